From an optimization exercise on the open Yosys and OpenROAD flow, aimed at small area; shortcuts taken in it are not production practice.
RTL that was checked went through simulation tests only; none was proved equivalent to the original.
Runs are listed by start time; runs that overlapped did not see each other's results, and the first one shown may already differ from the original design.
Not every run is shown, and edits may drop behaviour that the tests do not exercise.
The RTL of runs 2, 8, 14 and 15 was laid out without a check of its function.
Power figures rest on the tool's default switching activity, not on a simulated workload.

[flow/config.mk]
export PLATFORM = sky130hd
export DESIGN_NAME = exec_controller
export DESIGN_NICKNAME = exec_controller
export VERILOG_FILES = /design/flow/design.v
export SDC_FILE = /design/flow/constraint.sdc
export NUM_CORES = 4
export LEC_CHECK = 0
export CAP_MARGIN = 20
export CORE_MARGIN = 2
export CORE_UTILIZATION = 25
export SETUP_SLACK_MARGIN = 0.3
export SLEW_MARGIN = 20
[flow/constraint.sdc]
create_clock -name core_clock -period 14.0 [get_ports {clk}]
set_input_delay 2.8000 -clock core_clock [delete_from_list [all_inputs] [get_ports {clk}]]
set_output_delay 2.8000 -clock core_clock [all_outputs]
set_load 0.01 [all_outputs]
[flow/design.v]
module exec_controller #(
    parameter int OPCODE_WIDTH = 15,
    parameter int PC_WIDTH     = 9,
    parameter int STACK_WIDTH  = 255,
    parameter int STACK_DEPTH  = 127
) (
    input  logic                   clk,
    input  logic                   rst,
    input  logic                   run,
    input  logic [OPCODE_WIDTH:0]  rom_data,
    input  logic [STACK_WIDTH:0]   top0,
    input  logic [STACK_WIDTH:0]   top1,
    output logic                   pc_load_sig,
    output logic                   pc_inc_sig,
    output logic [PC_WIDTH:0]      pc_load_val,
    output logic                   stack_push_sig,
    output logic [STACK_WIDTH:0]   stack_push_data,
    output logic [2:0]             stack_pop_sig,
    output logic [7:0]             depth,
    output logic                   halted,
    output logic                   fault
);
    typedef enum logic [2:0] {
        ST_IDLE  = 3'd0,
        ST_FETCH = 3'd1,
        ST_EXEC  = 3'd2,
        ST_HALT  = 3'd3,
        ST_FAULT = 3'd4
    } state_t;
    localparam logic [8:0] DEPTH_MAX = 9'(STACK_DEPTH + 1);
    state_t     state_q, state_d;
    logic [7:0] depth_q, depth_d;
    logic [3:0]             op;
    logic [2:0]             op_pops;
    logic                   op_push;
    logic [STACK_WIDTH:0]   op_data;
    logic                   op_inc;
    logic                   op_load;
    logic                   op_illegal;
    logic                   op_needs_top;
    logic                   op_halt;
    logic                   underflow;
    logic                   overflow;
    logic                   trap;
    logic [8:0]             depth_after;
    assign op = rom_data[OPCODE_WIDTH -: 4];
    always_comb begin
        op_pops      = 3'd0;
        op_push      = 1'b0;
        op_data      = '0;
        op_inc       = 1'b0;
        op_load      = 1'b0;
        op_illegal   = 1'b0;
        op_needs_top = 1'b0;
        op_halt      = 1'b0;
        unique case (op)
            4'h0: op_inc = 1'b1;
            4'h1: begin
                op_push       = 1'b1;
                op_data[11:0] = rom_data[11:0];
                op_inc        = 1'b1;
            end
            4'h2: begin
                op_pops = 3'd1;
                op_inc  = 1'b1;
            end
            4'h3: begin
                op_push      = 1'b1;
                op_data      = top0;
                op_needs_top = 1'b1;
                op_inc       = 1'b1;
            end
            4'h4: begin
                op_pops = 3'd2;
                op_push = 1'b1;
                op_data = top0 + top1;
                op_inc  = 1'b1;
            end
            4'h5: begin
                op_pops = 3'd2;
                op_push = 1'b1;
                op_data = top0 - top1;
                op_inc  = 1'b1;
            end
            4'h6: op_load = 1'b1;
            4'h7: begin
                op_pops = 3'd1;
                op_load = (top0 == '0);
                op_inc  = (top0 != '0);
            end
            4'hF: op_halt = 1'b1;
            default: op_illegal = 1'b1;
        endcase
    end
    always_comb begin
        depth_after = {1'b0, depth_q} - {6'd0, op_pops} + {8'd0, op_push};
        underflow   = ({5'd0, op_pops} > depth_q) || (op_needs_top && (depth_q == 8'd0));
        overflow    = depth_after > DEPTH_MAX;
        trap        = op_illegal || underflow || overflow;
    end
    always_comb begin
        state_d         = state_q;
        depth_d         = depth_q;
        pc_load_sig     = 1'b0;
        pc_inc_sig      = 1'b0;
        pc_load_val     = '0;
        stack_push_sig  = 1'b0;
        stack_push_data = '0;
        stack_pop_sig   = 3'd0;
        unique case (state_q)
            ST_IDLE:  if (run) state_d = ST_FETCH;
            ST_FETCH: state_d = ST_EXEC;
            ST_EXEC: begin
                if (trap) begin
                    state_d = ST_FAULT;
                end else begin
                    pc_load_sig     = op_load;
                    pc_inc_sig      = op_inc;
                    pc_load_val     = op_load ? rom_data[PC_WIDTH:0] : '0;
                    stack_push_sig  = op_push;
                    stack_push_data = op_push ? op_data : '0;
                    stack_pop_sig   = op_pops;
                    depth_d         = depth_after[7:0];
                    state_d         = op_halt ? ST_HALT : ST_FETCH;
                end
            end
            ST_HALT:  state_d = ST_HALT;
            ST_FAULT: state_d = ST_FAULT;
            default:  state_d = ST_IDLE;
        endcase
    end
    always_ff @(posedge clk or posedge rst) begin
        if (rst) begin
            state_q <= ST_IDLE;
            depth_q <= 8'd0;
        end else begin
            state_q <= state_d;
            depth_q <= depth_d;
        end
    end
    assign depth  = depth_q;
    assign halted = (state_q == ST_HALT);
    assign fault  = (state_q == ST_FAULT);
endmodule
[flow/run.sh]
#!/bin/bash
# synth_recipe.tcl (not shown) runs the flow's synth.tcl, then flattens the netlist and writes it again
# the make line also repeats each setting of config.mk as NAME=value (left out here)
make -C /OpenROAD-flow-scripts/flow DESIGN_CONFIG=/design/flow/config.mk WORK_HOME=/design/flow/orfs CLKGATE_MAP_FILE= SYNTH_SCRIPT=/design/flow/synth_recipe.tcl finish
==> impl_metrics.ini, run 1 <==
[pwr]
leakagePower_nw = 19.9
p_per_area_mw_per_mm2 = 49.8
peakVddDrop_uv = 23.4

[sta]
finalSetupViolations = 0
setup_ws_ns = 0.461
fin_skew_ns = 0.00145
finalHoldViolCount = 0
max_clock_freq_ghz = 0.0739
worstMarginPinSlew_ns = 1.25
rsz0062_at_grt = no
period_share = 0.967
fin_crit_ns = 13.54
slew_violations = 0
relSlewSlack = 0.155
tns_ns = 0

[worst_setup_path]
critPathCaptureType = output port
cpPeakStageDelay_ns = 0.91
worstPathRequired_ns = 11.20
worstSetupStartpointType = primary input
worstPathMaxFanout = 13
crit_slowest_cell = a211oi_1
path_cells = clkdlybuf4s50_1, ha_1, nor4_1, nand2_1, nor3_1, nand3_1, a211oi_1, nor3_2, o21ai_2, a31oi_1, o31ai_4, a21oi_2, o31ai_2, a211oi_1, xor2_1, or3_1, a31oi_1, clkdlybuf4s50_1
crit_type = primary input to output port
arrival_ns = 10.74

[min_path]
hp-class = flip-flop to flip-flop

[clock_network]
clock-sinks = 11
hold_buffers = 0
cts_resized = 0
postCtsSetupBuffers = 0
htreeDepth = 1
cts_buffers = 3
clkTransAtPathRegs_ns = 0.04
ctsRootBufferMaster = clkbuf_16
cts_tree = done
cts_buffer_depth = 2
insertion_delay_ns = 0.24

[run_status]
status = complete, no violations

[global_route]
grt_use_total = 0.370
grt_first_pass_wirelength_mm = 492
grt_overflow = 0
grt_pass1_vias = 61925
grt_max_degree = 135
antenna_found_initial = 48

[drt]
drt_iter0_drc = 9172
drc_errors = 0
first_pass_iters = 8
ant_nets = 0
wirelength_mm = 361
wl_per_cell_um = 34.9
vias = 65314
drt-vias-per-instance = 6.30

[synthesis]
syn_area_per_cell_sq_um = 6.10
synth-seq-cells = 11
async_flop_share = 1.00
yosysWarnings = 1
synth.distinct_cells = 100
synth_ff_type = dfrtp_1
synth_cells = 7382
synthesis.area_sq_mm = 0.0450
synth_nets = 8442
ys_seq_area_frac = 0.00611
synth-edff-count = 0

[floorplan]
io_pins = 813
die_height_um = 428
start_util = 0.252
core_area_sq_mm = 0.179
die_w_um = 428
die_area_sq_mm = 0.183
row_count = 155

[flow_run]
cap_violations = 0

[finish]
area_growth_pct = 24.5
n_fill_cell = 20051
final_layout_size_suffix_gt1_frac = 0.0379
nets = 9035

[placement]
place_congestion = 1.09
io_buffers = 811
place_ws_ns = 0.956
dp_hpwl_mm = 311
==> cell type report <==
class / instances / area, sq um / area share
repair buffers: 964 / 9300 / 0.166
inverters: 592 / 2220 / 0.0396
multi-input cells: 6403 / 41200 / 0.734
diodes: 34 / 85.1 / 0.00152
clock buffers: 4 / 78.8 / 0.00141
well taps: 2355 / 2950 / 0.0526
flip-flops and latches: 11 / 275 / 0.00491
==> registers in the layout, summed over array words and instances, names as in the netlist <==
name	flops
state_q	3
depth_q	8
==> power by group <==
part	switching (mW)	internal, mW	leakage (nW)	total, mW
logic	1.86	0.843	19.7	2.71
clock network	0.0141	0.0382	0.0384	0.0524
registers	0	0.0319	0.143	0.0319
==> cell families (layout without fill, tap and decap cells) <==
group,Yosys count,after routing,synth area share
AO/OA/AOI/OAI,2840,2840,0.400
buffers and inverters,968,1560,0.0833
other,1,35,0.0000833
AND/OR/NAND/NOR,2591,2591,0.277
adder cells (fa/ha/maj),529,529,0.148
XOR/XNOR,430,430,0.0837
flip-flops,11,11,0.00611
multiplexers,12,12,0.00278
==> stage by stage <==
step / std cells / hold WS [ns] / cell area [sq um] / power (mW) / util
detailed placement: 10325 / 0.520 / 55900 / 2.61 / 0.313
global route: 10361 / 0.552 / 56100 / 2.89 / 0.314
floorplan: 7382 / 0.462 / 45000 / 1.49 / -
CTS: 10329 / 0.531 / 56000 / 2.68 / 0.313
finish: 10363 / 0.534 / 56100 / 2.79 / 0.314
global placement: 10324 / 0.497 / 55900 / 2.64 / 0.313
==> routing by layer <==
layer	up-vias	wire length, um	track usage
met5	-	81	0
li1	28579	-	-
met3	934	30500	0.0540
met2	4119	157000	0.579
met1	31668	141000	0.455
met4	14	33200	0.285
==> Yosys cell counts (all sizes together), types with 166 or more instances <==
cell type	count	area, sq um
nand4	268	1680
nand2	608	2280
a21oi	1110	5570
o21bai	234	1770
o21ai	504	2530
nor4	286	1830
xnor2	425	3720
nor3	166	851
clkbuf	269	1010
inv	578	2170
ha	526	6580
o31ai	197	1520
nor2	818	3080
==> critical path, delay by kind of cell <==
family	cells	cell delay, ns
AO/OA/AOI/OAI	8	3.80
AND/OR/NAND/NOR	6	2.17
buffers and inverters	2	1.15
adder cells (fa/ha/maj)	1	0.58
XOR/XNOR	1	0.20
==> cells in the final DEF (no fill, tap or decap), types with 232 or more instances in the layout <==
cell type	n
nand4_1	268
xnor2_1	425
o21ai_0	490
a21oi_1	1107
o21bai_1	232
clkdlybuf4s50_1	810
nor4_1	268
ha_1	526
inv_1	573
nand2_1	605
nor2_1	813
==> final timing paths <==
kind                                   startpoint                     end  slack [ns]  cells past startpoint
min reg2reg                state_q[2]$_DFFE_PP0P_  state_q[0]$_DFFE_PP0P_        0.53                      1
min                        state_q[2]$_DFFE_PP0P_  state_q[0]$_DFFE_PP0P_        0.53                      1
max in group asynchronous                     rst  state_q[1]$_DFFE_PP0P_       10.79                      2
max reg2reg                depth_q[1]$_DFFE_PP0P_  depth_q[1]$_DFFE_PP0P_        9.44                     15
max                                      top0[46]    stack_push_data[255]        0.46                     18
min in group asynchronous                     rst  depth_q[0]$_DFFE_PP0P_        2.89                      2
==> inputs of run 2 (changes only) <==
==> flow/design.v (replaced) <==
module exec_controller #(
    parameter int OPCODE_WIDTH = 15,
    parameter int PC_WIDTH     = 9,
    parameter int STACK_WIDTH  = 255,
    parameter int STACK_DEPTH  = 127
) (
    input  logic                   clk,
    input  logic                   rst,
    input  logic                   run,
    input  logic [OPCODE_WIDTH:0]  rom_data,
    input  logic [STACK_WIDTH:0]   top0,
    input  logic [STACK_WIDTH:0]   top1,
    output logic                   pc_load_sig,
    output logic                   pc_inc_sig,
    output logic [PC_WIDTH:0]      pc_load_val,
    output logic                   stack_push_sig,
    output logic [STACK_WIDTH:0]   stack_push_data,
    output logic [2:0]             stack_pop_sig,
    output logic [7:0]             depth,
    output logic                   halted,
    output logic                   fault
);
    logic [2:0] state_q;
    logic [7:0] depth_q;
    wire [3:0] op = rom_data[15:12];
    wire st_exec  = state_q[1] & ~state_q[2];
    wire st_idle  = ~(state_q[0] | state_q[1] | state_q[2]);
    wire st_fetch = state_q[0];
    wire op_lo    = ~op[3];                           
    wire o_nop    = op == 4'h0;
    wire o_pushi  = op == 4'h1;
    wire o_pop    = op == 4'h2;
    wire o_dup    = op == 4'h3;
    wire o_arith  = op_lo & op[2] & ~op[1];           
    wire o_jmp    = op == 4'h6;
    wire o_jz     = op == 4'h7;
    wire o_halt   = op == 4'hF;
    wire o_push   = o_pushi | o_dup | o_arith;
    wire o_pop1   = o_pop | o_jz;
    wire d_zero   = depth_q == 8'd0;
    wire d_one    = depth_q == 8'd1;
    wire d_full   = depth_q[7];
    wire illegal  = op[3] & ~(op[2] & op[1] & op[0]);
    wire underflow = (d_zero & (o_pop1 | o_dup | o_arith)) | (d_one & o_arith);
    wire overflow  = d_full & (o_pushi | o_dup);
    wire trap      = illegal | underflow | overflow;
    wire ok        = st_exec & ~trap;
    wire bx = op[2] & (op[1] | ~op[0]);    
    wire by = op[2] & op[0];               
    wire ci = op[2] & op[0] & ~op[1];      
    wire [255:0] a = top0;
    wire [255:0] b = (top1 & {256{bx}}) | (~top1 & {256{by}});
    wire [255:0] s;
    wire         cout;
    wire [16:0] c0;
    assign c0[0] = ci;
    assign s[0] = a[0] ^ b[0] ^ c0[0];
    assign c0[1] = (a[0] & b[0]) | (c0[0] & (a[0] ^ b[0]));
    assign s[1] = a[1] ^ b[1] ^ c0[1];
    assign c0[2] = (a[1] & b[1]) | (c0[1] & (a[1] ^ b[1]));
    assign s[2] = a[2] ^ b[2] ^ c0[2];
    assign c0[3] = (a[2] & b[2]) | (c0[2] & (a[2] ^ b[2]));
    assign s[3] = a[3] ^ b[3] ^ c0[3];
    assign c0[4] = (a[3] & b[3]) | (c0[3] & (a[3] ^ b[3]));
    assign s[4] = a[4] ^ b[4] ^ c0[4];
    assign c0[5] = (a[4] & b[4]) | (c0[4] & (a[4] ^ b[4]));
    assign s[5] = a[5] ^ b[5] ^ c0[5];
    assign c0[6] = (a[5] & b[5]) | (c0[5] & (a[5] ^ b[5]));
    assign s[6] = a[6] ^ b[6] ^ c0[6];
    assign c0[7] = (a[6] & b[6]) | (c0[6] & (a[6] ^ b[6]));
    assign s[7] = a[7] ^ b[7] ^ c0[7];
    assign c0[8] = (a[7] & b[7]) | (c0[7] & (a[7] ^ b[7]));
    assign s[8] = a[8] ^ b[8] ^ c0[8];
    assign c0[9] = (a[8] & b[8]) | (c0[8] & (a[8] ^ b[8]));
    assign s[9] = a[9] ^ b[9] ^ c0[9];
    assign c0[10] = (a[9] & b[9]) | (c0[9] & (a[9] ^ b[9]));
    assign s[10] = a[10] ^ b[10] ^ c0[10];
    assign c0[11] = (a[10] & b[10]) | (c0[10] & (a[10] ^ b[10]));
    assign s[11] = a[11] ^ b[11] ^ c0[11];
    assign c0[12] = (a[11] & b[11]) | (c0[11] & (a[11] ^ b[11]));
    assign s[12] = a[12] ^ b[12] ^ c0[12];
    assign c0[13] = (a[12] & b[12]) | (c0[12] & (a[12] ^ b[12]));
    assign s[13] = a[13] ^ b[13] ^ c0[13];
    assign c0[14] = (a[13] & b[13]) | (c0[13] & (a[13] ^ b[13]));
    assign s[14] = a[14] ^ b[14] ^ c0[14];
    assign c0[15] = (a[14] & b[14]) | (c0[14] & (a[14] ^ b[14]));
    assign s[15] = a[15] ^ b[15] ^ c0[15];
    assign c0[16] = (a[15] & b[15]) | (c0[15] & (a[15] ^ b[15]));
    wire [30:0] bg, bp;   
    assign bg[0] = c0[16];
    assign bp[0] = 1'b0;
    wire [8:0] c1;
    wire [7:0] s0_1;
    assign c1[0] = 1'b0;
    assign s0_1[0] = a[16] ^ b[16];
    assign c1[1] = a[16] & b[16];
    assign s0_1[1] = a[17] ^ b[17] ^ c1[1];
    assign c1[2] = (a[17] & b[17]) | (c1[1] & (a[17] ^ b[17]));
    assign s0_1[2] = a[18] ^ b[18] ^ c1[2];
    assign c1[3] = (a[18] & b[18]) | (c1[2] & (a[18] ^ b[18]));
    assign s0_1[3] = a[19] ^ b[19] ^ c1[3];
    assign c1[4] = (a[19] & b[19]) | (c1[3] & (a[19] ^ b[19]));
    assign s0_1[4] = a[20] ^ b[20] ^ c1[4];
    assign c1[5] = (a[20] & b[20]) | (c1[4] & (a[20] ^ b[20]));
    assign s0_1[5] = a[21] ^ b[21] ^ c1[5];
    assign c1[6] = (a[21] & b[21]) | (c1[5] & (a[21] ^ b[21]));
    assign s0_1[6] = a[22] ^ b[22] ^ c1[6];
    assign c1[7] = (a[22] & b[22]) | (c1[6] & (a[22] ^ b[22]));
    assign s0_1[7] = a[23] ^ b[23] ^ c1[7];
    assign c1[8] = (a[23] & b[23]) | (c1[7] & (a[23] ^ b[23]));
    assign bg[1] = c1[8];
    assign bp[1] = &s0_1;
    wire [8:0] c2;
    wire [7:0] s0_2;
    assign c2[0] = 1'b0;
    assign s0_2[0] = a[24] ^ b[24];
    assign c2[1] = a[24] & b[24];
    assign s0_2[1] = a[25] ^ b[25] ^ c2[1];
    assign c2[2] = (a[25] & b[25]) | (c2[1] & (a[25] ^ b[25]));
    assign s0_2[2] = a[26] ^ b[26] ^ c2[2];
    assign c2[3] = (a[26] & b[26]) | (c2[2] & (a[26] ^ b[26]));
    assign s0_2[3] = a[27] ^ b[27] ^ c2[3];
    assign c2[4] = (a[27] & b[27]) | (c2[3] & (a[27] ^ b[27]));
    assign s0_2[4] = a[28] ^ b[28] ^ c2[4];
    assign c2[5] = (a[28] & b[28]) | (c2[4] & (a[28] ^ b[28]));
    assign s0_2[5] = a[29] ^ b[29] ^ c2[5];
    assign c2[6] = (a[29] & b[29]) | (c2[5] & (a[29] ^ b[29]));
    assign s0_2[6] = a[30] ^ b[30] ^ c2[6];
    assign c2[7] = (a[30] & b[30]) | (c2[6] & (a[30] ^ b[30]));
    assign s0_2[7] = a[31] ^ b[31] ^ c2[7];
    assign c2[8] = (a[31] & b[31]) | (c2[7] & (a[31] ^ b[31]));
    assign bg[2] = c2[8];
    assign bp[2] = &s0_2;
    wire [8:0] c3;
    wire [7:0] s0_3;
    assign c3[0] = 1'b0;
    assign s0_3[0] = a[32] ^ b[32];
    assign c3[1] = a[32] & b[32];
    assign s0_3[1] = a[33] ^ b[33] ^ c3[1];
    assign c3[2] = (a[33] & b[33]) | (c3[1] & (a[33] ^ b[33]));
    assign s0_3[2] = a[34] ^ b[34] ^ c3[2];
    assign c3[3] = (a[34] & b[34]) | (c3[2] & (a[34] ^ b[34]));
    assign s0_3[3] = a[35] ^ b[35] ^ c3[3];
    assign c3[4] = (a[35] & b[35]) | (c3[3] & (a[35] ^ b[35]));
    assign s0_3[4] = a[36] ^ b[36] ^ c3[4];
    assign c3[5] = (a[36] & b[36]) | (c3[4] & (a[36] ^ b[36]));
    assign s0_3[5] = a[37] ^ b[37] ^ c3[5];
    assign c3[6] = (a[37] & b[37]) | (c3[5] & (a[37] ^ b[37]));
    assign s0_3[6] = a[38] ^ b[38] ^ c3[6];
    assign c3[7] = (a[38] & b[38]) | (c3[6] & (a[38] ^ b[38]));
    assign s0_3[7] = a[39] ^ b[39] ^ c3[7];
    assign c3[8] = (a[39] & b[39]) | (c3[7] & (a[39] ^ b[39]));
    assign bg[3] = c3[8];
    assign bp[3] = &s0_3;
    wire [8:0] c4;
    wire [7:0] s0_4;
    assign c4[0] = 1'b0;
    assign s0_4[0] = a[40] ^ b[40];
    assign c4[1] = a[40] & b[40];
    assign s0_4[1] = a[41] ^ b[41] ^ c4[1];
    assign c4[2] = (a[41] & b[41]) | (c4[1] & (a[41] ^ b[41]));
    assign s0_4[2] = a[42] ^ b[42] ^ c4[2];
    assign c4[3] = (a[42] & b[42]) | (c4[2] & (a[42] ^ b[42]));
    assign s0_4[3] = a[43] ^ b[43] ^ c4[3];
    assign c4[4] = (a[43] & b[43]) | (c4[3] & (a[43] ^ b[43]));
    assign s0_4[4] = a[44] ^ b[44] ^ c4[4];
    assign c4[5] = (a[44] & b[44]) | (c4[4] & (a[44] ^ b[44]));
    assign s0_4[5] = a[45] ^ b[45] ^ c4[5];
    assign c4[6] = (a[45] & b[45]) | (c4[5] & (a[45] ^ b[45]));
    assign s0_4[6] = a[46] ^ b[46] ^ c4[6];
    assign c4[7] = (a[46] & b[46]) | (c4[6] & (a[46] ^ b[46]));
    assign s0_4[7] = a[47] ^ b[47] ^ c4[7];
    assign c4[8] = (a[47] & b[47]) | (c4[7] & (a[47] ^ b[47]));
    assign bg[4] = c4[8];
    assign bp[4] = &s0_4;
    wire [8:0] c5;
    wire [7:0] s0_5;
    assign c5[0] = 1'b0;
    assign s0_5[0] = a[48] ^ b[48];
    assign c5[1] = a[48] & b[48];
    assign s0_5[1] = a[49] ^ b[49] ^ c5[1];
    assign c5[2] = (a[49] & b[49]) | (c5[1] & (a[49] ^ b[49]));
    assign s0_5[2] = a[50] ^ b[50] ^ c5[2];
    assign c5[3] = (a[50] & b[50]) | (c5[2] & (a[50] ^ b[50]));
    assign s0_5[3] = a[51] ^ b[51] ^ c5[3];
    assign c5[4] = (a[51] & b[51]) | (c5[3] & (a[51] ^ b[51]));
    assign s0_5[4] = a[52] ^ b[52] ^ c5[4];
    assign c5[5] = (a[52] & b[52]) | (c5[4] & (a[52] ^ b[52]));
    assign s0_5[5] = a[53] ^ b[53] ^ c5[5];
    assign c5[6] = (a[53] & b[53]) | (c5[5] & (a[53] ^ b[53]));
    assign s0_5[6] = a[54] ^ b[54] ^ c5[6];
    assign c5[7] = (a[54] & b[54]) | (c5[6] & (a[54] ^ b[54]));
    assign s0_5[7] = a[55] ^ b[55] ^ c5[7];
    assign c5[8] = (a[55] & b[55]) | (c5[7] & (a[55] ^ b[55]));
    assign bg[5] = c5[8];
    assign bp[5] = &s0_5;
    wire [8:0] c6;
    wire [7:0] s0_6;
    assign c6[0] = 1'b0;
    assign s0_6[0] = a[56] ^ b[56];
    assign c6[1] = a[56] & b[56];
    assign s0_6[1] = a[57] ^ b[57] ^ c6[1];
    assign c6[2] = (a[57] & b[57]) | (c6[1] & (a[57] ^ b[57]));
    assign s0_6[2] = a[58] ^ b[58] ^ c6[2];
    assign c6[3] = (a[58] & b[58]) | (c6[2] & (a[58] ^ b[58]));
    assign s0_6[3] = a[59] ^ b[59] ^ c6[3];
    assign c6[4] = (a[59] & b[59]) | (c6[3] & (a[59] ^ b[59]));
    assign s0_6[4] = a[60] ^ b[60] ^ c6[4];
    assign c6[5] = (a[60] & b[60]) | (c6[4] & (a[60] ^ b[60]));
    assign s0_6[5] = a[61] ^ b[61] ^ c6[5];
    assign c6[6] = (a[61] & b[61]) | (c6[5] & (a[61] ^ b[61]));
    assign s0_6[6] = a[62] ^ b[62] ^ c6[6];
    assign c6[7] = (a[62] & b[62]) | (c6[6] & (a[62] ^ b[62]));
    assign s0_6[7] = a[63] ^ b[63] ^ c6[7];
    assign c6[8] = (a[63] & b[63]) | (c6[7] & (a[63] ^ b[63]));
    assign bg[6] = c6[8];
    assign bp[6] = &s0_6;
    wire [8:0] c7;
    wire [7:0] s0_7;
    assign c7[0] = 1'b0;
    assign s0_7[0] = a[64] ^ b[64];
    assign c7[1] = a[64] & b[64];
    assign s0_7[1] = a[65] ^ b[65] ^ c7[1];
    assign c7[2] = (a[65] & b[65]) | (c7[1] & (a[65] ^ b[65]));
    assign s0_7[2] = a[66] ^ b[66] ^ c7[2];
    assign c7[3] = (a[66] & b[66]) | (c7[2] & (a[66] ^ b[66]));
    assign s0_7[3] = a[67] ^ b[67] ^ c7[3];
    assign c7[4] = (a[67] & b[67]) | (c7[3] & (a[67] ^ b[67]));
    assign s0_7[4] = a[68] ^ b[68] ^ c7[4];
    assign c7[5] = (a[68] & b[68]) | (c7[4] & (a[68] ^ b[68]));
    assign s0_7[5] = a[69] ^ b[69] ^ c7[5];
    assign c7[6] = (a[69] & b[69]) | (c7[5] & (a[69] ^ b[69]));
    assign s0_7[6] = a[70] ^ b[70] ^ c7[6];
    assign c7[7] = (a[70] & b[70]) | (c7[6] & (a[70] ^ b[70]));
    assign s0_7[7] = a[71] ^ b[71] ^ c7[7];
    assign c7[8] = (a[71] & b[71]) | (c7[7] & (a[71] ^ b[71]));
    assign bg[7] = c7[8];
    assign bp[7] = &s0_7;
    wire [8:0] c8;
    wire [7:0] s0_8;
    assign c8[0] = 1'b0;
    assign s0_8[0] = a[72] ^ b[72];
    assign c8[1] = a[72] & b[72];
    assign s0_8[1] = a[73] ^ b[73] ^ c8[1];
    assign c8[2] = (a[73] & b[73]) | (c8[1] & (a[73] ^ b[73]));
    assign s0_8[2] = a[74] ^ b[74] ^ c8[2];
    assign c8[3] = (a[74] & b[74]) | (c8[2] & (a[74] ^ b[74]));
    assign s0_8[3] = a[75] ^ b[75] ^ c8[3];
    assign c8[4] = (a[75] & b[75]) | (c8[3] & (a[75] ^ b[75]));
    assign s0_8[4] = a[76] ^ b[76] ^ c8[4];
    assign c8[5] = (a[76] & b[76]) | (c8[4] & (a[76] ^ b[76]));
    assign s0_8[5] = a[77] ^ b[77] ^ c8[5];
    assign c8[6] = (a[77] & b[77]) | (c8[5] & (a[77] ^ b[77]));
    assign s0_8[6] = a[78] ^ b[78] ^ c8[6];
    assign c8[7] = (a[78] & b[78]) | (c8[6] & (a[78] ^ b[78]));
    assign s0_8[7] = a[79] ^ b[79] ^ c8[7];
    assign c8[8] = (a[79] & b[79]) | (c8[7] & (a[79] ^ b[79]));
    assign bg[8] = c8[8];
    assign bp[8] = &s0_8;
    wire [8:0] c9;
    wire [7:0] s0_9;
    assign c9[0] = 1'b0;
    assign s0_9[0] = a[80] ^ b[80];
    assign c9[1] = a[80] & b[80];
    assign s0_9[1] = a[81] ^ b[81] ^ c9[1];
    assign c9[2] = (a[81] & b[81]) | (c9[1] & (a[81] ^ b[81]));
    assign s0_9[2] = a[82] ^ b[82] ^ c9[2];
    assign c9[3] = (a[82] & b[82]) | (c9[2] & (a[82] ^ b[82]));
    assign s0_9[3] = a[83] ^ b[83] ^ c9[3];
    assign c9[4] = (a[83] & b[83]) | (c9[3] & (a[83] ^ b[83]));
    assign s0_9[4] = a[84] ^ b[84] ^ c9[4];
    assign c9[5] = (a[84] & b[84]) | (c9[4] & (a[84] ^ b[84]));
    assign s0_9[5] = a[85] ^ b[85] ^ c9[5];
    assign c9[6] = (a[85] & b[85]) | (c9[5] & (a[85] ^ b[85]));
    assign s0_9[6] = a[86] ^ b[86] ^ c9[6];
    assign c9[7] = (a[86] & b[86]) | (c9[6] & (a[86] ^ b[86]));
    assign s0_9[7] = a[87] ^ b[87] ^ c9[7];
    assign c9[8] = (a[87] & b[87]) | (c9[7] & (a[87] ^ b[87]));
    assign bg[9] = c9[8];
    assign bp[9] = &s0_9;
    wire [8:0] c10;
    wire [7:0] s0_10;
    assign c10[0] = 1'b0;
    assign s0_10[0] = a[88] ^ b[88];
    assign c10[1] = a[88] & b[88];
    assign s0_10[1] = a[89] ^ b[89] ^ c10[1];
    assign c10[2] = (a[89] & b[89]) | (c10[1] & (a[89] ^ b[89]));
    assign s0_10[2] = a[90] ^ b[90] ^ c10[2];
    assign c10[3] = (a[90] & b[90]) | (c10[2] & (a[90] ^ b[90]));
    assign s0_10[3] = a[91] ^ b[91] ^ c10[3];
    assign c10[4] = (a[91] & b[91]) | (c10[3] & (a[91] ^ b[91]));
    assign s0_10[4] = a[92] ^ b[92] ^ c10[4];
    assign c10[5] = (a[92] & b[92]) | (c10[4] & (a[92] ^ b[92]));
    assign s0_10[5] = a[93] ^ b[93] ^ c10[5];
    assign c10[6] = (a[93] & b[93]) | (c10[5] & (a[93] ^ b[93]));
    assign s0_10[6] = a[94] ^ b[94] ^ c10[6];
    assign c10[7] = (a[94] & b[94]) | (c10[6] & (a[94] ^ b[94]));
    assign s0_10[7] = a[95] ^ b[95] ^ c10[7];
    assign c10[8] = (a[95] & b[95]) | (c10[7] & (a[95] ^ b[95]));
    assign bg[10] = c10[8];
    assign bp[10] = &s0_10;
    wire [8:0] c11;
    wire [7:0] s0_11;
    assign c11[0] = 1'b0;
    assign s0_11[0] = a[96] ^ b[96];
    assign c11[1] = a[96] & b[96];
    assign s0_11[1] = a[97] ^ b[97] ^ c11[1];
    assign c11[2] = (a[97] & b[97]) | (c11[1] & (a[97] ^ b[97]));
    assign s0_11[2] = a[98] ^ b[98] ^ c11[2];
    assign c11[3] = (a[98] & b[98]) | (c11[2] & (a[98] ^ b[98]));
    assign s0_11[3] = a[99] ^ b[99] ^ c11[3];
    assign c11[4] = (a[99] & b[99]) | (c11[3] & (a[99] ^ b[99]));
    assign s0_11[4] = a[100] ^ b[100] ^ c11[4];
    assign c11[5] = (a[100] & b[100]) | (c11[4] & (a[100] ^ b[100]));
    assign s0_11[5] = a[101] ^ b[101] ^ c11[5];
    assign c11[6] = (a[101] & b[101]) | (c11[5] & (a[101] ^ b[101]));
    assign s0_11[6] = a[102] ^ b[102] ^ c11[6];
    assign c11[7] = (a[102] & b[102]) | (c11[6] & (a[102] ^ b[102]));
    assign s0_11[7] = a[103] ^ b[103] ^ c11[7];
    assign c11[8] = (a[103] & b[103]) | (c11[7] & (a[103] ^ b[103]));
    assign bg[11] = c11[8];
    assign bp[11] = &s0_11;
    wire [8:0] c12;
    wire [7:0] s0_12;
    assign c12[0] = 1'b0;
    assign s0_12[0] = a[104] ^ b[104];
    assign c12[1] = a[104] & b[104];
    assign s0_12[1] = a[105] ^ b[105] ^ c12[1];
    assign c12[2] = (a[105] & b[105]) | (c12[1] & (a[105] ^ b[105]));
    assign s0_12[2] = a[106] ^ b[106] ^ c12[2];
    assign c12[3] = (a[106] & b[106]) | (c12[2] & (a[106] ^ b[106]));
    assign s0_12[3] = a[107] ^ b[107] ^ c12[3];
    assign c12[4] = (a[107] & b[107]) | (c12[3] & (a[107] ^ b[107]));
    assign s0_12[4] = a[108] ^ b[108] ^ c12[4];
    assign c12[5] = (a[108] & b[108]) | (c12[4] & (a[108] ^ b[108]));
    assign s0_12[5] = a[109] ^ b[109] ^ c12[5];
    assign c12[6] = (a[109] & b[109]) | (c12[5] & (a[109] ^ b[109]));
    assign s0_12[6] = a[110] ^ b[110] ^ c12[6];
    assign c12[7] = (a[110] & b[110]) | (c12[6] & (a[110] ^ b[110]));
    assign s0_12[7] = a[111] ^ b[111] ^ c12[7];
    assign c12[8] = (a[111] & b[111]) | (c12[7] & (a[111] ^ b[111]));
    assign bg[12] = c12[8];
    assign bp[12] = &s0_12;
    wire [8:0] c13;
    wire [7:0] s0_13;
    assign c13[0] = 1'b0;
    assign s0_13[0] = a[112] ^ b[112];
    assign c13[1] = a[112] & b[112];
    assign s0_13[1] = a[113] ^ b[113] ^ c13[1];
    assign c13[2] = (a[113] & b[113]) | (c13[1] & (a[113] ^ b[113]));
    assign s0_13[2] = a[114] ^ b[114] ^ c13[2];
    assign c13[3] = (a[114] & b[114]) | (c13[2] & (a[114] ^ b[114]));
    assign s0_13[3] = a[115] ^ b[115] ^ c13[3];
    assign c13[4] = (a[115] & b[115]) | (c13[3] & (a[115] ^ b[115]));
    assign s0_13[4] = a[116] ^ b[116] ^ c13[4];
    assign c13[5] = (a[116] & b[116]) | (c13[4] & (a[116] ^ b[116]));
    assign s0_13[5] = a[117] ^ b[117] ^ c13[5];
    assign c13[6] = (a[117] & b[117]) | (c13[5] & (a[117] ^ b[117]));
    assign s0_13[6] = a[118] ^ b[118] ^ c13[6];
    assign c13[7] = (a[118] & b[118]) | (c13[6] & (a[118] ^ b[118]));
    assign s0_13[7] = a[119] ^ b[119] ^ c13[7];
    assign c13[8] = (a[119] & b[119]) | (c13[7] & (a[119] ^ b[119]));
    assign bg[13] = c13[8];
    assign bp[13] = &s0_13;
    wire [8:0] c14;
    wire [7:0] s0_14;
    assign c14[0] = 1'b0;
    assign s0_14[0] = a[120] ^ b[120];
    assign c14[1] = a[120] & b[120];
    assign s0_14[1] = a[121] ^ b[121] ^ c14[1];
    assign c14[2] = (a[121] & b[121]) | (c14[1] & (a[121] ^ b[121]));
    assign s0_14[2] = a[122] ^ b[122] ^ c14[2];
    assign c14[3] = (a[122] & b[122]) | (c14[2] & (a[122] ^ b[122]));
    assign s0_14[3] = a[123] ^ b[123] ^ c14[3];
    assign c14[4] = (a[123] & b[123]) | (c14[3] & (a[123] ^ b[123]));
    assign s0_14[4] = a[124] ^ b[124] ^ c14[4];
    assign c14[5] = (a[124] & b[124]) | (c14[4] & (a[124] ^ b[124]));
    assign s0_14[5] = a[125] ^ b[125] ^ c14[5];
    assign c14[6] = (a[125] & b[125]) | (c14[5] & (a[125] ^ b[125]));
    assign s0_14[6] = a[126] ^ b[126] ^ c14[6];
    assign c14[7] = (a[126] & b[126]) | (c14[6] & (a[126] ^ b[126]));
    assign s0_14[7] = a[127] ^ b[127] ^ c14[7];
    assign c14[8] = (a[127] & b[127]) | (c14[7] & (a[127] ^ b[127]));
    assign bg[14] = c14[8];
    assign bp[14] = &s0_14;
    wire [8:0] c15;
    wire [7:0] s0_15;
    assign c15[0] = 1'b0;
    assign s0_15[0] = a[128] ^ b[128];
    assign c15[1] = a[128] & b[128];
    assign s0_15[1] = a[129] ^ b[129] ^ c15[1];
    assign c15[2] = (a[129] & b[129]) | (c15[1] & (a[129] ^ b[129]));
    assign s0_15[2] = a[130] ^ b[130] ^ c15[2];
    assign c15[3] = (a[130] & b[130]) | (c15[2] & (a[130] ^ b[130]));
    assign s0_15[3] = a[131] ^ b[131] ^ c15[3];
    assign c15[4] = (a[131] & b[131]) | (c15[3] & (a[131] ^ b[131]));
    assign s0_15[4] = a[132] ^ b[132] ^ c15[4];
    assign c15[5] = (a[132] & b[132]) | (c15[4] & (a[132] ^ b[132]));
    assign s0_15[5] = a[133] ^ b[133] ^ c15[5];
    assign c15[6] = (a[133] & b[133]) | (c15[5] & (a[133] ^ b[133]));
    assign s0_15[6] = a[134] ^ b[134] ^ c15[6];
    assign c15[7] = (a[134] & b[134]) | (c15[6] & (a[134] ^ b[134]));
    assign s0_15[7] = a[135] ^ b[135] ^ c15[7];
    assign c15[8] = (a[135] & b[135]) | (c15[7] & (a[135] ^ b[135]));
    assign bg[15] = c15[8];
    assign bp[15] = &s0_15;
    wire [8:0] c16;
    wire [7:0] s0_16;
    assign c16[0] = 1'b0;
    assign s0_16[0] = a[136] ^ b[136];
    assign c16[1] = a[136] & b[136];
    assign s0_16[1] = a[137] ^ b[137] ^ c16[1];
    assign c16[2] = (a[137] & b[137]) | (c16[1] & (a[137] ^ b[137]));
    assign s0_16[2] = a[138] ^ b[138] ^ c16[2];
    assign c16[3] = (a[138] & b[138]) | (c16[2] & (a[138] ^ b[138]));
    assign s0_16[3] = a[139] ^ b[139] ^ c16[3];
    assign c16[4] = (a[139] & b[139]) | (c16[3] & (a[139] ^ b[139]));
    assign s0_16[4] = a[140] ^ b[140] ^ c16[4];
    assign c16[5] = (a[140] & b[140]) | (c16[4] & (a[140] ^ b[140]));
    assign s0_16[5] = a[141] ^ b[141] ^ c16[5];
    assign c16[6] = (a[141] & b[141]) | (c16[5] & (a[141] ^ b[141]));
    assign s0_16[6] = a[142] ^ b[142] ^ c16[6];
    assign c16[7] = (a[142] & b[142]) | (c16[6] & (a[142] ^ b[142]));
    assign s0_16[7] = a[143] ^ b[143] ^ c16[7];
    assign c16[8] = (a[143] & b[143]) | (c16[7] & (a[143] ^ b[143]));
    assign bg[16] = c16[8];
    assign bp[16] = &s0_16;
    wire [8:0] c17;
    wire [7:0] s0_17;
    assign c17[0] = 1'b0;
    assign s0_17[0] = a[144] ^ b[144];
    assign c17[1] = a[144] & b[144];
    assign s0_17[1] = a[145] ^ b[145] ^ c17[1];
    assign c17[2] = (a[145] & b[145]) | (c17[1] & (a[145] ^ b[145]));
    assign s0_17[2] = a[146] ^ b[146] ^ c17[2];
    assign c17[3] = (a[146] & b[146]) | (c17[2] & (a[146] ^ b[146]));
    assign s0_17[3] = a[147] ^ b[147] ^ c17[3];
    assign c17[4] = (a[147] & b[147]) | (c17[3] & (a[147] ^ b[147]));
    assign s0_17[4] = a[148] ^ b[148] ^ c17[4];
    assign c17[5] = (a[148] & b[148]) | (c17[4] & (a[148] ^ b[148]));
    assign s0_17[5] = a[149] ^ b[149] ^ c17[5];
    assign c17[6] = (a[149] & b[149]) | (c17[5] & (a[149] ^ b[149]));
    assign s0_17[6] = a[150] ^ b[150] ^ c17[6];
    assign c17[7] = (a[150] & b[150]) | (c17[6] & (a[150] ^ b[150]));
    assign s0_17[7] = a[151] ^ b[151] ^ c17[7];
    assign c17[8] = (a[151] & b[151]) | (c17[7] & (a[151] ^ b[151]));
    assign bg[17] = c17[8];
    assign bp[17] = &s0_17;
    wire [8:0] c18;
    wire [7:0] s0_18;
    assign c18[0] = 1'b0;
    assign s0_18[0] = a[152] ^ b[152];
    assign c18[1] = a[152] & b[152];
    assign s0_18[1] = a[153] ^ b[153] ^ c18[1];
    assign c18[2] = (a[153] & b[153]) | (c18[1] & (a[153] ^ b[153]));
    assign s0_18[2] = a[154] ^ b[154] ^ c18[2];
    assign c18[3] = (a[154] & b[154]) | (c18[2] & (a[154] ^ b[154]));
    assign s0_18[3] = a[155] ^ b[155] ^ c18[3];
    assign c18[4] = (a[155] & b[155]) | (c18[3] & (a[155] ^ b[155]));
    assign s0_18[4] = a[156] ^ b[156] ^ c18[4];
    assign c18[5] = (a[156] & b[156]) | (c18[4] & (a[156] ^ b[156]));
    assign s0_18[5] = a[157] ^ b[157] ^ c18[5];
    assign c18[6] = (a[157] & b[157]) | (c18[5] & (a[157] ^ b[157]));
    assign s0_18[6] = a[158] ^ b[158] ^ c18[6];
    assign c18[7] = (a[158] & b[158]) | (c18[6] & (a[158] ^ b[158]));
    assign s0_18[7] = a[159] ^ b[159] ^ c18[7];
    assign c18[8] = (a[159] & b[159]) | (c18[7] & (a[159] ^ b[159]));
    assign bg[18] = c18[8];
    assign bp[18] = &s0_18;
    wire [8:0] c19;
    wire [7:0] s0_19;
    assign c19[0] = 1'b0;
    assign s0_19[0] = a[160] ^ b[160];
    assign c19[1] = a[160] & b[160];
    assign s0_19[1] = a[161] ^ b[161] ^ c19[1];
    assign c19[2] = (a[161] & b[161]) | (c19[1] & (a[161] ^ b[161]));
    assign s0_19[2] = a[162] ^ b[162] ^ c19[2];
    assign c19[3] = (a[162] & b[162]) | (c19[2] & (a[162] ^ b[162]));
    assign s0_19[3] = a[163] ^ b[163] ^ c19[3];
    assign c19[4] = (a[163] & b[163]) | (c19[3] & (a[163] ^ b[163]));
    assign s0_19[4] = a[164] ^ b[164] ^ c19[4];
    assign c19[5] = (a[164] & b[164]) | (c19[4] & (a[164] ^ b[164]));
    assign s0_19[5] = a[165] ^ b[165] ^ c19[5];
    assign c19[6] = (a[165] & b[165]) | (c19[5] & (a[165] ^ b[165]));
    assign s0_19[6] = a[166] ^ b[166] ^ c19[6];
    assign c19[7] = (a[166] & b[166]) | (c19[6] & (a[166] ^ b[166]));
    assign s0_19[7] = a[167] ^ b[167] ^ c19[7];
    assign c19[8] = (a[167] & b[167]) | (c19[7] & (a[167] ^ b[167]));
    assign bg[19] = c19[8];
    assign bp[19] = &s0_19;
    wire [8:0] c20;
    wire [7:0] s0_20;
    assign c20[0] = 1'b0;
    assign s0_20[0] = a[168] ^ b[168];
    assign c20[1] = a[168] & b[168];
    assign s0_20[1] = a[169] ^ b[169] ^ c20[1];
    assign c20[2] = (a[169] & b[169]) | (c20[1] & (a[169] ^ b[169]));
    assign s0_20[2] = a[170] ^ b[170] ^ c20[2];
    assign c20[3] = (a[170] & b[170]) | (c20[2] & (a[170] ^ b[170]));
    assign s0_20[3] = a[171] ^ b[171] ^ c20[3];
    assign c20[4] = (a[171] & b[171]) | (c20[3] & (a[171] ^ b[171]));
    assign s0_20[4] = a[172] ^ b[172] ^ c20[4];
    assign c20[5] = (a[172] & b[172]) | (c20[4] & (a[172] ^ b[172]));
    assign s0_20[5] = a[173] ^ b[173] ^ c20[5];
    assign c20[6] = (a[173] & b[173]) | (c20[5] & (a[173] ^ b[173]));
    assign s0_20[6] = a[174] ^ b[174] ^ c20[6];
    assign c20[7] = (a[174] & b[174]) | (c20[6] & (a[174] ^ b[174]));
    assign s0_20[7] = a[175] ^ b[175] ^ c20[7];
    assign c20[8] = (a[175] & b[175]) | (c20[7] & (a[175] ^ b[175]));
    assign bg[20] = c20[8];
    assign bp[20] = &s0_20;
    wire [8:0] c21;
    wire [7:0] s0_21;
    assign c21[0] = 1'b0;
    assign s0_21[0] = a[176] ^ b[176];
    assign c21[1] = a[176] & b[176];
    assign s0_21[1] = a[177] ^ b[177] ^ c21[1];
    assign c21[2] = (a[177] & b[177]) | (c21[1] & (a[177] ^ b[177]));
    assign s0_21[2] = a[178] ^ b[178] ^ c21[2];
    assign c21[3] = (a[178] & b[178]) | (c21[2] & (a[178] ^ b[178]));
    assign s0_21[3] = a[179] ^ b[179] ^ c21[3];
    assign c21[4] = (a[179] & b[179]) | (c21[3] & (a[179] ^ b[179]));
    assign s0_21[4] = a[180] ^ b[180] ^ c21[4];
    assign c21[5] = (a[180] & b[180]) | (c21[4] & (a[180] ^ b[180]));
    assign s0_21[5] = a[181] ^ b[181] ^ c21[5];
    assign c21[6] = (a[181] & b[181]) | (c21[5] & (a[181] ^ b[181]));
    assign s0_21[6] = a[182] ^ b[182] ^ c21[6];
    assign c21[7] = (a[182] & b[182]) | (c21[6] & (a[182] ^ b[182]));
    assign s0_21[7] = a[183] ^ b[183] ^ c21[7];
    assign c21[8] = (a[183] & b[183]) | (c21[7] & (a[183] ^ b[183]));
    assign bg[21] = c21[8];
    assign bp[21] = &s0_21;
    wire [8:0] c22;
    wire [7:0] s0_22;
    assign c22[0] = 1'b0;
    assign s0_22[0] = a[184] ^ b[184];
    assign c22[1] = a[184] & b[184];
    assign s0_22[1] = a[185] ^ b[185] ^ c22[1];
    assign c22[2] = (a[185] & b[185]) | (c22[1] & (a[185] ^ b[185]));
    assign s0_22[2] = a[186] ^ b[186] ^ c22[2];
    assign c22[3] = (a[186] & b[186]) | (c22[2] & (a[186] ^ b[186]));
    assign s0_22[3] = a[187] ^ b[187] ^ c22[3];
    assign c22[4] = (a[187] & b[187]) | (c22[3] & (a[187] ^ b[187]));
    assign s0_22[4] = a[188] ^ b[188] ^ c22[4];
    assign c22[5] = (a[188] & b[188]) | (c22[4] & (a[188] ^ b[188]));
    assign s0_22[5] = a[189] ^ b[189] ^ c22[5];
    assign c22[6] = (a[189] & b[189]) | (c22[5] & (a[189] ^ b[189]));
    assign s0_22[6] = a[190] ^ b[190] ^ c22[6];
    assign c22[7] = (a[190] & b[190]) | (c22[6] & (a[190] ^ b[190]));
    assign s0_22[7] = a[191] ^ b[191] ^ c22[7];
    assign c22[8] = (a[191] & b[191]) | (c22[7] & (a[191] ^ b[191]));
    assign bg[22] = c22[8];
    assign bp[22] = &s0_22;
    wire [8:0] c23;
    wire [7:0] s0_23;
    assign c23[0] = 1'b0;
    assign s0_23[0] = a[192] ^ b[192];
    assign c23[1] = a[192] & b[192];
    assign s0_23[1] = a[193] ^ b[193] ^ c23[1];
    assign c23[2] = (a[193] & b[193]) | (c23[1] & (a[193] ^ b[193]));
    assign s0_23[2] = a[194] ^ b[194] ^ c23[2];
    assign c23[3] = (a[194] & b[194]) | (c23[2] & (a[194] ^ b[194]));
    assign s0_23[3] = a[195] ^ b[195] ^ c23[3];
    assign c23[4] = (a[195] & b[195]) | (c23[3] & (a[195] ^ b[195]));
    assign s0_23[4] = a[196] ^ b[196] ^ c23[4];
    assign c23[5] = (a[196] & b[196]) | (c23[4] & (a[196] ^ b[196]));
    assign s0_23[5] = a[197] ^ b[197] ^ c23[5];
    assign c23[6] = (a[197] & b[197]) | (c23[5] & (a[197] ^ b[197]));
    assign s0_23[6] = a[198] ^ b[198] ^ c23[6];
    assign c23[7] = (a[198] & b[198]) | (c23[6] & (a[198] ^ b[198]));
    assign s0_23[7] = a[199] ^ b[199] ^ c23[7];
    assign c23[8] = (a[199] & b[199]) | (c23[7] & (a[199] ^ b[199]));
    assign bg[23] = c23[8];
    assign bp[23] = &s0_23;
    wire [8:0] c24;
    wire [7:0] s0_24;
    assign c24[0] = 1'b0;
    assign s0_24[0] = a[200] ^ b[200];
    assign c24[1] = a[200] & b[200];
    assign s0_24[1] = a[201] ^ b[201] ^ c24[1];
    assign c24[2] = (a[201] & b[201]) | (c24[1] & (a[201] ^ b[201]));
    assign s0_24[2] = a[202] ^ b[202] ^ c24[2];
    assign c24[3] = (a[202] & b[202]) | (c24[2] & (a[202] ^ b[202]));
    assign s0_24[3] = a[203] ^ b[203] ^ c24[3];
    assign c24[4] = (a[203] & b[203]) | (c24[3] & (a[203] ^ b[203]));
    assign s0_24[4] = a[204] ^ b[204] ^ c24[4];
    assign c24[5] = (a[204] & b[204]) | (c24[4] & (a[204] ^ b[204]));
    assign s0_24[5] = a[205] ^ b[205] ^ c24[5];
    assign c24[6] = (a[205] & b[205]) | (c24[5] & (a[205] ^ b[205]));
    assign s0_24[6] = a[206] ^ b[206] ^ c24[6];
    assign c24[7] = (a[206] & b[206]) | (c24[6] & (a[206] ^ b[206]));
    assign s0_24[7] = a[207] ^ b[207] ^ c24[7];
    assign c24[8] = (a[207] & b[207]) | (c24[7] & (a[207] ^ b[207]));
    assign bg[24] = c24[8];
    assign bp[24] = &s0_24;
    wire [8:0] c25;
    wire [7:0] s0_25;
    assign c25[0] = 1'b0;
    assign s0_25[0] = a[208] ^ b[208];
    assign c25[1] = a[208] & b[208];
    assign s0_25[1] = a[209] ^ b[209] ^ c25[1];
    assign c25[2] = (a[209] & b[209]) | (c25[1] & (a[209] ^ b[209]));
    assign s0_25[2] = a[210] ^ b[210] ^ c25[2];
    assign c25[3] = (a[210] & b[210]) | (c25[2] & (a[210] ^ b[210]));
    assign s0_25[3] = a[211] ^ b[211] ^ c25[3];
    assign c25[4] = (a[211] & b[211]) | (c25[3] & (a[211] ^ b[211]));
    assign s0_25[4] = a[212] ^ b[212] ^ c25[4];
    assign c25[5] = (a[212] & b[212]) | (c25[4] & (a[212] ^ b[212]));
    assign s0_25[5] = a[213] ^ b[213] ^ c25[5];
    assign c25[6] = (a[213] & b[213]) | (c25[5] & (a[213] ^ b[213]));
    assign s0_25[6] = a[214] ^ b[214] ^ c25[6];
    assign c25[7] = (a[214] & b[214]) | (c25[6] & (a[214] ^ b[214]));
    assign s0_25[7] = a[215] ^ b[215] ^ c25[7];
    assign c25[8] = (a[215] & b[215]) | (c25[7] & (a[215] ^ b[215]));
    assign bg[25] = c25[8];
    assign bp[25] = &s0_25;
    wire [8:0] c26;
    wire [7:0] s0_26;
    assign c26[0] = 1'b0;
    assign s0_26[0] = a[216] ^ b[216];
    assign c26[1] = a[216] & b[216];
    assign s0_26[1] = a[217] ^ b[217] ^ c26[1];
    assign c26[2] = (a[217] & b[217]) | (c26[1] & (a[217] ^ b[217]));
    assign s0_26[2] = a[218] ^ b[218] ^ c26[2];
    assign c26[3] = (a[218] & b[218]) | (c26[2] & (a[218] ^ b[218]));
    assign s0_26[3] = a[219] ^ b[219] ^ c26[3];
    assign c26[4] = (a[219] & b[219]) | (c26[3] & (a[219] ^ b[219]));
    assign s0_26[4] = a[220] ^ b[220] ^ c26[4];
    assign c26[5] = (a[220] & b[220]) | (c26[4] & (a[220] ^ b[220]));
    assign s0_26[5] = a[221] ^ b[221] ^ c26[5];
    assign c26[6] = (a[221] & b[221]) | (c26[5] & (a[221] ^ b[221]));
    assign s0_26[6] = a[222] ^ b[222] ^ c26[6];
    assign c26[7] = (a[222] & b[222]) | (c26[6] & (a[222] ^ b[222]));
    assign s0_26[7] = a[223] ^ b[223] ^ c26[7];
    assign c26[8] = (a[223] & b[223]) | (c26[7] & (a[223] ^ b[223]));
    assign bg[26] = c26[8];
    assign bp[26] = &s0_26;
    wire [8:0] c27;
    wire [7:0] s0_27;
    assign c27[0] = 1'b0;
    assign s0_27[0] = a[224] ^ b[224];
    assign c27[1] = a[224] & b[224];
    assign s0_27[1] = a[225] ^ b[225] ^ c27[1];
    assign c27[2] = (a[225] & b[225]) | (c27[1] & (a[225] ^ b[225]));
    assign s0_27[2] = a[226] ^ b[226] ^ c27[2];
    assign c27[3] = (a[226] & b[226]) | (c27[2] & (a[226] ^ b[226]));
    assign s0_27[3] = a[227] ^ b[227] ^ c27[3];
    assign c27[4] = (a[227] & b[227]) | (c27[3] & (a[227] ^ b[227]));
    assign s0_27[4] = a[228] ^ b[228] ^ c27[4];
    assign c27[5] = (a[228] & b[228]) | (c27[4] & (a[228] ^ b[228]));
    assign s0_27[5] = a[229] ^ b[229] ^ c27[5];
    assign c27[6] = (a[229] & b[229]) | (c27[5] & (a[229] ^ b[229]));
    assign s0_27[6] = a[230] ^ b[230] ^ c27[6];
    assign c27[7] = (a[230] & b[230]) | (c27[6] & (a[230] ^ b[230]));
    assign s0_27[7] = a[231] ^ b[231] ^ c27[7];
    assign c27[8] = (a[231] & b[231]) | (c27[7] & (a[231] ^ b[231]));
    assign bg[27] = c27[8];
    assign bp[27] = &s0_27;
    wire [8:0] c28;
    wire [7:0] s0_28;
    assign c28[0] = 1'b0;
    assign s0_28[0] = a[232] ^ b[232];
    assign c28[1] = a[232] & b[232];
    assign s0_28[1] = a[233] ^ b[233] ^ c28[1];
    assign c28[2] = (a[233] & b[233]) | (c28[1] & (a[233] ^ b[233]));
    assign s0_28[2] = a[234] ^ b[234] ^ c28[2];
    assign c28[3] = (a[234] & b[234]) | (c28[2] & (a[234] ^ b[234]));
    assign s0_28[3] = a[235] ^ b[235] ^ c28[3];
    assign c28[4] = (a[235] & b[235]) | (c28[3] & (a[235] ^ b[235]));
    assign s0_28[4] = a[236] ^ b[236] ^ c28[4];
    assign c28[5] = (a[236] & b[236]) | (c28[4] & (a[236] ^ b[236]));
    assign s0_28[5] = a[237] ^ b[237] ^ c28[5];
    assign c28[6] = (a[237] & b[237]) | (c28[5] & (a[237] ^ b[237]));
    assign s0_28[6] = a[238] ^ b[238] ^ c28[6];
    assign c28[7] = (a[238] & b[238]) | (c28[6] & (a[238] ^ b[238]));
    assign s0_28[7] = a[239] ^ b[239] ^ c28[7];
    assign c28[8] = (a[239] & b[239]) | (c28[7] & (a[239] ^ b[239]));
    assign bg[28] = c28[8];
    assign bp[28] = &s0_28;
    wire [8:0] c29;
    wire [7:0] s0_29;
    assign c29[0] = 1'b0;
    assign s0_29[0] = a[240] ^ b[240];
    assign c29[1] = a[240] & b[240];
    assign s0_29[1] = a[241] ^ b[241] ^ c29[1];
    assign c29[2] = (a[241] & b[241]) | (c29[1] & (a[241] ^ b[241]));
    assign s0_29[2] = a[242] ^ b[242] ^ c29[2];
    assign c29[3] = (a[242] & b[242]) | (c29[2] & (a[242] ^ b[242]));
    assign s0_29[3] = a[243] ^ b[243] ^ c29[3];
    assign c29[4] = (a[243] & b[243]) | (c29[3] & (a[243] ^ b[243]));
    assign s0_29[4] = a[244] ^ b[244] ^ c29[4];
    assign c29[5] = (a[244] & b[244]) | (c29[4] & (a[244] ^ b[244]));
    assign s0_29[5] = a[245] ^ b[245] ^ c29[5];
    assign c29[6] = (a[245] & b[245]) | (c29[5] & (a[245] ^ b[245]));
    assign s0_29[6] = a[246] ^ b[246] ^ c29[6];
    assign c29[7] = (a[246] & b[246]) | (c29[6] & (a[246] ^ b[246]));
    assign s0_29[7] = a[247] ^ b[247] ^ c29[7];
    assign c29[8] = (a[247] & b[247]) | (c29[7] & (a[247] ^ b[247]));
    assign bg[29] = c29[8];
    assign bp[29] = &s0_29;
    wire [8:0] c30;
    wire [7:0] s0_30;
    assign c30[0] = 1'b0;
    assign s0_30[0] = a[248] ^ b[248];
    assign c30[1] = a[248] & b[248];
    assign s0_30[1] = a[249] ^ b[249] ^ c30[1];
    assign c30[2] = (a[249] & b[249]) | (c30[1] & (a[249] ^ b[249]));
    assign s0_30[2] = a[250] ^ b[250] ^ c30[2];
    assign c30[3] = (a[250] & b[250]) | (c30[2] & (a[250] ^ b[250]));
    assign s0_30[3] = a[251] ^ b[251] ^ c30[3];
    assign c30[4] = (a[251] & b[251]) | (c30[3] & (a[251] ^ b[251]));
    assign s0_30[4] = a[252] ^ b[252] ^ c30[4];
    assign c30[5] = (a[252] & b[252]) | (c30[4] & (a[252] ^ b[252]));
    assign s0_30[5] = a[253] ^ b[253] ^ c30[5];
    assign c30[6] = (a[253] & b[253]) | (c30[5] & (a[253] ^ b[253]));
    assign s0_30[6] = a[254] ^ b[254] ^ c30[6];
    assign c30[7] = (a[254] & b[254]) | (c30[6] & (a[254] ^ b[254]));
    assign s0_30[7] = a[255] ^ b[255] ^ c30[7];
    assign c30[8] = (a[255] & b[255]) | (c30[7] & (a[255] ^ b[255]));
    assign bg[30] = c30[8];
    assign bp[30] = &s0_30;
    wire [30:0] g_l0, p_l0;
    assign g_l0[0] = bg[0];
    assign p_l0[0] = bp[0];
    assign g_l0[1] = bg[1] | (bp[1] & bg[0]);
    assign p_l0[1] = bp[1] & bp[0];
    assign g_l0[2] = bg[2];
    assign p_l0[2] = bp[2];
    assign g_l0[3] = bg[3] | (bp[3] & bg[2]);
    assign p_l0[3] = bp[3] & bp[2];
    assign g_l0[4] = bg[4];
    assign p_l0[4] = bp[4];
    assign g_l0[5] = bg[5] | (bp[5] & bg[4]);
    assign p_l0[5] = bp[5] & bp[4];
    assign g_l0[6] = bg[6];
    assign p_l0[6] = bp[6];
    assign g_l0[7] = bg[7] | (bp[7] & bg[6]);
    assign p_l0[7] = bp[7] & bp[6];
    assign g_l0[8] = bg[8];
    assign p_l0[8] = bp[8];
    assign g_l0[9] = bg[9] | (bp[9] & bg[8]);
    assign p_l0[9] = bp[9] & bp[8];
    assign g_l0[10] = bg[10];
    assign p_l0[10] = bp[10];
    assign g_l0[11] = bg[11] | (bp[11] & bg[10]);
    assign p_l0[11] = bp[11] & bp[10];
    assign g_l0[12] = bg[12];
    assign p_l0[12] = bp[12];
    assign g_l0[13] = bg[13] | (bp[13] & bg[12]);
    assign p_l0[13] = bp[13] & bp[12];
    assign g_l0[14] = bg[14];
    assign p_l0[14] = bp[14];
    assign g_l0[15] = bg[15] | (bp[15] & bg[14]);
    assign p_l0[15] = bp[15] & bp[14];
    assign g_l0[16] = bg[16];
    assign p_l0[16] = bp[16];
    assign g_l0[17] = bg[17] | (bp[17] & bg[16]);
    assign p_l0[17] = bp[17] & bp[16];
    assign g_l0[18] = bg[18];
    assign p_l0[18] = bp[18];
    assign g_l0[19] = bg[19] | (bp[19] & bg[18]);
    assign p_l0[19] = bp[19] & bp[18];
    assign g_l0[20] = bg[20];
    assign p_l0[20] = bp[20];
    assign g_l0[21] = bg[21] | (bp[21] & bg[20]);
    assign p_l0[21] = bp[21] & bp[20];
    assign g_l0[22] = bg[22];
    assign p_l0[22] = bp[22];
    assign g_l0[23] = bg[23] | (bp[23] & bg[22]);
    assign p_l0[23] = bp[23] & bp[22];
    assign g_l0[24] = bg[24];
    assign p_l0[24] = bp[24];
    assign g_l0[25] = bg[25] | (bp[25] & bg[24]);
    assign p_l0[25] = bp[25] & bp[24];
    assign g_l0[26] = bg[26];
    assign p_l0[26] = bp[26];
    assign g_l0[27] = bg[27] | (bp[27] & bg[26]);
    assign p_l0[27] = bp[27] & bp[26];
    assign g_l0[28] = bg[28];
    assign p_l0[28] = bp[28];
    assign g_l0[29] = bg[29] | (bp[29] & bg[28]);
    assign p_l0[29] = bp[29] & bp[28];
    assign g_l0[30] = bg[30];
    assign p_l0[30] = bp[30];
    wire [30:0] g_l1, p_l1;
    assign g_l1[0] = g_l0[0];
    assign p_l1[0] = p_l0[0];
    assign g_l1[1] = g_l0[1];
    assign p_l1[1] = p_l0[1];
    assign g_l1[2] = g_l0[2] | (p_l0[2] & g_l0[1]);
    assign p_l1[2] = p_l0[2] & p_l0[1];
    assign g_l1[3] = g_l0[3] | (p_l0[3] & g_l0[1]);
    assign p_l1[3] = p_l0[3] & p_l0[1];
    assign g_l1[4] = g_l0[4];
    assign p_l1[4] = p_l0[4];
    assign g_l1[5] = g_l0[5];
    assign p_l1[5] = p_l0[5];
    assign g_l1[6] = g_l0[6] | (p_l0[6] & g_l0[5]);
    assign p_l1[6] = p_l0[6] & p_l0[5];
    assign g_l1[7] = g_l0[7] | (p_l0[7] & g_l0[5]);
    assign p_l1[7] = p_l0[7] & p_l0[5];
    assign g_l1[8] = g_l0[8];
    assign p_l1[8] = p_l0[8];
    assign g_l1[9] = g_l0[9];
    assign p_l1[9] = p_l0[9];
    assign g_l1[10] = g_l0[10] | (p_l0[10] & g_l0[9]);
    assign p_l1[10] = p_l0[10] & p_l0[9];
    assign g_l1[11] = g_l0[11] | (p_l0[11] & g_l0[9]);
    assign p_l1[11] = p_l0[11] & p_l0[9];
    assign g_l1[12] = g_l0[12];
    assign p_l1[12] = p_l0[12];
    assign g_l1[13] = g_l0[13];
    assign p_l1[13] = p_l0[13];
    assign g_l1[14] = g_l0[14] | (p_l0[14] & g_l0[13]);
    assign p_l1[14] = p_l0[14] & p_l0[13];
    assign g_l1[15] = g_l0[15] | (p_l0[15] & g_l0[13]);
    assign p_l1[15] = p_l0[15] & p_l0[13];
    assign g_l1[16] = g_l0[16];
    assign p_l1[16] = p_l0[16];
    assign g_l1[17] = g_l0[17];
    assign p_l1[17] = p_l0[17];
    assign g_l1[18] = g_l0[18] | (p_l0[18] & g_l0[17]);
    assign p_l1[18] = p_l0[18] & p_l0[17];
    assign g_l1[19] = g_l0[19] | (p_l0[19] & g_l0[17]);
    assign p_l1[19] = p_l0[19] & p_l0[17];
    assign g_l1[20] = g_l0[20];
    assign p_l1[20] = p_l0[20];
    assign g_l1[21] = g_l0[21];
    assign p_l1[21] = p_l0[21];
    assign g_l1[22] = g_l0[22] | (p_l0[22] & g_l0[21]);
    assign p_l1[22] = p_l0[22] & p_l0[21];
    assign g_l1[23] = g_l0[23] | (p_l0[23] & g_l0[21]);
    assign p_l1[23] = p_l0[23] & p_l0[21];
    assign g_l1[24] = g_l0[24];
    assign p_l1[24] = p_l0[24];
    assign g_l1[25] = g_l0[25];
    assign p_l1[25] = p_l0[25];
    assign g_l1[26] = g_l0[26] | (p_l0[26] & g_l0[25]);
    assign p_l1[26] = p_l0[26] & p_l0[25];
    assign g_l1[27] = g_l0[27] | (p_l0[27] & g_l0[25]);
    assign p_l1[27] = p_l0[27] & p_l0[25];
    assign g_l1[28] = g_l0[28];
    assign p_l1[28] = p_l0[28];
    assign g_l1[29] = g_l0[29];
    assign p_l1[29] = p_l0[29];
    assign g_l1[30] = g_l0[30] | (p_l0[30] & g_l0[29]);
    assign p_l1[30] = p_l0[30] & p_l0[29];
    wire [30:0] g_l2, p_l2;
    assign g_l2[0] = g_l1[0];
    assign p_l2[0] = p_l1[0];
    assign g_l2[1] = g_l1[1];
    assign p_l2[1] = p_l1[1];
    assign g_l2[2] = g_l1[2];
    assign p_l2[2] = p_l1[2];
    assign g_l2[3] = g_l1[3];
    assign p_l2[3] = p_l1[3];
    assign g_l2[4] = g_l1[4] | (p_l1[4] & g_l1[3]);
    assign p_l2[4] = p_l1[4] & p_l1[3];
    assign g_l2[5] = g_l1[5] | (p_l1[5] & g_l1[3]);
    assign p_l2[5] = p_l1[5] & p_l1[3];
    assign g_l2[6] = g_l1[6] | (p_l1[6] & g_l1[3]);
    assign p_l2[6] = p_l1[6] & p_l1[3];
    assign g_l2[7] = g_l1[7] | (p_l1[7] & g_l1[3]);
    assign p_l2[7] = p_l1[7] & p_l1[3];
    assign g_l2[8] = g_l1[8];
    assign p_l2[8] = p_l1[8];
    assign g_l2[9] = g_l1[9];
    assign p_l2[9] = p_l1[9];
    assign g_l2[10] = g_l1[10];
    assign p_l2[10] = p_l1[10];
    assign g_l2[11] = g_l1[11];
    assign p_l2[11] = p_l1[11];
    assign g_l2[12] = g_l1[12] | (p_l1[12] & g_l1[11]);
    assign p_l2[12] = p_l1[12] & p_l1[11];
    assign g_l2[13] = g_l1[13] | (p_l1[13] & g_l1[11]);
    assign p_l2[13] = p_l1[13] & p_l1[11];
    assign g_l2[14] = g_l1[14] | (p_l1[14] & g_l1[11]);
    assign p_l2[14] = p_l1[14] & p_l1[11];
    assign g_l2[15] = g_l1[15] | (p_l1[15] & g_l1[11]);
    assign p_l2[15] = p_l1[15] & p_l1[11];
    assign g_l2[16] = g_l1[16];
    assign p_l2[16] = p_l1[16];
    assign g_l2[17] = g_l1[17];
    assign p_l2[17] = p_l1[17];
    assign g_l2[18] = g_l1[18];
    assign p_l2[18] = p_l1[18];
    assign g_l2[19] = g_l1[19];
    assign p_l2[19] = p_l1[19];
    assign g_l2[20] = g_l1[20] | (p_l1[20] & g_l1[19]);
    assign p_l2[20] = p_l1[20] & p_l1[19];
    assign g_l2[21] = g_l1[21] | (p_l1[21] & g_l1[19]);
    assign p_l2[21] = p_l1[21] & p_l1[19];
    assign g_l2[22] = g_l1[22] | (p_l1[22] & g_l1[19]);
    assign p_l2[22] = p_l1[22] & p_l1[19];
    assign g_l2[23] = g_l1[23] | (p_l1[23] & g_l1[19]);
    assign p_l2[23] = p_l1[23] & p_l1[19];
    assign g_l2[24] = g_l1[24];
    assign p_l2[24] = p_l1[24];
    assign g_l2[25] = g_l1[25];
    assign p_l2[25] = p_l1[25];
    assign g_l2[26] = g_l1[26];
    assign p_l2[26] = p_l1[26];
    assign g_l2[27] = g_l1[27];
    assign p_l2[27] = p_l1[27];
    assign g_l2[28] = g_l1[28] | (p_l1[28] & g_l1[27]);
    assign p_l2[28] = p_l1[28] & p_l1[27];
    assign g_l2[29] = g_l1[29] | (p_l1[29] & g_l1[27]);
    assign p_l2[29] = p_l1[29] & p_l1[27];
    assign g_l2[30] = g_l1[30] | (p_l1[30] & g_l1[27]);
    assign p_l2[30] = p_l1[30] & p_l1[27];
    wire [30:0] g_l3, p_l3;
    assign g_l3[0] = g_l2[0];
    assign p_l3[0] = p_l2[0];
    assign g_l3[1] = g_l2[1];
    assign p_l3[1] = p_l2[1];
    assign g_l3[2] = g_l2[2];
    assign p_l3[2] = p_l2[2];
    assign g_l3[3] = g_l2[3];
    assign p_l3[3] = p_l2[3];
    assign g_l3[4] = g_l2[4];
    assign p_l3[4] = p_l2[4];
    assign g_l3[5] = g_l2[5];
    assign p_l3[5] = p_l2[5];
    assign g_l3[6] = g_l2[6];
    assign p_l3[6] = p_l2[6];
    assign g_l3[7] = g_l2[7];
    assign p_l3[7] = p_l2[7];
    assign g_l3[8] = g_l2[8] | (p_l2[8] & g_l2[7]);
    assign p_l3[8] = p_l2[8] & p_l2[7];
    assign g_l3[9] = g_l2[9] | (p_l2[9] & g_l2[7]);
    assign p_l3[9] = p_l2[9] & p_l2[7];
    assign g_l3[10] = g_l2[10] | (p_l2[10] & g_l2[7]);
    assign p_l3[10] = p_l2[10] & p_l2[7];
    assign g_l3[11] = g_l2[11] | (p_l2[11] & g_l2[7]);
    assign p_l3[11] = p_l2[11] & p_l2[7];
    assign g_l3[12] = g_l2[12] | (p_l2[12] & g_l2[7]);
    assign p_l3[12] = p_l2[12] & p_l2[7];
    assign g_l3[13] = g_l2[13] | (p_l2[13] & g_l2[7]);
    assign p_l3[13] = p_l2[13] & p_l2[7];
    assign g_l3[14] = g_l2[14] | (p_l2[14] & g_l2[7]);
    assign p_l3[14] = p_l2[14] & p_l2[7];
    assign g_l3[15] = g_l2[15] | (p_l2[15] & g_l2[7]);
    assign p_l3[15] = p_l2[15] & p_l2[7];
    assign g_l3[16] = g_l2[16];
    assign p_l3[16] = p_l2[16];
    assign g_l3[17] = g_l2[17];
    assign p_l3[17] = p_l2[17];
    assign g_l3[18] = g_l2[18];
    assign p_l3[18] = p_l2[18];
    assign g_l3[19] = g_l2[19];
    assign p_l3[19] = p_l2[19];
    assign g_l3[20] = g_l2[20];
    assign p_l3[20] = p_l2[20];
    assign g_l3[21] = g_l2[21];
    assign p_l3[21] = p_l2[21];
    assign g_l3[22] = g_l2[22];
    assign p_l3[22] = p_l2[22];
    assign g_l3[23] = g_l2[23];
    assign p_l3[23] = p_l2[23];
    assign g_l3[24] = g_l2[24] | (p_l2[24] & g_l2[23]);
    assign p_l3[24] = p_l2[24] & p_l2[23];
    assign g_l3[25] = g_l2[25] | (p_l2[25] & g_l2[23]);
    assign p_l3[25] = p_l2[25] & p_l2[23];
    assign g_l3[26] = g_l2[26] | (p_l2[26] & g_l2[23]);
    assign p_l3[26] = p_l2[26] & p_l2[23];
    assign g_l3[27] = g_l2[27] | (p_l2[27] & g_l2[23]);
    assign p_l3[27] = p_l2[27] & p_l2[23];
    assign g_l3[28] = g_l2[28] | (p_l2[28] & g_l2[23]);
    assign p_l3[28] = p_l2[28] & p_l2[23];
    assign g_l3[29] = g_l2[29] | (p_l2[29] & g_l2[23]);
    assign p_l3[29] = p_l2[29] & p_l2[23];
    assign g_l3[30] = g_l2[30] | (p_l2[30] & g_l2[23]);
    assign p_l3[30] = p_l2[30] & p_l2[23];
    wire [30:0] g_l4, p_l4;
    assign g_l4[0] = g_l3[0];
    assign p_l4[0] = p_l3[0];
    assign g_l4[1] = g_l3[1];
    assign p_l4[1] = p_l3[1];
    assign g_l4[2] = g_l3[2];
    assign p_l4[2] = p_l3[2];
    assign g_l4[3] = g_l3[3];
    assign p_l4[3] = p_l3[3];
    assign g_l4[4] = g_l3[4];
    assign p_l4[4] = p_l3[4];
    assign g_l4[5] = g_l3[5];
    assign p_l4[5] = p_l3[5];
    assign g_l4[6] = g_l3[6];
    assign p_l4[6] = p_l3[6];
    assign g_l4[7] = g_l3[7];
    assign p_l4[7] = p_l3[7];
    assign g_l4[8] = g_l3[8];
    assign p_l4[8] = p_l3[8];
    assign g_l4[9] = g_l3[9];
    assign p_l4[9] = p_l3[9];
    assign g_l4[10] = g_l3[10];
    assign p_l4[10] = p_l3[10];
    assign g_l4[11] = g_l3[11];
    assign p_l4[11] = p_l3[11];
    assign g_l4[12] = g_l3[12];
    assign p_l4[12] = p_l3[12];
    assign g_l4[13] = g_l3[13];
    assign p_l4[13] = p_l3[13];
    assign g_l4[14] = g_l3[14];
    assign p_l4[14] = p_l3[14];
    assign g_l4[15] = g_l3[15];
    assign p_l4[15] = p_l3[15];
    assign g_l4[16] = g_l3[16] | (p_l3[16] & g_l3[15]);
    assign p_l4[16] = p_l3[16] & p_l3[15];
    assign g_l4[17] = g_l3[17] | (p_l3[17] & g_l3[15]);
    assign p_l4[17] = p_l3[17] & p_l3[15];
    assign g_l4[18] = g_l3[18] | (p_l3[18] & g_l3[15]);
    assign p_l4[18] = p_l3[18] & p_l3[15];
    assign g_l4[19] = g_l3[19] | (p_l3[19] & g_l3[15]);
    assign p_l4[19] = p_l3[19] & p_l3[15];
    assign g_l4[20] = g_l3[20] | (p_l3[20] & g_l3[15]);
    assign p_l4[20] = p_l3[20] & p_l3[15];
    assign g_l4[21] = g_l3[21] | (p_l3[21] & g_l3[15]);
    assign p_l4[21] = p_l3[21] & p_l3[15];
    assign g_l4[22] = g_l3[22] | (p_l3[22] & g_l3[15]);
    assign p_l4[22] = p_l3[22] & p_l3[15];
    assign g_l4[23] = g_l3[23] | (p_l3[23] & g_l3[15]);
    assign p_l4[23] = p_l3[23] & p_l3[15];
    assign g_l4[24] = g_l3[24] | (p_l3[24] & g_l3[15]);
    assign p_l4[24] = p_l3[24] & p_l3[15];
    assign g_l4[25] = g_l3[25] | (p_l3[25] & g_l3[15]);
    assign p_l4[25] = p_l3[25] & p_l3[15];
    assign g_l4[26] = g_l3[26] | (p_l3[26] & g_l3[15]);
    assign p_l4[26] = p_l3[26] & p_l3[15];
    assign g_l4[27] = g_l3[27] | (p_l3[27] & g_l3[15]);
    assign p_l4[27] = p_l3[27] & p_l3[15];
    assign g_l4[28] = g_l3[28] | (p_l3[28] & g_l3[15]);
    assign p_l4[28] = p_l3[28] & p_l3[15];
    assign g_l4[29] = g_l3[29] | (p_l3[29] & g_l3[15]);
    assign p_l4[29] = p_l3[29] & p_l3[15];
    assign g_l4[30] = g_l3[30] | (p_l3[30] & g_l3[15]);
    assign p_l4[30] = p_l3[30] & p_l3[15];
    assign cout = g_l4[30];
    wire [7:0] x1;
    assign x1[0] = g_l4[0];
    assign x1[1] = x1[0] & s0_1[0];
    assign x1[2] = x1[1] & s0_1[1];
    assign x1[3] = x1[2] & s0_1[2];
    assign x1[4] = x1[3] & s0_1[3];
    assign x1[5] = x1[4] & s0_1[4];
    assign x1[6] = x1[5] & s0_1[5];
    assign x1[7] = x1[6] & s0_1[6];
    assign s[23:16] = s0_1 ^ x1;
    wire [7:0] x2;
    assign x2[0] = g_l4[1];
    assign x2[1] = x2[0] & s0_2[0];
    assign x2[2] = x2[1] & s0_2[1];
    assign x2[3] = x2[2] & s0_2[2];
    assign x2[4] = x2[3] & s0_2[3];
    assign x2[5] = x2[4] & s0_2[4];
    assign x2[6] = x2[5] & s0_2[5];
    assign x2[7] = x2[6] & s0_2[6];
    assign s[31:24] = s0_2 ^ x2;
    wire [7:0] x3;
    assign x3[0] = g_l4[2];
    assign x3[1] = x3[0] & s0_3[0];
    assign x3[2] = x3[1] & s0_3[1];
    assign x3[3] = x3[2] & s0_3[2];
    assign x3[4] = x3[3] & s0_3[3];
    assign x3[5] = x3[4] & s0_3[4];
    assign x3[6] = x3[5] & s0_3[5];
    assign x3[7] = x3[6] & s0_3[6];
    assign s[39:32] = s0_3 ^ x3;
    wire [7:0] x4;
    assign x4[0] = g_l4[3];
    assign x4[1] = x4[0] & s0_4[0];
    assign x4[2] = x4[1] & s0_4[1];
    assign x4[3] = x4[2] & s0_4[2];
    assign x4[4] = x4[3] & s0_4[3];
    assign x4[5] = x4[4] & s0_4[4];
    assign x4[6] = x4[5] & s0_4[5];
    assign x4[7] = x4[6] & s0_4[6];
    assign s[47:40] = s0_4 ^ x4;
    wire [7:0] x5;
    assign x5[0] = g_l4[4];
    assign x5[1] = x5[0] & s0_5[0];
    assign x5[2] = x5[1] & s0_5[1];
    assign x5[3] = x5[2] & s0_5[2];
    assign x5[4] = x5[3] & s0_5[3];
    assign x5[5] = x5[4] & s0_5[4];
    assign x5[6] = x5[5] & s0_5[5];
    assign x5[7] = x5[6] & s0_5[6];
    assign s[55:48] = s0_5 ^ x5;
    wire [7:0] x6;
    assign x6[0] = g_l4[5];
    assign x6[1] = x6[0] & s0_6[0];
    assign x6[2] = x6[1] & s0_6[1];
    assign x6[3] = x6[2] & s0_6[2];
    assign x6[4] = x6[3] & s0_6[3];
    assign x6[5] = x6[4] & s0_6[4];
    assign x6[6] = x6[5] & s0_6[5];
    assign x6[7] = x6[6] & s0_6[6];
    assign s[63:56] = s0_6 ^ x6;
    wire [7:0] x7;
    assign x7[0] = g_l4[6];
    assign x7[1] = x7[0] & s0_7[0];
    assign x7[2] = x7[1] & s0_7[1];
    assign x7[3] = x7[2] & s0_7[2];
    assign x7[4] = x7[3] & s0_7[3];
    assign x7[5] = x7[4] & s0_7[4];
    assign x7[6] = x7[5] & s0_7[5];
    assign x7[7] = x7[6] & s0_7[6];
    assign s[71:64] = s0_7 ^ x7;
    wire [7:0] x8;
    assign x8[0] = g_l4[7];
    assign x8[1] = x8[0] & s0_8[0];
    assign x8[2] = x8[1] & s0_8[1];
    assign x8[3] = x8[2] & s0_8[2];
    assign x8[4] = x8[3] & s0_8[3];
    assign x8[5] = x8[4] & s0_8[4];
    assign x8[6] = x8[5] & s0_8[5];
    assign x8[7] = x8[6] & s0_8[6];
    assign s[79:72] = s0_8 ^ x8;
    wire [7:0] x9;
    assign x9[0] = g_l4[8];
    assign x9[1] = x9[0] & s0_9[0];
    assign x9[2] = x9[1] & s0_9[1];
    assign x9[3] = x9[2] & s0_9[2];
    assign x9[4] = x9[3] & s0_9[3];
    assign x9[5] = x9[4] & s0_9[4];
    assign x9[6] = x9[5] & s0_9[5];
    assign x9[7] = x9[6] & s0_9[6];
    assign s[87:80] = s0_9 ^ x9;
    wire [7:0] x10;
    assign x10[0] = g_l4[9];
    assign x10[1] = x10[0] & s0_10[0];
    assign x10[2] = x10[1] & s0_10[1];
    assign x10[3] = x10[2] & s0_10[2];
    assign x10[4] = x10[3] & s0_10[3];
    assign x10[5] = x10[4] & s0_10[4];
    assign x10[6] = x10[5] & s0_10[5];
    assign x10[7] = x10[6] & s0_10[6];
    assign s[95:88] = s0_10 ^ x10;
    wire [7:0] x11;
    assign x11[0] = g_l4[10];
    assign x11[1] = x11[0] & s0_11[0];
    assign x11[2] = x11[1] & s0_11[1];
    assign x11[3] = x11[2] & s0_11[2];
    assign x11[4] = x11[3] & s0_11[3];
    assign x11[5] = x11[4] & s0_11[4];
    assign x11[6] = x11[5] & s0_11[5];
    assign x11[7] = x11[6] & s0_11[6];
    assign s[103:96] = s0_11 ^ x11;
    wire [7:0] x12;
    assign x12[0] = g_l4[11];
    assign x12[1] = x12[0] & s0_12[0];
    assign x12[2] = x12[1] & s0_12[1];
    assign x12[3] = x12[2] & s0_12[2];
    assign x12[4] = x12[3] & s0_12[3];
    assign x12[5] = x12[4] & s0_12[4];
    assign x12[6] = x12[5] & s0_12[5];
    assign x12[7] = x12[6] & s0_12[6];
    assign s[111:104] = s0_12 ^ x12;
    wire [7:0] x13;
    assign x13[0] = g_l4[12];
    assign x13[1] = x13[0] & s0_13[0];
    assign x13[2] = x13[1] & s0_13[1];
    assign x13[3] = x13[2] & s0_13[2];
    assign x13[4] = x13[3] & s0_13[3];
    assign x13[5] = x13[4] & s0_13[4];
    assign x13[6] = x13[5] & s0_13[5];
    assign x13[7] = x13[6] & s0_13[6];
    assign s[119:112] = s0_13 ^ x13;
    wire [7:0] x14;
    assign x14[0] = g_l4[13];
    assign x14[1] = x14[0] & s0_14[0];
    assign x14[2] = x14[1] & s0_14[1];
    assign x14[3] = x14[2] & s0_14[2];
    assign x14[4] = x14[3] & s0_14[3];
    assign x14[5] = x14[4] & s0_14[4];
    assign x14[6] = x14[5] & s0_14[5];
    assign x14[7] = x14[6] & s0_14[6];
    assign s[127:120] = s0_14 ^ x14;
    wire [7:0] x15;
    assign x15[0] = g_l4[14];
    assign x15[1] = x15[0] & s0_15[0];
    assign x15[2] = x15[1] & s0_15[1];
    assign x15[3] = x15[2] & s0_15[2];
    assign x15[4] = x15[3] & s0_15[3];
    assign x15[5] = x15[4] & s0_15[4];
    assign x15[6] = x15[5] & s0_15[5];
    assign x15[7] = x15[6] & s0_15[6];
    assign s[135:128] = s0_15 ^ x15;
    wire [7:0] x16;
    assign x16[0] = g_l4[15];
    assign x16[1] = x16[0] & s0_16[0];
    assign x16[2] = x16[1] & s0_16[1];
    assign x16[3] = x16[2] & s0_16[2];
    assign x16[4] = x16[3] & s0_16[3];
    assign x16[5] = x16[4] & s0_16[4];
    assign x16[6] = x16[5] & s0_16[5];
    assign x16[7] = x16[6] & s0_16[6];
    assign s[143:136] = s0_16 ^ x16;
    wire [7:0] x17;
    assign x17[0] = g_l4[16];
    assign x17[1] = x17[0] & s0_17[0];
    assign x17[2] = x17[1] & s0_17[1];
    assign x17[3] = x17[2] & s0_17[2];
    assign x17[4] = x17[3] & s0_17[3];
    assign x17[5] = x17[4] & s0_17[4];
    assign x17[6] = x17[5] & s0_17[5];
    assign x17[7] = x17[6] & s0_17[6];
    assign s[151:144] = s0_17 ^ x17;
    wire [7:0] x18;
    assign x18[0] = g_l4[17];
    assign x18[1] = x18[0] & s0_18[0];
    assign x18[2] = x18[1] & s0_18[1];
    assign x18[3] = x18[2] & s0_18[2];
    assign x18[4] = x18[3] & s0_18[3];
    assign x18[5] = x18[4] & s0_18[4];
    assign x18[6] = x18[5] & s0_18[5];
    assign x18[7] = x18[6] & s0_18[6];
    assign s[159:152] = s0_18 ^ x18;
    wire [7:0] x19;
    assign x19[0] = g_l4[18];
    assign x19[1] = x19[0] & s0_19[0];
    assign x19[2] = x19[1] & s0_19[1];
    assign x19[3] = x19[2] & s0_19[2];
    assign x19[4] = x19[3] & s0_19[3];
    assign x19[5] = x19[4] & s0_19[4];
    assign x19[6] = x19[5] & s0_19[5];
    assign x19[7] = x19[6] & s0_19[6];
    assign s[167:160] = s0_19 ^ x19;
    wire [7:0] x20;
    assign x20[0] = g_l4[19];
    assign x20[1] = x20[0] & s0_20[0];
    assign x20[2] = x20[1] & s0_20[1];
    assign x20[3] = x20[2] & s0_20[2];
    assign x20[4] = x20[3] & s0_20[3];
    assign x20[5] = x20[4] & s0_20[4];
    assign x20[6] = x20[5] & s0_20[5];
    assign x20[7] = x20[6] & s0_20[6];
    assign s[175:168] = s0_20 ^ x20;
    wire [7:0] x21;
    assign x21[0] = g_l4[20];
    assign x21[1] = x21[0] & s0_21[0];
    assign x21[2] = x21[1] & s0_21[1];
    assign x21[3] = x21[2] & s0_21[2];
    assign x21[4] = x21[3] & s0_21[3];
    assign x21[5] = x21[4] & s0_21[4];
    assign x21[6] = x21[5] & s0_21[5];
    assign x21[7] = x21[6] & s0_21[6];
    assign s[183:176] = s0_21 ^ x21;
    wire [7:0] x22;
    assign x22[0] = g_l4[21];
    assign x22[1] = x22[0] & s0_22[0];
    assign x22[2] = x22[1] & s0_22[1];
    assign x22[3] = x22[2] & s0_22[2];
    assign x22[4] = x22[3] & s0_22[3];
    assign x22[5] = x22[4] & s0_22[4];
    assign x22[6] = x22[5] & s0_22[5];
    assign x22[7] = x22[6] & s0_22[6];
    assign s[191:184] = s0_22 ^ x22;
    wire [7:0] x23;
    assign x23[0] = g_l4[22];
    assign x23[1] = x23[0] & s0_23[0];
    assign x23[2] = x23[1] & s0_23[1];
    assign x23[3] = x23[2] & s0_23[2];
    assign x23[4] = x23[3] & s0_23[3];
    assign x23[5] = x23[4] & s0_23[4];
    assign x23[6] = x23[5] & s0_23[5];
    assign x23[7] = x23[6] & s0_23[6];
    assign s[199:192] = s0_23 ^ x23;
    wire [7:0] x24;
    assign x24[0] = g_l4[23];
    assign x24[1] = x24[0] & s0_24[0];
    assign x24[2] = x24[1] & s0_24[1];
    assign x24[3] = x24[2] & s0_24[2];
    assign x24[4] = x24[3] & s0_24[3];
    assign x24[5] = x24[4] & s0_24[4];
    assign x24[6] = x24[5] & s0_24[5];
    assign x24[7] = x24[6] & s0_24[6];
    assign s[207:200] = s0_24 ^ x24;
    wire [7:0] x25;
    assign x25[0] = g_l4[24];
    assign x25[1] = x25[0] & s0_25[0];
    assign x25[2] = x25[1] & s0_25[1];
    assign x25[3] = x25[2] & s0_25[2];
    assign x25[4] = x25[3] & s0_25[3];
    assign x25[5] = x25[4] & s0_25[4];
    assign x25[6] = x25[5] & s0_25[5];
    assign x25[7] = x25[6] & s0_25[6];
    assign s[215:208] = s0_25 ^ x25;
    wire [7:0] x26;
    assign x26[0] = g_l4[25];
    assign x26[1] = x26[0] & s0_26[0];
    assign x26[2] = x26[1] & s0_26[1];
    assign x26[3] = x26[2] & s0_26[2];
    assign x26[4] = x26[3] & s0_26[3];
    assign x26[5] = x26[4] & s0_26[4];
    assign x26[6] = x26[5] & s0_26[5];
    assign x26[7] = x26[6] & s0_26[6];
    assign s[223:216] = s0_26 ^ x26;
    wire [7:0] x27;
    assign x27[0] = g_l4[26];
    assign x27[1] = x27[0] & s0_27[0];
    assign x27[2] = x27[1] & s0_27[1];
    assign x27[3] = x27[2] & s0_27[2];
    assign x27[4] = x27[3] & s0_27[3];
    assign x27[5] = x27[4] & s0_27[4];
    assign x27[6] = x27[5] & s0_27[5];
    assign x27[7] = x27[6] & s0_27[6];
    assign s[231:224] = s0_27 ^ x27;
    wire [7:0] x28;
    assign x28[0] = g_l4[27];
    assign x28[1] = x28[0] & s0_28[0];
    assign x28[2] = x28[1] & s0_28[1];
    assign x28[3] = x28[2] & s0_28[2];
    assign x28[4] = x28[3] & s0_28[3];
    assign x28[5] = x28[4] & s0_28[4];
    assign x28[6] = x28[5] & s0_28[5];
    assign x28[7] = x28[6] & s0_28[6];
    assign s[239:232] = s0_28 ^ x28;
    wire [7:0] x29;
    assign x29[0] = g_l4[28];
    assign x29[1] = x29[0] & s0_29[0];
    assign x29[2] = x29[1] & s0_29[1];
    assign x29[3] = x29[2] & s0_29[2];
    assign x29[4] = x29[3] & s0_29[3];
    assign x29[5] = x29[4] & s0_29[4];
    assign x29[6] = x29[5] & s0_29[5];
    assign x29[7] = x29[6] & s0_29[6];
    assign s[247:240] = s0_29 ^ x29;
    wire [7:0] x30;
    assign x30[0] = g_l4[29];
    assign x30[1] = x30[0] & s0_30[0];
    assign x30[2] = x30[1] & s0_30[1];
    assign x30[3] = x30[2] & s0_30[2];
    assign x30[4] = x30[3] & s0_30[3];
    assign x30[5] = x30[4] & s0_30[4];
    assign x30[6] = x30[5] & s0_30[5];
    assign x30[7] = x30[6] & s0_30[6];
    assign s[255:248] = s0_30 ^ x30;
    wire nz = cout;   
    wire en_arith = ok & (o_dup | o_arith);
    wire en_imm   = ok & o_pushi;
    wire load     = ok & (o_jmp | (o_jz & ~nz));
    assign pc_load_sig     = load;
    assign pc_inc_sig      = ok & ((op_lo & ~(op[2] & op[1])) | (o_jz & nz));
    assign pc_load_val     = rom_data[9:0] & {10{load}};
    assign stack_push_sig  = ok & o_push;
    assign stack_push_data = (s & {256{en_arith}}) | {244'd0, rom_data[11:0] & {12{en_imm}}};
    assign stack_pop_sig   = {1'b0, ok & o_arith, ok & o_pop1};
    logic [2:0] state_d;
    always_comb begin
        state_d = state_q;
        if (st_idle) state_d = run ? 3'b001 : 3'b000;
        else if (st_fetch) state_d = 3'b010;
        else if (st_exec) state_d = trap ? 3'b110 : (o_halt ? 3'b100 : 3'b001);
    end
    wire d_inc = ok & (o_pushi | o_dup);
    wire d_dec = ok & (o_pop1 | o_arith);
    wire [7:0] depth_d = d_inc ? depth_q + 8'd1 : (d_dec ? depth_q - 8'd1 : depth_q);
    always_ff @(posedge clk or posedge rst) begin
        if (rst) begin
            state_q <= 3'b000;
            depth_q <= 8'd0;
        end else begin
            state_q <= state_d;
            depth_q <= depth_d;
        end
    end
    assign depth  = depth_q;
    assign halted = state_q[2] & ~state_q[1];
    assign fault  = state_q[2] & state_q[1];
endmodule
==> run 2 against run 1 <==
  * The layout now fails its checks (negative setup slack)
  * Sequential share of layout area increased by 0.47 points
  * Core utilization increased by 18 points
  * Largest cell class unchanged
  * Final cell count decreased by 67%
  * Sequential cell count unchanged
  * Register-to-register slack improved by 1.5 ns
  * Combinational power decreased by 45%
  * Synthesized area decreased by 68%
  * Critical path depth increased by 24
  * Count of clock-buffer cells in the layout unchanged
  * Critical endpoint is now stack_push_data[247]
  * Sequential power increased by 130%
  * Via count decreased by 74%
  * First-iteration DRC count decreased by 91%
  * Critical path type unchanged
==> impl_metrics.ini, run 2 <==
[synthesis]
yosysMostFrequentCell = nand2_1
synth_area_leader_cell = fa_1
ys_top_cells_by_area = fa_1 (31%), ha_1 (21%), and3_1 (9.4%)
synthTopCellsByCount = nand2_1 (255), ha_1 (244), o21ai_0 (235), fa_1 (226), and3_1 (219)
synth_ff_type = dfrtp_1
synth_cells = 1762
synth-seq-cells = 11
synth-edff-count = 0
syn_area_per_cell_sq_um = 8.23
yosysWarnings = 1
synthesis.area_sq_mm = 0.0145
synth_nets = 2763
ys_seq_area_frac = 0.0190
synth_top_area_frac = 0.312
synth.distinct_cells = 63
async_flop_share = 1.00

[worst_setup_path]
worstSetupStartpointType = primary input
r2r_cells = 10
worstPathRequired_ns = 11.20
worst-r2r-setup-slack_ns = 10.94
cpPeakStageDelay_ns = 0.43
r2r_end = depth_q[5]$_DFFE_PP0P_
cp_common_cell = fa_2
critPathCaptureType = output port
r2r_start = depth_q[1]$_DFFE_PP0P_
crit_type = primary input to output port
arrival_ns = 12.23
worstPathMaxFanout = 4
crit_slowest_cell = fa_2

[placement]
io_buffers = 811
dp_hpwl_mm = 72.9
place_congestion = 0.987
placed_area_sq_mm = 0.0268

[floorplan]
core_area_sq_mm = 0.0575
io_pins = 813
die_height_um = 245
die_w_um = 245
row_count = 88
start_util = 0.252
die_area_sq_mm = 0.0600

[finish]
n_fill_cell = 5379
nets = 3634
largest_reg_flops = 8
register_area_sq_um = 275
layout_common_cells = clkdlybuf4s50_1 (561), nand2_1 (243), o21ai_0 (232), buf_6 (218), fa_1 (210)
reg_top3 = depth_q x8, state_q x3
postLayoutCoreUtil = 0.496
finalInstanceArea_sq_mm = 0.0285
multi_input_area_sq_mm = 0.0173
final_common_cell = clkdlybuf4s50_1
regMostFlops = depth_q
area_growth_pct = 96.5
final_layout_size_suffix_gt1_frac = 0.338

[global_route]
grt_max_degree = 100
antenna_found_initial = 39
grt_use_total = 0.275
grt_first_pass_wirelength_mm = 122
grt_pass1_vias = 18388
grt_overflow = 0

[clock_network]
htreeDepth = 1
cts_buffers = 3
cts_buffer_depth = 2
cts_tree = done
insertion_delay_ns = 0.24
ctsRootBufferMaster = clkbuf_16
clkTransAtPathRegs_ns = 0.04
clock-sinks = 11

[pwr]
leakagePower_nw = 11.5
finalPower_mw = 1.62
p_per_area_mw_per_mm2 = 56.7
peakVddDrop_uv = 50.3

[sta]
tns_ns = -100.72
fin_skew_ns = 0.00422
slew_violations = 0
period_share = 1.07
worstMarginPinSlew_ns = 1.11
relSlewSlack = 0.260
max_clock_freq_ghz = 0.0665
finalSetupViolations = 187
finalHoldViolCount = 0
setup_ws_ns = -1.03
fin_crit_ns = 15.03
fin_hold_ws_ns = 0.465
rsz0062_at_grt = yes

[run_status]
status = complete, but fails checks
violations = negative setup slack

[drt]
wirelength_mm = 85.7
ant_nets = 0
drc_errors = 0
first_pass_iters = 7
wl_per_cell_um = 25.0
drt-vias-per-instance = 4.98
drt_iter0_drc = 856
vias = 17056

[flow_run]
cap_violations = 0

[min_path]
min_to = state_q[0]$_DFF_PP0_
hold-path-cell-count = 1
hp-class = flip-flop to flip-flop
min_from = state_q[0]$_DFF_PP0_
## run 2: changes by cell type after synthesis, moves of 169 or more
| cell | previous run | this run |
|---|---|---|
| a21oi_1 | 1107 | 45 |
| and3_1 | 34 | 219 |
| clkbuf_1 | 269 | 100 |
| fa_1 | 3 | 226 |
| ha_1 | 526 | 244 |
| inv_1 | 573 | 80 |
| nand2_1 | 607 | 255 |
| nand4_1 | 268 | 34 |
| nor2_1 | 816 | 99 |
| nor4_1 | 282 | 9 |
| o21ai_0 | 490 | 235 |
| o21bai_1 | 232 | 2 |
| o31ai_1 | 193 | 10 |
| xnor2_1 | 425 | 11 |
## run 2: worst max-delay path by stage
stage | start | to | slack, ns | cells past startpoint
finish | rom_data[12] | stack_push_data[247] | -1.03 | 42
floorplan | rom_data[14] | stack_push_data[191] | -0.72 | 39
detailed placement | rom_data[12] | stack_push_data[167] | -1.91 | 38
global route | rom_data[14] | stack_push_data[199] | -1.34 | 39
global placement | rom_data[12] | stack_push_data[151] | -1.77 | 37
CTS | rom_data[14] | stack_push_data[190] | -1.13 | 38
## run 2: through the flow
stage               setup WS [ns]  instances
finish                      -1.03       3426
global route                -1.34       3422
CTS                         -1.13       3391
detailed placement          -1.91       3357
global placement            -1.77       3357
floorplan                  -0.720       1762
## run 2: logic make-up after synthesis
kind of cell	synth area share
AND/OR/NAND/NOR	0.241
adder cells (fa/ha/maj)	0.522
AO/OA/AOI/OAI	0.140
buffers and inverters	0.0530
XOR/XNOR	0.0236
flip-flops	0.0190
other	0.000259
multiplexers	0.000776
## run 2: critical path, delay by kind of cell
family / cells / cell delay [ns]
AOI/OAI and AO/OA: 4 / 0.51
xor gates and xnor gates: 1 / 0.13
adders and majority gates: 23 / 7.03
buffers and inverters: 8 / 1.01
and+or+nand+nor: 6 / 0.73
## run 2: cell type report
| cell class | instances | area share |
|---|---|---|
| tap | 765 | 0.0336 |
| timing repair buffer | 983 | 0.334 |
| clock buffer | 4 | 0.00277 |
| inverter | 80 | 0.0109 |
| sequential | 11 | 0.00966 |
| antenna | 29 | 0.00255 |
| multi-input combinational | 1554 | 0.606 |
## run 2: repair_timing
action	4_1_cts	5_1_grt
setup buffers	30	6
endpoints found under the setup margin	250	248
gates resized for setup	1435	52
pin swaps	147	44
hold buffers	0	0
## run 2: routing by layer
metal	part of all wire	vias up	wire [um]	GRT usage
met3	0.076	136	6490	0.0762
met5	0.0014	-	119	0
met4	0.039	20	3350	0.110
met2	0.50	673	43200	0.489
li1	-	7942	-	-
met1	0.38	8285	32500	0.309
## run 2: power breakdown
group	leakage [nW]	internal, mW	switching, mW	total [mW]
clock network	0.0383	0.0384	0.0153	0.0537
logic	11.3	0.747	0.741	1.49
registers	0.136	0.0474	0.0274	0.0748
total	11.5	0.832	0.784	1.62
==> inputs of run 3 (changes only) <==
==> flow/design.v (replaced) <==
module exec_controller #(
    parameter int OPCODE_WIDTH = 15,
    parameter int PC_WIDTH     = 9,
    parameter int STACK_WIDTH  = 255,
    parameter int STACK_DEPTH  = 127
) (
    input  logic                   clk,
    input  logic                   rst,
    input  logic                   run,
    input  logic [OPCODE_WIDTH:0]  rom_data,
    input  logic [STACK_WIDTH:0]   top0,
    input  logic [STACK_WIDTH:0]   top1,
    output logic                   pc_load_sig,
    output logic                   pc_inc_sig,
    output logic [PC_WIDTH:0]      pc_load_val,
    output logic                   stack_push_sig,
    output logic [STACK_WIDTH:0]   stack_push_data,
    output logic [2:0]             stack_pop_sig,
    output logic [7:0]             depth,
    output logic                   halted,
    output logic                   fault
);
    logic [2:0] state_q;
    logic [7:0] depth_q;
    wire [3:0] op = rom_data[15:12];
    wire st_exec  = state_q[1] & ~state_q[2];
    wire st_idle  = ~(state_q[0] | state_q[1] | state_q[2]);
    wire st_fetch = state_q[0];
    wire op_lo    = ~op[3];                           
    wire o_nop    = op == 4'h0;
    wire o_pushi  = op == 4'h1;
    wire o_pop    = op == 4'h2;
    wire o_dup    = op == 4'h3;
    wire o_arith  = op_lo & op[2] & ~op[1];           
    wire o_jmp    = op == 4'h6;
    wire o_jz     = op == 4'h7;
    wire o_halt   = op == 4'hF;
    wire o_push   = o_pushi | o_dup | o_arith;
    wire o_pop1   = o_pop | o_jz;
    wire d_zero   = depth_q == 8'd0;
    wire d_one    = depth_q == 8'd1;
    wire d_full   = depth_q[7];
    wire illegal  = op[3] & ~(op[2] & op[1] & op[0]);
    wire underflow = (d_zero & (o_pop1 | o_dup | o_arith)) | (d_one & o_arith);
    wire overflow  = d_full & (o_pushi | o_dup);
    wire trap      = illegal | underflow | overflow;
    wire ok        = st_exec & ~trap;
    wire bx = op[2] & (op[1] | ~op[0]);    
    wire by = op[2] & op[0];               
    wire ci = op[2] & op[0] & ~op[1];      
    wire [255:0] a = top0;
    wire [255:0] b = (top1 & {256{bx}}) | (~top1 & {256{by}});
    wire [255:0] s;
    wire         cout;
    wire [8:0] c0;
    assign c0[0] = ci;
    assign s[0] = a[0] ^ b[0] ^ c0[0];
    assign c0[1] = (a[0] & b[0]) | (c0[0] & (a[0] ^ b[0]));
    assign s[1] = a[1] ^ b[1] ^ c0[1];
    assign c0[2] = (a[1] & b[1]) | (c0[1] & (a[1] ^ b[1]));
    assign s[2] = a[2] ^ b[2] ^ c0[2];
    assign c0[3] = (a[2] & b[2]) | (c0[2] & (a[2] ^ b[2]));
    assign s[3] = a[3] ^ b[3] ^ c0[3];
    assign c0[4] = (a[3] & b[3]) | (c0[3] & (a[3] ^ b[3]));
    assign s[4] = a[4] ^ b[4] ^ c0[4];
    assign c0[5] = (a[4] & b[4]) | (c0[4] & (a[4] ^ b[4]));
    assign s[5] = a[5] ^ b[5] ^ c0[5];
    assign c0[6] = (a[5] & b[5]) | (c0[5] & (a[5] ^ b[5]));
    assign s[6] = a[6] ^ b[6] ^ c0[6];
    assign c0[7] = (a[6] & b[6]) | (c0[6] & (a[6] ^ b[6]));
    assign s[7] = a[7] ^ b[7] ^ c0[7];
    assign c0[8] = (a[7] & b[7]) | (c0[7] & (a[7] ^ b[7]));
    wire [31:0] bg, bp;   
    assign bg[0] = c0[8];
    assign bp[0] = 1'b0;
    wire [8:0] c1;
    wire [7:0] s0_1;
    assign c1[0] = 1'b0;
    assign s0_1[0] = a[8] ^ b[8];
    assign c1[1] = a[8] & b[8];
    assign s0_1[1] = a[9] ^ b[9] ^ c1[1];
    assign c1[2] = (a[9] & b[9]) | (c1[1] & (a[9] ^ b[9]));
    assign s0_1[2] = a[10] ^ b[10] ^ c1[2];
    assign c1[3] = (a[10] & b[10]) | (c1[2] & (a[10] ^ b[10]));
    assign s0_1[3] = a[11] ^ b[11] ^ c1[3];
    assign c1[4] = (a[11] & b[11]) | (c1[3] & (a[11] ^ b[11]));
    assign s0_1[4] = a[12] ^ b[12] ^ c1[4];
    assign c1[5] = (a[12] & b[12]) | (c1[4] & (a[12] ^ b[12]));
    assign s0_1[5] = a[13] ^ b[13] ^ c1[5];
    assign c1[6] = (a[13] & b[13]) | (c1[5] & (a[13] ^ b[13]));
    assign s0_1[6] = a[14] ^ b[14] ^ c1[6];
    assign c1[7] = (a[14] & b[14]) | (c1[6] & (a[14] ^ b[14]));
    assign s0_1[7] = a[15] ^ b[15] ^ c1[7];
    assign c1[8] = (a[15] & b[15]) | (c1[7] & (a[15] ^ b[15]));
    assign bg[1] = c1[8];
    assign bp[1] = &s0_1;
    wire [8:0] c2;
    wire [7:0] s0_2;
    assign c2[0] = 1'b0;
    assign s0_2[0] = a[16] ^ b[16];
    assign c2[1] = a[16] & b[16];
    assign s0_2[1] = a[17] ^ b[17] ^ c2[1];
    assign c2[2] = (a[17] & b[17]) | (c2[1] & (a[17] ^ b[17]));
    assign s0_2[2] = a[18] ^ b[18] ^ c2[2];
    assign c2[3] = (a[18] & b[18]) | (c2[2] & (a[18] ^ b[18]));
    assign s0_2[3] = a[19] ^ b[19] ^ c2[3];
    assign c2[4] = (a[19] & b[19]) | (c2[3] & (a[19] ^ b[19]));
    assign s0_2[4] = a[20] ^ b[20] ^ c2[4];
    assign c2[5] = (a[20] & b[20]) | (c2[4] & (a[20] ^ b[20]));
    assign s0_2[5] = a[21] ^ b[21] ^ c2[5];
    assign c2[6] = (a[21] & b[21]) | (c2[5] & (a[21] ^ b[21]));
    assign s0_2[6] = a[22] ^ b[22] ^ c2[6];
    assign c2[7] = (a[22] & b[22]) | (c2[6] & (a[22] ^ b[22]));
    assign s0_2[7] = a[23] ^ b[23] ^ c2[7];
    assign c2[8] = (a[23] & b[23]) | (c2[7] & (a[23] ^ b[23]));
    assign bg[2] = c2[8];
    assign bp[2] = &s0_2;
    wire [8:0] c3;
    wire [7:0] s0_3;
    assign c3[0] = 1'b0;
    assign s0_3[0] = a[24] ^ b[24];
    assign c3[1] = a[24] & b[24];
    assign s0_3[1] = a[25] ^ b[25] ^ c3[1];
    assign c3[2] = (a[25] & b[25]) | (c3[1] & (a[25] ^ b[25]));
    assign s0_3[2] = a[26] ^ b[26] ^ c3[2];
    assign c3[3] = (a[26] & b[26]) | (c3[2] & (a[26] ^ b[26]));
    assign s0_3[3] = a[27] ^ b[27] ^ c3[3];
    assign c3[4] = (a[27] & b[27]) | (c3[3] & (a[27] ^ b[27]));
    assign s0_3[4] = a[28] ^ b[28] ^ c3[4];
    assign c3[5] = (a[28] & b[28]) | (c3[4] & (a[28] ^ b[28]));
    assign s0_3[5] = a[29] ^ b[29] ^ c3[5];
    assign c3[6] = (a[29] & b[29]) | (c3[5] & (a[29] ^ b[29]));
    assign s0_3[6] = a[30] ^ b[30] ^ c3[6];
    assign c3[7] = (a[30] & b[30]) | (c3[6] & (a[30] ^ b[30]));
    assign s0_3[7] = a[31] ^ b[31] ^ c3[7];
    assign c3[8] = (a[31] & b[31]) | (c3[7] & (a[31] ^ b[31]));
    assign bg[3] = c3[8];
    assign bp[3] = &s0_3;
    wire [8:0] c4;
    wire [7:0] s0_4;
    assign c4[0] = 1'b0;
    assign s0_4[0] = a[32] ^ b[32];
    assign c4[1] = a[32] & b[32];
    assign s0_4[1] = a[33] ^ b[33] ^ c4[1];
    assign c4[2] = (a[33] & b[33]) | (c4[1] & (a[33] ^ b[33]));
    assign s0_4[2] = a[34] ^ b[34] ^ c4[2];
    assign c4[3] = (a[34] & b[34]) | (c4[2] & (a[34] ^ b[34]));
    assign s0_4[3] = a[35] ^ b[35] ^ c4[3];
    assign c4[4] = (a[35] & b[35]) | (c4[3] & (a[35] ^ b[35]));
    assign s0_4[4] = a[36] ^ b[36] ^ c4[4];
    assign c4[5] = (a[36] & b[36]) | (c4[4] & (a[36] ^ b[36]));
    assign s0_4[5] = a[37] ^ b[37] ^ c4[5];
    assign c4[6] = (a[37] & b[37]) | (c4[5] & (a[37] ^ b[37]));
    assign s0_4[6] = a[38] ^ b[38] ^ c4[6];
    assign c4[7] = (a[38] & b[38]) | (c4[6] & (a[38] ^ b[38]));
    assign s0_4[7] = a[39] ^ b[39] ^ c4[7];
    assign c4[8] = (a[39] & b[39]) | (c4[7] & (a[39] ^ b[39]));
    assign bg[4] = c4[8];
    assign bp[4] = &s0_4;
    wire [8:0] c5;
    wire [7:0] s0_5;
    assign c5[0] = 1'b0;
    assign s0_5[0] = a[40] ^ b[40];
    assign c5[1] = a[40] & b[40];
    assign s0_5[1] = a[41] ^ b[41] ^ c5[1];
    assign c5[2] = (a[41] & b[41]) | (c5[1] & (a[41] ^ b[41]));
    assign s0_5[2] = a[42] ^ b[42] ^ c5[2];
    assign c5[3] = (a[42] & b[42]) | (c5[2] & (a[42] ^ b[42]));
    assign s0_5[3] = a[43] ^ b[43] ^ c5[3];
    assign c5[4] = (a[43] & b[43]) | (c5[3] & (a[43] ^ b[43]));
    assign s0_5[4] = a[44] ^ b[44] ^ c5[4];
    assign c5[5] = (a[44] & b[44]) | (c5[4] & (a[44] ^ b[44]));
    assign s0_5[5] = a[45] ^ b[45] ^ c5[5];
    assign c5[6] = (a[45] & b[45]) | (c5[5] & (a[45] ^ b[45]));
    assign s0_5[6] = a[46] ^ b[46] ^ c5[6];
    assign c5[7] = (a[46] & b[46]) | (c5[6] & (a[46] ^ b[46]));
    assign s0_5[7] = a[47] ^ b[47] ^ c5[7];
    assign c5[8] = (a[47] & b[47]) | (c5[7] & (a[47] ^ b[47]));
    assign bg[5] = c5[8];
    assign bp[5] = &s0_5;
    wire [8:0] c6;
    wire [7:0] s0_6;
    assign c6[0] = 1'b0;
    assign s0_6[0] = a[48] ^ b[48];
    assign c6[1] = a[48] & b[48];
    assign s0_6[1] = a[49] ^ b[49] ^ c6[1];
    assign c6[2] = (a[49] & b[49]) | (c6[1] & (a[49] ^ b[49]));
    assign s0_6[2] = a[50] ^ b[50] ^ c6[2];
    assign c6[3] = (a[50] & b[50]) | (c6[2] & (a[50] ^ b[50]));
    assign s0_6[3] = a[51] ^ b[51] ^ c6[3];
    assign c6[4] = (a[51] & b[51]) | (c6[3] & (a[51] ^ b[51]));
    assign s0_6[4] = a[52] ^ b[52] ^ c6[4];
    assign c6[5] = (a[52] & b[52]) | (c6[4] & (a[52] ^ b[52]));
    assign s0_6[5] = a[53] ^ b[53] ^ c6[5];
    assign c6[6] = (a[53] & b[53]) | (c6[5] & (a[53] ^ b[53]));
    assign s0_6[6] = a[54] ^ b[54] ^ c6[6];
    assign c6[7] = (a[54] & b[54]) | (c6[6] & (a[54] ^ b[54]));
    assign s0_6[7] = a[55] ^ b[55] ^ c6[7];
    assign c6[8] = (a[55] & b[55]) | (c6[7] & (a[55] ^ b[55]));
    assign bg[6] = c6[8];
    assign bp[6] = &s0_6;
    wire [8:0] c7;
    wire [7:0] s0_7;
    assign c7[0] = 1'b0;
    assign s0_7[0] = a[56] ^ b[56];
    assign c7[1] = a[56] & b[56];
    assign s0_7[1] = a[57] ^ b[57] ^ c7[1];
    assign c7[2] = (a[57] & b[57]) | (c7[1] & (a[57] ^ b[57]));
    assign s0_7[2] = a[58] ^ b[58] ^ c7[2];
    assign c7[3] = (a[58] & b[58]) | (c7[2] & (a[58] ^ b[58]));
    assign s0_7[3] = a[59] ^ b[59] ^ c7[3];
    assign c7[4] = (a[59] & b[59]) | (c7[3] & (a[59] ^ b[59]));
    assign s0_7[4] = a[60] ^ b[60] ^ c7[4];
    assign c7[5] = (a[60] & b[60]) | (c7[4] & (a[60] ^ b[60]));
    assign s0_7[5] = a[61] ^ b[61] ^ c7[5];
    assign c7[6] = (a[61] & b[61]) | (c7[5] & (a[61] ^ b[61]));
    assign s0_7[6] = a[62] ^ b[62] ^ c7[6];
    assign c7[7] = (a[62] & b[62]) | (c7[6] & (a[62] ^ b[62]));
    assign s0_7[7] = a[63] ^ b[63] ^ c7[7];
    assign c7[8] = (a[63] & b[63]) | (c7[7] & (a[63] ^ b[63]));
    assign bg[7] = c7[8];
    assign bp[7] = &s0_7;
    wire [8:0] c8;
    wire [7:0] s0_8;
    assign c8[0] = 1'b0;
    assign s0_8[0] = a[64] ^ b[64];
    assign c8[1] = a[64] & b[64];
    assign s0_8[1] = a[65] ^ b[65] ^ c8[1];
    assign c8[2] = (a[65] & b[65]) | (c8[1] & (a[65] ^ b[65]));
    assign s0_8[2] = a[66] ^ b[66] ^ c8[2];
    assign c8[3] = (a[66] & b[66]) | (c8[2] & (a[66] ^ b[66]));
    assign s0_8[3] = a[67] ^ b[67] ^ c8[3];
    assign c8[4] = (a[67] & b[67]) | (c8[3] & (a[67] ^ b[67]));
    assign s0_8[4] = a[68] ^ b[68] ^ c8[4];
    assign c8[5] = (a[68] & b[68]) | (c8[4] & (a[68] ^ b[68]));
    assign s0_8[5] = a[69] ^ b[69] ^ c8[5];
    assign c8[6] = (a[69] & b[69]) | (c8[5] & (a[69] ^ b[69]));
    assign s0_8[6] = a[70] ^ b[70] ^ c8[6];
    assign c8[7] = (a[70] & b[70]) | (c8[6] & (a[70] ^ b[70]));
    assign s0_8[7] = a[71] ^ b[71] ^ c8[7];
    assign c8[8] = (a[71] & b[71]) | (c8[7] & (a[71] ^ b[71]));
    assign bg[8] = c8[8];
    assign bp[8] = &s0_8;
    wire [8:0] c9;
    wire [7:0] s0_9;
    assign c9[0] = 1'b0;
    assign s0_9[0] = a[72] ^ b[72];
    assign c9[1] = a[72] & b[72];
    assign s0_9[1] = a[73] ^ b[73] ^ c9[1];
    assign c9[2] = (a[73] & b[73]) | (c9[1] & (a[73] ^ b[73]));
    assign s0_9[2] = a[74] ^ b[74] ^ c9[2];
    assign c9[3] = (a[74] & b[74]) | (c9[2] & (a[74] ^ b[74]));
    assign s0_9[3] = a[75] ^ b[75] ^ c9[3];
    assign c9[4] = (a[75] & b[75]) | (c9[3] & (a[75] ^ b[75]));
    assign s0_9[4] = a[76] ^ b[76] ^ c9[4];
    assign c9[5] = (a[76] & b[76]) | (c9[4] & (a[76] ^ b[76]));
    assign s0_9[5] = a[77] ^ b[77] ^ c9[5];
    assign c9[6] = (a[77] & b[77]) | (c9[5] & (a[77] ^ b[77]));
    assign s0_9[6] = a[78] ^ b[78] ^ c9[6];
    assign c9[7] = (a[78] & b[78]) | (c9[6] & (a[78] ^ b[78]));
    assign s0_9[7] = a[79] ^ b[79] ^ c9[7];
    assign c9[8] = (a[79] & b[79]) | (c9[7] & (a[79] ^ b[79]));
    assign bg[9] = c9[8];
    assign bp[9] = &s0_9;
    wire [8:0] c10;
    wire [7:0] s0_10;
    assign c10[0] = 1'b0;
    assign s0_10[0] = a[80] ^ b[80];
    assign c10[1] = a[80] & b[80];
    assign s0_10[1] = a[81] ^ b[81] ^ c10[1];
    assign c10[2] = (a[81] & b[81]) | (c10[1] & (a[81] ^ b[81]));
    assign s0_10[2] = a[82] ^ b[82] ^ c10[2];
    assign c10[3] = (a[82] & b[82]) | (c10[2] & (a[82] ^ b[82]));
    assign s0_10[3] = a[83] ^ b[83] ^ c10[3];
    assign c10[4] = (a[83] & b[83]) | (c10[3] & (a[83] ^ b[83]));
    assign s0_10[4] = a[84] ^ b[84] ^ c10[4];
    assign c10[5] = (a[84] & b[84]) | (c10[4] & (a[84] ^ b[84]));
    assign s0_10[5] = a[85] ^ b[85] ^ c10[5];
    assign c10[6] = (a[85] & b[85]) | (c10[5] & (a[85] ^ b[85]));
    assign s0_10[6] = a[86] ^ b[86] ^ c10[6];
    assign c10[7] = (a[86] & b[86]) | (c10[6] & (a[86] ^ b[86]));
    assign s0_10[7] = a[87] ^ b[87] ^ c10[7];
    assign c10[8] = (a[87] & b[87]) | (c10[7] & (a[87] ^ b[87]));
    assign bg[10] = c10[8];
    assign bp[10] = &s0_10;
    wire [8:0] c11;
    wire [7:0] s0_11;
    assign c11[0] = 1'b0;
    assign s0_11[0] = a[88] ^ b[88];
    assign c11[1] = a[88] & b[88];
    assign s0_11[1] = a[89] ^ b[89] ^ c11[1];
    assign c11[2] = (a[89] & b[89]) | (c11[1] & (a[89] ^ b[89]));
    assign s0_11[2] = a[90] ^ b[90] ^ c11[2];
    assign c11[3] = (a[90] & b[90]) | (c11[2] & (a[90] ^ b[90]));
    assign s0_11[3] = a[91] ^ b[91] ^ c11[3];
    assign c11[4] = (a[91] & b[91]) | (c11[3] & (a[91] ^ b[91]));
    assign s0_11[4] = a[92] ^ b[92] ^ c11[4];
    assign c11[5] = (a[92] & b[92]) | (c11[4] & (a[92] ^ b[92]));
    assign s0_11[5] = a[93] ^ b[93] ^ c11[5];
    assign c11[6] = (a[93] & b[93]) | (c11[5] & (a[93] ^ b[93]));
    assign s0_11[6] = a[94] ^ b[94] ^ c11[6];
    assign c11[7] = (a[94] & b[94]) | (c11[6] & (a[94] ^ b[94]));
    assign s0_11[7] = a[95] ^ b[95] ^ c11[7];
    assign c11[8] = (a[95] & b[95]) | (c11[7] & (a[95] ^ b[95]));
    assign bg[11] = c11[8];
    assign bp[11] = &s0_11;
    wire [8:0] c12;
    wire [7:0] s0_12;
    assign c12[0] = 1'b0;
    assign s0_12[0] = a[96] ^ b[96];
    assign c12[1] = a[96] & b[96];
    assign s0_12[1] = a[97] ^ b[97] ^ c12[1];
    assign c12[2] = (a[97] & b[97]) | (c12[1] & (a[97] ^ b[97]));
    assign s0_12[2] = a[98] ^ b[98] ^ c12[2];
    assign c12[3] = (a[98] & b[98]) | (c12[2] & (a[98] ^ b[98]));
    assign s0_12[3] = a[99] ^ b[99] ^ c12[3];
    assign c12[4] = (a[99] & b[99]) | (c12[3] & (a[99] ^ b[99]));
    assign s0_12[4] = a[100] ^ b[100] ^ c12[4];
    assign c12[5] = (a[100] & b[100]) | (c12[4] & (a[100] ^ b[100]));
    assign s0_12[5] = a[101] ^ b[101] ^ c12[5];
    assign c12[6] = (a[101] & b[101]) | (c12[5] & (a[101] ^ b[101]));
    assign s0_12[6] = a[102] ^ b[102] ^ c12[6];
    assign c12[7] = (a[102] & b[102]) | (c12[6] & (a[102] ^ b[102]));
    assign s0_12[7] = a[103] ^ b[103] ^ c12[7];
    assign c12[8] = (a[103] & b[103]) | (c12[7] & (a[103] ^ b[103]));
    assign bg[12] = c12[8];
    assign bp[12] = &s0_12;
    wire [8:0] c13;
    wire [7:0] s0_13;
    assign c13[0] = 1'b0;
    assign s0_13[0] = a[104] ^ b[104];
    assign c13[1] = a[104] & b[104];
    assign s0_13[1] = a[105] ^ b[105] ^ c13[1];
    assign c13[2] = (a[105] & b[105]) | (c13[1] & (a[105] ^ b[105]));
    assign s0_13[2] = a[106] ^ b[106] ^ c13[2];
    assign c13[3] = (a[106] & b[106]) | (c13[2] & (a[106] ^ b[106]));
    assign s0_13[3] = a[107] ^ b[107] ^ c13[3];
    assign c13[4] = (a[107] & b[107]) | (c13[3] & (a[107] ^ b[107]));
    assign s0_13[4] = a[108] ^ b[108] ^ c13[4];
    assign c13[5] = (a[108] & b[108]) | (c13[4] & (a[108] ^ b[108]));
    assign s0_13[5] = a[109] ^ b[109] ^ c13[5];
    assign c13[6] = (a[109] & b[109]) | (c13[5] & (a[109] ^ b[109]));
    assign s0_13[6] = a[110] ^ b[110] ^ c13[6];
    assign c13[7] = (a[110] & b[110]) | (c13[6] & (a[110] ^ b[110]));
    assign s0_13[7] = a[111] ^ b[111] ^ c13[7];
    assign c13[8] = (a[111] & b[111]) | (c13[7] & (a[111] ^ b[111]));
    assign bg[13] = c13[8];
    assign bp[13] = &s0_13;
    wire [8:0] c14;
    wire [7:0] s0_14;
    assign c14[0] = 1'b0;
    assign s0_14[0] = a[112] ^ b[112];
    assign c14[1] = a[112] & b[112];
    assign s0_14[1] = a[113] ^ b[113] ^ c14[1];
    assign c14[2] = (a[113] & b[113]) | (c14[1] & (a[113] ^ b[113]));
    assign s0_14[2] = a[114] ^ b[114] ^ c14[2];
    assign c14[3] = (a[114] & b[114]) | (c14[2] & (a[114] ^ b[114]));
    assign s0_14[3] = a[115] ^ b[115] ^ c14[3];
    assign c14[4] = (a[115] & b[115]) | (c14[3] & (a[115] ^ b[115]));
    assign s0_14[4] = a[116] ^ b[116] ^ c14[4];
    assign c14[5] = (a[116] & b[116]) | (c14[4] & (a[116] ^ b[116]));
    assign s0_14[5] = a[117] ^ b[117] ^ c14[5];
    assign c14[6] = (a[117] & b[117]) | (c14[5] & (a[117] ^ b[117]));
    assign s0_14[6] = a[118] ^ b[118] ^ c14[6];
    assign c14[7] = (a[118] & b[118]) | (c14[6] & (a[118] ^ b[118]));
    assign s0_14[7] = a[119] ^ b[119] ^ c14[7];
    assign c14[8] = (a[119] & b[119]) | (c14[7] & (a[119] ^ b[119]));
    assign bg[14] = c14[8];
    assign bp[14] = &s0_14;
    wire [8:0] c15;
    wire [7:0] s0_15;
    assign c15[0] = 1'b0;
    assign s0_15[0] = a[120] ^ b[120];
    assign c15[1] = a[120] & b[120];
    assign s0_15[1] = a[121] ^ b[121] ^ c15[1];
    assign c15[2] = (a[121] & b[121]) | (c15[1] & (a[121] ^ b[121]));
    assign s0_15[2] = a[122] ^ b[122] ^ c15[2];
    assign c15[3] = (a[122] & b[122]) | (c15[2] & (a[122] ^ b[122]));
    assign s0_15[3] = a[123] ^ b[123] ^ c15[3];
    assign c15[4] = (a[123] & b[123]) | (c15[3] & (a[123] ^ b[123]));
    assign s0_15[4] = a[124] ^ b[124] ^ c15[4];
    assign c15[5] = (a[124] & b[124]) | (c15[4] & (a[124] ^ b[124]));
    assign s0_15[5] = a[125] ^ b[125] ^ c15[5];
    assign c15[6] = (a[125] & b[125]) | (c15[5] & (a[125] ^ b[125]));
    assign s0_15[6] = a[126] ^ b[126] ^ c15[6];
    assign c15[7] = (a[126] & b[126]) | (c15[6] & (a[126] ^ b[126]));
    assign s0_15[7] = a[127] ^ b[127] ^ c15[7];
    assign c15[8] = (a[127] & b[127]) | (c15[7] & (a[127] ^ b[127]));
    assign bg[15] = c15[8];
    assign bp[15] = &s0_15;
    wire [8:0] c16;
    wire [7:0] s0_16;
    assign c16[0] = 1'b0;
    assign s0_16[0] = a[128] ^ b[128];
    assign c16[1] = a[128] & b[128];
    assign s0_16[1] = a[129] ^ b[129] ^ c16[1];
    assign c16[2] = (a[129] & b[129]) | (c16[1] & (a[129] ^ b[129]));
    assign s0_16[2] = a[130] ^ b[130] ^ c16[2];
    assign c16[3] = (a[130] & b[130]) | (c16[2] & (a[130] ^ b[130]));
    assign s0_16[3] = a[131] ^ b[131] ^ c16[3];
    assign c16[4] = (a[131] & b[131]) | (c16[3] & (a[131] ^ b[131]));
    assign s0_16[4] = a[132] ^ b[132] ^ c16[4];
    assign c16[5] = (a[132] & b[132]) | (c16[4] & (a[132] ^ b[132]));
    assign s0_16[5] = a[133] ^ b[133] ^ c16[5];
    assign c16[6] = (a[133] & b[133]) | (c16[5] & (a[133] ^ b[133]));
    assign s0_16[6] = a[134] ^ b[134] ^ c16[6];
    assign c16[7] = (a[134] & b[134]) | (c16[6] & (a[134] ^ b[134]));
    assign s0_16[7] = a[135] ^ b[135] ^ c16[7];
    assign c16[8] = (a[135] & b[135]) | (c16[7] & (a[135] ^ b[135]));
    assign bg[16] = c16[8];
    assign bp[16] = &s0_16;
    wire [8:0] c17;
    wire [7:0] s0_17;
    assign c17[0] = 1'b0;
    assign s0_17[0] = a[136] ^ b[136];
    assign c17[1] = a[136] & b[136];
    assign s0_17[1] = a[137] ^ b[137] ^ c17[1];
    assign c17[2] = (a[137] & b[137]) | (c17[1] & (a[137] ^ b[137]));
    assign s0_17[2] = a[138] ^ b[138] ^ c17[2];
    assign c17[3] = (a[138] & b[138]) | (c17[2] & (a[138] ^ b[138]));
    assign s0_17[3] = a[139] ^ b[139] ^ c17[3];
    assign c17[4] = (a[139] & b[139]) | (c17[3] & (a[139] ^ b[139]));
    assign s0_17[4] = a[140] ^ b[140] ^ c17[4];
    assign c17[5] = (a[140] & b[140]) | (c17[4] & (a[140] ^ b[140]));
    assign s0_17[5] = a[141] ^ b[141] ^ c17[5];
    assign c17[6] = (a[141] & b[141]) | (c17[5] & (a[141] ^ b[141]));
    assign s0_17[6] = a[142] ^ b[142] ^ c17[6];
    assign c17[7] = (a[142] & b[142]) | (c17[6] & (a[142] ^ b[142]));
    assign s0_17[7] = a[143] ^ b[143] ^ c17[7];
    assign c17[8] = (a[143] & b[143]) | (c17[7] & (a[143] ^ b[143]));
    assign bg[17] = c17[8];
    assign bp[17] = &s0_17;
    wire [8:0] c18;
    wire [7:0] s0_18;
    assign c18[0] = 1'b0;
    assign s0_18[0] = a[144] ^ b[144];
    assign c18[1] = a[144] & b[144];
    assign s0_18[1] = a[145] ^ b[145] ^ c18[1];
    assign c18[2] = (a[145] & b[145]) | (c18[1] & (a[145] ^ b[145]));
    assign s0_18[2] = a[146] ^ b[146] ^ c18[2];
    assign c18[3] = (a[146] & b[146]) | (c18[2] & (a[146] ^ b[146]));
    assign s0_18[3] = a[147] ^ b[147] ^ c18[3];
    assign c18[4] = (a[147] & b[147]) | (c18[3] & (a[147] ^ b[147]));
    assign s0_18[4] = a[148] ^ b[148] ^ c18[4];
    assign c18[5] = (a[148] & b[148]) | (c18[4] & (a[148] ^ b[148]));
    assign s0_18[5] = a[149] ^ b[149] ^ c18[5];
    assign c18[6] = (a[149] & b[149]) | (c18[5] & (a[149] ^ b[149]));
    assign s0_18[6] = a[150] ^ b[150] ^ c18[6];
    assign c18[7] = (a[150] & b[150]) | (c18[6] & (a[150] ^ b[150]));
    assign s0_18[7] = a[151] ^ b[151] ^ c18[7];
    assign c18[8] = (a[151] & b[151]) | (c18[7] & (a[151] ^ b[151]));
    assign bg[18] = c18[8];
    assign bp[18] = &s0_18;
    wire [8:0] c19;
    wire [7:0] s0_19;
    assign c19[0] = 1'b0;
    assign s0_19[0] = a[152] ^ b[152];
    assign c19[1] = a[152] & b[152];
    assign s0_19[1] = a[153] ^ b[153] ^ c19[1];
    assign c19[2] = (a[153] & b[153]) | (c19[1] & (a[153] ^ b[153]));
    assign s0_19[2] = a[154] ^ b[154] ^ c19[2];
    assign c19[3] = (a[154] & b[154]) | (c19[2] & (a[154] ^ b[154]));
    assign s0_19[3] = a[155] ^ b[155] ^ c19[3];
    assign c19[4] = (a[155] & b[155]) | (c19[3] & (a[155] ^ b[155]));
    assign s0_19[4] = a[156] ^ b[156] ^ c19[4];
    assign c19[5] = (a[156] & b[156]) | (c19[4] & (a[156] ^ b[156]));
    assign s0_19[5] = a[157] ^ b[157] ^ c19[5];
    assign c19[6] = (a[157] & b[157]) | (c19[5] & (a[157] ^ b[157]));
    assign s0_19[6] = a[158] ^ b[158] ^ c19[6];
    assign c19[7] = (a[158] & b[158]) | (c19[6] & (a[158] ^ b[158]));
    assign s0_19[7] = a[159] ^ b[159] ^ c19[7];
    assign c19[8] = (a[159] & b[159]) | (c19[7] & (a[159] ^ b[159]));
    assign bg[19] = c19[8];
    assign bp[19] = &s0_19;
    wire [8:0] c20;
    wire [7:0] s0_20;
    assign c20[0] = 1'b0;
    assign s0_20[0] = a[160] ^ b[160];
    assign c20[1] = a[160] & b[160];
    assign s0_20[1] = a[161] ^ b[161] ^ c20[1];
    assign c20[2] = (a[161] & b[161]) | (c20[1] & (a[161] ^ b[161]));
    assign s0_20[2] = a[162] ^ b[162] ^ c20[2];
    assign c20[3] = (a[162] & b[162]) | (c20[2] & (a[162] ^ b[162]));
    assign s0_20[3] = a[163] ^ b[163] ^ c20[3];
    assign c20[4] = (a[163] & b[163]) | (c20[3] & (a[163] ^ b[163]));
    assign s0_20[4] = a[164] ^ b[164] ^ c20[4];
    assign c20[5] = (a[164] & b[164]) | (c20[4] & (a[164] ^ b[164]));
    assign s0_20[5] = a[165] ^ b[165] ^ c20[5];
    assign c20[6] = (a[165] & b[165]) | (c20[5] & (a[165] ^ b[165]));
    assign s0_20[6] = a[166] ^ b[166] ^ c20[6];
    assign c20[7] = (a[166] & b[166]) | (c20[6] & (a[166] ^ b[166]));
    assign s0_20[7] = a[167] ^ b[167] ^ c20[7];
    assign c20[8] = (a[167] & b[167]) | (c20[7] & (a[167] ^ b[167]));
    assign bg[20] = c20[8];
    assign bp[20] = &s0_20;
    wire [8:0] c21;
    wire [7:0] s0_21;
    assign c21[0] = 1'b0;
    assign s0_21[0] = a[168] ^ b[168];
    assign c21[1] = a[168] & b[168];
    assign s0_21[1] = a[169] ^ b[169] ^ c21[1];
    assign c21[2] = (a[169] & b[169]) | (c21[1] & (a[169] ^ b[169]));
    assign s0_21[2] = a[170] ^ b[170] ^ c21[2];
    assign c21[3] = (a[170] & b[170]) | (c21[2] & (a[170] ^ b[170]));
    assign s0_21[3] = a[171] ^ b[171] ^ c21[3];
    assign c21[4] = (a[171] & b[171]) | (c21[3] & (a[171] ^ b[171]));
    assign s0_21[4] = a[172] ^ b[172] ^ c21[4];
    assign c21[5] = (a[172] & b[172]) | (c21[4] & (a[172] ^ b[172]));
    assign s0_21[5] = a[173] ^ b[173] ^ c21[5];
    assign c21[6] = (a[173] & b[173]) | (c21[5] & (a[173] ^ b[173]));
    assign s0_21[6] = a[174] ^ b[174] ^ c21[6];
    assign c21[7] = (a[174] & b[174]) | (c21[6] & (a[174] ^ b[174]));
    assign s0_21[7] = a[175] ^ b[175] ^ c21[7];
    assign c21[8] = (a[175] & b[175]) | (c21[7] & (a[175] ^ b[175]));
    assign bg[21] = c21[8];
    assign bp[21] = &s0_21;
    wire [8:0] c22;
    wire [7:0] s0_22;
    assign c22[0] = 1'b0;
    assign s0_22[0] = a[176] ^ b[176];
    assign c22[1] = a[176] & b[176];
    assign s0_22[1] = a[177] ^ b[177] ^ c22[1];
    assign c22[2] = (a[177] & b[177]) | (c22[1] & (a[177] ^ b[177]));
    assign s0_22[2] = a[178] ^ b[178] ^ c22[2];
    assign c22[3] = (a[178] & b[178]) | (c22[2] & (a[178] ^ b[178]));
    assign s0_22[3] = a[179] ^ b[179] ^ c22[3];
    assign c22[4] = (a[179] & b[179]) | (c22[3] & (a[179] ^ b[179]));
    assign s0_22[4] = a[180] ^ b[180] ^ c22[4];
    assign c22[5] = (a[180] & b[180]) | (c22[4] & (a[180] ^ b[180]));
    assign s0_22[5] = a[181] ^ b[181] ^ c22[5];
    assign c22[6] = (a[181] & b[181]) | (c22[5] & (a[181] ^ b[181]));
    assign s0_22[6] = a[182] ^ b[182] ^ c22[6];
    assign c22[7] = (a[182] & b[182]) | (c22[6] & (a[182] ^ b[182]));
    assign s0_22[7] = a[183] ^ b[183] ^ c22[7];
    assign c22[8] = (a[183] & b[183]) | (c22[7] & (a[183] ^ b[183]));
    assign bg[22] = c22[8];
    assign bp[22] = &s0_22;
    wire [8:0] c23;
    wire [7:0] s0_23;
    assign c23[0] = 1'b0;
    assign s0_23[0] = a[184] ^ b[184];
    assign c23[1] = a[184] & b[184];
    assign s0_23[1] = a[185] ^ b[185] ^ c23[1];
    assign c23[2] = (a[185] & b[185]) | (c23[1] & (a[185] ^ b[185]));
    assign s0_23[2] = a[186] ^ b[186] ^ c23[2];
    assign c23[3] = (a[186] & b[186]) | (c23[2] & (a[186] ^ b[186]));
    assign s0_23[3] = a[187] ^ b[187] ^ c23[3];
    assign c23[4] = (a[187] & b[187]) | (c23[3] & (a[187] ^ b[187]));
    assign s0_23[4] = a[188] ^ b[188] ^ c23[4];
    assign c23[5] = (a[188] & b[188]) | (c23[4] & (a[188] ^ b[188]));
    assign s0_23[5] = a[189] ^ b[189] ^ c23[5];
    assign c23[6] = (a[189] & b[189]) | (c23[5] & (a[189] ^ b[189]));
    assign s0_23[6] = a[190] ^ b[190] ^ c23[6];
    assign c23[7] = (a[190] & b[190]) | (c23[6] & (a[190] ^ b[190]));
    assign s0_23[7] = a[191] ^ b[191] ^ c23[7];
    assign c23[8] = (a[191] & b[191]) | (c23[7] & (a[191] ^ b[191]));
    assign bg[23] = c23[8];
    assign bp[23] = &s0_23;
    wire [8:0] c24;
    wire [7:0] s0_24;
    assign c24[0] = 1'b0;
    assign s0_24[0] = a[192] ^ b[192];
    assign c24[1] = a[192] & b[192];
    assign s0_24[1] = a[193] ^ b[193] ^ c24[1];
    assign c24[2] = (a[193] & b[193]) | (c24[1] & (a[193] ^ b[193]));
    assign s0_24[2] = a[194] ^ b[194] ^ c24[2];
    assign c24[3] = (a[194] & b[194]) | (c24[2] & (a[194] ^ b[194]));
    assign s0_24[3] = a[195] ^ b[195] ^ c24[3];
    assign c24[4] = (a[195] & b[195]) | (c24[3] & (a[195] ^ b[195]));
    assign s0_24[4] = a[196] ^ b[196] ^ c24[4];
    assign c24[5] = (a[196] & b[196]) | (c24[4] & (a[196] ^ b[196]));
    assign s0_24[5] = a[197] ^ b[197] ^ c24[5];
    assign c24[6] = (a[197] & b[197]) | (c24[5] & (a[197] ^ b[197]));
    assign s0_24[6] = a[198] ^ b[198] ^ c24[6];
    assign c24[7] = (a[198] & b[198]) | (c24[6] & (a[198] ^ b[198]));
    assign s0_24[7] = a[199] ^ b[199] ^ c24[7];
    assign c24[8] = (a[199] & b[199]) | (c24[7] & (a[199] ^ b[199]));
    assign bg[24] = c24[8];
    assign bp[24] = &s0_24;
    wire [8:0] c25;
    wire [7:0] s0_25;
    assign c25[0] = 1'b0;
    assign s0_25[0] = a[200] ^ b[200];
    assign c25[1] = a[200] & b[200];
    assign s0_25[1] = a[201] ^ b[201] ^ c25[1];
    assign c25[2] = (a[201] & b[201]) | (c25[1] & (a[201] ^ b[201]));
    assign s0_25[2] = a[202] ^ b[202] ^ c25[2];
    assign c25[3] = (a[202] & b[202]) | (c25[2] & (a[202] ^ b[202]));
    assign s0_25[3] = a[203] ^ b[203] ^ c25[3];
    assign c25[4] = (a[203] & b[203]) | (c25[3] & (a[203] ^ b[203]));
    assign s0_25[4] = a[204] ^ b[204] ^ c25[4];
    assign c25[5] = (a[204] & b[204]) | (c25[4] & (a[204] ^ b[204]));
    assign s0_25[5] = a[205] ^ b[205] ^ c25[5];
    assign c25[6] = (a[205] & b[205]) | (c25[5] & (a[205] ^ b[205]));
    assign s0_25[6] = a[206] ^ b[206] ^ c25[6];
    assign c25[7] = (a[206] & b[206]) | (c25[6] & (a[206] ^ b[206]));
    assign s0_25[7] = a[207] ^ b[207] ^ c25[7];
    assign c25[8] = (a[207] & b[207]) | (c25[7] & (a[207] ^ b[207]));
    assign bg[25] = c25[8];
    assign bp[25] = &s0_25;
    wire [8:0] c26;
    wire [7:0] s0_26;
    assign c26[0] = 1'b0;
    assign s0_26[0] = a[208] ^ b[208];
    assign c26[1] = a[208] & b[208];
    assign s0_26[1] = a[209] ^ b[209] ^ c26[1];
    assign c26[2] = (a[209] & b[209]) | (c26[1] & (a[209] ^ b[209]));
    assign s0_26[2] = a[210] ^ b[210] ^ c26[2];
    assign c26[3] = (a[210] & b[210]) | (c26[2] & (a[210] ^ b[210]));
    assign s0_26[3] = a[211] ^ b[211] ^ c26[3];
    assign c26[4] = (a[211] & b[211]) | (c26[3] & (a[211] ^ b[211]));
    assign s0_26[4] = a[212] ^ b[212] ^ c26[4];
    assign c26[5] = (a[212] & b[212]) | (c26[4] & (a[212] ^ b[212]));
    assign s0_26[5] = a[213] ^ b[213] ^ c26[5];
    assign c26[6] = (a[213] & b[213]) | (c26[5] & (a[213] ^ b[213]));
    assign s0_26[6] = a[214] ^ b[214] ^ c26[6];
    assign c26[7] = (a[214] & b[214]) | (c26[6] & (a[214] ^ b[214]));
    assign s0_26[7] = a[215] ^ b[215] ^ c26[7];
    assign c26[8] = (a[215] & b[215]) | (c26[7] & (a[215] ^ b[215]));
    assign bg[26] = c26[8];
    assign bp[26] = &s0_26;
    wire [8:0] c27;
    wire [7:0] s0_27;
    assign c27[0] = 1'b0;
    assign s0_27[0] = a[216] ^ b[216];
    assign c27[1] = a[216] & b[216];
    assign s0_27[1] = a[217] ^ b[217] ^ c27[1];
    assign c27[2] = (a[217] & b[217]) | (c27[1] & (a[217] ^ b[217]));
    assign s0_27[2] = a[218] ^ b[218] ^ c27[2];
    assign c27[3] = (a[218] & b[218]) | (c27[2] & (a[218] ^ b[218]));
    assign s0_27[3] = a[219] ^ b[219] ^ c27[3];
    assign c27[4] = (a[219] & b[219]) | (c27[3] & (a[219] ^ b[219]));
    assign s0_27[4] = a[220] ^ b[220] ^ c27[4];
    assign c27[5] = (a[220] & b[220]) | (c27[4] & (a[220] ^ b[220]));
    assign s0_27[5] = a[221] ^ b[221] ^ c27[5];
    assign c27[6] = (a[221] & b[221]) | (c27[5] & (a[221] ^ b[221]));
    assign s0_27[6] = a[222] ^ b[222] ^ c27[6];
    assign c27[7] = (a[222] & b[222]) | (c27[6] & (a[222] ^ b[222]));
    assign s0_27[7] = a[223] ^ b[223] ^ c27[7];
    assign c27[8] = (a[223] & b[223]) | (c27[7] & (a[223] ^ b[223]));
    assign bg[27] = c27[8];
    assign bp[27] = &s0_27;
    wire [8:0] c28;
    wire [7:0] s0_28;
    assign c28[0] = 1'b0;
    assign s0_28[0] = a[224] ^ b[224];
    assign c28[1] = a[224] & b[224];
    assign s0_28[1] = a[225] ^ b[225] ^ c28[1];
    assign c28[2] = (a[225] & b[225]) | (c28[1] & (a[225] ^ b[225]));
    assign s0_28[2] = a[226] ^ b[226] ^ c28[2];
    assign c28[3] = (a[226] & b[226]) | (c28[2] & (a[226] ^ b[226]));
    assign s0_28[3] = a[227] ^ b[227] ^ c28[3];
    assign c28[4] = (a[227] & b[227]) | (c28[3] & (a[227] ^ b[227]));
    assign s0_28[4] = a[228] ^ b[228] ^ c28[4];
    assign c28[5] = (a[228] & b[228]) | (c28[4] & (a[228] ^ b[228]));
    assign s0_28[5] = a[229] ^ b[229] ^ c28[5];
    assign c28[6] = (a[229] & b[229]) | (c28[5] & (a[229] ^ b[229]));
    assign s0_28[6] = a[230] ^ b[230] ^ c28[6];
    assign c28[7] = (a[230] & b[230]) | (c28[6] & (a[230] ^ b[230]));
    assign s0_28[7] = a[231] ^ b[231] ^ c28[7];
    assign c28[8] = (a[231] & b[231]) | (c28[7] & (a[231] ^ b[231]));
    assign bg[28] = c28[8];
    assign bp[28] = &s0_28;
    wire [8:0] c29;
    wire [7:0] s0_29;
    assign c29[0] = 1'b0;
    assign s0_29[0] = a[232] ^ b[232];
    assign c29[1] = a[232] & b[232];
    assign s0_29[1] = a[233] ^ b[233] ^ c29[1];
    assign c29[2] = (a[233] & b[233]) | (c29[1] & (a[233] ^ b[233]));
    assign s0_29[2] = a[234] ^ b[234] ^ c29[2];
    assign c29[3] = (a[234] & b[234]) | (c29[2] & (a[234] ^ b[234]));
    assign s0_29[3] = a[235] ^ b[235] ^ c29[3];
    assign c29[4] = (a[235] & b[235]) | (c29[3] & (a[235] ^ b[235]));
    assign s0_29[4] = a[236] ^ b[236] ^ c29[4];
    assign c29[5] = (a[236] & b[236]) | (c29[4] & (a[236] ^ b[236]));
    assign s0_29[5] = a[237] ^ b[237] ^ c29[5];
    assign c29[6] = (a[237] & b[237]) | (c29[5] & (a[237] ^ b[237]));
    assign s0_29[6] = a[238] ^ b[238] ^ c29[6];
    assign c29[7] = (a[238] & b[238]) | (c29[6] & (a[238] ^ b[238]));
    assign s0_29[7] = a[239] ^ b[239] ^ c29[7];
    assign c29[8] = (a[239] & b[239]) | (c29[7] & (a[239] ^ b[239]));
    assign bg[29] = c29[8];
    assign bp[29] = &s0_29;
    wire [8:0] c30;
    wire [7:0] s0_30;
    assign c30[0] = 1'b0;
    assign s0_30[0] = a[240] ^ b[240];
    assign c30[1] = a[240] & b[240];
    assign s0_30[1] = a[241] ^ b[241] ^ c30[1];
    assign c30[2] = (a[241] & b[241]) | (c30[1] & (a[241] ^ b[241]));
    assign s0_30[2] = a[242] ^ b[242] ^ c30[2];
    assign c30[3] = (a[242] & b[242]) | (c30[2] & (a[242] ^ b[242]));
    assign s0_30[3] = a[243] ^ b[243] ^ c30[3];
    assign c30[4] = (a[243] & b[243]) | (c30[3] & (a[243] ^ b[243]));
    assign s0_30[4] = a[244] ^ b[244] ^ c30[4];
    assign c30[5] = (a[244] & b[244]) | (c30[4] & (a[244] ^ b[244]));
    assign s0_30[5] = a[245] ^ b[245] ^ c30[5];
    assign c30[6] = (a[245] & b[245]) | (c30[5] & (a[245] ^ b[245]));
    assign s0_30[6] = a[246] ^ b[246] ^ c30[6];
    assign c30[7] = (a[246] & b[246]) | (c30[6] & (a[246] ^ b[246]));
    assign s0_30[7] = a[247] ^ b[247] ^ c30[7];
    assign c30[8] = (a[247] & b[247]) | (c30[7] & (a[247] ^ b[247]));
    assign bg[30] = c30[8];
    assign bp[30] = &s0_30;
    wire [8:0] c31;
    wire [7:0] s0_31;
    assign c31[0] = 1'b0;
    assign s0_31[0] = a[248] ^ b[248];
    assign c31[1] = a[248] & b[248];
    assign s0_31[1] = a[249] ^ b[249] ^ c31[1];
    assign c31[2] = (a[249] & b[249]) | (c31[1] & (a[249] ^ b[249]));
    assign s0_31[2] = a[250] ^ b[250] ^ c31[2];
    assign c31[3] = (a[250] & b[250]) | (c31[2] & (a[250] ^ b[250]));
    assign s0_31[3] = a[251] ^ b[251] ^ c31[3];
    assign c31[4] = (a[251] & b[251]) | (c31[3] & (a[251] ^ b[251]));
    assign s0_31[4] = a[252] ^ b[252] ^ c31[4];
    assign c31[5] = (a[252] & b[252]) | (c31[4] & (a[252] ^ b[252]));
    assign s0_31[5] = a[253] ^ b[253] ^ c31[5];
    assign c31[6] = (a[253] & b[253]) | (c31[5] & (a[253] ^ b[253]));
    assign s0_31[6] = a[254] ^ b[254] ^ c31[6];
    assign c31[7] = (a[254] & b[254]) | (c31[6] & (a[254] ^ b[254]));
    assign s0_31[7] = a[255] ^ b[255] ^ c31[7];
    assign c31[8] = (a[255] & b[255]) | (c31[7] & (a[255] ^ b[255]));
    assign bg[31] = c31[8];
    assign bp[31] = &s0_31;
    wire [31:0] g_l0, p_l0;
    assign g_l0[0] = bg[0];
    assign p_l0[0] = bp[0];
    assign g_l0[1] = bg[1] | (bp[1] & bg[0]);
    assign p_l0[1] = bp[1] & bp[0];
    assign g_l0[2] = bg[2];
    assign p_l0[2] = bp[2];
    assign g_l0[3] = bg[3] | (bp[3] & bg[2]);
    assign p_l0[3] = bp[3] & bp[2];
    assign g_l0[4] = bg[4];
    assign p_l0[4] = bp[4];
    assign g_l0[5] = bg[5] | (bp[5] & bg[4]);
    assign p_l0[5] = bp[5] & bp[4];
    assign g_l0[6] = bg[6];
    assign p_l0[6] = bp[6];
    assign g_l0[7] = bg[7] | (bp[7] & bg[6]);
    assign p_l0[7] = bp[7] & bp[6];
    assign g_l0[8] = bg[8];
    assign p_l0[8] = bp[8];
    assign g_l0[9] = bg[9] | (bp[9] & bg[8]);
    assign p_l0[9] = bp[9] & bp[8];
    assign g_l0[10] = bg[10];
    assign p_l0[10] = bp[10];
    assign g_l0[11] = bg[11] | (bp[11] & bg[10]);
    assign p_l0[11] = bp[11] & bp[10];
    assign g_l0[12] = bg[12];
    assign p_l0[12] = bp[12];
    assign g_l0[13] = bg[13] | (bp[13] & bg[12]);
    assign p_l0[13] = bp[13] & bp[12];
    assign g_l0[14] = bg[14];
    assign p_l0[14] = bp[14];
    assign g_l0[15] = bg[15] | (bp[15] & bg[14]);
    assign p_l0[15] = bp[15] & bp[14];
    assign g_l0[16] = bg[16];
    assign p_l0[16] = bp[16];
    assign g_l0[17] = bg[17] | (bp[17] & bg[16]);
    assign p_l0[17] = bp[17] & bp[16];
    assign g_l0[18] = bg[18];
    assign p_l0[18] = bp[18];
    assign g_l0[19] = bg[19] | (bp[19] & bg[18]);
    assign p_l0[19] = bp[19] & bp[18];
    assign g_l0[20] = bg[20];
    assign p_l0[20] = bp[20];
    assign g_l0[21] = bg[21] | (bp[21] & bg[20]);
    assign p_l0[21] = bp[21] & bp[20];
    assign g_l0[22] = bg[22];
    assign p_l0[22] = bp[22];
    assign g_l0[23] = bg[23] | (bp[23] & bg[22]);
    assign p_l0[23] = bp[23] & bp[22];
    assign g_l0[24] = bg[24];
    assign p_l0[24] = bp[24];
    assign g_l0[25] = bg[25] | (bp[25] & bg[24]);
    assign p_l0[25] = bp[25] & bp[24];
    assign g_l0[26] = bg[26];
    assign p_l0[26] = bp[26];
    assign g_l0[27] = bg[27] | (bp[27] & bg[26]);
    assign p_l0[27] = bp[27] & bp[26];
    assign g_l0[28] = bg[28];
    assign p_l0[28] = bp[28];
    assign g_l0[29] = bg[29] | (bp[29] & bg[28]);
    assign p_l0[29] = bp[29] & bp[28];
    assign g_l0[30] = bg[30];
    assign p_l0[30] = bp[30];
    assign g_l0[31] = bg[31] | (bp[31] & bg[30]);
    assign p_l0[31] = bp[31] & bp[30];
    wire [31:0] g_l1, p_l1;
    assign g_l1[0] = g_l0[0];
    assign p_l1[0] = p_l0[0];
    assign g_l1[1] = g_l0[1];
    assign p_l1[1] = p_l0[1];
    assign g_l1[2] = g_l0[2] | (p_l0[2] & g_l0[1]);
    assign p_l1[2] = p_l0[2] & p_l0[1];
    assign g_l1[3] = g_l0[3] | (p_l0[3] & g_l0[1]);
    assign p_l1[3] = p_l0[3] & p_l0[1];
    assign g_l1[4] = g_l0[4];
    assign p_l1[4] = p_l0[4];
    assign g_l1[5] = g_l0[5];
    assign p_l1[5] = p_l0[5];
    assign g_l1[6] = g_l0[6] | (p_l0[6] & g_l0[5]);
    assign p_l1[6] = p_l0[6] & p_l0[5];
    assign g_l1[7] = g_l0[7] | (p_l0[7] & g_l0[5]);
    assign p_l1[7] = p_l0[7] & p_l0[5];
    assign g_l1[8] = g_l0[8];
    assign p_l1[8] = p_l0[8];
    assign g_l1[9] = g_l0[9];
    assign p_l1[9] = p_l0[9];
    assign g_l1[10] = g_l0[10] | (p_l0[10] & g_l0[9]);
    assign p_l1[10] = p_l0[10] & p_l0[9];
    assign g_l1[11] = g_l0[11] | (p_l0[11] & g_l0[9]);
    assign p_l1[11] = p_l0[11] & p_l0[9];
    assign g_l1[12] = g_l0[12];
    assign p_l1[12] = p_l0[12];
    assign g_l1[13] = g_l0[13];
    assign p_l1[13] = p_l0[13];
    assign g_l1[14] = g_l0[14] | (p_l0[14] & g_l0[13]);
    assign p_l1[14] = p_l0[14] & p_l0[13];
    assign g_l1[15] = g_l0[15] | (p_l0[15] & g_l0[13]);
    assign p_l1[15] = p_l0[15] & p_l0[13];
    assign g_l1[16] = g_l0[16];
    assign p_l1[16] = p_l0[16];
    assign g_l1[17] = g_l0[17];
    assign p_l1[17] = p_l0[17];
    assign g_l1[18] = g_l0[18] | (p_l0[18] & g_l0[17]);
    assign p_l1[18] = p_l0[18] & p_l0[17];
    assign g_l1[19] = g_l0[19] | (p_l0[19] & g_l0[17]);
    assign p_l1[19] = p_l0[19] & p_l0[17];
    assign g_l1[20] = g_l0[20];
    assign p_l1[20] = p_l0[20];
    assign g_l1[21] = g_l0[21];
    assign p_l1[21] = p_l0[21];
    assign g_l1[22] = g_l0[22] | (p_l0[22] & g_l0[21]);
    assign p_l1[22] = p_l0[22] & p_l0[21];
    assign g_l1[23] = g_l0[23] | (p_l0[23] & g_l0[21]);
    assign p_l1[23] = p_l0[23] & p_l0[21];
    assign g_l1[24] = g_l0[24];
    assign p_l1[24] = p_l0[24];
    assign g_l1[25] = g_l0[25];
    assign p_l1[25] = p_l0[25];
    assign g_l1[26] = g_l0[26] | (p_l0[26] & g_l0[25]);
    assign p_l1[26] = p_l0[26] & p_l0[25];
    assign g_l1[27] = g_l0[27] | (p_l0[27] & g_l0[25]);
    assign p_l1[27] = p_l0[27] & p_l0[25];
    assign g_l1[28] = g_l0[28];
    assign p_l1[28] = p_l0[28];
    assign g_l1[29] = g_l0[29];
    assign p_l1[29] = p_l0[29];
    assign g_l1[30] = g_l0[30] | (p_l0[30] & g_l0[29]);
    assign p_l1[30] = p_l0[30] & p_l0[29];
    assign g_l1[31] = g_l0[31] | (p_l0[31] & g_l0[29]);
    assign p_l1[31] = p_l0[31] & p_l0[29];
    wire [31:0] g_l2, p_l2;
    assign g_l2[0] = g_l1[0];
    assign p_l2[0] = p_l1[0];
    assign g_l2[1] = g_l1[1];
    assign p_l2[1] = p_l1[1];
    assign g_l2[2] = g_l1[2];
    assign p_l2[2] = p_l1[2];
    assign g_l2[3] = g_l1[3];
    assign p_l2[3] = p_l1[3];
    assign g_l2[4] = g_l1[4] | (p_l1[4] & g_l1[3]);
    assign p_l2[4] = p_l1[4] & p_l1[3];
    assign g_l2[5] = g_l1[5] | (p_l1[5] & g_l1[3]);
    assign p_l2[5] = p_l1[5] & p_l1[3];
    assign g_l2[6] = g_l1[6] | (p_l1[6] & g_l1[3]);
    assign p_l2[6] = p_l1[6] & p_l1[3];
    assign g_l2[7] = g_l1[7] | (p_l1[7] & g_l1[3]);
    assign p_l2[7] = p_l1[7] & p_l1[3];
    assign g_l2[8] = g_l1[8];
    assign p_l2[8] = p_l1[8];
    assign g_l2[9] = g_l1[9];
    assign p_l2[9] = p_l1[9];
    assign g_l2[10] = g_l1[10];
    assign p_l2[10] = p_l1[10];
    assign g_l2[11] = g_l1[11];
    assign p_l2[11] = p_l1[11];
    assign g_l2[12] = g_l1[12] | (p_l1[12] & g_l1[11]);
    assign p_l2[12] = p_l1[12] & p_l1[11];
    assign g_l2[13] = g_l1[13] | (p_l1[13] & g_l1[11]);
    assign p_l2[13] = p_l1[13] & p_l1[11];
    assign g_l2[14] = g_l1[14] | (p_l1[14] & g_l1[11]);
    assign p_l2[14] = p_l1[14] & p_l1[11];
    assign g_l2[15] = g_l1[15] | (p_l1[15] & g_l1[11]);
    assign p_l2[15] = p_l1[15] & p_l1[11];
    assign g_l2[16] = g_l1[16];
    assign p_l2[16] = p_l1[16];
    assign g_l2[17] = g_l1[17];
    assign p_l2[17] = p_l1[17];
    assign g_l2[18] = g_l1[18];
    assign p_l2[18] = p_l1[18];
    assign g_l2[19] = g_l1[19];
    assign p_l2[19] = p_l1[19];
    assign g_l2[20] = g_l1[20] | (p_l1[20] & g_l1[19]);
    assign p_l2[20] = p_l1[20] & p_l1[19];
    assign g_l2[21] = g_l1[21] | (p_l1[21] & g_l1[19]);
    assign p_l2[21] = p_l1[21] & p_l1[19];
    assign g_l2[22] = g_l1[22] | (p_l1[22] & g_l1[19]);
    assign p_l2[22] = p_l1[22] & p_l1[19];
    assign g_l2[23] = g_l1[23] | (p_l1[23] & g_l1[19]);
    assign p_l2[23] = p_l1[23] & p_l1[19];
    assign g_l2[24] = g_l1[24];
    assign p_l2[24] = p_l1[24];
    assign g_l2[25] = g_l1[25];
    assign p_l2[25] = p_l1[25];
    assign g_l2[26] = g_l1[26];
    assign p_l2[26] = p_l1[26];
    assign g_l2[27] = g_l1[27];
    assign p_l2[27] = p_l1[27];
    assign g_l2[28] = g_l1[28] | (p_l1[28] & g_l1[27]);
    assign p_l2[28] = p_l1[28] & p_l1[27];
    assign g_l2[29] = g_l1[29] | (p_l1[29] & g_l1[27]);
    assign p_l2[29] = p_l1[29] & p_l1[27];
    assign g_l2[30] = g_l1[30] | (p_l1[30] & g_l1[27]);
    assign p_l2[30] = p_l1[30] & p_l1[27];
    assign g_l2[31] = g_l1[31] | (p_l1[31] & g_l1[27]);
    assign p_l2[31] = p_l1[31] & p_l1[27];
    wire [31:0] g_l3, p_l3;
    assign g_l3[0] = g_l2[0];
    assign p_l3[0] = p_l2[0];
    assign g_l3[1] = g_l2[1];
    assign p_l3[1] = p_l2[1];
    assign g_l3[2] = g_l2[2];
    assign p_l3[2] = p_l2[2];
    assign g_l3[3] = g_l2[3];
    assign p_l3[3] = p_l2[3];
    assign g_l3[4] = g_l2[4];
    assign p_l3[4] = p_l2[4];
    assign g_l3[5] = g_l2[5];
    assign p_l3[5] = p_l2[5];
    assign g_l3[6] = g_l2[6];
    assign p_l3[6] = p_l2[6];
    assign g_l3[7] = g_l2[7];
    assign p_l3[7] = p_l2[7];
    assign g_l3[8] = g_l2[8] | (p_l2[8] & g_l2[7]);
    assign p_l3[8] = p_l2[8] & p_l2[7];
    assign g_l3[9] = g_l2[9] | (p_l2[9] & g_l2[7]);
    assign p_l3[9] = p_l2[9] & p_l2[7];
    assign g_l3[10] = g_l2[10] | (p_l2[10] & g_l2[7]);
    assign p_l3[10] = p_l2[10] & p_l2[7];
    assign g_l3[11] = g_l2[11] | (p_l2[11] & g_l2[7]);
    assign p_l3[11] = p_l2[11] & p_l2[7];
    assign g_l3[12] = g_l2[12] | (p_l2[12] & g_l2[7]);
    assign p_l3[12] = p_l2[12] & p_l2[7];
    assign g_l3[13] = g_l2[13] | (p_l2[13] & g_l2[7]);
    assign p_l3[13] = p_l2[13] & p_l2[7];
    assign g_l3[14] = g_l2[14] | (p_l2[14] & g_l2[7]);
    assign p_l3[14] = p_l2[14] & p_l2[7];
    assign g_l3[15] = g_l2[15] | (p_l2[15] & g_l2[7]);
    assign p_l3[15] = p_l2[15] & p_l2[7];
    assign g_l3[16] = g_l2[16];
    assign p_l3[16] = p_l2[16];
    assign g_l3[17] = g_l2[17];
    assign p_l3[17] = p_l2[17];
    assign g_l3[18] = g_l2[18];
    assign p_l3[18] = p_l2[18];
    assign g_l3[19] = g_l2[19];
    assign p_l3[19] = p_l2[19];
    assign g_l3[20] = g_l2[20];
    assign p_l3[20] = p_l2[20];
    assign g_l3[21] = g_l2[21];
    assign p_l3[21] = p_l2[21];
    assign g_l3[22] = g_l2[22];
    assign p_l3[22] = p_l2[22];
    assign g_l3[23] = g_l2[23];
    assign p_l3[23] = p_l2[23];
    assign g_l3[24] = g_l2[24] | (p_l2[24] & g_l2[23]);
    assign p_l3[24] = p_l2[24] & p_l2[23];
    assign g_l3[25] = g_l2[25] | (p_l2[25] & g_l2[23]);
    assign p_l3[25] = p_l2[25] & p_l2[23];
    assign g_l3[26] = g_l2[26] | (p_l2[26] & g_l2[23]);
    assign p_l3[26] = p_l2[26] & p_l2[23];
    assign g_l3[27] = g_l2[27] | (p_l2[27] & g_l2[23]);
    assign p_l3[27] = p_l2[27] & p_l2[23];
    assign g_l3[28] = g_l2[28] | (p_l2[28] & g_l2[23]);
    assign p_l3[28] = p_l2[28] & p_l2[23];
    assign g_l3[29] = g_l2[29] | (p_l2[29] & g_l2[23]);
    assign p_l3[29] = p_l2[29] & p_l2[23];
    assign g_l3[30] = g_l2[30] | (p_l2[30] & g_l2[23]);
    assign p_l3[30] = p_l2[30] & p_l2[23];
    assign g_l3[31] = g_l2[31] | (p_l2[31] & g_l2[23]);
    assign p_l3[31] = p_l2[31] & p_l2[23];
    wire [31:0] g_l4, p_l4;
    assign g_l4[0] = g_l3[0];
    assign p_l4[0] = p_l3[0];
    assign g_l4[1] = g_l3[1];
    assign p_l4[1] = p_l3[1];
    assign g_l4[2] = g_l3[2];
    assign p_l4[2] = p_l3[2];
    assign g_l4[3] = g_l3[3];
    assign p_l4[3] = p_l3[3];
    assign g_l4[4] = g_l3[4];
    assign p_l4[4] = p_l3[4];
    assign g_l4[5] = g_l3[5];
    assign p_l4[5] = p_l3[5];
    assign g_l4[6] = g_l3[6];
    assign p_l4[6] = p_l3[6];
    assign g_l4[7] = g_l3[7];
    assign p_l4[7] = p_l3[7];
    assign g_l4[8] = g_l3[8];
    assign p_l4[8] = p_l3[8];
    assign g_l4[9] = g_l3[9];
    assign p_l4[9] = p_l3[9];
    assign g_l4[10] = g_l3[10];
    assign p_l4[10] = p_l3[10];
    assign g_l4[11] = g_l3[11];
    assign p_l4[11] = p_l3[11];
    assign g_l4[12] = g_l3[12];
    assign p_l4[12] = p_l3[12];
    assign g_l4[13] = g_l3[13];
    assign p_l4[13] = p_l3[13];
    assign g_l4[14] = g_l3[14];
    assign p_l4[14] = p_l3[14];
    assign g_l4[15] = g_l3[15];
    assign p_l4[15] = p_l3[15];
    assign g_l4[16] = g_l3[16] | (p_l3[16] & g_l3[15]);
    assign p_l4[16] = p_l3[16] & p_l3[15];
    assign g_l4[17] = g_l3[17] | (p_l3[17] & g_l3[15]);
    assign p_l4[17] = p_l3[17] & p_l3[15];
    assign g_l4[18] = g_l3[18] | (p_l3[18] & g_l3[15]);
    assign p_l4[18] = p_l3[18] & p_l3[15];
    assign g_l4[19] = g_l3[19] | (p_l3[19] & g_l3[15]);
    assign p_l4[19] = p_l3[19] & p_l3[15];
    assign g_l4[20] = g_l3[20] | (p_l3[20] & g_l3[15]);
    assign p_l4[20] = p_l3[20] & p_l3[15];
    assign g_l4[21] = g_l3[21] | (p_l3[21] & g_l3[15]);
    assign p_l4[21] = p_l3[21] & p_l3[15];
    assign g_l4[22] = g_l3[22] | (p_l3[22] & g_l3[15]);
    assign p_l4[22] = p_l3[22] & p_l3[15];
    assign g_l4[23] = g_l3[23] | (p_l3[23] & g_l3[15]);
    assign p_l4[23] = p_l3[23] & p_l3[15];
    assign g_l4[24] = g_l3[24] | (p_l3[24] & g_l3[15]);
    assign p_l4[24] = p_l3[24] & p_l3[15];
    assign g_l4[25] = g_l3[25] | (p_l3[25] & g_l3[15]);
    assign p_l4[25] = p_l3[25] & p_l3[15];
    assign g_l4[26] = g_l3[26] | (p_l3[26] & g_l3[15]);
    assign p_l4[26] = p_l3[26] & p_l3[15];
    assign g_l4[27] = g_l3[27] | (p_l3[27] & g_l3[15]);
    assign p_l4[27] = p_l3[27] & p_l3[15];
    assign g_l4[28] = g_l3[28] | (p_l3[28] & g_l3[15]);
    assign p_l4[28] = p_l3[28] & p_l3[15];
    assign g_l4[29] = g_l3[29] | (p_l3[29] & g_l3[15]);
    assign p_l4[29] = p_l3[29] & p_l3[15];
    assign g_l4[30] = g_l3[30] | (p_l3[30] & g_l3[15]);
    assign p_l4[30] = p_l3[30] & p_l3[15];
    assign g_l4[31] = g_l3[31] | (p_l3[31] & g_l3[15]);
    assign p_l4[31] = p_l3[31] & p_l3[15];
    assign cout = g_l4[31];
    wire [7:0] x1;
    assign x1[0] = g_l4[0];
    assign x1[1] = x1[0] & s0_1[0];
    assign x1[2] = x1[1] & s0_1[1];
    assign x1[3] = x1[2] & s0_1[2];
    assign x1[4] = x1[3] & s0_1[3];
    assign x1[5] = x1[4] & s0_1[4];
    assign x1[6] = x1[5] & s0_1[5];
    assign x1[7] = x1[6] & s0_1[6];
    assign s[15:8] = s0_1 ^ x1;
    wire [7:0] x2;
    assign x2[0] = g_l4[1];
    assign x2[1] = x2[0] & s0_2[0];
    assign x2[2] = x2[1] & s0_2[1];
    assign x2[3] = x2[2] & s0_2[2];
    assign x2[4] = x2[3] & s0_2[3];
    assign x2[5] = x2[4] & s0_2[4];
    assign x2[6] = x2[5] & s0_2[5];
    assign x2[7] = x2[6] & s0_2[6];
    assign s[23:16] = s0_2 ^ x2;
    wire [7:0] x3;
    assign x3[0] = g_l4[2];
    assign x3[1] = x3[0] & s0_3[0];
    assign x3[2] = x3[1] & s0_3[1];
    assign x3[3] = x3[2] & s0_3[2];
    assign x3[4] = x3[3] & s0_3[3];
    assign x3[5] = x3[4] & s0_3[4];
    assign x3[6] = x3[5] & s0_3[5];
    assign x3[7] = x3[6] & s0_3[6];
    assign s[31:24] = s0_3 ^ x3;
    wire [7:0] x4;
    assign x4[0] = g_l4[3];
    assign x4[1] = x4[0] & s0_4[0];
    assign x4[2] = x4[1] & s0_4[1];
    assign x4[3] = x4[2] & s0_4[2];
    assign x4[4] = x4[3] & s0_4[3];
    assign x4[5] = x4[4] & s0_4[4];
    assign x4[6] = x4[5] & s0_4[5];
    assign x4[7] = x4[6] & s0_4[6];
    assign s[39:32] = s0_4 ^ x4;
    wire [7:0] x5;
    assign x5[0] = g_l4[4];
    assign x5[1] = x5[0] & s0_5[0];
    assign x5[2] = x5[1] & s0_5[1];
    assign x5[3] = x5[2] & s0_5[2];
    assign x5[4] = x5[3] & s0_5[3];
    assign x5[5] = x5[4] & s0_5[4];
    assign x5[6] = x5[5] & s0_5[5];
    assign x5[7] = x5[6] & s0_5[6];
    assign s[47:40] = s0_5 ^ x5;
    wire [7:0] x6;
    assign x6[0] = g_l4[5];
    assign x6[1] = x6[0] & s0_6[0];
    assign x6[2] = x6[1] & s0_6[1];
    assign x6[3] = x6[2] & s0_6[2];
    assign x6[4] = x6[3] & s0_6[3];
    assign x6[5] = x6[4] & s0_6[4];
    assign x6[6] = x6[5] & s0_6[5];
    assign x6[7] = x6[6] & s0_6[6];
    assign s[55:48] = s0_6 ^ x6;
    wire [7:0] x7;
    assign x7[0] = g_l4[6];
    assign x7[1] = x7[0] & s0_7[0];
    assign x7[2] = x7[1] & s0_7[1];
    assign x7[3] = x7[2] & s0_7[2];
    assign x7[4] = x7[3] & s0_7[3];
    assign x7[5] = x7[4] & s0_7[4];
    assign x7[6] = x7[5] & s0_7[5];
    assign x7[7] = x7[6] & s0_7[6];
    assign s[63:56] = s0_7 ^ x7;
    wire [7:0] x8;
    assign x8[0] = g_l4[7];
    assign x8[1] = x8[0] & s0_8[0];
    assign x8[2] = x8[1] & s0_8[1];
    assign x8[3] = x8[2] & s0_8[2];
    assign x8[4] = x8[3] & s0_8[3];
    assign x8[5] = x8[4] & s0_8[4];
    assign x8[6] = x8[5] & s0_8[5];
    assign x8[7] = x8[6] & s0_8[6];
    assign s[71:64] = s0_8 ^ x8;
    wire [7:0] x9;
    assign x9[0] = g_l4[8];
    assign x9[1] = x9[0] & s0_9[0];
    assign x9[2] = x9[1] & s0_9[1];
    assign x9[3] = x9[2] & s0_9[2];
    assign x9[4] = x9[3] & s0_9[3];
    assign x9[5] = x9[4] & s0_9[4];
    assign x9[6] = x9[5] & s0_9[5];
    assign x9[7] = x9[6] & s0_9[6];
    assign s[79:72] = s0_9 ^ x9;
    wire [7:0] x10;
    assign x10[0] = g_l4[9];
    assign x10[1] = x10[0] & s0_10[0];
    assign x10[2] = x10[1] & s0_10[1];
    assign x10[3] = x10[2] & s0_10[2];
    assign x10[4] = x10[3] & s0_10[3];
    assign x10[5] = x10[4] & s0_10[4];
    assign x10[6] = x10[5] & s0_10[5];
    assign x10[7] = x10[6] & s0_10[6];
    assign s[87:80] = s0_10 ^ x10;
    wire [7:0] x11;
    assign x11[0] = g_l4[10];
    assign x11[1] = x11[0] & s0_11[0];
    assign x11[2] = x11[1] & s0_11[1];
    assign x11[3] = x11[2] & s0_11[2];
    assign x11[4] = x11[3] & s0_11[3];
    assign x11[5] = x11[4] & s0_11[4];
    assign x11[6] = x11[5] & s0_11[5];
    assign x11[7] = x11[6] & s0_11[6];
    assign s[95:88] = s0_11 ^ x11;
    wire [7:0] x12;
    assign x12[0] = g_l4[11];
    assign x12[1] = x12[0] & s0_12[0];
    assign x12[2] = x12[1] & s0_12[1];
    assign x12[3] = x12[2] & s0_12[2];
    assign x12[4] = x12[3] & s0_12[3];
    assign x12[5] = x12[4] & s0_12[4];
    assign x12[6] = x12[5] & s0_12[5];
    assign x12[7] = x12[6] & s0_12[6];
    assign s[103:96] = s0_12 ^ x12;
    wire [7:0] x13;
    assign x13[0] = g_l4[12];
    assign x13[1] = x13[0] & s0_13[0];
    assign x13[2] = x13[1] & s0_13[1];
    assign x13[3] = x13[2] & s0_13[2];
    assign x13[4] = x13[3] & s0_13[3];
    assign x13[5] = x13[4] & s0_13[4];
    assign x13[6] = x13[5] & s0_13[5];
    assign x13[7] = x13[6] & s0_13[6];
    assign s[111:104] = s0_13 ^ x13;
    wire [7:0] x14;
    assign x14[0] = g_l4[13];
    assign x14[1] = x14[0] & s0_14[0];
    assign x14[2] = x14[1] & s0_14[1];
    assign x14[3] = x14[2] & s0_14[2];
    assign x14[4] = x14[3] & s0_14[3];
    assign x14[5] = x14[4] & s0_14[4];
    assign x14[6] = x14[5] & s0_14[5];
    assign x14[7] = x14[6] & s0_14[6];
    assign s[119:112] = s0_14 ^ x14;
    wire [7:0] x15;
    assign x15[0] = g_l4[14];
    assign x15[1] = x15[0] & s0_15[0];
    assign x15[2] = x15[1] & s0_15[1];
    assign x15[3] = x15[2] & s0_15[2];
    assign x15[4] = x15[3] & s0_15[3];
    assign x15[5] = x15[4] & s0_15[4];
    assign x15[6] = x15[5] & s0_15[5];
    assign x15[7] = x15[6] & s0_15[6];
    assign s[127:120] = s0_15 ^ x15;
    wire [7:0] x16;
    assign x16[0] = g_l4[15];
    assign x16[1] = x16[0] & s0_16[0];
    assign x16[2] = x16[1] & s0_16[1];
    assign x16[3] = x16[2] & s0_16[2];
    assign x16[4] = x16[3] & s0_16[3];
    assign x16[5] = x16[4] & s0_16[4];
    assign x16[6] = x16[5] & s0_16[5];
    assign x16[7] = x16[6] & s0_16[6];
    assign s[135:128] = s0_16 ^ x16;
    wire [7:0] x17;
    assign x17[0] = g_l4[16];
    assign x17[1] = x17[0] & s0_17[0];
    assign x17[2] = x17[1] & s0_17[1];
    assign x17[3] = x17[2] & s0_17[2];
    assign x17[4] = x17[3] & s0_17[3];
    assign x17[5] = x17[4] & s0_17[4];
    assign x17[6] = x17[5] & s0_17[5];
    assign x17[7] = x17[6] & s0_17[6];
    assign s[143:136] = s0_17 ^ x17;
    wire [7:0] x18;
    assign x18[0] = g_l4[17];
    assign x18[1] = x18[0] & s0_18[0];
    assign x18[2] = x18[1] & s0_18[1];
    assign x18[3] = x18[2] & s0_18[2];
    assign x18[4] = x18[3] & s0_18[3];
    assign x18[5] = x18[4] & s0_18[4];
    assign x18[6] = x18[5] & s0_18[5];
    assign x18[7] = x18[6] & s0_18[6];
    assign s[151:144] = s0_18 ^ x18;
    wire [7:0] x19;
    assign x19[0] = g_l4[18];
    assign x19[1] = x19[0] & s0_19[0];
    assign x19[2] = x19[1] & s0_19[1];
    assign x19[3] = x19[2] & s0_19[2];
    assign x19[4] = x19[3] & s0_19[3];
    assign x19[5] = x19[4] & s0_19[4];
    assign x19[6] = x19[5] & s0_19[5];
    assign x19[7] = x19[6] & s0_19[6];
    assign s[159:152] = s0_19 ^ x19;
    wire [7:0] x20;
    assign x20[0] = g_l4[19];
    assign x20[1] = x20[0] & s0_20[0];
    assign x20[2] = x20[1] & s0_20[1];
    assign x20[3] = x20[2] & s0_20[2];
    assign x20[4] = x20[3] & s0_20[3];
    assign x20[5] = x20[4] & s0_20[4];
    assign x20[6] = x20[5] & s0_20[5];
    assign x20[7] = x20[6] & s0_20[6];
    assign s[167:160] = s0_20 ^ x20;
    wire [7:0] x21;
    assign x21[0] = g_l4[20];
    assign x21[1] = x21[0] & s0_21[0];
    assign x21[2] = x21[1] & s0_21[1];
    assign x21[3] = x21[2] & s0_21[2];
    assign x21[4] = x21[3] & s0_21[3];
    assign x21[5] = x21[4] & s0_21[4];
    assign x21[6] = x21[5] & s0_21[5];
    assign x21[7] = x21[6] & s0_21[6];
    assign s[175:168] = s0_21 ^ x21;
    wire [7:0] x22;
    assign x22[0] = g_l4[21];
    assign x22[1] = x22[0] & s0_22[0];
    assign x22[2] = x22[1] & s0_22[1];
    assign x22[3] = x22[2] & s0_22[2];
    assign x22[4] = x22[3] & s0_22[3];
    assign x22[5] = x22[4] & s0_22[4];
    assign x22[6] = x22[5] & s0_22[5];
    assign x22[7] = x22[6] & s0_22[6];
    assign s[183:176] = s0_22 ^ x22;
    wire [7:0] x23;
    assign x23[0] = g_l4[22];
    assign x23[1] = x23[0] & s0_23[0];
    assign x23[2] = x23[1] & s0_23[1];
    assign x23[3] = x23[2] & s0_23[2];
    assign x23[4] = x23[3] & s0_23[3];
    assign x23[5] = x23[4] & s0_23[4];
    assign x23[6] = x23[5] & s0_23[5];
    assign x23[7] = x23[6] & s0_23[6];
    assign s[191:184] = s0_23 ^ x23;
    wire [7:0] x24;
    assign x24[0] = g_l4[23];
    assign x24[1] = x24[0] & s0_24[0];
    assign x24[2] = x24[1] & s0_24[1];
    assign x24[3] = x24[2] & s0_24[2];
    assign x24[4] = x24[3] & s0_24[3];
    assign x24[5] = x24[4] & s0_24[4];
    assign x24[6] = x24[5] & s0_24[5];
    assign x24[7] = x24[6] & s0_24[6];
    assign s[199:192] = s0_24 ^ x24;
    wire [7:0] x25;
    assign x25[0] = g_l4[24];
    assign x25[1] = x25[0] & s0_25[0];
    assign x25[2] = x25[1] & s0_25[1];
    assign x25[3] = x25[2] & s0_25[2];
    assign x25[4] = x25[3] & s0_25[3];
    assign x25[5] = x25[4] & s0_25[4];
    assign x25[6] = x25[5] & s0_25[5];
    assign x25[7] = x25[6] & s0_25[6];
    assign s[207:200] = s0_25 ^ x25;
    wire [7:0] x26;
    assign x26[0] = g_l4[25];
    assign x26[1] = x26[0] & s0_26[0];
    assign x26[2] = x26[1] & s0_26[1];
    assign x26[3] = x26[2] & s0_26[2];
    assign x26[4] = x26[3] & s0_26[3];
    assign x26[5] = x26[4] & s0_26[4];
    assign x26[6] = x26[5] & s0_26[5];
    assign x26[7] = x26[6] & s0_26[6];
    assign s[215:208] = s0_26 ^ x26;
    wire [7:0] x27;
    assign x27[0] = g_l4[26];
    assign x27[1] = x27[0] & s0_27[0];
    assign x27[2] = x27[1] & s0_27[1];
    assign x27[3] = x27[2] & s0_27[2];
    assign x27[4] = x27[3] & s0_27[3];
    assign x27[5] = x27[4] & s0_27[4];
    assign x27[6] = x27[5] & s0_27[5];
    assign x27[7] = x27[6] & s0_27[6];
    assign s[223:216] = s0_27 ^ x27;
    wire [7:0] x28;
    assign x28[0] = g_l4[27];
    assign x28[1] = x28[0] & s0_28[0];
    assign x28[2] = x28[1] & s0_28[1];
    assign x28[3] = x28[2] & s0_28[2];
    assign x28[4] = x28[3] & s0_28[3];
    assign x28[5] = x28[4] & s0_28[4];
    assign x28[6] = x28[5] & s0_28[5];
    assign x28[7] = x28[6] & s0_28[6];
    assign s[231:224] = s0_28 ^ x28;
    wire [7:0] x29;
    assign x29[0] = g_l4[28];
    assign x29[1] = x29[0] & s0_29[0];
    assign x29[2] = x29[1] & s0_29[1];
    assign x29[3] = x29[2] & s0_29[2];
    assign x29[4] = x29[3] & s0_29[3];
    assign x29[5] = x29[4] & s0_29[4];
    assign x29[6] = x29[5] & s0_29[5];
    assign x29[7] = x29[6] & s0_29[6];
    assign s[239:232] = s0_29 ^ x29;
    wire [7:0] x30;
    assign x30[0] = g_l4[29];
    assign x30[1] = x30[0] & s0_30[0];
    assign x30[2] = x30[1] & s0_30[1];
    assign x30[3] = x30[2] & s0_30[2];
    assign x30[4] = x30[3] & s0_30[3];
    assign x30[5] = x30[4] & s0_30[4];
    assign x30[6] = x30[5] & s0_30[5];
    assign x30[7] = x30[6] & s0_30[6];
    assign s[247:240] = s0_30 ^ x30;
    wire [7:0] x31;
    assign x31[0] = g_l4[30];
    assign x31[1] = x31[0] & s0_31[0];
    assign x31[2] = x31[1] & s0_31[1];
    assign x31[3] = x31[2] & s0_31[2];
    assign x31[4] = x31[3] & s0_31[3];
    assign x31[5] = x31[4] & s0_31[4];
    assign x31[6] = x31[5] & s0_31[5];
    assign x31[7] = x31[6] & s0_31[6];
    assign s[255:248] = s0_31 ^ x31;
    wire nz = cout;   
    wire en_arith = ok & (o_dup | o_arith);
    wire en_imm   = ok & o_pushi;
    wire load     = ok & (o_jmp | (o_jz & ~nz));
    assign pc_load_sig     = load;
    assign pc_inc_sig      = ok & ((op_lo & ~(op[2] & op[1])) | (o_jz & nz));
    assign pc_load_val     = rom_data[9:0] & {10{load}};
    assign stack_push_sig  = ok & o_push;
    assign stack_push_data = (s & {256{en_arith}}) | {244'd0, rom_data[11:0] & {12{en_imm}}};
    assign stack_pop_sig   = {1'b0, ok & o_arith, ok & o_pop1};
    logic [2:0] state_d;
    always_comb begin
        state_d = state_q;
        if (st_idle) state_d = run ? 3'b001 : 3'b000;
        else if (st_fetch) state_d = 3'b010;
        else if (st_exec) state_d = trap ? 3'b110 : (o_halt ? 3'b100 : 3'b001);
    end
    wire d_inc = ok & (o_pushi | o_dup);
    wire d_dec = ok & (o_pop1 | o_arith);
    wire [7:0] depth_d = d_inc ? depth_q + 8'd1 : (d_dec ? depth_q - 8'd1 : depth_q);
    always_ff @(posedge clk or posedge rst) begin
        if (rst) begin
            state_q <= 3'b000;
            depth_q <= 8'd0;
        end else begin
            state_q <= state_d;
            depth_q <= depth_d;
        end
    end
    assign depth  = depth_q;
    assign halted = state_q[2] & ~state_q[1];
    assign fault  = state_q[2] & state_q[1];
endmodule
--- a/flow/config.mk
+++ b/flow/config.mk
@@ -9,4 +9,3 @@
 export CORE_MARGIN = 2
-export CORE_UTILIZATION = 25
-export SETUP_SLACK_MARGIN = 0.3
+export CORE_UTILIZATION = 50
 export SLEW_MARGIN = 20
==> run 3 against run 2 <==
  * Synthesized cell count decreased by 1.2%
  * The run now fails in 3_2_place_iop
  * Synthesized area about the same
==> impl_metrics.ini, run 3 <==
[synthesis]
synth.distinct_cells = 61
synth-seq-cells = 11
syn_area_per_cell_sq_um = 8.33
ys_top_cells_by_area = fa_1 (31%), ha_1 (22%), and2_1 (9.4%)
async_flop_share = 1.00
synth_area_leader_cell = fa_1
synth-edff-count = 0
synth_ff_type = dfrtp_1
synthTopCellsByCount = nand2_1 (255), ha_1 (252), o21ai_0 (238), fa_1 (225), and2_1 (217)
synthesis.area_sq_mm = 0.0145
synth_nets = 2749
ys_seq_area_frac = 0.0190
yosysMostFrequentCell = nand2_1
synth_top_area_frac = 0.311
synth_cells = 1741
yosysWarnings = 1

[run_status]
error_line = [ERROR PPL-0024] Number of IO pins (813) exceeds maximum number of available positions (624). Increase the die perimeter from 697.04um to 1105.68um.
status = aborted with a tool error
haltStage = 3_2_place_iop

[floorplan]
die_w_um = 174
start_util = 0.506
row_count = 62
die_height_um = 174
## run 3: kinds of logic after synthesis
logic type	count (synthesis)	share of synthesized area
AO/OA/AOI/OAI	341	0.132
flip-flops	11	0.0190
buffers and inverters	171	0.0481
adder cells (fa/ha/maj)	477	0.528
multiplexers	2	0.00138
other	1	0.000259
XOR/XNOR	39	0.0236
AND/OR/NAND/NOR	699	0.247
==> inputs of run 4 (changes only) <==
--- a/flow/config.mk
+++ b/flow/config.mk
@@ -9,3 +9,4 @@
 export CORE_MARGIN = 2
-export CORE_UTILIZATION = 50
+export CORE_UTILIZATION = 25
+export SETUP_SLACK_MARGIN = 0.3
 export SLEW_MARGIN = 20
==> run 4 against run 3 <==
  * Now clean on timing, DRC and antenna
  * Synthesized area did not move
  * Synthesized cell count did not move
==> impl_metrics.ini, run 4 <==
[synthesis]
synth_cells = 1741
synth_ff_type = dfrtp_1
yosysMostFrequentCell = nand2_1
ys_top_cells_by_area = fa_1 (31%), ha_1 (22%), and2_1 (9.4%)
synthesis.area_sq_mm = 0.0145
yosysWarnings = 1
synth_top_area_frac = 0.311
synth-edff-count = 0
synth_area_leader_cell = fa_1
synth-seq-cells = 11
ys_seq_area_frac = 0.0190
synthTopCellsByCount = nand2_1 (255), ha_1 (252), o21ai_0 (238), fa_1 (225), and2_1 (217)
synth_nets = 2749
syn_area_per_cell_sq_um = 8.33
synth.distinct_cells = 61
async_flop_share = 1.00

[finish]
area_growth_pct = 70.5
nets = 3584
final_common_cell = clkdlybuf4s50_1
multi_input_area_sq_mm = 0.0139
final_layout_size_suffix_gt1_frac = 0.0874
reg_top3 = depth_q x8, state_q x3
regMostFlops = depth_q
register_area_sq_um = 275
layout_common_cells = clkdlybuf4s50_1 (782), nand2_1 (254), ha_1 (248), o21ai_0 (229), and2_1 (217)
largest_reg_flops = 8
postLayoutCoreUtil = 0.430
n_fill_cell = 5814

[drt]
wl_per_cell_um = 25.5
ant_nets = 0
first_pass_iters = 5
drc_errors = 0
drt_iter0_drc = 704
drt-vias-per-instance = 4.86
wirelength_mm = 85.4
vias = 16294

[worst_setup_path]
r2r_start = depth_q[2]$_DFFE_PP0P_
worst-r2r-setup-slack_ns = 10.87
cp_common_cell = ha_1
crit_path_end = stack_push_data[135]
crit_slowest_cell = clkdlybuf4s50_1
critPathCaptureType = output port
r2r_cells = 8
arrival_ns = 10.56
crit_type = primary input to output port
worstPathRequired_ns = 11.20
cpPeakStageDelay_ns = 0.61
r2r_end = depth_q[6]$_DFFE_PP0P_
crit_start = rom_data[14]
worstPathMaxFanout = 4
worstSetupStartpointType = primary input

[sta]
fin_crit_ns = 13.36
finalHoldViolCount = 0
slew_violations = 0
tns_ns = 0
worstMarginPinSlew_ns = 1.10
period_share = 0.955
finalSetupViolations = 0
fin_skew_ns = 0.000933
rsz0062_at_grt = no
max_clock_freq_ghz = 0.0748
relSlewSlack = 0.268

[pwr]
p_per_area_mw_per_mm2 = 51.4
leakagePower_nw = 10.8
finalPower_mw = 1.27
peakVddDrop_uv = 53.8

[placement]
io_buffers = 811
place_congestion = 1.02
dp_hpwl_mm = 74.7

[floorplan]
io_pins = 813
start_util = 0.252
row_count = 88
die_area_sq_mm = 0.0599
die_w_um = 245
core_area_sq_mm = 0.0575
die_height_um = 245

[run_status]
status = complete, no violations

[clock_network]
cts_tree = done
clkTransAtPathRegs_ns = 0.04
htreeDepth = 1
clock-sinks = 11
hold_buffers = 0
ctsRootBufferMaster = clkbuf_16
cts_buffers = 3
cts_buffer_depth = 2
insertion_delay_ns = 0.24

[min_path]
hp-class = flip-flop to flip-flop

[global_route]
grt_use_total = 0.271
grt_max_degree = 114
grt_pass1_vias = 17044
grt_first_pass_wirelength_mm = 118
antenna_found_initial = 30
grt_overflow = 0

[flow_run]
cap_violations = 0
==> run 4: kinds of logic (layout without fill, tap and decap cells) <==
| kind of cell | count (synthesis) | in the layout | share of synthesized area |
|---|---|---|---|
| muxes | 2 | 2 | 0.00138 |
| buffers and inverters | 171 | 1005 | 0.0481 |
| adders and majority gates | 477 | 477 | 0.528 |
| and+or+nand+nor | 699 | 699 | 0.247 |
| other | 1 | 16 | 0.000259 |
| DFF | 11 | 11 | 0.0190 |
| xor gates and xnor gates | 39 | 39 | 0.0236 |
| AOI/OAI and AO/OA | 341 | 341 | 0.132 |
==> run 4: layout make-up <==
| cell class | count | area share |
|---|---|---|
| Multi-Input combinational cell | 1559 | 0.563 |
| Timing Repair Buffer | 922 | 0.371 |
| Tap cell | 765 | 0.0387 |
| Inverter | 79 | 0.0120 |
| Sequential cell | 11 | 0.0111 |
| Clock buffer | 4 | 0.00319 |
| Antenna cell | 15 | 0.00152 |
==> run 4: through the flow <==
step | hold slack [ns] | instances | worst slack [ns] | cell area (sq um)
5_1_grt | 0.489 | 3354 | 0.346 | 24700
3_3_place_gp | 0.441 | 3309 | -0.100 | 23900
2_1_floorplan | 0.420 | 1741 | 1.43 | 14500
6_report | 0.456 | 3355 | 0.637 | 24700
3_5_place_dp | 0.449 | 3309 | -0.173 | 23900
4_1_cts | 0.455 | 3318 | 0.200 | 24200
==> run 4: critical path, delay by kind of cell <==
family / cells / cell delay [ns]
AO/OA/AOI/OAI: 6 / 1.08
buffers and inverters: 6 / 1.44
XOR/XNOR: 1 / 0.14
AND/OR/NAND/NOR: 5 / 0.48
adder cells (fa/ha/maj): 15 / 4.57
==> run 4: layer usage <==
layer  wire [um]  GRT usage
met1       33500      0.316
met5         167          0
met2       42300      0.477
met4        2960     0.0898
met3        6450     0.0725
==> run 4: report_power, final <==
part           internal, mW  total, mW  leakage, nW  switching [mW]
Clock                0.0384     0.0541       0.0382          0.0157
Combinational         0.570       1.14         10.6           0.568
Sequential           0.0477     0.0789        0.135          0.0312
==> run 4: timing repair <==
| action | 4_1_cts | 5_1_grt |
|---|---|---|
| gates cloned | 1 | 1 |
| setup endpoints to repair | 51 | 72 |
| gates resized for setup | 33 | 114 |
| setup buffers | 4 | 20 |
| pin swaps | 9 | 41 |
==> run 4: worst min path at each step <==
stage | start | to | slack [ns] | depth (start not counted)
after global routing | state_q[0]$_DFF_PP0_ | state_q[2]$_DFFE_PP0P_ | 0.49 | 1
final | state_q[0]$_DFF_PP0_ | state_q[2]$_DFFE_PP0P_ | 0.46 | 1
after floorplan | state_q[0]$_DFF_PP0_ | state_q[2]$_DFFE_PP0P_ | 0.42 | 1
after detailed placement | state_q[0]$_DFF_PP0_ | state_q[2]$_DFFE_PP0P_ | 0.45 | 1
after CTS | state_q[0]$_DFF_PP0_ | state_q[2]$_DFFE_PP0P_ | 0.46 | 1
after global placement | state_q[0]$_DFF_PP0_ | state_q[2]$_DFFE_PP0P_ | 0.44 | 1
==> inputs of run 5 (changes only) <==
==> flow/flow/run.sh (new file) <==
#!/bin/bash
# Standard ORFS layout, with two changes: the port buffers are the smallest plain buffer
# (buf_1) instead of the delay cell buffer_ports picks by default, and after global routing
# non-critical gates are sized down (power/area recovery).
set -euo pipefail
bash standard.sh \
  BUFFER_PORTS_ARGS="-buffer_cell sky130_fd_sc_hd__buf_1" \
  RECOVER_POWER=100 \
  finish > standard.log 2>&1
==> flow/standard.sh (new file) <==
#!/bin/bash
# synth_recipe.tcl (not shown) runs the flow's synth.tcl, then flattens the netlist and writes it again
# the make line also repeats each setting of config.mk as NAME=value (left out here)
make -C /OpenROAD-flow-scripts/flow DESIGN_CONFIG=/design/flow/config.mk WORK_HOME=/design/flow/orfs CLKGATE_MAP_FILE= SYNTH_SCRIPT=/design/flow/synth_recipe.tcl "${@:-finish}"
removed: flow/run.sh
==> run 5 against run 4 <==
  * Clock skew rose by 0.0028 ns
  * Die area is the same
  * Synthesized cell count did not move
  * First-iteration DRC count is 31% higher
  * Register-to-register slack lost 0.04 ns
  * Global-route usage down 4.4 points
  * Synthesized area did not move
  * Sequential share of layout area increased by 0.35 points
  * Non-clock buffer count shrank 54
  * Clock power fell by 3.9%
  * Combinational power is 22% lower
  * Setup slack worse by 0.16 ns
  * Largest power group unchanged
  * Highest routed layer unchanged
==> impl_metrics.ini, run 5 <==
[synthesis]
ys_top_cells_by_area = fa_1 (31%), ha_1 (22%), and2_1 (9.4%)
synthesis.area_sq_mm = 0.0145
synth.distinct_cells = 61
ys_seq_area_frac = 0.0190
synth_ff_type = dfrtp_1
synth_nets = 2749
synth_area_leader_cell = fa_1
synth-seq-cells = 11
synth_top_area_frac = 0.311
synth_cells = 1741
syn_area_per_cell_sq_um = 8.33
yosysWarnings = 1
synthTopCellsByCount = nand2_1 (255), ha_1 (252), o21ai_0 (238), fa_1 (225), and2_1 (217)
synth-edff-count = 0
yosysMostFrequentCell = nand2_1
async_flop_share = 1.00

[clock_network]
htreeDepth = 1
ctsRootBufferMaster = clkbuf_16
insertion_delay_ns = 0.24
clock-sinks = 11
clkTransAtPathRegs_ns = 0.04
hold_buffers = 0
cts_buffer_depth = 2
cts_buffers = 3
cts_tree = done

[worst_setup_path]
cp_common_cell = fa_1
worstPathMaxFanout = 10
worstPathRequired_ns = 11.20
critPathCaptureType = output port
arrival_ns = 10.72
cpPeakStageDelay_ns = 0.47
crit_slowest_cell = fa_1
crit_type = primary input to output port
worstSetupStartpointType = primary input

[global_route]
antenna_found_initial = 14
grt_overflow = 0
grt_pass1_vias = 15643
grt_use_total = 0.226
grt_first_pass_wirelength_mm = 101
grt_max_degree = 125

[drt]
vias = 15825
drc_errors = 0
wl_per_cell_um = 21.6
first_pass_iters = 5
ant_nets = 0
drt-vias-per-instance = 4.81
wirelength_mm = 71.1
drt_iter0_drc = 920

[placement]
place_congestion = 0.961
io_buffers = 811
dp_hpwl_mm = 63.9
place_ws_ns = 0.346

[finish]
nets = 3531
final_layout_size_suffix_gt1_frac = 0.0309
regMostFlops = depth_q
largest_reg_flops = 8
layout_common_cells = buf_1 (808), nand2_1 (254), ha_1 (252), o21ai_0 (237), fa_1 (225)
reg_top3 = depth_q x8, state_q x3
n_fill_cell = 6276
area_growth_pct = 29.5
postLayoutCoreUtil = 0.326
final_common_cell = buf_1

[sta]
max_clock_freq_ghz = 0.0740
slew_violations = 0
fin_skew_ns = 0.00376
finalSetupViolations = 0
finalHoldViolCount = 0
tns_ns = 0
setup_ws_ns = 0.478
relSlewSlack = 0.305
period_share = 0.966
rsz0062_at_grt = yes
fin_crit_ns = 13.52
worstMarginPinSlew_ns = 1.04
fin_hold_ws_ns = 0.453

[floorplan]
core_area_sq_mm = 0.0575
io_pins = 813
start_util = 0.252
die_area_sq_mm = 0.0599
die_height_um = 245
die_w_um = 245
row_count = 88

[min_path]
hp-class = flip-flop to flip-flop

[pwr]
leakagePower_nw = 7.97
p_per_area_mw_per_mm2 = 54.2
finalPower_mw = 1.02
peakVddDrop_uv = 85.9

[flow_run]
cap_violations = 0

[run_status]
status = complete, no violations
run 5: timing repair:
item,in CTS,in global routing
endpoints found under the setup margin,0,35
setup buffers,0,9
resized for setup,0,16
run 5: worst max-delay path: cells and delay by family:
kind	cells	cell delay [ns]
simple gates	4	0.45
fa+ha+maj	15	4.78
buf+inv	7	1.11
compound gates	6	1.55
run 5: power breakdown:
group | internal (mW) | switching (mW)
Combinational | 0.360 | 0.526
Sequential | 0.0477 | 0.0321
Clock | 0.0382 | 0.0138
run 5: final cells by class:
type	instances	area, sq um	area share
Tap cell	765	957	0.0510
Sequential cell	11	275	0.0147
Antenna cell	3	7.51	0.000400
Multi-Input combinational cell	1560	13600	0.725
Clock buffer	4	78.8	0.00420
Inverter	79	297	0.0158
Timing Repair Buffer	868	3540	0.189
run 5: cell families after synthesis:
logic type      count (synthesis)  share of synthesized area
fa+ha+maj                     477                      0.528
other cells                     1                   0.000259
flops                          11                     0.0190
xor+xnor                       39                     0.0236
mux                             2                    0.00138
simple gates                  699                      0.247
compound gates                341                      0.132
buf+inv                       171                     0.0481
run 5: final timing paths:
path	from	end	slack, ns	cells after the start
setup / recovery	rom_data[14]	stack_push_data[198]	0.48	32
hold / removal	state_q[0]$_DFF_PP0_	state_q[2]$_DFFE_PP0P_	0.45	1
setup reg to reg	depth_q[2]$_DFFE_PP0P_	depth_q[6]$_DFFE_PP0P_	10.83	8
hold reg to reg	state_q[0]$_DFF_PP0_	state_q[2]$_DFFE_PP0P_	0.45	1
max in group asynchronous	rst	state_q[1]$_DFFE_PP0P_	11.14	2
min in group asynchronous	rst	depth_q[5]$_DFFE_PP0P_	2.54	2
run 5: layer usage:
metal	up-vias	GRT usage	routed length, um
met5	-	0	103
met4	16	0.0398	1420
met3	85	0.0469	5710
met2	717	0.394	34900
met1	7512	0.290	29000
li1	7495	-	-
run 5: stage by stage:
step / cells / instance area (sq um)
global placement: 3272 / 18500
finish: 3290 / 18800
CTS: 3276 / 18600
detailed placement: 3272 / 18500
global route: 3289 / 18800
floorplan: 1741 / 14500
==> inputs of run 6 (changes only) <==
--- a/flow/config.mk
+++ b/flow/config.mk
@@ -7,6 +7,7 @@
 export LEC_CHECK = 0
-export CAP_MARGIN = 20
+export CAP_MARGIN = 0
 export CORE_MARGIN = 2
 export CORE_UTILIZATION = 25
-export SETUP_SLACK_MARGIN = 0.3
-export SLEW_MARGIN = 20
+export CTS_BUF_LIST = sky130_fd_sc_hd__clkbuf_2 sky130_fd_sc_hd__clkbuf_4
+export SETUP_SLACK_MARGIN = 0
+export SLEW_MARGIN = 0
==> run 6 against run 5 <==
  * Fmax up 0.17%
  * Cell area down 1.0%
  * Via count down 0.32%
  * Global-route usage about the same
  * Register-to-register slack worse by 0.04 ns
  * Clock skew up 0.0080 ns
  * Worst hold slack better by 0.0038 ns
==> impl_metrics.ini, run 6 <==
[run_status]
status = complete, no violations

[drt]
drc_errors = 0
wl_per_cell_um = 21.6
ant_nets = 0
vias = 15774
drt-vias-per-instance = 4.81
drt_iter0_drc = 914
wirelength_mm = 70.8
first_pass_iters = 6

[sta]
period_share = 0.964
setup_ws_ns = 0.501
finalSetupViolations = 0
tns_ns = 0
worstMarginPinSlew_ns = 1.17
fin_crit_ns = 13.50
max_clock_freq_ghz = 0.0741
rsz0062_at_grt = no
fin_hold_ws_ns = 0.457
slew_violations = 0
finalHoldViolCount = 0
fin_skew_ns = 0.0118
relSlewSlack = 0.217

[worst_setup_path]
worst-r2r-setup-slack_ns = 10.79
worstPathMaxFanout = 9
r2r_start = depth_q[2]$_DFFE_PP0P_
worstPathRequired_ns = 11.20
cpPeakStageDelay_ns = 0.46
cp_common_cell = fa_1
worstSetupStartpointType = primary input
arrival_ns = 10.70
critPathCaptureType = output port
crit_type = primary input to output port
crit_start = rom_data[14]
crit_slowest_cell = fa_1

[pwr]
p_per_area_mw_per_mm2 = 52.8
combinationalPowerShare = 0.894
p_seq_frac = 0.081
p_int_mw = 0.415
switching_share = 0.576
peakVddDrop_uv = 84.4
leakagePower_nw = 7.86
clkPwrFrac = 0.025
netSwitchingPower_mw = 0.565
finalPower_mw = 0.980

[finish]
n_fill_cell = 6287
layout_common_cells = buf_1 (808), nand2_1 (254), ha_1 (252), o21ai_0 (237), fa_1 (225)
regMostFlops = depth_q
postLayoutCoreUtil = 0.323
nets = 3520
layoutNonFillerInstCount = 3280
multi_input_area_sq_mm = 0.0136
register_area_sq_um = 275
largest_reg_flops = 8
reg_top3 = depth_q x8, state_q x3
final_common_cell = buf_1
area_growth_pct = 28.1
final_layout_size_suffix_gt1_frac = 0.0243
finalInstanceArea_sq_mm = 0.0186

[synthesis]
synth_nets = 2749
synth-seq-cells = 11
yosysMostFrequentCell = nand2_1
synth.distinct_cells = 61
synth_ff_type = dfrtp_1
synth_area_leader_cell = fa_1
async_flop_share = 1.00
synth-edff-count = 0
synth_top_area_frac = 0.311
ys_top_cells_by_area = fa_1 (31%), ha_1 (22%), and2_1 (9.4%)
yosysWarnings = 1
ys_seq_area_frac = 0.0190
synthTopCellsByCount = nand2_1 (255), ha_1 (252), o21ai_0 (238), fa_1 (225), and2_1 (217)
syn_area_per_cell_sq_um = 8.33
synth_cells = 1741
synthesis.area_sq_mm = 0.0145

[clock_network]
hold_buffers = 0
htreeDepth = 1
insertion_delay_ns = 0.27
ctsRootBufferMaster = clkbuf_4
cts_tree = done
cts_buffer_depth = 2
cts_buffers = 3
cts_resized = 0
postCtsSetupBuffers = 0
clock-sinks = 11
clkTransAtPathRegs_ns = 0.07

[floorplan]
start_util = 0.252
die_area_sq_mm = 0.0599
core_area_sq_mm = 0.0575
die_w_um = 245
row_count = 88
io_pins = 813
die_height_um = 245

[min_path]
min_from = state_q[0]$_DFF_PP0_
hp-class = flip-flop to flip-flop

[placement]
placed_area_sq_mm = 0.0185
place_ws_ns = 0.346
dpl.cell_count = 3272
place_congestion = 0.961
dp_hpwl_mm = 63.9
io_buffers = 811

[global_route]
grt_overflow = 0
grt_pass1_vias = 15632
grt_max_degree = 125
grt_use_total = 0.226
grtUsageMet2 = 0.394
antenna_found_initial = 14
met3_usage = 0.0469
grt_busiest_layer = met2
use_met1 = 0.289
grt_first_pass_wirelength_mm = 101

[flow_run]
cap_violations = 0
-- run 6: final timing paths --
check | cells past startpoint | to
hold reg to reg | 1 | state_q[2]$_DFFE_PP0P_
hold / removal | 1 | state_q[2]$_DFFE_PP0P_
setup reg to reg | 8 | depth_q[6]$_DFFE_PP0P_
setup / recovery | 31 | stack_push_data[198]
max in group asynchronous | 2 | state_q[1]$_DFFE_PP0P_
min in group asynchronous | 2 | depth_q[3]$_DFFE_PP0P_
-- run 6: final cells by class --
type,count,share of cell area
multi-input combinational,1559,0.730
timing repair buffer,858,0.186
tap,765,0.0515
inverter,79,0.0160
sequential,11,0.0148
clock buffer,4,0.00162
antenna,4,0.000539
-- run 6: critical path, delay by kind of cell --
kind	cells	cell delay, ns
AND/OR/NAND/NOR	4	0.57
adder cells (fa/ha/maj)	15	4.78
buffers and inverters	6	0.91
AO/OA/AOI/OAI	6	1.62
-- run 6: power by group through the flow --
| stage | clock network, mW | logic [mW] | registers, mW |
|---|---|---|---|
| after floorplan | 0 | 0.520 | 0.0725 |
| after global placement | 0 | 0.876 | 0.0792 |
| after detailed placement | 0 | 0.874 | 0.0786 |
| after CTS | 0.0245 | 0.883 | 0.0782 |
| after global routing | 0.0267 | 0.986 | 0.0829 |
| final | 0.0245 | 0.876 | 0.0792 |
-- run 6: cells by family after synthesis --
logic type               after synthesis  synth area share
AO/OA/AOI/OAI                        341             0.132
other                                  1          0.000259
XOR/XNOR                              39            0.0236
AND/OR/NAND/NOR                      699             0.247
buffers and inverters                171            0.0481
multiplexers                           2           0.00138
flip-flops                            11            0.0190
adder cells (fa/ha/maj)              477             0.528
-- run 6: per-layer routing --
metal,vias up,wire [um]
met5,-,106
met4,16,1430
met3,82,5650
met2,717,34500
met1,7487,29100
li1,7472,-
==> inputs of run 7 (changes only) <==
--- a/flow/config.mk
+++ b/flow/config.mk
@@ -11,2 +11,3 @@
 export CTS_BUF_LIST = sky130_fd_sc_hd__clkbuf_2 sky130_fd_sc_hd__clkbuf_4
+export GPL_TIMING_DRIVEN = 1
 export SETUP_SLACK_MARGIN = 0
==> run 7 against run 6 <==
  * Largest power group unchanged
  * Die area is the same
  * Fmax is the same
  * Global-route usage did not move
  * Highest routed layer unchanged
  * Critical path depth did not move
  * Sequential cell count is the same
  * Largest cell class unchanged
  * Count of clock-buffer cells in the layout did not move
  * Power is the same
==> impl_metrics.ini, run 7 <==
[synthesis]
synthTopCellsByCount = nand2_1 (255), ha_1 (252), o21ai_0 (238), fa_1 (225), and2_1 (217)
synth_area_leader_cell = fa_1
synth-edff-count = 0
synth.distinct_cells = 61
synth_top_area_frac = 0.311
synth-seq-cells = 11
ys_seq_area_frac = 0.0190
async_flop_share = 1.00
yosysMostFrequentCell = nand2_1
synth_ff_type = dfrtp_1
synthesis.area_sq_mm = 0.0145
synth_cells = 1741
ys_top_cells_by_area = fa_1 (31%), ha_1 (22%), and2_1 (9.4%)
yosysWarnings = 1
synth_nets = 2749
syn_area_per_cell_sq_um = 8.33

[flow_run]
cap_violations = 0

[sta]
fin_crit_ns = 13.50
worstMarginPinSlew_ns = 1.17
relSlewSlack = 0.217
rsz0062_at_grt = no
finalHoldViolCount = 0
finalSetupViolations = 0
period_share = 0.964
tns_ns = 0
slew_violations = 0
max_clock_freq_ghz = 0.0741
fin_skew_ns = 0.0118

[worst_setup_path]
r2r_end = depth_q[6]$_DFFE_PP0P_
r2r_start = depth_q[2]$_DFFE_PP0P_
crit_type = primary input to output port
worstSetupStartpointType = primary input
critPathCaptureType = output port
worstPathRequired_ns = 11.20
r2r_cells = 8
cpPeakStageDelay_ns = 0.46
cp_common_cell = fa_1
worstPathMaxFanout = 9
arrival_ns = 10.70
worst-r2r-setup-slack_ns = 10.79
crit_slowest_cell = fa_1

[finish]
regMostFlops = depth_q
register_area_sq_um = 275
largest_reg_flops = 8
multi_input_area_sq_mm = 0.0136
postLayoutCoreUtil = 0.323
final_common_cell = buf_1
n_fill_cell = 6287
area_growth_pct = 28.1
reg_top3 = depth_q x8, state_q x3
layout_common_cells = buf_1 (808), nand2_1 (254), ha_1 (252), o21ai_0 (237), fa_1 (225)
final_layout_size_suffix_gt1_frac = 0.0243
nets = 3520

[drt]
drc_errors = 0
ant_nets = 0
drt_iter0_drc = 914
wirelength_mm = 70.8
first_pass_iters = 6
wl_per_cell_um = 21.6
vias = 15774
drt-vias-per-instance = 4.81

[global_route]
use_met1 = 0.289
met3_usage = 0.0469
antenna_found_initial = 14
grtUsageMet2 = 0.394
grt_busiest_layer = met2
grt_first_pass_wirelength_mm = 101
grt_max_degree = 125
grt_use_total = 0.226
grt_pass1_vias = 15632
grt_overflow = 0

[min_path]
hp-class = flip-flop to flip-flop
hold-path-cell-count = 1
min_from = state_q[0]$_DFF_PP0_
min_to = state_q[2]$_DFFE_PP0P_

[floorplan]
io_pins = 813
die_area_sq_mm = 0.0599
die_w_um = 245
row_count = 88
start_util = 0.252
core_area_sq_mm = 0.0575
die_height_um = 245

[clock_network]
cts_buffer_depth = 2
ctsRootBufferMaster = clkbuf_4
hold_buffers = 0
postCtsSetupBuffers = 0
cts_tree = done
clkTransAtPathRegs_ns = 0.07
clock-sinks = 11
cts_resized = 0
cts_buffers = 3
insertion_delay_ns = 0.27
htreeDepth = 1

[pwr]
p_per_area_mw_per_mm2 = 52.8
peakVddDrop_uv = 84.4
leakagePower_nw = 7.86

[placement]
dp_hpwl_mm = 63.9
io_buffers = 811
place_congestion = 0.961

[run_status]
status = complete, no violations
[run 7: cell counts after synthesis]
No cell type changed its count.
[run 7: logic make-up (layout without fill, tap and decap cells)]
family | Yosys count | in the layout | share of synthesized area
XOR/XNOR | 39 | 39 | 0.0236
flip-flops | 11 | 11 | 0.0190
buffers and inverters | 171 | 941 | 0.0481
AND/OR/NAND/NOR | 699 | 699 | 0.247
AO/OA/AOI/OAI | 341 | 341 | 0.132
other | 1 | 5 | 0.000259
multiplexers | 2 | 2 | 0.00138
adder cells (fa/ha/maj) | 477 | 477 | 0.528
[run 7: area by class of cell]
cell class,instances,area share
Antenna cell,4,0.000539
Clock buffer,4,0.00162
Inverter,79,0.0160
Multi-Input combinational cell,1559,0.730
Sequential cell,11,0.0148
Tap cell,765,0.0515
Timing Repair Buffer,858,0.186
[run 7: critical path: cells and delay by family]
| kind | cells | cell delay, ns |
|---|---|---|
| adder cells (fa/ha/maj) | 15 | 4.78 |
| buffers and inverters | 6 | 0.91 |
| AO/OA/AOI/OAI | 6 | 1.62 |
| AND/OR/NAND/NOR | 4 | 0.57 |
[run 7: power by group]
group,total [mW],internal (mW),switching [mW]
Clock,0.0245,0.0130,0.0115
Sequential,0.0792,0.0475,0.0317
Combinational,0.876,0.355,0.521
Total,0.980,0.415,0.565
[run 7: worst max path at each step]
stage	start	end	slack (ns)	cells after the start
3_5_place_dp	rom_data[12]	stack_push_data[255]	0.35	32
3_3_place_gp	rom_data[12]	stack_push_data[222]	0.40	30
6_report	rom_data[14]	stack_push_data[198]	0.50	31
2_1_floorplan	rom_data[14]	stack_push_data[255]	1.43	30
4_1_cts	rom_data[12]	stack_push_data[223]	0.35	31
5_1_grt	rom_data[14]	stack_push_data[255]	0.04	33
[run 7: per-layer routing]
metal	wire, um	vias up
li1	-	7472
met1	29100	7487
met2	34500	717
met3	5650	82
met4	1430	16
met5	106	-
[run 7: metrics by stage]
step                power (mW)  worst slack, ns  hold WS [ns]  cells  cell area (sq um)
finish                   0.980            0.501         0.457   3280              18600
CTS                      0.985            0.349         0.460   3276              18600
global route              1.10           0.0444         0.502   3278              18600
global placement         0.955            0.398         0.446   3272              18500
detailed placement       0.952            0.346         0.451   3272              18500
floorplan                0.593             1.43         0.420   1741              14500
==> inputs of run 8 (changes only) <==
--- a/flow/design.v
+++ b/flow/design.v
@@ -726,330 +726,263 @@
     assign bp[31] = &s0_31;
-    wire [31:0] g_l0, p_l0;
-    assign g_l0[0] = bg[0];
-    assign p_l0[0] = bp[0];
-    assign g_l0[1] = bg[1] | (bp[1] & bg[0]);
-    assign p_l0[1] = bp[1] & bp[0];
-    assign g_l0[2] = bg[2];
-    assign p_l0[2] = bp[2];
-    assign g_l0[3] = bg[3] | (bp[3] & bg[2]);
-    assign p_l0[3] = bp[3] & bp[2];
-    assign g_l0[4] = bg[4];
-    assign p_l0[4] = bp[4];
-    assign g_l0[5] = bg[5] | (bp[5] & bg[4]);
-    assign p_l0[5] = bp[5] & bp[4];
-    assign g_l0[6] = bg[6];
-    assign p_l0[6] = bp[6];
-    assign g_l0[7] = bg[7] | (bp[7] & bg[6]);
-    assign p_l0[7] = bp[7] & bp[6];
-    assign g_l0[8] = bg[8];
-    assign p_l0[8] = bp[8];
-    assign g_l0[9] = bg[9] | (bp[9] & bg[8]);
-    assign p_l0[9] = bp[9] & bp[8];
-    assign g_l0[10] = bg[10];
-    assign p_l0[10] = bp[10];
-    assign g_l0[11] = bg[11] | (bp[11] & bg[10]);
-    assign p_l0[11] = bp[11] & bp[10];
-    assign g_l0[12] = bg[12];
-    assign p_l0[12] = bp[12];
-    assign g_l0[13] = bg[13] | (bp[13] & bg[12]);
-    assign p_l0[13] = bp[13] & bp[12];
-    assign g_l0[14] = bg[14];
-    assign p_l0[14] = bp[14];
-    assign g_l0[15] = bg[15] | (bp[15] & bg[14]);
-    assign p_l0[15] = bp[15] & bp[14];
-    assign g_l0[16] = bg[16];
-    assign p_l0[16] = bp[16];
-    assign g_l0[17] = bg[17] | (bp[17] & bg[16]);
-    assign p_l0[17] = bp[17] & bp[16];
-    assign g_l0[18] = bg[18];
-    assign p_l0[18] = bp[18];
-    assign g_l0[19] = bg[19] | (bp[19] & bg[18]);
-    assign p_l0[19] = bp[19] & bp[18];
-    assign g_l0[20] = bg[20];
-    assign p_l0[20] = bp[20];
-    assign g_l0[21] = bg[21] | (bp[21] & bg[20]);
-    assign p_l0[21] = bp[21] & bp[20];
-    assign g_l0[22] = bg[22];
-    assign p_l0[22] = bp[22];
-    assign g_l0[23] = bg[23] | (bp[23] & bg[22]);
-    assign p_l0[23] = bp[23] & bp[22];
-    assign g_l0[24] = bg[24];
-    assign p_l0[24] = bp[24];
-    assign g_l0[25] = bg[25] | (bp[25] & bg[24]);
-    assign p_l0[25] = bp[25] & bp[24];
-    assign g_l0[26] = bg[26];
-    assign p_l0[26] = bp[26];
-    assign g_l0[27] = bg[27] | (bp[27] & bg[26]);
-    assign p_l0[27] = bp[27] & bp[26];
-    assign g_l0[28] = bg[28];
-    assign p_l0[28] = bp[28];
-    assign g_l0[29] = bg[29] | (bp[29] & bg[28]);
-    assign p_l0[29] = bp[29] & bp[28];
-    assign g_l0[30] = bg[30];
-    assign p_l0[30] = bp[30];
-    assign g_l0[31] = bg[31] | (bp[31] & bg[30]);
-    assign p_l0[31] = bp[31] & bp[30];
-    wire [31:0] g_l1, p_l1;
-    assign g_l1[0] = g_l0[0];
-    assign p_l1[0] = p_l0[0];
-    assign g_l1[1] = g_l0[1];
-    assign p_l1[1] = p_l0[1];
-    assign g_l1[2] = g_l0[2] | (p_l0[2] & g_l0[1]);
-    assign p_l1[2] = p_l0[2] & p_l0[1];
-    assign g_l1[3] = g_l0[3] | (p_l0[3] & g_l0[1]);
-    assign p_l1[3] = p_l0[3] & p_l0[1];
-    assign g_l1[4] = g_l0[4];
-    assign p_l1[4] = p_l0[4];
-    assign g_l1[5] = g_l0[5];
-    assign p_l1[5] = p_l0[5];
-    assign g_l1[6] = g_l0[6] | (p_l0[6] & g_l0[5]);
-    assign p_l1[6] = p_l0[6] & p_l0[5];
-    assign g_l1[7] = g_l0[7] | (p_l0[7] & g_l0[5]);
-    assign p_l1[7] = p_l0[7] & p_l0[5];
-    assign g_l1[8] = g_l0[8];
-    assign p_l1[8] = p_l0[8];
-    assign g_l1[9] = g_l0[9];
-    assign p_l1[9] = p_l0[9];
-    assign g_l1[10] = g_l0[10] | (p_l0[10] & g_l0[9]);
-    assign p_l1[10] = p_l0[10] & p_l0[9];
-    assign g_l1[11] = g_l0[11] | (p_l0[11] & g_l0[9]);
-    assign p_l1[11] = p_l0[11] & p_l0[9];
-    assign g_l1[12] = g_l0[12];
-    assign p_l1[12] = p_l0[12];
-    assign g_l1[13] = g_l0[13];
-    assign p_l1[13] = p_l0[13];
-    assign g_l1[14] = g_l0[14] | (p_l0[14] & g_l0[13]);
-    assign p_l1[14] = p_l0[14] & p_l0[13];
-    assign g_l1[15] = g_l0[15] | (p_l0[15] & g_l0[13]);
-    assign p_l1[15] = p_l0[15] & p_l0[13];
-    assign g_l1[16] = g_l0[16];
-    assign p_l1[16] = p_l0[16];
-    assign g_l1[17] = g_l0[17];
-    assign p_l1[17] = p_l0[17];
-    assign g_l1[18] = g_l0[18] | (p_l0[18] & g_l0[17]);
-    assign p_l1[18] = p_l0[18] & p_l0[17];
-    assign g_l1[19] = g_l0[19] | (p_l0[19] & g_l0[17]);
-    assign p_l1[19] = p_l0[19] & p_l0[17];
-    assign g_l1[20] = g_l0[20];
-    assign p_l1[20] = p_l0[20];
-    assign g_l1[21] = g_l0[21];
-    assign p_l1[21] = p_l0[21];
-    assign g_l1[22] = g_l0[22] | (p_l0[22] & g_l0[21]);
-    assign p_l1[22] = p_l0[22] & p_l0[21];
-    assign g_l1[23] = g_l0[23] | (p_l0[23] & g_l0[21]);
-    assign p_l1[23] = p_l0[23] & p_l0[21];
-    assign g_l1[24] = g_l0[24];
-    assign p_l1[24] = p_l0[24];
-    assign g_l1[25] = g_l0[25];
-    assign p_l1[25] = p_l0[25];
-    assign g_l1[26] = g_l0[26] | (p_l0[26] & g_l0[25]);
-    assign p_l1[26] = p_l0[26] & p_l0[25];
-    assign g_l1[27] = g_l0[27] | (p_l0[27] & g_l0[25]);
-    assign p_l1[27] = p_l0[27] & p_l0[25];
-    assign g_l1[28] = g_l0[28];
-    assign p_l1[28] = p_l0[28];
-    assign g_l1[29] = g_l0[29];
-    assign p_l1[29] = p_l0[29];
-    assign g_l1[30] = g_l0[30] | (p_l0[30] & g_l0[29]);
-    assign p_l1[30] = p_l0[30] & p_l0[29];
-    assign g_l1[31] = g_l0[31] | (p_l0[31] & g_l0[29]);
-    assign p_l1[31] = p_l0[31] & p_l0[29];
-    wire [31:0] g_l2, p_l2;
-    assign g_l2[0] = g_l1[0];
-    assign p_l2[0] = p_l1[0];
-    assign g_l2[1] = g_l1[1];
-    assign p_l2[1] = p_l1[1];
-    assign g_l2[2] = g_l1[2];
-    assign p_l2[2] = p_l1[2];
-    assign g_l2[3] = g_l1[3];
-    assign p_l2[3] = p_l1[3];
-    assign g_l2[4] = g_l1[4] | (p_l1[4] & g_l1[3]);
-    assign p_l2[4] = p_l1[4] & p_l1[3];
-    assign g_l2[5] = g_l1[5] | (p_l1[5] & g_l1[3]);
-    assign p_l2[5] = p_l1[5] & p_l1[3];
-    assign g_l2[6] = g_l1[6] | (p_l1[6] & g_l1[3]);
-    assign p_l2[6] = p_l1[6] & p_l1[3];
-    assign g_l2[7] = g_l1[7] | (p_l1[7] & g_l1[3]);
-    assign p_l2[7] = p_l1[7] & p_l1[3];
-    assign g_l2[8] = g_l1[8];
-    assign p_l2[8] = p_l1[8];
-    assign g_l2[9] = g_l1[9];
-    assign p_l2[9] = p_l1[9];
-    assign g_l2[10] = g_l1[10];
-    assign p_l2[10] = p_l1[10];
-    assign g_l2[11] = g_l1[11];
-    assign p_l2[11] = p_l1[11];
-    assign g_l2[12] = g_l1[12] | (p_l1[12] & g_l1[11]);
-    assign p_l2[12] = p_l1[12] & p_l1[11];
-    assign g_l2[13] = g_l1[13] | (p_l1[13] & g_l1[11]);
-    assign p_l2[13] = p_l1[13] & p_l1[11];
-    assign g_l2[14] = g_l1[14] | (p_l1[14] & g_l1[11]);
-    assign p_l2[14] = p_l1[14] & p_l1[11];
-    assign g_l2[15] = g_l1[15] | (p_l1[15] & g_l1[11]);
-    assign p_l2[15] = p_l1[15] & p_l1[11];
-    assign g_l2[16] = g_l1[16];
-    assign p_l2[16] = p_l1[16];
-    assign g_l2[17] = g_l1[17];
-    assign p_l2[17] = p_l1[17];
-    assign g_l2[18] = g_l1[18];
-    assign p_l2[18] = p_l1[18];
-    assign g_l2[19] = g_l1[19];
-    assign p_l2[19] = p_l1[19];
-    assign g_l2[20] = g_l1[20] | (p_l1[20] & g_l1[19]);
-    assign p_l2[20] = p_l1[20] & p_l1[19];
-    assign g_l2[21] = g_l1[21] | (p_l1[21] & g_l1[19]);
-    assign p_l2[21] = p_l1[21] & p_l1[19];
-    assign g_l2[22] = g_l1[22] | (p_l1[22] & g_l1[19]);
-    assign p_l2[22] = p_l1[22] & p_l1[19];
-    assign g_l2[23] = g_l1[23] | (p_l1[23] & g_l1[19]);
-    assign p_l2[23] = p_l1[23] & p_l1[19];
-    assign g_l2[24] = g_l1[24];
-    assign p_l2[24] = p_l1[24];
-    assign g_l2[25] = g_l1[25];
-    assign p_l2[25] = p_l1[25];
-    assign g_l2[26] = g_l1[26];
-    assign p_l2[26] = p_l1[26];
-    assign g_l2[27] = g_l1[27];
-    assign p_l2[27] = p_l1[27];
-    assign g_l2[28] = g_l1[28] | (p_l1[28] & g_l1[27]);
-    assign p_l2[28] = p_l1[28] & p_l1[27];
-    assign g_l2[29] = g_l1[29] | (p_l1[29] & g_l1[27]);
-    assign p_l2[29] = p_l1[29] & p_l1[27];
-    assign g_l2[30] = g_l1[30] | (p_l1[30] & g_l1[27]);
-    assign p_l2[30] = p_l1[30] & p_l1[27];
-    assign g_l2[31] = g_l1[31] | (p_l1[31] & g_l1[27]);
-    assign p_l2[31] = p_l1[31] & p_l1[27];
-    wire [31:0] g_l3, p_l3;
-    assign g_l3[0] = g_l2[0];
-    assign p_l3[0] = p_l2[0];
-    assign g_l3[1] = g_l2[1];
-    assign p_l3[1] = p_l2[1];
-    assign g_l3[2] = g_l2[2];
-    assign p_l3[2] = p_l2[2];
-    assign g_l3[3] = g_l2[3];
-    assign p_l3[3] = p_l2[3];
-    assign g_l3[4] = g_l2[4];
-    assign p_l3[4] = p_l2[4];
-    assign g_l3[5] = g_l2[5];
-    assign p_l3[5] = p_l2[5];
-    assign g_l3[6] = g_l2[6];
-    assign p_l3[6] = p_l2[6];
-    assign g_l3[7] = g_l2[7];
-    assign p_l3[7] = p_l2[7];
-    assign g_l3[8] = g_l2[8] | (p_l2[8] & g_l2[7]);
-    assign p_l3[8] = p_l2[8] & p_l2[7];
-    assign g_l3[9] = g_l2[9] | (p_l2[9] & g_l2[7]);
-    assign p_l3[9] = p_l2[9] & p_l2[7];
-    assign g_l3[10] = g_l2[10] | (p_l2[10] & g_l2[7]);
-    assign p_l3[10] = p_l2[10] & p_l2[7];
-    assign g_l3[11] = g_l2[11] | (p_l2[11] & g_l2[7]);
-    assign p_l3[11] = p_l2[11] & p_l2[7];
-    assign g_l3[12] = g_l2[12] | (p_l2[12] & g_l2[7]);
-    assign p_l3[12] = p_l2[12] & p_l2[7];
-    assign g_l3[13] = g_l2[13] | (p_l2[13] & g_l2[7]);
-    assign p_l3[13] = p_l2[13] & p_l2[7];
-    assign g_l3[14] = g_l2[14] | (p_l2[14] & g_l2[7]);
-    assign p_l3[14] = p_l2[14] & p_l2[7];
-    assign g_l3[15] = g_l2[15] | (p_l2[15] & g_l2[7]);
-    assign p_l3[15] = p_l2[15] & p_l2[7];
-    assign g_l3[16] = g_l2[16];
-    assign p_l3[16] = p_l2[16];
-    assign g_l3[17] = g_l2[17];
-    assign p_l3[17] = p_l2[17];
-    assign g_l3[18] = g_l2[18];
-    assign p_l3[18] = p_l2[18];
-    assign g_l3[19] = g_l2[19];
-    assign p_l3[19] = p_l2[19];
-    assign g_l3[20] = g_l2[20];
-    assign p_l3[20] = p_l2[20];
-    assign g_l3[21] = g_l2[21];
-    assign p_l3[21] = p_l2[21];
-    assign g_l3[22] = g_l2[22];
-    assign p_l3[22] = p_l2[22];
-    assign g_l3[23] = g_l2[23];
-    assign p_l3[23] = p_l2[23];
-    assign g_l3[24] = g_l2[24] | (p_l2[24] & g_l2[23]);
-    assign p_l3[24] = p_l2[24] & p_l2[23];
-    assign g_l3[25] = g_l2[25] | (p_l2[25] & g_l2[23]);
-    assign p_l3[25] = p_l2[25] & p_l2[23];
-    assign g_l3[26] = g_l2[26] | (p_l2[26] & g_l2[23]);
-    assign p_l3[26] = p_l2[26] & p_l2[23];
-    assign g_l3[27] = g_l2[27] | (p_l2[27] & g_l2[23]);
-    assign p_l3[27] = p_l2[27] & p_l2[23];
-    assign g_l3[28] = g_l2[28] | (p_l2[28] & g_l2[23]);
-    assign p_l3[28] = p_l2[28] & p_l2[23];
-    assign g_l3[29] = g_l2[29] | (p_l2[29] & g_l2[23]);
-    assign p_l3[29] = p_l2[29] & p_l2[23];
-    assign g_l3[30] = g_l2[30] | (p_l2[30] & g_l2[23]);
-    assign p_l3[30] = p_l2[30] & p_l2[23];
-    assign g_l3[31] = g_l2[31] | (p_l2[31] & g_l2[23]);
-    assign p_l3[31] = p_l2[31] & p_l2[23];
-    wire [31:0] g_l4, p_l4;
-    assign g_l4[0] = g_l3[0];
-    assign p_l4[0] = p_l3[0];
-    assign g_l4[1] = g_l3[1];
-    assign p_l4[1] = p_l3[1];
-    assign g_l4[2] = g_l3[2];
-    assign p_l4[2] = p_l3[2];
-    assign g_l4[3] = g_l3[3];
-    assign p_l4[3] = p_l3[3];
-    assign g_l4[4] = g_l3[4];
-    assign p_l4[4] = p_l3[4];
-    assign g_l4[5] = g_l3[5];
-    assign p_l4[5] = p_l3[5];
-    assign g_l4[6] = g_l3[6];
-    assign p_l4[6] = p_l3[6];
-    assign g_l4[7] = g_l3[7];
-    assign p_l4[7] = p_l3[7];
-    assign g_l4[8] = g_l3[8];
-    assign p_l4[8] = p_l3[8];
-    assign g_l4[9] = g_l3[9];
-    assign p_l4[9] = p_l3[9];
-    assign g_l4[10] = g_l3[10];
-    assign p_l4[10] = p_l3[10];
-    assign g_l4[11] = g_l3[11];
-    assign p_l4[11] = p_l3[11];
-    assign g_l4[12] = g_l3[12];
-    assign p_l4[12] = p_l3[12];
-    assign g_l4[13] = g_l3[13];
-    assign p_l4[13] = p_l3[13];
-    assign g_l4[14] = g_l3[14];
-    assign p_l4[14] = p_l3[14];
-    assign g_l4[15] = g_l3[15];
-    assign p_l4[15] = p_l3[15];
-    assign g_l4[16] = g_l3[16] | (p_l3[16] & g_l3[15]);
-    assign p_l4[16] = p_l3[16] & p_l3[15];
-    assign g_l4[17] = g_l3[17] | (p_l3[17] & g_l3[15]);
-    assign p_l4[17] = p_l3[17] & p_l3[15];
-    assign g_l4[18] = g_l3[18] | (p_l3[18] & g_l3[15]);
-    assign p_l4[18] = p_l3[18] & p_l3[15];
-    assign g_l4[19] = g_l3[19] | (p_l3[19] & g_l3[15]);
-    assign p_l4[19] = p_l3[19] & p_l3[15];
-    assign g_l4[20] = g_l3[20] | (p_l3[20] & g_l3[15]);
-    assign p_l4[20] = p_l3[20] & p_l3[15];
-    assign g_l4[21] = g_l3[21] | (p_l3[21] & g_l3[15]);
-    assign p_l4[21] = p_l3[21] & p_l3[15];
-    assign g_l4[22] = g_l3[22] | (p_l3[22] & g_l3[15]);
-    assign p_l4[22] = p_l3[22] & p_l3[15];
-    assign g_l4[23] = g_l3[23] | (p_l3[23] & g_l3[15]);
-    assign p_l4[23] = p_l3[23] & p_l3[15];
-    assign g_l4[24] = g_l3[24] | (p_l3[24] & g_l3[15]);
-    assign p_l4[24] = p_l3[24] & p_l3[15];
-    assign g_l4[25] = g_l3[25] | (p_l3[25] & g_l3[15]);
-    assign p_l4[25] = p_l3[25] & p_l3[15];
-    assign g_l4[26] = g_l3[26] | (p_l3[26] & g_l3[15]);
-    assign p_l4[26] = p_l3[26] & p_l3[15];
-    assign g_l4[27] = g_l3[27] | (p_l3[27] & g_l3[15]);
-    assign p_l4[27] = p_l3[27] & p_l3[15];
-    assign g_l4[28] = g_l3[28] | (p_l3[28] & g_l3[15]);
-    assign p_l4[28] = p_l3[28] & p_l3[15];
-    assign g_l4[29] = g_l3[29] | (p_l3[29] & g_l3[15]);
-    assign p_l4[29] = p_l3[29] & p_l3[15];
-    assign g_l4[30] = g_l3[30] | (p_l3[30] & g_l3[15]);
-    assign p_l4[30] = p_l3[30] & p_l3[15];
-    assign g_l4[31] = g_l3[31] | (p_l3[31] & g_l3[15]);
-    assign p_l4[31] = p_l3[31] & p_l3[15];
-    assign cout = g_l4[31];
+    wire pg1 = bg[1] | (bp[1] & bg[0]);
+    wire pp1 = bp[1] & bp[0];
+    wire pg2 = bg[2] | (bp[2] & bg[1]);
+    wire pp2 = bp[2] & bp[1];
+    wire pg3 = bg[3] | (bp[3] & bg[2]);
+    wire pp3 = bp[3] & bp[2];
+    wire pg4 = bg[4] | (bp[4] & bg[3]);
+    wire pp4 = bp[4] & bp[3];
+    wire pg5 = bg[5] | (bp[5] & bg[4]);
+    wire pp5 = bp[5] & bp[4];
+    wire pg6 = bg[6] | (bp[6] & bg[5]);
+    wire pp6 = bp[6] & bp[5];
+    wire pg7 = bg[7] | (bp[7] & bg[6]);
+    wire pp7 = bp[7] & bp[6];
+    wire pg8 = bg[8] | (bp[8] & bg[7]);
+    wire pp8 = bp[8] & bp[7];
+    wire pg9 = bg[9] | (bp[9] & bg[8]);
+    wire pp9 = bp[9] & bp[8];
+    wire pg10 = bg[10] | (bp[10] & bg[9]);
+    wire pp10 = bp[10] & bp[9];
+    wire pg11 = bg[11] | (bp[11] & bg[10]);
+    wire pp11 = bp[11] & bp[10];
+    wire pg12 = bg[12] | (bp[12] & bg[11]);
+    wire pp12 = bp[12] & bp[11];
+    wire pg13 = bg[13] | (bp[13] & bg[12]);
+    wire pp13 = bp[13] & bp[12];
+    wire pg14 = bg[14] | (bp[14] & bg[13]);
+    wire pp14 = bp[14] & bp[13];
+    wire pg15 = bg[15] | (bp[15] & bg[14]);
+    wire pp15 = bp[15] & bp[14];
+    wire pg16 = bg[16] | (bp[16] & bg[15]);
+    wire pp16 = bp[16] & bp[15];
+    wire pg17 = bg[17] | (bp[17] & bg[16]);
+    wire pp17 = bp[17] & bp[16];
+    wire pg18 = bg[18] | (bp[18] & bg[17]);
+    wire pp18 = bp[18] & bp[17];
+    wire pg19 = bg[19] | (bp[19] & bg[18]);
+    wire pp19 = bp[19] & bp[18];
+    wire pg20 = bg[20] | (bp[20] & bg[19]);
+    wire pp20 = bp[20] & bp[19];
+    wire pg21 = bg[21] | (bp[21] & bg[20]);
+    wire pp21 = bp[21] & bp[20];
+    wire pg22 = bg[22] | (bp[22] & bg[21]);
+    wire pp22 = bp[22] & bp[21];
+    wire pg23 = bg[23] | (bp[23] & bg[22]);
+    wire pp23 = bp[23] & bp[22];
+    wire pg24 = bg[24] | (bp[24] & bg[23]);
+    wire pp24 = bp[24] & bp[23];
+    wire pg25 = bg[25] | (bp[25] & bg[24]);
+    wire pp25 = bp[25] & bp[24];
+    wire pg26 = bg[26] | (bp[26] & bg[25]);
+    wire pp26 = bp[26] & bp[25];
+    wire pg27 = bg[27] | (bp[27] & bg[26]);
+    wire pp27 = bp[27] & bp[26];
+    wire pg28 = bg[28] | (bp[28] & bg[27]);
+    wire pp28 = bp[28] & bp[27];
+    wire pg29 = bg[29] | (bp[29] & bg[28]);
+    wire pp29 = bp[29] & bp[28];
+    wire pg30 = bg[30] | (bp[30] & bg[29]);
+    wire pp30 = bp[30] & bp[29];
+    wire pg31 = bg[31] | (bp[31] & bg[30]);
+    wire pp31 = bp[31] & bp[30];
+    wire pg32 = pg2 | (pp2 & bg[0]);
+    wire pp32 = pp2 & bp[0];
+    wire pg33 = pg3 | (pp3 & pg1);
+    wire pp33 = pp3 & pp1;
+    wire pg34 = pg4 | (pp4 & pg2);
+    wire pp34 = pp4 & pp2;
+    wire pg35 = pg5 | (pp5 & pg3);
+    wire pp35 = pp5 & pp3;
+    wire pg36 = pg6 | (pp6 & pg4);
+    wire pp36 = pp6 & pp4;
+    wire pg37 = pg7 | (pp7 & pg5);
+    wire pp37 = pp7 & pp5;
+    wire pg38 = pg8 | (pp8 & pg6);
+    wire pp38 = pp8 & pp6;
+    wire pg39 = pg9 | (pp9 & pg7);
+    wire pp39 = pp9 & pp7;
+    wire pg40 = pg10 | (pp10 & pg8);
+    wire pp40 = pp10 & pp8;
+    wire pg41 = pg11 | (pp11 & pg9);
+    wire pp41 = pp11 & pp9;
+    wire pg42 = pg12 | (pp12 & pg10);
+    wire pp42 = pp12 & pp10;
+    wire pg43 = pg13 | (pp13 & pg11);
+    wire pp43 = pp13 & pp11;
+    wire pg44 = pg14 | (pp14 & pg12);
+    wire pp44 = pp14 & pp12;
+    wire pg45 = pg15 | (pp15 & pg13);
+    wire pp45 = pp15 & pp13;
+    wire pg46 = pg16 | (pp16 & pg14);
+    wire pp46 = pp16 & pp14;
+    wire pg47 = pg17 | (pp17 & pg15);
+    wire pp47 = pp17 & pp15;
+    wire pg48 = pg18 | (pp18 & pg16);
+    wire pp48 = pp18 & pp16;
+    wire pg49 = pg19 | (pp19 & pg17);
+    wire pp49 = pp19 & pp17;
+    wire pg50 = pg20 | (pp20 & pg18);
+    wire pp50 = pp20 & pp18;
+    wire pg51 = pg21 | (pp21 & pg19);
+    wire pp51 = pp21 & pp19;
+    wire pg52 = pg22 | (pp22 & pg20);
+    wire pp52 = pp22 & pp20;
+    wire pg53 = pg23 | (pp23 & pg21);
+    wire pp53 = pp23 & pp21;
+    wire pg54 = pg24 | (pp24 & pg22);
+    wire pp54 = pp24 & pp22;
+    wire pg55 = pg25 | (pp25 & pg23);
+    wire pp55 = pp25 & pp23;
+    wire pg56 = pg26 | (pp26 & pg24);
+    wire pp56 = pp26 & pp24;
+    wire pg57 = pg27 | (pp27 & pg25);
+    wire pp57 = pp27 & pp25;
+    wire pg58 = pg28 | (pp28 & pg26);
+    wire pp58 = pp28 & pp26;
+    wire pg59 = pg29 | (pp29 & pg27);
+    wire pp59 = pp29 & pp27;
+    wire pg60 = pg30 | (pp30 & pg28);
+    wire pp60 = pp30 & pp28;
+    wire pg61 = pg31 | (pp31 & pg29);
+    wire pp61 = pp31 & pp29;
+    wire pg62 = pg34 | (pp34 & bg[0]);
+    wire pp62 = pp34 & bp[0];
+    wire pg63 = pg35 | (pp35 & pg1);
+    wire pp63 = pp35 & pp1;
+    wire pg64 = pg36 | (pp36 & pg32);
+    wire pp64 = pp36 & pp32;
+    wire pg65 = pg37 | (pp37 & pg33);
+    wire pp65 = pp37 & pp33;
+    wire pg66 = pg38 | (pp38 & pg34);
+    wire pp66 = pp38 & pp34;
+    wire pg67 = pg39 | (pp39 & pg35);
+    wire pp67 = pp39 & pp35;
+    wire pg68 = pg40 | (pp40 & pg36);
+    wire pp68 = pp40 & pp36;
+    wire pg69 = pg41 | (pp41 & pg37);
+    wire pp69 = pp41 & pp37;
+    wire pg70 = pg42 | (pp42 & pg38);
+    wire pp70 = pp42 & pp38;
+    wire pg71 = pg43 | (pp43 & pg39);
+    wire pp71 = pp43 & pp39;
+    wire pg72 = pg44 | (pp44 & pg40);
+    wire pp72 = pp44 & pp40;
+    wire pg73 = pg45 | (pp45 & pg41);
+    wire pp73 = pp45 & pp41;
+    wire pg74 = pg46 | (pp46 & pg42);
+    wire pp74 = pp46 & pp42;
+    wire pg75 = pg47 | (pp47 & pg43);
+    wire pp75 = pp47 & pp43;
+    wire pg76 = pg48 | (pp48 & pg44);
+    wire pp76 = pp48 & pp44;
+    wire pg77 = pg49 | (pp49 & pg45);
+    wire pp77 = pp49 & pp45;
+    wire pg78 = pg50 | (pp50 & pg46);
+    wire pp78 = pp50 & pp46;
+    wire pg79 = pg51 | (pp51 & pg47);
+    wire pp79 = pp51 & pp47;
+    wire pg80 = pg52 | (pp52 & pg48);
+    wire pp80 = pp52 & pp48;
+    wire pg81 = pg53 | (pp53 & pg49);
+    wire pp81 = pp53 & pp49;
+    wire pg82 = pg54 | (pp54 & pg50);
+    wire pp82 = pp54 & pp50;
+    wire pg83 = pg55 | (pp55 & pg51);
+    wire pp83 = pp55 & pp51;
+    wire pg84 = pg56 | (pp56 & pg52);
+    wire pp84 = pp56 & pp52;
+    wire pg85 = pg57 | (pp57 & pg53);
+    wire pp85 = pp57 & pp53;
+    wire pg86 = pg58 | (pp58 & pg54);
+    wire pp86 = pp58 & pp54;
+    wire pg87 = pg59 | (pp59 & pg55);
+    wire pp87 = pp59 & pp55;
+    wire pg88 = pg60 | (pp60 & pg56);
+    wire pp88 = pp60 & pp56;
+    wire pg89 = pg61 | (pp61 & pg57);
+    wire pp89 = pp61 & pp57;
+    wire pg90 = pg66 | (pp66 & bg[0]);
+    wire pp90 = pp66 & bp[0];
+    wire pg91 = pg67 | (pp67 & pg1);
+    wire pp91 = pp67 & pp1;
+    wire pg92 = pg68 | (pp68 & pg32);
+    wire pp92 = pp68 & pp32;
+    wire pg93 = pg69 | (pp69 & pg33);
+    wire pp93 = pp69 & pp33;
+    wire pg94 = pg70 | (pp70 & pg62);
+    wire pp94 = pp70 & pp62;
+    wire pg95 = pg71 | (pp71 & pg63);
+    wire pp95 = pp71 & pp63;
+    wire pg96 = pg72 | (pp72 & pg64);
+    wire pp96 = pp72 & pp64;
+    wire pg97 = pg73 | (pp73 & pg65);
+    wire pp97 = pp73 & pp65;
+    wire pg98 = pg74 | (pp74 & pg66);
+    wire pp98 = pp74 & pp66;
+    wire pg99 = pg75 | (pp75 & pg67);
+    wire pp99 = pp75 & pp67;
+    wire pg100 = pg76 | (pp76 & pg68);
+    wire pp100 = pp76 & pp68;
+    wire pg101 = pg77 | (pp77 & pg69);
+    wire pp101 = pp77 & pp69;
+    wire pg102 = pg78 | (pp78 & pg70);
+    wire pp102 = pp78 & pp70;
+    wire pg103 = pg79 | (pp79 & pg71);
+    wire pp103 = pp79 & pp71;
+    wire pg104 = pg80 | (pp80 & pg72);
+    wire pp104 = pp80 & pp72;
+    wire pg105 = pg81 | (pp81 & pg73);
+    wire pp105 = pp81 & pp73;
+    wire pg106 = pg82 | (pp82 & pg74);
+    wire pp106 = pp82 & pp74;
+    wire pg107 = pg83 | (pp83 & pg75);
+    wire pp107 = pp83 & pp75;
+    wire pg108 = pg84 | (pp84 & pg76);
+    wire pp108 = pp84 & pp76;
+    wire pg109 = pg85 | (pp85 & pg77);
+    wire pp109 = pp85 & pp77;
+    wire pg110 = pg86 | (pp86 & pg78);
+    wire pp110 = pp86 & pp78;
+    wire pg111 = pg87 | (pp87 & pg79);
+    wire pp111 = pp87 & pp79;
+    wire pg112 = pg88 | (pp88 & pg80);
+    wire pp112 = pp88 & pp80;
+    wire pg113 = pg89 | (pp89 & pg81);
+    wire pp113 = pp89 & pp81;
+    wire pg114 = pg98 | (pp98 & bg[0]);
+    wire pp114 = pp98 & bp[0];
+    wire pg115 = pg99 | (pp99 & pg1);
+    wire pp115 = pp99 & pp1;
+    wire pg116 = pg100 | (pp100 & pg32);
+    wire pp116 = pp100 & pp32;
+    wire pg117 = pg101 | (pp101 & pg33);
+    wire pp117 = pp101 & pp33;
+    wire pg118 = pg102 | (pp102 & pg62);
+    wire pp118 = pp102 & pp62;
+    wire pg119 = pg103 | (pp103 & pg63);
+    wire pp119 = pp103 & pp63;
+    wire pg120 = pg104 | (pp104 & pg64);
+    wire pp120 = pp104 & pp64;
+    wire pg121 = pg105 | (pp105 & pg65);
+    wire pp121 = pp105 & pp65;
+    wire pg122 = pg106 | (pp106 & pg90);
+    wire pp122 = pp106 & pp90;
+    wire pg123 = pg107 | (pp107 & pg91);
+    wire pp123 = pp107 & pp91;
+    wire pg124 = pg108 | (pp108 & pg92);
+    wire pp124 = pp108 & pp92;
+    wire pg125 = pg109 | (pp109 & pg93);
+    wire pp125 = pp109 & pp93;
+    wire pg126 = pg110 | (pp110 & pg94);
+    wire pp126 = pp110 & pp94;
+    wire pg127 = pg111 | (pp111 & pg95);
+    wire pp127 = pp111 & pp95;
+    wire pg128 = pg112 | (pp112 & pg96);
+    wire pp128 = pp112 & pp96;
+    wire pg129 = pg113 | (pp113 & pg97);
+    wire pp129 = pp113 & pp97;
+    assign cout = pg129;
     wire [7:0] x1;
-    assign x1[0] = g_l4[0];
+    assign x1[0] = bg[0];
     assign x1[1] = x1[0] & s0_1[0];
@@ -1063,3 +996,3 @@
     wire [7:0] x2;
-    assign x2[0] = g_l4[1];
+    assign x2[0] = pg1;
     assign x2[1] = x2[0] & s0_2[0];
@@ -1073,3 +1006,3 @@
     wire [7:0] x3;
-    assign x3[0] = g_l4[2];
+    assign x3[0] = pg32;
     assign x3[1] = x3[0] & s0_3[0];
@@ -1083,3 +1016,3 @@
     wire [7:0] x4;
-    assign x4[0] = g_l4[3];
+    assign x4[0] = pg33;
     assign x4[1] = x4[0] & s0_4[0];
@@ -1093,3 +1026,3 @@
     wire [7:0] x5;
-    assign x5[0] = g_l4[4];
+    assign x5[0] = pg62;
     assign x5[1] = x5[0] & s0_5[0];
@@ -1103,3 +1036,3 @@
     wire [7:0] x6;
-    assign x6[0] = g_l4[5];
+    assign x6[0] = pg63;
     assign x6[1] = x6[0] & s0_6[0];
@@ -1113,3 +1046,3 @@
     wire [7:0] x7;
-    assign x7[0] = g_l4[6];
+    assign x7[0] = pg64;
     assign x7[1] = x7[0] & s0_7[0];
@@ -1123,3 +1056,3 @@
     wire [7:0] x8;
-    assign x8[0] = g_l4[7];
+    assign x8[0] = pg65;
     assign x8[1] = x8[0] & s0_8[0];
@@ -1133,3 +1066,3 @@
     wire [7:0] x9;
-    assign x9[0] = g_l4[8];
+    assign x9[0] = pg90;
     assign x9[1] = x9[0] & s0_9[0];
@@ -1143,3 +1076,3 @@
     wire [7:0] x10;
-    assign x10[0] = g_l4[9];
+    assign x10[0] = pg91;
     assign x10[1] = x10[0] & s0_10[0];
@@ -1153,3 +1086,3 @@
     wire [7:0] x11;
-    assign x11[0] = g_l4[10];
+    assign x11[0] = pg92;
     assign x11[1] = x11[0] & s0_11[0];
@@ -1163,3 +1096,3 @@
     wire [7:0] x12;
-    assign x12[0] = g_l4[11];
+    assign x12[0] = pg93;
     assign x12[1] = x12[0] & s0_12[0];
@@ -1173,3 +1106,3 @@
     wire [7:0] x13;
-    assign x13[0] = g_l4[12];
+    assign x13[0] = pg94;
     assign x13[1] = x13[0] & s0_13[0];
@@ -1183,3 +1116,3 @@
     wire [7:0] x14;
-    assign x14[0] = g_l4[13];
+    assign x14[0] = pg95;
     assign x14[1] = x14[0] & s0_14[0];
@@ -1193,3 +1126,3 @@
     wire [7:0] x15;
-    assign x15[0] = g_l4[14];
+    assign x15[0] = pg96;
     assign x15[1] = x15[0] & s0_15[0];
@@ -1203,3 +1136,3 @@
     wire [7:0] x16;
-    assign x16[0] = g_l4[15];
+    assign x16[0] = pg97;
     assign x16[1] = x16[0] & s0_16[0];
@@ -1213,3 +1146,3 @@
     wire [7:0] x17;
-    assign x17[0] = g_l4[16];
+    assign x17[0] = pg114;
     assign x17[1] = x17[0] & s0_17[0];
@@ -1223,3 +1156,3 @@
     wire [7:0] x18;
-    assign x18[0] = g_l4[17];
+    assign x18[0] = pg115;
     assign x18[1] = x18[0] & s0_18[0];
@@ -1233,3 +1166,3 @@
     wire [7:0] x19;
-    assign x19[0] = g_l4[18];
+    assign x19[0] = pg116;
     assign x19[1] = x19[0] & s0_19[0];
@@ -1243,3 +1176,3 @@
     wire [7:0] x20;
-    assign x20[0] = g_l4[19];
+    assign x20[0] = pg117;
     assign x20[1] = x20[0] & s0_20[0];
@@ -1253,3 +1186,3 @@
     wire [7:0] x21;
-    assign x21[0] = g_l4[20];
+    assign x21[0] = pg118;
     assign x21[1] = x21[0] & s0_21[0];
@@ -1263,3 +1196,3 @@
     wire [7:0] x22;
-    assign x22[0] = g_l4[21];
+    assign x22[0] = pg119;
     assign x22[1] = x22[0] & s0_22[0];
@@ -1273,3 +1206,3 @@
     wire [7:0] x23;
-    assign x23[0] = g_l4[22];
+    assign x23[0] = pg120;
     assign x23[1] = x23[0] & s0_23[0];
@@ -1283,3 +1216,3 @@
     wire [7:0] x24;
-    assign x24[0] = g_l4[23];
+    assign x24[0] = pg121;
     assign x24[1] = x24[0] & s0_24[0];
@@ -1293,3 +1226,3 @@
     wire [7:0] x25;
-    assign x25[0] = g_l4[24];
+    assign x25[0] = pg122;
     assign x25[1] = x25[0] & s0_25[0];
@@ -1303,3 +1236,3 @@
     wire [7:0] x26;
-    assign x26[0] = g_l4[25];
+    assign x26[0] = pg123;
     assign x26[1] = x26[0] & s0_26[0];
@@ -1313,3 +1246,3 @@
     wire [7:0] x27;
-    assign x27[0] = g_l4[26];
+    assign x27[0] = pg124;
     assign x27[1] = x27[0] & s0_27[0];
@@ -1323,3 +1256,3 @@
     wire [7:0] x28;
-    assign x28[0] = g_l4[27];
+    assign x28[0] = pg125;
     assign x28[1] = x28[0] & s0_28[0];
@@ -1333,3 +1266,3 @@
     wire [7:0] x29;
-    assign x29[0] = g_l4[28];
+    assign x29[0] = pg126;
     assign x29[1] = x29[0] & s0_29[0];
@@ -1343,3 +1276,3 @@
     wire [7:0] x30;
-    assign x30[0] = g_l4[29];
+    assign x30[0] = pg127;
     assign x30[1] = x30[0] & s0_30[0];
@@ -1353,3 +1286,3 @@
     wire [7:0] x31;
-    assign x31[0] = g_l4[30];
+    assign x31[0] = pg128;
     assign x31[1] = x31[0] & s0_31[0];
--- a/flow/config.mk
+++ b/flow/config.mk
@@ -11,3 +11,2 @@
 export CTS_BUF_LIST = sky130_fd_sc_hd__clkbuf_2 sky130_fd_sc_hd__clkbuf_4
-export GPL_TIMING_DRIVEN = 1
 export SETUP_SLACK_MARGIN = 0
==> run 8 against run 7 <==
  * Sequential cell count unchanged
  * First-iteration DRC count decreased by 6.9%
  * Power hardly changed
  * Synthesized area grew 0.98%
  * Non-clock buffer count rose by 11
  * Via count rose by 5.4%
  * Setup slack got worse by 0.10 ns
  * Global-route usage is 1.4 points higher
  * Clock skew is 0.012 ns lower
  * Core utilization is 0.24 points higher
  * Critical path type unchanged
  * Largest power group unchanged
==> impl_metrics.ini, run 8 <==
[run_status]
status = complete, no violations

[drt]
drc_errors = 0
met1_length_mm = 29.5
ant_nets = 0
wl_per_cell_um = 22.8
vias = 16627
drt_iter0_drc = 851
drt-vias-per-instance = 4.98
highest_layer = met5
wirelength_mm = 76.0
dr_wl_met2_mm = 38.2
wl_met3_mm = 5.12
first_pass_iters = 5

[synthesis]
ys_top_cells_by_area = fa_1 (31%), ha_1 (22%), and3_1 (9.2%)
synth_top_area_frac = 0.308
synth_cells = 1795
synth_comb_area_leader = adder cells
synth.distinct_cells = 60
synthesis.area_sq_mm = 0.0146
synth-seq-cells = 11
synth_ff_type = dfrtp_1
synthTopCellsByCount = nand2_1 (270), ha_1 (252), o21ai_0 (242), fa_1 (225), and3_1 (216)
synth-edff-count = 0
syn_area_per_cell_sq_um = 8.15
yosysMostFrequentCell = nand2_1
synth-xor-area-share = 0.0239
yosysWarnings = 1
synth_area_leader_cell = fa_1
synth_nets = 2803
synth_fa_ha_area_frac = 0.523
synth-simple-area-share = 0.245
ys_seq_area_frac = 0.0188
synth_mux_area_frac = 0.000684
synth-compound-area-share = 0.135
async_flop_share = 1.00

[global_route]
grt_first_pass_wirelength_mm = 108
grt_pass1_vias = 16395
grt_use_total = 0.240
grt_max_degree = 219
antenna_found_initial = 30
grt_overflow = 0

[pwr]
finalPower_mw = 0.979
peakVddDrop_uv = 60.4
leakagePower_nw = 8.74
p_per_area_mw_per_mm2 = 52.0

[worst_setup_path]
worstPathRequired_ns = 11.20
worstPathMaxFanout = 31
arrival_ns = 10.80
crit_type = primary input to output port
critPathCaptureType = output port
crit_slowest_cell = fa_1
critPathTopFamily = adder cells
cpPeakStageDelay_ns = 0.45
worstSetupStartpointType = primary input
path_buf_inv = 6

[sta]
max_clock_freq_ghz = 0.0735
worstMarginPinSlew_ns = 1.18
fin_skew_ns = 0.000259
finalHoldViolCount = 0
fin_crit_ns = 13.60
fin_hold_ws_ns = 0.453
relSlewSlack = 0.211
tns_ns = 0
finalSetupViolations = 0
rsz0062_at_grt = no
slew_violations = 0
period_share = 0.972

[finish]
area_growth_pct = 28.6
reg_top3 = depth_q x8, state_q x3
regMostFlops = depth_q
finalInstanceArea_sq_mm = 0.0188
nets = 3560
layout_common_cells = buf_1 (808), nand2_1 (268), ha_1 (252), o21ai_0 (243), fa_1 (225)
final_layout_size_suffix_gt1_frac = 0.0290
final_common_cell = buf_1
largest_reg_flops = 8

[floorplan]
start_util = 0.253
io_pins = 813
die_area_sq_mm = 0.0605
core_area_sq_mm = 0.0578
die_w_um = 246
die_height_um = 246
row_count = 88

[clock_network]
hold_buffers = 0
postCtsSetupBuffers = 0
insertion_delay_ns = 0.27
clock-sinks = 11
cts_buffers = 3
clkTransAtPathRegs_ns = 0.08
cts_buffer_depth = 2
ctsRootBufferMaster = clkbuf_4
htreeDepth = 1
cts_tree = done

[placement]
placed_area_sq_mm = 0.0187
place_congestion = 0.982
dp_hpwl_mm = 67.0
io_buffers = 811

[min_path]
hp-class = flip-flop to flip-flop

[flow_run]
cap_violations = 0
run 8: repair_timing:
action	4_1_cts	5_1_grt
setup endpoints to repair	0	14
resized for setup	0	2
endpoints found under the hold margin	0	0
run 8: logic make-up after synthesis:
logic type               Yosys count
AO/OA/AOI/OAI                    357
XOR/XNOR                          40
adder cells (fa/ha/maj)          477
buffers and inverters            200
flip-flops                        11
multiplexers                       1
other                              1
AND/OR/NAND/NOR                  708
run 8: metrics by stage:
step | util | cells | setup WS, ns
after floorplan | - | 1795 | 1.26
after global placement | 0.324 | 3312 | 0.109
after detailed placement | 0.324 | 3312 | 0.0908
after CTS | 0.325 | 3316 | 0.0767
after global routing | 0.325 | 3335 | 0.0169
final | 0.325 | 3338 | 0.396
run 8: worst paths after layout:
path	start	to	slack, ns	depth (start not counted)
min in group asynchronous	rst	depth_q[5]$_DFFE_PP0P_	2.51	2
max in group asynchronous	rst	depth_q[3]$_DFFE_PP0P_	11.16	2
worst max-delay path	rom_data[12]	stack_push_data[159]	0.40	32
worst min-delay path	state_q[0]$_DFF_PP0_	state_q[2]$_DFFE_PP0P_	0.45	1
worst min register to register	state_q[0]$_DFF_PP0_	state_q[2]$_DFFE_PP0P_	0.45	1
worst max register to register	depth_q[1]$_DFFE_PP0P_	depth_q[5]$_DFFE_PP0P_	10.15	11
run 8: layout make-up:
class | instances | area [sq um]
Fill cell | 6404 | 39000
Inverter | 83 | 312
Antenna cell | 22 | 55.1
Sequential cell | 11 | 275
Timing Repair Buffer | 869 | 3560
Tap cell | 765 | 957
Multi-Input combinational cell | 1584 | 13600
Clock buffer | 4 | 30.0
run 8: power breakdown:
group | leakage [nW] | internal (mW) | switching [mW]
Sequential | 0.136 | 0.0451 | 0.0244
Combinational | 8.59 | 0.352 | 0.533
Clock | 0.0185 | 0.0130 | 0.0115
run 8: worst register-to-register path: stages (launching register included):
cell and delay [ns]:
dfrtp_1 0.51, inv_1 0.16, ha_1 0.20, nor2b_1 0.12
o221a_2 0.25, a311o_1 0.35, nor3b_1 0.47, buf_12 0.49
nand2_1 0.44, or3_1 0.45, a21oi_1 0.17, xnor2_1 0.16
run 8: layer usage:
metal / vias up / GRT usage
met3: 128 / 0.0393
met4: 8 / 0.108
met2: 787 / 0.421
li1: 7824 / -
met1: 7880 / 0.286
met5: - / 0
==> inputs of run 9 (changes only) <==
--- a/flow/design.v
+++ b/flow/design.v
@@ -728,259 +728,161 @@
     wire pp1 = bp[1] & bp[0];
-    wire pg2 = bg[2] | (bp[2] & bg[1]);
-    wire pp2 = bp[2] & bp[1];
-    wire pg3 = bg[3] | (bp[3] & bg[2]);
-    wire pp3 = bp[3] & bp[2];
-    wire pg4 = bg[4] | (bp[4] & bg[3]);
-    wire pp4 = bp[4] & bp[3];
-    wire pg5 = bg[5] | (bp[5] & bg[4]);
-    wire pp5 = bp[5] & bp[4];
-    wire pg6 = bg[6] | (bp[6] & bg[5]);
-    wire pp6 = bp[6] & bp[5];
-    wire pg7 = bg[7] | (bp[7] & bg[6]);
-    wire pp7 = bp[7] & bp[6];
-    wire pg8 = bg[8] | (bp[8] & bg[7]);
-    wire pp8 = bp[8] & bp[7];
-    wire pg9 = bg[9] | (bp[9] & bg[8]);
-    wire pp9 = bp[9] & bp[8];
-    wire pg10 = bg[10] | (bp[10] & bg[9]);
-    wire pp10 = bp[10] & bp[9];
-    wire pg11 = bg[11] | (bp[11] & bg[10]);
-    wire pp11 = bp[11] & bp[10];
-    wire pg12 = bg[12] | (bp[12] & bg[11]);
-    wire pp12 = bp[12] & bp[11];
-    wire pg13 = bg[13] | (bp[13] & bg[12]);
-    wire pp13 = bp[13] & bp[12];
-    wire pg14 = bg[14] | (bp[14] & bg[13]);
-    wire pp14 = bp[14] & bp[13];
-    wire pg15 = bg[15] | (bp[15] & bg[14]);
-    wire pp15 = bp[15] & bp[14];
-    wire pg16 = bg[16] | (bp[16] & bg[15]);
-    wire pp16 = bp[16] & bp[15];
-    wire pg17 = bg[17] | (bp[17] & bg[16]);
-    wire pp17 = bp[17] & bp[16];
-    wire pg18 = bg[18] | (bp[18] & bg[17]);
-    wire pp18 = bp[18] & bp[17];
-    wire pg19 = bg[19] | (bp[19] & bg[18]);
-    wire pp19 = bp[19] & bp[18];
-    wire pg20 = bg[20] | (bp[20] & bg[19]);
-    wire pp20 = bp[20] & bp[19];
-    wire pg21 = bg[21] | (bp[21] & bg[20]);
-    wire pp21 = bp[21] & bp[20];
-    wire pg22 = bg[22] | (bp[22] & bg[21]);
-    wire pp22 = bp[22] & bp[21];
-    wire pg23 = bg[23] | (bp[23] & bg[22]);
-    wire pp23 = bp[23] & bp[22];
-    wire pg24 = bg[24] | (bp[24] & bg[23]);
-    wire pp24 = bp[24] & bp[23];
-    wire pg25 = bg[25] | (bp[25] & bg[24]);
-    wire pp25 = bp[25] & bp[24];
-    wire pg26 = bg[26] | (bp[26] & bg[25]);
-    wire pp26 = bp[26] & bp[25];
-    wire pg27 = bg[27] | (bp[27] & bg[26]);
-    wire pp27 = bp[27] & bp[26];
-    wire pg28 = bg[28] | (bp[28] & bg[27]);
-    wire pp28 = bp[28] & bp[27];
-    wire pg29 = bg[29] | (bp[29] & bg[28]);
-    wire pp29 = bp[29] & bp[28];
-    wire pg30 = bg[30] | (bp[30] & bg[29]);
-    wire pp30 = bp[30] & bp[29];
-    wire pg31 = bg[31] | (bp[31] & bg[30]);
-    wire pp31 = bp[31] & bp[30];
-    wire pg32 = pg2 | (pp2 & bg[0]);
-    wire pp32 = pp2 & bp[0];
-    wire pg33 = pg3 | (pp3 & pg1);
-    wire pp33 = pp3 & pp1;
-    wire pg34 = pg4 | (pp4 & pg2);
-    wire pp34 = pp4 & pp2;
-    wire pg35 = pg5 | (pp5 & pg3);
-    wire pp35 = pp5 & pp3;
-    wire pg36 = pg6 | (pp6 & pg4);
-    wire pp36 = pp6 & pp4;
-    wire pg37 = pg7 | (pp7 & pg5);
-    wire pp37 = pp7 & pp5;
-    wire pg38 = pg8 | (pp8 & pg6);
-    wire pp38 = pp8 & pp6;
-    wire pg39 = pg9 | (pp9 & pg7);
-    wire pp39 = pp9 & pp7;
-    wire pg40 = pg10 | (pp10 & pg8);
-    wire pp40 = pp10 & pp8;
-    wire pg41 = pg11 | (pp11 & pg9);
-    wire pp41 = pp11 & pp9;
-    wire pg42 = pg12 | (pp12 & pg10);
-    wire pp42 = pp12 & pp10;
-    wire pg43 = pg13 | (pp13 & pg11);
-    wire pp43 = pp13 & pp11;
-    wire pg44 = pg14 | (pp14 & pg12);
-    wire pp44 = pp14 & pp12;
-    wire pg45 = pg15 | (pp15 & pg13);
-    wire pp45 = pp15 & pp13;
-    wire pg46 = pg16 | (pp16 & pg14);
-    wire pp46 = pp16 & pp14;
-    wire pg47 = pg17 | (pp17 & pg15);
-    wire pp47 = pp17 & pp15;
-    wire pg48 = pg18 | (pp18 & pg16);
-    wire pp48 = pp18 & pp16;
-    wire pg49 = pg19 | (pp19 & pg17);
-    wire pp49 = pp19 & pp17;
-    wire pg50 = pg20 | (pp20 & pg18);
-    wire pp50 = pp20 & pp18;
-    wire pg51 = pg21 | (pp21 & pg19);
-    wire pp51 = pp21 & pp19;
-    wire pg52 = pg22 | (pp22 & pg20);
-    wire pp52 = pp22 & pp20;
-    wire pg53 = pg23 | (pp23 & pg21);
-    wire pp53 = pp23 & pp21;
-    wire pg54 = pg24 | (pp24 & pg22);
-    wire pp54 = pp24 & pp22;
-    wire pg55 = pg25 | (pp25 & pg23);
-    wire pp55 = pp25 & pp23;
-    wire pg56 = pg26 | (pp26 & pg24);
-    wire pp56 = pp26 & pp24;
-    wire pg57 = pg27 | (pp27 & pg25);
-    wire pp57 = pp27 & pp25;
-    wire pg58 = pg28 | (pp28 & pg26);
-    wire pp58 = pp28 & pp26;
-    wire pg59 = pg29 | (pp29 & pg27);
-    wire pp59 = pp29 & pp27;
-    wire pg60 = pg30 | (pp30 & pg28);
-    wire pp60 = pp30 & pp28;
-    wire pg61 = pg31 | (pp31 & pg29);
-    wire pp61 = pp31 & pp29;
-    wire pg62 = pg34 | (pp34 & bg[0]);
-    wire pp62 = pp34 & bp[0];
-    wire pg63 = pg35 | (pp35 & pg1);
-    wire pp63 = pp35 & pp1;
-    wire pg64 = pg36 | (pp36 & pg32);
-    wire pp64 = pp36 & pp32;
-    wire pg65 = pg37 | (pp37 & pg33);
-    wire pp65 = pp37 & pp33;
-    wire pg66 = pg38 | (pp38 & pg34);
-    wire pp66 = pp38 & pp34;
-    wire pg67 = pg39 | (pp39 & pg35);
-    wire pp67 = pp39 & pp35;
-    wire pg68 = pg40 | (pp40 & pg36);
-    wire pp68 = pp40 & pp36;
-    wire pg69 = pg41 | (pp41 & pg37);
-    wire pp69 = pp41 & pp37;
-    wire pg70 = pg42 | (pp42 & pg38);
-    wire pp70 = pp42 & pp38;
-    wire pg71 = pg43 | (pp43 & pg39);
-    wire pp71 = pp43 & pp39;
-    wire pg72 = pg44 | (pp44 & pg40);
-    wire pp72 = pp44 & pp40;
-    wire pg73 = pg45 | (pp45 & pg41);
-    wire pp73 = pp45 & pp41;
-    wire pg74 = pg46 | (pp46 & pg42);
-    wire pp74 = pp46 & pp42;
-    wire pg75 = pg47 | (pp47 & pg43);
-    wire pp75 = pp47 & pp43;
-    wire pg76 = pg48 | (pp48 & pg44);
-    wire pp76 = pp48 & pp44;
-    wire pg77 = pg49 | (pp49 & pg45);
-    wire pp77 = pp49 & pp45;
-    wire pg78 = pg50 | (pp50 & pg46);
-    wire pp78 = pp50 & pp46;
-    wire pg79 = pg51 | (pp51 & pg47);
-    wire pp79 = pp51 & pp47;
-    wire pg80 = pg52 | (pp52 & pg48);
-    wire pp80 = pp52 & pp48;
-    wire pg81 = pg53 | (pp53 & pg49);
-    wire pp81 = pp53 & pp49;
-    wire pg82 = pg54 | (pp54 & pg50);
-    wire pp82 = pp54 & pp50;
-    wire pg83 = pg55 | (pp55 & pg51);
-    wire pp83 = pp55 & pp51;
-    wire pg84 = pg56 | (pp56 & pg52);
-    wire pp84 = pp56 & pp52;
-    wire pg85 = pg57 | (pp57 & pg53);
-    wire pp85 = pp57 & pp53;
-    wire pg86 = pg58 | (pp58 & pg54);
-    wire pp86 = pp58 & pp54;
-    wire pg87 = pg59 | (pp59 & pg55);
-    wire pp87 = pp59 & pp55;
-    wire pg88 = pg60 | (pp60 & pg56);
-    wire pp88 = pp60 & pp56;
-    wire pg89 = pg61 | (pp61 & pg57);
-    wire pp89 = pp61 & pp57;
-    wire pg90 = pg66 | (pp66 & bg[0]);
-    wire pp90 = pp66 & bp[0];
-    wire pg91 = pg67 | (pp67 & pg1);
-    wire pp91 = pp67 & pp1;
-    wire pg92 = pg68 | (pp68 & pg32);
-    wire pp92 = pp68 & pp32;
-    wire pg93 = pg69 | (pp69 & pg33);
-    wire pp93 = pp69 & pp33;
-    wire pg94 = pg70 | (pp70 & pg62);
-    wire pp94 = pp70 & pp62;
-    wire pg95 = pg71 | (pp71 & pg63);
-    wire pp95 = pp71 & pp63;
-    wire pg96 = pg72 | (pp72 & pg64);
-    wire pp96 = pp72 & pp64;
-    wire pg97 = pg73 | (pp73 & pg65);
-    wire pp97 = pp73 & pp65;
-    wire pg98 = pg74 | (pp74 & pg66);
-    wire pp98 = pp74 & pp66;
-    wire pg99 = pg75 | (pp75 & pg67);
-    wire pp99 = pp75 & pp67;
-    wire pg100 = pg76 | (pp76 & pg68);
-    wire pp100 = pp76 & pp68;
-    wire pg101 = pg77 | (pp77 & pg69);
-    wire pp101 = pp77 & pp69;
-    wire pg102 = pg78 | (pp78 & pg70);
-    wire pp102 = pp78 & pp70;
-    wire pg103 = pg79 | (pp79 & pg71);
-    wire pp103 = pp79 & pp71;
-    wire pg104 = pg80 | (pp80 & pg72);
-    wire pp104 = pp80 & pp72;
-    wire pg105 = pg81 | (pp81 & pg73);
-    wire pp105 = pp81 & pp73;
-    wire pg106 = pg82 | (pp82 & pg74);
-    wire pp106 = pp82 & pp74;
-    wire pg107 = pg83 | (pp83 & pg75);
-    wire pp107 = pp83 & pp75;
-    wire pg108 = pg84 | (pp84 & pg76);
-    wire pp108 = pp84 & pp76;
-    wire pg109 = pg85 | (pp85 & pg77);
-    wire pp109 = pp85 & pp77;
-    wire pg110 = pg86 | (pp86 & pg78);
-    wire pp110 = pp86 & pp78;
-    wire pg111 = pg87 | (pp87 & pg79);
-    wire pp111 = pp87 & pp79;
-    wire pg112 = pg88 | (pp88 & pg80);
-    wire pp112 = pp88 & pp80;
-    wire pg113 = pg89 | (pp89 & pg81);
-    wire pp113 = pp89 & pp81;
-    wire pg114 = pg98 | (pp98 & bg[0]);
-    wire pp114 = pp98 & bp[0];
-    wire pg115 = pg99 | (pp99 & pg1);
-    wire pp115 = pp99 & pp1;
-    wire pg116 = pg100 | (pp100 & pg32);
-    wire pp116 = pp100 & pp32;
-    wire pg117 = pg101 | (pp101 & pg33);
-    wire pp117 = pp101 & pp33;
-    wire pg118 = pg102 | (pp102 & pg62);
-    wire pp118 = pp102 & pp62;
-    wire pg119 = pg103 | (pp103 & pg63);
-    wire pp119 = pp103 & pp63;
-    wire pg120 = pg104 | (pp104 & pg64);
-    wire pp120 = pp104 & pp64;
-    wire pg121 = pg105 | (pp105 & pg65);
-    wire pp121 = pp105 & pp65;
-    wire pg122 = pg106 | (pp106 & pg90);
-    wire pp122 = pp106 & pp90;
-    wire pg123 = pg107 | (pp107 & pg91);
-    wire pp123 = pp107 & pp91;
-    wire pg124 = pg108 | (pp108 & pg92);
-    wire pp124 = pp108 & pp92;
-    wire pg125 = pg109 | (pp109 & pg93);
-    wire pp125 = pp109 & pp93;
-    wire pg126 = pg110 | (pp110 & pg94);
-    wire pp126 = pp110 & pp94;
-    wire pg127 = pg111 | (pp111 & pg95);
-    wire pp127 = pp111 & pp95;
-    wire pg128 = pg112 | (pp112 & pg96);
-    wire pp128 = pp112 & pp96;
-    wire pg129 = pg113 | (pp113 & pg97);
-    wire pp129 = pp113 & pp97;
-    assign cout = pg129;
+    wire pg2 = bg[3] | (bp[3] & bg[2]);
+    wire pp2 = bp[3] & bp[2];
+    wire pg3 = bg[5] | (bp[5] & bg[4]);
+    wire pp3 = bp[5] & bp[4];
+    wire pg4 = bg[7] | (bp[7] & bg[6]);
+    wire pp4 = bp[7] & bp[6];
+    wire pg5 = bg[9] | (bp[9] & bg[8]);
+    wire pp5 = bp[9] & bp[8];
+    wire pg6 = bg[11] | (bp[11] & bg[10]);
+    wire pp6 = bp[11] & bp[10];
+    wire pg7 = bg[13] | (bp[13] & bg[12]);
+    wire pp7 = bp[13] & bp[12];
+    wire pg8 = bg[15] | (bp[15] & bg[14]);
+    wire pp8 = bp[15] & bp[14];
+    wire pg9 = bg[17] | (bp[17] & bg[16]);
+    wire pp9 = bp[17] & bp[16];
+    wire pg10 = bg[19] | (bp[19] & bg[18]);
+    wire pp10 = bp[19] & bp[18];
+    wire pg11 = bg[21] | (bp[21] & bg[20]);
+    wire pp11 = bp[21] & bp[20];
+    wire pg12 = bg[23] | (bp[23] & bg[22]);
+    wire pp12 = bp[23] & bp[22];
+    wire pg13 = bg[25] | (bp[25] & bg[24]);
+    wire pp13 = bp[25] & bp[24];
+    wire pg14 = bg[27] | (bp[27] & bg[26]);
+    wire pp14 = bp[27] & bp[26];
+    wire pg15 = bg[29] | (bp[29] & bg[28]);
+    wire pp15 = bp[29] & bp[28];
+    wire pg16 = bg[31] | (bp[31] & bg[30]);
+    wire pp16 = bp[31] & bp[30];
+    wire pg17 = bg[2] | (bp[2] & pg1);
+    wire pp17 = bp[2] & pp1;
+    wire pg18 = pg2 | (pp2 & pg1);
+    wire pp18 = pp2 & pp1;
+    wire pg19 = bg[6] | (bp[6] & pg3);
+    wire pp19 = bp[6] & pp3;
+    wire pg20 = pg4 | (pp4 & pg3);
+    wire pp20 = pp4 & pp3;
+    wire pg21 = bg[10] | (bp[10] & pg5);
+    wire pp21 = bp[10] & pp5;
+    wire pg22 = pg6 | (pp6 & pg5);
+    wire pp22 = pp6 & pp5;
+    wire pg23 = bg[14] | (bp[14] & pg7);
+    wire pp23 = bp[14] & pp7;
+    wire pg24 = pg8 | (pp8 & pg7);
+    wire pp24 = pp8 & pp7;
+    wire pg25 = bg[18] | (bp[18] & pg9);
+    wire pp25 = bp[18] & pp9;
+    wire pg26 = pg10 | (pp10 & pg9);
+    wire pp26 = pp10 & pp9;
+    wire pg27 = bg[22] | (bp[22] & pg11);
+    wire pp27 = bp[22] & pp11;
+    wire pg28 = pg12 | (pp12 & pg11);
+    wire pp28 = pp12 & pp11;
+    wire pg29 = bg[26] | (bp[26] & pg13);
+    wire pp29 = bp[26] & pp13;
+    wire pg30 = pg14 | (pp14 & pg13);
+    wire pp30 = pp14 & pp13;
+    wire pg31 = bg[30] | (bp[30] & pg15);
+    wire pp31 = bp[30] & pp15;
+    wire pg32 = pg16 | (pp16 & pg15);
+    wire pp32 = pp16 & pp15;
+    wire pg33 = bg[4] | (bp[4] & pg18);
+    wire pp33 = bp[4] & pp18;
+    wire pg34 = pg3 | (pp3 & pg18);
+    wire pp34 = pp3 & pp18;
+    wire pg35 = pg19 | (pp19 & pg18);
+    wire pp35 = pp19 & pp18;
+    wire pg36 = pg20 | (pp20 & pg18);
+    wire pp36 = pp20 & pp18;
+    wire pg37 = bg[12] | (bp[12] & pg22);
+    wire pp37 = bp[12] & pp22;
+    wire pg38 = pg7 | (pp7 & pg22);
+    wire pp38 = pp7 & pp22;
+    wire pg39 = pg23 | (pp23 & pg22);
+    wire pp39 = pp23 & pp22;
+    wire pg40 = pg24 | (pp24 & pg22);
+    wire pp40 = pp24 & pp22;
+    wire pg41 = bg[20] | (bp[20] & pg26);
+    wire pp41 = bp[20] & pp26;
+    wire pg42 = pg11 | (pp11 & pg26);
+    wire pp42 = pp11 & pp26;
+    wire pg43 = pg27 | (pp27 & pg26);
+    wire pp43 = pp27 & pp26;
+    wire pg44 = pg28 | (pp28 & pg26);
+    wire pp44 = pp28 & pp26;
+    wire pg45 = bg[28] | (bp[28] & pg30);
+    wire pp45 = bp[28] & pp30;
+    wire pg46 = pg15 | (pp15 & pg30);
+    wire pp46 = pp15 & pp30;
+    wire pg47 = pg31 | (pp31 & pg30);
+    wire pp47 = pp31 & pp30;
+    wire pg48 = pg32 | (pp32 & pg30);
+    wire pp48 = pp32 & pp30;
+    wire pg49 = bg[8] | (bp[8] & pg36);
+    wire pp49 = bp[8] & pp36;
+    wire pg50 = pg5 | (pp5 & pg36);
+    wire pp50 = pp5 & pp36;
+    wire pg51 = pg21 | (pp21 & pg36);
+    wire pp51 = pp21 & pp36;
+    wire pg52 = pg22 | (pp22 & pg36);
+    wire pp52 = pp22 & pp36;
+    wire pg53 = pg37 | (pp37 & pg36);
+    wire pp53 = pp37 & pp36;
+    wire pg54 = pg38 | (pp38 & pg36);
+    wire pp54 = pp38 & pp36;
+    wire pg55 = pg39 | (pp39 & pg36);
+    wire pp55 = pp39 & pp36;
+    wire pg56 = pg40 | (pp40 & pg36);
+    wire pp56 = pp40 & pp36;
+    wire pg57 = bg[24] | (bp[24] & pg44);
+    wire pp57 = bp[24] & pp44;
+    wire pg58 = pg13 | (pp13 & pg44);
+    wire pp58 = pp13 & pp44;
+    wire pg59 = pg29 | (pp29 & pg44);
+    wire pp59 = pp29 & pp44;
+    wire pg60 = pg30 | (pp30 & pg44);
+    wire pp60 = pp30 & pp44;
+    wire pg61 = pg45 | (pp45 & pg44);
+    wire pp61 = pp45 & pp44;
+    wire pg62 = pg46 | (pp46 & pg44);
+    wire pp62 = pp46 & pp44;
+    wire pg63 = pg47 | (pp47 & pg44);
+    wire pp63 = pp47 & pp44;
+    wire pg64 = pg48 | (pp48 & pg44);
+    wire pp64 = pp48 & pp44;
+    wire pg65 = bg[16] | (bp[16] & pg56);
+    wire pp65 = bp[16] & pp56;
+    wire pg66 = pg9 | (pp9 & pg56);
+    wire pp66 = pp9 & pp56;
+    wire pg67 = pg25 | (pp25 & pg56);
+    wire pp67 = pp25 & pp56;
+    wire pg68 = pg26 | (pp26 & pg56);
+    wire pp68 = pp26 & pp56;
+    wire pg69 = pg41 | (pp41 & pg56);
+    wire pp69 = pp41 & pp56;
+    wire pg70 = pg42 | (pp42 & pg56);
+    wire pp70 = pp42 & pp56;
+    wire pg71 = pg43 | (pp43 & pg56);
+    wire pp71 = pp43 & pp56;
+    wire pg72 = pg44 | (pp44 & pg56);
+    wire pp72 = pp44 & pp56;
+    wire pg73 = pg57 | (pp57 & pg56);
+    wire pp73 = pp57 & pp56;
+    wire pg74 = pg58 | (pp58 & pg56);
+    wire pp74 = pp58 & pp56;
+    wire pg75 = pg59 | (pp59 & pg56);
+    wire pp75 = pp59 & pp56;
+    wire pg76 = pg60 | (pp60 & pg56);
+    wire pp76 = pp60 & pp56;
+    wire pg77 = pg61 | (pp61 & pg56);
+    wire pp77 = pp61 & pp56;
+    wire pg78 = pg62 | (pp62 & pg56);
+    wire pp78 = pp62 & pp56;
+    wire pg79 = pg63 | (pp63 & pg56);
+    wire pp79 = pp63 & pp56;
+    wire pg80 = pg64 | (pp64 & pg56);
+    wire pp80 = pp64 & pp56;
+    assign cout = pg80;
     wire [7:0] x1;
@@ -1006,3 +908,3 @@
     wire [7:0] x3;
-    assign x3[0] = pg32;
+    assign x3[0] = pg17;
     assign x3[1] = x3[0] & s0_3[0];
@@ -1016,3 +918,3 @@
     wire [7:0] x4;
-    assign x4[0] = pg33;
+    assign x4[0] = pg18;
     assign x4[1] = x4[0] & s0_4[0];
@@ -1026,3 +928,3 @@
     wire [7:0] x5;
-    assign x5[0] = pg62;
+    assign x5[0] = pg33;
     assign x5[1] = x5[0] & s0_5[0];
@@ -1036,3 +938,3 @@
     wire [7:0] x6;
-    assign x6[0] = pg63;
+    assign x6[0] = pg34;
     assign x6[1] = x6[0] & s0_6[0];
@@ -1046,3 +948,3 @@
     wire [7:0] x7;
-    assign x7[0] = pg64;
+    assign x7[0] = pg35;
     assign x7[1] = x7[0] & s0_7[0];
@@ -1056,3 +958,3 @@
     wire [7:0] x8;
-    assign x8[0] = pg65;
+    assign x8[0] = pg36;
     assign x8[1] = x8[0] & s0_8[0];
@@ -1066,3 +968,3 @@
     wire [7:0] x9;
-    assign x9[0] = pg90;
+    assign x9[0] = pg49;
     assign x9[1] = x9[0] & s0_9[0];
@@ -1076,3 +978,3 @@
     wire [7:0] x10;
-    assign x10[0] = pg91;
+    assign x10[0] = pg50;
     assign x10[1] = x10[0] & s0_10[0];
@@ -1086,3 +988,3 @@
     wire [7:0] x11;
-    assign x11[0] = pg92;
+    assign x11[0] = pg51;
     assign x11[1] = x11[0] & s0_11[0];
@@ -1096,3 +998,3 @@
     wire [7:0] x12;
-    assign x12[0] = pg93;
+    assign x12[0] = pg52;
     assign x12[1] = x12[0] & s0_12[0];
@@ -1106,3 +1008,3 @@
     wire [7:0] x13;
-    assign x13[0] = pg94;
+    assign x13[0] = pg53;
     assign x13[1] = x13[0] & s0_13[0];
@@ -1116,3 +1018,3 @@
     wire [7:0] x14;
-    assign x14[0] = pg95;
+    assign x14[0] = pg54;
     assign x14[1] = x14[0] & s0_14[0];
@@ -1126,3 +1028,3 @@
     wire [7:0] x15;
-    assign x15[0] = pg96;
+    assign x15[0] = pg55;
     assign x15[1] = x15[0] & s0_15[0];
@@ -1136,3 +1038,3 @@
     wire [7:0] x16;
-    assign x16[0] = pg97;
+    assign x16[0] = pg56;
     assign x16[1] = x16[0] & s0_16[0];
@@ -1146,3 +1048,3 @@
     wire [7:0] x17;
-    assign x17[0] = pg114;
+    assign x17[0] = pg65;
     assign x17[1] = x17[0] & s0_17[0];
@@ -1156,3 +1058,3 @@
     wire [7:0] x18;
-    assign x18[0] = pg115;
+    assign x18[0] = pg66;
     assign x18[1] = x18[0] & s0_18[0];
@@ -1166,3 +1068,3 @@
     wire [7:0] x19;
-    assign x19[0] = pg116;
+    assign x19[0] = pg67;
     assign x19[1] = x19[0] & s0_19[0];
@@ -1176,3 +1078,3 @@
     wire [7:0] x20;
-    assign x20[0] = pg117;
+    assign x20[0] = pg68;
     assign x20[1] = x20[0] & s0_20[0];
@@ -1186,3 +1088,3 @@
     wire [7:0] x21;
-    assign x21[0] = pg118;
+    assign x21[0] = pg69;
     assign x21[1] = x21[0] & s0_21[0];
@@ -1196,3 +1098,3 @@
     wire [7:0] x22;
-    assign x22[0] = pg119;
+    assign x22[0] = pg70;
     assign x22[1] = x22[0] & s0_22[0];
@@ -1206,3 +1108,3 @@
     wire [7:0] x23;
-    assign x23[0] = pg120;
+    assign x23[0] = pg71;
     assign x23[1] = x23[0] & s0_23[0];
@@ -1216,3 +1118,3 @@
     wire [7:0] x24;
-    assign x24[0] = pg121;
+    assign x24[0] = pg72;
     assign x24[1] = x24[0] & s0_24[0];
@@ -1226,3 +1128,3 @@
     wire [7:0] x25;
-    assign x25[0] = pg122;
+    assign x25[0] = pg73;
     assign x25[1] = x25[0] & s0_25[0];
@@ -1236,3 +1138,3 @@
     wire [7:0] x26;
-    assign x26[0] = pg123;
+    assign x26[0] = pg74;
     assign x26[1] = x26[0] & s0_26[0];
@@ -1246,3 +1148,3 @@
     wire [7:0] x27;
-    assign x27[0] = pg124;
+    assign x27[0] = pg75;
     assign x27[1] = x27[0] & s0_27[0];
@@ -1256,3 +1158,3 @@
     wire [7:0] x28;
-    assign x28[0] = pg125;
+    assign x28[0] = pg76;
     assign x28[1] = x28[0] & s0_28[0];
@@ -1266,3 +1168,3 @@
     wire [7:0] x29;
-    assign x29[0] = pg126;
+    assign x29[0] = pg77;
     assign x29[1] = x29[0] & s0_29[0];
@@ -1276,3 +1178,3 @@
     wire [7:0] x30;
-    assign x30[0] = pg127;
+    assign x30[0] = pg78;
     assign x30[1] = x30[0] & s0_30[0];
@@ -1286,3 +1188,3 @@
     wire [7:0] x31;
-    assign x31[0] = pg128;
+    assign x31[0] = pg79;
     assign x31[1] = x31[0] & s0_31[0];
@@ -1314,3 +1216,11 @@
     wire d_dec = ok & (o_pop1 | o_arith);
-    wire [7:0] depth_d = d_inc ? depth_q + 8'd1 : (d_dec ? depth_q - 8'd1 : depth_q);
+    wire       d_chg = d_inc | d_dec;
+    wire [7:0] d_w   = depth_q ^ {8{d_dec}};
+    wire [7:0] d_run;
+    assign d_run[0] = d_chg;
+    genvar gi;
+    for (gi = 1; gi < 8; gi++) begin : g_dr
+        assign d_run[gi] = d_run[gi-1] & d_w[gi-1];
+    end
+    wire [7:0] depth_d = depth_q ^ d_run;
     always_ff @(posedge clk or posedge rst) begin
==> run 9 against run 8 <==
  * Register-to-register slack improved by 0.76 ns
  * Sequential share of layout area about the same
  * Sequential cell count unchanged
  * Largest power group unchanged
  * Global-route usage decreased by 1.2 points
  * Power decreased by 11%
  * Wire length decreased by 4.4%
  * Via count decreased by 3.3%
  * Highest routed layer unchanged
  * Fmax decreased by 0.82%
==> impl_metrics.ini, run 9 <==
[sta]
finalHoldViolCount = 0
period_share = 0.980
fin_hold_ws_ns = 0.472
worstMarginPinSlew_ns = 1.13
setup_ws_ns = 0.283
rsz0062_at_grt = no
slew_violations = 0
fin_crit_ns = 13.72
finalSetupViolations = 0
relSlewSlack = 0.246
tns_ns = 0
max_clock_freq_ghz = 0.0729
fin_skew_ns = 0.00193

[synthesis]
ys_seq_area_frac = 0.0188
synth.distinct_cells = 69
synth-seq-cells = 11
ys_top_cells_by_area = fa_1 (31%), ha_1 (21%), and2_1 (9.2%)
yosysWarnings = 1
synthesis.area_sq_mm = 0.0147
async_flop_share = 1.00
synth_top_area_frac = 0.307
syn_area_per_cell_sq_um = 8.30
yosysMostFrequentCell = nand2_1
synth_ff_type = dfrtp_1
synth-edff-count = 0
synth_area_leader_cell = fa_1
synth_cells = 1766
synth_nets = 2770
synthTopCellsByCount = nand2_1 (254), ha_1 (248), o21ai_0 (239), fa_1 (225), and2_1 (215)

[clock_network]
cts_buffers = 3
htreeDepth = 1
clkTransAtPathRegs_ns = 0.06
ctsRootBufferMaster = clkbuf_4
postCtsSetupBuffers = 0
cts_buffer_depth = 2
cts_tree = done
insertion_delay_ns = 0.27
clock-sinks = 11

[drt]
ant_nets = 0
drc_errors = 0
vias = 16076
first_pass_iters = 5
wirelength_mm = 72.7
drt-vias-per-instance = 4.87
wl_per_cell_um = 22.0
drt_iter0_drc = 921

[global_route]
grtUsageMet2 = 0.371
antenna_found_initial = 25
grt_use_total = 0.228
grt_busiest_layer = met2
grt_overflow = 0
grt_pass1_vias = 16046
met3_usage = 0.0432
grt_first_pass_wirelength_mm = 103
use_met1 = 0.304
grt_max_degree = 110

[pwr]
peakVddDrop_uv = 25.5
clkPwrFrac = 0.026
p_int_mw = 0.381
p_seq_frac = 0.071
netSwitchingPower_mw = 0.490
p_per_area_mw_per_mm2 = 46.7
combinationalPowerShare = 0.903
leakagePower_nw = 7.81
switching_share = 0.562

[worst_setup_path]
worstPathMaxFanout = 58
worst-r2r-setup-slack_ns = 10.91
worstSetupStartpointType = primary input
r2r_start = depth_q[0]$_DFF_PP0_
arrival_ns = 10.92
r2r_end = depth_q[7]$_DFF_PP0_
cpPeakStageDelay_ns = 0.58
crit_slowest_cell = o311ai_0
crit_type = primary input to output port
critPathCaptureType = output port
r2r_cells = 8
worstPathRequired_ns = 11.20

[run_status]
status = complete, no violations

[finish]
largest_reg_flops = 8
multi_input_area_sq_mm = 0.0137
area_growth_pct = 27.5
nets = 3527
final_layout_size_suffix_gt1_frac = 0.0266
regMostFlops = depth_q
n_fill_cell = 6411
finalInstanceArea_sq_mm = 0.0187
reg_top3 = depth_q x8, state_q x3
final_common_cell = buf_1
register_area_sq_um = 275
layout_common_cells = buf_1 (807), nand2_1 (252), o21ai_0 (248), ha_1 (248), fa_1 (225)

[floorplan]
io_pins = 813
row_count = 88
die_w_um = 246
start_util = 0.254
core_area_sq_mm = 0.0578
die_height_um = 246
die_area_sq_mm = 0.0606

[min_path]
min_to = state_q[2]$_DFFE_PP0P_
hp-class = flip-flop to flip-flop
min_from = state_q[0]$_DFF_PP0_
hold-path-cell-count = 1

[placement]
io_buffers = 811
place_congestion = 1.01
placed_area_sq_mm = 0.0187
place_ws_ns = 0.293
dp_hpwl_mm = 64.7

[flow_run]
cap_violations = 0
[run 9: power by group through the flow]
stage | Sequential, mW | Clock, mW | Combinational, mW
2_1_floorplan | 0.0578 | 0 | 0.460
3_3_place_gp | 0.0609 | 0 | 0.780
3_5_place_dp | 0.0619 | 0 | 0.778
4_1_cts | 0.0614 | 0.0240 | 0.787
5_1_grt | 0.0638 | 0.0259 | 0.887
6_report | 0.0616 | 0.0229 | 0.787
[run 9: cells by family (layout without fill, tap and decap cells)]
group / Yosys count / count (layout) / share of synthesized area
buffers and inverters: 178 / 934 / 0.0470
other: 1 / 16 / 0.000256
AOI/OAI and AO/OA: 360 / 360 / 0.144
xor gates and xnor gates: 42 / 42 / 0.0251
adders and majority gates: 473 / 473 / 0.519
muxes: 2 / 2 / 0.00145
DFF: 11 / 11 / 0.0188
and+or+nand+nor: 699 / 699 / 0.244
[run 9: final cells by class]
| class | instances | share of cell area |
|---|---|---|
| antenna | 15 | 0.00201 |
| timing repair buffer | 851 | 0.182 |
| clock buffer | 4 | 0.00161 |
| sequential | 11 | 0.0147 |
| tap | 765 | 0.0512 |
| multi-input combinational | 1577 | 0.733 |
| inverter | 79 | 0.0159 |
[run 9: worst max-delay path, delay by kind of cell]
kind / cells / cell delay [ns]
compound gates: 7 / 1.85
fa+ha+maj: 14 / 4.20
buf+inv: 7 / 1.19
simple gates: 4 / 0.79
[run 9: timing repair]
action | CTS | global route
endpoints found under the setup margin | 0 | 18
hold buffers | 0 | 0
gates resized for setup | 0 | 4
[run 9: worst max-delay path by stage]
stage	startpoint	endpoint	slack (ns)	depth (start not counted)
final	rom_data[13]	stack_push_data[118]	0.28	32
after global routing	rom_data[14]	stack_push_data[239]	0.005	31
after CTS	rom_data[13]	stack_push_data[118]	0.28	32
after detailed placement	rom_data[13]	stack_push_data[118]	0.29	32
after global placement	rom_data[13]	stack_push_data[199]	0.41	34
after floorplan	rom_data[12]	stack_push_data[246]	1.38	29
[run 9: metrics by stage]
| step | util | power [mW] | instances |
|---|---|---|---|
| after floorplan | - | 0.518 | 1766 |
| after global placement | 0.323 | 0.841 | 3283 |
| after detailed placement | 0.323 | 0.840 | 3283 |
| after CTS | 0.323 | 0.873 | 3287 |
| after global routing | 0.323 | 0.977 | 3298 |
| final | 0.323 | 0.872 | 3302 |
[run 9: per-layer routing]
layer,share of wire,vias up
li1,-,7562
met1,0.42,7602
met2,0.46,785
met3,0.082,119
met4,0.036,8
met5,0.00067,-
==> inputs of run 10 (changes only) <==
==> flow/design.v: back to that of run 3 <==
==> flow/flow/run.sh (replaced) <==
#!/bin/bash
# Standard ORFS layout, with three changes: Yosys's synth runs without its early generic ABC
# pass (SYNTH_ARGS=-noabc; the full ABC mapping after adder extraction still runs), the port
# buffers are the smallest plain buffer (buf_1) instead of the delay cell buffer_ports picks by
# default, and after global routing non-critical gates are sized down (power/area recovery).
set -euo pipefail
bash standard.sh \
  SYNTH_ARGS=-noabc \
  BUFFER_PORTS_ARGS="-buffer_cell sky130_fd_sc_hd__buf_1" \
  RECOVER_POWER=100 \
  finish > standard.log 2>&1
==> run 10 against run 9 <==
  * Now fails the layout checks on max-capacitance violations, max-slew violations
  * Sequential power rose by 21%
  * Wire length fell by 3.8%
  * Fmax grew 1.3%
  * Global-route usage increased by 0.052 points
  * Largest cell class unchanged
  * Critical path type unchanged
  * First-iteration DRC count shrank 13%
  * Core utilization decreased by 0.19 points
  * Count of clock-buffer cells in the layout unchanged
  * Clock power increased by 5%
  * Die area decreased by 3.0%
  * Final cell count fell by 3.2%
==> impl_metrics.ini, run 10 <==
[worst_setup_path]
worstSetupStartpointType = primary input
critPathCaptureType = output port
r2r_end = depth_q[2]$_DFFE_PP0P_
cpPeakStageDelay_ns = 0.49
crit_slowest_cell = fa_1
worstPathRequired_ns = 11.20
worstPathMaxFanout = 63
r2r_cells = 8
r2r_start = depth_q[0]$_DFFE_PP0P_
crit_type = primary input to output port
worst-r2r-setup-slack_ns = 7.50
cp_common_cell = ha_1
arrival_ns = 10.74

[pwr]
switching_share = 0.592
clkPwrFrac = 0.023
netSwitchingPower_mw = 0.618
leakagePower_nw = 8.20
combinationalPowerShare = 0.905
p_int_mw = 0.426
p_per_area_mw_per_mm2 = 57.7
peakVddDrop_uv = 40.0
p_seq_frac = 0.072

[global_route]
grt_max_degree = 171
grt_first_pass_wirelength_mm = 102
antenna_found_initial = 19
grt_pass1_vias = 15993
grt_overflow = 0
grt_use_total = 0.229

[clock_network]
insertion_delay_ns = 0.27
clkTransAtPathRegs_ns = 0.07
cts_buffers = 3
clock-sinks = 11
cts_buffer_depth = 2
cts_tree = done
htreeDepth = 1
hold_buffers = 0
cts_resized = 0
ctsRootBufferMaster = clkbuf_4
postCtsSetupBuffers = 0

[synthesis]
synth_fa_ha_area_frac = 0.538
synth_nets = 2709
synth-compound-area-share = 0.135
yosysWarnings = 1
synthesis.area_sq_mm = 0.0142
synth_top_area_frac = 0.317
synth-simple-area-share = 0.240
synth-seq-cells = 11
ys_top_cells_by_area = fa_1 (32%), ha_1 (22%), and3_1 (9.5%)
ys_seq_area_frac = 0.0194
synth_ff_type = dfrtp_1
synthTopCellsByCount = nand2_1 (279), o21ai_0 (266), ha_1 (251), fa_1 (225), and3_1 (215)
synth_cells = 1702
syn_area_per_cell_sq_um = 8.35
synth.distinct_cells = 51
synth_comb_area_leader = adder cells
yosysMostFrequentCell = nand2_1
synth_area_leader_cell = fa_1
synth-xor-area-share = 0.0253
async_flop_share = 1.00
synth-edff-count = 0
synth_mux_area_frac = 0

[sta]
finalHoldViolCount = 0
slew_violations = 76
worstMarginPinSlew_ns = 3.13
fin_skew_ns = 0.0101
rsz0062_at_grt = no
max_clock_freq_ghz = 0.0739
finalSetupViolations = 0
period_share = 0.967
tns_ns = 0
fin_crit_ns = 13.54
relSlewSlack = -1.09

[run_status]
violations = max-capacitance violations, max-slew violations
status = complete, but fails checks

[finish]
multi_input_area_sq_mm = 0.0134
reg_top3 = depth_q x8, state_q x3
register_area_sq_um = 275
postLayoutCoreUtil = 0.321
regMostFlops = depth_q
final_layout_size_suffix_gt1_frac = 0.0165
area_growth_pct = 27.3
final_common_cell = buf_1
layout_common_cells = buf_1 (805), nand2_1 (277), o21ai_0 (267), ha_1 (251), fa_1 (225)
largest_reg_flops = 8
nets = 3435
n_fill_cell = 6214

[min_path]
hp-class = flip-flop to flip-flop
min_from = state_q[0]$_DFF_PP0_
hold-path-cell-count = 1
min_to = state_q[0]$_DFF_PP0_

[floorplan]
core_area_sq_mm = 0.0563
die_height_um = 242
io_pins = 813
die_area_sq_mm = 0.0587
row_count = 87
start_util = 0.252
die_w_um = 242

[placement]
dp_hpwl_mm = 61.3
place_congestion = 1.02
io_buffers = 811

[drt]
drt_iter0_drc = 799
drt-vias-per-instance = 4.87
ant_nets = 0
drc_errors = 0
first_pass_iters = 7
vias = 15579
wl_per_cell_um = 21.9
wirelength_mm = 69.9

[flow_run]
cap_violations = 1
-- run 10: changes by cell type after synthesis, moves of 11 or more --
cell      delta
and2_1     -213
and3_1     +212
inv_1       -55
nand4b_1    -37
nor2_1      -31
xor2_1      -30
xnor2_1     +29
o21ai_0     +27
nand2_1     +25
nand4_1     +24
a21oi_1     -23
a21o_1      +14
nor3_1      +13
clkbuf_1    +11
-- run 10: per-stage QoR --
step | cell area [sq um] | power (mW) | worst slack, ns | hold WS, ns | std cells
detailed placement | 18000 | 1.01 | 0.169 | 0.453 | 3179
global placement | 18000 | 1.01 | 0.245 | 0.454 | 3179
finish | 18100 | 1.04 | 0.461 | 0.467 | 3196
floorplan | 14200 | 0.632 | 1.41 | 0.428 | 1702
global route | 18100 | 1.16 | 0.0792 | 0.489 | 3189
CTS | 18100 | 1.04 | 0.168 | 0.463 | 3183
-- run 10: kinds of logic (layout without fill, tap and decap cells) --
kind of cell    Yosys count  after routing
simple gates            686            686
fa+ha+maj               476            476
compound gates          344            344
buf+inv                 143            868
xor+xnor                 41             41
flops                    11             11
other cells               1             14
-- run 10: critical path: cells and delay by family --
family | cells | cell delay, ns
AOI/OAI and AO/OA | 7 | 1.69
buffers and inverters | 7 | 1.17
adders and majority gates | 15 | 4.50
and+or+nand+nor | 4 | 0.53
-- run 10: worst max path at each step --
| stage | startpoint | to | slack [ns] | depth (start not counted) |
|---|---|---|---|---|
| floorplan | rom_data[12] | stack_push_data[254] | 1.41 | 30 |
| global placement | rom_data[12] | stack_push_data[255] | 0.24 | 33 |
| detailed placement | rom_data[12] | stack_push_data[207] | 0.17 | 33 |
| CTS | rom_data[12] | stack_push_data[207] | 0.17 | 33 |
| global route | rom_data[12] | stack_push_data[255] | 0.08 | 33 |
| finish | rom_data[12] | stack_push_data[246] | 0.46 | 33 |
-- run 10: cell type report --
| type | count | share of cell area |
|---|---|---|
| diodes | 13 | 0.00180 |
| clock buffers | 4 | 0.00166 |
| repair buffers | 840 | 0.184 |
| inverters | 24 | 0.00498 |
| well taps | 756 | 0.0523 |
| flip-flops and latches | 11 | 0.0152 |
| multi-input cells | 1548 | 0.740 |
-- run 10: power groups by stage --
stage	clock, mW	combinational [mW]	sequential [mW]
final	0.0240	0.945	0.0747
after CTS	0.0244	0.945	0.0741
after detailed placement	0	0.936	0.0749
after global placement	0	0.939	0.0746
after global routing	0.0275	1.05	0.0779
after floorplan	0	0.565	0.0671
-- run 10: metal layers --
layer  global-route usage  up-vias  share of wire
met1                0.292     7362           0.42
met2                0.382      623           0.47
met3               0.0564       97          0.078
li1                     -     7483              -
met4               0.0646       14          0.029
met5                    0        -         0.0014
==> inputs of run 11 (changes only) <==
==> flow/design.v: back to that of run 9 <==
==> run 11 against run 10 <==
  * Now clean on timing, DRC and antenna
  * Power is 21% lower
  * Final cell count shrank 0.31%
  * Non-clock buffer count grew 3
  * Critical path type unchanged
  * Largest cell class unchanged
==> impl_metrics.ini, run 11 <==
[run_status]
status = complete, no violations

[synthesis]
syn_area_per_cell_sq_um = 8.41
synth-edff-count = 0
synthTopCellsByCount = nand2_1 (280), o21ai_0 (266), ha_1 (248), fa_1 (225), and2_1 (216)
synth-simple-area-share = 0.238
synth-compound-area-share = 0.138
yosysWarnings = 1
synth_comb_area_leader = adder cells
synth_fa_ha_area_frac = 0.545
ys_seq_area_frac = 0.0197
synth_top_area_frac = 0.322
synth.distinct_cells = 55
synth_cells = 1661
synth_nets = 2665
synthesis.area_sq_mm = 0.0140
synth-seq-cells = 11
synth_mux_area_frac = 0.00170
ys_top_cells_by_area = fa_1 (32%), ha_1 (22%), and2_1 (9.7%)
synth_area_leader_cell = fa_1
synth_ff_type = dfrtp_1
yosysMostFrequentCell = nand2_1
async_flop_share = 1.00
synth-xor-area-share = 0.0251

[global_route]
grt_use_total = 0.220
grt_max_degree = 226
antenna_found_initial = 29
grt_overflow = 0
grt_pass1_vias = 15320
grt_first_pass_wirelength_mm = 94.8

[clock_network]
postCtsSetupBuffers = 0
clkTransAtPathRegs_ns = 0.07
cts_buffer_depth = 2
insertion_delay_ns = 0.27
hold_buffers = 0
ctsRootBufferMaster = clkbuf_4
cts_buffers = 3
htreeDepth = 1
clock-sinks = 11
cts_tree = done

[flow_run]
cap_violations = 0

[drt]
drt_iter0_drc = 740
first_pass_iters = 5
ant_nets = 0
drc_errors = 0
wirelength_mm = 66.4
vias = 15104
drt-vias-per-instance = 4.74
wl_per_cell_um = 20.8

[finish]
register_area_sq_um = 275
final_common_cell = buf_1
layout_common_cells = buf_1 (805), nand2_1 (279), o21ai_0 (267), ha_1 (248), fa_1 (225)
multi_input_area_sq_mm = 0.0132
nets = 3423
largest_reg_flops = 8
final_layout_size_suffix_gt1_frac = 0.0207
area_growth_pct = 28.7
n_fill_cell = 6084
regMostFlops = depth_q
reg_top3 = depth_q x8, state_q x3
finalInstanceArea_sq_mm = 0.0180

[floorplan]
die_height_um = 240
io_pins = 813
core_area_sq_mm = 0.0552
die_w_um = 240
row_count = 86
die_area_sq_mm = 0.0578
start_util = 0.253

[placement]
io_buffers = 811
dp_hpwl_mm = 59.2
placed_area_sq_mm = 0.0179
place_congestion = 0.953

[pwr]
leakagePower_nw = 7.53
finalPower_mw = 0.821
p_per_area_mw_per_mm2 = 45.6
peakVddDrop_uv = 27.9

[min_path]
hp-class = flip-flop to flip-flop

[worst_setup_path]
r2r_cells = 9
crit_path_end = stack_push_data[159]
worst-r2r-setup-slack_ns = 10.94
cp_common_cell = ha_1
r2r_start = depth_q[4]$_DFF_PP0_
arrival_ns = 10.68
crit_start = rom_data[13]
worstSetupStartpointType = primary input
r2r_end = depth_q[7]$_DFF_PP0_
cpPeakStageDelay_ns = 0.49
worstPathMaxFanout = 38
crit_slowest_cell = fa_1
crit_type = primary input to output port
critPathCaptureType = output port
worstPathRequired_ns = 11.20

[sta]
worstMarginPinSlew_ns = 0.940
finalSetupViolations = 0
fin_skew_ns = 0.00102
max_clock_freq_ghz = 0.0742
finalHoldViolCount = 0
fin_crit_ns = 13.48
relSlewSlack = 0.374
tns_ns = 0
period_share = 0.963
fin_hold_ws_ns = 0.456
slew_violations = 0
rsz0062_at_grt = no
run 11: logic make-up after synthesis:
group | after synthesis
DFF | 11
AOI/OAI and AO/OA | 342
other | 1
buffers and inverters | 117
adders and majority gates | 473
and+or+nand+nor | 675
muxes | 2
xor gates and xnor gates | 40
run 11: where the power goes:
part           switching, mW  leakage (nW)  internal (mW)
Sequential            0.0192         0.140         0.0434
Clock                 0.0106        0.0185         0.0130
Combinational          0.423          7.37          0.312
Total                  0.452          7.53          0.368
run 11: what timing repair did:
action / CTS / global route
gates resized for setup: 0 / 1
setup endpoints to repair: 0 / 1
hold endpoints to repair: 0 / 0
run 11: metrics by stage:
| step | util | cells | setup WS, ns |
|---|---|---|---|
| 6_report | 0.326 | 3186 | 0.520 |
| 5_1_grt | 0.326 | 3185 | 0.0782 |
| 4_1_cts | 0.325 | 3166 | 0.391 |
| 3_5_place_dp | 0.325 | 3162 | 0.389 |
| 3_3_place_gp | 0.325 | 3162 | 0.480 |
| 2_1_floorplan | - | 1661 | 1.52 |
run 11: worst min-delay path by stage:
| stage | from | end | slack, ns | depth (start not counted) |
|---|---|---|---|---|
| 2_1_floorplan | state_q[0]$_DFF_PP0_ | state_q[0]$_DFF_PP0_ | 0.42 | 1 |
| 3_3_place_gp | state_q[0]$_DFF_PP0_ | state_q[0]$_DFF_PP0_ | 0.45 | 1 |
| 3_5_place_dp | state_q[0]$_DFF_PP0_ | state_q[0]$_DFF_PP0_ | 0.45 | 1 |
| 4_1_cts | state_q[0]$_DFF_PP0_ | state_q[0]$_DFF_PP0_ | 0.46 | 1 |
| 5_1_grt | state_q[0]$_DFF_PP0_ | state_q[0]$_DFF_PP0_ | 0.47 | 1 |
| 6_report | state_q[0]$_DFF_PP0_ | state_q[0]$_DFF_PP0_ | 0.46 | 1 |
run 11: worst max-delay path: cells and delay by family:
kind	cells	cell delay, ns
xor gates and xnor gates	1	0.30
buffers and inverters	4	0.76
adders and majority gates	15	4.34
and+or+nand+nor	6	0.85
AOI/OAI and AO/OA	7	1.62
run 11: per-layer routing:
| metal | part of all wire | vias to the layer above | track usage |
|---|---|---|---|
| met2 | 0.49 | 664 | 0.380 |
| met3 | 0.073 | 134 | 0.0447 |
| met5 | 0.00060 | - | 0 |
| met4 | 0.053 | 8 | 0.108 |
| met1 | 0.38 | 7087 | 0.259 |
| li1 | - | 7211 | - |
run 11: cell type report:
cell class,count,share of cell area
inverter,27,0.00564
sequential,11,0.0153
multi-input combinational,1533,0.736
clock buffer,4,0.00167
timing repair buffer,843,0.186
tap,748,0.0521
antenna,20,0.00278
==> inputs of run 12 (changes only) <==
==> flow/flow/run.sh (replaced) <==
#!/bin/bash
# Standard ORFS layout, with two changes: Yosys's synth runs without its early generic ABC
# pass (SYNTH_ARGS=-noabc; the full ABC mapping after adder extraction still runs), and the
# port buffers are the smallest plain buffer (buf_1) instead of the delay cell buffer_ports
# picks by default.
set -euo pipefail
bash standard.sh \
  SYNTH_ARGS=-noabc \
  BUFFER_PORTS_ARGS="-buffer_cell sky130_fd_sc_hd__buf_1" \
  finish > standard.log 2>&1
==> run 12 against run 11 <==
  * Still clean
  * Count of clock-buffer cells in the layout unchanged
  * Fmax up 0.21%
  * Sequential power about the same
  * Synthesized area unchanged
  * Highest routed layer unchanged
==> impl_metrics.ini, run 12 <==
[sta]
finalSetupViolations = 0
finalHoldViolCount = 0
worstMarginPinSlew_ns = 0.934
slew_violations = 0
relSlewSlack = 0.371
fin_crit_ns = 13.45
fin_hold_ws_ns = 0.454
period_share = 0.961
rsz0062_at_grt = no
max_clock_freq_ghz = 0.0743
fin_skew_ns = 0.00294
tns_ns = 0

[worst_setup_path]
critPathCaptureType = output port
worstSetupStartpointType = primary input
crit_type = primary input to output port
cpPeakStageDelay_ns = 0.49
worstPathRequired_ns = 11.20
crit_slowest_cell = fa_1
critPathTopFamily = adder cells
arrival_ns = 10.65
r2r_end = depth_q[7]$_DFF_PP0_
r2r_start = depth_q[4]$_DFF_PP0_
worst-r2r-setup-slack_ns = 11.29
cp_common_cell = ha_1
path_buf_inv = 4
r2r_cells = 9
worstPathMaxFanout = 38
crit_start = rom_data[13]

[floorplan]
row_count = 86
core_area_sq_mm = 0.0552
die_w_um = 240
die_height_um = 240
io_pins = 813
die_area_sq_mm = 0.0578
start_util = 0.253

[global_route]
grt_max_degree = 226
grt_first_pass_wirelength_mm = 94.8
grt_pass1_vias = 15320
grt_overflow = 0
grt_use_total = 0.220
antenna_found_initial = 29

[clock_network]
cts_tree = done
htreeDepth = 1
cts_buffer_depth = 2
clock-sinks = 11
clkTransAtPathRegs_ns = 0.07
ctsRootBufferMaster = clkbuf_4
cts_buffers = 3
insertion_delay_ns = 0.27

[synthesis]
yosysWarnings = 1
async_flop_share = 1.00
synthTopCellsByCount = nand2_1 (280), o21ai_0 (266), ha_1 (248), fa_1 (225), and2_1 (216)
synth_cells = 1661
synth_top_area_frac = 0.322
syn_area_per_cell_sq_um = 8.41
synth-edff-count = 0
ys_top_cells_by_area = fa_1 (32%), ha_1 (22%), and2_1 (9.7%)
ys_seq_area_frac = 0.0197
synth-seq-cells = 11
synth_nets = 2665
yosysMostFrequentCell = nand2_1
synth_ff_type = dfrtp_1
synthesis.area_sq_mm = 0.0140
synth_area_leader_cell = fa_1
synth.distinct_cells = 55

[finish]
layout_common_cells = buf_1 (811), nand2_1 (279), o21ai_0 (266), ha_1 (248), fa_1 (225)
largest_reg_flops = 8
nets = 3423
area_growth_pct = 28.9
reg_top3 = depth_q x8, state_q x3
final_common_cell = buf_1
regMostFlops = depth_q
postLayoutCoreUtil = 0.326
multi_input_area_sq_mm = 0.0133
register_area_sq_um = 275
final_layout_size_suffix_gt1_frac = 0.0244
n_fill_cell = 6076

[drt]
drt_iter0_drc = 720
drc_errors = 0
first_pass_iters = 5
wirelength_mm = 66.5
vias = 15078
ant_nets = 0
drt-vias-per-instance = 4.73
wl_per_cell_um = 20.9

[flow_run]
cap_violations = 0

[placement]
place_congestion = 0.953
dp_hpwl_mm = 59.2
io_buffers = 811

[min_path]
min_to = state_q[0]$_DFF_PP0_
hp-class = flip-flop to flip-flop
min_from = state_q[0]$_DFF_PP0_
hold-path-cell-count = 1

[pwr]
leakagePower_nw = 7.67
peakVddDrop_uv = 28.0
p_per_area_mw_per_mm2 = 45.7
finalPower_mw = 0.822

[run_status]
status = complete, no violations
==> run 12: cell count changes in the layout (fill, tap and decap cells not counted), moves of 3 or more <==
cell / previous run / this run
and2_0: 131 / 0
and2_1: 85 / 216
clkbuf_1: 9 / 0
buf_1: 805 / 811
buf_4: 23 / 26
==> run 12: timing repair <==
action,in CTS,in global routing
endpoints found under the setup margin,0,1
hold buffers,0,0
setup buffers,0,0
gates resized for setup,0,1
==> run 12: cells by family after synthesis <==
logic type,Yosys count,share of synthesized area
other,1,0.000268
muxes,2,0.00170
and+or+nand+nor,675,0.238
AOI/OAI and AO/OA,342,0.138
DFF,11,0.0197
buffers and inverters,117,0.0330
xor gates and xnor gates,40,0.0251
adders and majority gates,473,0.545
==> run 12: final cells by class <==
class | instances | share of cell area
multi-input combinational | 1533 | 0.736
inverter | 27 | 0.00563
clock buffer | 4 | 0.00167
tap | 748 | 0.0520
antenna | 20 | 0.00278
timing repair buffer | 843 | 0.187
sequential | 11 | 0.0153
==> run 12: worst reg2reg max path: stages (launching register included) <==
cell and delay, ns:
dfrtp_1 0.48, or3_1 0.19, nor3_1 0.06, a21oi_1 0.23
nand4bb_1 0.50, nor2b_2 0.40, nand4_1 0.18, mux2i_2 0.29
nand2_1 0.12, xnor2_1 0.14
==> run 12: per-stage QoR <==
step	cells	worst slack (ns)	area [sq um]
detailed placement	3162	0.389	17900
finish	3186	0.548	18000
CTS	3166	0.391	18000
global placement	3162	0.480	17900
global route	3185	0.157	18000
floorplan	1661	1.52	14000
==> run 12: layer usage <==
metal | wire [um] | global-route usage
met1 | 25600 | 0.259
met5 | 46 | 0
met3 | 4780 | 0.0447
met4 | 3590 | 0.108
met2 | 32500 | 0.380
==> run 12: worst max path at each step <==
stage	cells past startpoint	to	slack, ns
floorplan	33	stack_push_data[247]	1.52
global placement	33	stack_push_data[222]	0.48
detailed placement	35	stack_push_data[247]	0.39
CTS	34	stack_push_data[255]	0.39
global route	34	stack_push_data[239]	0.16
finish	33	stack_push_data[159]	0.55
==> run 12: where the power goes <==
part	internal (mW)	leakage (nW)	switching, mW
registers	0.0434	0.140	0.0193
clock network	0.0130	0.0185	0.0107
logic	0.313	7.51	0.423
total	0.369	7.67	0.453
==> inputs of run 13 (changes only) <==
--- a/flow/config.mk
+++ b/flow/config.mk
@@ -7,3 +7,3 @@
 export LEC_CHECK = 0
-export CAP_MARGIN = 0
+export CAP_MARGIN = 10
 export CORE_MARGIN = 2
@@ -12,2 +12,2 @@
 export SETUP_SLACK_MARGIN = 0
-export SLEW_MARGIN = 0
+export SLEW_MARGIN = 10
==> run 13 against run 12 <==
  * Still clean on timing, DRC and antenna
  * Non-clock buffer count did not move
  * Register-to-register slack barely moved
  * Critical path depth did not move
  * Sequential power barely moved
  * Via count did not move
  * Global-route usage did not move
  * First-iteration DRC count did not move
  * Cell area did not move
  * Power did not move
==> impl_metrics.ini, run 13 <==
[run_status]
status = complete, no violations

[synthesis]
ys_top_cells_by_area = fa_1 (32%), ha_1 (22%), and2_1 (9.7%)
yosysWarnings = 1
synth_cells = 1661
synth_top_area_frac = 0.322
synth.distinct_cells = 55
ys_seq_area_frac = 0.0197
syn_area_per_cell_sq_um = 8.41
synth_area_leader_cell = fa_1
synth-edff-count = 0
async_flop_share = 1.00
synth_nets = 2665
synth_ff_type = dfrtp_1
synthTopCellsByCount = nand2_1 (280), o21ai_0 (266), ha_1 (248), fa_1 (225), and2_1 (216)
yosysMostFrequentCell = nand2_1
synthesis.area_sq_mm = 0.0140
synth-seq-cells = 11

[global_route]
grt_first_pass_wirelength_mm = 94.8
grt_use_total = 0.220
grt_overflow = 0
antenna_found_initial = 29
grt_pass1_vias = 15320
grt_max_degree = 226

[floorplan]
io_pins = 813
die_area_sq_mm = 0.0578
die_height_um = 240
core_area_sq_mm = 0.0552
start_util = 0.253
die_w_um = 240
row_count = 86

[sta]
fin_hold_ws_ns = 0.454
rsz0062_at_grt = no
relSlewSlack = 0.371
period_share = 0.961
slew_violations = 0
setup_ws_ns = 0.548
max_clock_freq_ghz = 0.0743
finalHoldViolCount = 0
fin_skew_ns = 0.00294
worstMarginPinSlew_ns = 0.934
fin_crit_ns = 13.45
tns_ns = 0
finalSetupViolations = 0

[drt]
highest_layer = met5
ant_nets = 0
drt_iter0_drc = 720
drc_errors = 0
wirelength_mm = 66.5
met1_length_mm = 25.6
vias = 15078
wl_per_cell_um = 20.9
drt-vias-per-instance = 4.73
wl_met3_mm = 4.78
first_pass_iters = 5
dr_wl_met2_mm = 32.5

[worst_setup_path]
critPathCaptureType = output port
r2r_end = depth_q[7]$_DFF_PP0_
worst-r2r-setup-slack_ns = 11.29
crit_type = primary input to output port
cpPeakStageDelay_ns = 0.49
critPathTopFamily = adder cells
path_buf_inv = 4
arrival_ns = 10.65
r2r_cells = 9
worstPathMaxFanout = 38
crit_slowest_cell = fa_1
worstSetupStartpointType = primary input
cp_common_cell = ha_1
r2r_start = depth_q[4]$_DFF_PP0_
worstPathRequired_ns = 11.20

[min_path]
min_from = state_q[0]$_DFF_PP0_
hold-path-cell-count = 1
min_to = state_q[0]$_DFF_PP0_
hp-class = flip-flop to flip-flop

[finish]
finalInstanceArea_sq_mm = 0.0180
nets = 3423
postLayoutCoreUtil = 0.326
layout_common_cells = buf_1 (811), nand2_1 (279), o21ai_0 (266), ha_1 (248), fa_1 (225)
regMostFlops = depth_q
reg_top3 = depth_q x8, state_q x3
final_layout_size_suffix_gt1_frac = 0.0244
layoutNonFillerInstCount = 3186
final_common_cell = buf_1
area_growth_pct = 28.9
largest_reg_flops = 8

[placement]
placed_area_sq_mm = 0.0179
place_ws_ns = 0.389
io_buffers = 811
place_congestion = 0.953
dp_hpwl_mm = 59.2
dpl.cell_count = 3162

[clock_network]
postCtsSetupBuffers = 0
clkTransAtPathRegs_ns = 0.07
insertion_delay_ns = 0.27
cts_tree = done
hold_buffers = 0
cts_resized = 0
cts_buffer_depth = 2
htreeDepth = 1
ctsRootBufferMaster = clkbuf_4
cts_buffers = 3
clock-sinks = 11

[pwr]
leakagePower_nw = 7.67
p_per_area_mw_per_mm2 = 45.7
peakVddDrop_uv = 28.0
finalPower_mw = 0.822

[flow_run]
cap_violations = 0
-- run 13: cell counts after synthesis --
Identical to the previous run, type by type.
-- run 13: how the worst max path moves through the flow --
stage / start / end / depth (start not counted)
after floorplan: rom_data[12] / stack_push_data[247] / 33
after global placement: rom_data[14] / stack_push_data[222] / 33
after detailed placement: rom_data[14] / stack_push_data[247] / 35
after CTS: rom_data[14] / stack_push_data[255] / 34
after global routing: rom_data[13] / stack_push_data[239] / 34
final: rom_data[13] / stack_push_data[159] / 33
-- run 13: logic make-up (layout without fill, tap and decap cells) --
logic type | after synthesis | in the layout | synth area share
buffers and inverters | 117 | 874 | 0.0330
muxes | 2 | 2 | 0.00170
other | 1 | 21 | 0.000268
adders and majority gates | 473 | 473 | 0.545
and+or+nand+nor | 675 | 675 | 0.238
AOI/OAI and AO/OA | 342 | 342 | 0.138
xor gates and xnor gates | 40 | 40 | 0.0251
DFF | 11 | 11 | 0.0197
-- run 13: metal layers --
metal | vias up | global-route usage
li1 | 7211 | -
met1 | 7067 | 0.259
met2 | 656 | 0.380
met3 | 136 | 0.0447
met4 | 8 | 0.108
met5 | - | 0
-- run 13: final cells by class --
| class | count | area (sq um) |
|---|---|---|
| clock buffers | 4 | 30.0 |
| inverters | 27 | 101 |
| fillers | 6076 | 37200 |
| multi-input cells | 1533 | 13300 |
| diodes | 20 | 50.0 |
| flip-flops and latches | 11 | 275 |
| repair buffers | 843 | 3360 |
| well taps | 748 | 936 |
-- run 13: power breakdown --
group / internal, mW / total [mW] / switching (mW)
Clock: 0.0130 / 0.0237 / 0.0107
Sequential: 0.0434 / 0.0626 / 0.0193
Combinational: 0.313 / 0.736 / 0.423
Total: 0.369 / 0.822 / 0.453
==> inputs of run 14 (changes only) <==
--- a/flow/design.v
+++ b/flow/design.v
@@ -758,131 +758,85 @@
     wire pp16 = bp[31] & bp[30];
-    wire pg17 = bg[2] | (bp[2] & pg1);
-    wire pp17 = bp[2] & pp1;
-    wire pg18 = pg2 | (pp2 & pg1);
-    wire pp18 = pp2 & pp1;
-    wire pg19 = bg[6] | (bp[6] & pg3);
-    wire pp19 = bp[6] & pp3;
-    wire pg20 = pg4 | (pp4 & pg3);
-    wire pp20 = pp4 & pp3;
-    wire pg21 = bg[10] | (bp[10] & pg5);
-    wire pp21 = bp[10] & pp5;
-    wire pg22 = pg6 | (pp6 & pg5);
-    wire pp22 = pp6 & pp5;
-    wire pg23 = bg[14] | (bp[14] & pg7);
-    wire pp23 = bp[14] & pp7;
-    wire pg24 = pg8 | (pp8 & pg7);
-    wire pp24 = pp8 & pp7;
-    wire pg25 = bg[18] | (bp[18] & pg9);
-    wire pp25 = bp[18] & pp9;
-    wire pg26 = pg10 | (pp10 & pg9);
-    wire pp26 = pp10 & pp9;
-    wire pg27 = bg[22] | (bp[22] & pg11);
-    wire pp27 = bp[22] & pp11;
-    wire pg28 = pg12 | (pp12 & pg11);
-    wire pp28 = pp12 & pp11;
-    wire pg29 = bg[26] | (bp[26] & pg13);
-    wire pp29 = bp[26] & pp13;
-    wire pg30 = pg14 | (pp14 & pg13);
-    wire pp30 = pp14 & pp13;
-    wire pg31 = bg[30] | (bp[30] & pg15);
-    wire pp31 = bp[30] & pp15;
-    wire pg32 = pg16 | (pp16 & pg15);
-    wire pp32 = pp16 & pp15;
-    wire pg33 = bg[4] | (bp[4] & pg18);
-    wire pp33 = bp[4] & pp18;
-    wire pg34 = pg3 | (pp3 & pg18);
-    wire pp34 = pp3 & pp18;
-    wire pg35 = pg19 | (pp19 & pg18);
-    wire pp35 = pp19 & pp18;
-    wire pg36 = pg20 | (pp20 & pg18);
-    wire pp36 = pp20 & pp18;
-    wire pg37 = bg[12] | (bp[12] & pg22);
-    wire pp37 = bp[12] & pp22;
-    wire pg38 = pg7 | (pp7 & pg22);
-    wire pp38 = pp7 & pp22;
-    wire pg39 = pg23 | (pp23 & pg22);
-    wire pp39 = pp23 & pp22;
-    wire pg40 = pg24 | (pp24 & pg22);
-    wire pp40 = pp24 & pp22;
-    wire pg41 = bg[20] | (bp[20] & pg26);
-    wire pp41 = bp[20] & pp26;
-    wire pg42 = pg11 | (pp11 & pg26);
-    wire pp42 = pp11 & pp26;
-    wire pg43 = pg27 | (pp27 & pg26);
-    wire pp43 = pp27 & pp26;
-    wire pg44 = pg28 | (pp28 & pg26);
-    wire pp44 = pp28 & pp26;
-    wire pg45 = bg[28] | (bp[28] & pg30);
-    wire pp45 = bp[28] & pp30;
-    wire pg46 = pg15 | (pp15 & pg30);
-    wire pp46 = pp15 & pp30;
-    wire pg47 = pg31 | (pp31 & pg30);
-    wire pp47 = pp31 & pp30;
-    wire pg48 = pg32 | (pp32 & pg30);
-    wire pp48 = pp32 & pp30;
-    wire pg49 = bg[8] | (bp[8] & pg36);
-    wire pp49 = bp[8] & pp36;
-    wire pg50 = pg5 | (pp5 & pg36);
-    wire pp50 = pp5 & pp36;
-    wire pg51 = pg21 | (pp21 & pg36);
-    wire pp51 = pp21 & pp36;
-    wire pg52 = pg22 | (pp22 & pg36);
-    wire pp52 = pp22 & pp36;
-    wire pg53 = pg37 | (pp37 & pg36);
-    wire pp53 = pp37 & pp36;
-    wire pg54 = pg38 | (pp38 & pg36);
-    wire pp54 = pp38 & pp36;
-    wire pg55 = pg39 | (pp39 & pg36);
-    wire pp55 = pp39 & pp36;
-    wire pg56 = pg40 | (pp40 & pg36);
-    wire pp56 = pp40 & pp36;
-    wire pg57 = bg[24] | (bp[24] & pg44);
-    wire pp57 = bp[24] & pp44;
-    wire pg58 = pg13 | (pp13 & pg44);
-    wire pp58 = pp13 & pp44;
-    wire pg59 = pg29 | (pp29 & pg44);
-    wire pp59 = pp29 & pp44;
-    wire pg60 = pg30 | (pp30 & pg44);
-    wire pp60 = pp30 & pp44;
-    wire pg61 = pg45 | (pp45 & pg44);
-    wire pp61 = pp45 & pp44;
-    wire pg62 = pg46 | (pp46 & pg44);
-    wire pp62 = pp46 & pp44;
-    wire pg63 = pg47 | (pp47 & pg44);
-    wire pp63 = pp47 & pp44;
-    wire pg64 = pg48 | (pp48 & pg44);
-    wire pp64 = pp48 & pp44;
-    wire pg65 = bg[16] | (bp[16] & pg56);
-    wire pp65 = bp[16] & pp56;
-    wire pg66 = pg9 | (pp9 & pg56);
-    wire pp66 = pp9 & pp56;
-    wire pg67 = pg25 | (pp25 & pg56);
-    wire pp67 = pp25 & pp56;
-    wire pg68 = pg26 | (pp26 & pg56);
-    wire pp68 = pp26 & pp56;
-    wire pg69 = pg41 | (pp41 & pg56);
-    wire pp69 = pp41 & pp56;
-    wire pg70 = pg42 | (pp42 & pg56);
-    wire pp70 = pp42 & pp56;
-    wire pg71 = pg43 | (pp43 & pg56);
-    wire pp71 = pp43 & pp56;
-    wire pg72 = pg44 | (pp44 & pg56);
-    wire pp72 = pp44 & pp56;
-    wire pg73 = pg57 | (pp57 & pg56);
-    wire pp73 = pp57 & pp56;
-    wire pg74 = pg58 | (pp58 & pg56);
-    wire pp74 = pp58 & pp56;
-    wire pg75 = pg59 | (pp59 & pg56);
-    wire pp75 = pp59 & pp56;
-    wire pg76 = pg60 | (pp60 & pg56);
-    wire pp76 = pp60 & pp56;
-    wire pg77 = pg61 | (pp61 & pg56);
-    wire pp77 = pp61 & pp56;
-    wire pg78 = pg62 | (pp62 & pg56);
-    wire pp78 = pp62 & pp56;
-    wire pg79 = pg63 | (pp63 & pg56);
-    wire pp79 = pp63 & pp56;
-    wire pg80 = pg64 | (pp64 & pg56);
-    wire pp80 = pp64 & pp56;
-    assign cout = pg80;
+    wire pg17 = pg2 | (pp2 & pg1);
+    wire pp17 = pp2 & pp1;
+    wire pg18 = pg4 | (pp4 & pg3);
+    wire pp18 = pp4 & pp3;
+    wire pg19 = pg6 | (pp6 & pg5);
+    wire pp19 = pp6 & pp5;
+    wire pg20 = pg8 | (pp8 & pg7);
+    wire pp20 = pp8 & pp7;
+    wire pg21 = pg10 | (pp10 & pg9);
+    wire pp21 = pp10 & pp9;
+    wire pg22 = pg12 | (pp12 & pg11);
+    wire pp22 = pp12 & pp11;
+    wire pg23 = pg14 | (pp14 & pg13);
+    wire pp23 = pp14 & pp13;
+    wire pg24 = pg16 | (pp16 & pg15);
+    wire pp24 = pp16 & pp15;
+    wire pg25 = pg18 | (pp18 & pg17);
+    wire pp25 = pp18 & pp17;
+    wire pg26 = pg20 | (pp20 & pg19);
+    wire pp26 = pp20 & pp19;
+    wire pg27 = pg22 | (pp22 & pg21);
+    wire pp27 = pp22 & pp21;
+    wire pg28 = pg24 | (pp24 & pg23);
+    wire pp28 = pp24 & pp23;
+    wire pg29 = pg26 | (pp26 & pg25);
+    wire pp29 = pp26 & pp25;
+    wire pg30 = pg28 | (pp28 & pg27);
+    wire pp30 = pp28 & pp27;
+    wire pg31 = pg30 | (pp30 & pg29);
+    wire pp31 = pp30 & pp29;
+    wire pg32 = pg27 | (pp27 & pg29);
+    wire pp32 = pp27 & pp29;
+    wire pg33 = pg19 | (pp19 & pg25);
+    wire pp33 = pp19 & pp25;
+    wire pg34 = pg21 | (pp21 & pg29);
+    wire pp34 = pp21 & pp29;
+    wire pg35 = pg23 | (pp23 & pg32);
+    wire pp35 = pp23 & pp32;
+    wire pg36 = pg3 | (pp3 & pg17);
+    wire pp36 = pp3 & pp17;
+    wire pg37 = pg5 | (pp5 & pg25);
+    wire pp37 = pp5 & pp25;
+    wire pg38 = pg7 | (pp7 & pg33);
+    wire pp38 = pp7 & pp33;
+    wire pg39 = pg9 | (pp9 & pg29);
+    wire pp39 = pp9 & pp29;
+    wire pg40 = pg11 | (pp11 & pg34);
+    wire pp40 = pp11 & pp34;
+    wire pg41 = pg13 | (pp13 & pg32);
+    wire pp41 = pp13 & pp32;
+    wire pg42 = pg15 | (pp15 & pg35);
+    wire pp42 = pp15 & pp35;
+    wire pg43 = bg[2] | (bp[2] & pg1);
+    wire pp43 = bp[2] & pp1;
+    wire pg44 = bg[4] | (bp[4] & pg17);
+    wire pp44 = bp[4] & pp17;
+    wire pg45 = bg[6] | (bp[6] & pg36);
+    wire pp45 = bp[6] & pp36;
+    wire pg46 = bg[8] | (bp[8] & pg25);
+    wire pp46 = bp[8] & pp25;
+    wire pg47 = bg[10] | (bp[10] & pg37);
+    wire pp47 = bp[10] & pp37;
+    wire pg48 = bg[12] | (bp[12] & pg33);
+    wire pp48 = bp[12] & pp33;
+    wire pg49 = bg[14] | (bp[14] & pg38);
+    wire pp49 = bp[14] & pp38;
+    wire pg50 = bg[16] | (bp[16] & pg29);
+    wire pp50 = bp[16] & pp29;
+    wire pg51 = bg[18] | (bp[18] & pg39);
+    wire pp51 = bp[18] & pp39;
+    wire pg52 = bg[20] | (bp[20] & pg34);
+    wire pp52 = bp[20] & pp34;
+    wire pg53 = bg[22] | (bp[22] & pg40);
+    wire pp53 = bp[22] & pp40;
+    wire pg54 = bg[24] | (bp[24] & pg32);
+    wire pp54 = bp[24] & pp32;
+    wire pg55 = bg[26] | (bp[26] & pg41);
+    wire pp55 = bp[26] & pp41;
+    wire pg56 = bg[28] | (bp[28] & pg35);
+    wire pp56 = bp[28] & pp35;
+    wire pg57 = bg[30] | (bp[30] & pg42);
+    wire pp57 = bp[30] & pp42;
+    assign cout = pg31;
     wire [7:0] x1;
@@ -908,3 +862,3 @@
     wire [7:0] x3;
-    assign x3[0] = pg17;
+    assign x3[0] = pg43;
     assign x3[1] = x3[0] & s0_3[0];
@@ -918,3 +872,3 @@
     wire [7:0] x4;
-    assign x4[0] = pg18;
+    assign x4[0] = pg17;
     assign x4[1] = x4[0] & s0_4[0];
@@ -928,3 +882,3 @@
     wire [7:0] x5;
-    assign x5[0] = pg33;
+    assign x5[0] = pg44;
     assign x5[1] = x5[0] & s0_5[0];
@@ -938,3 +892,3 @@
     wire [7:0] x6;
-    assign x6[0] = pg34;
+    assign x6[0] = pg36;
     assign x6[1] = x6[0] & s0_6[0];
@@ -948,3 +902,3 @@
     wire [7:0] x7;
-    assign x7[0] = pg35;
+    assign x7[0] = pg45;
     assign x7[1] = x7[0] & s0_7[0];
@@ -958,3 +912,3 @@
     wire [7:0] x8;
-    assign x8[0] = pg36;
+    assign x8[0] = pg25;
     assign x8[1] = x8[0] & s0_8[0];
@@ -968,3 +922,3 @@
     wire [7:0] x9;
-    assign x9[0] = pg49;
+    assign x9[0] = pg46;
     assign x9[1] = x9[0] & s0_9[0];
@@ -978,3 +932,3 @@
     wire [7:0] x10;
-    assign x10[0] = pg50;
+    assign x10[0] = pg37;
     assign x10[1] = x10[0] & s0_10[0];
@@ -988,3 +942,3 @@
     wire [7:0] x11;
-    assign x11[0] = pg51;
+    assign x11[0] = pg47;
     assign x11[1] = x11[0] & s0_11[0];
@@ -998,3 +952,3 @@
     wire [7:0] x12;
-    assign x12[0] = pg52;
+    assign x12[0] = pg33;
     assign x12[1] = x12[0] & s0_12[0];
@@ -1008,3 +962,3 @@
     wire [7:0] x13;
-    assign x13[0] = pg53;
+    assign x13[0] = pg48;
     assign x13[1] = x13[0] & s0_13[0];
@@ -1018,3 +972,3 @@
     wire [7:0] x14;
-    assign x14[0] = pg54;
+    assign x14[0] = pg38;
     assign x14[1] = x14[0] & s0_14[0];
@@ -1028,3 +982,3 @@
     wire [7:0] x15;
-    assign x15[0] = pg55;
+    assign x15[0] = pg49;
     assign x15[1] = x15[0] & s0_15[0];
@@ -1038,3 +992,3 @@
     wire [7:0] x16;
-    assign x16[0] = pg56;
+    assign x16[0] = pg29;
     assign x16[1] = x16[0] & s0_16[0];
@@ -1048,3 +1002,3 @@
     wire [7:0] x17;
-    assign x17[0] = pg65;
+    assign x17[0] = pg50;
     assign x17[1] = x17[0] & s0_17[0];
@@ -1058,3 +1012,3 @@
     wire [7:0] x18;
-    assign x18[0] = pg66;
+    assign x18[0] = pg39;
     assign x18[1] = x18[0] & s0_18[0];
@@ -1068,3 +1022,3 @@
     wire [7:0] x19;
-    assign x19[0] = pg67;
+    assign x19[0] = pg51;
     assign x19[1] = x19[0] & s0_19[0];
@@ -1078,3 +1032,3 @@
     wire [7:0] x20;
-    assign x20[0] = pg68;
+    assign x20[0] = pg34;
     assign x20[1] = x20[0] & s0_20[0];
@@ -1088,3 +1042,3 @@
     wire [7:0] x21;
-    assign x21[0] = pg69;
+    assign x21[0] = pg52;
     assign x21[1] = x21[0] & s0_21[0];
@@ -1098,3 +1052,3 @@
     wire [7:0] x22;
-    assign x22[0] = pg70;
+    assign x22[0] = pg40;
     assign x22[1] = x22[0] & s0_22[0];
@@ -1108,3 +1062,3 @@
     wire [7:0] x23;
-    assign x23[0] = pg71;
+    assign x23[0] = pg53;
     assign x23[1] = x23[0] & s0_23[0];
@@ -1118,3 +1072,3 @@
     wire [7:0] x24;
-    assign x24[0] = pg72;
+    assign x24[0] = pg32;
     assign x24[1] = x24[0] & s0_24[0];
@@ -1128,3 +1082,3 @@
     wire [7:0] x25;
-    assign x25[0] = pg73;
+    assign x25[0] = pg54;
     assign x25[1] = x25[0] & s0_25[0];
@@ -1138,3 +1092,3 @@
     wire [7:0] x26;
-    assign x26[0] = pg74;
+    assign x26[0] = pg41;
     assign x26[1] = x26[0] & s0_26[0];
@@ -1148,3 +1102,3 @@
     wire [7:0] x27;
-    assign x27[0] = pg75;
+    assign x27[0] = pg55;
     assign x27[1] = x27[0] & s0_27[0];
@@ -1158,3 +1112,3 @@
     wire [7:0] x28;
-    assign x28[0] = pg76;
+    assign x28[0] = pg35;
     assign x28[1] = x28[0] & s0_28[0];
@@ -1168,3 +1122,3 @@
     wire [7:0] x29;
-    assign x29[0] = pg77;
+    assign x29[0] = pg56;
     assign x29[1] = x29[0] & s0_29[0];
@@ -1178,3 +1132,3 @@
     wire [7:0] x30;
-    assign x30[0] = pg78;
+    assign x30[0] = pg42;
     assign x30[1] = x30[0] & s0_30[0];
@@ -1188,3 +1142,3 @@
     wire [7:0] x31;
-    assign x31[0] = pg79;
+    assign x31[0] = pg57;
     assign x31[1] = x31[0] & s0_31[0];
==> run 14 against run 13 <==
  * Still clean on timing, DRC and antenna
  * Cell area up 1.2%
  * Sequential share of layout area about the same
  * Die area rose by 2.5%
  * Count of clock-buffer cells in the layout unchanged
  * Synthesized cell count rose by 1.6%
  * Synthesized area is 2.5% higher
  * Non-clock buffer count shrank 6
  * Critical path depth down 3
  * Highest routed layer unchanged
==> impl_metrics.ini, run 14 <==
[finish]
regMostFlops = depth_q
multi_input_area_sq_mm = 0.0136
reg_top3 = depth_q x8, state_q x3
final_common_cell = buf_1
largest_reg_flops = 8
final_layout_size_suffix_gt1_frac = 0.0303
area_growth_pct = 27.2
nets = 3416
register_area_sq_um = 275
layout_common_cells = buf_1 (810), nand2_1 (267), o21ai_0 (261), ha_1 (248), fa_1 (225)
n_fill_cell = 6194

[drt]
drt_iter0_drc = 869
vias = 15754
drt-vias-per-instance = 4.95
drc_errors = 0
wirelength_mm = 68.6
first_pass_iters = 6
ant_nets = 0
wl_per_cell_um = 21.6

[placement]
io_buffers = 811
place_congestion = 0.966
place_ws_ns = 0.570
dp_hpwl_mm = 59.9

[sta]
slew_violations = 0
finalHoldViolCount = 0
fin_crit_ns = 13.41
setup_ws_ns = 0.587
finalSetupViolations = 0
relSlewSlack = 0.152
fin_skew_ns = 0.00885
period_share = 0.958
tns_ns = 0
worstMarginPinSlew_ns = 1.26
rsz0062_at_grt = no
max_clock_freq_ghz = 0.0746

[clock_network]
ctsRootBufferMaster = clkbuf_4
clkTransAtPathRegs_ns = 0.07
clock-sinks = 11
postCtsSetupBuffers = 0
cts_buffers = 3
cts_buffer_depth = 2
htreeDepth = 1
cts_resized = 0
hold_buffers = 0
cts_tree = done
insertion_delay_ns = 0.27

[min_path]
hp-class = flip-flop to flip-flop

[worst_setup_path]
critPathCaptureType = output port
cpPeakStageDelay_ns = 0.46
worstPathRequired_ns = 11.20
crit_slowest_cell = fa_1
crit_type = primary input to output port
cp_common_cell = fa_1
worstPathMaxFanout = 21
arrival_ns = 10.61
worstSetupStartpointType = primary input

[synthesis]
synth_area_leader_cell = fa_1
async_flop_share = 1.00
syn_area_per_cell_sq_um = 8.49
yosysWarnings = 1
synth-seq-cells = 11
synth-edff-count = 0
synth.distinct_cells = 65
ys_top_cells_by_area = fa_1 (31%), ha_1 (22%), and3_1 (9.5%)
synth_cells = 1687
synth_nets = 2691
synthesis.area_sq_mm = 0.0143
yosysMostFrequentCell = nand2_1
synthTopCellsByCount = nand2_1 (270), o21ai_0 (261), ha_1 (248), fa_1 (225), and3_1 (217)
synth_top_area_frac = 0.314
ys_seq_area_frac = 0.0192
synth_ff_type = dfrtp_1

[global_route]
grt_max_degree = 104
grt_overflow = 0
grt_use_total = 0.221
antenna_found_initial = 27
grt_first_pass_wirelength_mm = 101
grt_pass1_vias = 15878

[flow_run]
cap_violations = 0

[pwr]
p_per_area_mw_per_mm2 = 50.1
peakVddDrop_uv = 35.1
leakagePower_nw = 8.26
finalPower_mw = 0.914

[floorplan]
die_area_sq_mm = 0.0592
die_height_um = 243
die_w_um = 243
start_util = 0.254
core_area_sq_mm = 0.0565
io_pins = 813
row_count = 87

[run_status]
status = complete, no violations
==> run 14: changes by cell type after synthesis, moves of 6 or more <==
cell      previous run  this run
and3_1               0       217
and2_1             216         1
clkbuf_1            80       108
inv_1               26         9
nor2_1              82        70
nand2_1            280       270
nor3b_2              0         9
a21o_1              20        14
a21oi_1             13        19
==> run 14: where the power goes <==
part	total, mW	internal (mW)	switching (mW)
Sequential	0.0694	0.0452	0.0243
Clock	0.0248	0.0130	0.0118
Combinational	0.819	0.333	0.487
==> run 14: final timing paths <==
| path | start | endpoint | slack [ns] | cells past startpoint |
|---|---|---|---|---|
| max in group asynchronous | rst | depth_q[0]$_DFF_PP0_ | 11.17 | 2 |
| worst max-delay path | rom_data[12] | stack_push_data[223] | 0.59 | 30 |
| min in group asynchronous | rst | depth_q[2]$_DFF_PP0_ | 2.50 | 2 |
| worst max register to register | depth_q[4]$_DFF_PP0_ | depth_q[7]$_DFF_PP0_ | 11.72 | 6 |
| worst min-delay path | state_q[0]$_DFF_PP0_ | state_q[0]$_DFF_PP0_ | 0.48 | 1 |
| worst min register to register | state_q[0]$_DFF_PP0_ | state_q[0]$_DFF_PP0_ | 0.48 | 1 |
==> run 14: area by class of cell <==
class                      count  area share
inverter                      10     0.00213
tap                          756      0.0519
clock buffer                   4     0.00165
sequential                    11      0.0151
multi-input combinational   1549       0.746
timing repair buffer         837       0.181
antenna                       16     0.00220
==> run 14: cell families after synthesis <==
kind of cell             synth area share
adder cells (fa/ha/maj)             0.531
XOR/XNOR                           0.0257
AND/OR/NAND/NOR                     0.246
buffers and inverters              0.0347
other                            0.000262
AO/OA/AOI/OAI                       0.143
flip-flops                         0.0192
==> run 14: critical path, delay by kind of cell <==
kind / cells / cell delay [ns]
xor gates and xnor gates: 1 / 0.14
and+or+nand+nor: 4 / 0.68
AOI/OAI and AO/OA: 7 / 1.87
buffers and inverters: 3 / 0.56
adders and majority gates: 15 / 4.56
==> run 14: layer usage <==
layer  share of wire  vias to the layer above  global-route usage
met3           0.064                      106              0.0274
li1                -                     7474                   -
met1            0.40                     7423               0.280
met5         0.00019                        -                   0
met2            0.50                      749               0.388
met4           0.034                        2              0.0727
==> run 14: through the flow <==
step	hold WS (ns)	instances	util	cell area, sq um
after global placement	0.455	3163	0.321	18200
after floorplan	0.423	1687	-	14300
after CTS	0.471	3167	0.322	18200
after global routing	0.493	3181	0.322	18200
final	0.478	3183	0.323	18200
after detailed placement	0.459	3163	0.321	18200
==> inputs of run 15 (changes only) <==
--- a/flow/design.v
+++ b/flow/design.v
@@ -95,3 +95,4 @@
     assign bg[1] = c1[8];
-    assign bp[1] = &s0_1;
+    wire q1 = &s0_1[3:0];   
+    assign bp[1] = q1 & (&s0_1[7:4]);
     wire [8:0] c2;
@@ -116,3 +117,4 @@
     assign bg[2] = c2[8];
-    assign bp[2] = &s0_2;
+    wire q2 = &s0_2[3:0];   
+    assign bp[2] = q2 & (&s0_2[7:4]);
     wire [8:0] c3;
@@ -137,3 +139,4 @@
     assign bg[3] = c3[8];
-    assign bp[3] = &s0_3;
+    wire q3 = &s0_3[3:0];   
+    assign bp[3] = q3 & (&s0_3[7:4]);
     wire [8:0] c4;
@@ -158,3 +161,4 @@
     assign bg[4] = c4[8];
-    assign bp[4] = &s0_4;
+    wire q4 = &s0_4[3:0];   
+    assign bp[4] = q4 & (&s0_4[7:4]);
     wire [8:0] c5;
@@ -179,3 +183,4 @@
     assign bg[5] = c5[8];
-    assign bp[5] = &s0_5;
+    wire q5 = &s0_5[3:0];   
+    assign bp[5] = q5 & (&s0_5[7:4]);
     wire [8:0] c6;
@@ -200,3 +205,4 @@
     assign bg[6] = c6[8];
-    assign bp[6] = &s0_6;
+    wire q6 = &s0_6[3:0];   
+    assign bp[6] = q6 & (&s0_6[7:4]);
     wire [8:0] c7;
@@ -221,3 +227,4 @@
     assign bg[7] = c7[8];
-    assign bp[7] = &s0_7;
+    wire q7 = &s0_7[3:0];   
+    assign bp[7] = q7 & (&s0_7[7:4]);
     wire [8:0] c8;
@@ -242,3 +249,4 @@
     assign bg[8] = c8[8];
-    assign bp[8] = &s0_8;
+    wire q8 = &s0_8[3:0];   
+    assign bp[8] = q8 & (&s0_8[7:4]);
     wire [8:0] c9;
@@ -263,3 +271,4 @@
     assign bg[9] = c9[8];
-    assign bp[9] = &s0_9;
+    wire q9 = &s0_9[3:0];   
+    assign bp[9] = q9 & (&s0_9[7:4]);
     wire [8:0] c10;
@@ -284,3 +293,4 @@
     assign bg[10] = c10[8];
-    assign bp[10] = &s0_10;
+    wire q10 = &s0_10[3:0];   
+    assign bp[10] = q10 & (&s0_10[7:4]);
     wire [8:0] c11;
@@ -305,3 +315,4 @@
     assign bg[11] = c11[8];
-    assign bp[11] = &s0_11;
+    wire q11 = &s0_11[3:0];   
+    assign bp[11] = q11 & (&s0_11[7:4]);
     wire [8:0] c12;
@@ -326,3 +337,4 @@
     assign bg[12] = c12[8];
-    assign bp[12] = &s0_12;
+    wire q12 = &s0_12[3:0];   
+    assign bp[12] = q12 & (&s0_12[7:4]);
     wire [8:0] c13;
@@ -347,3 +359,4 @@
     assign bg[13] = c13[8];
-    assign bp[13] = &s0_13;
+    wire q13 = &s0_13[3:0];   
+    assign bp[13] = q13 & (&s0_13[7:4]);
     wire [8:0] c14;
@@ -368,3 +381,4 @@
     assign bg[14] = c14[8];
-    assign bp[14] = &s0_14;
+    wire q14 = &s0_14[3:0];   
+    assign bp[14] = q14 & (&s0_14[7:4]);
     wire [8:0] c15;
@@ -389,3 +403,4 @@
     assign bg[15] = c15[8];
-    assign bp[15] = &s0_15;
+    wire q15 = &s0_15[3:0];   
+    assign bp[15] = q15 & (&s0_15[7:4]);
     wire [8:0] c16;
@@ -410,3 +425,4 @@
     assign bg[16] = c16[8];
-    assign bp[16] = &s0_16;
+    wire q16 = &s0_16[3:0];   
+    assign bp[16] = q16 & (&s0_16[7:4]);
     wire [8:0] c17;
@@ -431,3 +447,4 @@
     assign bg[17] = c17[8];
-    assign bp[17] = &s0_17;
+    wire q17 = &s0_17[3:0];   
+    assign bp[17] = q17 & (&s0_17[7:4]);
     wire [8:0] c18;
@@ -452,3 +469,4 @@
     assign bg[18] = c18[8];
-    assign bp[18] = &s0_18;
+    wire q18 = &s0_18[3:0];   
+    assign bp[18] = q18 & (&s0_18[7:4]);
     wire [8:0] c19;
@@ -473,3 +491,4 @@
     assign bg[19] = c19[8];
-    assign bp[19] = &s0_19;
+    wire q19 = &s0_19[3:0];   
+    assign bp[19] = q19 & (&s0_19[7:4]);
     wire [8:0] c20;
@@ -494,3 +513,4 @@
     assign bg[20] = c20[8];
-    assign bp[20] = &s0_20;
+    wire q20 = &s0_20[3:0];   
+    assign bp[20] = q20 & (&s0_20[7:4]);
     wire [8:0] c21;
@@ -515,3 +535,4 @@
     assign bg[21] = c21[8];
-    assign bp[21] = &s0_21;
+    wire q21 = &s0_21[3:0];   
+    assign bp[21] = q21 & (&s0_21[7:4]);
     wire [8:0] c22;
@@ -536,3 +557,4 @@
     assign bg[22] = c22[8];
-    assign bp[22] = &s0_22;
+    wire q22 = &s0_22[3:0];   
+    assign bp[22] = q22 & (&s0_22[7:4]);
     wire [8:0] c23;
@@ -557,3 +579,4 @@
     assign bg[23] = c23[8];
-    assign bp[23] = &s0_23;
+    wire q23 = &s0_23[3:0];   
+    assign bp[23] = q23 & (&s0_23[7:4]);
     wire [8:0] c24;
@@ -578,3 +601,4 @@
     assign bg[24] = c24[8];
-    assign bp[24] = &s0_24;
+    wire q24 = &s0_24[3:0];   
+    assign bp[24] = q24 & (&s0_24[7:4]);
     wire [8:0] c25;
@@ -599,3 +623,4 @@
     assign bg[25] = c25[8];
-    assign bp[25] = &s0_25;
+    wire q25 = &s0_25[3:0];   
+    assign bp[25] = q25 & (&s0_25[7:4]);
     wire [8:0] c26;
@@ -620,3 +645,4 @@
     assign bg[26] = c26[8];
-    assign bp[26] = &s0_26;
+    wire q26 = &s0_26[3:0];   
+    assign bp[26] = q26 & (&s0_26[7:4]);
     wire [8:0] c27;
@@ -641,3 +667,4 @@
     assign bg[27] = c27[8];
-    assign bp[27] = &s0_27;
+    wire q27 = &s0_27[3:0];   
+    assign bp[27] = q27 & (&s0_27[7:4]);
     wire [8:0] c28;
@@ -662,3 +689,4 @@
     assign bg[28] = c28[8];
-    assign bp[28] = &s0_28;
+    wire q28 = &s0_28[3:0];   
+    assign bp[28] = q28 & (&s0_28[7:4]);
     wire [8:0] c29;
@@ -683,3 +711,4 @@
     assign bg[29] = c29[8];
-    assign bp[29] = &s0_29;
+    wire q29 = &s0_29[3:0];   
+    assign bp[29] = q29 & (&s0_29[7:4]);
     wire [8:0] c30;
@@ -704,3 +733,4 @@
     assign bg[30] = c30[8];
-    assign bp[30] = &s0_30;
+    wire q30 = &s0_30[3:0];   
+    assign bp[30] = q30 & (&s0_30[7:4]);
     wire [8:0] c31;
@@ -725,3 +755,4 @@
     assign bg[31] = c31[8];
-    assign bp[31] = &s0_31;
+    wire q31 = &s0_31[3:0];   
+    assign bp[31] = q31 & (&s0_31[7:4]);
     wire pg1 = bg[1] | (bp[1] & bg[0]);
@@ -758,85 +789,131 @@
     wire pp16 = bp[31] & bp[30];
-    wire pg17 = pg2 | (pp2 & pg1);
-    wire pp17 = pp2 & pp1;
-    wire pg18 = pg4 | (pp4 & pg3);
-    wire pp18 = pp4 & pp3;
-    wire pg19 = pg6 | (pp6 & pg5);
-    wire pp19 = pp6 & pp5;
-    wire pg20 = pg8 | (pp8 & pg7);
-    wire pp20 = pp8 & pp7;
-    wire pg21 = pg10 | (pp10 & pg9);
-    wire pp21 = pp10 & pp9;
-    wire pg22 = pg12 | (pp12 & pg11);
-    wire pp22 = pp12 & pp11;
-    wire pg23 = pg14 | (pp14 & pg13);
-    wire pp23 = pp14 & pp13;
-    wire pg24 = pg16 | (pp16 & pg15);
-    wire pp24 = pp16 & pp15;
-    wire pg25 = pg18 | (pp18 & pg17);
-    wire pp25 = pp18 & pp17;
-    wire pg26 = pg20 | (pp20 & pg19);
-    wire pp26 = pp20 & pp19;
-    wire pg27 = pg22 | (pp22 & pg21);
-    wire pp27 = pp22 & pp21;
-    wire pg28 = pg24 | (pp24 & pg23);
-    wire pp28 = pp24 & pp23;
-    wire pg29 = pg26 | (pp26 & pg25);
-    wire pp29 = pp26 & pp25;
-    wire pg30 = pg28 | (pp28 & pg27);
-    wire pp30 = pp28 & pp27;
-    wire pg31 = pg30 | (pp30 & pg29);
-    wire pp31 = pp30 & pp29;
-    wire pg32 = pg27 | (pp27 & pg29);
-    wire pp32 = pp27 & pp29;
-    wire pg33 = pg19 | (pp19 & pg25);
-    wire pp33 = pp19 & pp25;
-    wire pg34 = pg21 | (pp21 & pg29);
-    wire pp34 = pp21 & pp29;
-    wire pg35 = pg23 | (pp23 & pg32);
-    wire pp35 = pp23 & pp32;
-    wire pg36 = pg3 | (pp3 & pg17);
-    wire pp36 = pp3 & pp17;
-    wire pg37 = pg5 | (pp5 & pg25);
-    wire pp37 = pp5 & pp25;
-    wire pg38 = pg7 | (pp7 & pg33);
-    wire pp38 = pp7 & pp33;
-    wire pg39 = pg9 | (pp9 & pg29);
-    wire pp39 = pp9 & pp29;
-    wire pg40 = pg11 | (pp11 & pg34);
-    wire pp40 = pp11 & pp34;
-    wire pg41 = pg13 | (pp13 & pg32);
-    wire pp41 = pp13 & pp32;
-    wire pg42 = pg15 | (pp15 & pg35);
-    wire pp42 = pp15 & pp35;
-    wire pg43 = bg[2] | (bp[2] & pg1);
-    wire pp43 = bp[2] & pp1;
-    wire pg44 = bg[4] | (bp[4] & pg17);
-    wire pp44 = bp[4] & pp17;
-    wire pg45 = bg[6] | (bp[6] & pg36);
-    wire pp45 = bp[6] & pp36;
-    wire pg46 = bg[8] | (bp[8] & pg25);
-    wire pp46 = bp[8] & pp25;
-    wire pg47 = bg[10] | (bp[10] & pg37);
-    wire pp47 = bp[10] & pp37;
-    wire pg48 = bg[12] | (bp[12] & pg33);
-    wire pp48 = bp[12] & pp33;
-    wire pg49 = bg[14] | (bp[14] & pg38);
-    wire pp49 = bp[14] & pp38;
-    wire pg50 = bg[16] | (bp[16] & pg29);
-    wire pp50 = bp[16] & pp29;
-    wire pg51 = bg[18] | (bp[18] & pg39);
-    wire pp51 = bp[18] & pp39;
-    wire pg52 = bg[20] | (bp[20] & pg34);
-    wire pp52 = bp[20] & pp34;
-    wire pg53 = bg[22] | (bp[22] & pg40);
-    wire pp53 = bp[22] & pp40;
-    wire pg54 = bg[24] | (bp[24] & pg32);
-    wire pp54 = bp[24] & pp32;
-    wire pg55 = bg[26] | (bp[26] & pg41);
-    wire pp55 = bp[26] & pp41;
-    wire pg56 = bg[28] | (bp[28] & pg35);
-    wire pp56 = bp[28] & pp35;
-    wire pg57 = bg[30] | (bp[30] & pg42);
-    wire pp57 = bp[30] & pp42;
-    assign cout = pg31;
+    wire pg17 = bg[2] | (bp[2] & pg1);
+    wire pp17 = bp[2] & pp1;
+    wire pg18 = pg2 | (pp2 & pg1);
+    wire pp18 = pp2 & pp1;
+    wire pg19 = bg[6] | (bp[6] & pg3);
+    wire pp19 = bp[6] & pp3;
+    wire pg20 = pg4 | (pp4 & pg3);
+    wire pp20 = pp4 & pp3;
+    wire pg21 = bg[10] | (bp[10] & pg5);
+    wire pp21 = bp[10] & pp5;
+    wire pg22 = pg6 | (pp6 & pg5);
+    wire pp22 = pp6 & pp5;
+    wire pg23 = bg[14] | (bp[14] & pg7);
+    wire pp23 = bp[14] & pp7;
+    wire pg24 = pg8 | (pp8 & pg7);
+    wire pp24 = pp8 & pp7;
+    wire pg25 = bg[18] | (bp[18] & pg9);
+    wire pp25 = bp[18] & pp9;
+    wire pg26 = pg10 | (pp10 & pg9);
+    wire pp26 = pp10 & pp9;
+    wire pg27 = bg[22] | (bp[22] & pg11);
+    wire pp27 = bp[22] & pp11;
+    wire pg28 = pg12 | (pp12 & pg11);
+    wire pp28 = pp12 & pp11;
+    wire pg29 = bg[26] | (bp[26] & pg13);
+    wire pp29 = bp[26] & pp13;
+    wire pg30 = pg14 | (pp14 & pg13);
+    wire pp30 = pp14 & pp13;
+    wire pg31 = bg[30] | (bp[30] & pg15);
+    wire pp31 = bp[30] & pp15;
+    wire pg32 = pg16 | (pp16 & pg15);
+    wire pp32 = pp16 & pp15;
+    wire pg33 = bg[4] | (bp[4] & pg18);
+    wire pp33 = bp[4] & pp18;
+    wire pg34 = pg3 | (pp3 & pg18);
+    wire pp34 = pp3 & pp18;
+    wire pg35 = pg19 | (pp19 & pg18);
+    wire pp35 = pp19 & pp18;
+    wire pg36 = pg20 | (pp20 & pg18);
+    wire pp36 = pp20 & pp18;
+    wire pg37 = bg[12] | (bp[12] & pg22);
+    wire pp37 = bp[12] & pp22;
+    wire pg38 = pg7 | (pp7 & pg22);
+    wire pp38 = pp7 & pp22;
+    wire pg39 = pg23 | (pp23 & pg22);
+    wire pp39 = pp23 & pp22;
+    wire pg40 = pg24 | (pp24 & pg22);
+    wire pp40 = pp24 & pp22;
+    wire pg41 = bg[20] | (bp[20] & pg26);
+    wire pp41 = bp[20] & pp26;
+    wire pg42 = pg11 | (pp11 & pg26);
+    wire pp42 = pp11 & pp26;
+    wire pg43 = pg27 | (pp27 & pg26);
+    wire pp43 = pp27 & pp26;
+    wire pg44 = pg28 | (pp28 & pg26);
+    wire pp44 = pp28 & pp26;
+    wire pg45 = bg[28] | (bp[28] & pg30);
+    wire pp45 = bp[28] & pp30;
+    wire pg46 = pg15 | (pp15 & pg30);
+    wire pp46 = pp15 & pp30;
+    wire pg47 = pg31 | (pp31 & pg30);
+    wire pp47 = pp31 & pp30;
+    wire pg48 = pg32 | (pp32 & pg30);
+    wire pp48 = pp32 & pp30;
+    wire pg49 = bg[8] | (bp[8] & pg36);
+    wire pp49 = bp[8] & pp36;
+    wire pg50 = pg5 | (pp5 & pg36);
+    wire pp50 = pp5 & pp36;
+    wire pg51 = pg21 | (pp21 & pg36);
+    wire pp51 = pp21 & pp36;
+    wire pg52 = pg22 | (pp22 & pg36);
+    wire pp52 = pp22 & pp36;
+    wire pg53 = pg37 | (pp37 & pg36);
+    wire pp53 = pp37 & pp36;
+    wire pg54 = pg38 | (pp38 & pg36);
+    wire pp54 = pp38 & pp36;
+    wire pg55 = pg39 | (pp39 & pg36);
+    wire pp55 = pp39 & pp36;
+    wire pg56 = pg40 | (pp40 & pg36);
+    wire pp56 = pp40 & pp36;
+    wire pg57 = bg[24] | (bp[24] & pg44);
+    wire pp57 = bp[24] & pp44;
+    wire pg58 = pg13 | (pp13 & pg44);
+    wire pp58 = pp13 & pp44;
+    wire pg59 = pg29 | (pp29 & pg44);
+    wire pp59 = pp29 & pp44;
+    wire pg60 = pg30 | (pp30 & pg44);
+    wire pp60 = pp30 & pp44;
+    wire pg61 = pg45 | (pp45 & pg44);
+    wire pp61 = pp45 & pp44;
+    wire pg62 = pg46 | (pp46 & pg44);
+    wire pp62 = pp46 & pp44;
+    wire pg63 = pg47 | (pp47 & pg44);
+    wire pp63 = pp47 & pp44;
+    wire pg64 = pg48 | (pp48 & pg44);
+    wire pp64 = pp48 & pp44;
+    wire pg65 = bg[16] | (bp[16] & pg56);
+    wire pp65 = bp[16] & pp56;
+    wire pg66 = pg9 | (pp9 & pg56);
+    wire pp66 = pp9 & pp56;
+    wire pg67 = pg25 | (pp25 & pg56);
+    wire pp67 = pp25 & pp56;
+    wire pg68 = pg26 | (pp26 & pg56);
+    wire pp68 = pp26 & pp56;
+    wire pg69 = pg41 | (pp41 & pg56);
+    wire pp69 = pp41 & pp56;
+    wire pg70 = pg42 | (pp42 & pg56);
+    wire pp70 = pp42 & pp56;
+    wire pg71 = pg43 | (pp43 & pg56);
+    wire pp71 = pp43 & pp56;
+    wire pg72 = pg44 | (pp44 & pg56);
+    wire pp72 = pp44 & pp56;
+    wire pg73 = pg57 | (pp57 & pg56);
+    wire pp73 = pp57 & pp56;
+    wire pg74 = pg58 | (pp58 & pg56);
+    wire pp74 = pp58 & pp56;
+    wire pg75 = pg59 | (pp59 & pg56);
+    wire pp75 = pp59 & pp56;
+    wire pg76 = pg60 | (pp60 & pg56);
+    wire pp76 = pp60 & pp56;
+    wire pg77 = pg61 | (pp61 & pg56);
+    wire pp77 = pp61 & pp56;
+    wire pg78 = pg62 | (pp62 & pg56);
+    wire pp78 = pp62 & pp56;
+    wire pg79 = pg63 | (pp63 & pg56);
+    wire pp79 = pp63 & pp56;
+    wire pg80 = pg64 | (pp64 & pg56);
+    wire pp80 = pp64 & pp56;
+    assign cout = pg80;
     wire [7:0] x1;
@@ -846,3 +923,3 @@
     assign x1[3] = x1[2] & s0_1[2];
-    assign x1[4] = x1[3] & s0_1[3];
+    assign x1[4] = x1[0] & q1;
     assign x1[5] = x1[4] & s0_1[4];
@@ -856,3 +933,3 @@
     assign x2[3] = x2[2] & s0_2[2];
-    assign x2[4] = x2[3] & s0_2[3];
+    assign x2[4] = x2[0] & q2;
     assign x2[5] = x2[4] & s0_2[4];
@@ -862,3 +939,3 @@
     wire [7:0] x3;
-    assign x3[0] = pg43;
+    assign x3[0] = pg17;
     assign x3[1] = x3[0] & s0_3[0];
@@ -866,3 +943,3 @@
     assign x3[3] = x3[2] & s0_3[2];
-    assign x3[4] = x3[3] & s0_3[3];
+    assign x3[4] = x3[0] & q3;
     assign x3[5] = x3[4] & s0_3[4];
@@ -872,3 +949,3 @@
     wire [7:0] x4;
-    assign x4[0] = pg17;
+    assign x4[0] = pg18;
     assign x4[1] = x4[0] & s0_4[0];
@@ -876,3 +953,3 @@
     assign x4[3] = x4[2] & s0_4[2];
-    assign x4[4] = x4[3] & s0_4[3];
+    assign x4[4] = x4[0] & q4;
     assign x4[5] = x4[4] & s0_4[4];
@@ -882,3 +959,3 @@
     wire [7:0] x5;
-    assign x5[0] = pg44;
+    assign x5[0] = pg33;
     assign x5[1] = x5[0] & s0_5[0];
@@ -886,3 +963,3 @@
     assign x5[3] = x5[2] & s0_5[2];
-    assign x5[4] = x5[3] & s0_5[3];
+    assign x5[4] = x5[0] & q5;
     assign x5[5] = x5[4] & s0_5[4];
@@ -892,3 +969,3 @@
     wire [7:0] x6;
-    assign x6[0] = pg36;
+    assign x6[0] = pg34;
     assign x6[1] = x6[0] & s0_6[0];
@@ -896,3 +973,3 @@
     assign x6[3] = x6[2] & s0_6[2];
-    assign x6[4] = x6[3] & s0_6[3];
+    assign x6[4] = x6[0] & q6;
     assign x6[5] = x6[4] & s0_6[4];
@@ -902,3 +979,3 @@
     wire [7:0] x7;
-    assign x7[0] = pg45;
+    assign x7[0] = pg35;
     assign x7[1] = x7[0] & s0_7[0];
@@ -906,3 +983,3 @@
     assign x7[3] = x7[2] & s0_7[2];
-    assign x7[4] = x7[3] & s0_7[3];
+    assign x7[4] = x7[0] & q7;
     assign x7[5] = x7[4] & s0_7[4];
@@ -912,3 +989,3 @@
     wire [7:0] x8;
-    assign x8[0] = pg25;
+    assign x8[0] = pg36;
     assign x8[1] = x8[0] & s0_8[0];
@@ -916,3 +993,3 @@
     assign x8[3] = x8[2] & s0_8[2];
-    assign x8[4] = x8[3] & s0_8[3];
+    assign x8[4] = x8[0] & q8;
     assign x8[5] = x8[4] & s0_8[4];
@@ -922,3 +999,3 @@
     wire [7:0] x9;
-    assign x9[0] = pg46;
+    assign x9[0] = pg49;
     assign x9[1] = x9[0] & s0_9[0];
@@ -926,3 +1003,3 @@
     assign x9[3] = x9[2] & s0_9[2];
-    assign x9[4] = x9[3] & s0_9[3];
+    assign x9[4] = x9[0] & q9;
     assign x9[5] = x9[4] & s0_9[4];
@@ -932,3 +1009,3 @@
     wire [7:0] x10;
-    assign x10[0] = pg37;
+    assign x10[0] = pg50;
     assign x10[1] = x10[0] & s0_10[0];
@@ -936,3 +1013,3 @@
     assign x10[3] = x10[2] & s0_10[2];
-    assign x10[4] = x10[3] & s0_10[3];
+    assign x10[4] = x10[0] & q10;
     assign x10[5] = x10[4] & s0_10[4];
@@ -942,3 +1019,3 @@
     wire [7:0] x11;
-    assign x11[0] = pg47;
+    assign x11[0] = pg51;
     assign x11[1] = x11[0] & s0_11[0];
@@ -946,3 +1023,3 @@
     assign x11[3] = x11[2] & s0_11[2];
-    assign x11[4] = x11[3] & s0_11[3];
+    assign x11[4] = x11[0] & q11;
     assign x11[5] = x11[4] & s0_11[4];
@@ -952,3 +1029,3 @@
     wire [7:0] x12;
-    assign x12[0] = pg33;
+    assign x12[0] = pg52;
     assign x12[1] = x12[0] & s0_12[0];
@@ -956,3 +1033,3 @@
     assign x12[3] = x12[2] & s0_12[2];
-    assign x12[4] = x12[3] & s0_12[3];
+    assign x12[4] = x12[0] & q12;
     assign x12[5] = x12[4] & s0_12[4];
@@ -962,3 +1039,3 @@
     wire [7:0] x13;
-    assign x13[0] = pg48;
+    assign x13[0] = pg53;
     assign x13[1] = x13[0] & s0_13[0];
@@ -966,3 +1043,3 @@
     assign x13[3] = x13[2] & s0_13[2];
-    assign x13[4] = x13[3] & s0_13[3];
+    assign x13[4] = x13[0] & q13;
     assign x13[5] = x13[4] & s0_13[4];
@@ -972,3 +1049,3 @@
     wire [7:0] x14;
-    assign x14[0] = pg38;
+    assign x14[0] = pg54;
     assign x14[1] = x14[0] & s0_14[0];
@@ -976,3 +1053,3 @@
     assign x14[3] = x14[2] & s0_14[2];
-    assign x14[4] = x14[3] & s0_14[3];
+    assign x14[4] = x14[0] & q14;
     assign x14[5] = x14[4] & s0_14[4];
@@ -982,3 +1059,3 @@
     wire [7:0] x15;
-    assign x15[0] = pg49;
+    assign x15[0] = pg55;
     assign x15[1] = x15[0] & s0_15[0];
@@ -986,3 +1063,3 @@
     assign x15[3] = x15[2] & s0_15[2];
-    assign x15[4] = x15[3] & s0_15[3];
+    assign x15[4] = x15[0] & q15;
     assign x15[5] = x15[4] & s0_15[4];
@@ -992,3 +1069,3 @@
     wire [7:0] x16;
-    assign x16[0] = pg29;
+    assign x16[0] = pg56;
     assign x16[1] = x16[0] & s0_16[0];
@@ -996,3 +1073,3 @@
     assign x16[3] = x16[2] & s0_16[2];
-    assign x16[4] = x16[3] & s0_16[3];
+    assign x16[4] = x16[0] & q16;
     assign x16[5] = x16[4] & s0_16[4];
@@ -1002,3 +1079,3 @@
     wire [7:0] x17;
-    assign x17[0] = pg50;
+    assign x17[0] = pg65;
     assign x17[1] = x17[0] & s0_17[0];
@@ -1006,3 +1083,3 @@
     assign x17[3] = x17[2] & s0_17[2];
-    assign x17[4] = x17[3] & s0_17[3];
+    assign x17[4] = x17[0] & q17;
     assign x17[5] = x17[4] & s0_17[4];
@@ -1012,3 +1089,3 @@
     wire [7:0] x18;
-    assign x18[0] = pg39;
+    assign x18[0] = pg66;
     assign x18[1] = x18[0] & s0_18[0];
@@ -1016,3 +1093,3 @@
     assign x18[3] = x18[2] & s0_18[2];
-    assign x18[4] = x18[3] & s0_18[3];
+    assign x18[4] = x18[0] & q18;
     assign x18[5] = x18[4] & s0_18[4];
@@ -1022,3 +1099,3 @@
     wire [7:0] x19;
-    assign x19[0] = pg51;
+    assign x19[0] = pg67;
     assign x19[1] = x19[0] & s0_19[0];
@@ -1026,3 +1103,3 @@
     assign x19[3] = x19[2] & s0_19[2];
-    assign x19[4] = x19[3] & s0_19[3];
+    assign x19[4] = x19[0] & q19;
     assign x19[5] = x19[4] & s0_19[4];
@@ -1032,3 +1109,3 @@
     wire [7:0] x20;
-    assign x20[0] = pg34;
+    assign x20[0] = pg68;
     assign x20[1] = x20[0] & s0_20[0];
@@ -1036,3 +1113,3 @@
     assign x20[3] = x20[2] & s0_20[2];
-    assign x20[4] = x20[3] & s0_20[3];
+    assign x20[4] = x20[0] & q20;
     assign x20[5] = x20[4] & s0_20[4];
@@ -1042,3 +1119,3 @@
     wire [7:0] x21;
-    assign x21[0] = pg52;
+    assign x21[0] = pg69;
     assign x21[1] = x21[0] & s0_21[0];
@@ -1046,3 +1123,3 @@
     assign x21[3] = x21[2] & s0_21[2];
-    assign x21[4] = x21[3] & s0_21[3];
+    assign x21[4] = x21[0] & q21;
     assign x21[5] = x21[4] & s0_21[4];
@@ -1052,3 +1129,3 @@
     wire [7:0] x22;
-    assign x22[0] = pg40;
+    assign x22[0] = pg70;
     assign x22[1] = x22[0] & s0_22[0];
@@ -1056,3 +1133,3 @@
     assign x22[3] = x22[2] & s0_22[2];
-    assign x22[4] = x22[3] & s0_22[3];
+    assign x22[4] = x22[0] & q22;
     assign x22[5] = x22[4] & s0_22[4];
@@ -1062,3 +1139,3 @@
     wire [7:0] x23;
-    assign x23[0] = pg53;
+    assign x23[0] = pg71;
     assign x23[1] = x23[0] & s0_23[0];
@@ -1066,3 +1143,3 @@
     assign x23[3] = x23[2] & s0_23[2];
-    assign x23[4] = x23[3] & s0_23[3];
+    assign x23[4] = x23[0] & q23;
     assign x23[5] = x23[4] & s0_23[4];
@@ -1072,3 +1149,3 @@
     wire [7:0] x24;
-    assign x24[0] = pg32;
+    assign x24[0] = pg72;
     assign x24[1] = x24[0] & s0_24[0];
@@ -1076,3 +1153,3 @@
     assign x24[3] = x24[2] & s0_24[2];
-    assign x24[4] = x24[3] & s0_24[3];
+    assign x24[4] = x24[0] & q24;
     assign x24[5] = x24[4] & s0_24[4];
@@ -1082,3 +1159,3 @@
     wire [7:0] x25;
-    assign x25[0] = pg54;
+    assign x25[0] = pg73;
     assign x25[1] = x25[0] & s0_25[0];
@@ -1086,3 +1163,3 @@
     assign x25[3] = x25[2] & s0_25[2];
-    assign x25[4] = x25[3] & s0_25[3];
+    assign x25[4] = x25[0] & q25;
     assign x25[5] = x25[4] & s0_25[4];
@@ -1092,3 +1169,3 @@
     wire [7:0] x26;
-    assign x26[0] = pg41;
+    assign x26[0] = pg74;
     assign x26[1] = x26[0] & s0_26[0];
@@ -1096,3 +1173,3 @@
     assign x26[3] = x26[2] & s0_26[2];
-    assign x26[4] = x26[3] & s0_26[3];
+    assign x26[4] = x26[0] & q26;
     assign x26[5] = x26[4] & s0_26[4];
@@ -1102,3 +1179,3 @@
     wire [7:0] x27;
-    assign x27[0] = pg55;
+    assign x27[0] = pg75;
     assign x27[1] = x27[0] & s0_27[0];
@@ -1106,3 +1183,3 @@
     assign x27[3] = x27[2] & s0_27[2];
-    assign x27[4] = x27[3] & s0_27[3];
+    assign x27[4] = x27[0] & q27;
     assign x27[5] = x27[4] & s0_27[4];
@@ -1112,3 +1189,3 @@
     wire [7:0] x28;
-    assign x28[0] = pg35;
+    assign x28[0] = pg76;
     assign x28[1] = x28[0] & s0_28[0];
@@ -1116,3 +1193,3 @@
     assign x28[3] = x28[2] & s0_28[2];
-    assign x28[4] = x28[3] & s0_28[3];
+    assign x28[4] = x28[0] & q28;
     assign x28[5] = x28[4] & s0_28[4];
@@ -1122,3 +1199,3 @@
     wire [7:0] x29;
-    assign x29[0] = pg56;
+    assign x29[0] = pg77;
     assign x29[1] = x29[0] & s0_29[0];
@@ -1126,3 +1203,3 @@
     assign x29[3] = x29[2] & s0_29[2];
-    assign x29[4] = x29[3] & s0_29[3];
+    assign x29[4] = x29[0] & q29;
     assign x29[5] = x29[4] & s0_29[4];
@@ -1132,3 +1209,3 @@
     wire [7:0] x30;
-    assign x30[0] = pg42;
+    assign x30[0] = pg78;
     assign x30[1] = x30[0] & s0_30[0];
@@ -1136,3 +1213,3 @@
     assign x30[3] = x30[2] & s0_30[2];
-    assign x30[4] = x30[3] & s0_30[3];
+    assign x30[4] = x30[0] & q30;
     assign x30[5] = x30[4] & s0_30[4];
@@ -1142,3 +1219,3 @@
     wire [7:0] x31;
-    assign x31[0] = pg57;
+    assign x31[0] = pg79;
     assign x31[1] = x31[0] & s0_31[0];
@@ -1146,3 +1223,3 @@
     assign x31[3] = x31[2] & s0_31[2];
-    assign x31[4] = x31[3] & s0_31[3];
+    assign x31[4] = x31[0] & q31;
     assign x31[5] = x31[4] & s0_31[4];
==> run 15 against run 14 <==
  * Still clean
  * Cell area rose by 0.27%
  * Synthesized cell count rose by 3.1%
  * Register-to-register slack worse by 0.59 ns
  * Highest routed layer unchanged
==> impl_metrics.ini, run 15 <==
[run_status]
status = complete, no violations

[sta]
slew_violations = 0
fin_skew_ns = 0.00481
max_clock_freq_ghz = 0.0761
relSlewSlack = 0.314
rsz0062_at_grt = no
worstMarginPinSlew_ns = 1.03
fin_crit_ns = 13.13
finalSetupViolations = 0
period_share = 0.938
tns_ns = 0
finalHoldViolCount = 0

[drt]
drt_iter0_drc = 807
wl_per_cell_um = 21.5
wirelength_mm = 69.7
ant_nets = 0
drt-vias-per-instance = 4.97
drc_errors = 0
first_pass_iters = 5
vias = 16116

[synthesis]
ys_seq_area_frac = 0.0192
synth_nets = 2713
synth.distinct_cells = 62
synth_ff_type = dfrtp_1
yosysWarnings = 1
synthesis.area_sq_mm = 0.0144
synth_area_leader_cell = fa_1
synth_cells = 1740
ys_top_cells_by_area = fa_1 (31%), ha_1 (19%), o21ai_0 (9.1%)
yosysMostFrequentCell = nand2_1
synth-seq-cells = 11
synthTopCellsByCount = nand2_1 (283), o21ai_0 (261), fa_1 (225), ha_1 (217), and3_1 (185)
syn_area_per_cell_sq_um = 8.26
synth-edff-count = 0
synth_top_area_frac = 0.313
async_flop_share = 1.00

[global_route]
grt_use_total = 0.222
antenna_found_initial = 17
grt_overflow = 0
grt_max_degree = 189
grt_first_pass_wirelength_mm = 100
grt_pass1_vias = 16064

[min_path]
min_from = state_q[0]$_DFF_PP0_
hp-class = flip-flop to flip-flop

[floorplan]
core_area_sq_mm = 0.0566
die_height_um = 244
row_count = 87
start_util = 0.254
io_pins = 813
die_w_um = 244
die_area_sq_mm = 0.0594

[worst_setup_path]
worstPathRequired_ns = 11.20
r2r_cells = 8
r2r_end = depth_q[6]$_DFF_PP0_
r2r_start = depth_q[0]$_DFF_PP0_
crit_start = rom_data[12]
worstSetupStartpointType = primary input
critPathCaptureType = output port
arrival_ns = 10.33
worst-r2r-setup-slack_ns = 11.13
crit_type = primary input to output port
crit_path_end = stack_push_data[186]
worstPathMaxFanout = 50

[clock_network]
clkTransAtPathRegs_ns = 0.06
cts_buffer_depth = 2
ctsRootBufferMaster = clkbuf_4
cts_buffers = 3
cts_resized = 0
clock-sinks = 11
hold_buffers = 0
postCtsSetupBuffers = 0
htreeDepth = 1
insertion_delay_ns = 0.27
cts_tree = done

[finish]
n_fill_cell = 6207
nets = 3448
finalInstanceArea_sq_mm = 0.0183
final_layout_size_suffix_gt1_frac = 0.0283
largest_reg_flops = 8
reg_top3 = depth_q x8, state_q x3
multi_input_area_sq_mm = 0.0136
register_area_sq_um = 275
final_common_cell = buf_1
area_growth_pct = 27.2
layout_common_cells = buf_1 (811), nand2_1 (280), o21ai_0 (261), fa_1 (225), ha_1 (217)
layoutNonFillerInstCount = 3240
regMostFlops = depth_q

[pwr]
p_seq_frac = 0.069
p_per_area_mw_per_mm2 = 48.1
switching_share = 0.565
combinationalPowerShare = 0.904
netSwitchingPower_mw = 0.496
finalPower_mw = 0.878
clkPwrFrac = 0.027
peakVddDrop_uv = 33.3
p_int_mw = 0.382
leakagePower_nw = 8.03

[flow_run]
cap_violations = 0

[placement]
dp_hpwl_mm = 60.2
io_buffers = 811
place_congestion = 0.974
dpl.cell_count = 3226
placed_area_sq_mm = 0.0182
run 15: cell count changes after synthesis, moves of 12 or more:
cell	delta
and3_1	-32
ha_1	-31
inv_1	+16
nand2_1	+13
nor2_1	+40
nor2b_1	+12
xnor2_1	+30
run 15: worst min path at each step:
stage                                 endpoint  slack [ns]  cells after the start
after floorplan           state_q[0]$_DFF_PP0_        0.43                      1
after global placement    state_q[0]$_DFF_PP0_        0.45                      1
after detailed placement  state_q[0]$_DFF_PP0_        0.45                      1
after CTS                 state_q[0]$_DFF_PP0_        0.46                      1
after global routing      state_q[0]$_DFF_PP0_        0.49                      1
final                     state_q[0]$_DFF_PP0_        0.46                      1
run 15: logic make-up after synthesis:
family,share of synthesized area
AO/OA/AOI/OAI,0.142
XOR/XNOR,0.0439
adder cells (fa/ha/maj),0.502
buffers and inverters,0.0383
flip-flops,0.0192
other,0.000261
AND/OR/NAND/NOR,0.254
run 15: cell type report:
cell class	instances	share of cell area
antenna	10	0.00137
sequential	11	0.0151
tap	756	0.0518
timing repair buffer	841	0.181
multi-input combinational	1592	0.744
clock buffer	4	0.00164
inverter	26	0.00534
run 15: layer usage:
layer / GRT usage / vias to the layer above / share of wire
met2: 0.387 / 765 / 0.49
met3: 0.0449 / 110 / 0.078
met5: 0 / - / 0.00092
met1: 0.276 / 7630 / 0.40
met4: 0.0622 / 10 / 0.033
li1: - / 7601 / -
run 15: power by group through the flow:
| stage | combinational (mW) | clock (mW) | sequential (mW) |
|---|---|---|---|
| 4_1_cts | 0.789 | 0.0239 | 0.0601 |
| 5_1_grt | 0.885 | 0.0252 | 0.0631 |
| 2_1_floorplan | 0.478 | 0 | 0.0596 |
| 3_3_place_gp | 0.781 | 0 | 0.0605 |
| 6_report | 0.794 | 0.0238 | 0.0606 |
| 3_5_place_dp | 0.782 | 0 | 0.0608 |
run 15: critical path, stage by stage:
cell and delay [ns]:
buf_1 0.24, nand2_4 0.53, buf_4 0.27, o21ai_0 0.09
ha_1 0.22, fa_1 0.39, fa_1 0.40, fa_1 0.41
fa_1 0.40, fa_1 0.39, fa_1 0.40, fa_1 0.53
nand4_1 0.22, nor4_4 0.40, o2111ai_1 0.23, a21oi_1 0.54
o31ai_1 0.16, o211ai_1 0.30, a31oi_1 0.24, inv_1 0.13
a21o_1 0.20, ha_1 0.17, ha_1 0.14, ha_1 0.22
and3_1 0.14, buf_1 0.12
run 15: through the flow:
step / hold slack (ns) / utilization / worst slack (ns)
after global routing: 0.487 / 0.323 / 0.321
after global placement: 0.447 / 0.322 / 0.843
final: 0.456 / 0.323 / 0.866
after floorplan: 0.427 / - / 2.15
after CTS: 0.456 / 0.322 / 0.729
after detailed placement: 0.448 / 0.322 / 0.757
==> inputs of run 16 (changes only) <==
==> flow/design.v: back to that of run 9 <==
--- a/flow/config.mk
+++ b/flow/config.mk
@@ -9,3 +9,3 @@
 export CORE_MARGIN = 2
-export CORE_UTILIZATION = 25
+export CORE_UTILIZATION = 30
 export CTS_BUF_LIST = sky130_fd_sc_hd__clkbuf_2 sky130_fd_sc_hd__clkbuf_4
==> run 16 against run 15 <==
  * The flow now stops in 3_2_place_iop
  * Synthesized cell count decreased by 4.5%
  * Synthesized area shrank 2.8%
==> impl_metrics.ini, run 16 <==
[floorplan]
row_count = 79
start_util = 0.302
die_height_um = 220
die_w_um = 220

[synthesis]
synth_top_area_frac = 0.322
synth-seq-cells = 11
synth_nets = 2665
ys_top_cells_by_area = fa_1 (32%), ha_1 (22%), and2_1 (9.7%)
synth_cells = 1661
synth_ff_type = dfrtp_1
async_flop_share = 1.00
synth-edff-count = 0
yosysMostFrequentCell = nand2_1
synth.distinct_cells = 55
synthTopCellsByCount = nand2_1 (280), o21ai_0 (266), ha_1 (248), fa_1 (225), and2_1 (216)
ys_seq_area_frac = 0.0197
synth_area_leader_cell = fa_1
syn_area_per_cell_sq_um = 8.41
synthesis.area_sq_mm = 0.0140
yosysWarnings = 1

[run_status]
status = aborted with a tool error
haltStage = 3_2_place_iop
error_line = [ERROR PPL-0024] Number of IO pins (813) exceeds maximum number of available positions (790). Increase the die perimeter from 879.16um to 1105.68um.
==> run 16: changes by cell type after synthesis, sizes merged, moves of 21 or more <==
cell,before,now
and3,185,0
xnor2,66,37
ha,217,248
and2,4,216
clkbuf,101,80
nor2,111,82
==> run 16: kinds of logic after synthesis <==
kind of cell,after synthesis,synth area share
AO/OA/AOI/OAI,342,0.138
XOR/XNOR,40,0.0251
adder cells (fa/ha/maj),473,0.545
buffers and inverters,117,0.0330
flip-flops,11,0.0197
multiplexers,2,0.00170
other,1,0.000268
AND/OR/NAND/NOR,675,0.238
==> inputs of run 17 (changes only) <==
--- a/flow/config.mk
+++ b/flow/config.mk
@@ -9,3 +9,3 @@
 export CORE_MARGIN = 2
-export CORE_UTILIZATION = 30
+export CORE_UTILIZATION = 35
 export CTS_BUF_LIST = sky130_fd_sc_hd__clkbuf_2 sky130_fd_sc_hd__clkbuf_4
==> run 17 against run 16 <==
  * The flow again stops in 3_2_place_iop
  * Synthesized cell count is the same
  * Synthesized area stayed put
==> impl_metrics.ini, run 17 <==
[run_status]
status = aborted with a tool error
haltStage = 3_2_place_iop
error_line = [ERROR PPL-0024] Number of IO pins (813) exceeds maximum number of available positions (732). Increase the die perimeter from 815.14um to 1105.68um.

[synthesis]
ys_seq_area_frac = 0.0197
synth_nets = 2665
synth_top_area_frac = 0.322
ys_top_cells_by_area = fa_1 (32%), ha_1 (22%), and2_1 (9.7%)
synth_ff_type = dfrtp_1
yosysMostFrequentCell = nand2_1
synthesis.area_sq_mm = 0.0140
synth.distinct_cells = 55
async_flop_share = 1.00
synth_area_leader_cell = fa_1
synth-seq-cells = 11
synth_comb_area_leader = adder cells
synth-xor-area-share = 0.0251
synth_mux_area_frac = 0.00170
synth-compound-area-share = 0.138
synth_fa_ha_area_frac = 0.545
synth-simple-area-share = 0.238
syn_area_per_cell_sq_um = 8.41
yosysWarnings = 1
synth-edff-count = 0
synthTopCellsByCount = nand2_1 (280), o21ai_0 (266), ha_1 (248), fa_1 (225), and2_1 (216)
synth_cells = 1661

[floorplan]
start_util = 0.353
row_count = 73
die_w_um = 204
die_height_um = 204
==> run 17: cell counts after synthesis <==
No cell type changed its count.
==> run 17: cell families after synthesis <==
logic type | Yosys count
DFF | 11
xor gates and xnor gates | 40
muxes | 2
buffers and inverters | 117
adders and majority gates | 473
AOI/OAI and AO/OA | 342
and+or+nand+nor | 675
other | 1
==> inputs of run 18 (changes only) <==
--- a/flow/config.mk
+++ b/flow/config.mk
@@ -9,4 +9,5 @@
 export CORE_MARGIN = 2
-export CORE_UTILIZATION = 35
+export CORE_UTILIZATION = 25
 export CTS_BUF_LIST = sky130_fd_sc_hd__clkbuf_2 sky130_fd_sc_hd__clkbuf_4
+export PLACE_DENSITY = 0.45
 export SETUP_SLACK_MARGIN = 0
==> run 18 against run 17 <==
  * Now clean on timing, DRC and antenna
  * Synthesized cell count did not move
  * Synthesized area unchanged
==> impl_metrics.ini, run 18 <==
[worst_setup_path]
worstPathMaxFanout = 30
cpPeakStageDelay_ns = 0.46
critPathCaptureType = output port
worstSetupStartpointType = primary input
crit_slowest_cell = fa_1
r2r_start = depth_q[4]$_DFF_PP0_
arrival_ns = 10.69
crit_type = primary input to output port
cp_common_cell = ha_1
worstPathRequired_ns = 11.20
crit_start = rom_data[12]

[sta]
tns_ns = 0
period_share = 0.964
fin_skew_ns = 0.00256
finalHoldViolCount = 0
finalSetupViolations = 0
fin_crit_ns = 13.49
relSlewSlack = 0.441
max_clock_freq_ghz = 0.0741
worstMarginPinSlew_ns = 0.837
setup_ws_ns = 0.507
slew_violations = 0
rsz0062_at_grt = no

[synthesis]
yosysWarnings = 1
ys_seq_area_frac = 0.0197
synthTopCellsByCount = nand2_1 (280), o21ai_0 (266), ha_1 (248), fa_1 (225), and2_1 (216)
synth-edff-count = 0
synth_cells = 1661
synthesis.area_sq_mm = 0.0140
synth_ff_type = dfrtp_1
syn_area_per_cell_sq_um = 8.41
synth-seq-cells = 11
synth_nets = 2665
synth_area_leader_cell = fa_1
async_flop_share = 1.00
yosysMostFrequentCell = nand2_1
synth_top_area_frac = 0.322
ys_top_cells_by_area = fa_1 (32%), ha_1 (22%), and2_1 (9.7%)
synth.distinct_cells = 55

[global_route]
grt_pass1_vias = 15545
grt_max_degree = 86
grt_first_pass_wirelength_mm = 102
antenna_found_initial = 21
grt_overflow = 0
grt_use_total = 0.239

[min_path]
min_from = state_q[0]$_DFF_PP0_
hp-class = flip-flop to flip-flop

[clock_network]
clock-sinks = 11
cts_buffers = 3
clkTransAtPathRegs_ns = 0.06
hold_buffers = 0
htreeDepth = 1
cts_tree = done
cts_buffer_depth = 2
cts_resized = 0
postCtsSetupBuffers = 0
insertion_delay_ns = 0.27
ctsRootBufferMaster = clkbuf_4

[flow_run]
cap_violations = 0

[drt]
ant_nets = 0
wl_per_cell_um = 22.7
drc_errors = 0
first_pass_iters = 5
vias = 15129
wirelength_mm = 72.1
drt-vias-per-instance = 4.76
drt_iter0_drc = 642

[floorplan]
die_w_um = 240
core_area_sq_mm = 0.0552
start_util = 0.253
io_pins = 813
die_height_um = 240
row_count = 86
die_area_sq_mm = 0.0578

[placement]
place_ws_ns = 0.432
place_congestion = 0.997
io_buffers = 811
dp_hpwl_mm = 65.0
placed_area_sq_mm = 0.0179

[run_status]
status = complete, no violations

[finish]
regMostFlops = depth_q
finalInstanceArea_sq_mm = 0.0180
reg_top3 = depth_q x8, state_q x3
final_layout_size_suffix_gt1_frac = 0.0236
largest_reg_flops = 8
area_growth_pct = 28.6
nets = 3422
register_area_sq_um = 275
multi_input_area_sq_mm = 0.0133
n_fill_cell = 6176
layout_common_cells = buf_1 (811), nand2_1 (279), o21ai_0 (266), ha_1 (248), fa_1 (225)
final_common_cell = buf_1

[pwr]
p_per_area_mw_per_mm2 = 46.1
leakagePower_nw = 7.66
peakVddDrop_uv = 22.1
==> run 18: cell counts after synthesis <==
Identical to the previous run, type by type.
==> run 18: final timing paths <==
check	to	slack, ns	cells after the start
worst max-delay path	stack_push_data[239]	0.51	32
worst min-delay path	state_q[2]$_DFFE_PP0P_	0.46	1
worst max register to register	depth_q[5]$_DFF_PP0_	11.31	9
worst min register to register	state_q[2]$_DFFE_PP0P_	0.46	1
max in group asynchronous	state_q[2]$_DFFE_PP0P_	11.21	2
min in group asynchronous	depth_q[1]$_DFF_PP0_	2.50	2
==> run 18: final cells by class <==
| class | instances | share of cell area |
|---|---|---|
| antenna | 11 | 0.00153 |
| clock buffer | 4 | 0.00167 |
| multi-input combinational | 1533 | 0.738 |
| timing repair buffer | 842 | 0.186 |
| inverter | 27 | 0.00564 |
| tap | 748 | 0.0521 |
| sequential | 11 | 0.0153 |
==> run 18: routing by layer <==
layer  vias up  part of all wire  GRT usage
met1      7266              0.40      0.288
li1       7192                 -          -
met3        76             0.058     0.0403
met4        10             0.020     0.0495
met5         -           0.00096          0
met2       585              0.52      0.443
==> run 18: logic make-up after synthesis <==
| group | count (synthesis) | synth area share |
|---|---|---|
| compound gates | 342 | 0.138 |
| flops | 11 | 0.0197 |
| other cells | 1 | 0.000268 |
| mux | 2 | 0.00170 |
| xor+xnor | 40 | 0.0251 |
| buf+inv | 117 | 0.0330 |
| simple gates | 675 | 0.238 |
| fa+ha+maj | 473 | 0.545 |
==> run 18: report_power, final <==
part	internal (mW)	switching (mW)
clock	0.0130	0.0103
sequential	0.0434	0.0193
combinational	0.312	0.431
==> run 18: per-stage QoR <==
| stage | util | instances | hold slack [ns] | power, mW |
|---|---|---|---|---|
| after floorplan | - | 1661 | 0.423 | 0.495 |
| after global placement | 0.324 | 3161 | 0.450 | 0.793 |
| after detailed placement | 0.324 | 3161 | 0.471 | 0.799 |
| after CTS | 0.325 | 3165 | 0.480 | 0.831 |
| after global routing | 0.325 | 3174 | 0.490 | 0.930 |
| final | 0.325 | 3176 | 0.465 | 0.828 |
==> run 18: critical path: cells and delay by family <==
family,cells,cell delay [ns]
buf+inv,5,0.93
xor+xnor,1,0.14
simple gates,3,0.71
compound gates,8,1.70
fa+ha+maj,15,4.38
==> inputs of run 19 (changes only) <==
--- a/flow/config.mk
+++ b/flow/config.mk
@@ -11,3 +11,3 @@
 export CTS_BUF_LIST = sky130_fd_sc_hd__clkbuf_2 sky130_fd_sc_hd__clkbuf_4
-export PLACE_DENSITY = 0.45
+export PLACE_DENSITY = 0.85
 export SETUP_SLACK_MARGIN = 0
==> run 19 against run 18 <==
  * Still clean
  * Count of clock-buffer cells in the layout stayed put
  * Non-clock buffer count is 15 lower
  * Largest power group unchanged
  * Cell area is 0.24% lower
  * Setup slack worse by 0.17 ns
==> impl_metrics.ini, run 19 <==
[run_status]
status = complete, no violations

[pwr]
clkPwrFrac = 0.029
p_int_mw = 0.372
leakagePower_nw = 7.62
combinationalPowerShare = 0.896
switching_share = 0.559
netSwitchingPower_mw = 0.472
p_seq_frac = 0.075
p_per_area_mw_per_mm2 = 47.1
peakVddDrop_uv = 32.6

[placement]
place_congestion = 1.00
dp_hpwl_mm = 59.9
io_buffers = 811

[min_path]
hp-class = flip-flop to flip-flop
hold-path-cell-count = 1
min_to = state_q[0]$_DFF_PP0_
min_from = state_q[0]$_DFF_PP0_

[floorplan]
die_area_sq_mm = 0.0578
start_util = 0.253
core_area_sq_mm = 0.0552
die_height_um = 240
row_count = 86
io_pins = 813
die_w_um = 240

[synthesis]
synthesis.area_sq_mm = 0.0140
ys_seq_area_frac = 0.0197
async_flop_share = 1.00
synth-seq-cells = 11
yosysWarnings = 1
synth_area_leader_cell = fa_1
synth_nets = 2665
synth_cells = 1661
syn_area_per_cell_sq_um = 8.41
yosysMostFrequentCell = nand2_1
synthTopCellsByCount = nand2_1 (280), o21ai_0 (266), ha_1 (248), fa_1 (225), and2_1 (216)
synth_top_area_frac = 0.322
synth.distinct_cells = 55
synth_ff_type = dfrtp_1
ys_top_cells_by_area = fa_1 (32%), ha_1 (22%), and2_1 (9.7%)
synth-edff-count = 0

[finish]
nets = 3407
reg_top3 = depth_q x8, state_q x3
largest_reg_flops = 8
regMostFlops = depth_q
final_layout_size_suffix_gt1_frac = 0.0192
final_common_cell = buf_1
area_growth_pct = 28.3
layout_common_cells = buf_1 (808), nand2_1 (279), o21ai_0 (265), ha_1 (248), fa_1 (225)

[drt]
wl_per_cell_um = 22.0
drt_iter0_drc = 988
ant_nets = 0
first_pass_iters = 7
wirelength_mm = 69.8
vias = 15747
drt-vias-per-instance = 4.97
drc_errors = 0

[worst_setup_path]
crit_type = primary input to output port
r2r_cells = 9
critPathCaptureType = output port
worstPathRequired_ns = 11.20
r2r_start = depth_q[4]$_DFF_PP0_
cpPeakStageDelay_ns = 0.47
cp_common_cell = ha_1
worst-r2r-setup-slack_ns = 11.33
worstSetupStartpointType = primary input
worstPathMaxFanout = 67
r2r_end = depth_q[5]$_DFF_PP0_
crit_cells = 34
critPathTopFamily = adder cells
arrival_ns = 10.87
crit_slowest_cell = fa_1
path_buf_inv = 5

[sta]
slew_violations = 0
worstMarginPinSlew_ns = 1.10
tns_ns = 0
max_clock_freq_ghz = 0.0732
rsz0062_at_grt = no
relSlewSlack = 0.265
finalSetupViolations = 0
fin_skew_ns = 0.00310
period_share = 0.976
fin_hold_ws_ns = 0.462
finalHoldViolCount = 0
fin_crit_ns = 13.67

[clock_network]
cts_buffers = 3
cts_tree = done
clock-sinks = 11
clkTransAtPathRegs_ns = 0.07
cts_buffer_depth = 2
insertion_delay_ns = 0.28
ctsRootBufferMaster = clkbuf_4
cts_resized = 0
hold_buffers = 0
postCtsSetupBuffers = 0
htreeDepth = 1

[global_route]
grt_pass1_vias = 15465
grt_max_degree = 119
grt_first_pass_wirelength_mm = 97.2
grt_use_total = 0.228
antenna_found_initial = 35
grt_overflow = 0

[flow_run]
cap_violations = 0
-- run 19: area by class of cell --
type,count,area (sq um)
Clock buffer,4,30.0
Timing Repair Buffer,827,3260
Sequential cell,11,275
Multi-Input combinational cell,1533,13300
Antenna cell,19,47.5
Inverter,27,101
Fill cell,5835,37300
Tap cell,748,936
-- run 19: layer usage --
| layer | global-route usage | vias up | wire length [um] |
|---|---|---|---|
| met1 | 0.265 | 7288 | 25600 |
| met4 | 0.129 | 16 | 4290 |
| met2 | 0.371 | 1028 | 32100 |
| met3 | 0.0737 | 236 | 7650 |
| met5 | 0 | - | 108 |
| li1 | - | 7179 | - |
-- run 19: worst register-to-register path, stage by stage (launching register included) --
cell,delay (ns)
dfrtp_1,0.47
or3_1,0.18
nor3_1,0.06
a21oi_1,0.24
nand4bb_1,0.50
a21oi_4,0.45
nand2_1,0.13
mux2i_2,0.28
nand2_1,0.11
xnor2_1,0.13
-- run 19: worst max-delay path by stage --
stage,endpoint,slack [ns],start
after global routing,stack_push_data[255],0.005,rom_data[13]
after floorplan,stack_push_data[247],1.52,rom_data[12]
final,stack_push_data[159],0.33,rom_data[13]
after CTS,stack_push_data[255],0.16,rom_data[12]
after detailed placement,stack_push_data[255],0.13,rom_data[12]
after global placement,stack_push_data[255],0.24,rom_data[12]
-- run 19: through the flow --
step,cell area [sq um],std cells,utilization,worst slack [ns],total power [mW]
floorplan,14000,1661,-,1.52,0.495
global placement,17800,3146,0.323,0.236,0.774
detailed placement,17800,3146,0.323,0.132,0.794
CTS,17900,3150,0.323,0.160,0.825
global route,17900,3166,0.324,0.00521,0.928
finish,17900,3169,0.325,0.335,0.844
-- run 19: power by group through the flow --
stage | logic, mW | clock network, mW | registers, mW
detailed placement | 0.730 | 0 | 0.0633
finish | 0.756 | 0.0246 | 0.0633
global placement | 0.711 | 0 | 0.0625
global route | 0.835 | 0.0270 | 0.0657
floorplan | 0.435 | 0 | 0.0606
CTS | 0.738 | 0.0253 | 0.0626
-- run 19: kinds of logic after synthesis --
kind of cell / Yosys count / share of synthesized area
adder cells (fa/ha/maj): 473 / 0.545
AND/OR/NAND/NOR: 675 / 0.238
multiplexers: 2 / 0.00170
other: 1 / 0.000268
flip-flops: 11 / 0.0197
AO/OA/AOI/OAI: 342 / 0.138
XOR/XNOR: 40 / 0.0251
buffers and inverters: 117 / 0.0330

-- what the ideal ports hide --
The results above use ideal ports. As a check the final layouts listed here were re-extracted and re-timed, cells and wires unchanged.
Step 1 assumes that a clkbuf_16 drives the clock port and a buf_2 every other input.
Step 2 also shifts input and output timing later by t, the mid clock arrival at the registers, as if the neighbouring blocks saw the same clock.
Slacks: ideal ports / drivers / drivers and shift; pairs: ideal ports / drivers.
run	shift t [ns]	setup WS [ns]	worst setup path at the end	cell pins on the clock port's net
run 1	0.267	0.461 / 0.430 / 0.430	input to output	1
run 2	0.283	-1.032 / -1.100 / -1.100	input to output	1
run 4	0.289	0.637 / 0.603 / 0.603	input to output	1
run 5	0.266	0.478 / 0.457 / 0.457	input to output	1
run 6	0.294	0.501 / 0.479 / 0.479	input to output	1
run 7	0.294	0.501 / 0.479 / 0.479	input to output	1
run 8	0.306	0.396 / 0.367 / 0.367	input to output	1
run 9	0.293	0.283 / 0.253 / 0.253	input to output	1
run 10	0.295	0.461 / 0.415 / 0.415	input to output	1
run 11	0.300	0.520 / 0.489 / 0.489	input to output	1
run 12	0.301	0.548 / 0.519 / 0.519	input to output	1
run 13	0.301	0.548 / 0.519 / 0.519	input to output	1
run 14	0.291	0.587 / 0.553 / 0.553	input to output	1
run 15	0.291	0.866 / 0.838 / 0.838	input to output	1
run 18	0.310	0.507 / 0.461 / 0.461	input to output	1
run 19	0.304	0.335 / 0.303 / 0.303	input to output	1
The setup slack of run 2, which loses most, moves by -0.068 ns with the drivers and by -0.068 ns with both steps.
